This design comes from an exercise in tuning for a short achievable clock period and few clock cycles per item on the open sky130 flow, not from production work. At most, simulation tests tie the RTL to the original design; equivalence was not proved. Runs are listed by start time; runs that overlapped did not see each other's results, and the first one shown may already differ from the original design. Some runs may be left out. An edit can pass the tests and still lose a function that they never use. No functional check of the RTL was part of runs 1 to 11, 15, 16, 20 to 22, 24 and 25. Power is estimated from default activity; no workload was simulated.

$ cat design/flow/design.v
package ppmfd_pkg;
    localparam int AXIS_CHANNELS = 4;
    localparam int CH_W          = 2;
    localparam int US_W          = 16;
    localparam int AXIS_W        = 8;
    localparam int CFG_IDX_W     = 3;
    localparam int DIV_CNT_W     = $clog2(AXIS_W);
    typedef logic [US_W-1:0]      t_us;
    typedef logic [AXIS_W-1:0]    t_axis;
    typedef logic [CFG_IDX_W-1:0] t_cfg_idx;
    typedef logic [CH_W-1:0]      t_ch;
    localparam t_cfg_idx CFG_CALIBRATE  = t_cfg_idx'(0);
    localparam t_cfg_idx CFG_BUTTON_THR = t_cfg_idx'(1);
    localparam t_cfg_idx CFG_SYNC_MIN   = t_cfg_idx'(2);
    localparam t_cfg_idx CFG_SYNC_MAX   = t_cfg_idx'(3);
    localparam t_cfg_idx CFG_CAL_STEP   = t_cfg_idx'(4);
    localparam t_cfg_idx CFG_JITTER     = t_cfg_idx'(5);
    localparam logic RST_CALIBRATE  = 1'b1;
    localparam t_us  RST_BUTTON_THR = t_us'(1500);
    localparam t_us  RST_SYNC_MIN   = t_us'(5000);
    localparam t_us  RST_SYNC_MAX   = t_us'(20000);
    localparam t_us  RST_CAL_STEP   = t_us'(200);
    localparam t_us  RST_JITTER     = t_us'(20);
    localparam t_us  RST_BOUND      = t_us'(1500);
    localparam t_axis AXIS_FULL = t_axis'(255);
endpackage
module ppm_frame_decoder_calibrated #(
    parameter int FRAME_SLOTS = 7
) (
    input  logic         i_clk,
    input  logic         i_rst_n,
    input  logic         i_in_valid,
    output logic         o_in_ready,
    input  ppmfd_pkg::t_us i_in_interval_us,
    output logic         o_out_valid,
    input  logic         i_out_ready,
    output ppmfd_pkg::t_axis o_out_axis_x,
    output ppmfd_pkg::t_axis o_out_axis_y,
    output ppmfd_pkg::t_axis o_out_axis_rx,
    output ppmfd_pkg::t_axis o_out_axis_ry,
    output logic         o_out_button_a,
    output logic         o_out_button_b,
    input  logic         i_cfg_valid,
    output logic         o_cfg_ready,
    input  ppmfd_pkg::t_cfg_idx i_cfg_idx,
    input  ppmfd_pkg::t_us i_cfg_data
);
    localparam int NCH    = ppmfd_pkg::AXIS_CHANNELS;
    localparam int W      = ppmfd_pkg::US_W;
    localparam int AW     = ppmfd_pkg::AXIS_W;
    localparam int SLOT_W = $clog2(FRAME_SLOTS);
    localparam logic [SLOT_W-1:0] LAST_SLOT  = SLOT_W'(FRAME_SLOTS - 1);
    localparam int BTN_A_SLOT = NCH + 1;
    localparam int BTN_B_SLOT = NCH + 2;
    localparam int CH_Y  = 0;
    localparam int CH_RY = 1;
    localparam int CH_RX = 2;
    localparam int CH_X  = 3;
    localparam int FIFO_D  = 4;
    localparam int FIFO_AW = 2;
    localparam int RES_W   = 4 * AW + 2;
    localparam int OWED_OPEN = 3;
    localparam int OWED_W    = 4;
    localparam int DIV_STEPS = AW;
    logic                 r_rst;
    logic                 r_iv;
    ppmfd_pkg::t_us       r_iv_data;
    logic                 r_cv;
    ppmfd_pkg::t_cfg_idx  r_cv_idx;
    ppmfd_pkg::t_us       r_cv_data;
    logic                 r_ready;
    always_ff @(posedge i_clk) begin
        r_rst     <= !i_rst_n;
        r_iv      <= i_in_valid && r_ready && i_rst_n;
        r_cv      <= i_cfg_valid && r_ready && i_rst_n;
        r_iv_data <= i_in_interval_us;
        r_cv_idx  <= i_cfg_idx;
        r_cv_data <= i_cfg_data;
    end
    assign o_in_ready  = r_ready;
    assign o_cfg_ready = r_ready;
    logic           r_calibrate;
    ppmfd_pkg::t_us r_button_thr;
    ppmfd_pkg::t_us r_sync_min;
    ppmfd_pkg::t_us r_sync_max;
    ppmfd_pkg::t_us r_cal_step;
    ppmfd_pkg::t_us r_jitter;
    logic [SLOT_W-1:0] r_slot;
    ppmfd_pkg::t_us    r_store [FRAME_SLOTS];
    logic              r_resync;
    ppmfd_pkg::t_us    r_min   [NCH];
    ppmfd_pkg::t_us    r_max   [NCH];
    ppmfd_pkg::t_us    r_prev  [NCH];
    ppmfd_pkg::t_axis  r_axis  [NCH];
    logic r_a1_v, r_a2_v, r_b_v, r_c_v;
    ppmfd_pkg::t_us r_a_p   [NCH];
    logic           r_a_lt  [NCH];
    logic           r_a_gt  [NCH];
    ppmfd_pkg::t_us r_a_dlo [NCH];
    ppmfd_pkg::t_us r_a_dhi [NCH];
    ppmfd_pkg::t_us r_a_gap [NCH];
    logic           r_a_cal;
    ppmfd_pkg::t_us r_a_step;
    ppmfd_pkg::t_us r_a_jit;
    logic           r_a_btn_a, r_a_btn_b;
    logic           r_b_j   [NCH];
    ppmfd_pkg::t_us r_c_diff [NCH];
    ppmfd_pkg::t_us r_c_span [NCH];
    logic           r_c_in   [NCH];
    logic           r_c_full [NCH];
    ppmfd_pkg::t_us   r_d_rem  [2][NCH];
    ppmfd_pkg::t_axis r_d_sh   [2][NCH];
    ppmfd_pkg::t_us   r_d_span [2][NCH];
    logic             r_d_j    [2][NCH];
    logic             r_d_in   [2][NCH];
    logic             r_d_full [2][NCH];
    logic             r_d_btn_a [2];
    logic             r_d_btn_b [2];
    logic             r_d_side;
    logic [DIV_STEPS:0] r_dl_v;
    logic [DIV_STEPS:0] r_dl_s;
    logic [OWED_W-1:0]  r_owed;
    logic               r_out_valid;
    logic [RES_W-1:0]   r_out;
    logic [RES_W-1:0]   r_fifo [FIFO_D];
    logic [FIFO_AW-1:0] r_rd, r_wr;
    logic [FIFO_AW:0]   r_cnt;
    logic [SLOT_W-1:0] n_slot;
    logic              w_sync_hit;
    logic              w_close;
    logic              w_drop;
    logic              w_good;
    always_comb begin
        n_slot     = (r_slot == LAST_SLOT) ? '0 : r_slot + SLOT_W'(1);
        w_sync_hit = r_resync && (r_iv_data > r_sync_min) && (r_iv_data < r_sync_max);
        w_close    = r_iv && (n_slot == LAST_SLOT);
        w_drop     = !w_sync_hit && (r_store[0] < r_sync_min);
        w_good     = w_close && !w_drop;
    end
    ppmfd_pkg::t_us w_lo_new [NCH];
    ppmfd_pkg::t_us w_hi_new [NCH];
    logic [W+AW-1:0] w_num   [NCH];
    logic [W:0]      w_trial [2][NCH];
    logic            w_fit   [2][NCH];
    ppmfd_pkg::t_us  w_rem_next [2][NCH];
    ppmfd_pkg::t_axis w_axis_new [NCH];
    logic             w_f_v;
    logic             w_f_s;
    logic [RES_W-1:0] w_res;
    always_comb begin
        for (int c = 0; c < NCH; c++) begin
            w_lo_new[c] = (r_a_cal && r_a_lt[c] && (r_a_dlo[c] < r_a_step)) ? r_a_p[c] : r_min[c];
            w_hi_new[c] = (r_a_cal && r_a_gt[c] && (r_a_dhi[c] < r_a_step)) ? r_a_p[c] : r_max[c];
            w_num[c] = {r_c_diff[c], {AW{1'b0}}} - {{AW{1'b0}}, r_c_diff[c]};
            for (int s = 0; s < 2; s++) begin
                w_trial[s][c]    = {r_d_rem[s][c], r_d_sh[s][c][AW-1]};
                w_fit[s][c]      = (w_trial[s][c] >= {1'b0, r_d_span[s][c]});
                w_rem_next[s][c] = w_fit[s][c] ? W'(w_trial[s][c] - {1'b0, r_d_span[s][c]})
                                               : w_trial[s][c][W-1:0];
            end
        end
        w_f_v = r_dl_v[DIV_STEPS];
        w_f_s = r_dl_s[DIV_STEPS];
        for (int c = 0; c < NCH; c++) begin
            if (r_d_j[w_f_s][c]) begin
                if (r_d_in[w_f_s][c])        w_axis_new[c] = r_d_sh[w_f_s][c];
                else if (r_d_full[w_f_s][c]) w_axis_new[c] = ppmfd_pkg::AXIS_FULL;
                else                         w_axis_new[c] = '0;
            end else begin
                w_axis_new[c] = r_axis[c];
            end
        end
        w_res = {w_axis_new[CH_X], w_axis_new[CH_Y], w_axis_new[CH_RX], w_axis_new[CH_RY],
                 r_d_btn_a[w_f_s], r_d_btn_b[w_f_s]};
    end
    logic w_take;
    logic w_free;
    logic w_push_fifo;
    logic w_pop_fifo;
    logic [OWED_W-1:0] w_owed_up;
    always_comb begin
        w_take      = r_out_valid && i_out_ready;
        w_free      = !r_out_valid || i_out_ready;
        w_pop_fifo  = w_free && (r_cnt != '0);
        w_push_fifo = w_f_v && !(w_free && (r_cnt == '0));
        w_owed_up   = r_owed + OWED_W'(w_good);
    end
    always_ff @(posedge i_clk) begin
        if (w_free) begin
            if (r_cnt != '0) r_out <= r_fifo[r_rd];
            else             r_out <= w_res;
        end
        r_out_valid <= i_rst_n && !r_rst && (r_out_valid && !i_out_ready
                                              || r_cnt != '0 || w_f_v);
        if (w_push_fifo) r_fifo[r_wr] <= w_res;
        if (r_rst) begin
            r_rd    <= '0;
            r_wr    <= '0;
            r_cnt   <= '0;
            r_owed  <= '0;
            r_ready <= 1'b1;
        end else begin
            if (w_pop_fifo)  r_rd <= r_rd + FIFO_AW'(1);
            if (w_push_fifo) r_wr <= r_wr + FIFO_AW'(1);
            r_cnt   <= r_cnt + (FIFO_AW+1)'(w_push_fifo) - (FIFO_AW+1)'(w_pop_fifo);
            r_owed  <= w_owed_up - OWED_W'(w_take);
            r_ready <= (w_owed_up <= OWED_W'(OWED_OPEN));
        end
    end
    always_ff @(posedge i_clk) begin
        if (r_rst) begin
            r_calibrate  <= ppmfd_pkg::RST_CALIBRATE;
            r_button_thr <= ppmfd_pkg::RST_BUTTON_THR;
            r_sync_min   <= ppmfd_pkg::RST_SYNC_MIN;
            r_sync_max   <= ppmfd_pkg::RST_SYNC_MAX;
            r_cal_step   <= ppmfd_pkg::RST_CAL_STEP;
            r_jitter     <= ppmfd_pkg::RST_JITTER;
            r_slot       <= '0;
            r_resync     <= 1'b0;
            r_a1_v       <= 1'b0;
            r_a2_v       <= 1'b0;
            r_b_v        <= 1'b0;
            r_c_v        <= 1'b0;
            r_d_side     <= 1'b0;
            r_dl_v       <= '0;
            for (int k = 0; k < FRAME_SLOTS; k++) begin
                r_store[k] <= '0;
            end
            for (int k = 0; k < NCH; k++) begin
                r_min[k]  <= ppmfd_pkg::RST_BOUND;
                r_max[k]  <= ppmfd_pkg::RST_BOUND;
                r_prev[k] <= '0;
                r_axis[k] <= '0;
            end
        end else begin
            if (r_cv) begin
                case (r_cv_idx)
                    ppmfd_pkg::CFG_CALIBRATE:  r_calibrate  <= r_cv_data[0];
                    ppmfd_pkg::CFG_BUTTON_THR: r_button_thr <= r_cv_data;
                    ppmfd_pkg::CFG_SYNC_MIN:   r_sync_min   <= r_cv_data;
                    ppmfd_pkg::CFG_SYNC_MAX:   r_sync_max   <= r_cv_data;
                    ppmfd_pkg::CFG_CAL_STEP:   r_cal_step   <= r_cv_data;
                    ppmfd_pkg::CFG_JITTER:     r_jitter     <= r_cv_data;
                    default: ;
                endcase
            end
            if (r_iv) begin
                r_store[n_slot] <= r_iv_data;
                if (w_sync_hit) begin
                    r_store[0] <= r_iv_data;
                    r_slot     <= '0;
                    r_resync   <= 1'b0;
                end else begin
                    r_slot <= n_slot;
                end
                if (w_close && w_drop) begin
                    r_resync <= 1'b1;
                end
            end
            r_a1_v <= w_good;
            r_a2_v <= r_a1_v;
            r_b_v  <= r_a2_v;
            r_c_v  <= r_b_v;
            if (r_a2_v) begin
                for (int c = 0; c < NCH; c++) begin
                    r_min[c]  <= w_lo_new[c];
                    r_max[c]  <= w_hi_new[c];
                    r_prev[c] <= r_a_p[c];
                end
            end
            r_dl_v <= {r_dl_v[DIV_STEPS-1:0], r_c_v};
            r_dl_s <= {r_dl_s[DIV_STEPS-1:0], r_d_side};
            if (r_c_v) r_d_side <= !r_d_side;
            if (w_f_v) begin
                for (int c = 0; c < NCH; c++) begin
                    r_axis[c] <= w_axis_new[c];
                end
            end
        end
    end
    always_ff @(posedge i_clk) begin
        if (r_a1_v) begin
            for (int c = 0; c < NCH; c++) begin
                r_a_p[c]   <= r_store[c + 1];
                r_a_lt[c]  <= r_store[c + 1] < r_min[c];
                r_a_gt[c]  <= r_store[c + 1] > r_max[c];
                r_a_dlo[c] <= r_min[c] - r_store[c + 1];
                r_a_dhi[c] <= r_store[c + 1] - r_max[c];
                r_a_gap[c] <= (r_prev[c] > r_store[c + 1]) ? r_prev[c] - r_store[c + 1]
                                                           : r_store[c + 1] - r_prev[c];
            end
            r_a_cal   <= r_calibrate;
            r_a_step  <= r_cal_step;
            r_a_jit   <= r_jitter;
            r_a_btn_a <= !(r_store[BTN_A_SLOT] > r_button_thr);
            r_a_btn_b <= !(r_store[BTN_B_SLOT] > r_button_thr);
        end
        if (r_a2_v) begin
            for (int c = 0; c < NCH; c++) begin
                r_b_j[c] <= r_a_gap[c] < r_a_jit;
            end
        end
        if (r_b_v) begin
            for (int c = 0; c < NCH; c++) begin
                r_c_diff[c] <= r_a_p[c] - r_min[c];
                r_c_span[c] <= r_max[c] - r_min[c];
                r_c_in[c]   <= (r_max[c] > r_min[c]) && (r_a_p[c] > r_min[c])
                               && (r_a_p[c] < r_max[c]);
                r_c_full[c] <= (r_max[c] > r_min[c]) && (r_a_p[c] >= r_max[c]);
            end
        end
        for (int s = 0; s < 2; s++) begin
            if (r_c_v && r_d_side == 1'(s)) begin
                for (int c = 0; c < NCH; c++) begin
                    r_d_rem[s][c]  <= w_num[c][W+AW-1:AW];
                    r_d_sh[s][c]   <= w_num[c][AW-1:0];
                    r_d_span[s][c] <= r_c_span[c];
                    r_d_j[s][c]    <= r_b_j[c];
                    r_d_in[s][c]   <= r_c_in[c];
                    r_d_full[s][c] <= r_c_full[c];
                end
                r_d_btn_a[s] <= r_a_btn_a;
                r_d_btn_b[s] <= r_a_btn_b;
            end else begin
                for (int c = 0; c < NCH; c++) begin
                    r_d_rem[s][c] <= w_rem_next[s][c];
                    r_d_sh[s][c]  <= {r_d_sh[s][c][AW-2:0], w_fit[s][c]};
                end
            end
        end
    end
    assign o_out_valid = r_out_valid;
    assign {o_out_axis_x, o_out_axis_y, o_out_axis_rx, o_out_axis_ry,
            o_out_button_a, o_out_button_b} = r_out;
endmodule
$ cat design/flow/run.sh
#!/bin/bash
# synth_recipe.tcl (not shown) runs the flow's synth.tcl, then flattens the netlist and writes it again
# the make line also repeats each setting of config.mk as NAME=value (left out here)
make -C /OpenROAD-flow-scripts/flow DESIGN_CONFIG=/design/flow/config.mk WORK_HOME=/design/flow/orfs CLKGATE_MAP_FILE= SYNTH_SCRIPT=/design/flow/synth_recipe.tcl finish
$ cat design/flow/config.mk
export PLATFORM = sky130hd
export DESIGN_NAME = ppm_frame_decoder_calibrated
export DESIGN_NICKNAME = ppm_frame_decoder_calibrated
export VERILOG_FILES = /design/flow/design.v
export SDC_FILE = /design/flow/constraint.sdc
export NUM_CORES = 4
export LEC_CHECK = 0
export ABC_CLOCK_PERIOD_IN_PS = 2500
export CAP_MARGIN = 20
export CORE_MARGIN = 2
export CORE_UTILIZATION = 40
export PLACE_DENSITY = 0.6
export SETUP_SLACK_MARGIN = 5
export SLEW_MARGIN = 20
$ cat design/flow/constraint.sdc
create_clock -name core_clock -period 10.0 [get_ports {i_clk}]
set_input_delay 2.0000 -clock core_clock [delete_from_list [all_inputs] [get_ports {i_clk}]]
set_output_delay 2.0000 -clock core_clock [all_outputs]
set_load 0.01 [all_outputs]
==> flow_metrics.env, run 1 <==
export IMPL_boundaryPins=77
export IMPL_yosys_area_top_type_share=0.323
export IMPL_tritoncts_num_buffers=165
export IMPL_gp_congestion=0.900
export IMPL_vias_per_cell=5.47
export IMPL_postSynthRegisterBits=1454
export IMPL_numClockSinks=1454
export IMPL_wire_per_inst_um=20.2
export IMPL_setup_reg_to_reg_worst_slack_ns=6.19
export IMPL_maximum_vdd_ir_drop_mv=0.173
export IMPL_cp_common_cell="inv_1"
export IMPL_crit_path_start_kind="primary input"
export IMPL_postSynthCellCount=7976
export IMPL_tightestPinTransition_ns=1.18
export IMPL_clock_tree_from_tritoncts="built"
export IMPL_outcome="no timing/DRC/antenna violations"
export IMPL_cts_root_buf="clkbuf_16"
export IMPL_fp_dieArea_mm2=0.210
export IMPL_synthTopCellsByArea="edfxtp_1, dfxtp_1, ha_1"
export IMPL_slowest_delay_ns=0.80
export IMPL_placement_io_buffers=76
export IMPL_synthToLayoutAreaGrowth_pct=11.8
export IMPL_cts_repair_resized=0
export IMPL_synth_distinct_cells=95
export IMPL_async_flop_share=0
export IMPL_final_setup_viol_count=0
export IMPL_final_max_slew_violation_count=0
export IMPL_grt_start_max_net_pins=140
export IMPL_floorplan_die_width_um=458
export IMPL_stdcell_count=10900
export IMPL_critical_path_cell_with_the_highest_stage_delay="nand2b_2"
export IMPL_cp_required_ns=10.68
export IMPL_layout_setup_ws_ns=5.27
export IMPL_critical_path_cell_sequence="clkdlybuf4s50_1 -> nand2b_2 -> nand2b_1 -> and2_1 -> inv_1 -> ha_1 -> inv_1 -> ha_1 -> inv_1 -> fa_1 -> xor2_1 -> xnor2_1 -> nor2_1"
export IMPL_clock_tree_buffer_depth=3
export IMPL_slew_headroom=0.213
export IMPL_finalSetupTns_ns=0
export IMPL_drt_first_iter_violations=5016
export IMPL_globalRouteOverflowTotal=0
export IMPL_final_core_util=0.450
export IMPL_fin_crit_sh=0.473
export IMPL_number_of_global_route_vias_before_repair=57800
export IMPL_hold_path_class="flip-flop to flip-flop"
export IMPL_setup_repair_after_global_routing_missed_its_margin="false"
export IMPL_dpl_cell_count=10600
export IMPL_cellLeakagePower_nw=38.4
export IMPL_worst_ep_arrival_time_ns=5.41
export IMPL_ctsHoldBuffers=0
export IMPL_grt_antenna_before_repair=9
export IMPL_post_cts_setup_buffer_count=0
export IMPL_postRouteAntennaNets=0
export IMPL_kind_of_end_point_of_the_critical_path="flip-flop"
export IMPL_mappedNetlistArea_mm2=0.0824
export IMPL_worst_skew_pair_late_latency_ns=0.85
export IMPL_num_rows=166
export IMPL_fmax_ghz=0.211
export IMPL_via_total_after_detailed_routing=59500
export IMPL_die_h_um=458
export IMPL_path_clk_slew_ns=0.06
export IMPL_synth_ff_type="edfxtp_1"
export IMPL_nets=9006
export IMPL_drt_drc_violations_left=0
export IMPL_warning_count_from_the_yosys_run=31
export IMPL_postSynthNetCount=8925
export IMPL_max_cap_violations=0
export IMPL_detailedPlacementHpwl_um=163000
export IMPL_routed_wirelength_um=220000
export IMPL_timing_worst_setup_path_type="primary input to flip-flop"
export IMPL_coreArea_mm2=0.205
export IMPL_seq_area_frac_synth=0.461
export IMPL_syn_area_per_cell_um2=10.3
export IMPL_period_minus_slack_ns=4.73
export IMPL_grt_util_all_layers=0.206
export IMPL_synth_enable_flop_cells=886
export IMPL_power_per_cell_area_mw_per_mm2=190
export IMPL_drive_above_1_share=0.0602
export IMPL_drt_pass1_iterations=6
export IMPL_worstPathMaxFanout=36
export IMPL_grt_first_pass_wirelength_um=339000
export IMPL_floorplan_initialDensity=0.403
export IMPL_htreeDepth=4
export IMPL_placement_setup_worst_slack_ns=4.41
export IMPL_synth_area_leader_cell="edfxtp_1"
export IMPL_clock_skew_after_layout_ns=0.0648
export IMPL_report_final_hold_viol_count=0
[layout make-up]
type	count	area [µm²]
antenna	2	5.00
clock buffer	232	4690
clock inverter	79	1210
fill	19000	112000
inverter	696	2630
multi-input combinational	5612	41100
sequential	1454	38000
tap	2688	3360
timing repair buffer	128	1160
[synthesized netlist by cell type, types with 14 or more instances]
| cell type | instances |
|---|---|
| o211ai_1 | 60 |
| or2_2 | 28 |
| nor2_1 | 637 |
| a211oi_1 | 61 |
| inv_1 | 694 |
| nand3_1 | 132 |
| a21boi_0 | 36 |
| o22a_1 | 34 |
| mux2_2 | 62 |
| o22ai_1 | 15 |
| mux4_2 | 34 |
| and2_1 | 59 |
| xnor2_1 | 276 |
| nand2b_1 | 102 |
| dfxtp_1 | 568 |
| buf_1 | 27 |
| o21ai_0 | 368 |
| o31ai_1 | 33 |
| and3_1 | 42 |
| xor2_1 | 146 |
| o41ai_1 | 20 |
| a31oi_1 | 71 |
| a221oi_1 | 14 |
| nor3_1 | 164 |
| or3_1 | 40 |
| nand2_1 | 566 |
| o21bai_1 | 38 |
| a2111oi_0 | 14 |
| clkbuf_1 | 167 |
| mux2i_1 | 278 |
| a21oi_1 | 540 |
| nor2b_1 | 150 |
| a211o_1 | 16 |
| nor4_1 | 34 |
| edfxtp_1 | 886 |
| fa_1 | 33 |
| o21a_1 | 79 |
| buf_2 | 18 |
| ha_1 | 876 |
| nand4_1 | 124 |
| a21o_1 | 206 |
| o31a_1 | 16 |
[layer usage]
metal  up-vias  part of all wire  global-route usage
met5         -                 0                   0
met4         0             0.028              0.0618
met3       316             0.054              0.0291
met2      1516              0.45               0.325
met1     28800              0.47               0.293
li1      28900                 -                   -
[layout by cell type (no fill, tap or decap), types with 59 or more instances in the layout]
cell type,instances
nor2_1,636
nand2b_1,100
mux2i_1,278
xnor2_1,276
dfxtp_1,562
and2_1,59
inv_1,693
nand2_1,565
nor3_1,164
a211oi_1,61
clkbuf_16,170
nand4_1,124
mux2_2,62
nand3_1,132
ha_1,876
xor2_1,146
a21o_1,206
a21oi_1,537
o21a_1,79
nor2b_1,150
clkdlybuf4s50_1,76
edfxtp_1,886
o21ai_0,365
o211ai_1,60
a31oi_1,70
[path summary, 6_finish.rpt]
path	from	to	cells past startpoint
worst max-delay path	i_out_ready	r_cnt[2]	13
worst min-delay path	r_c_span[3][10]	r_d_span[7][10]	0
worst max register to register	r_iv_data[1]	r_owed[3]	16
worst min register to register	r_c_span[3][10]	r_d_span[7][10]	0
[critical path, delay by kind of cell]
family	cells	cell delay, ns
buffers and inverters	4	0.95
adder cells (fa/ha/maj)	3	0.73
AND/OR/NAND/NOR	4	1.41
XOR/XNOR	2	0.31
[logic make-up (layout without fill, tap and decap cells)]
family / Yosys count / in the layout / share of synthesized area
simple gates: 2142 / 2142 / 0.123
compound gates: 1765 / 1765 / 0.136
flops: 1454 / 1454 / 0.461
buf+inv: 910 / 1135 / 0.0418
fa+ha+maj: 909 / 909 / 0.141
xor+xnor: 422 / 422 / 0.0449
mux: 374 / 374 / 0.0516
other cells: 0 / 2 / 0
[report_power, final]
part	internal, mW	total (mW)	switching [mW]
Combinational	1.71	3.89	2.18
Sequential	6.84	7.13	0.292
Clock	3.82	6.48	2.66
Total	12.4	17.5	5.12
[flip-flops by register name, indices dropped and copies added (netlist names), 32 cells and up, named ones only]
signal,cells
r_store,112
r_axis,32
r_max,64
r_a_gap,64
r_a_dlo,64
r_c_span,64
r_fifo,136
r_prev,64
r_d_span,128
r_a_dhi,64
r_c_diff,64
r_d_sh,64
r_min,64
r_d_rem,128
r_out,34
r_a_p,64
[through the flow]
| stage | instance area (µm²) | power (mW) | hold WS [ns] |
|---|---|---|---|
| after floorplan | 82400 | 10.2 | 0.400 |
| after global placement | 86200 | 11.0 | 0.405 |
| after detailed placement | 86200 | 11.1 | 0.406 |
| after CTS | 92100 | 17.6 | 0.402 |
| after global routing | 92100 | 18.4 | 0.405 |
| final | 92100 | 17.5 | 0.407 |
==> run 2: changes to the inputs <==
--- a/design/flow/config.mk
+++ b/design/flow/config.mk
@@ -7,3 +7,2 @@
 export LEC_CHECK = 0
-export ABC_CLOCK_PERIOD_IN_PS = 2500
 export CAP_MARGIN = 20
@@ -12,3 +11,2 @@
 export PLACE_DENSITY = 0.6
-export SETUP_SLACK_MARGIN = 5
 export SLEW_MARGIN = 20
==> run 2 against run 1 <==
  * Synthesized cell count unchanged
  * Sequential power about the same
  * Clock skew up 0.010 ns
  * Power is 1.1% lower
  * Worst setup slack better by 0.0077 ns
  * Die area is the same
  * Clock power is 3% lower
  * Flip-flop and latch count stayed put
  * Via count is 0.58% lower
  * Register-to-register slack improved by 0.03 ns
  * Critical path type unchanged
  * Highest routed layer is now met5
  * Final cell count about the same
==> flow_metrics.env, run 2 <==
export IMPL_outcome="no timing/DRC/antenna violations"
export IMPL_floorplan_die_width_um=458
export IMPL_postSynthCellCount=7976
export IMPL_drt_pass1_iterations=7
export IMPL_placement_setup_worst_slack_ns=4.38
export IMPL_tritoncts_num_buffers=165
export IMPL_layout_setup_ws_ns=5.28
export IMPL_reg2reg_depth=16
export IMPL_fillerInstances=19000
export IMPL_stdcell_count=10900
export IMPL_clock_skew_after_layout_ns=0.0750
export IMPL_synth_ff_type="edfxtp_1"
export IMPL_max_cap_violations=0
export IMPL_grt_start_max_net_pins=180
export IMPL_period_minus_slack_ns=4.72
export IMPL_num_rows=166
export IMPL_power_clock_fraction=0.364
export IMPL_grtUsageMet1=0.294
export IMPL_grt_first_pass_wirelength_um=340000
export IMPL_placement_io_buffers=76
export IMPL_synth_common_cells="edfxtp_1, ha_1, inv_1"
export IMPL_fmax_ghz=0.212
export IMPL_synth_distinct_cells=95
export IMPL_clock_tree_from_tritoncts="built"
export IMPL_grt_met3_usage=0.0279
export IMPL_cts_repair_resized=0
export IMPL_synth_area_leader_cell="edfxtp_1"
export IMPL_cp_common_cell="inv_1"
export IMPL_drt_drc_violations_left=0
export IMPL_globalRouteOverflowTotal=0
export IMPL_final_setup_viol_count=0
export IMPL_finalSetupTns_ns=0
export IMPL_seq_area_frac_synth=0.461
export IMPL_slew_headroom=0.237
export IMPL_hold_path_class="flip-flop to flip-flop"
export IMPL_synth_enable_flop_cells=886
export IMPL_critical_path_cell_sequence="clkdlybuf4s50_1 -> nand2b_2 -> nand2b_1 -> and2_1 -> inv_1 -> ha_1 -> inv_1 -> ha_1 -> inv_1 -> fa_1 -> xor2_1 -> xnor2_1 -> nor2_1"
export IMPL_use_met2=0.331
export IMPL_leading_cell_type_in_the_layout_fill_and_taps_excluded="edfxtp_1"
export IMPL_synthTopCellsByArea="edfxtp_1, dfxtp_1, ha_1"
export IMPL_setup_repair_after_global_routing_missed_its_margin="false"
export IMPL_hold_path_cell_count=0
export IMPL_fin_crit_sh=0.472
export IMPL_grt_busiest_layer="met2"
export IMPL_htreeDepth=4
export IMPL_detailedPlacementHpwl_um=165000
export IMPL_routed_wirelength_um=221000
export IMPL_grt_util_all_layers=0.207
export IMPL_multi_input_area_mm2=0.0411
export IMPL_largest_register_ff_count=136
export IMPL_report_final_hold_viol_count=0
export IMPL_critical_path_depth=13
export IMPL_nets=9005
export IMPL_postRouteAntennaNets=0
export IMPL_worst_path_dominant_cell_family="simple AND/OR/NAND/NOR gates"
export IMPL_die_h_um=458
export IMPL_number_of_global_route_vias_before_repair=57800
export IMPL_postSynthRegisterBits=1454
export IMPL_seq_power_share=0.412
export IMPL_worstPathMaxFanout=36
export IMPL_maximum_vdd_ir_drop_mv=0.165
export IMPL_syn_area_per_cell_um2=10.3
export IMPL_coreArea_mm2=0.205
export IMPL_wire_per_inst_um=20.3
export IMPL_dpl_cell_count=10600
export IMPL_worst_skew_pair_late_latency_ns=0.86
export IMPL_registers_top_by_ff_count="r_fifo"
export IMPL_ctsHoldBuffers=0
export IMPL_fp_dieArea_mm2=0.210
export IMPL_async_flop_share=0
export IMPL_clock_tree_buffer_depth=3
export IMPL_warning_count_from_the_yosys_run=31
export IMPL_post_cts_setup_buffer_count=0
export IMPL_slowest_delay_ns=0.79
export IMPL_power_switching_fraction=0.294
export IMPL_floorplan_initialDensity=0.403
export IMPL_drive_above_1_share=0.0595
export IMPL_combPwrFrac=0.224
export IMPL_most_frequent_cells_in_the_layout="edfxtp_1, ha_1, inv_1"
export IMPL_final_max_slew_violation_count=0
export IMPL_kind_of_end_point_of_the_critical_path="flip-flop"
export IMPL_worstPathBufferInverterCount=4
export IMPL_mappedNetlistArea_mm2=0.0824
export IMPL_power_per_cell_area_mw_per_mm2=188
export IMPL_worst_ep_arrival_time_ns=5.40
export IMPL_via_total_after_detailed_routing=59200
export IMPL_boundaryPins=77
export IMPL_path_clk_slew_ns=0.06
export IMPL_crit_path_start_kind="primary input"
export IMPL_synth_most_common_cell="edfxtp_1"
export IMPL_gp_congestion=0.904
export IMPL_synthToLayoutAreaGrowth_pct=11.5
export IMPL_tightestPinTransition_ns=1.14
export IMPL_power_net_switching_mw=5.08
export IMPL_cellLeakagePower_nw=38.3
export IMPL_setup_reg_to_reg_worst_slack_ns=6.22
export IMPL_grt_antenna_before_repair=15
export IMPL_yosys_area_top_type_share=0.323
export IMPL_critical_path_cell_with_the_highest_stage_delay="nand2b_2"
export IMPL_cts_root_buf="clkbuf_16"
export IMPL_largest_registers="r_fifo x136, r_d_rem x128, r_d_span x128"
export IMPL_timing_worst_setup_path_type="primary input to flip-flop"
export IMPL_postSynthNetCount=8925
export IMPL_drt_first_iter_violations=4706
export IMPL_cp_required_ns=10.68
export IMPL_vias_per_cell=5.43
export IMPL_regArea_mm2=0.0380
export IMPL_cell_internal_pwr_mw=12.2
export IMPL_numClockSinks=1454
==> run 2: cell counts after synthesis <==
Identical to the previous run, type by type.
==> run 2: final cells by class <==
cell class              count  area share
well taps                2688      0.0366
repair buffers            127      0.0126
inverters                 696      0.0286
clock inverters            75      0.0109
clock buffers             237      0.0506
diodes                      3   0.0000817
flip-flops and latches   1454       0.414
multi-input cells        5612       0.447
==> run 2: cells by family after synthesis <==
logic type	Yosys count	synth area share
simple gates	2142	0.123
flops	1454	0.461
xor+xnor	422	0.0449
buf+inv	910	0.0418
compound gates	1765	0.136
fa+ha+maj	909	0.141
mux	374	0.0516
==> run 2: per-stage QoR <==
| stage | total power, mW | util | area (µm²) | hold slack [ns] |
|---|---|---|---|---|
| 2_1_floorplan | 10.2 | - | 82400 | 0.400 |
| 4_1_cts | 17.4 | 0.449 | 91900 | 0.418 |
| 3_5_place_dp | 11.1 | 0.421 | 86200 | 0.407 |
| 5_1_grt | 18.2 | 0.449 | 91900 | 0.421 |
| 3_3_place_gp | 11.0 | 0.421 | 86200 | 0.404 |
| 6_report | 17.3 | 0.449 | 91900 | 0.415 |
==> run 2: per-layer routing <==
metal	vias up	wire length, µm
met5	-	13
met3	308	11100
met1	28500	105000
met4	2	5280
met2	1434	99500
li1	29000	-
==> run 2: final timing paths <==
| kind | startpoint | to |
|---|---|---|
| max reg2reg | r_iv_data[1] | r_owed[3] |
| min | r_dl_s[0] | r_dl_s[1] |
| max | i_out_ready | r_cnt[2] |
| min reg2reg | r_dl_s[0] | r_dl_s[1] |
==> run 2: power groups by stage <==
stage	combinational, mW	sequential (mW)	clock [mW]
floorplan	3.03	7.15	0
global placement	3.75	7.24	0
detailed placement	3.84	7.25	0
CTS	3.87	7.12	6.43
global route	4.38	7.18	6.66
finish	3.88	7.13	6.29
==> run 3: changes to the inputs <==
--- a/design/flow/design.v
+++ b/design/flow/design.v
@@ -58,8 +58,9 @@
     localparam int CH_X  = 3;
-    localparam int FIFO_D  = 4;
-    localparam int FIFO_AW = 2;
+    localparam int FIFO_D  = 2;
+    localparam int FIFO_AW = 1;
     localparam int RES_W   = 4 * AW + 2;
-    localparam int OWED_OPEN = 3;
-    localparam int OWED_W    = 4;
-    localparam int DIV_STEPS = AW;
+    localparam int OWED_OPEN = FIFO_D;
+    localparam int OWED_W    = 3;
+    localparam int DIV_STEPS = AW / 2;
+    localparam int TW        = W + 4;
     logic                 r_rst;
@@ -94,29 +95,11 @@
     ppmfd_pkg::t_axis  r_axis  [NCH];
-    logic r_a1_v, r_a2_v, r_b_v, r_c_v;
-    ppmfd_pkg::t_us r_a_p   [NCH];
-    logic           r_a_lt  [NCH];
-    logic           r_a_gt  [NCH];
-    ppmfd_pkg::t_us r_a_dlo [NCH];
-    ppmfd_pkg::t_us r_a_dhi [NCH];
-    ppmfd_pkg::t_us r_a_gap [NCH];
-    logic           r_a_cal;
-    ppmfd_pkg::t_us r_a_step;
-    ppmfd_pkg::t_us r_a_jit;
-    logic           r_a_btn_a, r_a_btn_b;
-    logic           r_b_j   [NCH];
-    ppmfd_pkg::t_us r_c_diff [NCH];
-    ppmfd_pkg::t_us r_c_span [NCH];
-    logic           r_c_in   [NCH];
-    logic           r_c_full [NCH];
-    ppmfd_pkg::t_us   r_d_rem  [2][NCH];
-    ppmfd_pkg::t_axis r_d_sh   [2][NCH];
-    ppmfd_pkg::t_us   r_d_span [2][NCH];
-    logic             r_d_j    [2][NCH];
-    logic             r_d_in   [2][NCH];
-    logic             r_d_full [2][NCH];
-    logic             r_d_btn_a [2];
-    logic             r_d_btn_b [2];
-    logic             r_d_side;
-    logic [DIV_STEPS:0] r_dl_v;
-    logic [DIV_STEPS:0] r_dl_s;
+    logic [DIV_STEPS+2:0] r_stage;
+    ppmfd_pkg::t_us r_diff [NCH];
+    ppmfd_pkg::t_us r_span [NCH];
+    logic           r_j    [NCH];
+    logic           r_in   [NCH];
+    logic           r_full [NCH];
+    logic           r_btn_a, r_btn_b;
+    ppmfd_pkg::t_us   r_rem [NCH];
+    ppmfd_pkg::t_axis r_sh  [NCH];
     logic [OWED_W-1:0]  r_owed;
@@ -139,31 +122,78 @@
     end
-    ppmfd_pkg::t_us w_lo_new [NCH];
-    ppmfd_pkg::t_us w_hi_new [NCH];
-    logic [W+AW-1:0] w_num   [NCH];
-    logic [W:0]      w_trial [2][NCH];
-    logic            w_fit   [2][NCH];
-    ppmfd_pkg::t_us  w_rem_next [2][NCH];
-    ppmfd_pkg::t_axis w_axis_new [NCH];
-    logic             w_f_v;
-    logic             w_f_s;
-    logic [RES_W-1:0] w_res;
+    logic [W+1:0] w_lo_room  [NCH];
+    logic [W+1:0] w_hi_room  [NCH];
+    logic [W+1:0] w_jit_dn   [NCH];
+    logic [W+1:0] w_jit_up   [NCH];
+    logic         w_cal_lo   [NCH];
+    logic         w_cal_hi   [NCH];
+    logic         w_j        [NCH];
+    ppmfd_pkg::t_us w_p_lo   [NCH];
+    ppmfd_pkg::t_us w_hi_p   [NCH];
+    ppmfd_pkg::t_us w_hi_lo  [NCH];
+    ppmfd_pkg::t_us w_a_diff [NCH];
+    ppmfd_pkg::t_us w_a_span [NCH];
+    logic         w_a_in     [NCH];
+    logic         w_a_full   [NCH];
+    always_comb begin
+        for (int c = 0; c < NCH; c++) begin
+            w_lo_room[c] = {2'b0, r_min[c]} - {2'b0, r_store[c + 1]} - {2'b0, r_cal_step};
+            w_hi_room[c] = {2'b0, r_store[c + 1]} - {2'b0, r_max[c]} - {2'b0, r_cal_step};
+            w_cal_lo[c]  = r_calibrate && (r_store[c + 1] < r_min[c]) && w_lo_room[c][W+1];
+            w_cal_hi[c]  = r_calibrate && (r_store[c + 1] > r_max[c]) && w_hi_room[c][W+1];
+            w_jit_dn[c]  = {2'b0, r_prev[c]} - {2'b0, r_store[c + 1]} - {2'b0, r_jitter};
+            w_jit_up[c]  = {2'b0, r_store[c + 1]} - {2'b0, r_prev[c]} - {2'b0, r_jitter};
+            w_j[c]       = (r_prev[c] > r_store[c + 1]) ? w_jit_dn[c][W+1] : w_jit_up[c][W+1];
+            w_p_lo[c]    = r_store[c + 1] - r_min[c];
+            w_hi_p[c]    = r_max[c] - r_store[c + 1];
+            w_hi_lo[c]   = r_max[c] - r_min[c];
+            w_a_diff[c]  = w_cal_lo[c] ? '0 : w_p_lo[c];
+            if (w_cal_lo[c])      w_a_span[c] = w_cal_hi[c] ? '0 : w_hi_p[c];
+            else if (w_cal_hi[c]) w_a_span[c] = w_p_lo[c];
+            else                  w_a_span[c] = w_hi_lo[c];
+            w_a_in[c]    = !w_cal_lo[c] && !w_cal_hi[c] && (r_max[c] > r_min[c])
+                           && (r_store[c + 1] > r_min[c]) && (r_store[c + 1] < r_max[c]);
+            if (w_cal_lo[c])      w_a_full[c] = 1'b0;
+            else if (w_cal_hi[c]) w_a_full[c] = r_store[c + 1] > r_min[c];
+            else                  w_a_full[c] = (r_max[c] > r_min[c]) && (r_store[c + 1] >= r_max[c]);
+        end
+    end
+    logic [W+AW-1:0]  w_num  [NCH];
+    logic [TW-1:0]    w_trial [NCH];
+    logic [TW-1:0]    w_t1 [NCH];
+    logic [TW-1:0]    w_t2 [NCH];
+    logic [TW-1:0]    w_t3 [NCH];
+    ppmfd_pkg::t_us   w_rem_next [NCH];
+    logic [1:0]       w_digit [NCH];
     always_comb begin
         for (int c = 0; c < NCH; c++) begin
-            w_lo_new[c] = (r_a_cal && r_a_lt[c] && (r_a_dlo[c] < r_a_step)) ? r_a_p[c] : r_min[c];
-            w_hi_new[c] = (r_a_cal && r_a_gt[c] && (r_a_dhi[c] < r_a_step)) ? r_a_p[c] : r_max[c];
-            w_num[c] = {r_c_diff[c], {AW{1'b0}}} - {{AW{1'b0}}, r_c_diff[c]};
-            for (int s = 0; s < 2; s++) begin
-                w_trial[s][c]    = {r_d_rem[s][c], r_d_sh[s][c][AW-1]};
-                w_fit[s][c]      = (w_trial[s][c] >= {1'b0, r_d_span[s][c]});
-                w_rem_next[s][c] = w_fit[s][c] ? W'(w_trial[s][c] - {1'b0, r_d_span[s][c]})
-                                               : w_trial[s][c][W-1:0];
+            w_num[c]   = {r_diff[c], {AW{1'b0}}} - {{AW{1'b0}}, r_diff[c]};
+            w_trial[c] = {2'b0, r_rem[c], r_sh[c][AW-1:AW-2]};
+            w_t1[c]    = w_trial[c] - {4'b0, r_span[c]};
+            w_t2[c]    = w_trial[c] - {3'b0, r_span[c], 1'b0};
+            w_t3[c]    = w_trial[c] - {4'b0, r_span[c]} - {3'b0, r_span[c], 1'b0};
+            if (!w_t3[c][TW-1]) begin
+                w_digit[c]    = 2'd3;
+                w_rem_next[c] = w_t3[c][W-1:0];
+            end else if (!w_t2[c][TW-1]) begin
+                w_digit[c]    = 2'd2;
+                w_rem_next[c] = w_t2[c][W-1:0];
+            end else if (!w_t1[c][TW-1]) begin
+                w_digit[c]    = 2'd1;
+                w_rem_next[c] = w_t1[c][W-1:0];
+            end else begin
+                w_digit[c]    = 2'd0;
+                w_rem_next[c] = w_trial[c][W-1:0];
             end
         end
-        w_f_v = r_dl_v[DIV_STEPS];
-        w_f_s = r_dl_s[DIV_STEPS];
+    end
+    logic             w_f_v;
+    ppmfd_pkg::t_axis w_axis_new [NCH];
+    logic [RES_W-1:0] w_res;
+    always_comb begin
+        w_f_v = r_stage[DIV_STEPS+2];
         for (int c = 0; c < NCH; c++) begin
-            if (r_d_j[w_f_s][c]) begin
-                if (r_d_in[w_f_s][c])        w_axis_new[c] = r_d_sh[w_f_s][c];
-                else if (r_d_full[w_f_s][c]) w_axis_new[c] = ppmfd_pkg::AXIS_FULL;
-                else                         w_axis_new[c] = '0;
+            if (r_j[c]) begin
+                if (r_in[c])        w_axis_new[c] = r_sh[c];
+                else if (r_full[c]) w_axis_new[c] = ppmfd_pkg::AXIS_FULL;
+                else                w_axis_new[c] = '0;
             end else begin
@@ -173,3 +203,3 @@
         w_res = {w_axis_new[CH_X], w_axis_new[CH_Y], w_axis_new[CH_RX], w_axis_new[CH_RY],
-                 r_d_btn_a[w_f_s], r_d_btn_b[w_f_s]};
+                 r_btn_a, r_btn_b};
     end
@@ -219,8 +249,3 @@
             r_resync     <= 1'b0;
-            r_a1_v       <= 1'b0;
-            r_a2_v       <= 1'b0;
-            r_b_v        <= 1'b0;
-            r_c_v        <= 1'b0;
-            r_d_side     <= 1'b0;
-            r_dl_v       <= '0;
+            r_stage      <= '0;
             for (int k = 0; k < FRAME_SLOTS; k++) begin
@@ -259,16 +284,10 @@
             end
-            r_a1_v <= w_good;
-            r_a2_v <= r_a1_v;
-            r_b_v  <= r_a2_v;
-            r_c_v  <= r_b_v;
-            if (r_a2_v) begin
+            r_stage <= {r_stage[DIV_STEPS+1:0], w_good};
+            if (r_stage[0]) begin
                 for (int c = 0; c < NCH; c++) begin
-                    r_min[c]  <= w_lo_new[c];
-                    r_max[c]  <= w_hi_new[c];
-                    r_prev[c] <= r_a_p[c];
+                    if (w_cal_lo[c]) r_min[c] <= r_store[c + 1];
+                    if (w_cal_hi[c]) r_max[c] <= r_store[c + 1];
+                    r_prev[c] <= r_store[c + 1];
                 end
             end
-            r_dl_v <= {r_dl_v[DIV_STEPS-1:0], r_c_v};
-            r_dl_s <= {r_dl_s[DIV_STEPS-1:0], r_d_side};
-            if (r_c_v) r_d_side <= !r_d_side;
             if (w_f_v) begin
@@ -281,49 +300,20 @@
     always_ff @(posedge i_clk) begin
-        if (r_a1_v) begin
-            for (int c = 0; c < NCH; c++) begin
-                r_a_p[c]   <= r_store[c + 1];
-                r_a_lt[c]  <= r_store[c + 1] < r_min[c];
-                r_a_gt[c]  <= r_store[c + 1] > r_max[c];
-                r_a_dlo[c] <= r_min[c] - r_store[c + 1];
-                r_a_dhi[c] <= r_store[c + 1] - r_max[c];
-                r_a_gap[c] <= (r_prev[c] > r_store[c + 1]) ? r_prev[c] - r_store[c + 1]
-                                                           : r_store[c + 1] - r_prev[c];
-            end
-            r_a_cal   <= r_calibrate;
-            r_a_step  <= r_cal_step;
-            r_a_jit   <= r_jitter;
-            r_a_btn_a <= !(r_store[BTN_A_SLOT] > r_button_thr);
-            r_a_btn_b <= !(r_store[BTN_B_SLOT] > r_button_thr);
-        end
-        if (r_a2_v) begin
-            for (int c = 0; c < NCH; c++) begin
-                r_b_j[c] <= r_a_gap[c] < r_a_jit;
-            end
-        end
-        if (r_b_v) begin
+        if (r_stage[0]) begin
             for (int c = 0; c < NCH; c++) begin
-                r_c_diff[c] <= r_a_p[c] - r_min[c];
-                r_c_span[c] <= r_max[c] - r_min[c];
-                r_c_in[c]   <= (r_max[c] > r_min[c]) && (r_a_p[c] > r_min[c])
-                               && (r_a_p[c] < r_max[c]);
-                r_c_full[c] <= (r_max[c] > r_min[c]) && (r_a_p[c] >= r_max[c]);
+                r_diff[c] <= w_a_diff[c];
+                r_span[c] <= w_a_span[c];
+                r_j[c]    <= w_j[c];
+                r_in[c]   <= w_a_in[c];
+                r_full[c] <= w_a_full[c];
             end
+            r_btn_a <= !(r_store[BTN_A_SLOT] > r_button_thr);
+            r_btn_b <= !(r_store[BTN_B_SLOT] > r_button_thr);
         end
-        for (int s = 0; s < 2; s++) begin
-            if (r_c_v && r_d_side == 1'(s)) begin
-                for (int c = 0; c < NCH; c++) begin
-                    r_d_rem[s][c]  <= w_num[c][W+AW-1:AW];
-                    r_d_sh[s][c]   <= w_num[c][AW-1:0];
-                    r_d_span[s][c] <= r_c_span[c];
-                    r_d_j[s][c]    <= r_b_j[c];
-                    r_d_in[s][c]   <= r_c_in[c];
-                    r_d_full[s][c] <= r_c_full[c];
-                end
-                r_d_btn_a[s] <= r_a_btn_a;
-                r_d_btn_b[s] <= r_a_btn_b;
+        for (int c = 0; c < NCH; c++) begin
+            if (r_stage[1]) begin
+                r_rem[c] <= w_num[c][W+AW-1:AW];
+                r_sh[c]  <= w_num[c][AW-1:0];
             end else begin
-                for (int c = 0; c < NCH; c++) begin
-                    r_d_rem[s][c] <= w_rem_next[s][c];
-                    r_d_sh[s][c]  <= {r_d_sh[s][c][AW-2:0], w_fit[s][c]};
-                end
+                r_rem[c] <= w_rem_next[c];
+                r_sh[c]  <= {r_sh[c][AW-3:0], w_digit[c]};
             end
==> run 3 against run 2 <==
  * Sequential power down 41%
  * Register-to-register slack worse by 2.1 ns
  * Power down 12%
  * Still clean
  * Die area down 17%
  * Sequential share of layout area down 15 points
  * Hold slack better by 0.019 ns
  * Maximum frequency down 20%
  * Critical path depth up 8
  * Worst setup slack worse by 1.2 ns
  * Synthesized area down 17%
==> flow_metrics.env, run 3 <==
export IMPL_outcome="no timing/DRC/antenna violations"
export IMPL_syn_area_per_cell_um2=8.58
export IMPL_registers_top_by_ff_count="r_store"
export IMPL_routed_top_layer="met4"
export IMPL_numClockSinks=816
export IMPL_seq_area_frac_synth=0.291
export IMPL_worstPathMaxFanout=28
export IMPL_worst_skew_pair_late_latency_ns=0.78
export IMPL_detailroute_wirelength_met3_um=14700
export IMPL_tightestPinTransition_ns=1.13
export IMPL_power_per_cell_area_mw_per_mm2=202
export IMPL_grt_antenna_before_repair=3
export IMPL_synth_most_common_cell="ha_1"
export IMPL_post_cts_setup_buffer_count=0
export IMPL_max_cap_violations=0
export IMPL_number_of_global_route_vias_before_repair=55400
export IMPL_tritoncts_num_buffers=102
export IMPL_slew_headroom=0.246
export IMPL_largest_register_ff_count=112
export IMPL_largest_registers="r_store x112, r_fifo x68"
export IMPL_crit_path_start_kind="flip-flop"
export IMPL_cts_root_buf="clkbuf_16"
export IMPL_postSynthRegisterBits=816
export IMPL_dr_wl_met2_um=93500
export IMPL_timing_worst_setup_path_type="flip-flop to flip-flop"
export IMPL_floorplan_die_width_um=418
export IMPL_maximum_vdd_ir_drop_mv=0.178
export IMPL_globalRouteOverflowTotal=0
export IMPL_ctsHoldBuffers=0
export IMPL_postSynthNetCount=8999
export IMPL_synth_area_leader_cell="ha_1"
export IMPL_most_frequent_cells_in_the_layout="ha_1, a21oi_1, nand2_1"
export IMPL_wire_per_inst_um=21.5
export IMPL_hold_path_class="flip-flop to flip-flop"
export IMPL_grt_start_max_net_pins=169
export IMPL_placement_io_buffers=76
export IMPL_warning_count_from_the_yosys_run=34
export IMPL_detailedPlacementHpwl_um=168000
export IMPL_drt_first_iter_violations=4852
export IMPL_fin_crit_sh=0.593
export IMPL_path_clk_slew_ns=0.06
export IMPL_synth_enable_flop_cells=356
export IMPL_fmax_ghz=0.169
export IMPL_die_h_um=418
export IMPL_floorplan_initialDensity=0.404
export IMPL_synth_ff_type="dfxtp_1"
export IMPL_via_total_after_detailed_routing=58600
export IMPL_async_flop_share=0
export IMPL_htreeDepth=3
export IMPL_grt_first_pass_wirelength_um=335000
export IMPL_cellLeakagePower_nw=32.0
export IMPL_yosys_area_top_type_share=0.171
export IMPL_synthToLayoutAreaGrowth_pct=9.49
export IMPL_vias_per_cell=5.75
export IMPL_routed_wirelength_um=219000
export IMPL_final_max_slew_violation_count=0
export IMPL_synth_distinct_cells=94
export IMPL_report_final_hold_viol_count=0
export IMPL_synthTopCellsByArea="ha_1, edfxtp_1, dfxtp_1"
export IMPL_coreArea_mm2=0.170
export IMPL_drt_drc_violations_left=0
export IMPL_postRouteAntennaNets=0
export IMPL_stdcell_area_mm2=0.0750
export IMPL_m1WireLength_um=104000
export IMPL_num_rows=151
export IMPL_fillerInstances=16600
export IMPL_gp_congestion=0.961
export IMPL_nets=8906
export IMPL_boundaryPins=77
export IMPL_cp_required_ns=10.50
export IMPL_setup_repair_after_global_routing_missed_its_margin="false"
export IMPL_cts_repair_resized=0
export IMPL_period_minus_slack_ns=5.93
export IMPL_finalSetupTns_ns=0
export IMPL_drive_above_1_share=0.0482
export IMPL_mappedNetlistArea_mm2=0.0685
export IMPL_postSynthCellCount=7983
export IMPL_clock_tree_from_tritoncts="built"
export IMPL_synth_common_cells="ha_1, a21oi_1, nand2_1"
export IMPL_leading_cell_type_in_the_layout_fill_and_taps_excluded="ha_1"
export IMPL_clock_skew_after_layout_ns=0.0612
export IMPL_worst_ep_arrival_time_ns=6.43
export IMPL_detailed_place_area_mm2=0.0713
export IMPL_fp_dieArea_mm2=0.174
export IMPL_kind_of_end_point_of_the_critical_path="flip-flop"
export IMPL_clock_tree_buffer_depth=3
export IMPL_grt_util_all_layers=0.245
export IMPL_drt_pass1_iterations=7
export IMPL_final_setup_viol_count=0
-- run 3: worst max-delay path, stage by stage, from the launching register on --
cell and delay, ns:
edfxtp_1 0.52, inv_1 0.18, ha_1 0.18, inv_1 0.05, fa_1 0.39, a21oi_1 0.23
o22ai_1 0.15, o41a_1 0.36, a21oi_1 0.35, o21ai_0 0.16, a21oi_1 0.19, xnor2_1 0.15
ha_1 0.27, a2111oi_0 0.48, nand2_1 0.11, o21a_1 0.20, a21oi_1 0.20, or3b_1 0.36
buf_4 0.24, nand2_1 0.34, and3b_1 0.24, a211o_1 0.28
-- run 3: metal layers --
| metal | vias to the layer above | global-route usage |
|---|---|---|
| li1 | 28300 | - |
| met5 | - | 0 |
| met2 | 1962 | 0.374 |
| met1 | 28000 | 0.354 |
| met4 | 0 | 0.0777 |
| met3 | 340 | 0.0350 |
-- run 3: power by group --
group	switching, mW	total [mW]	internal [mW]
registers	0.310	4.18	3.87
clock network	1.68	4.03	2.35
logic	3.90	6.94	3.03
-- run 3: final timing paths --
check                                   start             to  slack [ns]  cells after the start
worst min-delay path               r_stage[5]     r_stage[6]        0.43                      1
worst max register to register  r_store[3][0]  r_span[2][15]        4.07                     21
worst min register to register     r_stage[5]     r_stage[6]        0.43                      1
worst max-delay path            r_store[3][0]  r_span[2][15]        4.07                     21
-- run 3: kinds of logic after synthesis --
| family | count (synthesis) | synth area share |
|---|---|---|
| AO/OA/AOI/OAI | 2198 | 0.208 |
| XOR/XNOR | 503 | 0.0643 |
| adder cells (fa/ha/maj) | 976 | 0.183 |
| buffers and inverters | 1001 | 0.0557 |
| flip-flops | 816 | 0.291 |
| multiplexers | 351 | 0.0528 |
| AND/OR/NAND/NOR | 2138 | 0.146 |
-- run 3: area by class of cell --
cell class	count	area, µm²	share of cell area
antenna	3	7.51	0.000100
clock buffer	139	2950	0.0393
clock inverter	55	707	0.00943
inverter	669	2510	0.0335
multi-input combinational	6166	44900	0.599
sequential	816	19900	0.266
tap	2218	2780	0.0370
timing repair buffer	135	1230	0.0164
-- run 3: through the flow --
step / power (mW) / instances / hold WS (ns) / utilization / worst slack [ns]
floorplan: 9.37 / 7983 / 0.414 / - / 4.99
global placement: 11.0 / 10000 / 0.418 / 0.420 / 4.34
detailed placement: 11.1 / 10000 / 0.426 / 0.420 / 4.23
CTS: 15.2 / 10200 / 0.437 / 0.442 / 4.16
global route: 16.2 / 10200 / 0.444 / 0.442 / 3.62
finish: 15.2 / 10200 / 0.434 / 0.442 / 4.07
==> run 4: changes to the inputs <==
--- a/design/flow/config.mk
+++ b/design/flow/config.mk
@@ -9,4 +9,5 @@
 export CORE_MARGIN = 2
-export CORE_UTILIZATION = 40
-export PLACE_DENSITY = 0.6
+export CORE_UTILIZATION = 60
+export PLACE_DENSITY = 0.7
+export SETUP_SLACK_MARGIN = 5
 export SLEW_MARGIN = 20
==> run 4 against run 3 <==
  * Clock power down 11%
  * Sequential share of layout area down 0.25 points
  * Maximum frequency up 20%
  * Via count up 2.3%
  * Non-clock buffer count up 129
  * Final area up 1.0%
  * Routed wire length down 2.9%
  * Utilization up 23 points
  * Synthesized area unchanged
  * Count of clock-buffer cells in the layout down 11
  * Global-route usage up 11 points
  * Register-to-register slack better by 0.98 ns
  * Critical path type unchanged
  * Largest cell class unchanged
  * Largest power group unchanged
  * Highest routed layer is now met5
==> flow_metrics.env, run 4 <==
export IMPL_crit_path_start_kind="flip-flop"
export IMPL_grt_first_pass_wirelength_um=323000
export IMPL_fmax_ghz=0.202
export IMPL_max_cap_violations=0
export IMPL_drt_drc_violations_left=0
export IMPL_hold_path_class="flip-flop to flip-flop"
export IMPL_fin_crit_sh=0.494
export IMPL_stdcell_area_mm2=0.0757
export IMPL_worstPathMaxFanout=14
export IMPL_report_final_hold_viol_count=0
export IMPL_htreeDepth=3
export IMPL_largest_registers="r_store x112, r_fifo x68"
export IMPL_number_of_global_route_vias_before_repair=56300
export IMPL_drt_first_iter_violations=5425
export IMPL_detailedPlacementHpwl_um=160000
export IMPL_layout_setup_ws_ns=5.06
export IMPL_cellLeakagePower_nw=32.7
export IMPL_yosys_area_top_type_share=0.171
export IMPL_clock_tree_from_tritoncts="built"
export IMPL_synth_ff_type="dfxtp_1"
export IMPL_postSynthCellCount=7983
export IMPL_tritoncts_num_buffers=93
export IMPL_power_per_cell_area_mw_per_mm2=197
export IMPL_drt_pass1_iterations=6
export IMPL_ctsHoldBuffers=0
export IMPL_grt_util_all_layers=0.352
export IMPL_synth_most_common_cell="ha_1"
export IMPL_registers_top_by_ff_count="r_store"
export IMPL_num_rows=123
export IMPL_detailed_place_area_mm2=0.0704
export IMPL_postSynthRegisterBits=816
export IMPL_final_setup_viol_count=0
export IMPL_synth_common_cells="ha_1, a21oi_1, nand2_1"
export IMPL_leading_cell_type_in_the_layout_fill_and_taps_excluded="ha_1"
export IMPL_globalRouteOverflowTotal=0
export IMPL_maximum_vdd_ir_drop_mv=0.155
export IMPL_timing_worst_setup_path_type="flip-flop to flip-flop"
export IMPL_gp_congestion=0.973
export IMPL_worst_ep_arrival_time_ns=5.39
export IMPL_placement_io_buffers=76
export IMPL_numClockSinks=816
export IMPL_async_flop_share=0
export IMPL_final_max_slew_violation_count=0
export IMPL_seq_area_frac_synth=0.291
export IMPL_kind_of_end_point_of_the_critical_path="flip-flop"
export IMPL_mappedNetlistArea_mm2=0.0685
export IMPL_synthTopCellsByArea="ha_1, edfxtp_1, dfxtp_1"
export IMPL_die_h_um=342
export IMPL_routed_wirelength_um=213000
export IMPL_syn_area_per_cell_um2=8.58
export IMPL_vias_per_cell=6.25
export IMPL_boundaryPins=77
export IMPL_tightestPinTransition_ns=1.11
export IMPL_synth_area_leader_cell="ha_1"
export IMPL_worst_skew_pair_late_latency_ns=0.71
export IMPL_fp_dieArea_mm2=0.117
export IMPL_postRouteAntennaNets=0
export IMPL_finalSetupTns_ns=0
export IMPL_synthToLayoutAreaGrowth_pct=10.6
export IMPL_setup_repair_after_global_routing_missed_its_margin="true"
export IMPL_clock_skew_after_layout_ns=0.0288
export IMPL_clock_tree_buffer_depth=3
export IMPL_synth_distinct_cells=94
export IMPL_cp_required_ns=10.45
export IMPL_postSynthNetCount=8999
export IMPL_synth_enable_flop_cells=356
export IMPL_grt_start_max_net_pins=82
export IMPL_outcome="no timing/DRC/antenna violations"
export IMPL_floorplan_die_width_um=342
export IMPL_slew_headroom=0.241
export IMPL_hold_worst_slack_ns=0.443
export IMPL_period_minus_slack_ns=4.94
export IMPL_grt_antenna_before_repair=6
export IMPL_most_frequent_cells_in_the_layout="ha_1, nand2_1, a21oi_1"
export IMPL_drive_above_1_share=0.0802
export IMPL_via_total_after_detailed_routing=60000
export IMPL_path_clk_slew_ns=0.06
export IMPL_warning_count_from_the_yosys_run=34
export IMPL_placement_setup_worst_slack_ns=4.13
export IMPL_coreArea_mm2=0.113
export IMPL_nets=9028
export IMPL_floorplan_initialDensity=0.607
export IMPL_largest_register_ff_count=112
export IMPL_cts_root_buf="clkbuf_16"
export IMPL_wire_per_inst_um=22.2
-- run 4: area by class of cell --
cell class | instances | area, µm²
diodes | 4 | 10.0
clock buffers | 128 | 2650
clock inverters | 47 | 513
fillers | 9307 | 37100
inverters | 669 | 2530
multi-input cells | 6168 | 45700
flip-flops and latches | 816 | 19900
well taps | 1500 | 1880
repair buffers | 264 | 2550
-- run 4: final timing paths --
check	startpoint	end	slack, ns	cells past startpoint
max	r_store[1][1]	r_j[0]	5.06	15
min reg2reg	r_stage[5]	r_stage[6]	0.44	1
max reg2reg	r_store[1][1]	r_j[0]	5.06	15
min	r_stage[5]	r_stage[6]	0.44	1
-- run 4: logic make-up (layout without fill, tap and decap cells) --
family | after synthesis | after routing | synth area share
other | 0 | 4 | 0
flip-flops | 816 | 816 | 0.291
AND/OR/NAND/NOR | 2138 | 2140 | 0.146
AO/OA/AOI/OAI | 2198 | 2198 | 0.208
multiplexers | 351 | 351 | 0.0528
adder cells (fa/ha/maj) | 976 | 976 | 0.183
buffers and inverters | 1001 | 1108 | 0.0557
XOR/XNOR | 503 | 503 | 0.0643
-- run 4: worst max-delay path, cell delays in order, from the launching register on --
cell and delay [ns]:
edfxtp_1 0.49, ha_1 0.36, nor2b_1 0.19, o31ai_4 0.32, a31oi_4 0.16, nor3b_1 0.20, o41ai_4 0.38, buf_12 0.20
mux2_2 0.36, a221o_2 0.44, a221oi_4 0.29, mux2_4 0.34, a2111oi_4 0.35, ha_1 0.29, nand3_1 0.06, o2bb2ai_1 0.24
-- run 4: routing by layer --
layer	global-route usage	wire length, µm
met5	0	52
met4	0.126	8460
met3	0.0627	17700
met2	0.558	94700
met1	0.481	92300
-- run 4: timing repair --
item / 4_1_cts / 5_1_grt
setup buffers: 44 / 75
gates cloned: 4 / 7
endpoints found under the setup margin: 270 / 295
pin swaps: 10 / 58
gates resized for setup: 84 / 185
-- run 4: power breakdown --
group          internal, mW  switching, mW
Sequential             3.87          0.280
Clock                  2.07           1.50
Combinational          3.18           4.00
-- run 4: metrics by stage --
stage	utilization	power, mW	std cells
detailed placement	0.624	11.0	9287
global placement	0.624	10.9	9286
finish	0.671	14.9	9596
CTS	0.659	14.7	9510
global route	0.671	15.8	9592
floorplan	-	9.37	7983
==> run 5: changes to the inputs <==
--- a/design/flow/design.v
+++ b/design/flow/design.v
@@ -26,2 +26,68 @@
 endpackage
+module ppmfd_add #(
+    parameter int W = 16
+) (
+    input  logic [W-1:0] i_a,
+    input  logic [W-1:0] i_b,
+    input  logic         i_cin,
+    output logic [W-1:0] o_sum,
+    output logic         o_cout
+);
+    localparam int LV = $clog2(W);
+    wire [(LV+1)*W-1:0] w_g;
+    wire [(LV+1)*W-1:0] w_p;
+    wire [W-1:0]        w_x;
+    assign w_x        = i_a ^ i_b;
+    assign w_p[W-1:0] = w_x;
+    assign w_g[W-1:0] = (i_a & i_b) | {{(W-1){1'b0}}, w_x[0] & i_cin};
+    genvar l, i;
+    generate
+        for (l = 0; l < LV; l++) begin : g_lv
+            for (i = 0; i < W; i++) begin : g_bit
+                if (i >= (1 << l)) begin : g_op
+                    assign w_g[(l+1)*W+i] = w_g[l*W+i] | (w_p[l*W+i] & w_g[l*W+i-(1<<l)]);
+                    assign w_p[(l+1)*W+i] = w_p[l*W+i] & w_p[l*W+i-(1<<l)];
+                end else begin : g_pass
+                    assign w_g[(l+1)*W+i] = w_g[l*W+i];
+                    assign w_p[(l+1)*W+i] = w_p[l*W+i];
+                end
+            end
+        end
+    endgenerate
+    if (W > 1) begin : g_wide
+        assign o_sum = w_x ^ {w_g[LV*W +: W-1], i_cin};
+    end else begin : g_narrow
+        assign o_sum = w_x ^ i_cin;
+    end
+    assign o_cout = w_g[LV*W+W-1];
+endmodule
+module ppmfd_sub #(
+    parameter int W = 16
+) (
+    input  logic [W-1:0] i_a,
+    input  logic [W-1:0] i_b,
+    output logic [W-1:0] o_diff,
+    output logic         o_lt
+);
+    logic w_cout;
+    ppmfd_add #(.W(W)) u_add (.i_a(i_a), .i_b(~i_b), .i_cin(1'b1), .o_sum(o_diff), .o_cout(w_cout));
+    assign o_lt = !w_cout;
+endmodule
+module ppmfd_sub3 #(
+    parameter int W = 18
+) (
+    input  logic [W-1:0] i_x,
+    input  logic [W-1:0] i_y,
+    input  logic [W-1:0] i_z,
+    output logic [W-1:0] o_diff
+);
+    logic [W-1:0] w_y, w_z, w_s, w_k;
+    logic         w_cout;
+    assign w_y = ~i_y;
+    assign w_z = ~i_z;
+    assign w_s = i_x ^ w_y ^ w_z;
+    assign w_k = (i_x & w_y) | (i_x & w_z) | (w_y & w_z);
+    ppmfd_add #(.W(W)) u_add (.i_a(w_s), .i_b({w_k[W-2:0], 1'b1}), .i_cin(1'b1),
+                              .o_sum(o_diff), .o_cout(w_cout));
+endmodule
 module ppm_frame_decoder_calibrated #(
@@ -115,13 +181,33 @@
     logic              w_good;
+    logic              w_above_min;
+    logic              w_below_max;
+    logic              w_s0_low;
+    ppmfd_pkg::t_us    w_unused0, w_unused1, w_unused2;
+    ppmfd_sub #(.W(W)) u_sync_lo (.i_a(r_sync_min), .i_b(r_iv_data), .o_diff(w_unused0), .o_lt(w_above_min));
+    ppmfd_sub #(.W(W)) u_sync_hi (.i_a(r_iv_data), .i_b(r_sync_max), .o_diff(w_unused1), .o_lt(w_below_max));
+    ppmfd_sub #(.W(W)) u_s0      (.i_a(r_store[0]), .i_b(r_sync_min), .o_diff(w_unused2), .o_lt(w_s0_low));
     always_comb begin
         n_slot     = (r_slot == LAST_SLOT) ? '0 : r_slot + SLOT_W'(1);
-        w_sync_hit = r_resync && (r_iv_data > r_sync_min) && (r_iv_data < r_sync_max);
+        w_sync_hit = r_resync && w_above_min && w_below_max;
         w_close    = r_iv && (n_slot == LAST_SLOT);
-        w_drop     = !w_sync_hit && (r_store[0] < r_sync_min);
+        w_drop     = !w_sync_hit && w_s0_low;
         w_good     = w_close && !w_drop;
     end
-    logic [W+1:0] w_lo_room  [NCH];
-    logic [W+1:0] w_hi_room  [NCH];
-    logic [W+1:0] w_jit_dn   [NCH];
-    logic [W+1:0] w_jit_up   [NCH];
+    logic [NCH-1:0][W+1:0] w_lo_room;
+    logic [NCH-1:0][W+1:0] w_hi_room;
+    logic [NCH-1:0][W+1:0] w_jit_dn;
+    logic [NCH-1:0][W+1:0] w_jit_up;
+    logic [NCH-1:0][W-1:0] w_p_lo;
+    logic [NCH-1:0][W-1:0] w_hi_p;
+    logic [NCH-1:0][W-1:0] w_hi_lo;
+    logic [NCH-1:0][W-1:0] w_lo_p;
+    logic [NCH-1:0][W-1:0] w_p_prev;
+    logic [NCH-1:0]        w_p_lt_lo;
+    logic [NCH-1:0]        w_lo_lt_p;
+    logic [NCH-1:0]        w_hi_lt_p;
+    logic [NCH-1:0]        w_p_lt_hi;
+    logic [NCH-1:0]        w_lo_lt_hi;
+    logic [NCH-1:0]        w_p_lt_prev;
+    logic                  w_thr_lt_a, w_thr_lt_b;
+    ppmfd_pkg::t_us        w_unused3, w_unused4;
     logic         w_cal_lo   [NCH];
@@ -129,5 +215,2 @@
     logic         w_j        [NCH];
-    ppmfd_pkg::t_us w_p_lo   [NCH];
-    ppmfd_pkg::t_us w_hi_p   [NCH];
-    ppmfd_pkg::t_us w_hi_lo  [NCH];
     ppmfd_pkg::t_us w_a_diff [NCH];
@@ -136,14 +219,29 @@
     logic         w_a_full   [NCH];
+    genvar gc;
+    generate
+        for (gc = 0; gc < NCH; gc++) begin : g_a
+            ppmfd_sub3 #(.W(W+2)) u_lo_room (.i_x({2'b0, r_min[gc]}), .i_y({2'b0, r_store[gc+1]}),
+                                             .i_z({2'b0, r_cal_step}), .o_diff(w_lo_room[gc]));
+            ppmfd_sub3 #(.W(W+2)) u_hi_room (.i_x({2'b0, r_store[gc+1]}), .i_y({2'b0, r_max[gc]}),
+                                             .i_z({2'b0, r_cal_step}), .o_diff(w_hi_room[gc]));
+            ppmfd_sub3 #(.W(W+2)) u_jit_dn  (.i_x({2'b0, r_prev[gc]}), .i_y({2'b0, r_store[gc+1]}),
+                                             .i_z({2'b0, r_jitter}), .o_diff(w_jit_dn[gc]));
+            ppmfd_sub3 #(.W(W+2)) u_jit_up  (.i_x({2'b0, r_store[gc+1]}), .i_y({2'b0, r_prev[gc]}),
+                                             .i_z({2'b0, r_jitter}), .o_diff(w_jit_up[gc]));
+            ppmfd_sub #(.W(W)) u_p_lo  (.i_a(r_store[gc+1]), .i_b(r_min[gc]),     .o_diff(w_p_lo[gc]),   .o_lt(w_p_lt_lo[gc]));
+            ppmfd_sub #(.W(W)) u_lo_p  (.i_a(r_min[gc]),     .i_b(r_store[gc+1]), .o_diff(w_lo_p[gc]),   .o_lt(w_lo_lt_p[gc]));
+            ppmfd_sub #(.W(W)) u_hi_p  (.i_a(r_max[gc]),     .i_b(r_store[gc+1]), .o_diff(w_hi_p[gc]),   .o_lt(w_hi_lt_p[gc]));
+            ppmfd_sub #(.W(W)) u_p_hi  (.i_a(r_store[gc+1]), .i_b(r_max[gc]),     .o_diff(),             .o_lt(w_p_lt_hi[gc]));
+            ppmfd_sub #(.W(W)) u_lo_hi (.i_a(r_min[gc]),     .i_b(r_max[gc]),     .o_diff(),             .o_lt(w_lo_lt_hi[gc]));
+            ppmfd_sub #(.W(W)) u_hi_lo (.i_a(r_max[gc]),     .i_b(r_min[gc]),     .o_diff(w_hi_lo[gc]),  .o_lt());
+            ppmfd_sub #(.W(W)) u_p_pv  (.i_a(r_store[gc+1]), .i_b(r_prev[gc]),    .o_diff(w_p_prev[gc]), .o_lt(w_p_lt_prev[gc]));
+        end
+    endgenerate
+    ppmfd_sub #(.W(W)) u_btn_a (.i_a(r_button_thr), .i_b(r_store[BTN_A_SLOT]), .o_diff(w_unused3), .o_lt(w_thr_lt_a));
+    ppmfd_sub #(.W(W)) u_btn_b (.i_a(r_button_thr), .i_b(r_store[BTN_B_SLOT]), .o_diff(w_unused4), .o_lt(w_thr_lt_b));
     always_comb begin
         for (int c = 0; c < NCH; c++) begin
-            w_lo_room[c] = {2'b0, r_min[c]} - {2'b0, r_store[c + 1]} - {2'b0, r_cal_step};
-            w_hi_room[c] = {2'b0, r_store[c + 1]} - {2'b0, r_max[c]} - {2'b0, r_cal_step};
-            w_cal_lo[c]  = r_calibrate && (r_store[c + 1] < r_min[c]) && w_lo_room[c][W+1];
-            w_cal_hi[c]  = r_calibrate && (r_store[c + 1] > r_max[c]) && w_hi_room[c][W+1];
-            w_jit_dn[c]  = {2'b0, r_prev[c]} - {2'b0, r_store[c + 1]} - {2'b0, r_jitter};
-            w_jit_up[c]  = {2'b0, r_store[c + 1]} - {2'b0, r_prev[c]} - {2'b0, r_jitter};
-            w_j[c]       = (r_prev[c] > r_store[c + 1]) ? w_jit_dn[c][W+1] : w_jit_up[c][W+1];
-            w_p_lo[c]    = r_store[c + 1] - r_min[c];
-            w_hi_p[c]    = r_max[c] - r_store[c + 1];
-            w_hi_lo[c]   = r_max[c] - r_min[c];
+            w_cal_lo[c]  = r_calibrate && w_p_lt_lo[c] && w_lo_room[c][W+1];
+            w_cal_hi[c]  = r_calibrate && w_hi_lt_p[c] && w_hi_room[c][W+1];
+            w_j[c]       = w_p_lt_prev[c] ? w_jit_dn[c][W+1] : w_jit_up[c][W+1];
             w_a_diff[c]  = w_cal_lo[c] ? '0 : w_p_lo[c];
@@ -152,23 +250,34 @@
             else                  w_a_span[c] = w_hi_lo[c];
-            w_a_in[c]    = !w_cal_lo[c] && !w_cal_hi[c] && (r_max[c] > r_min[c])
-                           && (r_store[c + 1] > r_min[c]) && (r_store[c + 1] < r_max[c]);
+            w_a_in[c]    = !w_cal_lo[c] && !w_cal_hi[c] && w_lo_lt_hi[c]
+                           && w_lo_lt_p[c] && w_p_lt_hi[c];
             if (w_cal_lo[c])      w_a_full[c] = 1'b0;
-            else if (w_cal_hi[c]) w_a_full[c] = r_store[c + 1] > r_min[c];
-            else                  w_a_full[c] = (r_max[c] > r_min[c]) && (r_store[c + 1] >= r_max[c]);
+            else if (w_cal_hi[c]) w_a_full[c] = w_lo_lt_p[c];
+            else                  w_a_full[c] = w_lo_lt_hi[c] && !w_p_lt_hi[c];
         end
     end
-    logic [W+AW-1:0]  w_num  [NCH];
+    logic [NCH-1:0][W-1:0]  w_rem0;
+    logic [NCH-1:0][AW-1:0] w_sh0;
+    logic [NCH-1:0][TW-1:0] w_t1;
+    logic [NCH-1:0][TW-1:0] w_t2;
+    logic [NCH-1:0][TW-1:0] w_t3;
     logic [TW-1:0]    w_trial [NCH];
-    logic [TW-1:0]    w_t1 [NCH];
-    logic [TW-1:0]    w_t2 [NCH];
-    logic [TW-1:0]    w_t3 [NCH];
     ppmfd_pkg::t_us   w_rem_next [NCH];
     logic [1:0]       w_digit [NCH];
+    generate
+        for (gc = 0; gc < NCH; gc++) begin : g_div
+            ppmfd_add #(.W(W)) u_rem0 (.i_a(r_diff[gc]), .i_b(~{{AW{1'b0}}, r_diff[gc][W-1:AW]}),
+                                       .i_cin(r_diff[gc][AW-1:0] == '0), .o_sum(w_rem0[gc]), .o_cout());
+            ppmfd_add #(.W(AW)) u_sh0 (.i_a(~r_diff[gc][AW-1:0]), .i_b('0), .i_cin(1'b1),
+                                       .o_sum(w_sh0[gc]), .o_cout());
+            ppmfd_sub  #(.W(TW)) u_t1 (.i_a(w_trial[gc]), .i_b({4'b0, r_span[gc]}),
+                                       .o_diff(w_t1[gc]), .o_lt());
+            ppmfd_sub  #(.W(TW)) u_t2 (.i_a(w_trial[gc]), .i_b({3'b0, r_span[gc], 1'b0}),
+                                       .o_diff(w_t2[gc]), .o_lt());
+            ppmfd_sub3 #(.W(TW)) u_t3 (.i_x(w_trial[gc]), .i_y({4'b0, r_span[gc]}),
+                                       .i_z({3'b0, r_span[gc], 1'b0}), .o_diff(w_t3[gc]));
+        end
+    endgenerate
     always_comb begin
         for (int c = 0; c < NCH; c++) begin
-            w_num[c]   = {r_diff[c], {AW{1'b0}}} - {{AW{1'b0}}, r_diff[c]};
             w_trial[c] = {2'b0, r_rem[c], r_sh[c][AW-1:AW-2]};
-            w_t1[c]    = w_trial[c] - {4'b0, r_span[c]};
-            w_t2[c]    = w_trial[c] - {3'b0, r_span[c], 1'b0};
-            w_t3[c]    = w_trial[c] - {4'b0, r_span[c]} - {3'b0, r_span[c], 1'b0};
             if (!w_t3[c][TW-1]) begin
@@ -308,4 +417,4 @@
             end
-            r_btn_a <= !(r_store[BTN_A_SLOT] > r_button_thr);
-            r_btn_b <= !(r_store[BTN_B_SLOT] > r_button_thr);
+            r_btn_a <= !w_thr_lt_a;
+            r_btn_b <= !w_thr_lt_b;
         end
@@ -313,4 +422,4 @@
             if (r_stage[1]) begin
-                r_rem[c] <= w_num[c][W+AW-1:AW];
-                r_sh[c]  <= w_num[c][AW-1:0];
+                r_rem[c] <= w_rem0[c];
+                r_sh[c]  <= w_sh0[c];
             end else begin
--- a/design/flow/config.mk
+++ b/design/flow/config.mk
@@ -9,4 +9,4 @@
 export CORE_MARGIN = 2
-export CORE_UTILIZATION = 60
-export PLACE_DENSITY = 0.7
+export CORE_UTILIZATION = 40
+export PLACE_DENSITY = 0.6
 export SETUP_SLACK_MARGIN = 5
==> run 5 against run 4 <==
  * Non-clock buffer count is 125 lower
  * Via count is 11% lower
  * Power is 5.8% lower
  * Global-route usage is 13 points lower
  * Worst setup slack better by 0.35 ns
  * Still clean
==> flow_metrics.env, run 5 <==
export IMPL_outcome="no timing/DRC/antenna violations"
export IMPL_stdcell_area_mm2=0.0756
export IMPL_htreeDepth=3
export IMPL_crit_path_start_kind="flip-flop"
export IMPL_stdcell_count=9811
export IMPL_maximum_vdd_ir_drop_mv=0.122
export IMPL_final_setup_viol_count=0
export IMPL_combPwrFrac=0.434
export IMPL_drt_drc_violations_left=0
export IMPL_dpl_cell_count=9623
export IMPL_seq_power_share=0.301
export IMPL_critical_path_cell_with_the_highest_stage_delay="o31ai_1"
export IMPL_fin_crit_sh=0.460
export IMPL_hold_path_class="flip-flop to flip-flop"
export IMPL_tightestPinTransition_ns=1.22
export IMPL_worst_path_dominant_cell_family="compound AO/OA/AOI/OAI gates"
export IMPL_postRouteAntennaNets=0
export IMPL_boundaryPins=77
export IMPL_number_of_global_route_vias_before_repair=52400
export IMPL_cell_internal_pwr_mw=8.75
export IMPL_setup_repair_after_global_routing_missed_its_margin="false"
export IMPL_num_rows=152
export IMPL_routed_wirelength_um=197000
export IMPL_power_per_cell_area_mw_per_mm2=186
export IMPL_detailedPlacementHpwl_um=153000
export IMPL_nets=8792
export IMPL_synthTopCellsByArea="ha_1, edfxtp_1, dfxtp_1"
export IMPL_drt_pass1_iterations=5
export IMPL_cts_root_buf="clkbuf_16"
export IMPL_synth_enable_flop_cells=356
export IMPL_grt_start_max_net_pins=135
export IMPL_synth_common_cells="ha_1, inv_1, nand2_1"
export IMPL_max_cap_violations=0
export IMPL_floorplan_initialDensity=0.402
export IMPL_path_clk_slew_ns=0.06
export IMPL_synthToLayoutAreaGrowth_pct=9.68
export IMPL_grt_util_all_layers=0.222
export IMPL_power_clock_fraction=0.265
export IMPL_kind_of_end_point_of_the_critical_path="flip-flop"
export IMPL_report_final_hold_viol_count=0
export IMPL_placement_io_buffers=76
export IMPL_final_core_util=0.441
export IMPL_drive_above_1_share=0.0465
export IMPL_seq_area_frac_synth=0.289
export IMPL_drt_first_iter_violations=3985
export IMPL_die_h_um=419
export IMPL_postSynthNetCount=8766
export IMPL_finalPower_mw=14.0
export IMPL_wire_per_inst_um=20.1
export IMPL_floorplan_die_width_um=419
export IMPL_synth_area_leader_cell="ha_1"
export IMPL_worst_ep_arrival_time_ns=5.16
export IMPL_coreArea_mm2=0.171
export IMPL_registers_top_by_ff_count="r_store"
export IMPL_cellLeakagePower_nw=31.7
export IMPL_tritoncts_num_buffers=98
export IMPL_timing_worst_setup_path_type="flip-flop to flip-flop"
export IMPL_synth_ff_type="dfxtp_1"
export IMPL_async_flop_share=0
export IMPL_most_frequent_cells_in_the_layout="ha_1, inv_1, nand2_1"
export IMPL_synth_distinct_cells=103
export IMPL_slowest_delay_ns=1.01
export IMPL_power_net_switching_mw=5.30
export IMPL_postSynthCellCount=7393
export IMPL_warning_count_from_the_yosys_run=45
export IMPL_critical_path_cell_sequence="inv_1 -> fa_1 -> ha_1 -> and3_1 -> o2111ai_1 -> a21oi_1 -> a2111oi_1 -> o31ai_1 -> a21oi_4 -> and2_1 -> buf_4 -> mux2i_1 -> nor2_1"
export IMPL_largest_register_ff_count=112
export IMPL_fp_dieArea_mm2=0.176
export IMPL_yosys_area_top_type_share=0.183
export IMPL_largest_registers="r_store x112, r_fifo x68"
export IMPL_fmax_ghz=0.217
export IMPL_gp_congestion=0.924
export IMPL_globalRouteOverflowTotal=0
export IMPL_clock_skew_after_layout_ns=0.0388
export IMPL_grt_first_pass_wirelength_um=306000
export IMPL_grt_antenna_before_repair=1
export IMPL_worstPathBufferInverterCount=2
export IMPL_worstPathMaxFanout=22
export IMPL_finalSetupTns_ns=0
export IMPL_layout_setup_ws_ns=5.40
export IMPL_syn_area_per_cell_um2=9.32
export IMPL_via_total_after_detailed_routing=53300
export IMPL_placement_setup_worst_slack_ns=4.98
export IMPL_power_switching_fraction=0.377
export IMPL_detailed_place_area_mm2=0.0722
export IMPL_cp_required_ns=10.56
export IMPL_clock_tree_from_tritoncts="built"
export IMPL_slew_headroom=0.178
export IMPL_postSynthRegisterBits=816
export IMPL_hold_worst_slack_ns=0.449
export IMPL_clock_tree_buffer_depth=3
export IMPL_worst_skew_pair_late_latency_ns=0.73
export IMPL_numClockSinks=816
export IMPL_final_max_slew_violation_count=0
export IMPL_synth_most_common_cell="ha_1"
export IMPL_leading_cell_type_in_the_layout_fill_and_taps_excluded="ha_1"
export IMPL_period_minus_slack_ns=4.60
export IMPL_vias_per_cell=5.43
export IMPL_mappedNetlistArea_mm2=0.0689
[run 5: changes by cell type after synthesis, sizes merged, moves of 42 or more]
cell,delta
fa,+284
clkbuf,-133
xnor2,-112
a21o,-109
a21oi,-102
nand2,-85
nor2,-80
ha,+73
mux2i,-62
o21bai,-54
nand4,-52
xor2,-51
o21a,+47
mux2,-42
[run 5: path summary, 6_finish.rpt]
kind | from | to | slack [ns] | cells past startpoint
worst max-delay path | r_cal_step[10] | r_min[0][0] | 5.40 | 13
worst min register to register | r_stage[5] | r_stage[6] | 0.45 | 1
worst max register to register | r_cal_step[10] | r_min[0][0] | 5.40 | 13
worst min-delay path | r_stage[5] | r_stage[6] | 0.45 | 1
[run 5: kinds of logic (layout without fill, tap and decap cells)]
family	after synthesis	count (layout)	synth area share
compound gates	1900	1902	0.177
xor+xnor	340	340	0.0432
fa+ha+maj	1335	1335	0.278
buf+inv	920	1025	0.0522
flops	816	816	0.289
mux	247	247	0.0366
other cells	0	1	0
simple gates	1835	1835	0.125
[run 5: repair_timing]
action                                  CTS  global route
setup buffers                             0             3
endpoints found under the setup margin    8            21
hold buffers                              0             0
gates resized for setup                   0             4
cloned                                    1             1
[run 5: layer usage]
metal | vias to the layer above | global-route usage | wire, µm
li1 | 26000 | - | -
met1 | 25700 | 0.310 | 92600
met2 | 1235 | 0.355 | 88500
met3 | 285 | 0.0259 | 9080
met4 | 0 | 0.0740 | 6870
met5 | - | 0 | 0
[run 5: area by class of cell]
cell class,count,area (µm²)
Fill cell,16500,95800
Multi-Input combinational cell,5659,45500
Sequential cell,816,19900
Tap cell,2310,2890
Clock buffer,130,2750
Inverter,705,2650
Timing Repair Buffer,139,1290
Clock inverter,51,562
Antenna cell,1,2.50
[run 5: power groups by stage]
stage	clock network (mW)	logic (mW)	registers (mW)
2_1_floorplan	0	4.64	4.19
3_3_place_gp	0	5.92	4.30
3_5_place_dp	0	6.01	4.30
4_1_cts	3.81	6.07	4.23
5_1_grt	3.92	6.83	4.26
6_report	3.72	6.09	4.23
==> run 6: changes to the inputs <==
--- a/design/flow/config.mk
+++ b/design/flow/config.mk
@@ -9,4 +9,4 @@
 export CORE_MARGIN = 2
-export CORE_UTILIZATION = 40
-export PLACE_DENSITY = 0.6
+export CORE_UTILIZATION = 60
+export PLACE_DENSITY = 0.7
 export SETUP_SLACK_MARGIN = 5
==> run 6 against run 5 <==
  * Still clean on timing, DRC and antenna
  * Flip-flop and latch count stayed put
  * Final cell count is 8.3% lower
  * Sequential power hardly changed
  * Critical path depth is 3 higher
  * Largest cell class unchanged
  * Largest power group unchanged
==> flow_metrics.env, run 6 <==
export IMPL_worst_skew_pair_late_latency_ns=0.72
export IMPL_finalPower_mw=14.0
export IMPL_synth_ff_type="dfxtp_1"
export IMPL_floorplan_die_width_um=343
export IMPL_kind_of_end_point_of_the_critical_path="flip-flop"
export IMPL_fp_dieArea_mm2=0.118
export IMPL_tritoncts_num_buffers=92
export IMPL_routed_wirelength_um=193000
export IMPL_power_per_cell_area_mw_per_mm2=188
export IMPL_yosys_area_top_type_share=0.183
export IMPL_period_minus_slack_ns=4.75
export IMPL_placement_setup_worst_slack_ns=4.76
export IMPL_syn_area_per_cell_um2=9.32
export IMPL_maximum_vdd_ir_drop_mv=0.133
export IMPL_synth_distinct_cells=103
export IMPL_placement_io_buffers=76
export IMPL_grt_first_pass_wirelength_um=300000
export IMPL_via_total_after_detailed_routing=54100
export IMPL_ctsHoldBuffers=0
export IMPL_detailedPlacementHpwl_um=149000
export IMPL_cts_root_buf="clkbuf_16"
export IMPL_setup_reg_to_reg_worst_slack_ns=5.25
export IMPL_path_clk_slew_ns=0.06
export IMPL_globalRouteOverflowTotal=0
export IMPL_gp_congestion=0.939
export IMPL_worst_ep_arrival_time_ns=5.29
export IMPL_postSynthRegisterBits=816
export IMPL_finalSetupTns_ns=0
export IMPL_synthToLayoutAreaGrowth_pct=8.05
export IMPL_final_setup_viol_count=0
export IMPL_outcome="no timing/DRC/antenna violations"
export IMPL_numClockSinks=816
export IMPL_worst_r2r_startpoint="r_cal_step[1]"
export IMPL_largest_register_ff_count=112
export IMPL_drt_pass1_iterations=6
export IMPL_async_flop_share=0
export IMPL_slew_headroom=0.266
export IMPL_wire_per_inst_um=21.4
export IMPL_tightestPinTransition_ns=1.10
export IMPL_max_cap_violations=0
export IMPL_postSynthNetCount=8766
export IMPL_grt_util_all_layers=0.326
export IMPL_reg2reg_depth=16
export IMPL_hold_path_class="flip-flop to flip-flop"
export IMPL_synth_area_leader_cell="ha_1"
export IMPL_final_max_slew_violation_count=0
export IMPL_report_final_hold_viol_count=0
export IMPL_postRouteAntennaNets=0
export IMPL_synth_common_cells="ha_1, inv_1, nand2_1"
export IMPL_timing_worst_setup_path_type="flip-flop to flip-flop"
export IMPL_die_h_um=343
export IMPL_coreArea_mm2=0.114
export IMPL_cellLeakagePower_nw=31.6
export IMPL_vias_per_cell=6.01
export IMPL_grt_antenna_before_repair=5
export IMPL_clock_skew_after_layout_ns=0.0398
export IMPL_leading_cell_type_in_the_layout_fill_and_taps_excluded="ha_1"
export IMPL_reg2reg_end="r_min[0][9]"
export IMPL_most_frequent_cells_in_the_layout="ha_1, inv_1, nand2_1"
export IMPL_drt_first_iter_violations=4547
export IMPL_cp_required_ns=10.54
export IMPL_postSynthCellCount=7393
export IMPL_startpoint="r_cal_step[1]"
export IMPL_number_of_global_route_vias_before_repair=52100
export IMPL_setup_repair_after_global_routing_missed_its_margin="false"
export IMPL_warning_count_from_the_yosys_run=45
export IMPL_clock_tree_buffer_depth=3
export IMPL_grt_start_max_net_pins=166
export IMPL_fmax_ghz=0.211
export IMPL_num_rows=124
export IMPL_fin_crit_sh=0.475
export IMPL_drt_drc_violations_left=0
export IMPL_drive_above_1_share=0.0453
export IMPL_boundaryPins=77
export IMPL_detailed_place_area_mm2=0.0712
export IMPL_synth_most_common_cell="ha_1"
export IMPL_largest_registers="r_store x112, r_fifo x68"
export IMPL_crit_path_start_kind="flip-flop"
export IMPL_synthTopCellsByArea="ha_1, edfxtp_1, dfxtp_1"
export IMPL_seq_area_frac_synth=0.289
export IMPL_clock_tree_from_tritoncts="built"
export IMPL_worstPathMaxFanout=46
export IMPL_synth_enable_flop_cells=356
export IMPL_nets=8777
export IMPL_mappedNetlistArea_mm2=0.0689
export IMPL_critPathCapture="r_min[0][9]"
export IMPL_registers_top_by_ff_count="r_store"
export IMPL_stdcell_area_mm2=0.0745
export IMPL_layout_setup_ws_ns=5.25
export IMPL_floorplan_initialDensity=0.604
export IMPL_htreeDepth=3
## run 6: where the power goes
group	total, mW	leakage [nW]	internal, mW	switching, mW
Clock	3.63	1.61	2.11	1.52
Combinational	6.14	22.8	2.70	3.44
Sequential	4.24	7.20	3.87	0.368
## run 6: worst min path at each step
stage / start / endpoint / slack [ns] / cells past startpoint
final: r_stage[5] / r_stage[6] / 0.44 / 1
after global routing: r_stage[5] / r_stage[6] / 0.46 / 1
after CTS: r_stage[5] / r_stage[6] / 0.44 / 1
after detailed placement: r_stage[4] / r_stage[5] / 0.43 / 1
after global placement: r_stage[2] / r_stage[3] / 0.42 / 1
after floorplan: r_stage[2] / r_stage[3] / 0.41 / 1
## run 6: worst max-delay path, cell delays in order (launching register included)
cell	delay (ns)
dfxtp_1	0.38
clkinvlp_4	0.30
buf_4	0.31
fa_1	0.55
ha_1	0.22
o21a_1	0.17
o21a_1	0.16
o21ai_0	0.35
a21oi_1	0.15
a2111oi_2	0.38
o31ai_1	0.22
a21oi_4	0.15
buf_6	0.30
and2_1	0.34
buf_4	0.33
mux2i_1	0.22
nor2_1	0.05
## run 6: cells by family after synthesis
logic type | synth area share
flops | 0.289
simple gates | 0.125
xor+xnor | 0.0432
mux | 0.0366
fa+ha+maj | 0.278
buf+inv | 0.0522
compound gates | 0.177
## run 6: layout make-up
type / count / area [µm²]
fillers: 9519 / 39700
diodes: 1 / 2.50
flip-flops and latches: 816 / 19900
repair buffers: 132 / 1220
multi-input cells: 5657 / 45500
well taps: 1512 / 1890
clock inverters: 49 / 505
inverters: 705 / 2650
clock buffers: 124 / 2760
## run 6: stage by stage
step	util	hold WS (ns)	std cells
6_report	0.652	0.441	8996
4_1_cts	0.652	0.445	8994
3_3_place_gp	0.623	0.418	8821
2_1_floorplan	-	0.414	7393
5_1_grt	0.652	0.456	8995
3_5_place_dp	0.623	0.428	8821
## run 6: layer usage
| layer | routed length, µm | vias up | part of all wire | track usage |
|---|---|---|---|---|
| met5 | 24 | - | 0.00012 | 0 |
| met3 | 15200 | 304 | 0.079 | 0.0575 |
| li1 | - | 26000 | - | - |
| met1 | 87200 | 26000 | 0.45 | 0.469 |
| met4 | 5820 | 4 | 0.030 | 0.0948 |
| met2 | 84300 | 1730 | 0.44 | 0.501 |
## run 6: what timing repair did
item | 4_1_cts | 5_1_grt
endpoints found under the setup margin | 6 | 12
resized for setup | 1 | 3
pin swaps | 0 | 0
setup buffers | 0 | 0
==> run 7: changes to the inputs <==
==> design/flow/flow/run.sh (new file) <==
#!/bin/bash
MARGIN=${MARGIN:-7}
sed -E "s/SETUP_SLACK_MARGIN=[^ ]+/SETUP_SLACK_MARGIN=${MARGIN}/" standard.sh > standard_margin.sh
bash standard_margin.sh > standard.log 2>&1
status=$?
tail -5 standard.log
exit $status
==> design/flow/standard.sh (new file) <==
#!/bin/bash
# synth_recipe.tcl (not shown) runs the flow's synth.tcl, then flattens the netlist and writes it again
# the make line also repeats each setting of config.mk as NAME=value (left out here)
make -C /OpenROAD-flow-scripts/flow DESIGN_CONFIG=/design/flow/config.mk WORK_HOME=/design/flow/orfs CLKGATE_MAP_FILE= SYNTH_SCRIPT=/design/flow/synth_recipe.tcl "${@:-finish}"
--- a/design/flow/config.mk
+++ b/design/flow/config.mk
@@ -9,4 +9,4 @@
 export CORE_MARGIN = 2
-export CORE_UTILIZATION = 60
-export PLACE_DENSITY = 0.7
+export CORE_UTILIZATION = 40
+export PLACE_DENSITY = 0.6
 export SETUP_SLACK_MARGIN = 5
removed: design/flow/run.sh
==> run 7 against run 6 <==
  * Synthesized cell count unchanged
  * Clock power increased by 4%
  * First-iteration DRC count decreased by 14%
  * Routed wire length increased by 15%
  * Die area increased by 49%
  * Non-clock buffer count increased by 519
  * Critical path depth decreased by 1
  * Via count increased by 5.9%
  * Global-route usage decreased by 8.2 points
  * Final area increased by 16%
  * Utilization decreased by 15 points
  * Critical endpoint is now r_span[0][10]
==> flow_metrics.env, run 7 <==
export IMPL_cellLeakagePower_nw=35.9
export IMPL_max_cap_violations=0
export IMPL_synth_ff_type="dfxtp_1"
export IMPL_routed_wirelength_um=222000
export IMPL_cts_root_buf="clkbuf_16"
export IMPL_numClockSinks=816
export IMPL_seq_area_frac_synth=0.289
export IMPL_postSynthRegisterBits=816
export IMPL_num_rows=152
export IMPL_fin_crit_sh=0.376
export IMPL_slew_headroom=0.167
export IMPL_drt_drc_violations_left=0
export IMPL_drive_above_1_share=0.206
export IMPL_synthToLayoutAreaGrowth_pct=24.9
export IMPL_clock_tree_buffer_depth=3
export IMPL_synth_distinct_cells=103
export IMPL_final_max_slew_violation_count=0
export IMPL_floorplan_initialDensity=0.402
export IMPL_gp_congestion=0.920
export IMPL_clock_tree_from_tritoncts="built"
export IMPL_synth_area_leader_cell="ha_1"
export IMPL_tritoncts_num_buffers=98
export IMPL_worst_skew_pair_late_latency_ns=0.76
export IMPL_grt_util_all_layers=0.243
export IMPL_hold_path_class="flip-flop to flip-flop"
export IMPL_finalSetupTns_ns=0
export IMPL_layout_setup_ws_ns=6.24
export IMPL_regArea_mm2=0.0200
export IMPL_detailedPlacementHpwl_um=154000
export IMPL_worstPathMaxFanout=5
export IMPL_outcome="no timing/DRC/antenna violations"
export IMPL_use_met2=0.388
export IMPL_maximum_vdd_ir_drop_mv=0.141
export IMPL_power_clock_fraction=0.232
export IMPL_grtUsageMet1=0.337
export IMPL_report_final_hold_viol_count=0
export IMPL_vias_per_cell=5.53
export IMPL_kind_of_end_point_of_the_critical_path="flip-flop"
export IMPL_postRouteAntennaNets=0
export IMPL_period_minus_slack_ns=3.76
export IMPL_multi_input_area_mm2=0.0499
export IMPL_worst_ep_arrival_time_ns=4.24
export IMPL_placement_io_buffers=76
export IMPL_grt_antenna_before_repair=5
export IMPL_grt_met3_usage=0.0330
export IMPL_power_switching_fraction=0.390
export IMPL_yosys_area_top_type_share=0.183
export IMPL_tightestPinTransition_ns=1.25
export IMPL_via_total_after_detailed_routing=57200
export IMPL_fp_dieArea_mm2=0.176
export IMPL_path_clk_slew_ns=0.06
export IMPL_hold_worst_slack_ns=0.440
export IMPL_registers_top_by_ff_count="r_store"
export IMPL_crit_path_start_kind="flip-flop"
export IMPL_htreeDepth=3
export IMPL_grt_first_pass_wirelength_um=333000
export IMPL_mappedNetlistArea_mm2=0.0689
export IMPL_grt_start_max_net_pins=155
export IMPL_grt_busiest_layer="met2"
export IMPL_largest_registers="r_store x112, r_fifo x68"
export IMPL_drt_first_iter_violations=3931
export IMPL_cell_internal_pwr_mw=9.97
export IMPL_globalRouteOverflowTotal=0
export IMPL_wire_per_inst_um=21.5
export IMPL_largest_register_ff_count=112
export IMPL_timing_worst_setup_path_type="flip-flop to flip-flop"
export IMPL_synth_enable_flop_cells=356
export IMPL_leading_cell_type_in_the_layout_fill_and_taps_excluded="ha_1"
export IMPL_synth_most_common_cell="ha_1"
export IMPL_power_net_switching_mw=6.38
export IMPL_setup_repair_after_global_routing_missed_its_margin="true"
export IMPL_final_core_util=0.502
export IMPL_async_flop_share=0
export IMPL_seq_power_share=0.258
export IMPL_drt_pass1_iterations=5
export IMPL_synth_common_cells="ha_1, inv_1, nand2_1"
export IMPL_final_setup_viol_count=0
export IMPL_synthTopCellsByArea="ha_1, edfxtp_1, dfxtp_1"
export IMPL_boundaryPins=77
export IMPL_nets=9331
export IMPL_die_h_um=419
export IMPL_number_of_global_route_vias_before_repair=55900
export IMPL_clock_skew_after_layout_ns=0.0455
export IMPL_postSynthCellCount=7393
export IMPL_floorplan_die_width_um=419
export IMPL_power_per_cell_area_mw_per_mm2=190
export IMPL_coreArea_mm2=0.171
export IMPL_postSynthNetCount=8766
export IMPL_fillerInstances=15400
export IMPL_placement_setup_worst_slack_ns=5.62
export IMPL_cp_required_ns=10.48
export IMPL_warning_count_from_the_yosys_run=45
export IMPL_most_frequent_cells_in_the_layout="ha_1, inv_1, nand2_1"
export IMPL_ctsHoldBuffers=0
export IMPL_syn_area_per_cell_um2=9.32
export IMPL_combPwrFrac=0.510
export IMPL_fmax_ghz=0.266
[run 7: cell types whose count changed in the layout (fill, tap and decap cells not counted), sizes merged, moves of 12 or more]
cell           change
clkinvlp          +15
clkdlybuf4s50     -38
nand2             +12
inv               -17
clkbuf            +28
buf              +547
[run 7: path summary, 6_finish.rpt]
check	from	to	slack, ns	depth (start not counted)
setup reg to reg	r_cal_step[2]	r_span[0][10]	6.24	15
hold / removal	r_stage[2]	r_stage[3]	0.44	1
setup / recovery	r_cal_step[2]	r_span[0][10]	6.24	15
hold reg to reg	r_stage[2]	r_stage[3]	0.44	1
[run 7: layer usage]
layer	up-vias	share of wire
li1	27200	-
met1	28100	0.45
met2	1616	0.46
met3	335	0.057
met4	2	0.037
met5	-	0.000049
[run 7: logic make-up (layout without fill, tap and decap cells)]
family	Yosys count	after routing	share of synthesized area
AO/OA/AOI/OAI	1900	1906	0.177
buffers and inverters	920	1542	0.0522
AND/OR/NAND/NOR	1835	1858	0.125
other	0	6	0
multiplexers	247	247	0.0366
XOR/XNOR	340	340	0.0432
adder cells (fa/ha/maj)	1335	1335	0.278
flip-flops	816	816	0.289
[run 7: cell type report]
class                   count  area share
clock inverters            44     0.00566
multi-input cells        5686       0.580
flip-flops and latches    816       0.232
repair buffers            651      0.0828
well taps                2310      0.0336
diodes                      6    0.000174
clock buffers             142      0.0341
inverters                 705      0.0320
[run 7: critical path, cell delays in order, from the launching register on]
cell        delay [ns]
dfxtp_2           0.35
clkinvlp_4        0.12
buf_8             0.16
fa_2              0.42
ha_4              0.26
o2111ai_4         0.21
a21oi_2           0.09
a2111oi_4         0.20
nor2_1            0.08
o21ai_1           0.15
nand2_1           0.11
a2111o_2          0.56
buf_12            0.18
clkbuf_16         0.15
mux2i_1           0.30
o21ai_2           0.12
[run 7: stage by stage]
step / instances / power [mW] / area [µm²]
final: 10400 / 16.4 / 86000
after global routing: 10400 / 17.3 / 86000
after CTS: 10200 / 15.5 / 82500
after detailed placement: 9622 / 10.4 / 72600
after global placement: 9620 / 10.3 / 72600
after floorplan: 7393 / 8.97 / 69600
[run 7: power by group through the flow]
stage               clock network (mW)  registers (mW)  logic (mW)
global placement                     0            4.29        6.05
finish                            3.79            4.22        8.34
detailed placement                   0            4.30        6.15
floorplan                            0            4.19        4.77
CTS                               3.84            4.22        7.45
global route                      3.97            4.25        9.06
[run 7: what timing repair did]
action	in CTS	in global routing
pin swaps	256	262
cloned	65	15
setup buffers	342	123
endpoints found under the setup margin	534	411
resized for setup	831	542
==> run 8: changes to the inputs <==
--- a/design/flow/design.v
+++ b/design/flow/design.v
@@ -161,3 +161,8 @@
     ppmfd_pkg::t_axis  r_axis  [NCH];
-    logic [DIV_STEPS+2:0] r_stage;
+    logic [DIV_STEPS+3:0] r_stage;
+    ppmfd_pkg::t_us r_p      [NCH];
+    logic           r_cal_lo [NCH];
+    logic           r_cal_hi [NCH];
+    logic           r_j1     [NCH];
+    logic           r_btn_a1, r_btn_b1;
     ppmfd_pkg::t_us r_diff [NCH];
@@ -199,12 +204,4 @@
     logic [NCH-1:0][W+1:0] w_jit_up;
-    logic [NCH-1:0][W-1:0] w_p_lo;
-    logic [NCH-1:0][W-1:0] w_hi_p;
-    logic [NCH-1:0][W-1:0] w_hi_lo;
-    logic [NCH-1:0][W-1:0] w_lo_p;
-    logic [NCH-1:0][W-1:0] w_p_prev;
     logic [NCH-1:0]        w_p_lt_lo;
-    logic [NCH-1:0]        w_lo_lt_p;
     logic [NCH-1:0]        w_hi_lt_p;
-    logic [NCH-1:0]        w_p_lt_hi;
-    logic [NCH-1:0]        w_lo_lt_hi;
     logic [NCH-1:0]        w_p_lt_prev;
@@ -215,9 +212,5 @@
     logic         w_j        [NCH];
-    ppmfd_pkg::t_us w_a_diff [NCH];
-    ppmfd_pkg::t_us w_a_span [NCH];
-    logic         w_a_in     [NCH];
-    logic         w_a_full   [NCH];
     genvar gc;
     generate
-        for (gc = 0; gc < NCH; gc++) begin : g_a
+        for (gc = 0; gc < NCH; gc++) begin : g_a1
             ppmfd_sub3 #(.W(W+2)) u_lo_room (.i_x({2'b0, r_min[gc]}), .i_y({2'b0, r_store[gc+1]}),
@@ -230,9 +223,5 @@
                                              .i_z({2'b0, r_jitter}), .o_diff(w_jit_up[gc]));
-            ppmfd_sub #(.W(W)) u_p_lo  (.i_a(r_store[gc+1]), .i_b(r_min[gc]),     .o_diff(w_p_lo[gc]),   .o_lt(w_p_lt_lo[gc]));
-            ppmfd_sub #(.W(W)) u_lo_p  (.i_a(r_min[gc]),     .i_b(r_store[gc+1]), .o_diff(w_lo_p[gc]),   .o_lt(w_lo_lt_p[gc]));
-            ppmfd_sub #(.W(W)) u_hi_p  (.i_a(r_max[gc]),     .i_b(r_store[gc+1]), .o_diff(w_hi_p[gc]),   .o_lt(w_hi_lt_p[gc]));
-            ppmfd_sub #(.W(W)) u_p_hi  (.i_a(r_store[gc+1]), .i_b(r_max[gc]),     .o_diff(),             .o_lt(w_p_lt_hi[gc]));
-            ppmfd_sub #(.W(W)) u_lo_hi (.i_a(r_min[gc]),     .i_b(r_max[gc]),     .o_diff(),             .o_lt(w_lo_lt_hi[gc]));
-            ppmfd_sub #(.W(W)) u_hi_lo (.i_a(r_max[gc]),     .i_b(r_min[gc]),     .o_diff(w_hi_lo[gc]),  .o_lt());
-            ppmfd_sub #(.W(W)) u_p_pv  (.i_a(r_store[gc+1]), .i_b(r_prev[gc]),    .o_diff(w_p_prev[gc]), .o_lt(w_p_lt_prev[gc]));
+            ppmfd_sub #(.W(W)) u_p_lo  (.i_a(r_store[gc+1]), .i_b(r_min[gc]),  .o_diff(), .o_lt(w_p_lt_lo[gc]));
+            ppmfd_sub #(.W(W)) u_hi_p  (.i_a(r_max[gc]),     .i_b(r_store[gc+1]), .o_diff(), .o_lt(w_hi_lt_p[gc]));
+            ppmfd_sub #(.W(W)) u_p_pv  (.i_a(r_store[gc+1]), .i_b(r_prev[gc]), .o_diff(), .o_lt(w_p_lt_prev[gc]));
         end
@@ -246,13 +235,27 @@
             w_j[c]       = w_p_lt_prev[c] ? w_jit_dn[c][W+1] : w_jit_up[c][W+1];
-            w_a_diff[c]  = w_cal_lo[c] ? '0 : w_p_lo[c];
-            if (w_cal_lo[c])      w_a_span[c] = w_cal_hi[c] ? '0 : w_hi_p[c];
-            else if (w_cal_hi[c]) w_a_span[c] = w_p_lo[c];
-            else                  w_a_span[c] = w_hi_lo[c];
-            w_a_in[c]    = !w_cal_lo[c] && !w_cal_hi[c] && w_lo_lt_hi[c]
-                           && w_lo_lt_p[c] && w_p_lt_hi[c];
-            if (w_cal_lo[c])      w_a_full[c] = 1'b0;
-            else if (w_cal_hi[c]) w_a_full[c] = w_lo_lt_p[c];
-            else                  w_a_full[c] = w_lo_lt_hi[c] && !w_p_lt_hi[c];
         end
     end
+    ppmfd_pkg::t_us w_lo_new [NCH];
+    ppmfd_pkg::t_us w_hi_new [NCH];
+    logic [NCH-1:0][W-1:0] w_a_diff;
+    logic [NCH-1:0][W-1:0] w_a_span;
+    logic [NCH-1:0]        w_p_lt_lo2;
+    logic [NCH-1:0]        w_lo_lt_p2;
+    logic [NCH-1:0]        w_p_lt_hi2;
+    logic [NCH-1:0]        w_lo_lt_hi2;
+    always_comb begin
+        for (int c = 0; c < NCH; c++) begin
+            w_lo_new[c] = r_cal_lo[c] ? r_p[c] : r_min[c];
+            w_hi_new[c] = r_cal_hi[c] ? r_p[c] : r_max[c];
+        end
+    end
+    generate
+        for (gc = 0; gc < NCH; gc++) begin : g_a2
+            ppmfd_sub #(.W(W)) u_diff  (.i_a(r_p[gc]),       .i_b(w_lo_new[gc]), .o_diff(w_a_diff[gc]), .o_lt(w_p_lt_lo2[gc]));
+            ppmfd_sub #(.W(W)) u_span  (.i_a(w_hi_new[gc]),  .i_b(w_lo_new[gc]), .o_diff(w_a_span[gc]), .o_lt());
+            ppmfd_sub #(.W(W)) u_lo_p  (.i_a(w_lo_new[gc]),  .i_b(r_p[gc]),      .o_diff(), .o_lt(w_lo_lt_p2[gc]));
+            ppmfd_sub #(.W(W)) u_p_hi  (.i_a(r_p[gc]),       .i_b(w_hi_new[gc]), .o_diff(), .o_lt(w_p_lt_hi2[gc]));
+            ppmfd_sub #(.W(W)) u_lo_hi (.i_a(w_lo_new[gc]),  .i_b(w_hi_new[gc]), .o_diff(), .o_lt(w_lo_lt_hi2[gc]));
+        end
+    endgenerate
     logic [NCH-1:0][W-1:0]  w_rem0;
@@ -301,3 +304,3 @@
     always_comb begin
-        w_f_v = r_stage[DIV_STEPS+2];
+        w_f_v = r_stage[DIV_STEPS+3];
         for (int c = 0; c < NCH; c++) begin
@@ -393,7 +396,5 @@
             end
-            r_stage <= {r_stage[DIV_STEPS+1:0], w_good};
+            r_stage <= {r_stage[DIV_STEPS+2:0], w_good};
             if (r_stage[0]) begin
                 for (int c = 0; c < NCH; c++) begin
-                    if (w_cal_lo[c]) r_min[c] <= r_store[c + 1];
-                    if (w_cal_hi[c]) r_max[c] <= r_store[c + 1];
                     r_prev[c] <= r_store[c + 1];
@@ -401,2 +402,8 @@
             end
+            if (r_stage[1]) begin
+                for (int c = 0; c < NCH; c++) begin
+                    r_min[c] <= w_lo_new[c];
+                    r_max[c] <= w_hi_new[c];
+                end
+            end
             if (w_f_v) begin
@@ -411,13 +418,23 @@
             for (int c = 0; c < NCH; c++) begin
+                r_p[c]      <= r_store[c + 1];
+                r_cal_lo[c] <= w_cal_lo[c];
+                r_cal_hi[c] <= w_cal_hi[c];
+                r_j1[c]     <= w_j[c];
+            end
+            r_btn_a1 <= !w_thr_lt_a;
+            r_btn_b1 <= !w_thr_lt_b;
+        end
+        if (r_stage[1]) begin
+            for (int c = 0; c < NCH; c++) begin
                 r_diff[c] <= w_a_diff[c];
                 r_span[c] <= w_a_span[c];
-                r_j[c]    <= w_j[c];
-                r_in[c]   <= w_a_in[c];
-                r_full[c] <= w_a_full[c];
+                r_j[c]    <= r_j1[c];
+                r_in[c]   <= w_lo_lt_p2[c] && w_p_lt_hi2[c];
+                r_full[c] <= w_lo_lt_hi2[c] && !w_p_lt_hi2[c];
             end
-            r_btn_a <= !w_thr_lt_a;
-            r_btn_b <= !w_thr_lt_b;
+            r_btn_a <= r_btn_a1;
+            r_btn_b <= r_btn_b1;
         end
         for (int c = 0; c < NCH; c++) begin
-            if (r_stage[1]) begin
+            if (r_stage[2]) begin
                 r_rem[c] <= w_rem0[c];
==> run 8 against run 7 <==
  * Critical path depth decreased by 1
  * Worst setup slack improved by 0.34 ns
  * Non-clock buffer count decreased by 124
  * Final cell count increased by 0.20%
  * Power decreased by 1.6%
  * Synthesized cell count increased by 1.4%
  * Clock skew increased by 0.0011 ns
  * Critical endpoint is now r_span[1][14]
  * Largest cell class unchanged
==> flow_metrics.env, run 8 <==
export IMPL_path_clk_slew_ns=0.06
export IMPL_worstPathMaxFanout=4
export IMPL_tritoncts_num_buffers=102
export IMPL_drt_first_iter_violations=3495
export IMPL_postRouteAntennaNets=0
export IMPL_routed_wirelength_um=206000
export IMPL_outcome="no timing/DRC/antenna violations"
export IMPL_seq_area_frac_synth=0.311
export IMPL_finalPower_mw=16.1
export IMPL_antennaDiodeCount=0
export IMPL_synth_enable_flop_cells=434
export IMPL_largest_register_ff_count=112
export IMPL_cp_required_ns=10.47
export IMPL_tightestPinTransition_ns=0.987
export IMPL_leading_cell_type_in_the_layout_fill_and_taps_excluded="ha_1"
export IMPL_drt_pass1_iterations=6
export IMPL_detailedPlacementHpwl_um=148000
export IMPL_grt_util_all_layers=0.219
export IMPL_final_setup_viol_count=0
export IMPL_final_max_slew_violation_count=0
export IMPL_gp_congestion=0.893
export IMPL_warning_count_from_the_yosys_run=49
export IMPL_clock_tree_buffer_depth=3
export IMPL_grt_start_max_net_pins=163
export IMPL_die_h_um=427
export IMPL_async_flop_share=0
export IMPL_max_cap_violations=0
export IMPL_num_rows=155
export IMPL_synthToLayoutAreaGrowth_pct=21.1
export IMPL_drt_drc_violations_left=0
export IMPL_setup_repair_after_global_routing_missed_its_margin="true"
export IMPL_report_final_hold_viol_count=0
export IMPL_registers_top_by_ff_count="r_store"
export IMPL_fin_crit_sh=0.342
export IMPL_maximum_vdd_ir_drop_mv=0.140
export IMPL_multi_input_area_mm2=0.0496
export IMPL_wire_per_inst_um=19.9
export IMPL_boundaryPins=77
export IMPL_number_of_global_route_vias_before_repair=55900
export IMPL_cts_root_buf="clkbuf_16"
export IMPL_kind_of_end_point_of_the_critical_path="flip-flop"
export IMPL_fillerInstances=16200
export IMPL_setup_reg_to_reg_worst_slack_ns=6.58
export IMPL_grt_antenna_before_repair=4
export IMPL_fp_dieArea_mm2=0.182
export IMPL_finalSetupTns_ns=0
export IMPL_largest_registers="r_store x112, r_fifo x68"
export IMPL_syn_area_per_cell_um2=9.54
export IMPL_placement_io_buffers=76
export IMPL_floorplan_initialDensity=0.402
export IMPL_yosys_area_top_type_share=0.194
export IMPL_postSynthCellCount=7500
export IMPL_globalRouteOverflowTotal=0
export IMPL_most_frequent_cells_in_the_layout="ha_1, inv_1, nand2_1"
export IMPL_cellLeakagePower_nw=36.3
export IMPL_htreeDepth=3
export IMPL_hold_worst_slack_ns=0.440
export IMPL_synth_area_leader_cell="ha_1"
export IMPL_synth_distinct_cells=99
export IMPL_fmax_ghz=0.293
export IMPL_floorplan_die_width_um=427
export IMPL_synthTopCellsByArea="ha_1, edfxtp_1, dfxtp_1"
export IMPL_synth_common_cells="ha_1, inv_1, nor2_1"
export IMPL_regArea_mm2=0.0223
export IMPL_clock_tree_from_tritoncts="built"
export IMPL_postSynthNetCount=8969
export IMPL_via_total_after_detailed_routing=56100
export IMPL_timing_worst_setup_path_type="flip-flop to flip-flop"
export IMPL_crit_path_start_kind="flip-flop"
export IMPL_worst_skew_pair_late_latency_ns=0.74
export IMPL_mappedNetlistArea_mm2=0.0715
export IMPL_synth_ff_type="dfxtp_1"
export IMPL_slew_headroom=0.341
export IMPL_synth_most_common_cell="ha_1"
export IMPL_coreArea_mm2=0.178
export IMPL_worst_ep_arrival_time_ns=3.89
export IMPL_grt_first_pass_wirelength_um=317000
export IMPL_nets=9407
export IMPL_numClockSinks=895
export IMPL_vias_per_cell=5.40
export IMPL_period_minus_slack_ns=3.42
export IMPL_clock_skew_after_layout_ns=0.0465
export IMPL_power_per_cell_area_mw_per_mm2=186
export IMPL_drive_above_1_share=0.180
export IMPL_postSynthRegisterBits=895
export IMPL_hold_path_class="flip-flop to flip-flop"
run 8: layout make-up:
| type | count | area share |
|---|---|---|
| Clock buffer | 137 | 0.0336 |
| Tap cell | 2355 | 0.0340 |
| Sequential cell | 895 | 0.258 |
| Inverter | 823 | 0.0367 |
| Clock inverter | 55 | 0.00752 |
| Multi-Input combinational cell | 5589 | 0.572 |
| Timing Repair Buffer | 527 | 0.0582 |
run 8: through the flow:
stage	std cells	utilization	setup WS (ns)	cell area, µm²
floorplan	7500	-	6.49	72200
global placement	9772	0.423	5.52	75300
detailed placement	9772	0.423	5.49	75300
CTS	10200	0.469	6.52	83400
global route	10400	0.487	6.46	86600
finish	10400	0.487	6.58	86600
run 8: worst max-delay path, cell delays in order, from the launching register on:
cell and delay [ns]:
edfxtp_1 0.48, buf_12 0.17, mux2i_4 0.26, inv_2 0.08, ha_4 0.17, fa_2 0.34
nor2b_2 0.12, o21ai_2 0.07, a21boi_2 0.17, o21ai_2 0.09, a211oi_2 0.32, nor3_2 0.11
o41ai_2 0.46, a21oi_2 0.13, xnor2_2 0.18
run 8: path summary, 6_finish.rpt:
path / from / endpoint / depth (start not counted)
worst max-delay path: r_cal_lo[1] / r_span[1][14] / 14
worst max register to register: r_cal_lo[1] / r_span[1][14] / 14
worst min-delay path: r_stage[4] / r_stage[5] / 1
worst min register to register: r_stage[4] / r_stage[5] / 1
run 8: report_power, final:
part	switching, mW	internal [mW]	leakage (nW)
registers	0.407	4.20	7.91
logic	3.93	3.56	26.7
clock network	1.69	2.30	1.75
run 8: repair_timing:
item                                    CTS  global route
hold endpoints to repair                  0             0
pin swaps                               225           310
endpoints found under the setup margin  367           262
cloned                                   14             3
gates resized for setup                 711           451
hold buffers                              0             0
setup buffers                           255           145
run 8: layer usage:
layer	global-route usage	vias to the layer above	share of wire
li1	-	27300	-
met2	0.374	1186	0.48
met1	0.295	27400	0.45
met4	0.0573	2	0.025
met3	0.0237	257	0.046
met5	0	-	0.000063
run 8: cell families (layout without fill, tap and decap cells):
kind of cell               count (synthesis)  after routing  synth area share
AOI/OAI and AO/OA                       1779           1783             0.162
xor gates and xnor gates                 296            296            0.0362
adders and majority gates               1437           1437             0.285
buffers and inverters                   1023           1542            0.0541
DFF                                      895            895             0.311
muxes                                    248            248            0.0353
and+or+nand+nor                         1822           1825             0.117
==> run 9: changes to the inputs <==
--- a/design/flow/design.v
+++ b/design/flow/design.v
@@ -38,6 +38,5 @@
     wire [(LV+1)*W-1:0] w_p;
-    wire [W-1:0]        w_x;
-    assign w_x        = i_a ^ i_b;
-    assign w_p[W-1:0] = w_x;
-    assign w_g[W-1:0] = (i_a & i_b) | {{(W-1){1'b0}}, w_x[0] & i_cin};
+    wire [W-1:0]        w_c;
+    assign w_p[W-1:0] = i_a | i_b;
+    assign w_g[W-1:0] = (i_a & i_b) | {{(W-1){1'b0}}, w_p[0] & i_cin};
     genvar l, i;
@@ -57,6 +56,7 @@
     if (W > 1) begin : g_wide
-        assign o_sum = w_x ^ {w_g[LV*W +: W-1], i_cin};
+        assign w_c = {w_g[LV*W +: W-1], i_cin};
     end else begin : g_narrow
-        assign o_sum = w_x ^ i_cin;
+        assign w_c = i_cin;
     end
+    assign o_sum  = i_a ^ (i_b ^ w_c);
     assign o_cout = w_g[LV*W+W-1];
@@ -124,6 +124,6 @@
     localparam int CH_X  = 3;
-    localparam int FIFO_D  = 2;
-    localparam int FIFO_AW = 1;
+    localparam int FIFO_D  = 3;
+    localparam int FIFO_AW = 2;
     localparam int RES_W   = 4 * AW + 2;
-    localparam int OWED_OPEN = FIFO_D;
+    localparam int OWED_OPEN = FIFO_D - 1;
     localparam int OWED_W    = 3;
@@ -146,4 +146,5 @@
     end
-    assign o_in_ready  = r_ready;
-    assign o_cfg_ready = r_ready;
+    logic r_ready_in, r_ready_cfg;
+    assign o_in_ready  = r_ready_in;
+    assign o_cfg_ready = r_ready_cfg;
     logic           r_calibrate;
@@ -162,2 +163,6 @@
     logic [DIV_STEPS+3:0] r_stage;
+    logic [W:0]     r_lo_ms [NCH];
+    logic [W:0]     r_hi_ps [NCH];
+    logic [W:0]     r_pv_lo [NCH];
+    logic [W:0]     r_pv_hi [NCH];
     ppmfd_pkg::t_us r_p      [NCH];
@@ -173,2 +178,3 @@
     logic           r_btn_a, r_btn_b;
+    logic [W+1:0]     r_span3 [NCH];
     ppmfd_pkg::t_us   r_rem [NCH];
@@ -200,9 +206,33 @@
     end
-    logic [NCH-1:0][W+1:0] w_lo_room;
-    logic [NCH-1:0][W+1:0] w_hi_room;
-    logic [NCH-1:0][W+1:0] w_jit_dn;
-    logic [NCH-1:0][W+1:0] w_jit_up;
+    logic [NCH-1:0][W:0] w_lo_ms;
+    logic [NCH-1:0][W:0] w_hi_ps;
+    logic [NCH-1:0][W:0] w_pv_lo;
+    logic [NCH-1:0][W:0] w_pv_hi;
+    genvar gc;
+    generate
+        for (gc = 0; gc < NCH; gc++) begin : g_bnd
+            ppmfd_add #(.W(W+1)) u_lo_ms (.i_a({1'b0, r_min[gc]}), .i_b(~{1'b0, r_cal_step}), .i_cin(1'b1),
+                                          .o_sum(w_lo_ms[gc]), .o_cout());
+            ppmfd_add #(.W(W+1)) u_hi_ps (.i_a({1'b0, r_max[gc]}), .i_b({1'b0, r_cal_step}), .i_cin(1'b0),
+                                          .o_sum(w_hi_ps[gc]), .o_cout());
+            ppmfd_add #(.W(W+1)) u_pv_lo (.i_a({1'b0, r_prev[gc]}), .i_b(~{1'b0, r_jitter}), .i_cin(1'b1),
+                                          .o_sum(w_pv_lo[gc]), .o_cout());
+            ppmfd_add #(.W(W+1)) u_pv_hi (.i_a({1'b0, r_prev[gc]}), .i_b({1'b0, r_jitter}), .i_cin(1'b0),
+                                          .o_sum(w_pv_hi[gc]), .o_cout());
+        end
+    endgenerate
+    always_ff @(posedge i_clk) begin
+        for (int c = 0; c < NCH; c++) begin
+            r_lo_ms[c] <= w_lo_ms[c];
+            r_hi_ps[c] <= w_hi_ps[c];
+            r_pv_lo[c] <= w_pv_lo[c];
+            r_pv_hi[c] <= w_pv_hi[c];
+        end
+    end
     logic [NCH-1:0]        w_p_lt_lo;
     logic [NCH-1:0]        w_hi_lt_p;
-    logic [NCH-1:0]        w_p_lt_prev;
+    logic [NCH-1:0]        w_lo_ms_lt_p;
+    logic [NCH-1:0]        w_p_lt_hi_ps;
+    logic [NCH-1:0]        w_pv_lo_lt_p;
+    logic [NCH-1:0]        w_p_lt_pv_hi;
     logic                  w_thr_lt_a, w_thr_lt_b;
@@ -212,16 +242,10 @@
     logic         w_j        [NCH];
-    genvar gc;
     generate
         for (gc = 0; gc < NCH; gc++) begin : g_a1
-            ppmfd_sub3 #(.W(W+2)) u_lo_room (.i_x({2'b0, r_min[gc]}), .i_y({2'b0, r_store[gc+1]}),
-                                             .i_z({2'b0, r_cal_step}), .o_diff(w_lo_room[gc]));
-            ppmfd_sub3 #(.W(W+2)) u_hi_room (.i_x({2'b0, r_store[gc+1]}), .i_y({2'b0, r_max[gc]}),
-                                             .i_z({2'b0, r_cal_step}), .o_diff(w_hi_room[gc]));
-            ppmfd_sub3 #(.W(W+2)) u_jit_dn  (.i_x({2'b0, r_prev[gc]}), .i_y({2'b0, r_store[gc+1]}),
-                                             .i_z({2'b0, r_jitter}), .o_diff(w_jit_dn[gc]));
-            ppmfd_sub3 #(.W(W+2)) u_jit_up  (.i_x({2'b0, r_store[gc+1]}), .i_y({2'b0, r_prev[gc]}),
-                                             .i_z({2'b0, r_jitter}), .o_diff(w_jit_up[gc]));
-            ppmfd_sub #(.W(W)) u_p_lo  (.i_a(r_store[gc+1]), .i_b(r_min[gc]),  .o_diff(), .o_lt(w_p_lt_lo[gc]));
-            ppmfd_sub #(.W(W)) u_hi_p  (.i_a(r_max[gc]),     .i_b(r_store[gc+1]), .o_diff(), .o_lt(w_hi_lt_p[gc]));
-            ppmfd_sub #(.W(W)) u_p_pv  (.i_a(r_store[gc+1]), .i_b(r_prev[gc]), .o_diff(), .o_lt(w_p_lt_prev[gc]));
+            ppmfd_sub #(.W(W))   u_p_lo  (.i_a(r_store[gc+1]), .i_b(r_min[gc]),  .o_diff(), .o_lt(w_p_lt_lo[gc]));
+            ppmfd_sub #(.W(W))   u_hi_p  (.i_a(r_max[gc]),     .i_b(r_store[gc+1]), .o_diff(), .o_lt(w_hi_lt_p[gc]));
+            ppmfd_sub #(.W(W))   u_lo_ms (.i_a(r_lo_ms[gc][W-1:0]), .i_b(r_store[gc+1]), .o_diff(), .o_lt(w_lo_ms_lt_p[gc]));
+            ppmfd_sub #(.W(W+1)) u_hi_ps (.i_a({1'b0, r_store[gc+1]}), .i_b(r_hi_ps[gc]), .o_diff(), .o_lt(w_p_lt_hi_ps[gc]));
+            ppmfd_sub #(.W(W))   u_pv_lo (.i_a(r_pv_lo[gc][W-1:0]), .i_b(r_store[gc+1]), .o_diff(), .o_lt(w_pv_lo_lt_p[gc]));
+            ppmfd_sub #(.W(W+1)) u_pv_hi (.i_a({1'b0, r_store[gc+1]}), .i_b(r_pv_hi[gc]), .o_diff(), .o_lt(w_p_lt_pv_hi[gc]));
         end
@@ -232,5 +256,5 @@
         for (int c = 0; c < NCH; c++) begin
-            w_cal_lo[c]  = r_calibrate && w_p_lt_lo[c] && w_lo_room[c][W+1];
-            w_cal_hi[c]  = r_calibrate && w_hi_lt_p[c] && w_hi_room[c][W+1];
-            w_j[c]       = w_p_lt_prev[c] ? w_jit_dn[c][W+1] : w_jit_up[c][W+1];
+            w_cal_lo[c] = r_calibrate && w_p_lt_lo[c] && (r_lo_ms[c][W] || w_lo_ms_lt_p[c]);
+            w_cal_hi[c] = r_calibrate && w_hi_lt_p[c] && w_p_lt_hi_ps[c];
+            w_j[c]      = (r_pv_lo[c][W] || w_pv_lo_lt_p[c]) && w_p_lt_pv_hi[c];
         end
@@ -265,2 +289,3 @@
     logic [NCH-1:0][TW-1:0] w_t3;
+    logic [NCH-1:0][W+1:0]  w_span3;
     logic [TW-1:0]    w_trial [NCH];
@@ -278,4 +303,6 @@
                                        .o_diff(w_t2[gc]), .o_lt());
-            ppmfd_sub3 #(.W(TW)) u_t3 (.i_x(w_trial[gc]), .i_y({4'b0, r_span[gc]}),
-                                       .i_z({3'b0, r_span[gc], 1'b0}), .o_diff(w_t3[gc]));
+            ppmfd_sub  #(.W(TW)) u_t3 (.i_a(w_trial[gc]), .i_b({2'b0, r_span3[gc]}),
+                                       .o_diff(w_t3[gc]), .o_lt());
+            ppmfd_add  #(.W(W+2)) u_span3 (.i_a({2'b0, r_span[gc]}), .i_b({1'b0, r_span[gc], 1'b0}),
+                                           .i_cin(1'b0), .o_sum(w_span3[gc]), .o_cout());
         end
@@ -318,21 +345,19 @@
     logic w_take;
-    logic w_free;
-    logic w_push_fifo;
-    logic w_pop_fifo;
-    logic [OWED_W-1:0] w_owed_up;
+    logic w_head_new;
+    logic [FIFO_AW-1:0] w_rd_next;
+    logic [FIFO_AW-1:0] w_wr_inc;
+    logic [FIFO_AW:0]   w_cnt_next;
+    logic [OWED_W-1:0]  w_owed_up;
     always_comb begin
-        w_take      = r_out_valid && i_out_ready;
-        w_free      = !r_out_valid || i_out_ready;
-        w_pop_fifo  = w_free && (r_cnt != '0);
-        w_push_fifo = w_f_v && !(w_free && (r_cnt == '0));
-        w_owed_up   = r_owed + OWED_W'(w_good);
+        w_take     = r_out_valid && i_out_ready;
+        w_rd_next  = !w_take ? r_rd : (r_rd == FIFO_AW'(FIFO_D - 1)) ? '0 : r_rd + FIFO_AW'(1);
+        w_wr_inc   = (r_wr == FIFO_AW'(FIFO_D - 1)) ? '0 : r_wr + FIFO_AW'(1);
+        w_cnt_next = r_cnt + (FIFO_AW+1)'(w_f_v) - (FIFO_AW+1)'(w_take);
+        w_head_new = (r_cnt == '0) || (r_cnt == (FIFO_AW+1)'(1) && w_take);
+        w_owed_up  = r_owed + OWED_W'(w_good);
     end
     always_ff @(posedge i_clk) begin
-        if (w_free) begin
-            if (r_cnt != '0) r_out <= r_fifo[r_rd];
-            else             r_out <= w_res;
-        end
-        r_out_valid <= i_rst_n && !r_rst && (r_out_valid && !i_out_ready
-                                              || r_cnt != '0 || w_f_v);
-        if (w_push_fifo) r_fifo[r_wr] <= w_res;
+        r_out       <= w_head_new ? w_res : r_fifo[w_rd_next];
+        r_out_valid <= i_rst_n && !r_rst && (w_cnt_next != '0);
+        if (w_f_v) r_fifo[r_wr] <= w_res;
         if (r_rst) begin
@@ -342,9 +367,13 @@
             r_owed  <= '0;
-            r_ready <= 1'b1;
+            r_ready     <= 1'b1;
+            r_ready_in  <= 1'b1;
+            r_ready_cfg <= 1'b1;
         end else begin
-            if (w_pop_fifo)  r_rd <= r_rd + FIFO_AW'(1);
-            if (w_push_fifo) r_wr <= r_wr + FIFO_AW'(1);
-            r_cnt   <= r_cnt + (FIFO_AW+1)'(w_push_fifo) - (FIFO_AW+1)'(w_pop_fifo);
+            r_rd    <= w_rd_next;
+            if (w_f_v) r_wr <= w_wr_inc;
+            r_cnt   <= w_cnt_next;
             r_owed  <= w_owed_up - OWED_W'(w_take);
-            r_ready <= (w_owed_up <= OWED_W'(OWED_OPEN));
+            r_ready     <= (w_owed_up <= OWED_W'(OWED_OPEN));
+            r_ready_in  <= (w_owed_up <= OWED_W'(OWED_OPEN));
+            r_ready_cfg <= (w_owed_up <= OWED_W'(OWED_OPEN));
         end
@@ -440,2 +469,3 @@
                 r_rem[c] <= w_rem0[c];
+                r_span3[c] <= w_span3[c];
                 r_sh[c]  <= w_sh0[c];
==> run 9 against run 8 <==
  * Clock power grew 45%
  * Now fails the layout checks on max-slew violations
  * Synthesized area up 14%
  * Worst setup slack got worse by 1.0 ns
  * Hold slack lost 0.017 ns
==> flow_metrics.env, run 9 <==
export IMPL_outcome="failed layout checks"
export IMPL_check_fail_reasons="max-slew violations"
export IMPL_warning_count_from_the_yosys_run=59
export IMPL_final_max_slew_violation_count=4
export IMPL_routed_wirelength_um=277000
export IMPL_use_met2=0.412
export IMPL_clock_tree_buffer_depth=3
export IMPL_drive_above_1_share=0.275
export IMPL_hold_path_class="flip-flop to flip-flop"
export IMPL_synth_enable_flop_cells=506
export IMPL_critical_path_cell_sequence="buf_12 -> mux2i_4 -> inv_2 -> ha_4 -> inv_4 -> fa_2 -> nand2b_1 -> a31o_4 -> a21boi_4 -> a221oi_4 -> o211ai_1 -> o211ai_1 -> a2111oi_2 -> o22ai_2 -> a21o_1 -> a221oi_2 -> o21ai_1 -> a311oi_1 -> a21oi_1"
export IMPL_postSynthRegisterBits=1271
export IMPL_maximum_vdd_ir_drop_mv=0.202
export IMPL_layout_setup_ws_ns=5.56
export IMPL_hold_path_cell_count=0
export IMPL_die_h_um=456
export IMPL_drt_first_iter_violations=6353
export IMPL_timing_worst_setup_path_type="flip-flop to flip-flop"
export IMPL_synth_most_common_cell="nand2_1"
export IMPL_postSynthNetCount=9772
export IMPL_grtUsageMet1=0.336
export IMPL_floorplan_die_width_um=456
export IMPL_fillerInstances=18000
export IMPL_grt_met3_usage=0.0363
export IMPL_tritoncts_num_buffers=149
export IMPL_wire_per_inst_um=21.2
export IMPL_via_total_after_detailed_routing=74200
export IMPL_vias_per_cell=5.69
export IMPL_placement_setup_worst_slack_ns=5.05
export IMPL_synth_distinct_cells=97
export IMPL_finalPower_mw=17.5
export IMPL_synthTopCellsByArea="dfxtp_1, edfxtp_1, xnor2_1"
export IMPL_cp_common_cell="o211ai_1"
export IMPL_floorplan_initialDensity=0.403
export IMPL_slew_headroom=-0.0910
export IMPL_mappedNetlistArea_mm2=0.0816
export IMPL_cts_root_buf="clkbuf_16"
export IMPL_cp_required_ns=10.57
export IMPL_worst_skew_pair_late_latency_ns=0.85
export IMPL_final_setup_viol_count=0
export IMPL_power_per_cell_area_mw_per_mm2=166
export IMPL_hold_path_startpoint="r_j1[3]"
export IMPL_critical_path_cell_with_the_highest_stage_delay="edfxtp_1"
export IMPL_leading_cell_type_in_the_layout_fill_and_taps_excluded="nand2_1"
export IMPL_worstPathMaxFanout=6
export IMPL_grt_first_pass_wirelength_um=415000
export IMPL_hold_worst_slack_ns=0.423
export IMPL_postSynthCellCount=9625
export IMPL_htreeDepth=4
export IMPL_max_cap_violations=0
export IMPL_setup_repair_after_global_routing_missed_its_margin="true"
export IMPL_fmax_ghz=0.225
export IMPL_fp_dieArea_mm2=0.208
export IMPL_most_frequent_cells_in_the_layout="nand2_1, nor2_1, dfxtp_1"
export IMPL_grt_util_all_layers=0.252
export IMPL_clock_skew_after_layout_ns=0.0735
export IMPL_reg2reg_end="r_diff[3][14]"
export IMPL_synth_ff_type="dfxtp_1"
export IMPL_coreArea_mm2=0.203
export IMPL_cellLeakagePower_nw=39.2
export IMPL_grt_start_max_net_pins=154
export IMPL_setup_reg_to_reg_worst_slack_ns=5.56
export IMPL_largest_registers="r_store x112, r_fifo x102, r_span3 x72"
export IMPL_slowest_delay_ns=0.39
export IMPL_nets=10400
export IMPL_ctsHoldBuffers=0
export IMPL_globalRouteOverflowTotal=0
export IMPL_gp_congestion=0.915
export IMPL_synth_area_leader_cell="dfxtp_1"
export IMPL_worst_hold_path_endpoint="r_j[3]"
export IMPL_worst_r2r_startpoint="r_cal_lo[3]"
export IMPL_period_minus_slack_ns=4.44
export IMPL_tightestPinTransition_ns=1.64
export IMPL_yosys_area_top_type_share=0.188
export IMPL_finalSetupTns_ns=0
export IMPL_postRouteAntennaNets=0
export IMPL_registers_top_by_ff_count="r_store"
export IMPL_stdcell_area_mm2=0.106
export IMPL_drt_pass1_iterations=6
export IMPL_largest_register_ff_count=112
export IMPL_clock_tree_from_tritoncts="built"
export IMPL_boundaryPins=77
export IMPL_synthToLayoutAreaGrowth_pct=29.5
export IMPL_synth_common_cells="nand2_1, nor2_1, dfxtp_1"
export IMPL_number_of_global_route_vias_before_repair=70900
export IMPL_async_flop_share=0
export IMPL_seq_area_frac_synth=0.374
export IMPL_reg2reg_depth=19
export IMPL_numClockSinks=1271
export IMPL_detailedPlacementHpwl_um=184000
export IMPL_detailed_place_area_mm2=0.0869
export IMPL_worst_ep_arrival_time_ns=5.01
export IMPL_drt_drc_violations_left=0
export IMPL_syn_area_per_cell_um2=8.48
export IMPL_grt_busiest_layer="met2"
export IMPL_kind_of_end_point_of_the_critical_path="flip-flop"
export IMPL_report_final_hold_viol_count=0
export IMPL_placement_io_buffers=76
export IMPL_crit_path_start_kind="flip-flop"
export IMPL_path_clk_slew_ns=0.06
export IMPL_num_rows=165
export IMPL_grt_antenna_before_repair=6
export IMPL_fin_crit_sh=0.444
-- run 9: cell types whose count changed in the layout (fill, tap and decap cells not counted), sizes merged, moves of 203 or more --
cell   delta
ha     -1043
nand2   +515
o21ai   +203
xnor2   +443
fa      -279
maj3    +521
nor2    +308
buf     +467
dfxtp   +304
-- run 9: repair_timing --
action                     4_1_cts  5_1_grt
gates resized for setup        954      596
hold endpoints to repair         0        0
setup endpoints to repair      492      382
pin swaps                      627      546
cloned                          26        3
setup buffers                  571      267
-- run 9: worst max-delay path: cells and delay by family, from the launching register on --
family                   cells  cell delay (ns)
AO/OA/AOI/OAI               12             2.65
adder cells (fa/ha/maj)      2             0.48
multiplexers                 1             0.25
buffers and inverters        3             0.29
flip-flops                   1             0.39
AND/OR/NAND/NOR              1             0.10
-- run 9: where the power goes --
part / internal [mW] / leakage [nW] / switching (mW)
combinational: 2.58 / 25.7 / 2.95
sequential: 5.73 / 11.0 / 0.497
clock: 3.36 / 2.54 / 2.41
total: 11.7 / 39.2 / 5.86
-- run 9: layout make-up --
| type | count | area (µm²) | share of cell area |
|---|---|---|---|
| Inverter | 668 | 2600 | 0.0246 |
| Tap cell | 2672 | 3340 | 0.0316 |
| Antenna cell | 6 | 15.0 | 0.000142 |
| Timing Repair Buffer | 1003 | 9520 | 0.0900 |
| Multi-Input combinational cell | 7140 | 54400 | 0.514 |
| Clock inverter | 71 | 1010 | 0.00957 |
| Sequential cell | 1271 | 30700 | 0.290 |
| Clock buffer | 208 | 4210 | 0.0398 |
-- run 9: cell families after synthesis --
family	after synthesis	synth area share
flip-flops	1271	0.374
XOR/XNOR	867	0.0932
AND/OR/NAND/NOR	3041	0.170
AO/OA/AOI/OAI	2297	0.183
adder cells (fa/ha/maj)	634	0.0862
buffers and inverters	1223	0.0576
multiplexers	292	0.0365
-- run 9: through the flow --
stage | std cells | util
floorplan | 9625 | -
global placement | 11900 | 0.429
detailed placement | 11900 | 0.429
CTS | 12800 | 0.498
global route | 13000 | 0.522
finish | 13000 | 0.522
-- run 9: worst max path at each step --
stage | startpoint | end | slack (ns) | cells after the start
2_1_floorplan | r_cal_lo[3] | r_diff[3][14] | 5.26 | 25
3_3_place_gp | r_cal_lo[3] | r_diff[3][14] | 5.11 | 19
3_5_place_dp | r_cal_lo[3] | r_diff[3][14] | 5.05 | 19
4_1_cts | r_cal_lo[1] | r_diff[1][14] | 5.74 | 19
5_1_grt | r_cal_lo[3] | r_diff[3][14] | 5.40 | 19
6_report | r_cal_lo[3] | r_diff[3][14] | 5.56 | 19
-- run 9: metal layers --
metal / wire length [µm] / vias to the layer above
met5: 0 / -
li1: - / 35000
met2: 128000 / 2539
met4: 10700 / 0
met1: 120000 / 36200
met3: 17800 / 523
==> run 10: changes to the inputs <==
--- a/design/flow/design.v
+++ b/design/flow/design.v
@@ -35,29 +35,3 @@
 );
-    localparam int LV = $clog2(W);
-    wire [(LV+1)*W-1:0] w_g;
-    wire [(LV+1)*W-1:0] w_p;
-    wire [W-1:0]        w_c;
-    assign w_p[W-1:0] = i_a | i_b;
-    assign w_g[W-1:0] = (i_a & i_b) | {{(W-1){1'b0}}, w_p[0] & i_cin};
-    genvar l, i;
-    generate
-        for (l = 0; l < LV; l++) begin : g_lv
-            for (i = 0; i < W; i++) begin : g_bit
-                if (i >= (1 << l)) begin : g_op
-                    assign w_g[(l+1)*W+i] = w_g[l*W+i] | (w_p[l*W+i] & w_g[l*W+i-(1<<l)]);
-                    assign w_p[(l+1)*W+i] = w_p[l*W+i] & w_p[l*W+i-(1<<l)];
-                end else begin : g_pass
-                    assign w_g[(l+1)*W+i] = w_g[l*W+i];
-                    assign w_p[(l+1)*W+i] = w_p[l*W+i];
-                end
-            end
-        end
-    endgenerate
-    if (W > 1) begin : g_wide
-        assign w_c = {w_g[LV*W +: W-1], i_cin};
-    end else begin : g_narrow
-        assign w_c = i_cin;
-    end
-    assign o_sum  = i_a ^ (i_b ^ w_c);
-    assign o_cout = w_g[LV*W+W-1];
+    assign {o_cout, o_sum} = {1'b0, i_a} + {1'b0, i_b} + {{W{1'b0}}, i_cin};
 endmodule
@@ -71,22 +45,4 @@
 );
-    logic w_cout;
-    ppmfd_add #(.W(W)) u_add (.i_a(i_a), .i_b(~i_b), .i_cin(1'b1), .o_sum(o_diff), .o_cout(w_cout));
-    assign o_lt = !w_cout;
-endmodule
-module ppmfd_sub3 #(
-    parameter int W = 18
-) (
-    input  logic [W-1:0] i_x,
-    input  logic [W-1:0] i_y,
-    input  logic [W-1:0] i_z,
-    output logic [W-1:0] o_diff
-);
-    logic [W-1:0] w_y, w_z, w_s, w_k;
-    logic         w_cout;
-    assign w_y = ~i_y;
-    assign w_z = ~i_z;
-    assign w_s = i_x ^ w_y ^ w_z;
-    assign w_k = (i_x & w_y) | (i_x & w_z) | (w_y & w_z);
-    ppmfd_add #(.W(W)) u_add (.i_a(w_s), .i_b({w_k[W-2:0], 1'b1}), .i_cin(1'b1),
-                              .o_sum(o_diff), .o_cout(w_cout));
+    assign o_diff = i_a - i_b;
+    assign o_lt   = i_a < i_b;
 endmodule
--- a/design/flow/config.mk
+++ b/design/flow/config.mk
@@ -9,4 +9,4 @@
 export CORE_MARGIN = 2
-export CORE_UTILIZATION = 40
-export PLACE_DENSITY = 0.6
+export CORE_UTILIZATION = 60
+export PLACE_DENSITY = 0.7
 export SETUP_SLACK_MARGIN = 5
==> run 10 against run 9 <==
  * The run now finishes clean
  * Clock skew fell by 0.019 ns
  * Critical path depth decreased by 2
  * Register-to-register slack better by 0.98 ns
  * Hold slack worse by 0.011 ns
  * Clock power is 4.2% lower
  * Synthesized cell count down 6.0%
==> flow_metrics.env, run 10 <==
export IMPL_numClockSinks=1271
export IMPL_via_total_after_detailed_routing=69500
export IMPL_postSynthCellCount=9046
export IMPL_final_setup_viol_count=0
export IMPL_placement_io_buffers=76
export IMPL_largest_register_ff_count=112
export IMPL_grt_antenna_before_repair=14
export IMPL_detailed_place_area_mm2=0.0868
export IMPL_period_minus_slack_ns=3.46
export IMPL_worstPathBufferInverterCount=2
export IMPL_crit_path_start_kind="flip-flop"
export IMPL_synth_most_common_cell="ha_1"
export IMPL_most_frequent_cells_in_the_layout="ha_1, inv_1, nor2_1"
export IMPL_worst_skew_pair_late_latency_ns=0.82
export IMPL_mappedNetlistArea_mm2=0.0839
export IMPL_nets=10800
export IMPL_postSynthRegisterBits=1271
export IMPL_yosys_area_top_type_share=0.183
export IMPL_boundaryPins=77
export IMPL_clock_tree_buffer_depth=3
export IMPL_floorplan_die_width_um=378
export IMPL_cellLeakagePower_nw=43.1
export IMPL_reg2reg_depth=17
export IMPL_setup_reg_to_reg_worst_slack_ns=6.54
export IMPL_synth_enable_flop_cells=506
export IMPL_hold_path_cell_count=0
export IMPL_grt_first_pass_wirelength_um=376000
export IMPL_regArea_mm2=0.0306
export IMPL_fillerInstances=10200
export IMPL_tightestPinTransition_ns=1.23
export IMPL_synthTopCellsByArea="dfxtp_1, edfxtp_1, ha_1"
export IMPL_startpoint="r_diff[3][0]"
export IMPL_warning_count_from_the_yosys_run=59
export IMPL_grt_util_all_layers=0.340
export IMPL_slew_headroom=0.178
export IMPL_routed_wirelength_um=255000
export IMPL_ctsHoldBuffers=0
export IMPL_clock_skew_after_layout_ns=0.0540
export IMPL_synth_ff_type="dfxtp_1"
export IMPL_htreeDepth=4
export IMPL_clock_tree_from_tritoncts="built"
export IMPL_timing_worst_setup_path_type="flip-flop to flip-flop"
export IMPL_max_cap_violations=0
export IMPL_worst_r2r_startpoint="r_diff[3][0]"
export IMPL_kind_of_end_point_of_the_critical_path="flip-flop"
export IMPL_grt_start_max_net_pins=175
export IMPL_wire_per_inst_um=22.1
export IMPL_drive_above_1_share=0.170
export IMPL_cts_root_buf="clkbuf_16"
export IMPL_vias_per_cell=6.00
export IMPL_tritoncts_num_buffers=146
export IMPL_worstPathMaxFanout=3
export IMPL_critical_path_cell_sequence="inv_2 -> ha_4 -> nand2_4 -> or3_4 -> nor3_4 -> fa_2 -> inv_2 -> fa_2 -> nor2b_2 -> o21ai_2 -> a21boi_2 -> o21ai_2 -> a221oi_2 -> nand2b_4 -> nor4_2 -> xnor2_1 -> o221ai_1"
export IMPL_final_max_slew_violation_count=0
export IMPL_setup_repair_after_global_routing_missed_its_margin="true"
export IMPL_floorplan_initialDensity=0.603
export IMPL_synth_area_leader_cell="dfxtp_1"
export IMPL_critical_path_cell_with_the_highest_stage_delay="edfxtp_1"
export IMPL_registers_top_by_ff_count="r_store"
export IMPL_stdcell_area_mm2=0.100
export IMPL_drt_drc_violations_left=0
export IMPL_report_final_hold_viol_count=0
export IMPL_globalRouteOverflowTotal=0
export IMPL_slowest_delay_ns=0.44
export IMPL_drt_pass1_iterations=6
export IMPL_coreArea_mm2=0.139
export IMPL_cp_required_ns=10.68
export IMPL_worst_ep_arrival_time_ns=4.14
export IMPL_reg2reg_end="r_rem[3][14]"
export IMPL_drt_first_iter_violations=5897
export IMPL_fmax_ghz=0.289
export IMPL_leading_cell_type_in_the_layout_fill_and_taps_excluded="ha_1"
export IMPL_fp_dieArea_mm2=0.143
export IMPL_number_of_global_route_vias_before_repair=66700
export IMPL_worst_hold_path_endpoint="r_j[3]"
export IMPL_synth_common_cells="ha_1, inv_1, nor2_1"
export IMPL_maximum_vdd_ir_drop_mv=0.190
export IMPL_postRouteAntennaNets=0
export IMPL_synthToLayoutAreaGrowth_pct=19.2
export IMPL_outcome="no timing/DRC/antenna violations"
export IMPL_largest_registers="r_store x112, r_fifo x102, r_span3 x72"
export IMPL_synth_distinct_cells=92
export IMPL_postSynthNetCount=10300
export IMPL_hold_path_class="flip-flop to flip-flop"
export IMPL_die_h_um=378
export IMPL_detailedPlacementHpwl_um=179000
export IMPL_fin_crit_sh=0.346
export IMPL_async_flop_share=0
export IMPL_worst_path_dominant_cell_family="simple AND/OR/NAND/NOR gates"
export IMPL_finalSetupTns_ns=0
export IMPL_multi_input_area_mm2=0.0531
export IMPL_hold_path_startpoint="r_j1[3]"
export IMPL_power_per_cell_area_mw_per_mm2=181
export IMPL_gp_congestion=0.938
export IMPL_syn_area_per_cell_um2=9.27
export IMPL_seq_area_frac_synth=0.364
export IMPL_num_rows=137
export IMPL_path_clk_slew_ns=0.06
-- run 10: changes by cell type in the layout (fill, tap and decap cells not counted), moves of 121 or more --
cell      delta
xnor2_1    -246
a21o_1     +226
buf_4      -251
nand2_1    -500
maj3_1     -135
ha_1      +1107
nand2b_1   -144
buf_6      -121
maj3_2     -390
a21oi_1    +217
inv_1      +290
-- run 10: how the worst max path moves through the flow --
stage	to	slack [ns]	cells past startpoint
after detailed placement	r_out[8]	5.50	8
after global routing	r_rem[3][14]	6.39	17
after CTS	r_rem[3][14]	6.48	17
after floorplan	r_out_valid	6.59	10
after global placement	r_out[12]	5.57	8
final	r_rem[3][14]	6.54	17
-- run 10: kinds of logic after synthesis --
kind of cell / after synthesis / synth area share
buffers and inverters: 1142 / 0.0519
muxes: 314 / 0.0384
DFF: 1271 / 0.364
AOI/OAI and AO/OA: 2224 / 0.172
adders and majority gates: 1234 / 0.188
xor gates and xnor gates: 511 / 0.0534
and+or+nand+nor: 2350 / 0.132
-- run 10: worst register-to-register path, stage by stage, from the launching register on --
cell      delay [ns]
edfxtp_1        0.44
inv_2           0.11
ha_4            0.16
nand2_4         0.05
or3_4           0.35
nor3_4          0.14
fa_2            0.24
inv_2           0.04
fa_2            0.34
nor2b_2         0.15
o21ai_2         0.08
a21boi_2        0.17
o21ai_2         0.10
a221oi_2        0.31
nand2b_4        0.23
nor4_2          0.06
xnor2_1         0.22
o221ai_1        0.16
-- run 10: stage by stage --
stage	hold WS (ns)	util	instances	setup slack [ns]	total power, mW
after global routing	0.419	0.718	11600	6.39	18.9
after CTS	0.410	0.689	11400	6.48	17.3
after detailed placement	0.406	0.624	10800	5.50	11.1
final	0.412	0.718	11600	6.54	18.1
after floorplan	0.400	-	9046	6.59	9.94
after global placement	0.410	0.624	10800	5.57	11.0
-- run 10: area by class of cell --
type                            instances  share of cell area
Antenna cell                            6            0.000150
Clock buffer                          200              0.0410
Clock inverter                         74             0.00862
Inverter                              908              0.0349
Multi-Input combinational cell       6641               0.531
Sequential cell                      1271               0.306
Tap cell                             1876              0.0235
Timing Repair Buffer                  599              0.0548
-- run 10: per-layer routing --
layer  global-route usage  vias up  share of wire  wire length, µm
met1                0.438    33400           0.42           107000
met5                    0        -        0.00038               96
met2                0.545     2264           0.45           116000
li1                     -    33200              -                -
met3               0.0527      653          0.064            16200
met4                0.191       14          0.063            16100
-- run 10: timing repair --
item,CTS,global route
pin swaps,158,322
setup buffers,291,165
setup endpoints to repair,340,287
cloned,9,7
resized for setup,664,603
-- run 10: report_power, final --
| part | total (mW) | switching (mW) | internal [mW] | leakage, nW |
|---|---|---|---|---|
| Clock | 5.53 | 2.36 | 3.16 | 2.43 |
| Combinational | 6.39 | 3.41 | 2.99 | 29.7 |
| Sequential | 6.17 | 0.431 | 5.74 | 11.0 |
==> run 11: changes to the inputs <==
--- a/design/flow/config.mk
+++ b/design/flow/config.mk
@@ -9,4 +9,4 @@
 export CORE_MARGIN = 2
-export CORE_UTILIZATION = 60
-export PLACE_DENSITY = 0.7
+export CORE_UTILIZATION = 40
+export PLACE_DENSITY = 0.6
 export SETUP_SLACK_MARGIN = 5
==> run 11 against run 10 <==
  * Global-route usage decreased by 11 points
  * Final area increased by 1.4%
  * Clock power decreased by 1%
  * Sequential power about the same
  * Critical path type unchanged
  * Critical endpoint is now r_rem[3][4]
==> flow_metrics.env, run 11 <==
export IMPL_syn_area_per_cell_um2=9.27
export IMPL_multi_input_area_mm2=0.0530
export IMPL_drt_pass1_iterations=6
export IMPL_xor_xnor_share_of_the_synthesized_area=0.0534
export IMPL_cellLeakagePower_nw=43.3
export IMPL_postSynthCellCount=9046
export IMPL_stdcell_area_mm2=0.101
export IMPL_worst_ep_arrival_time_ns=4.12
export IMPL_numClockSinks=1271
export IMPL_max_cap_violations=0
export IMPL_kind_of_end_point_of_the_critical_path="flip-flop"
export IMPL_power_switching_fraction=0.337
export IMPL_globalRouteOverflowTotal=0
export IMPL_fin_crit_sh=0.342
export IMPL_fp_dieArea_mm2=0.213
export IMPL_crit_path_start_kind="flip-flop"
export IMPL_report_final_hold_viol_count=0
export IMPL_gp_congestion=0.904
export IMPL_slew_headroom=0.295
export IMPL_worstPathBufferInverterCount=11
export IMPL_synth_ff_type="dfxtp_1"
export IMPL_grt_first_pass_wirelength_um=380000
export IMPL_grt_util_all_layers=0.227
export IMPL_dpl_cell_count=11800
export IMPL_grt_antenna_before_repair=7
export IMPL_worstPathMaxFanout=2
export IMPL_cp_common_cell="buf_6"
export IMPL_hold_path_class="flip-flop to flip-flop"
export IMPL_postSynthRegisterBits=1271
export IMPL_drt_drc_violations_left=0
export IMPL_drive_above_1_share=0.172
export IMPL_outcome="no timing/DRC/antenna violations"
export IMPL_postSynthNetCount=10300
export IMPL_worst_skew_pair_late_latency_ns=0.81
export IMPL_detailedPlacementHpwl_um=182000
export IMPL_layout_setup_ws_ns=6.58
export IMPL_registers_top_by_ff_count="r_store"
export IMPL_synth_most_common_cell="ha_1"
export IMPL_via_total_after_detailed_routing=68300
export IMPL_number_of_global_route_vias_before_repair=66200
export IMPL_synth_common_cells="ha_1, inv_1, nor2_1"
export IMPL_floorplan_die_width_um=462
export IMPL_synthToLayoutAreaGrowth_pct=20.9
export IMPL_tritoncts_num_buffers=145
export IMPL_coreArea_mm2=0.209
export IMPL_period_minus_slack_ns=3.42
export IMPL_synthTopCellsByArea="dfxtp_1, edfxtp_1, ha_1"
export IMPL_postRouteAntennaNets=0
export IMPL_htreeDepth=4
export IMPL_maximum_vdd_ir_drop_mv=0.179
export IMPL_largest_registers="r_store x112, r_fifo x102, r_span3 x72"
export IMPL_final_core_util=0.485
export IMPL_finalSetupTns_ns=0
export IMPL_boundaryPins=77
export IMPL_timing_worst_setup_path_type="flip-flop to flip-flop"
export IMPL_die_h_um=462
export IMPL_slowest_delay_ns=0.42
export IMPL_cell_internal_pwr_mw=11.7
export IMPL_warning_count_from_the_yosys_run=59
export IMPL_synth_distinct_cells=92
export IMPL_cp_required_ns=10.69
export IMPL_power_per_cell_area_mw_per_mm2=174
export IMPL_vias_per_cell=5.45
export IMPL_largest_register_ff_count=112
export IMPL_routed_wirelength_um=253000
export IMPL_placement_setup_worst_slack_ns=5.76
export IMPL_fillerInstances=19200
export IMPL_post_synth_mux_area_share=0.0384
export IMPL_fmax_ghz=0.292
export IMPL_tightestPinTransition_ns=1.06
export IMPL_combPwrFrac=0.341
export IMPL_placement_io_buffers=76
export IMPL_synth_enable_flop_cells=506
export IMPL_mappedNetlistArea_mm2=0.0839
export IMPL_most_frequent_cells_in_the_layout="ha_1, inv_1, nor2_1"
export IMPL_floorplan_initialDensity=0.401
export IMPL_path_clk_slew_ns=0.07
export IMPL_nets=10900
export IMPL_drt_first_iter_violations=4726
export IMPL_area_share_of_and_or_nand_nor_cells_after_synthesis=0.132
export IMPL_clock_tree_from_tritoncts="built"
export IMPL_cts_root_buf="clkbuf_16"
export IMPL_critical_path_cell_with_the_highest_stage_delay="edfxtp_1"
export IMPL_final_setup_viol_count=0
export IMPL_critical_path_cell_sequence="inv_2 -> ha_4 -> nand2_4 -> or3_4 -> nor3_4 -> fa_2 -> inv_2 -> fa_2 -> nor2b_2 -> o21ai_2 -> a21boi_2 -> buf_4 -> buf_6 -> buf_6 -> buf_6 -> buf_6 -> buf_6 -> buf_6 -> buf_6 -> buf_6 -> nor2_2 -> a221o_1"
export IMPL_async_flop_share=0
export IMPL_num_rows=168
export IMPL_finalPower_mw=17.6
export IMPL_seq_power_share=0.349
export IMPL_leading_cell_type_in_the_layout_fill_and_taps_excluded="ha_1"
export IMPL_seq_area_frac_synth=0.364
export IMPL_synth_area_leader_cell="dfxtp_1"
export IMPL_adder_and_majority_cell_fraction_of_the_synthesized_area=0.188
export IMPL_regArea_mm2=0.0306
export IMPL_setup_repair_after_global_routing_missed_its_margin="true"
export IMPL_grt_start_max_net_pins=161
export IMPL_clock_tree_buffer_depth=3
export IMPL_power_clock_fraction=0.311
export IMPL_synth_comb_area_leader="adder cells"
export IMPL_yosys_area_top_type_share=0.183
export IMPL_synth_compound_gate_area_share=0.172
export IMPL_worst_path_dominant_cell_family="buffers and inverters"
export IMPL_wire_per_inst_um=20.2
export IMPL_clock_skew_after_layout_ns=0.0324
export IMPL_final_max_slew_violation_count=0
export IMPL_power_net_switching_mw=5.95
export IMPL_hold_worst_slack_ns=0.420
export IMPL_stdcell_count=12500
export IMPL_detailed_place_area_mm2=0.0880
[run 11: timing repair]
item,4_1_cts,5_1_grt
resized for setup,729,565
setup buffers,311,174
pin swaps,206,327
endpoints found under the setup margin,347,397
hold endpoints to repair,0,0
hold buffers,0,0
gates cloned,10,3
[run 11: area by class of cell]
type,instances,area share
multi-input cells,6639,0.523
flip-flops and latches,1271,0.302
repair buffers,625,0.0571
clock buffers,202,0.0412
well taps,2805,0.0346
inverters,908,0.0343
clock inverters,69,0.00731
diodes,9,0.000222
[run 11: kinds of logic after synthesis]
logic type | after synthesis
AND/OR/NAND/NOR | 2350
AO/OA/AOI/OAI | 2224
flip-flops | 1271
adder cells (fa/ha/maj) | 1234
buffers and inverters | 1142
XOR/XNOR | 511
multiplexers | 314
[run 11: routing by layer]
layer	vias up	GRT usage	part of all wire
met4	0	0.0958	0.041
met3	451	0.0305	0.050
met1	32900	0.303	0.45
li1	33200	-	-
met2	1730	0.369	0.46
met5	-	0	0
[run 11: path summary, 6_finish.rpt]
check	to	startpoint	cells after the start	slack (ns)
setup reg to reg	r_rem[3][4]	r_diff[3][0]	22	6.58
hold reg to reg	r_j[3]	r_j1[3]	0	0.42
setup / recovery	r_rem[3][4]	r_diff[3][0]	22	6.58
hold / removal	r_j[3]	r_j1[3]	0	0.42
[run 11: power by group through the flow]
| stage | Combinational [mW] | Sequential [mW] | Clock [mW] |
|---|---|---|---|
| after floorplan | 3.88 | 6.06 | 0 |
| after global placement | 4.85 | 6.22 | 0 |
| after detailed placement | 4.95 | 6.22 | 0 |
| after CTS | 5.52 | 6.13 | 5.57 |
| after global routing | 6.59 | 6.18 | 5.78 |
| final | 6.00 | 6.15 | 5.47 |
[run 11: worst register-to-register path: stages (launching register included)]
cell	delay [ns]
edfxtp_1	0.42
inv_2	0.10
ha_4	0.15
nand2_4	0.05
or3_4	0.35
nor3_4	0.13
fa_2	0.23
inv_2	0.04
fa_2	0.34
nor2b_2	0.13
o21ai_2	0.08
a21boi_2	0.17
buf_4	0.14
buf_6	0.08
buf_6	0.09
buf_6	0.08
buf_6	0.08
buf_6	0.08
buf_6	0.08
buf_6	0.08
buf_6	0.08
nor2_2	0.03
a221o_1	0.29
==> run 12: changes to the inputs <==
--- a/design/flow/design.v
+++ b/design/flow/design.v
@@ -35,3 +35,29 @@
 );
-    assign {o_cout, o_sum} = {1'b0, i_a} + {1'b0, i_b} + {{W{1'b0}}, i_cin};
+    localparam int LV = $clog2(W);
+    wire [(LV+1)*W-1:0] w_g;
+    wire [(LV+1)*W-1:0] w_p;
+    wire [W-1:0]        w_x;
+    assign w_x        = i_a ^ i_b;
+    assign w_p[W-1:0] = w_x;
+    assign w_g[W-1:0] = (i_a & i_b) | {{(W-1){1'b0}}, w_x[0] & i_cin};
+    genvar l, i;
+    generate
+        for (l = 0; l < LV; l++) begin : g_lv
+            for (i = 0; i < W; i++) begin : g_bit
+                if (i >= (1 << l)) begin : g_op
+                    assign w_g[(l+1)*W+i] = w_g[l*W+i] | (w_p[l*W+i] & w_g[l*W+i-(1<<l)]);
+                    assign w_p[(l+1)*W+i] = w_p[l*W+i] & w_p[l*W+i-(1<<l)];
+                end else begin : g_pass
+                    assign w_g[(l+1)*W+i] = w_g[l*W+i];
+                    assign w_p[(l+1)*W+i] = w_p[l*W+i];
+                end
+            end
+        end
+    endgenerate
+    if (W > 1) begin : g_wide
+        assign o_sum = w_x ^ {w_g[LV*W +: W-1], i_cin};
+    end else begin : g_narrow
+        assign o_sum = w_x ^ i_cin;
+    end
+    assign o_cout = w_g[LV*W+W-1];
 endmodule
@@ -45,4 +71,22 @@
 );
-    assign o_diff = i_a - i_b;
-    assign o_lt   = i_a < i_b;
+    logic w_cout;
+    ppmfd_add #(.W(W)) u_add (.i_a(i_a), .i_b(~i_b), .i_cin(1'b1), .o_sum(o_diff), .o_cout(w_cout));
+    assign o_lt = !w_cout;
+endmodule
+module ppmfd_sub3 #(
+    parameter int W = 18
+) (
+    input  logic [W-1:0] i_x,
+    input  logic [W-1:0] i_y,
+    input  logic [W-1:0] i_z,
+    output logic [W-1:0] o_diff
+);
+    logic [W-1:0] w_y, w_z, w_s, w_k;
+    logic         w_cout;
+    assign w_y = ~i_y;
+    assign w_z = ~i_z;
+    assign w_s = i_x ^ w_y ^ w_z;
+    assign w_k = (i_x & w_y) | (i_x & w_z) | (w_y & w_z);
+    ppmfd_add #(.W(W)) u_add (.i_a(w_s), .i_b({w_k[W-2:0], 1'b1}), .i_cin(1'b1),
+                              .o_sum(o_diff), .o_cout(w_cout));
 endmodule
@@ -102,5 +146,4 @@
     end
-    logic r_ready_in, r_ready_cfg;
-    assign o_in_ready  = r_ready_in;
-    assign o_cfg_ready = r_ready_cfg;
+    assign o_in_ready  = r_ready;
+    assign o_cfg_ready = r_ready;
     logic           r_calibrate;
@@ -119,6 +162,2 @@
     logic [DIV_STEPS+3:0] r_stage;
-    logic [W:0]     r_lo_ms [NCH];
-    logic [W:0]     r_hi_ps [NCH];
-    logic [W:0]     r_pv_lo [NCH];
-    logic [W:0]     r_pv_hi [NCH];
     ppmfd_pkg::t_us r_p      [NCH];
@@ -134,3 +173,2 @@
     logic           r_btn_a, r_btn_b;
-    logic [W+1:0]     r_span3 [NCH];
     ppmfd_pkg::t_us   r_rem [NCH];
@@ -162,33 +200,9 @@
     end
-    logic [NCH-1:0][W:0] w_lo_ms;
-    logic [NCH-1:0][W:0] w_hi_ps;
-    logic [NCH-1:0][W:0] w_pv_lo;
-    logic [NCH-1:0][W:0] w_pv_hi;
-    genvar gc;
-    generate
-        for (gc = 0; gc < NCH; gc++) begin : g_bnd
-            ppmfd_add #(.W(W+1)) u_lo_ms (.i_a({1'b0, r_min[gc]}), .i_b(~{1'b0, r_cal_step}), .i_cin(1'b1),
-                                          .o_sum(w_lo_ms[gc]), .o_cout());
-            ppmfd_add #(.W(W+1)) u_hi_ps (.i_a({1'b0, r_max[gc]}), .i_b({1'b0, r_cal_step}), .i_cin(1'b0),
-                                          .o_sum(w_hi_ps[gc]), .o_cout());
-            ppmfd_add #(.W(W+1)) u_pv_lo (.i_a({1'b0, r_prev[gc]}), .i_b(~{1'b0, r_jitter}), .i_cin(1'b1),
-                                          .o_sum(w_pv_lo[gc]), .o_cout());
-            ppmfd_add #(.W(W+1)) u_pv_hi (.i_a({1'b0, r_prev[gc]}), .i_b({1'b0, r_jitter}), .i_cin(1'b0),
-                                          .o_sum(w_pv_hi[gc]), .o_cout());
-        end
-    endgenerate
-    always_ff @(posedge i_clk) begin
-        for (int c = 0; c < NCH; c++) begin
-            r_lo_ms[c] <= w_lo_ms[c];
-            r_hi_ps[c] <= w_hi_ps[c];
-            r_pv_lo[c] <= w_pv_lo[c];
-            r_pv_hi[c] <= w_pv_hi[c];
-        end
-    end
+    logic [NCH-1:0][W+1:0] w_lo_room;
+    logic [NCH-1:0][W+1:0] w_hi_room;
+    logic [NCH-1:0][W+1:0] w_jit_dn;
+    logic [NCH-1:0][W+1:0] w_jit_up;
     logic [NCH-1:0]        w_p_lt_lo;
     logic [NCH-1:0]        w_hi_lt_p;
-    logic [NCH-1:0]        w_lo_ms_lt_p;
-    logic [NCH-1:0]        w_p_lt_hi_ps;
-    logic [NCH-1:0]        w_pv_lo_lt_p;
-    logic [NCH-1:0]        w_p_lt_pv_hi;
+    logic [NCH-1:0]        w_p_lt_prev;
     logic                  w_thr_lt_a, w_thr_lt_b;
@@ -198,10 +212,16 @@
     logic         w_j        [NCH];
+    genvar gc;
     generate
         for (gc = 0; gc < NCH; gc++) begin : g_a1
-            ppmfd_sub #(.W(W))   u_p_lo  (.i_a(r_store[gc+1]), .i_b(r_min[gc]),  .o_diff(), .o_lt(w_p_lt_lo[gc]));
-            ppmfd_sub #(.W(W))   u_hi_p  (.i_a(r_max[gc]),     .i_b(r_store[gc+1]), .o_diff(), .o_lt(w_hi_lt_p[gc]));
-            ppmfd_sub #(.W(W))   u_lo_ms (.i_a(r_lo_ms[gc][W-1:0]), .i_b(r_store[gc+1]), .o_diff(), .o_lt(w_lo_ms_lt_p[gc]));
-            ppmfd_sub #(.W(W+1)) u_hi_ps (.i_a({1'b0, r_store[gc+1]}), .i_b(r_hi_ps[gc]), .o_diff(), .o_lt(w_p_lt_hi_ps[gc]));
-            ppmfd_sub #(.W(W))   u_pv_lo (.i_a(r_pv_lo[gc][W-1:0]), .i_b(r_store[gc+1]), .o_diff(), .o_lt(w_pv_lo_lt_p[gc]));
-            ppmfd_sub #(.W(W+1)) u_pv_hi (.i_a({1'b0, r_store[gc+1]}), .i_b(r_pv_hi[gc]), .o_diff(), .o_lt(w_p_lt_pv_hi[gc]));
+            ppmfd_sub3 #(.W(W+2)) u_lo_room (.i_x({2'b0, r_min[gc]}), .i_y({2'b0, r_store[gc+1]}),
+                                             .i_z({2'b0, r_cal_step}), .o_diff(w_lo_room[gc]));
+            ppmfd_sub3 #(.W(W+2)) u_hi_room (.i_x({2'b0, r_store[gc+1]}), .i_y({2'b0, r_max[gc]}),
+                                             .i_z({2'b0, r_cal_step}), .o_diff(w_hi_room[gc]));
+            ppmfd_sub3 #(.W(W+2)) u_jit_dn  (.i_x({2'b0, r_prev[gc]}), .i_y({2'b0, r_store[gc+1]}),
+                                             .i_z({2'b0, r_jitter}), .o_diff(w_jit_dn[gc]));
+            ppmfd_sub3 #(.W(W+2)) u_jit_up  (.i_x({2'b0, r_store[gc+1]}), .i_y({2'b0, r_prev[gc]}),
+                                             .i_z({2'b0, r_jitter}), .o_diff(w_jit_up[gc]));
+            ppmfd_sub #(.W(W)) u_p_lo  (.i_a(r_store[gc+1]), .i_b(r_min[gc]),  .o_diff(), .o_lt(w_p_lt_lo[gc]));
+            ppmfd_sub #(.W(W)) u_hi_p  (.i_a(r_max[gc]),     .i_b(r_store[gc+1]), .o_diff(), .o_lt(w_hi_lt_p[gc]));
+            ppmfd_sub #(.W(W)) u_p_pv  (.i_a(r_store[gc+1]), .i_b(r_prev[gc]), .o_diff(), .o_lt(w_p_lt_prev[gc]));
         end
@@ -212,5 +232,5 @@
         for (int c = 0; c < NCH; c++) begin
-            w_cal_lo[c] = r_calibrate && w_p_lt_lo[c] && (r_lo_ms[c][W] || w_lo_ms_lt_p[c]);
-            w_cal_hi[c] = r_calibrate && w_hi_lt_p[c] && w_p_lt_hi_ps[c];
-            w_j[c]      = (r_pv_lo[c][W] || w_pv_lo_lt_p[c]) && w_p_lt_pv_hi[c];
+            w_cal_lo[c]  = r_calibrate && w_p_lt_lo[c] && w_lo_room[c][W+1];
+            w_cal_hi[c]  = r_calibrate && w_hi_lt_p[c] && w_hi_room[c][W+1];
+            w_j[c]       = w_p_lt_prev[c] ? w_jit_dn[c][W+1] : w_jit_up[c][W+1];
         end
@@ -245,3 +265,2 @@
     logic [NCH-1:0][TW-1:0] w_t3;
-    logic [NCH-1:0][W+1:0]  w_span3;
     logic [TW-1:0]    w_trial [NCH];
@@ -259,6 +278,4 @@
                                        .o_diff(w_t2[gc]), .o_lt());
-            ppmfd_sub  #(.W(TW)) u_t3 (.i_a(w_trial[gc]), .i_b({2'b0, r_span3[gc]}),
-                                       .o_diff(w_t3[gc]), .o_lt());
-            ppmfd_add  #(.W(W+2)) u_span3 (.i_a({2'b0, r_span[gc]}), .i_b({1'b0, r_span[gc], 1'b0}),
-                                           .i_cin(1'b0), .o_sum(w_span3[gc]), .o_cout());
+            ppmfd_sub3 #(.W(TW)) u_t3 (.i_x(w_trial[gc]), .i_y({4'b0, r_span[gc]}),
+                                       .i_z({3'b0, r_span[gc], 1'b0}), .o_diff(w_t3[gc]));
         end
@@ -323,5 +340,3 @@
             r_owed  <= '0;
-            r_ready     <= 1'b1;
-            r_ready_in  <= 1'b1;
-            r_ready_cfg <= 1'b1;
+            r_ready <= 1'b1;
         end else begin
@@ -331,5 +346,3 @@
             r_owed  <= w_owed_up - OWED_W'(w_take);
-            r_ready     <= (w_owed_up <= OWED_W'(OWED_OPEN));
-            r_ready_in  <= (w_owed_up <= OWED_W'(OWED_OPEN));
-            r_ready_cfg <= (w_owed_up <= OWED_W'(OWED_OPEN));
+            r_ready <= (w_owed_up <= OWED_W'(OWED_OPEN));
         end
@@ -425,3 +438,2 @@
                 r_rem[c] <= w_rem0[c];
-                r_span3[c] <= w_span3[c];
                 r_sh[c]  <= w_sh0[c];
==> run 12 against run 11 <==
  * Maximum frequency increased by 2.8%
  * Clock power decreased by 21%
  * Utilization increased by 1.3 points
  * Final cell count decreased by 15%
  * Clock skew increased by 0.0021 ns
  * First-iteration DRC count decreased by 20%
  * Sequential power decreased by 24%
  * Register-to-register slack improved by 0.13 ns
  * Die area decreased by 13%
  * Flip-flop and latch count decreased by 340
  * Combinational power increased by 37%
==> flow_metrics.env, run 12 <==
export IMPL_gp_congestion=0.878
export IMPL_period_minus_slack_ns=3.33
export IMPL_synth_enable_flop_cells=434
export IMPL_cp_required_ns=8.00
export IMPL_xor_xnor_share_of_the_synthesized_area=0.0344
export IMPL_die_h_um=430
export IMPL_synth_area_leader_cell="ha_1"
export IMPL_worstPathBufferInverterCount=1
export IMPL_critical_path_cell_sequence="buf_6"
export IMPL_finalSetupTns_ns=0
export IMPL_async_flop_share=0
export IMPL_drive_above_1_share=0.196
export IMPL_use_met2=0.371
export IMPL_placement_setup_worst_slack_ns=5.73
export IMPL_htreeDepth=3
export IMPL_tightestPinTransition_ns=1.15
export IMPL_grt_antenna_before_repair=1
export IMPL_largest_registers="r_store x112, r_fifo x102"
export IMPL_grt_met3_usage=0.0242
export IMPL_ctsHoldBuffers=0
export IMPL_vias_per_cell=5.44
export IMPL_clock_tree_from_tritoncts="built"
export IMPL_clock_tree_buffer_depth=3
export IMPL_max_cap_violations=0
export IMPL_fp_dieArea_mm2=0.185
export IMPL_num_rows=156
export IMPL_grt_busiest_layer="met2"
export IMPL_drt_first_iter_violations=3777
export IMPL_largest_register_ff_count=112
export IMPL_synth_compound_gate_area_share=0.156
export IMPL_cts_root_buf="clkbuf_16"
export IMPL_maximum_vdd_ir_drop_mv=0.146
export IMPL_placement_io_buffers=76
export IMPL_worst_ep_arrival_time_ns=1.33
export IMPL_boundaryPins=77
export IMPL_worst_path_dominant_cell_family="flip-flops"
export IMPL_area_share_of_and_or_nand_nor_cells_after_synthesis=0.120
export IMPL_outcome="no timing/DRC/antenna violations"
export IMPL_slew_headroom=0.233
export IMPL_leading_cell_type_in_the_layout_fill_and_taps_excluded="ha_1"
export IMPL_worst_skew_pair_late_latency_ns=0.78
export IMPL_crit_path_start_kind="flip-flop"
export IMPL_number_of_global_route_vias_before_repair=57600
export IMPL_yosys_area_top_type_share=0.191
export IMPL_synth_most_common_cell="ha_1"
export IMPL_layout_setup_ws_ns=6.67
export IMPL_worstPathMaxFanout=4
export IMPL_adder_and_majority_cell_fraction_of_the_synthesized_area=0.281
export IMPL_kind_of_end_point_of_the_critical_path="primary output"
export IMPL_final_max_slew_violation_count=0
export IMPL_drt_drc_violations_left=0
export IMPL_cellLeakagePower_nw=37.5
export IMPL_fin_crit_sh=0.333
export IMPL_report_final_hold_viol_count=0
export IMPL_seq_area_frac_synth=0.317
export IMPL_wire_per_inst_um=19.9
export IMPL_mappedNetlistArea_mm2=0.0726
export IMPL_postSynthCellCount=7639
export IMPL_post_synth_mux_area_share=0.0383
export IMPL_hold_path_class="flip-flop to flip-flop"
export IMPL_slowest_delay_ns=0.44
export IMPL_fmax_ghz=0.300
export IMPL_grtUsageMet1=0.298
export IMPL_synthToLayoutAreaGrowth_pct=23.8
export IMPL_drt_pass1_iterations=6
export IMPL_final_setup_viol_count=0
export IMPL_syn_area_per_cell_um2=9.50
export IMPL_antennaDiodeCount=0
export IMPL_grt_util_all_layers=0.222
export IMPL_registers_top_by_ff_count="r_store"
export IMPL_globalRouteOverflowTotal=0
export IMPL_synth_common_cells="ha_1, inv_1, nand2_1"
export IMPL_most_frequent_cells_in_the_layout="ha_1, inv_1, nand2_1"
export IMPL_routed_wirelength_um=212000
export IMPL_coreArea_mm2=0.181
export IMPL_detailedPlacementHpwl_um=150000
export IMPL_power_per_cell_area_mw_per_mm2=192
export IMPL_via_total_after_detailed_routing=57900
export IMPL_timing_worst_setup_path_type="flip-flop to primary output"
export IMPL_grt_first_pass_wirelength_um=327000
export IMPL_setup_repair_after_global_routing_missed_its_margin="true"
export IMPL_postSynthRegisterBits=931
export IMPL_floorplan_initialDensity=0.402
export IMPL_tritoncts_num_buffers=109
export IMPL_floorplan_die_width_um=430
export IMPL_synth_comb_area_leader="adder cells"
export IMPL_nets=9658
export IMPL_path_clk_slew_ns=0.06
export IMPL_grt_start_max_net_pins=188
export IMPL_fillerInstances=16000
export IMPL_synthTopCellsByArea="ha_1, edfxtp_1, dfxtp_1"
export IMPL_postRouteAntennaNets=0
export IMPL_postSynthNetCount=9109
export IMPL_clock_skew_after_layout_ns=0.0345
export IMPL_synth_ff_type="dfxtp_1"
export IMPL_synth_distinct_cells=89
export IMPL_numClockSinks=931
export IMPL_critical_path_cell_with_the_highest_stage_delay="dfxtp_4"
export IMPL_warning_count_from_the_yosys_run=49
-- run 12: power breakdown --
part	switching (mW)	total, mW	internal, mW
clock network	1.79	4.32	2.52
logic	4.21	8.21	4.01
registers	0.363	4.69	4.32
total	6.36	17.2	10.9
-- run 12: final cells by class --
type | instances | area, µm² | share of cell area
clock buffers | 149 | 3190 | 0.0355
clock inverters | 59 | 744 | 0.00828
inverters | 813 | 3150 | 0.0350
multi-input cells | 5684 | 50300 | 0.560
flip-flops and latches | 931 | 23100 | 0.257
well taps | 2370 | 2970 | 0.0330
repair buffers | 649 | 6420 | 0.0715
-- run 12: cells by family (layout without fill, tap and decap cells) --
kind of cell               after synthesis  in the layout
muxes                                  273            273
AOI/OAI and AO/OA                     1798           1800
and+or+nand+nor                       1887           1888
DFF                                    931            931
adders and majority gates             1438           1438
xor gates and xnor gates               285            285
buffers and inverters                 1027           1670
-- run 12: repair_timing --
action,in CTS,in global routing
setup endpoints to repair,301,212
pin swaps,241,288
setup buffers,345,156
gates cloned,16,5
resized for setup,925,459
-- run 12: metal layers --
metal | wire length (µm) | vias to the layer above
met3 | 9380 | 308
li1 | - | 27900
met4 | 6560 | 0
met2 | 100000 | 1375
met5 | 0 | -
met1 | 95600 | 28400
-- run 12: final timing paths --
path | depth (start not counted) | startpoint | to | slack (ns)
hold reg to reg | 1 | r_stage[3] | r_stage[4] | 0.44
setup reg to reg | 15 | r_cal_lo[3] | r_span[3][14] | 6.71
setup / recovery | 1 | r_ready | o_in_ready | 6.67
hold / removal | 1 | r_stage[3] | r_stage[4] | 0.44
-- run 12: worst reg2reg max path, cell delays in order, from the launching register on --
cell	delay, ns
edfxtp_1	0.43
buf_6	0.15
buf_12	0.13
mux2i_4	0.17
inv_2	0.07
ha_4	0.17
fa_2	0.35
nor2b_2	0.13
o21ai_2	0.09
a21boi_4	0.18
o211ai_1	0.19
a21oi_2	0.24
nor3_2	0.09
o41ai_2	0.38
a21oi_1	0.13
xnor2_1	0.15
-- run 12: metrics by stage --
step	cells	hold WS, ns	cell area (µm²)	total power, mW	util
global placement	9925	0.422	76300	10.4	0.423
detailed placement	9925	0.428	76300	10.5	0.423
global route	10700	0.458	89900	18.2	0.498
floorplan	7639	0.400	73200	9.05	-
CTS	10500	0.442	86500	16.3	0.479
finish	10700	0.439	89900	17.2	0.498
Testbench counts for the RTL of run 12, summed over its fixed seeds: cycles 11,280, frames 1,590.
==> run 13: changes to the inputs <==
--- a/design/flow/design.v
+++ b/design/flow/design.v
@@ -138,6 +138,10 @@
     logic                 r_ready;
+    logic                 r_ready_d;
+    logic                 r_iv_raw;
+    logic                 r_cv_raw;
     always_ff @(posedge i_clk) begin
         r_rst     <= !i_rst_n;
-        r_iv      <= i_in_valid && r_ready && i_rst_n;
-        r_cv      <= i_cfg_valid && r_ready && i_rst_n;
+        r_iv_raw  <= i_in_valid && i_rst_n;
+        r_cv_raw  <= i_cfg_valid && i_rst_n;
+        r_ready_d <= r_ready;
         r_iv_data <= i_in_interval_us;
@@ -148,2 +152,4 @@
     assign o_cfg_ready = r_ready;
+    assign r_iv = r_iv_raw && r_ready_d;
+    assign r_cv = r_cv_raw && r_ready_d;
     logic           r_calibrate;
@@ -173,2 +179,3 @@
     logic           r_btn_a, r_btn_b;
+    logic [W+1:0]     r_span3 [NCH];
     ppmfd_pkg::t_us   r_rem [NCH];
@@ -239,8 +246,22 @@
     ppmfd_pkg::t_us w_hi_new [NCH];
-    logic [NCH-1:0][W-1:0] w_a_diff;
-    logic [NCH-1:0][W-1:0] w_a_span;
-    logic [NCH-1:0]        w_p_lt_lo2;
-    logic [NCH-1:0]        w_lo_lt_p2;
-    logic [NCH-1:0]        w_p_lt_hi2;
-    logic [NCH-1:0]        w_lo_lt_hi2;
+    logic [NCH-1:0][W-1:0] w_p_lo;
+    logic [NCH-1:0][W-1:0] w_hi_p;
+    logic [NCH-1:0][W-1:0] w_hi_lo;
+    logic [NCH-1:0]        w_lo_lt_p;
+    logic [NCH-1:0]        w_p_lt_hi;
+    logic [NCH-1:0]        w_lo_lt_hi;
+    ppmfd_pkg::t_us w_a_diff [NCH];
+    ppmfd_pkg::t_us w_a_span [NCH];
+    logic           w_a_in   [NCH];
+    logic           w_a_full [NCH];
+    generate
+        for (gc = 0; gc < NCH; gc++) begin : g_a2
+            ppmfd_sub #(.W(W)) u_p_lo  (.i_a(r_p[gc]),   .i_b(r_min[gc]), .o_diff(w_p_lo[gc]),  .o_lt());
+            ppmfd_sub #(.W(W)) u_hi_p  (.i_a(r_max[gc]), .i_b(r_p[gc]),   .o_diff(w_hi_p[gc]),  .o_lt());
+            ppmfd_sub #(.W(W)) u_hi_lo (.i_a(r_max[gc]), .i_b(r_min[gc]), .o_diff(w_hi_lo[gc]), .o_lt());
+            ppmfd_sub #(.W(W)) u_lo_p  (.i_a(r_min[gc]), .i_b(r_p[gc]),   .o_diff(), .o_lt(w_lo_lt_p[gc]));
+            ppmfd_sub #(.W(W)) u_p_hi  (.i_a(r_p[gc]),   .i_b(r_max[gc]), .o_diff(), .o_lt(w_p_lt_hi[gc]));
+            ppmfd_sub #(.W(W)) u_lo_hi (.i_a(r_min[gc]), .i_b(r_max[gc]), .o_diff(), .o_lt(w_lo_lt_hi[gc]));
+        end
+    endgenerate
     always_comb begin
@@ -249,13 +270,12 @@
             w_hi_new[c] = r_cal_hi[c] ? r_p[c] : r_max[c];
+            w_a_diff[c] = r_cal_lo[c] ? '0 : w_p_lo[c];
+            if (r_cal_lo[c])      w_a_span[c] = r_cal_hi[c] ? '0 : w_hi_p[c];
+            else if (r_cal_hi[c]) w_a_span[c] = w_p_lo[c];
+            else                  w_a_span[c] = w_hi_lo[c];
+            w_a_in[c]   = !r_cal_lo[c] && !r_cal_hi[c] && w_lo_lt_p[c] && w_p_lt_hi[c];
+            if (r_cal_lo[c])      w_a_full[c] = 1'b0;
+            else if (r_cal_hi[c]) w_a_full[c] = w_lo_lt_p[c];
+            else                  w_a_full[c] = w_lo_lt_hi[c] && !w_p_lt_hi[c];
         end
     end
-    generate
-        for (gc = 0; gc < NCH; gc++) begin : g_a2
-            ppmfd_sub #(.W(W)) u_diff  (.i_a(r_p[gc]),       .i_b(w_lo_new[gc]), .o_diff(w_a_diff[gc]), .o_lt(w_p_lt_lo2[gc]));
-            ppmfd_sub #(.W(W)) u_span  (.i_a(w_hi_new[gc]),  .i_b(w_lo_new[gc]), .o_diff(w_a_span[gc]), .o_lt());
-            ppmfd_sub #(.W(W)) u_lo_p  (.i_a(w_lo_new[gc]),  .i_b(r_p[gc]),      .o_diff(), .o_lt(w_lo_lt_p2[gc]));
-            ppmfd_sub #(.W(W)) u_p_hi  (.i_a(r_p[gc]),       .i_b(w_hi_new[gc]), .o_diff(), .o_lt(w_p_lt_hi2[gc]));
-            ppmfd_sub #(.W(W)) u_lo_hi (.i_a(w_lo_new[gc]),  .i_b(w_hi_new[gc]), .o_diff(), .o_lt(w_lo_lt_hi2[gc]));
-        end
-    endgenerate
     logic [NCH-1:0][W-1:0]  w_rem0;
@@ -265,2 +285,3 @@
     logic [NCH-1:0][TW-1:0] w_t3;
+    logic [NCH-1:0][W+1:0]  w_span3;
     logic [TW-1:0]    w_trial [NCH];
@@ -278,4 +299,6 @@
                                        .o_diff(w_t2[gc]), .o_lt());
-            ppmfd_sub3 #(.W(TW)) u_t3 (.i_x(w_trial[gc]), .i_y({4'b0, r_span[gc]}),
-                                       .i_z({3'b0, r_span[gc], 1'b0}), .o_diff(w_t3[gc]));
+            ppmfd_sub  #(.W(TW)) u_t3 (.i_a(w_trial[gc]), .i_b({2'b0, r_span3[gc]}),
+                                       .o_diff(w_t3[gc]), .o_lt());
+            ppmfd_add  #(.W(W+2)) u_span3 (.i_a({2'b0, r_span[gc]}), .i_b({1'b0, r_span[gc], 1'b0}),
+                                           .i_cin(1'b0), .o_sum(w_span3[gc]), .o_cout());
         end
@@ -324,3 +347,3 @@
     always_comb begin
-        w_take     = r_out_valid && i_out_ready;
+        w_take     = (r_cnt != '0) && i_out_ready;
         w_rd_next  = !w_take ? r_rd : (r_rd == FIFO_AW'(FIFO_D - 1)) ? '0 : r_rd + FIFO_AW'(1);
@@ -429,4 +452,4 @@
                 r_j[c]    <= r_j1[c];
-                r_in[c]   <= w_lo_lt_p2[c] && w_p_lt_hi2[c];
-                r_full[c] <= w_lo_lt_hi2[c] && !w_p_lt_hi2[c];
+                r_in[c]   <= w_a_in[c];
+                r_full[c] <= w_a_full[c];
             end
@@ -438,2 +461,3 @@
                 r_rem[c] <= w_rem0[c];
+                r_span3[c] <= w_span3[c];
                 r_sh[c]  <= w_sh0[c];
==> run 13 against run 12 <==
  * Still clean
  * Global-route usage is essentially flat
  * Count of clock-buffer cells in the layout decreased by 2
  * Clock power up 4%
  * Critical path depth unchanged
  * Final area is 4.4% higher
==> flow_metrics.env, run 13 <==
export IMPL_outcome="no timing/DRC/antenna violations"
export IMPL_postSynthCellCount=8384
export IMPL_final_max_slew_violation_count=0
export IMPL_fmax_ghz=0.303
export IMPL_period_minus_slack_ns=3.30
export IMPL_floorplan_die_width_um=449
export IMPL_synth_distinct_cells=91
export IMPL_fp_dieArea_mm2=0.202
export IMPL_grt_first_pass_wirelength_um=357000
export IMPL_grt_antenna_before_repair=5
export IMPL_cellLeakagePower_nw=39.3
export IMPL_globalRouteOverflowTotal=0
export IMPL_dpl_cell_count=10900
export IMPL_synthTopCellsByArea="ha_1, edfxtp_1, dfxtp_1"
export IMPL_wire_per_inst_um=20.3
export IMPL_postSynthNetCount=9934
export IMPL_setup_reg_to_reg_worst_slack_ns=6.70
export IMPL_seq_area_frac_synth=0.317
export IMPL_slowest_delay_ns=0.36
export IMPL_worst_ep_arrival_time_ns=1.30
export IMPL_synth_ff_type="edfxtp_1"
export IMPL_timing_worst_setup_path_type="flip-flop to primary output"
export IMPL_nets=10300
export IMPL_fin_crit_sh=0.330
export IMPL_fillerInstances=18200
export IMPL_crit_path_start_kind="flip-flop"
export IMPL_clock_tree_from_tritoncts="built"
export IMPL_most_frequent_cells_in_the_layout="ha_1, inv_1, nand2_1"
export IMPL_vias_per_cell=5.45
export IMPL_critical_path_cell_with_the_highest_stage_delay="dfxtp_4"
export IMPL_coreArea_mm2=0.197
export IMPL_gp_congestion=0.905
export IMPL_synth_enable_flop_cells=506
export IMPL_synth_area_leader_cell="ha_1"
export IMPL_worstPathBufferInverterCount=1
export IMPL_clock_tree_buffer_depth=3
export IMPL_tightestPinTransition_ns=1.21
export IMPL_postSynthRegisterBits=1004
export IMPL_critical_path_cell_sequence="buf_6"
export IMPL_leading_cell_type_in_the_layout_fill_and_taps_excluded="ha_1"
export IMPL_max_cap_violations=0
export IMPL_hold_worst_slack_ns=0.393
export IMPL_kind_of_end_point_of_the_critical_path="primary output"
export IMPL_routed_wirelength_um=234000
export IMPL_placement_setup_worst_slack_ns=5.51
export IMPL_num_rows=163
export IMPL_cts_root_buf="clkbuf_16"
export IMPL_path_clk_slew_ns=0.06
export IMPL_number_of_global_route_vias_before_repair=61700
export IMPL_finalSetupTns_ns=0
export IMPL_floorplan_initialDensity=0.402
export IMPL_worstPathMaxFanout=1
export IMPL_synth_most_common_cell="ha_1"
export IMPL_via_total_after_detailed_routing=62900
export IMPL_layout_setup_ws_ns=6.70
export IMPL_ctsHoldBuffers=0
export IMPL_finalPower_mw=16.1
export IMPL_drt_drc_violations_left=0
export IMPL_detailed_place_area_mm2=0.0831
export IMPL_tritoncts_num_buffers=117
export IMPL_worst_skew_pair_late_latency_ns=0.83
export IMPL_drt_first_iter_violations=4961
export IMPL_report_final_hold_viol_count=0
export IMPL_maximum_vdd_ir_drop_mv=0.158
export IMPL_async_flop_share=0
export IMPL_drive_above_1_share=0.155
export IMPL_stdcell_count=11500
export IMPL_regArea_mm2=0.0254
export IMPL_registers_top_by_ff_count="r_store"
export IMPL_slew_headroom=0.189
export IMPL_detailedPlacementHpwl_um=172000
export IMPL_multi_input_area_mm2=0.0533
export IMPL_largest_register_ff_count=112
export IMPL_placement_io_buffers=76
export IMPL_largest_registers="r_store x112, r_fifo x102, r_span3 x72"
export IMPL_grt_util_all_layers=0.222
export IMPL_drt_pass1_iterations=6
export IMPL_syn_area_per_cell_um2=9.46
export IMPL_mappedNetlistArea_mm2=0.0793
export IMPL_synth_common_cells="ha_1, inv_1, nand2_1"
export IMPL_htreeDepth=3
export IMPL_die_h_um=449
export IMPL_warning_count_from_the_yosys_run=59
export IMPL_clock_skew_after_layout_ns=0.0965
export IMPL_numClockSinks=1004
export IMPL_power_per_cell_area_mw_per_mm2=172
export IMPL_hold_path_class="flip-flop to flip-flop"
export IMPL_setup_repair_after_global_routing_missed_its_margin="true"
export IMPL_stdcell_area_mm2=0.0938
export IMPL_boundaryPins=77
export IMPL_final_setup_viol_count=0
export IMPL_final_core_util=0.476
export IMPL_cp_required_ns=8.00
export IMPL_postRouteAntennaNets=0
export IMPL_synthToLayoutAreaGrowth_pct=18.4
export IMPL_yosys_area_top_type_share=0.195
export IMPL_worst_path_dominant_cell_family="flip-flops"
export IMPL_grt_start_max_net_pins=186
-- run 13: changes by cell type in the layout (fill, tap and decap cells not counted), sizes merged, moves of 56 or more --
cell | before | now
a21o | 144 | 211
edfxtp | 434 | 506
mux2i | 233 | 172
nor2 | 571 | 633
ha | 1109 | 1237
o211ai | 116 | 60
xor2 | 66 | 124
buf | 598 | 458
nand2 | 587 | 651
a21oi | 509 | 645
a211o | 19 | 82
-- run 13: layer usage --
layer	GRT usage	share of wire
met1	0.316	0.47
met2	0.357	0.45
met3	0.0229	0.049
met4	0.0622	0.027
met5	0	0
-- run 13: where the power goes --
| group | switching [mW] | internal (mW) | leakage (nW) | total (mW) |
|---|---|---|---|---|
| sequential | 0.435 | 4.68 | 8.82 | 5.12 |
| combinational | 3.45 | 3.05 | 28.5 | 6.51 |
| clock | 1.92 | 2.59 | 1.96 | 4.51 |
| total | 5.81 | 10.3 | 39.3 | 16.1 |
-- run 13: final cells by class --
cell class / instances / share of cell area
Multi-Input combinational cell: 6381 / 0.568
Tap cell: 2640 / 0.0352
Inverter: 790 / 0.0328
Timing Repair Buffer: 501 / 0.0500
Sequential cell: 1004 / 0.270
Antenna cell: 3 / 0.0000800
Clock buffer: 147 / 0.0339
Clock inverter: 75 / 0.00951
-- run 13: path summary, 6_finish.rpt --
path	end	from	depth (start not counted)
max	o_out_axis_ry[2]	r_out[4]	1
min	r_ready_d	r_ready	0
max reg2reg	r_rem[1][14]	r_diff[1][0]	16
min reg2reg	r_ready_d	r_ready	0
-- run 13: cell families after synthesis --
family	count (synthesis)	share of synthesized area
adder cells (fa/ha/maj)	1522	0.266
flip-flops	1004	0.317
XOR/XNOR	375	0.0414
buffers and inverters	1008	0.0480
AND/OR/NAND/NOR	2120	0.125
multiplexers	213	0.0275
AO/OA/AOI/OAI	2142	0.175
-- run 13: what timing repair did --
action	in CTS	in global routing
pin swaps	178	264
setup endpoints to repair	302	237
gates resized for setup	645	482
setup buffers	230	137
cloned	10	8
Testbench counts for the RTL of run 13, summed over its fixed seeds: cycles 11,280, frames 1,590.
==> run 14: changes to the inputs <==
--- a/design/flow/config.mk
+++ b/design/flow/config.mk
@@ -9,4 +9,4 @@
 export CORE_MARGIN = 2
-export CORE_UTILIZATION = 40
-export PLACE_DENSITY = 0.6
+export CORE_UTILIZATION = 50
+export PLACE_DENSITY = 0.8
 export SETUP_SLACK_MARGIN = 5
==> run 14 against run 13 <==
  * Routed wire length down 0.98%
  * Critical path depth up 15
  * Non-clock buffer count down 9
  * Sequential share of layout area up 0.42 points
  * Final area down 1.6%
  * Critical path type is now flip-flop to flip-flop
  * Count of clock-buffer cells in the layout up 7
  * Still clean on timing, DRC and antenna
==> flow_metrics.env, run 14 <==
export IMPL_gp_congestion=0.948
export IMPL_globalRouteOverflowTotal=0
export IMPL_routed_wirelength_um=231000
export IMPL_grt_util_all_layers=0.268
export IMPL_outcome="no timing/DRC/antenna violations"
export IMPL_drt_drc_violations_left=0
export IMPL_htreeDepth=3
export IMPL_worst_skew_pair_late_latency_ns=0.77
export IMPL_hold_path_class="flip-flop to flip-flop"
export IMPL_antennaDiodeCount=0
export IMPL_tightestPinTransition_ns=1.07
export IMPL_ctsHoldBuffers=0
export IMPL_cts_root_buf="clkbuf_16"
export IMPL_stdcell_count=10900
export IMPL_drt_pass1_iterations=9
export IMPL_clock_tree_buffer_depth=3
export IMPL_yosys_area_top_type_share=0.195
export IMPL_grt_start_max_net_pins=159
export IMPL_synth_most_common_cell="ha_1"
export IMPL_fin_crit_sh=0.334
export IMPL_placement_setup_worst_slack_ns=5.55
export IMPL_report_final_hold_viol_count=0
export IMPL_max_cap_violations=0
export IMPL_detailroute_wirelength_met3_um=18900
export IMPL_worst_r2r_startpoint="r_diff[1][1]"
export IMPL_worst_ep_arrival_time_ns=3.99
export IMPL_setup_reg_to_reg_worst_slack_ns=6.66
export IMPL_synth_area_leader_cell="ha_1"
export IMPL_die_h_um=402
export IMPL_maximum_vdd_ir_drop_mv=0.163
export IMPL_grt_first_pass_wirelength_um=349000
export IMPL_numClockSinks=1004
export IMPL_grt_antenna_before_repair=6
export IMPL_clock_tree_from_tritoncts="built"
export IMPL_synthTopCellsByArea="ha_1, edfxtp_1, dfxtp_1"
export IMPL_slowest_delay_ns=0.46
export IMPL_final_setup_viol_count=0
export IMPL_final_max_slew_violation_count=0
export IMPL_clock_skew_after_layout_ns=0.0672
export IMPL_critical_path_cell_with_the_highest_stage_delay="or4_4"
export IMPL_leading_cell_type_in_the_layout_fill_and_taps_excluded="ha_1"
export IMPL_mappedNetlistArea_mm2=0.0793
export IMPL_power_per_cell_area_mw_per_mm2=171
export IMPL_synthToLayoutAreaGrowth_pct=16.5
export IMPL_drive_above_1_share=0.149
export IMPL_period_minus_slack_ns=3.34
export IMPL_critPathCapture="r_rem[1][14]"
export IMPL_dr_wl_met2_um=107000
export IMPL_vias_per_cell=5.99
export IMPL_fmax_ghz=0.300
export IMPL_largest_registers="r_store x112, r_fifo x102, r_span3 x72"
export IMPL_most_frequent_cells_in_the_layout="ha_1, inv_1, nand2_1"
export IMPL_critical_path_cell_sequence="inv_2 -> ha_4 -> nand4bb_4 -> nor3_4 -> fa_2 -> inv_2 -> fa_2 -> nor2b_1 -> o21ai_1 -> a21boi_1 -> o21ai_1 -> a211oi_2 -> nand2b_4 -> or4_4 -> xnor2_4 -> a221o_1"
export IMPL_coreArea_mm2=0.158
export IMPL_synth_distinct_cells=91
export IMPL_reg2reg_end="r_rem[1][14]"
export IMPL_final_core_util=0.585
export IMPL_floorplan_initialDensity=0.502
export IMPL_wire_per_inst_um=21.2
export IMPL_cp_required_ns=10.65
export IMPL_detailedPlacementHpwl_um=165000
export IMPL_seq_area_frac_synth=0.317
export IMPL_num_rows=146
export IMPL_cellLeakagePower_nw=39.0
export IMPL_m1WireLength_um=95300
export IMPL_synth_enable_flop_cells=506
export IMPL_async_flop_share=0
export IMPL_crit_path_start_kind="flip-flop"
export IMPL_placement_io_buffers=76
export IMPL_warning_count_from_the_yosys_run=59
export IMPL_hold_worst_slack_ns=0.449
export IMPL_nets=10300
export IMPL_dpl_cell_count=10400
export IMPL_worstPathMaxFanout=3
export IMPL_hold_path_startpoint="r_stage[3]"
export IMPL_number_of_global_route_vias_before_repair=63700
export IMPL_synth_ff_type="edfxtp_1"
export IMPL_startpoint="r_diff[1][1]"
export IMPL_floorplan_die_width_um=402
export IMPL_registers_top_by_ff_count="r_store"
export IMPL_layout_setup_ws_ns=6.66
export IMPL_drt_first_iter_violations=6165
export IMPL_syn_area_per_cell_um2=9.46
export IMPL_path_clk_slew_ns=0.06
export IMPL_routed_top_layer="met5"
export IMPL_boundaryPins=77
export IMPL_via_total_after_detailed_routing=65500
export IMPL_setup_repair_after_global_routing_missed_its_margin="true"
export IMPL_postRouteAntennaNets=0
export IMPL_synth_common_cells="ha_1, inv_1, nand2_1"
export IMPL_timing_worst_setup_path_type="flip-flop to flip-flop"
export IMPL_largest_register_ff_count=112
export IMPL_reg2reg_depth=16
export IMPL_fp_dieArea_mm2=0.162
export IMPL_tritoncts_num_buffers=106
export IMPL_slew_headroom=0.284
export IMPL_finalSetupTns_ns=0
export IMPL_kind_of_end_point_of_the_critical_path="flip-flop"
export IMPL_postSynthNetCount=9934
export IMPL_postSynthRegisterBits=1004
export IMPL_postSynthCellCount=8384
run 14: cell types whose count changed in the layout (fill, tap and decap cells not counted), sizes merged, moves of 2 or more:
cell    delta
clkinv    -16
diode      -3
clkbuf     +6
buf        -8
inv        -5
bufinv     -5
and2       -2
run 14: worst min-delay path by stage:
stage	slack (ns)	depth (start not counted)	to
after floorplan	0.39	0	r_ready_d
after global placement	0.41	0	r_ready_d
after detailed placement	0.41	0	r_ready_d
after CTS	0.44	1	r_stage[4]
after global routing	0.45	1	r_stage[4]
final	0.45	1	r_stage[4]
run 14: power breakdown:
| part | total [mW] | switching, mW | internal (mW) |
|---|---|---|---|
| clock | 4.15 | 1.80 | 2.36 |
| combinational | 6.53 | 3.52 | 3.01 |
| sequential | 5.12 | 0.435 | 4.68 |
| total | 15.8 | 5.75 | 10.0 |
run 14: stage by stage:
step           area [µm²]  power, mW
2_1_floorplan       79400       9.09
3_3_place_gp        82300       10.2
3_5_place_dp        82300       10.4
4_1_cts             89200       15.0
5_1_grt             92300       16.6
6_report            92300       15.8
run 14: what timing repair did:
item / 4_1_cts / 5_1_grt
setup buffers: 211 / 158
setup endpoints to repair: 262 / 234
cloned: 6 / 7
pin swaps: 143 / 248
resized for setup: 598 / 456
run 14: layout make-up:
| type | count | area (µm²) |
|---|---|---|
| clock buffer | 154 | 3090 |
| clock inverter | 48 | 611 |
| fill | 12600 | 65500 |
| inverter | 790 | 3080 |
| multi-input combinational | 6379 | 53100 |
| sequential | 1004 | 25300 |
| tap | 2072 | 2590 |
| timing repair buffer | 492 | 4510 |
run 14: cell families after synthesis:
family / count (synthesis) / share of synthesized area
compound gates: 2142 / 0.175
simple gates: 2120 / 0.125
fa+ha+maj: 1522 / 0.266
buf+inv: 1008 / 0.0480
flops: 1004 / 0.317
xor+xnor: 375 / 0.0414
mux: 213 / 0.0275
run 14: routing by layer:
metal  up-vias  track usage
met4         6        0.116
met5         -            0
met3       562       0.0410
li1      30500            -
met1     31600        0.357
met2      2836        0.434
run 14: worst max-delay path: cells and delay by family (launching register included):
family	cells	cell delay (ns)
AO/OA/AOI/OAI	5	0.92
AND/OR/NAND/NOR	5	0.81
adder cells (fa/ha/maj)	3	0.75
flip-flops	1	0.40
buffers and inverters	2	0.16
XOR/XNOR	1	0.16
==> run 15: changes to the inputs <==
--- a/design/flow/design.v
+++ b/design/flow/design.v
@@ -167,3 +167,3 @@
     ppmfd_pkg::t_axis  r_axis  [NCH];
-    logic [DIV_STEPS+3:0] r_stage;
+    logic [DIV_STEPS+4:0] r_stage;
     ppmfd_pkg::t_us r_p      [NCH];
@@ -179,3 +179,9 @@
     logic           r_btn_a, r_btn_b;
+    ppmfd_pkg::t_us   r_rem0  [NCH];
+    ppmfd_pkg::t_axis r_sh0   [NCH];
     logic [W+1:0]     r_span3 [NCH];
+    logic             r_j2    [NCH];
+    logic             r_in2   [NCH];
+    logic             r_full2 [NCH];
+    logic             r_btn_a2, r_btn_b2;
     ppmfd_pkg::t_us   r_rem [NCH];
@@ -327,7 +333,7 @@
     always_comb begin
-        w_f_v = r_stage[DIV_STEPS+3];
+        w_f_v = r_stage[DIV_STEPS+4];
         for (int c = 0; c < NCH; c++) begin
-            if (r_j[c]) begin
-                if (r_in[c])        w_axis_new[c] = r_sh[c];
-                else if (r_full[c]) w_axis_new[c] = ppmfd_pkg::AXIS_FULL;
+            if (r_j2[c]) begin
+                if (r_in2[c])        w_axis_new[c] = r_sh[c];
+                else if (r_full2[c]) w_axis_new[c] = ppmfd_pkg::AXIS_FULL;
                 else                w_axis_new[c] = '0;
@@ -338,3 +344,3 @@
         w_res = {w_axis_new[CH_X], w_axis_new[CH_Y], w_axis_new[CH_RX], w_axis_new[CH_RY],
-                 r_btn_a, r_btn_b};
+                 r_btn_a2, r_btn_b2};
     end
@@ -417,3 +423,3 @@
             end
-            r_stage <= {r_stage[DIV_STEPS+2:0], w_good};
+            r_stage <= {r_stage[DIV_STEPS+3:0], w_good};
             if (r_stage[0]) begin
@@ -458,7 +464,18 @@
         end
-        for (int c = 0; c < NCH; c++) begin
-            if (r_stage[2]) begin
-                r_rem[c] <= w_rem0[c];
+        if (r_stage[2]) begin
+            for (int c = 0; c < NCH; c++) begin
+                r_rem0[c]  <= w_rem0[c];
+                r_sh0[c]   <= w_sh0[c];
                 r_span3[c] <= w_span3[c];
-                r_sh[c]  <= w_sh0[c];
+                r_j2[c]    <= r_j[c];
+                r_in2[c]   <= r_in[c];
+                r_full2[c] <= r_full[c];
+            end
+            r_btn_a2 <= r_btn_a;
+            r_btn_b2 <= r_btn_b;
+        end
+        for (int c = 0; c < NCH; c++) begin
+            if (r_stage[3]) begin
+                r_rem[c] <= r_rem0[c];
+                r_sh[c]  <= r_sh0[c];
             end else begin
--- a/design/flow/config.mk
+++ b/design/flow/config.mk
@@ -9,4 +9,6 @@
 export CORE_MARGIN = 2
-export CORE_UTILIZATION = 50
-export PLACE_DENSITY = 0.8
+export CORE_UTILIZATION = 40
+export CTS_CLUSTER_DIAMETER = 80
+export CTS_CLUSTER_SIZE = 20
+export PLACE_DENSITY = 0.6
 export SETUP_SLACK_MARGIN = 5
==> run 15 against run 14 <==
  * Still clean
  * Global-route usage shrank 5.3 points
  * Clock power down 13%
  * Worst setup slack worse by 0.029 ns
  * Sequential share of layout area increased by 2.3 points
  * Sequential power up 9.6%
  * Count of clock-buffer cells in the layout decreased by 36
  * Routed wire length is 2.0% higher
  * Non-clock buffer count is 92 higher
  * Power grew 0.44%
  * Flip-flop and latch count grew 111
  * Critical endpoint is now r_rem0[2][4]
  * Highest routed layer unchanged
==> flow_metrics.env, run 15 <==
export IMPL_fmax_ghz=0.297
export IMPL_worst_ep_arrival_time_ns=3.87
export IMPL_period_minus_slack_ns=3.37
export IMPL_reg2reg_end="r_rem0[2][4]"
export IMPL_tightestPinTransition_ns=1.22
export IMPL_layout_setup_ws_ns=6.63
export IMPL_worst_r2r_startpoint="r_diff[2][3]"
export IMPL_critical_path_cell_with_the_highest_stage_delay="edfxtp_1"
export IMPL_die_h_um=458
export IMPL_cp_required_ns=10.51
export IMPL_grt_antenna_before_repair=4
export IMPL_most_frequent_cells_in_the_layout="ha_1, nand2_1, inv_1"
export IMPL_postSynthCellCount=8471
export IMPL_hold_path_startpoint="r_btn_a"
export IMPL_largest_registers="r_store x112, r_fifo x102, r_span3 x72"
export IMPL_coreArea_mm2=0.205
export IMPL_finalPower_mw=15.9
export IMPL_kind_of_end_point_of_the_critical_path="flip-flop"
export IMPL_htreeDepth=3
export IMPL_slowest_delay_ns=0.51
export IMPL_setup_reg_to_reg_worst_slack_ns=6.63
export IMPL_via_total_after_detailed_routing=63700
export IMPL_reg2reg_depth=19
export IMPL_power_per_cell_area_mw_per_mm2=165
export IMPL_drive_above_1_share=0.159
export IMPL_vias_per_cell=5.45
export IMPL_async_flop_share=0
export IMPL_cp_common_cell="buf_6"
export IMPL_warning_count_from_the_yosys_run=69
export IMPL_stdcell_count=11700
export IMPL_worstPathMaxFanout=2
export IMPL_syn_area_per_cell_um2=9.71
export IMPL_synth_distinct_cells=104
export IMPL_synthToLayoutAreaGrowth_pct=17.1
export IMPL_synth_area_leader_cell="edfxtp_1"
export IMPL_finalSetupTns_ns=0
export IMPL_hold_path_cell_count=0
export IMPL_tritoncts_num_buffers=82
export IMPL_final_max_slew_violation_count=0
export IMPL_wire_per_inst_um=20.2
export IMPL_path_clk_slew_ns=0.08
export IMPL_mappedNetlistArea_mm2=0.0823
export IMPL_cts_root_buf="clkbuf_16"
export IMPL_final_setup_viol_count=0
export IMPL_clock_tree_from_tritoncts="built"
export IMPL_clock_skew_after_layout_ns=0.0450
export IMPL_synth_enable_flop_cells=616
export IMPL_clock_tree_buffer_depth=3
export IMPL_critical_path_cell_sequence="nor4_4 -> nand2_4 -> nor3_4 -> fa_2 -> inv_2 -> fa_2 -> nor2b_4 -> o21ai_2 -> a21boi_2 -> buf_4 -> buf_6 -> buf_6 -> buf_6 -> buf_6 -> buf_6 -> buf_6 -> buf_6 -> buf_6 -> nor2_1"
export IMPL_floorplan_initialDensity=0.402
export IMPL_synth_ff_type="edfxtp_1"
export IMPL_outcome="no timing/DRC/antenna violations"
export IMPL_hold_path_class="flip-flop to flip-flop"
export IMPL_postSynthRegisterBits=1115
export IMPL_number_of_global_route_vias_before_repair=62100
export IMPL_fin_crit_sh=0.337
export IMPL_fillerInstances=18700
export IMPL_postSynthNetCount=10000
export IMPL_yosys_area_top_type_share=0.225
export IMPL_drt_drc_violations_left=0
export IMPL_num_rows=166
export IMPL_placement_setup_worst_slack_ns=5.56
export IMPL_max_cap_violations=0
export IMPL_leading_cell_type_in_the_layout_fill_and_taps_excluded="ha_1"
export IMPL_ctsHoldBuffers=0
export IMPL_synthTopCellsByArea="edfxtp_1, ha_1, dfxtp_1"
export IMPL_grt_start_max_net_pins=80
export IMPL_slew_headroom=0.187
export IMPL_grt_util_all_layers=0.215
export IMPL_largest_register_ff_count=112
export IMPL_seq_area_frac_synth=0.346
export IMPL_boundaryPins=77
export IMPL_synth_common_cells="ha_1, inv_1, nand2_1"
export IMPL_timing_worst_setup_path_type="flip-flop to flip-flop"
export IMPL_worst_skew_pair_late_latency_ns=0.76
export IMPL_synth_most_common_cell="ha_1"
export IMPL_placement_io_buffers=76
export IMPL_floorplan_die_width_um=458
export IMPL_gp_congestion=0.903
export IMPL_registers_top_by_ff_count="r_store"
export IMPL_cellLeakagePower_nw=39.9
export IMPL_report_final_hold_viol_count=0
export IMPL_drt_first_iter_violations=4550
export IMPL_drt_pass1_iterations=5
export IMPL_detailedPlacementHpwl_um=173000
export IMPL_fp_dieArea_mm2=0.209
export IMPL_grt_first_pass_wirelength_um=357000
export IMPL_numClockSinks=1115
export IMPL_crit_path_start_kind="flip-flop"
export IMPL_routed_wirelength_um=236000
export IMPL_setup_repair_after_global_routing_missed_its_margin="true"
export IMPL_postRouteAntennaNets=0
export IMPL_nets=10500
export IMPL_maximum_vdd_ir_drop_mv=0.128
export IMPL_worst_hold_path_endpoint="r_btn_a2"
export IMPL_dpl_cell_count=11100
export IMPL_globalRouteOverflowTotal=0
run 15: how the worst max path moves through the flow:
| stage | startpoint | to | slack [ns] | cells past startpoint |
|---|---|---|---|---|
| floorplan | i_out_ready | r_out_valid | 6.43 | 10 |
| global placement | i_out_ready | r_out_valid | 5.57 | 11 |
| detailed placement | i_out_ready | r_out_valid | 5.56 | 11 |
| CTS | r_ready | o_cfg_ready | 6.63 | 1 |
| global route | r_diff[2][3] | r_rem0[2][4] | 6.53 | 19 |
| finish | r_diff[2][3] | r_rem0[2][4] | 6.63 | 19 |
run 15: report_power, final:
part | switching (mW) | internal, mW | leakage [nW]
Clock | 1.92 | 1.68 | 1.33
Combinational | 3.52 | 3.14 | 28.8
Sequential | 0.433 | 5.18 | 9.82
run 15: worst max-delay path: cells and delay by family (launching register included):
kind                     cells  cell delay (ns)
AND/OR/NAND/NOR              5             0.81
flip-flops                   1             0.51
AO/OA/AOI/OAI                2             0.28
buffers and inverters       10             0.83
adder cells (fa/ha/maj)      2             0.68
run 15: timing repair:
action / CTS / global route
pin swaps: 171 / 266
setup endpoints to repair: 344 / 326
gates resized for setup: 628 / 594
cloned: 5 / 6
setup buffers: 286 / 160
run 15: cell type report:
type / count / area [µm²] / area share
multi-input cells: 6348 / 53000 / 0.550
well taps: 2688 / 3360 / 0.0349
inverters: 794 / 3090 / 0.0321
repair buffers: 584 / 5410 / 0.0561
clock inverters: 36 / 549 / 0.00570
flip-flops and latches: 1115 / 28700 / 0.298
clock buffers: 118 / 2230 / 0.0231
diodes: 3 / 7.51 / 0.0000779
run 15: through the flow:
stage               hold slack, ns   util  area (µm²)
detailed placement           0.407  0.421       86100
global placement             0.405  0.421       86100
floorplan                    0.394      -       82400
finish                       0.425  0.471       96300
CTS                          0.415  0.454       92900
global route                 0.428  0.471       96300
run 15: metal layers:
layer | GRT usage | part of all wire | vias to the layer above | routed length [µm]
li1 | - | - | 30800 | -
met4 | 0.0632 | 0.030 | 4 | 7170
met5 | 0 | 0.00011 | - | 27
met1 | 0.298 | 0.46 | 31100 | 108000
met2 | 0.352 | 0.46 | 1521 | 109000
met3 | 0.0226 | 0.049 | 314 | 11600
run 15: logic make-up (layout without fill, tap and decap cells):
logic type / Yosys count / in the layout / share of synthesized area
AOI/OAI and AO/OA: 2098 / 2099 / 0.163
xor gates and xnor gates: 389 / 389 / 0.0415
adders and majority gates: 1522 / 1522 / 0.256
buffers and inverters: 1011 / 1532 / 0.0469
DFF: 1115 / 1115 / 0.346
muxes: 207 / 207 / 0.0259
other: 0 / 3 / 0
and+or+nand+nor: 2129 / 2131 / 0.120
==> run 16: changes to the inputs <==
--- a/design/flow/config.mk
+++ b/design/flow/config.mk
@@ -11,3 +11,3 @@
 export CTS_CLUSTER_DIAMETER = 80
-export CTS_CLUSTER_SIZE = 20
+export CTS_CLUSTER_SIZE = 25
 export PLACE_DENSITY = 0.6
==> run 16 against run 15 <==
  * Flip-flop and latch count did not move
  * Critical endpoint is now o_cfg_ready
  * Highest routed layer unchanged
  * Die area did not move
  * Largest cell class unchanged
  * Critical path depth decreased by 18
  * Clock power down 3%
==> flow_metrics.env, run 16 <==
export IMPL_finalSetupTns_ns=0
export IMPL_tightestPinTransition_ns=1.18
export IMPL_warning_count_from_the_yosys_run=69
export IMPL_period_minus_slack_ns=3.32
export IMPL_seq_area_frac_synth=0.346
export IMPL_num_rows=166
export IMPL_fmax_ghz=0.302
export IMPL_timing_worst_setup_path_type="flip-flop to primary output"
export IMPL_drive_above_1_share=0.167
export IMPL_grt_start_max_net_pins=80
export IMPL_synth_common_cells="ha_1, inv_1, nand2_1"
export IMPL_cts_root_buf="clkbuf_16"
export IMPL_tritoncts_num_buffers=74
export IMPL_mappedNetlistArea_mm2=0.0823
export IMPL_synthToLayoutAreaGrowth_pct=17.6
export IMPL_seq_power_share=0.357
export IMPL_power_per_cell_area_mw_per_mm2=163
export IMPL_async_flop_share=0
export IMPL_floorplan_initialDensity=0.402
export IMPL_clock_tree_from_tritoncts="built"
export IMPL_grt_first_pass_wirelength_um=357000
export IMPL_worst_path_dominant_cell_family="flip-flops"
export IMPL_largest_register_ff_count=112
export IMPL_cp_required_ns=8.00
export IMPL_power_net_switching_mw=5.89
export IMPL_syn_area_per_cell_um2=9.71
export IMPL_detailedPlacementHpwl_um=173000
export IMPL_power_switching_fraction=0.374
export IMPL_boundaryPins=77
export IMPL_cellLeakagePower_nw=40.0
export IMPL_crit_path_start_kind="flip-flop"
export IMPL_worst_skew_pair_late_latency_ns=0.77
export IMPL_fin_crit_sh=0.332
export IMPL_combPwrFrac=0.421
export IMPL_report_final_hold_viol_count=0
export IMPL_cell_internal_pwr_mw=9.87
export IMPL_leading_cell_type_in_the_layout_fill_and_taps_excluded="ha_1"
export IMPL_kind_of_end_point_of_the_critical_path="primary output"
export IMPL_registers_top_by_ff_count="r_store"
export IMPL_die_h_um=458
export IMPL_via_total_after_detailed_routing=63700
export IMPL_synth_area_leader_cell="edfxtp_1"
export IMPL_postSynthRegisterBits=1115
export IMPL_clock_tree_buffer_depth=3
export IMPL_postSynthCellCount=8471
export IMPL_synthTopCellsByArea="edfxtp_1, ha_1, dfxtp_1"
export IMPL_hold_worst_slack_ns=0.425
export IMPL_clock_skew_after_layout_ns=0.0647
export IMPL_number_of_global_route_vias_before_repair=62100
export IMPL_numClockSinks=1115
export IMPL_detailed_place_area_mm2=0.0861
export IMPL_htreeDepth=3
export IMPL_outcome="no timing/DRC/antenna violations"
export IMPL_worstPathMaxFanout=3
export IMPL_postSynthNetCount=10000
export IMPL_gp_congestion=0.903
export IMPL_power_clock_fraction=0.222
export IMPL_drt_pass1_iterations=6
export IMPL_synth_distinct_cells=104
export IMPL_wire_per_inst_um=20.2
export IMPL_grt_util_all_layers=0.215
export IMPL_drt_first_iter_violations=4612
export IMPL_slew_headroom=0.210
export IMPL_drt_drc_violations_left=0
export IMPL_final_setup_viol_count=0
export IMPL_grt_antenna_before_repair=4
export IMPL_worst_ep_arrival_time_ns=1.32
export IMPL_worstPathBufferInverterCount=1
export IMPL_routed_wirelength_um=236000
export IMPL_globalRouteOverflowTotal=0
export IMPL_largest_registers="r_store x112, r_fifo x102, r_span3 x72"
export IMPL_placement_io_buffers=76
export IMPL_maximum_vdd_ir_drop_mv=0.138
export IMPL_synth_most_common_cell="ha_1"
export IMPL_vias_per_cell=5.45
export IMPL_final_max_slew_violation_count=0
export IMPL_synth_ff_type="edfxtp_1"
export IMPL_slowest_delay_ns=0.44
export IMPL_most_frequent_cells_in_the_layout="ha_1, nand2_1, inv_1"
export IMPL_floorplan_die_width_um=458
export IMPL_setup_repair_after_global_routing_missed_its_margin="true"
export IMPL_postRouteAntennaNets=0
export IMPL_max_cap_violations=0
export IMPL_coreArea_mm2=0.205
export IMPL_hold_path_class="flip-flop to flip-flop"
export IMPL_ctsHoldBuffers=0
export IMPL_critical_path_cell_with_the_highest_stage_delay="dfxtp_4"
export IMPL_stdcell_area_mm2=0.0968
export IMPL_yosys_area_top_type_share=0.225
export IMPL_nets=10500
export IMPL_critical_path_cell_sequence="buf_6"
export IMPL_synth_enable_flop_cells=616
export IMPL_path_clk_slew_ns=0.09
export IMPL_fp_dieArea_mm2=0.209
==> run 16: worst paths after layout <==
kind           startpoint          end  slack (ns)  cells past startpoint
max               r_ready  o_cfg_ready        6.68                      1
min reg2reg        r_j[3]      r_j2[3]        0.43                      0
min                r_j[3]      r_j2[3]        0.43                      0
max reg2reg  r_diff[1][3]  r_sh0[1][6]        6.70                     21
==> run 16: power by group through the flow <==
stage	clock network [mW]	logic [mW]	registers, mW
2_1_floorplan	0	4.02	5.51
3_3_place_gp	0	5.05	5.66
3_5_place_dp	0	5.18	5.66
4_1_cts	3.59	5.82	5.58
5_1_grt	3.74	7.30	5.66
6_report	3.50	6.63	5.62
==> run 16: cell families after synthesis <==
kind of cell / after synthesis / synth area share
AOI/OAI and AO/OA: 2098 / 0.163
xor gates and xnor gates: 389 / 0.0415
adders and majority gates: 1522 / 0.256
buffers and inverters: 1011 / 0.0469
DFF: 1115 / 0.346
muxes: 207 / 0.0259
and+or+nand+nor: 2129 / 0.120
==> run 16: timing repair <==
action	CTS	global route
setup endpoints to repair	379	328
resized for setup	666	631
cloned	7	6
setup buffers	306	151
pin swaps	200	303
hold endpoints to repair	0	0
==> run 16: through the flow <==
stage / cells / power (mW) / worst slack (ns) / utilization
CTS: 11500 / 15.0 / 6.62 / 0.455
global route: 11700 / 16.7 / 6.57 / 0.473
detailed placement: 11100 / 10.8 / 5.56 / 0.421
global placement: 11100 / 10.7 / 5.57 / 0.421
floorplan: 8471 / 9.52 / 6.43 / -
finish: 11700 / 15.8 / 6.68 / 0.473
==> run 16: layer usage <==
layer	GRT usage	wire length, µm	up-vias
met5	0	27	-
met2	0.356	110000	1431
met4	0.0565	6050	4
met3	0.0231	10800	275
li1	-	-	30900
met1	0.298	108000	31100
==> run 16: area by class of cell <==
| type | count | area [µm²] |
|---|---|---|
| clock buffer | 91 | 2000 |
| fill | 18600 | 108000 |
| sequential | 1115 | 28700 |
| timing repair buffer | 596 | 5480 |
| tap | 2688 | 3360 |
| clock inverter | 47 | 686 |
| inverter | 794 | 3100 |
| antenna | 3 | 7.51 |
| multi-input combinational | 6349 | 53400 |
==> run 17: changes to the inputs <==
--- a/design/flow/design.v
+++ b/design/flow/design.v
@@ -167,3 +167,3 @@
     ppmfd_pkg::t_axis  r_axis  [NCH];
-    logic [DIV_STEPS+4:0] r_stage;
+    logic [DIV_STEPS+3:0] r_stage;
     ppmfd_pkg::t_us r_p      [NCH];
@@ -179,9 +179,3 @@
     logic           r_btn_a, r_btn_b;
-    ppmfd_pkg::t_us   r_rem0  [NCH];
-    ppmfd_pkg::t_axis r_sh0   [NCH];
     logic [W+1:0]     r_span3 [NCH];
-    logic             r_j2    [NCH];
-    logic             r_in2   [NCH];
-    logic             r_full2 [NCH];
-    logic             r_btn_a2, r_btn_b2;
     ppmfd_pkg::t_us   r_rem [NCH];
@@ -333,7 +327,7 @@
     always_comb begin
-        w_f_v = r_stage[DIV_STEPS+4];
+        w_f_v = r_stage[DIV_STEPS+3];
         for (int c = 0; c < NCH; c++) begin
-            if (r_j2[c]) begin
-                if (r_in2[c])        w_axis_new[c] = r_sh[c];
-                else if (r_full2[c]) w_axis_new[c] = ppmfd_pkg::AXIS_FULL;
+            if (r_j[c]) begin
+                if (r_in[c])        w_axis_new[c] = r_sh[c];
+                else if (r_full[c]) w_axis_new[c] = ppmfd_pkg::AXIS_FULL;
                 else                w_axis_new[c] = '0;
@@ -344,3 +338,3 @@
         w_res = {w_axis_new[CH_X], w_axis_new[CH_Y], w_axis_new[CH_RX], w_axis_new[CH_RY],
-                 r_btn_a2, r_btn_b2};
+                 r_btn_a, r_btn_b};
     end
@@ -423,3 +417,3 @@
             end
-            r_stage <= {r_stage[DIV_STEPS+3:0], w_good};
+            r_stage <= {r_stage[DIV_STEPS+2:0], w_good};
             if (r_stage[0]) begin
@@ -464,18 +458,7 @@
         end
-        if (r_stage[2]) begin
-            for (int c = 0; c < NCH; c++) begin
-                r_rem0[c]  <= w_rem0[c];
-                r_sh0[c]   <= w_sh0[c];
-                r_span3[c] <= w_span3[c];
-                r_j2[c]    <= r_j[c];
-                r_in2[c]   <= r_in[c];
-                r_full2[c] <= r_full[c];
-            end
-            r_btn_a2 <= r_btn_a;
-            r_btn_b2 <= r_btn_b;
-        end
         for (int c = 0; c < NCH; c++) begin
-            if (r_stage[3]) begin
-                r_rem[c] <= r_rem0[c];
-                r_sh[c]  <= r_sh0[c];
+            if (r_stage[2]) begin
+                r_rem[c] <= w_rem0[c];
+                r_span3[c] <= w_span3[c];
+                r_sh[c]  <= w_sh0[c];
             end else begin
==> design/flow/flow/run.sh (replaced) <==
#!/bin/bash
MARGIN=${MARGIN:-6.8}
sed -E "s/SETUP_SLACK_MARGIN=[^ ]+/SETUP_SLACK_MARGIN=${MARGIN}/" standard.sh > standard_margin.sh
bash standard_margin.sh > standard.log 2>&1
status=$?
tail -5 standard.log
exit $status
--- a/design/flow/config.mk
+++ b/design/flow/config.mk
@@ -11,3 +11,3 @@
 export CTS_CLUSTER_DIAMETER = 80
-export CTS_CLUSTER_SIZE = 25
+export CTS_CLUSTER_SIZE = 20
 export PLACE_DENSITY = 0.6
==> run 17 against run 16 <==
  * Still clean on timing, DRC and antenna
  * Final area fell by 6.9%
  * Maximum frequency is 0.67% higher
  * Count of clock-buffer cells in the layout increased by 14
  * Hold slack better by 0.015 ns
  * Combinational power down 8.7%
  * Final cell count is 3.0% lower
  * Sequential share of layout area fell by 1.6 points
  * Register-to-register slack barely moved
  * Worst setup slack better by 0.022 ns
  * Die area is 3.6% lower
  * Non-clock buffer count fell by 235
  * Critical path type is now flip-flop to flip-flop
==> flow_metrics.env, run 17 <==
export IMPL_finalSetupTns_ns=0
export IMPL_hold_path_class="flip-flop to flip-flop"
export IMPL_cell_internal_pwr_mw=9.29
export IMPL_max_cap_violations=0
export IMPL_syn_area_per_cell_um2=9.46
export IMPL_cellLeakagePower_nw=37.9
export IMPL_clock_tree_buffer_depth=3
export IMPL_slew_headroom=0.236
export IMPL_worst_skew_pair_late_latency_ns=0.76
export IMPL_worst_path_dominant_cell_family="compound AO/OA/AOI/OAI gates"
export IMPL_outcome="no timing/DRC/antenna violations"
export IMPL_wire_per_inst_um=20.1
export IMPL_number_of_global_route_vias_before_repair=60600
export IMPL_clock_tree_from_tritoncts="built"
export IMPL_report_final_hold_viol_count=0
export IMPL_reg2reg_end="r_rem[0][14]"
export IMPL_die_h_um=449
export IMPL_stdcell_area_mm2=0.0901
export IMPL_floorplan_initialDensity=0.402
export IMPL_floorplan_die_width_um=449
export IMPL_power_switching_fraction=0.376
export IMPL_warning_count_from_the_yosys_run=59
export IMPL_cts_root_buf="clkbuf_16"
export IMPL_tritoncts_num_buffers=88
export IMPL_path_clk_slew_ns=0.09
export IMPL_postSynthRegisterBits=1004
export IMPL_synthToLayoutAreaGrowth_pct=13.7
export IMPL_drt_first_iter_violations=4498
export IMPL_grt_busiest_layer="met2"
export IMPL_setup_reg_to_reg_worst_slack_ns=6.71
export IMPL_seq_power_share=0.342
export IMPL_critPathCapture="r_rem[0][14]"
export IMPL_final_max_slew_violation_count=0
export IMPL_hold_path_cell_count=1
export IMPL_htreeDepth=3
export IMPL_critical_path_cell_sequence="nor2_1 -> nand4bb_1 -> nor3_2 -> fa_2 -> inv_2 -> fa_2 -> nor2b_1 -> o21ai_1 -> a21boi_1 -> o21ai_2 -> a21boi_2 -> o21ai_2 -> and3_1 -> o21a_1 -> a211o_1"
export IMPL_ctsHoldBuffers=0
export IMPL_postRouteAntennaNets=0
export IMPL_synthTopCellsByArea="ha_1, edfxtp_1, dfxtp_1"
export IMPL_worstPathMaxFanout=3
export IMPL_synth_enable_flop_cells=506
export IMPL_routed_wirelength_um=228000
export IMPL_combPwrFrac=0.406
export IMPL_leading_cell_type_in_the_layout_fill_and_taps_excluded="ha_1"
export IMPL_fin_crit_sh=0.329
export IMPL_fmax_ghz=0.304
export IMPL_synth_distinct_cells=91
export IMPL_slowest_delay_ns=0.49
export IMPL_grt_start_max_net_pins=131
export IMPL_grt_antenna_before_repair=2
export IMPL_placement_io_buffers=76
export IMPL_most_frequent_cells_in_the_layout="ha_1, inv_1, nand2_1"
export IMPL_drt_drc_violations_left=0
export IMPL_use_met2=0.352
export IMPL_gp_congestion=0.906
export IMPL_power_clock_fraction=0.252
export IMPL_startpoint="r_diff[0][4]"
export IMPL_grtUsageMet1=0.307
export IMPL_synth_area_leader_cell="ha_1"
export IMPL_reg2reg_depth=15
export IMPL_mappedNetlistArea_mm2=0.0793
export IMPL_critical_path_depth=15
export IMPL_setup_repair_after_global_routing_missed_its_margin="true"
export IMPL_cp_required_ns=10.62
export IMPL_fp_dieArea_mm2=0.202
export IMPL_worst_ep_arrival_time_ns=3.92
export IMPL_clock_skew_after_layout_ns=0.0465
export IMPL_worstPathBufferInverterCount=1
export IMPL_power_net_switching_mw=5.60
export IMPL_period_minus_slack_ns=3.29
export IMPL_critical_path_cell_with_the_highest_stage_delay="edfxtp_1"
export IMPL_vias_per_cell=5.45
export IMPL_globalRouteOverflowTotal=0
export IMPL_postSynthNetCount=9934
export IMPL_numClockSinks=1004
export IMPL_num_rows=163
export IMPL_crit_path_start_kind="flip-flop"
export IMPL_synth_common_cells="ha_1, inv_1, nand2_1"
export IMPL_worst_r2r_startpoint="r_diff[0][4]"
export IMPL_synth_most_common_cell="ha_1"
export IMPL_seq_area_frac_synth=0.317
export IMPL_yosys_area_top_type_share=0.195
export IMPL_largest_registers="r_store x112, r_fifo x102, r_span3 x72"
export IMPL_kind_of_end_point_of_the_critical_path="flip-flop"
export IMPL_registers_top_by_ff_count="r_store"
export IMPL_grt_util_all_layers=0.218
export IMPL_timing_worst_setup_path_type="flip-flop to flip-flop"
export IMPL_postSynthCellCount=8384
export IMPL_drive_above_1_share=0.112
export IMPL_largest_register_ff_count=112
export IMPL_drt_pass1_iterations=7
export IMPL_async_flop_share=0
export IMPL_tightestPinTransition_ns=1.14
export IMPL_finalPower_mw=14.9
export IMPL_grt_first_pass_wirelength_um=350000
export IMPL_via_total_after_detailed_routing=61800
export IMPL_power_per_cell_area_mw_per_mm2=165
export IMPL_coreArea_mm2=0.197
export IMPL_synth_ff_type="edfxtp_1"
export IMPL_detailedPlacementHpwl_um=172000
export IMPL_nets=10200
export IMPL_final_setup_viol_count=0
export IMPL_maximum_vdd_ir_drop_mv=0.138
export IMPL_detailed_place_area_mm2=0.0830
export IMPL_boundaryPins=77
export IMPL_grt_met3_usage=0.0249
## run 17: power by group through the flow
stage          sequential (mW)  clock [mW]  combinational (mW)
5_1_grt                   5.14        3.97                6.67
3_3_place_gp              5.14           0                5.21
6_report                  5.10        3.75                6.05
3_5_place_dp              5.14           0                5.31
2_1_floorplan             5.00           0                4.08
4_1_cts                   5.08        3.83                5.57
## run 17: cell type report
class / instances / area, µm²
diodes: 1 / 2.50
clock buffers: 105 / 2360
clock inverters: 61 / 746
fillers: 18600 / 107000
inverters: 790 / 3040
multi-input cells: 6376 / 52100
flip-flops and latches: 1004 / 25300
well taps: 2640 / 3300
repair buffers: 361 / 3320
## run 17: worst min-delay path by stage
stage          startpoint          to  slack, ns
2_1_floorplan     r_ready   r_ready_d       0.39
3_3_place_gp      r_ready   r_ready_d       0.40
3_5_place_dp      r_ready   r_ready_d       0.40
4_1_cts        r_stage[5]  r_stage[6]       0.43
5_1_grt        r_stage[6]  r_stage[7]       0.46
6_report       r_stage[4]  r_stage[5]       0.44
## run 17: kinds of logic (layout without fill, tap and decap cells)
family,count (synthesis),in the layout,synth area share
DFF,1004,1004,0.317
and+or+nand+nor,2120,2121,0.125
adders and majority gates,1522,1522,0.266
buffers and inverters,1008,1317,0.0480
muxes,213,213,0.0275
xor gates and xnor gates,375,375,0.0414
other,0,1,0
AOI/OAI and AO/OA,2142,2145,0.175
## run 17: per-layer routing
layer | part of all wire | up-vias
met4 | 0.024 | 0
met3 | 0.051 | 240
met2 | 0.46 | 1442
li1 | - | 30200
met1 | 0.47 | 30000
met5 | 0 | -
## run 17: timing repair
item	in CTS	in global routing
endpoints found under the setup margin	211	162
pin swaps	74	138
gates cloned	4	4
setup buffers	122	109
resized for setup	428	331
## run 17: through the flow
stage                     hold slack, ns  setup WS, ns  utilization  cells
after floorplan                    0.394          6.43            -   8384
final                              0.441          6.71        0.457  11300
after global placement             0.401          5.58        0.421  10900
after global routing               0.456          6.54        0.457  11300
after detailed placement           0.401          5.54        0.421  10900
after CTS                          0.432          6.70        0.446  11200
Testbench counts for the RTL of run 17, summed over its fixed seeds: cycles 11,280, frames 1,590.
==> run 18: changes to the inputs <==
==> design/flow/flow/run.sh (replaced) <==
#!/bin/bash
MARGIN=${MARGIN:-7}
sed -E "s/SETUP_SLACK_MARGIN=[^ ]+/SETUP_SLACK_MARGIN=${MARGIN}/" standard.sh > standard_margin.sh
bash standard_margin.sh > standard.log 2>&1
status=$?
tail -5 standard.log
exit $status
==> run 18 against run 17 <==
  * Utilization rose by 1.4 points
  * Die area did not move
  * Hold slack got worse by 0.043 ns
==> flow_metrics.env, run 18 <==
export IMPL_routed_top_layer="met5"
export IMPL_die_h_um=449
export IMPL_drt_first_iter_violations=4834
export IMPL_tritoncts_num_buffers=86
export IMPL_final_setup_viol_count=0
export IMPL_vias_per_cell=5.47
export IMPL_placement_setup_worst_slack_ns=5.51
export IMPL_fillerInstances=18300
export IMPL_synthTopCellsByArea="ha_1, edfxtp_1, dfxtp_1"
export IMPL_synth_area_leader_cell="ha_1"
export IMPL_report_final_hold_viol_count=0
export IMPL_drt_drc_violations_left=0
export IMPL_wire_per_inst_um=20.3
export IMPL_hold_path_class="flip-flop to flip-flop"
export IMPL_worst_hold_path_endpoint="r_ready_d"
export IMPL_m1WireLength_um=110000
export IMPL_nets=10300
export IMPL_largest_register_ff_count=112
export IMPL_cellLeakagePower_nw=38.8
export IMPL_max_cap_violations=0
export IMPL_synthToLayoutAreaGrowth_pct=17.1
export IMPL_detailedPlacementHpwl_um=172000
export IMPL_seq_area_frac_synth=0.317
export IMPL_floorplan_initialDensity=0.402
export IMPL_period_minus_slack_ns=3.26
export IMPL_area_share_of_and_or_nand_nor_cells_after_synthesis=0.125
export IMPL_worst_skew_pair_late_latency_ns=0.75
export IMPL_clock_tree_buffer_depth=3
export IMPL_timing_worst_setup_path_type="flip-flop to flip-flop"
export IMPL_postSynthNetCount=9934
export IMPL_multi_input_area_mm2=0.0534
export IMPL_cp_required_ns=10.58
export IMPL_detailroute_wirelength_met3_um=10900
export IMPL_leading_cell_type_in_the_layout_fill_and_taps_excluded="ha_1"
export IMPL_registers_top_by_ff_count="r_store"
export IMPL_dr_wl_met2_um=106000
export IMPL_maximum_vdd_ir_drop_mv=0.161
export IMPL_clock_tree_from_tritoncts="built"
export IMPL_ctsHoldBuffers=0
export IMPL_hold_path_startpoint="r_ready"
export IMPL_fin_crit_sh=0.326
export IMPL_final_max_slew_violation_count=0
export IMPL_grt_start_max_net_pins=186
export IMPL_synth_most_common_cell="ha_1"
export IMPL_worst_r2r_startpoint="r_diff[1][0]"
export IMPL_syn_area_per_cell_um2=9.46
export IMPL_reg2reg_depth=16
export IMPL_via_total_after_detailed_routing=62800
export IMPL_synth_distinct_cells=91
export IMPL_async_flop_share=0
export IMPL_clock_skew_after_layout_ns=0.0499
export IMPL_critical_path_cell_sequence="inv_2 -> ha_4 -> nand4bb_4 -> nor3_4 -> fa_2 -> inv_2 -> fa_2 -> nor2b_2 -> o21ai_2 -> a21boi_2 -> o21ai_2 -> a211oi_2 -> nand2b_4 -> or4_4 -> xnor2_2 -> a221o_1"
export IMPL_synth_common_cells="ha_1, inv_1, nand2_1"
export IMPL_finalSetupTns_ns=0
export IMPL_grt_antenna_before_repair=5
export IMPL_most_frequent_cells_in_the_layout="ha_1, inv_1, nand2_1"
export IMPL_globalRouteOverflowTotal=0
export IMPL_kind_of_end_point_of_the_critical_path="flip-flop"
export IMPL_power_net_switching_mw=5.77
export IMPL_num_rows=163
export IMPL_synth_comb_area_leader="adder cells"
export IMPL_layout_setup_ws_ns=6.74
export IMPL_combPwrFrac=0.429
export IMPL_placement_io_buffers=76
export IMPL_drt_pass1_iterations=8
export IMPL_postRouteAntennaNets=0
export IMPL_hold_path_cell_count=0
export IMPL_outcome="no timing/DRC/antenna violations"
export IMPL_post_synth_mux_area_share=0.0275
export IMPL_gp_congestion=0.905
export IMPL_slowest_delay_ns=0.44
export IMPL_regArea_mm2=0.0254
export IMPL_power_switching_fraction=0.376
export IMPL_yosys_area_top_type_share=0.195
export IMPL_largest_registers="r_store x112, r_fifo x102, r_span3 x72"
export IMPL_setup_repair_after_global_routing_missed_its_margin="true"
export IMPL_postSynthCellCount=8384
export IMPL_htreeDepth=3
export IMPL_crit_path_start_kind="flip-flop"
export IMPL_cts_root_buf="clkbuf_16"
export IMPL_cell_internal_pwr_mw=9.56
export IMPL_finalPower_mw=15.3
export IMPL_seq_power_share=0.334
export IMPL_floorplan_die_width_um=449
export IMPL_setup_reg_to_reg_worst_slack_ns=6.74
export IMPL_adder_and_majority_cell_fraction_of_the_synthesized_area=0.266
export IMPL_reg2reg_end="r_rem[1][14]"
export IMPL_worstPathMaxFanout=2
export IMPL_slew_headroom=0.257
export IMPL_coreArea_mm2=0.197
export IMPL_number_of_global_route_vias_before_repair=61500
export IMPL_xor_xnor_share_of_the_synthesized_area=0.0414
export IMPL_critical_path_cell_with_the_highest_stage_delay="or4_4"
export IMPL_fmax_ghz=0.307
export IMPL_mappedNetlistArea_mm2=0.0793
export IMPL_worst_path_dominant_cell_family="compound AO/OA/AOI/OAI gates"
export IMPL_postSynthRegisterBits=1004
export IMPL_worstPathBufferInverterCount=2
export IMPL_synth_ff_type="edfxtp_1"
export IMPL_power_clock_fraction=0.238
export IMPL_path_clk_slew_ns=0.08
export IMPL_synth_enable_flop_cells=506
export IMPL_tightestPinTransition_ns=1.11
export IMPL_grt_first_pass_wirelength_um=356000
export IMPL_synth_compound_gate_area_share=0.175
export IMPL_boundaryPins=77
export IMPL_power_per_cell_area_mw_per_mm2=165
export IMPL_worst_ep_arrival_time_ns=3.84
export IMPL_numClockSinks=1004
export IMPL_grt_util_all_layers=0.221
export IMPL_routed_wirelength_um=233000
export IMPL_drive_above_1_share=0.153
export IMPL_fp_dieArea_mm2=0.202
export IMPL_warning_count_from_the_yosys_run=59
[run 18: cell counts after synthesis]
Identical to the previous run, type by type.
[run 18: how the worst max path moves through the flow]
| stage | from | cells past startpoint | endpoint | slack [ns] |
|---|---|---|---|---|
| final | r_diff[1][0] | 16 | r_rem[1][14] | 6.74 |
| after CTS | r_out[4] | 1 | o_out_axis_ry[2] | 6.71 |
| after detailed placement | i_out_ready | 11 | r_out_valid | 5.51 |
| after global placement | i_out_ready | 11 | r_out_valid | 5.56 |
| after global routing | r_diff[1][0] | 16 | r_rem[1][14] | 6.62 |
| after floorplan | i_out_ready | 10 | r_out_valid | 6.43 |
[run 18: kinds of logic (layout without fill, tap and decap cells)]
family	count (synthesis)	count (layout)
flops	1004	1004
xor+xnor	375	375
fa+ha+maj	1522	1522
buf+inv	1008	1454
mux	213	213
other cells	0	2
simple gates	2120	2122
compound gates	2142	2148
[run 18: area by class of cell]
type                            count  share of cell area
Tap cell                         2640              0.0356
Antenna cell                        2           0.0000539
Clock buffer                      106              0.0248
Inverter                          790              0.0332
Sequential cell                  1004               0.273
Timing Repair Buffer              503              0.0501
Clock inverter                     55             0.00738
Multi-Input combinational cell   6380               0.576
[run 18: routing by layer]
metal / vias up / track usage
met5: - / 0
met4: 2 / 0.0640
met3: 267 / 0.0232
met2: 1459 / 0.353
met1: 30600 / 0.315
li1: 30400 / -
[run 18: worst register-to-register path, delay by kind of cell (launching register included)]
| family | cells | cell delay [ns] |
|---|---|---|
| AO/OA/AOI/OAI | 5 | 0.87 |
| AND/OR/NAND/NOR | 5 | 0.81 |
| adder cells (fa/ha/maj) | 3 | 0.78 |
| flip-flops | 1 | 0.40 |
| XOR/XNOR | 1 | 0.16 |
| buffers and inverters | 2 | 0.14 |
[run 18: metrics by stage]
stage,hold WS [ns],std cells,area (µm²),utilization
2_1_floorplan,0.394,8384,79400,-
3_3_place_gp,0.382,10900,83100,0.421
3_5_place_dp,0.378,10900,83100,0.421
4_1_cts,0.396,11300,89800,0.455
5_1_grt,0.415,11500,92800,0.471
6_report,0.398,11500,92900,0.471
[run 18: repair_timing]
item / CTS / global route
setup endpoints to repair: 304 / 219
setup buffers: 242 / 127
cloned: 11 / 6
pin swaps: 194 / 244
gates resized for setup: 697 / 435
[run 18: power by group through the flow]
stage / Combinational [mW] / Clock, mW / Sequential (mW)
CTS: 5.97 / 3.73 / 5.08
global placement: 5.21 / 0 / 5.14
floorplan: 4.10 / 0 / 5.00
finish: 6.57 / 3.64 / 5.11
global route: 7.19 / 3.87 / 5.15
detailed placement: 5.32 / 0 / 5.14
==> run 19: changes to the inputs <==
==> design/flow/flow/run.sh (replaced) <==
#!/bin/bash
MARGIN=${MARGIN:-7}
sed -E -e "s/SETUP_SLACK_MARGIN=[^ ]+/SETUP_SLACK_MARGIN=${MARGIN} SKIP_CTS_REPAIR_TIMING=1/" standard.sh > standard_margin.sh
bash standard_margin.sh > standard.log 2>&1
status=$?
tail -5 standard.log
exit $status
==> run 19 against run 18 <==
  * Critical endpoint is now r_rem[0][14]
  * Die area is the same
  * Largest power group unchanged
  * Worst setup slack lost 0.064 ns
  * Maximum frequency shrank 1.9%
  * Register-to-register slack lost 0.06 ns
  * Sequential share of layout area grew 0.25 points
  * Highest routed layer is now met4
  * Clock skew is essentially flat
  * Non-clock buffer count shrank 61
  * Still clean
==> flow_metrics.env, run 19 <==
export IMPL_hold_worst_slack_ns=0.397
export IMPL_placement_io_buffers=76
export IMPL_grt_util_all_layers=0.213
export IMPL_final_max_slew_violation_count=0
export IMPL_clock_tree_from_tritoncts="built"
export IMPL_floorplan_die_width_um=449
export IMPL_timing_worst_setup_path_type="flip-flop to flip-flop"
export IMPL_drive_above_1_share=0.142
export IMPL_synth_ff_type="edfxtp_1"
export IMPL_mappedNetlistArea_mm2=0.0793
export IMPL_postRouteAntennaNets=0
export IMPL_dpl_cell_count=10900
export IMPL_worst_skew_pair_late_latency_ns=0.75
export IMPL_async_flop_share=0
export IMPL_setup_repair_after_global_routing_missed_its_margin="true"
export IMPL_drt_first_iter_violations=4804
export IMPL_seq_area_frac_synth=0.317
export IMPL_nets=10300
export IMPL_via_total_after_detailed_routing=62400
export IMPL_floorplan_initialDensity=0.402
export IMPL_grt_start_max_net_pins=186
export IMPL_vias_per_cell=5.47
export IMPL_power_switching_fraction=0.376
export IMPL_power_clock_fraction=0.240
export IMPL_postSynthCellCount=8384
export IMPL_synth_most_common_cell="ha_1"
export IMPL_synth_common_cells="ha_1, inv_1, nand2_1"
export IMPL_synth_distinct_cells=91
export IMPL_power_net_switching_mw=5.70
export IMPL_clock_skew_after_layout_ns=0.0498
export IMPL_final_core_util=0.466
export IMPL_synth_area_leader_cell="ha_1"
export IMPL_worst_ep_arrival_time_ns=3.94
export IMPL_fmax_ghz=0.301
export IMPL_most_frequent_cells_in_the_layout="ha_1, inv_1, nand2_1"
export IMPL_largest_registers="r_store x112, r_fifo x102, r_span3 x72"
export IMPL_path_clk_slew_ns=0.08
export IMPL_maximum_vdd_ir_drop_mv=0.159
export IMPL_die_h_um=449
export IMPL_fin_crit_sh=0.332
export IMPL_finalPower_mw=15.2
export IMPL_synth_enable_flop_cells=506
export IMPL_cellLeakagePower_nw=38.4
export IMPL_coreArea_mm2=0.197
export IMPL_warning_count_from_the_yosys_run=59
export IMPL_drt_drc_violations_left=0
export IMPL_cell_internal_pwr_mw=9.48
export IMPL_report_final_hold_viol_count=0
export IMPL_yosys_area_top_type_share=0.195
export IMPL_detailedPlacementHpwl_um=172000
export IMPL_hold_path_class="flip-flop to flip-flop"
export IMPL_numClockSinks=1004
export IMPL_routed_wirelength_um=230000
export IMPL_slew_headroom=0.265
export IMPL_worstPathMaxFanout=4
export IMPL_htreeDepth=3
export IMPL_fp_dieArea_mm2=0.202
export IMPL_gp_congestion=0.905
export IMPL_grt_first_pass_wirelength_um=344000
export IMPL_boundaryPins=77
export IMPL_largest_register_ff_count=112
export IMPL_postSynthRegisterBits=1004
export IMPL_number_of_global_route_vias_before_repair=59400
export IMPL_grt_antenna_before_repair=4
export IMPL_synthToLayoutAreaGrowth_pct=16.0
export IMPL_synthTopCellsByArea="ha_1, edfxtp_1, dfxtp_1"
export IMPL_combPwrFrac=0.424
export IMPL_registers_top_by_ff_count="r_store"
export IMPL_num_rows=163
export IMPL_period_minus_slack_ns=3.32
export IMPL_crit_path_start_kind="flip-flop"
export IMPL_postSynthNetCount=9934
export IMPL_drt_pass1_iterations=6
export IMPL_leading_cell_type_in_the_layout_fill_and_taps_excluded="ha_1"
export IMPL_cts_root_buf="clkbuf_16"
export IMPL_syn_area_per_cell_um2=9.46
export IMPL_wire_per_inst_um=20.1
export IMPL_globalRouteOverflowTotal=0
export IMPL_power_per_cell_area_mw_per_mm2=165
export IMPL_cp_required_ns=10.61
export IMPL_tightestPinTransition_ns=1.10
export IMPL_tritoncts_num_buffers=86
export IMPL_kind_of_end_point_of_the_critical_path="flip-flop"
export IMPL_clock_tree_buffer_depth=3
export IMPL_max_cap_violations=0
export IMPL_stdcell_count=11400
export IMPL_final_setup_viol_count=0
export IMPL_outcome="no timing/DRC/antenna violations"
export IMPL_seq_power_share=0.337
export IMPL_finalSetupTns_ns=0
run 19: cell types whose count changed in the layout (fill, tap and decap cells not counted), sizes merged:
cell           change
o21ai              -1
clkdlybuf4s15      +1
inv                +2
a21o               +1
clkinv             -2
diode              -1
nand2              +1
buf               -61
clkbuf             -1
run 19: kinds of logic after synthesis:
family	count (synthesis)	synth area share
simple gates	2120	0.125
mux	213	0.0275
fa+ha+maj	1522	0.266
flops	1004	0.317
compound gates	2142	0.175
xor+xnor	375	0.0414
buf+inv	1008	0.0480
run 19: area by class of cell:
| class | instances | area [µm²] |
|---|---|---|
| Fill cell | 18400 | 105000 |
| Multi-Input combinational cell | 6381 | 53200 |
| Sequential cell | 1004 | 25300 |
| Timing Repair Buffer | 442 | 4050 |
| Tap cell | 2640 | 3300 |
| Inverter | 790 | 3080 |
| Clock buffer | 106 | 2310 |
| Clock inverter | 55 | 686 |
| Antenna cell | 1 | 2.50 |
run 19: per-layer routing:
| metal | up-vias | track usage | part of all wire | routed length [µm] |
|---|---|---|---|---|
| met5 | - | 0 | 0 | 0 |
| met4 | 0 | 0.0569 | 0.029 | 6590 |
| met3 | 296 | 0.0205 | 0.049 | 11200 |
| met2 | 1527 | 0.339 | 0.45 | 103000 |
| met1 | 30300 | 0.308 | 0.47 | 109000 |
| li1 | 30300 | - | - | - |
run 19: worst paths after layout:
kind	startpoint	end	slack, ns	cells past startpoint
worst min register to register	r_ready	r_ready_d	0.40	0
worst max-delay path	r_diff[0][3]	r_rem[0][14]	6.68	15
worst min-delay path	r_ready	r_ready_d	0.40	0
worst max register to register	r_diff[0][3]	r_rem[0][14]	6.68	15
run 19: metrics by stage:
step	setup WS, ns	cell area (µm²)
final	6.68	91900
after global routing	6.54	91900
after CTS	6.02	86100
after detailed placement	5.51	83100
after global placement	5.56	83100
after floorplan	6.43	79400
run 19: power groups by stage:
stage / clock network (mW) / logic (mW) / registers (mW)
4_1_cts: 3.73 / 5.36 / 5.04
6_report: 3.64 / 6.43 / 5.11
2_1_floorplan: 0 / 4.10 / 5.00
3_5_place_dp: 0 / 5.32 / 5.14
3_3_place_gp: 0 / 5.21 / 5.14
5_1_grt: 3.87 / 7.05 / 5.15
run 19: critical path: stages, from the launching register on:
cell,delay [ns]
edfxtp_1,0.50
nor2_2,0.18
nand4bb_1,0.16
nor3_2,0.24
fa_2,0.25
inv_2,0.04
fa_2,0.34
nor2b_1,0.12
o21ai_1,0.08
a21boi_1,0.17
o21ai_1,0.11
a21boi_1,0.24
o21ai_2,0.12
and3_1,0.19
o21a_1,0.21
a211o_1,0.24
==> run 20: changes to the inputs <==
--- a/design/flow/design.v
+++ b/design/flow/design.v
@@ -167,3 +167,3 @@
     ppmfd_pkg::t_axis  r_axis  [NCH];
-    logic [DIV_STEPS+3:0] r_stage;
+    logic [DIV_STEPS+4:0] r_stage;
     ppmfd_pkg::t_us r_p      [NCH];
@@ -179,2 +179,3 @@
     logic           r_btn_a, r_btn_b;
+    logic             r_btn_a2, r_btn_b2;
     logic [W+1:0]     r_span3 [NCH];
@@ -280,4 +281,3 @@
     end
-    logic [NCH-1:0][W-1:0]  w_rem0;
-    logic [NCH-1:0][AW-1:0] w_sh0;
+    logic [NCH-1:0]         w_r_lt_d;
     logic [NCH-1:0][TW-1:0] w_t1;
@@ -291,6 +291,3 @@
         for (gc = 0; gc < NCH; gc++) begin : g_div
-            ppmfd_add #(.W(W)) u_rem0 (.i_a(r_diff[gc]), .i_b(~{{AW{1'b0}}, r_diff[gc][W-1:AW]}),
-                                       .i_cin(r_diff[gc][AW-1:0] == '0), .o_sum(w_rem0[gc]), .o_cout());
-            ppmfd_add #(.W(AW)) u_sh0 (.i_a(~r_diff[gc][AW-1:0]), .i_b('0), .i_cin(1'b1),
-                                       .o_sum(w_sh0[gc]), .o_cout());
+            ppmfd_sub  #(.W(W)) u_r_d (.i_a(r_rem[gc]), .i_b(r_diff[gc]), .o_diff(), .o_lt(w_r_lt_d[gc]));
             ppmfd_sub  #(.W(TW)) u_t1 (.i_a(w_trial[gc]), .i_b({4'b0, r_span[gc]}),
@@ -323,2 +320,3 @@
     end
+    logic             w_f1_v;
     logic             w_f_v;
@@ -327,6 +325,7 @@
     always_comb begin
-        w_f_v = r_stage[DIV_STEPS+3];
+        w_f1_v = r_stage[DIV_STEPS+3];
+        w_f_v  = r_stage[DIV_STEPS+4];
         for (int c = 0; c < NCH; c++) begin
             if (r_j[c]) begin
-                if (r_in[c])        w_axis_new[c] = r_sh[c];
+                if (r_in[c])        w_axis_new[c] = r_sh[c] - AW'(w_r_lt_d[c]);
                 else if (r_full[c]) w_axis_new[c] = ppmfd_pkg::AXIS_FULL;
@@ -337,4 +336,4 @@
         end
-        w_res = {w_axis_new[CH_X], w_axis_new[CH_Y], w_axis_new[CH_RX], w_axis_new[CH_RY],
-                 r_btn_a, r_btn_b};
+        w_res = {r_axis[CH_X], r_axis[CH_Y], r_axis[CH_RX], r_axis[CH_RY],
+                 r_btn_a2, r_btn_b2};
     end
@@ -417,3 +416,3 @@
             end
-            r_stage <= {r_stage[DIV_STEPS+2:0], w_good};
+            r_stage <= {r_stage[DIV_STEPS+3:0], w_good};
             if (r_stage[0]) begin
@@ -429,3 +428,3 @@
             end
-            if (w_f_v) begin
+            if (w_f1_v) begin
                 for (int c = 0; c < NCH; c++) begin
@@ -458,7 +457,11 @@
         end
+        if (w_f1_v) begin
+            r_btn_a2 <= r_btn_a;
+            r_btn_b2 <= r_btn_b;
+        end
         for (int c = 0; c < NCH; c++) begin
             if (r_stage[2]) begin
-                r_rem[c] <= w_rem0[c];
+                r_rem[c] <= r_diff[c];
                 r_span3[c] <= w_span3[c];
-                r_sh[c]  <= w_sh0[c];
+                r_sh[c]  <= '0;
             end else begin
==> design/flow/flow/run.sh (replaced) <==
#!/bin/bash
MARGIN=${MARGIN:-7}
sed -E "s/SETUP_SLACK_MARGIN=[^ ]+/SETUP_SLACK_MARGIN=${MARGIN}/" standard.sh > standard_margin.sh
bash standard_margin.sh > standard.log 2>&1
status=$?
tail -5 standard.log
exit $status
==> run 20 against run 19 <==
  * Register-to-register slack worse by 0.20 ns
  * Via count is 2.8% lower
  * Non-clock buffer count is 29 higher
  * Routed wire length is 3.2% lower
  * Final cell count is 2.8% lower
  * First-iteration DRC count is 10% lower
  * Synthesized cell count is 2.9% lower
  * Sequential power is 1% higher
  * Highest routed layer is now met5
  * Critical path depth is 4 higher
==> flow_metrics.env, run 20 <==
export IMPL_grt_antenna_before_repair=4
export IMPL_timing_worst_setup_path_type="flip-flop to flip-flop"
export IMPL_grt_start_max_net_pins=121
export IMPL_finalSetupTns_ns=0
export IMPL_numClockSinks=1007
export IMPL_clock_tree_buffer_depth=3
export IMPL_cts_root_buf="clkbuf_16"
export IMPL_syn_area_per_cell_um2=9.52
export IMPL_hold_path_startpoint="r_btn_b"
export IMPL_placement_setup_worst_slack_ns=5.67
export IMPL_synth_common_cells="ha_1, inv_1, nand2_1"
export IMPL_largest_registers="r_store x112, r_fifo x102, r_span3 x72"
export IMPL_worst_r2r_startpoint="r_diff[0][1]"
export IMPL_seq_area_frac_synth=0.326
export IMPL_hold_path_class="flip-flop to flip-flop"
export IMPL_synth_comb_area_leader="adder cells"
export IMPL_synthTopCellsByArea="ha_1, edfxtp_1, dfxtp_1"
export IMPL_period_minus_slack_ns=3.53
export IMPL_number_of_global_route_vias_before_repair=59800
export IMPL_clock_skew_after_layout_ns=0.0427
export IMPL_clock_tree_from_tritoncts="built"
export IMPL_drive_above_1_share=0.155
export IMPL_floorplan_initialDensity=0.403
export IMPL_die_h_um=444
export IMPL_mappedNetlistArea_mm2=0.0774
export IMPL_synth_ff_type="edfxtp_1"
export IMPL_synth_most_common_cell="ha_1"
export IMPL_drt_first_iter_violations=4307
export IMPL_gp_congestion=0.901
export IMPL_detailed_place_area_mm2=0.0812
export IMPL_power_per_cell_area_mw_per_mm2=176
export IMPL_tightestPinTransition_ns=1.09
export IMPL_num_rows=161
export IMPL_grt_first_pass_wirelength_um=341000
export IMPL_routed_wirelength_um=222000
export IMPL_area_share_of_and_or_nand_nor_cells_after_synthesis=0.122
export IMPL_warning_count_from_the_yosys_run=59
export IMPL_kind_of_end_point_of_the_critical_path="flip-flop"
export IMPL_final_max_slew_violation_count=0
export IMPL_max_cap_violations=0
export IMPL_nets=10100
export IMPL_synth_enable_flop_cells=508
export IMPL_tritoncts_num_buffers=84
export IMPL_wire_per_inst_um=20.0
export IMPL_hold_path_cell_count=0
export IMPL_floorplan_die_width_um=444
export IMPL_postSynthCellCount=8137
export IMPL_synth_distinct_cells=85
export IMPL_stdcell_count=11100
export IMPL_reg2reg_end="r_axis[0][7]"
export IMPL_layout_setup_ws_ns=6.47
export IMPL_report_final_hold_viol_count=0
export IMPL_worst_hold_path_endpoint="r_btn_b2"
export IMPL_worst_skew_pair_late_latency_ns=0.75
export IMPL_fmax_ghz=0.283
export IMPL_htreeDepth=3
export IMPL_dpl_cell_count=10600
export IMPL_vias_per_cell=5.47
export IMPL_registers_top_by_ff_count="r_store"
export IMPL_most_frequent_cells_in_the_layout="ha_1, inv_1, nand2_1"
export IMPL_path_clk_slew_ns=0.08
export IMPL_async_flop_share=0
export IMPL_grt_util_all_layers=0.217
export IMPL_worstPathMaxFanout=2
export IMPL_slew_headroom=0.275
export IMPL_synth_compound_gate_area_share=0.172
export IMPL_boundaryPins=77
export IMPL_leading_cell_type_in_the_layout_fill_and_taps_excluded="ha_1"
export IMPL_post_synth_mux_area_share=0.0196
export IMPL_coreArea_mm2=0.192
export IMPL_worst_ep_arrival_time_ns=4.12
export IMPL_cp_required_ns=10.59
export IMPL_stdcell_area_mm2=0.0911
export IMPL_fp_dieArea_mm2=0.197
export IMPL_postRouteAntennaNets=0
export IMPL_postSynthRegisterBits=1007
export IMPL_setup_repair_after_global_routing_missed_its_margin="true"
export IMPL_placement_io_buffers=76
export IMPL_xor_xnor_share_of_the_synthesized_area=0.0385
export IMPL_synthToLayoutAreaGrowth_pct=17.7
export IMPL_fin_crit_sh=0.353
export IMPL_synth_area_leader_cell="ha_1"
export IMPL_final_setup_viol_count=0
export IMPL_ctsHoldBuffers=0
export IMPL_outcome="no timing/DRC/antenna violations"
export IMPL_cellLeakagePower_nw=38.6
export IMPL_maximum_vdd_ir_drop_mv=0.141
export IMPL_largest_register_ff_count=112
export IMPL_postSynthNetCount=9715
export IMPL_detailedPlacementHpwl_um=161000
export IMPL_drt_pass1_iterations=6
export IMPL_globalRouteOverflowTotal=0
export IMPL_crit_path_start_kind="flip-flop"
export IMPL_reg2reg_depth=19
export IMPL_via_total_after_detailed_routing=60700
export IMPL_adder_and_majority_cell_fraction_of_the_synthesized_area=0.274
export IMPL_drt_drc_violations_left=0
export IMPL_yosys_area_top_type_share=0.206
export IMPL_setup_reg_to_reg_worst_slack_ns=6.47
==> run 20: cell types whose count changed after synthesis, sizes merged, moves of 25 or more <==
cell	previous run	this run
a211o	82	15
a211oi	70	102
a21o	211	244
and2	71	42
ha	1237	1273
mux2	41	16
mux2i	172	134
nand2	651	713
nand2b	118	143
nor2	633	564
nor2b	137	164
o211ai	60	116
o21ai	458	433
xnor2	251	224
==> run 20: worst max-delay path by stage <==
stage / start / to / slack [ns]
6_report: r_diff[0][1] / r_axis[0][7] / 6.47
3_3_place_gp: i_out_ready / r_out_valid / 5.67
3_5_place_dp: i_out_ready / r_out_valid / 5.67
5_1_grt: r_diff[2][1] / r_axis[2][7] / 6.26
4_1_cts: r_diff[3][1] / r_axis[3][7] / 6.51
2_1_floorplan: i_out_ready / r_out_valid / 6.43
==> run 20: through the flow <==
step	hold slack (ns)	total power [mW]	utilization
after floorplan	0.394	9.16	-
after global placement	0.410	10.3	0.422
after detailed placement	0.407	10.5	0.422
after CTS	0.427	15.1	0.457
after global routing	0.442	17.0	0.474
final	0.425	16.0	0.474
==> run 20: what timing repair did <==
| action | 4_1_cts | 5_1_grt |
|---|---|---|
| hold endpoints to repair | 0 | 0 |
| resized for setup | 703 | 490 |
| setup buffers | 206 | 126 |
| pin swaps | 231 | 306 |
| endpoints found under the setup margin | 360 | 297 |
| gates cloned | 13 | 8 |
==> run 20: area by class of cell <==
type | instances | area (µm²)
fill | 17800 | 101000
multi-input combinational | 6155 | 52100
sequential | 1007 | 25400
timing repair buffer | 471 | 4430
tap | 2526 | 3160
inverter | 780 | 3030
clock buffer | 111 | 2430
clock inverter | 47 | 568
antenna | 3 | 7.51
==> run 20: critical path, stage by stage, from the launching register on <==
cell and delay (ns):
edfxtp_1 0.39, inv_2 0.10, ha_4 0.20, a21o_1 0.14
a21o_1 0.17, a21o_1 0.19, a21oi_1 0.14, nor2b_1 0.06
o211ai_1 0.20, a21oi_2 0.11, o311ai_2 0.25, o2bb2ai_2 0.22
ha_2 0.26, nand2_2 0.06, or3_4 0.36, nor3_4 0.13
xnor2_1 0.14, a211oi_1 0.09, a21oi_1 0.15, nor2_1 0.05
==> run 20: logic make-up after synthesis <==
logic type      Yosys count
buf+inv                 983
fa+ha+maj              1538
compound gates         2073
xor+xnor                340
simple gates           2046
mux                     150
flops                  1007
==> run 20: report_power, final <==
part           total (mW)  switching [mW]  internal [mW]
clock                3.64            1.83           1.81
combinational        7.21            3.73           3.48
sequential           5.17           0.516           4.66
==> run 20: layer usage <==
layer | vias to the layer above | part of all wire | global-route usage
met5 | - | 0.000045 | 0
met4 | 2 | 0.036 | 0.0728
met3 | 349 | 0.044 | 0.0226
met2 | 1384 | 0.46 | 0.356
met1 | 29500 | 0.46 | 0.299
li1 | 29400 | - | -
==> run 21: changes to the inputs <==
--- a/design/flow/config.mk
+++ b/design/flow/config.mk
@@ -11,3 +11,3 @@
 export CTS_CLUSTER_DIAMETER = 80
-export CTS_CLUSTER_SIZE = 20
+export CTS_CLUSTER_SIZE = 25
 export PLACE_DENSITY = 0.6
==> run 21 against run 20 <==
  * Sequential power barely moved
  * Global-route usage hardly changed
  * Critical path depth did not move
  * Critical endpoint unchanged
==> flow_metrics.env, run 21 <==
export IMPL_number_of_global_route_vias_before_repair=59700
export IMPL_warning_count_from_the_yosys_run=59
export IMPL_power_net_switching_mw=6.15
export IMPL_wire_per_inst_um=20.0
export IMPL_tritoncts_num_buffers=80
export IMPL_num_rows=161
export IMPL_leading_cell_type_in_the_layout_fill_and_taps_excluded="ha_1"
export IMPL_postSynthNetCount=9715
export IMPL_most_frequent_cells_in_the_layout="ha_1, inv_1, nand2_1"
export IMPL_worst_ep_arrival_time_ns=4.06
export IMPL_drive_above_1_share=0.156
export IMPL_postRouteAntennaNets=0
export IMPL_htreeDepth=3
export IMPL_setup_repair_after_global_routing_missed_its_margin="true"
export IMPL_numClockSinks=1007
export IMPL_critical_path_cell_with_the_highest_stage_delay="edfxtp_1"
export IMPL_power_switching_fraction=0.385
export IMPL_worst_path_dominant_cell_family="compound AO/OA/AOI/OAI gates"
export IMPL_maximum_vdd_ir_drop_mv=0.151
export IMPL_floorplan_initialDensity=0.403
export IMPL_power_clock_fraction=0.223
export IMPL_kind_of_end_point_of_the_critical_path="flip-flop"
export IMPL_cts_root_buf="clkbuf_16"
export IMPL_fp_dieArea_mm2=0.197
export IMPL_cellLeakagePower_nw=38.6
export IMPL_clock_tree_buffer_depth=3
export IMPL_final_max_slew_violation_count=0
export IMPL_power_per_cell_area_mw_per_mm2=175
export IMPL_worstPathBufferInverterCount=1
export IMPL_clock_tree_from_tritoncts="built"
export IMPL_grt_start_max_net_pins=121
export IMPL_max_cap_violations=0
export IMPL_fin_crit_sh=0.348
export IMPL_syn_area_per_cell_um2=9.52
export IMPL_vias_per_cell=5.46
export IMPL_postSynthRegisterBits=1007
export IMPL_hold_worst_slack_ns=0.419
export IMPL_floorplan_die_width_um=444
export IMPL_largest_registers="r_store x112, r_fifo x102, r_span3 x72"
export IMPL_grt_antenna_before_repair=3
export IMPL_path_clk_slew_ns=0.09
export IMPL_hold_path_class="flip-flop to flip-flop"
export IMPL_grt_first_pass_wirelength_um=340000
export IMPL_seq_power_share=0.324
export IMPL_cp_common_cell="a21o_1"
export IMPL_dpl_cell_count=10600
export IMPL_cell_internal_pwr_mw=9.84
export IMPL_worstPathMaxFanout=2
export IMPL_globalRouteOverflowTotal=0
export IMPL_report_final_hold_viol_count=0
export IMPL_synth_area_leader_cell="ha_1"
export IMPL_synth_most_common_cell="ha_1"
export IMPL_gp_congestion=0.901
export IMPL_combPwrFrac=0.453
export IMPL_placement_io_buffers=76
export IMPL_coreArea_mm2=0.192
export IMPL_fillerInstances=17700
export IMPL_async_flop_share=0
export IMPL_clock_skew_after_layout_ns=0.0452
export IMPL_seq_area_frac_synth=0.326
export IMPL_ctsHoldBuffers=0
export IMPL_final_setup_viol_count=0
export IMPL_finalPower_mw=16.0
export IMPL_routed_wirelength_um=222000
export IMPL_critical_path_cell_sequence="inv_2 -> ha_4 -> a21o_1 -> a21o_1 -> a21o_1 -> a21oi_1 -> nor2b_1 -> o211ai_1 -> a21oi_2 -> o311ai_4 -> o2bb2ai_4 -> ha_4 -> nand2_2 -> or3_4 -> nor3_4 -> xnor2_1 -> a211oi_1 -> a21oi_1 -> nor2_1"
export IMPL_drt_pass1_iterations=6
export IMPL_largest_register_ff_count=112
export IMPL_drt_first_iter_violations=4239
export IMPL_timing_worst_setup_path_type="flip-flop to flip-flop"
export IMPL_period_minus_slack_ns=3.48
export IMPL_via_total_after_detailed_routing=60600
export IMPL_boundaryPins=77
export IMPL_drt_drc_violations_left=0
export IMPL_finalSetupTns_ns=0
export IMPL_stdcell_count=11100
export IMPL_postSynthCellCount=8137
export IMPL_cp_required_ns=10.59
export IMPL_mappedNetlistArea_mm2=0.0774
export IMPL_synthTopCellsByArea="ha_1, edfxtp_1, dfxtp_1"
export IMPL_detailedPlacementHpwl_um=161000
export IMPL_synth_ff_type="edfxtp_1"
export IMPL_outcome="no timing/DRC/antenna violations"
export IMPL_synth_enable_flop_cells=508
export IMPL_synth_common_cells="ha_1, inv_1, nand2_1"
export IMPL_grt_util_all_layers=0.217
export IMPL_slowest_delay_ns=0.39
export IMPL_fmax_ghz=0.288
export IMPL_slew_headroom=0.271
export IMPL_yosys_area_top_type_share=0.206
export IMPL_registers_top_by_ff_count="r_store"
export IMPL_crit_path_start_kind="flip-flop"
export IMPL_worst_skew_pair_late_latency_ns=0.75
export IMPL_antennaDiodeCount=0
export IMPL_layout_setup_ws_ns=6.52
export IMPL_die_h_um=444
export IMPL_synthToLayoutAreaGrowth_pct=17.8
export IMPL_tightestPinTransition_ns=1.09
export IMPL_synth_distinct_cells=85
export IMPL_nets=10100
export IMPL_placement_setup_worst_slack_ns=5.67
-- run 21: path summary, 6_finish.rpt --
kind / startpoint / to / slack [ns] / depth (start not counted)
worst min register to register: r_stage[3] / r_stage[4] / 0.42 / 1
worst max register to register: r_diff[0][1] / r_axis[0][7] / 6.52 / 19
worst max-delay path: r_diff[0][1] / r_axis[0][7] / 6.52 / 19
worst min-delay path: r_stage[3] / r_stage[4] / 0.42 / 1
-- run 21: cell families (layout without fill, tap and decap cells) --
logic type,after synthesis,count (layout),share of synthesized area
AND/OR/NAND/NOR,2046,2047,0.122
flip-flops,1007,1007,0.326
multiplexers,150,150,0.0196
AO/OA/AOI/OAI,2073,2081,0.172
XOR/XNOR,340,340,0.0385
adder cells (fa/ha/maj),1538,1538,0.274
buffers and inverters,983,1400,0.0480
-- run 21: what timing repair did --
action,4_1_cts,5_1_grt
resized for setup,690,538
pin swaps,229,304
setup buffers,192,138
endpoints found under the hold margin,0,0
cloned,14,9
endpoints found under the setup margin,358,288
-- run 21: area by class of cell --
cell class,count,area (µm²),share of cell area
Clock buffer,85,2050,0.0225
Timing Repair Buffer,470,4450,0.0488
Tap cell,2526,3160,0.0347
Sequential cell,1007,25400,0.279
Multi-Input combinational cell,6156,52300,0.573
Inverter,780,3030,0.0332
Clock inverter,65,828,0.00908
-- run 21: metal layers --
metal,vias up,global-route usage,wire (µm)
met5,-,0,11
met4,2,0.0667,7090
met3,315,0.0235,9870
met2,1314,0.358,103000
met1,29500,0.299,103000
li1,29400,-,-
-- run 21: power by group through the flow --
stage / combinational, mW / sequential (mW) / clock, mW
finish: 7.24 / 5.18 / 3.57
floorplan: 4.15 / 5.01 / 0
global route: 7.92 / 5.22 / 3.80
detailed placement: 5.27 / 5.19 / 0
global placement: 5.16 / 5.19 / 0
CTS: 6.19 / 5.13 / 3.67
-- run 21: per-stage QoR --
stage | area [µm²] | utilization
3_3_place_gp | 81200 | 0.422
6_report | 91200 | 0.474
5_1_grt | 91200 | 0.474
2_1_floorplan | 77600 | -
3_5_place_dp | 81200 | 0.422
4_1_cts | 87700 | 0.456
-- run 21: worst register-to-register path, cell delays in order (launching register included) --
cell	delay, ns
edfxtp_1	0.39
inv_2	0.10
ha_4	0.20
a21o_1	0.14
a21o_1	0.17
a21o_1	0.19
a21oi_1	0.14
nor2b_1	0.06
o211ai_1	0.19
a21oi_2	0.13
o311ai_4	0.28
o2bb2ai_4	0.20
ha_4	0.19
nand2_2	0.05
or3_4	0.36
nor3_4	0.14
xnor2_1	0.13
a211oi_1	0.08
a21oi_1	0.15
nor2_1	0.05
==> run 22: changes to the inputs <==
--- a/design/flow/design.v
+++ b/design/flow/design.v
@@ -167,3 +167,3 @@
     ppmfd_pkg::t_axis  r_axis  [NCH];
-    logic [DIV_STEPS+4:0] r_stage;
+    logic [DIV_STEPS+5:0] r_stage;
     ppmfd_pkg::t_us r_p      [NCH];
@@ -179,2 +179,7 @@
     logic           r_btn_a, r_btn_b;
+    ppmfd_pkg::t_axis r_q      [NCH];
+    logic             r_r_lt_d [NCH];
+    logic             r_j2     [NCH];
+    logic             r_in2    [NCH];
+    logic             r_full2  [NCH];
     logic             r_btn_a2, r_btn_b2;
@@ -321,2 +326,3 @@
     logic             w_f1_v;
+    logic             w_f2_v;
     logic             w_f_v;
@@ -326,8 +332,9 @@
         w_f1_v = r_stage[DIV_STEPS+3];
-        w_f_v  = r_stage[DIV_STEPS+4];
+        w_f2_v = r_stage[DIV_STEPS+4];
+        w_f_v  = r_stage[DIV_STEPS+5];
         for (int c = 0; c < NCH; c++) begin
-            if (r_j[c]) begin
-                if (r_in[c])        w_axis_new[c] = r_sh[c] - AW'(w_r_lt_d[c]);
-                else if (r_full[c]) w_axis_new[c] = ppmfd_pkg::AXIS_FULL;
-                else                w_axis_new[c] = '0;
+            if (r_j2[c]) begin
+                if (r_in2[c])        w_axis_new[c] = r_q[c] - AW'(r_r_lt_d[c]);
+                else if (r_full2[c]) w_axis_new[c] = ppmfd_pkg::AXIS_FULL;
+                else                 w_axis_new[c] = '0;
             end else begin
@@ -416,3 +423,3 @@
             end
-            r_stage <= {r_stage[DIV_STEPS+3:0], w_good};
+            r_stage <= {r_stage[DIV_STEPS+4:0], w_good};
             if (r_stage[0]) begin
@@ -428,3 +435,3 @@
             end
-            if (w_f1_v) begin
+            if (w_f2_v) begin
                 for (int c = 0; c < NCH; c++) begin
@@ -458,2 +465,9 @@
         if (w_f1_v) begin
+            for (int c = 0; c < NCH; c++) begin
+                r_q[c]      <= r_sh[c];
+                r_r_lt_d[c] <= w_r_lt_d[c];
+                r_j2[c]     <= r_j[c];
+                r_in2[c]    <= r_in[c];
+                r_full2[c]  <= r_full[c];
+            end
             r_btn_a2 <= r_btn_a;
--- a/design/flow/config.mk
+++ b/design/flow/config.mk
@@ -11,3 +11,3 @@
 export CTS_CLUSTER_DIAMETER = 80
-export CTS_CLUSTER_SIZE = 25
+export CTS_CLUSTER_SIZE = 20
 export PLACE_DENSITY = 0.6
==> run 22 against run 21 <==
  * Power is 3.0% lower
  * Final cell count is 2.0% higher
  * Register-to-register slack gained 0.18 ns
  * Via count is 1.8% higher
  * First-iteration DRC count is 1.0% higher
  * Clock power grew 3%
  * Count of clock-buffer cells in the layout is 23 higher
  * Sequential share of layout area grew 1.4 points
  * Utilization down 0.87 points
  * Die area is 2.7% higher
  * Hold slack lost 0.014 ns
  * Critical endpoint is now o_cfg_ready
  * Highest routed layer is now met4
==> flow_metrics.env, run 22 <==
export IMPL_setup_reg_to_reg_worst_slack_ns=6.70
export IMPL_worst_skew_pair_late_latency_ns=0.75
export IMPL_timing_worst_setup_path_type="flip-flop to primary output"
export IMPL_hold_path_cell_count=0
export IMPL_synth_distinct_cells=90
export IMPL_warning_count_from_the_yosys_run=69
export IMPL_kind_of_end_point_of_the_critical_path="primary output"
export IMPL_async_flop_share=0
export IMPL_power_clock_fraction=0.238
export IMPL_most_frequent_cells_in_the_layout="ha_1, inv_1, nor2_1"
export IMPL_postSynthCellCount=8261
export IMPL_worst_path_dominant_cell_family="flip-flops"
export IMPL_floorplan_initialDensity=0.403
export IMPL_die_h_um=450
export IMPL_multi_input_area_mm2=0.0515
export IMPL_worstPathMaxFanout=3
export IMPL_placement_setup_worst_slack_ns=5.67
export IMPL_worst_ep_arrival_time_ns=1.41
export IMPL_synth_area_leader_cell="edfxtp_1"
export IMPL_drt_first_iter_violations=4283
export IMPL_registers_top_by_ff_count="r_store"
export IMPL_critical_path_depth=1
export IMPL_nets=10200
export IMPL_postSynthNetCount=9840
export IMPL_regArea_mm2=0.0269
export IMPL_power_per_cell_area_mw_per_mm2=169
export IMPL_largest_register_ff_count=112
export IMPL_synthToLayoutAreaGrowth_pct=15.5
export IMPL_grt_start_max_net_pins=101
export IMPL_layout_setup_ws_ns=6.59
export IMPL_crit_path_start_kind="flip-flop"
export IMPL_fillerInstances=18400
export IMPL_synth_most_common_cell="ha_1"
export IMPL_path_clk_slew_ns=0.08
export IMPL_tightestPinTransition_ns=1.14
export IMPL_critical_path_cell_sequence="buf_6"
export IMPL_vias_per_cell=5.45
export IMPL_hold_path_class="flip-flop to flip-flop"
export IMPL_cp_required_ns=8.00
export IMPL_worstPathBufferInverterCount=1
export IMPL_ctsHoldBuffers=0
export IMPL_fp_dieArea_mm2=0.202
export IMPL_setup_repair_after_global_routing_missed_its_margin="true"
export IMPL_final_setup_viol_count=0
export IMPL_power_net_switching_mw=5.71
export IMPL_seq_power_share=0.343
export IMPL_postSynthRegisterBits=1056
export IMPL_reg2reg_depth=15
export IMPL_floorplan_die_width_um=450
export IMPL_leading_cell_type_in_the_layout_fill_and_taps_excluded="ha_1"
export IMPL_final_max_slew_violation_count=0
export IMPL_clock_tree_from_tritoncts="built"
export IMPL_slowest_delay_ns=0.49
export IMPL_htreeDepth=3
export IMPL_cts_root_buf="clkbuf_16"
export IMPL_tritoncts_num_buffers=84
export IMPL_grt_antenna_before_repair=4
export IMPL_via_total_after_detailed_routing=61600
export IMPL_synth_common_cells="ha_1, inv_1, nor2_1"
export IMPL_power_switching_fraction=0.368
export IMPL_drt_drc_violations_left=0
export IMPL_grt_util_all_layers=0.215
export IMPL_synth_enable_flop_cells=556
export IMPL_postRouteAntennaNets=0
export IMPL_coreArea_mm2=0.197
export IMPL_fin_crit_sh=0.341
export IMPL_drive_above_1_share=0.133
export IMPL_outcome="no timing/DRC/antenna violations"
export IMPL_max_cap_violations=0
export IMPL_cellLeakagePower_nw=38.6
export IMPL_routed_wirelength_um=226000
export IMPL_period_minus_slack_ns=3.41
export IMPL_dpl_cell_count=10800
export IMPL_wire_per_inst_um=20.0
export IMPL_fmax_ghz=0.294
export IMPL_gp_congestion=0.899
export IMPL_final_core_util=0.465
export IMPL_yosys_area_top_type_share=0.210
export IMPL_seq_area_frac_synth=0.336
export IMPL_combPwrFrac=0.419
export IMPL_number_of_global_route_vias_before_repair=60600
export IMPL_num_rows=163
export IMPL_cell_internal_pwr_mw=9.80
export IMPL_finalSetupTns_ns=0
export IMPL_boundaryPins=77
export IMPL_grt_first_pass_wirelength_um=348000
export IMPL_mappedNetlistArea_mm2=0.0795
export IMPL_hold_worst_slack_ns=0.405
export IMPL_largest_registers="r_store x112, r_fifo x102, r_span3 x72"
export IMPL_synthTopCellsByArea="edfxtp_1, ha_1, dfxtp_1"
export IMPL_placement_io_buffers=76
export IMPL_syn_area_per_cell_um2=9.63
export IMPL_report_final_hold_viol_count=0
export IMPL_synth_ff_type="edfxtp_1"
export IMPL_globalRouteOverflowTotal=0
export IMPL_detailedPlacementHpwl_um=166000
export IMPL_drt_pass1_iterations=6
export IMPL_slew_headroom=0.238
export IMPL_numClockSinks=1056
export IMPL_clock_tree_buffer_depth=3
export IMPL_stdcell_count=11300
export IMPL_clock_skew_after_layout_ns=0.0402
export IMPL_maximum_vdd_ir_drop_mv=0.138
export IMPL_critical_path_cell_with_the_highest_stage_delay="dfxtp_4"
==> run 22: power by group through the flow <==
stage	sequential, mW	clock [mW]	combinational, mW
after global placement	5.39	0	5.08
after CTS	5.30	3.78	5.78
after global routing	5.36	3.93	7.17
after floorplan	5.22	0	4.10
final	5.32	3.69	6.50
after detailed placement	5.39	0	5.20
==> run 22: per-layer routing <==
| metal | track usage | part of all wire | routed length [µm] | vias up |
|---|---|---|---|---|
| met2 | 0.354 | 0.46 | 104000 | 1326 |
| met4 | 0.0565 | 0.026 | 5990 | 0 |
| met1 | 0.299 | 0.47 | 107000 | 30000 |
| li1 | - | - | - | 30000 |
| met5 | 0 | 0 | 0 | - |
| met3 | 0.0259 | 0.042 | 9560 | 282 |
==> run 22: worst paths after layout <==
check	from	end
worst max-delay path	r_ready	o_cfg_ready
worst min-delay path	r_btn_b	r_btn_b2
worst max register to register	r_store[0][1]	r_owed[2]
worst min register to register	r_btn_b	r_btn_b2
==> run 22: what timing repair did <==
| item | CTS | global route |
|---|---|---|
| endpoints found under the setup margin | 415 | 261 |
| pin swaps | 129 | 230 |
| gates resized for setup | 565 | 397 |
| setup buffers | 200 | 120 |
| gates cloned | 5 | 5 |
==> run 22: logic make-up (layout without fill, tap and decap cells) <==
| group | count (synthesis) | count (layout) | synth area share |
|---|---|---|---|
| AOI/OAI and AO/OA | 2171 | 2172 | 0.177 |
| and+or+nand+nor | 2043 | 2043 | 0.119 |
| DFF | 1056 | 1056 | 0.336 |
| xor gates and xnor gates | 307 | 307 | 0.0338 |
| buffers and inverters | 989 | 1390 | 0.0471 |
| muxes | 144 | 144 | 0.0184 |
| other | 0 | 5 | 0 |
| adders and majority gates | 1551 | 1551 | 0.269 |
==> run 22: area by class of cell <==
class | count | area share
antenna | 5 | 0.000136
clock buffer | 108 | 0.0258
clock inverter | 48 | 0.00641
inverter | 787 | 0.0336
multi-input combinational | 6217 | 0.561
sequential | 1056 | 0.293
tap | 2640 | 0.0360
timing repair buffer | 447 | 0.0445
==> run 22: through the flow <==
stage | power (mW) | instance area, µm²
2_1_floorplan | 9.32 | 79600
3_3_place_gp | 10.5 | 83200
3_5_place_dp | 10.6 | 83200
4_1_cts | 14.9 | 89400
5_1_grt | 16.5 | 91900
6_report | 15.5 | 91900
==> run 23: changes to the inputs <==
==> design/flow/design.v: back to that of run 13 <==
--- a/design/flow/config.mk
+++ b/design/flow/config.mk
@@ -9,6 +9,6 @@
 export CORE_MARGIN = 2
-export CORE_UTILIZATION = 40
+export CORE_UTILIZATION = 50
 export CTS_CLUSTER_DIAMETER = 80
 export CTS_CLUSTER_SIZE = 20
-export PLACE_DENSITY = 0.6
+export PLACE_DENSITY = 0.65
 export SETUP_SLACK_MARGIN = 5
==> run 23 against run 22 <==
  * Global-route usage rose by 5.7 points
  * Routed wire length rose by 2.5%
  * Critical path depth rose by 14
  * Worst setup slack improved by 0.13 ns
  * Critical endpoint is now r_rem[1][9]
==> flow_metrics.env, run 23 <==
export IMPL_fmax_ghz=0.305
export IMPL_detailedPlacementHpwl_um=168000
export IMPL_postSynthNetCount=9934
export IMPL_kind_of_end_point_of_the_critical_path="flip-flop"
export IMPL_worst_ep_arrival_time_ns=3.91
export IMPL_floorplan_die_width_um=402
export IMPL_vias_per_cell=5.81
export IMPL_placement_io_buffers=76
export IMPL_largest_registers="r_store x112, r_fifo x102, r_span3 x72"
export IMPL_fillerInstances=13400
export IMPL_mappedNetlistArea_mm2=0.0793
export IMPL_postSynthCellCount=8384
export IMPL_grt_first_pass_wirelength_um=349000
export IMPL_seq_area_frac_synth=0.317
export IMPL_finalSetupTns_ns=0
export IMPL_postRouteAntennaNets=0
export IMPL_largest_register_ff_count=112
export IMPL_final_setup_viol_count=0
export IMPL_synthToLayoutAreaGrowth_pct=16.7
export IMPL_timing_worst_setup_path_type="flip-flop to flip-flop"
export IMPL_stdcell_count=11000
export IMPL_slew_headroom=0.264
export IMPL_outcome="no timing/DRC/antenna violations"
export IMPL_report_final_hold_viol_count=0
export IMPL_cellLeakagePower_nw=39.0
export IMPL_path_clk_slew_ns=0.08
export IMPL_layout_setup_ws_ns=6.73
export IMPL_maximum_vdd_ir_drop_mv=0.140
export IMPL_worstPathMaxFanout=5
export IMPL_stdcell_area_mm2=0.0925
export IMPL_cell_internal_pwr_mw=9.55
export IMPL_hold_path_class="flip-flop to flip-flop"
export IMPL_placement_setup_worst_slack_ns=5.59
export IMPL_grt_start_max_net_pins=93
export IMPL_tritoncts_num_buffers=76
export IMPL_clock_tree_from_tritoncts="built"
export IMPL_grt_util_all_layers=0.272
export IMPL_drt_first_iter_violations=5302
export IMPL_drive_above_1_share=0.158
export IMPL_globalRouteOverflowTotal=0
export IMPL_wire_per_inst_um=21.1
export IMPL_fp_dieArea_mm2=0.162
export IMPL_setup_repair_after_global_routing_missed_its_margin="true"
export IMPL_final_core_util=0.586
export IMPL_postSynthRegisterBits=1004
export IMPL_final_max_slew_violation_count=0
export IMPL_most_frequent_cells_in_the_layout="ha_1, inv_1, nand2_1"
export IMPL_async_flop_share=0
export IMPL_coreArea_mm2=0.158
export IMPL_leading_cell_type_in_the_layout_fill_and_taps_excluded="ha_1"
export IMPL_synth_ff_type="edfxtp_1"
export IMPL_dpl_cell_count=10400
export IMPL_crit_path_start_kind="flip-flop"
export IMPL_synth_area_leader_cell="ha_1"
export IMPL_power_switching_fraction=0.375
export IMPL_seq_power_share=0.335
export IMPL_hold_path_cell_count=1
export IMPL_combPwrFrac=0.447
export IMPL_synth_most_common_cell="ha_1"
export IMPL_yosys_area_top_type_share=0.195
export IMPL_fin_crit_sh=0.327
export IMPL_max_cap_violations=0
export IMPL_worst_skew_pair_late_latency_ns=0.72
export IMPL_cp_required_ns=10.63
export IMPL_numClockSinks=1004
export IMPL_syn_area_per_cell_um2=9.46
export IMPL_nets=10400
export IMPL_drt_drc_violations_left=0
export IMPL_hold_worst_slack_ns=0.435
export IMPL_clock_tree_buffer_depth=3
export IMPL_detailed_place_area_mm2=0.0824
export IMPL_number_of_global_route_vias_before_repair=61400
export IMPL_boundaryPins=77
export IMPL_power_per_cell_area_mw_per_mm2=165
export IMPL_clock_skew_after_layout_ns=0.0323
export IMPL_htreeDepth=3
export IMPL_drt_pass1_iterations=6
export IMPL_num_rows=146
export IMPL_grt_antenna_before_repair=6
export IMPL_routed_wirelength_um=232000
export IMPL_tightestPinTransition_ns=1.09
export IMPL_floorplan_initialDensity=0.502
export IMPL_synth_common_cells="ha_1, inv_1, nand2_1"
export IMPL_warning_count_from_the_yosys_run=59
export IMPL_cts_root_buf="clkbuf_16"
export IMPL_die_h_um=402
export IMPL_power_clock_fraction=0.218
export IMPL_registers_top_by_ff_count="r_store"
export IMPL_power_net_switching_mw=5.73
export IMPL_period_minus_slack_ns=3.27
export IMPL_finalPower_mw=15.3
export IMPL_reg2reg_depth=15
export IMPL_gp_congestion=0.922
export IMPL_via_total_after_detailed_routing=63600
export IMPL_synthTopCellsByArea="ha_1, edfxtp_1, dfxtp_1"
export IMPL_synth_distinct_cells=91
export IMPL_synth_enable_flop_cells=506
run 23: cells by family after synthesis:
family	count (synthesis)	share of synthesized area
fa+ha+maj	1522	0.266
mux	213	0.0275
xor+xnor	375	0.0414
flops	1004	0.317
simple gates	2120	0.125
compound gates	2142	0.175
buf+inv	1008	0.0480
run 23: per-layer routing:
metal  vias up  wire length (µm)  global-route usage  share of wire
li1      30600                 -                   -              -
met1     30900            106000               0.392           0.46
met2      1854            105000               0.431           0.45
met3       312             14400              0.0335          0.062
met4         4              6170              0.0711          0.027
met5         -                29                   0        0.00013
run 23: critical path, stage by stage (launching register included):
cell and delay, ns:
edfxtp_1 0.47, buf_6 0.16, buf_6 0.11, inv_4 0.05, ha_4 0.20, o211ai_1 0.27
a21oi_2 0.13, o21a_1 0.20, o2111a_1 0.28, o211ai_1 0.20, buf_4 0.16, and2_4 0.21
buf_12 0.14, mux2i_1 0.33, mux2i_1 0.15, mux2i_1 0.14
run 23: worst paths after layout:
| check | to | slack, ns | from |
|---|---|---|---|
| hold / removal | r_stage[6] | 0.43 | r_stage[5] |
| setup reg to reg | r_rem[1][9] | 6.73 | r_span[1][0] |
| setup / recovery | r_rem[1][9] | 6.73 | r_span[1][0] |
| hold reg to reg | r_stage[6] | 0.43 | r_stage[5] |
run 23: final cells by class:
cell class,instances,area [µm²],area share
Tap cell,2072,2590,0.0280
Antenna cell,2,5.00,0.0000541
Inverter,790,3060,0.0331
Multi-Input combinational cell,6379,53600,0.579
Clock inverter,38,479,0.00518
Clock buffer,103,2110,0.0228
Sequential cell,1004,25400,0.274
Timing Repair Buffer,575,5330,0.0576
run 23: power by group through the flow:
stage / combinational [mW] / sequential, mW / clock [mW]
final: 6.83 / 5.12 / 3.33
after global routing: 7.43 / 5.15 / 3.52
after CTS: 5.92 / 5.08 / 3.38
after detailed placement: 5.31 / 5.14 / 0
after global placement: 5.20 / 5.14 / 0
after floorplan: 4.10 / 5.00 / 0
run 23: repair_timing:
action                     in CTS  in global routing
setup buffers                 252                185
resized for setup             648                570
hold buffers                    0                  0
gates cloned                    8                  8
pin swaps                     182                282
setup endpoints to repair     267                236
Testbench counts for the RTL of run 23, summed over its fixed seeds: cycles 11,280, frames 1,590.
==> run 24: changes to the inputs <==
--- a/design/flow/design.v
+++ b/design/flow/design.v
@@ -139,2 +139,4 @@
     logic                 r_ready_d;
+    logic                 r_cfg_ready;
+    logic                 r_cfg_ready_d;
     logic                 r_iv_raw;
@@ -146,2 +148,4 @@
         r_ready_d <= r_ready;
+        r_cfg_ready   <= i_rst_n;
+        r_cfg_ready_d <= r_cfg_ready;
         r_iv_data <= i_in_interval_us;
@@ -151,5 +155,5 @@
     assign o_in_ready  = r_ready;
-    assign o_cfg_ready = r_ready;
+    assign o_cfg_ready = r_cfg_ready;
     assign r_iv = r_iv_raw && r_ready_d;
-    assign r_cv = r_cv_raw && r_ready_d;
+    assign r_cv = r_cv_raw && r_cfg_ready_d;
     logic           r_calibrate;
@@ -183,2 +187,3 @@
     logic [OWED_W-1:0]  r_owed;
+    logic               r_drop_d;
     logic               r_out_valid;
@@ -352,3 +357,3 @@
         w_head_new = (r_cnt == '0) || (r_cnt == (FIFO_AW+1)'(1) && w_take);
-        w_owed_up  = r_owed + OWED_W'(w_good);
+        w_owed_up  = r_owed + OWED_W'(w_close) - OWED_W'(r_drop_d);
     end
@@ -363,2 +368,3 @@
             r_owed  <= '0;
+            r_drop_d <= 1'b0;
             r_ready <= 1'b1;
@@ -369,2 +375,3 @@
             r_owed  <= w_owed_up - OWED_W'(w_take);
+            r_drop_d <= w_close && w_drop;
             r_ready <= (w_owed_up <= OWED_W'(OWED_OPEN));
--- a/design/flow/config.mk
+++ b/design/flow/config.mk
@@ -9,6 +9,6 @@
 export CORE_MARGIN = 2
-export CORE_UTILIZATION = 50
+export CORE_UTILIZATION = 40
 export CTS_CLUSTER_DIAMETER = 80
 export CTS_CLUSTER_SIZE = 20
-export PLACE_DENSITY = 0.65
+export PLACE_DENSITY = 0.6
 export SETUP_SLACK_MARGIN = 5
==> run 24 against run 23 <==
  * Still clean
  * Synthesized area down 0.44%
  * Power decreased by 3.2%
  * Sequential power about the same
  * Combinational power decreased by 6.1%
  * Worst setup slack worse by 0.085 ns
  * Clock power shrank 2%
  * Hold slack got worse by 0.069 ns
  * Routed wire length shrank 0.39%
  * Largest cell class unchanged
  * Highest routed layer unchanged
==> flow_metrics.env, run 24 <==
export IMPL_outcome="no timing/DRC/antenna violations"
export IMPL_power_clock_fraction=0.222
export IMPL_final_core_util=0.470
export IMPL_syn_area_per_cell_um2=9.45
export IMPL_postRouteAntennaNets=0
export IMPL_grt_antenna_before_repair=6
export IMPL_synth_area_leader_cell="ha_1"
export IMPL_seq_power_share=0.344
export IMPL_most_frequent_cells_in_the_layout="ha_1, inv_1, nand2_1"
export IMPL_floorplan_initialDensity=0.401
export IMPL_grt_util_all_layers=0.223
export IMPL_drt_first_iter_violations=4352
export IMPL_final_max_slew_violation_count=0
export IMPL_power_switching_fraction=0.376
export IMPL_placement_io_buffers=76
export IMPL_finalPower_mw=14.8
export IMPL_wire_per_inst_um=20.1
export IMPL_routed_wirelength_um=231000
export IMPL_drive_above_1_share=0.155
export IMPL_yosys_area_top_type_share=0.196
export IMPL_cell_internal_pwr_mw=9.23
export IMPL_postSynthCellCount=8355
export IMPL_fillerInstances=18200
export IMPL_power_per_cell_area_mw_per_mm2=160
export IMPL_globalRouteOverflowTotal=0
export IMPL_synth_ff_type="edfxtp_1"
export IMPL_nets=10300
export IMPL_worst_ep_arrival_time_ns=3.96
export IMPL_leading_cell_type_in_the_layout_fill_and_taps_excluded="ha_1"
export IMPL_largest_registers="r_store x112, r_fifo x102, r_span3 x72"
export IMPL_hold_worst_slack_ns=0.366
export IMPL_cellLeakagePower_nw=39.2
export IMPL_largest_register_ff_count=112
export IMPL_synthToLayoutAreaGrowth_pct=17.2
export IMPL_synth_enable_flop_cells=506
export IMPL_reg2reg_depth=14
export IMPL_num_rows=163
export IMPL_grt_first_pass_wirelength_um=355000
export IMPL_reg2reg_end="r_rem[0][14]"
export IMPL_fp_dieArea_mm2=0.201
export IMPL_worst_hold_path_endpoint="r_cfg_ready_d"
export IMPL_detailedPlacementHpwl_um=169000
export IMPL_combPwrFrac=0.434
export IMPL_numClockSinks=1007
export IMPL_coreArea_mm2=0.197
export IMPL_worst_r2r_startpoint="r_diff[0][1]"
export IMPL_registers_top_by_ff_count="r_store"
export IMPL_via_total_after_detailed_routing=62600
export IMPL_setup_repair_after_global_routing_missed_its_margin="true"
export IMPL_warning_count_from_the_yosys_run=59
export IMPL_postSynthRegisterBits=1007
export IMPL_stdcell_count=11500
export IMPL_timing_worst_setup_path_type="flip-flop to flip-flop"
export IMPL_clock_tree_from_tritoncts="built"
export IMPL_period_minus_slack_ns=3.36
export IMPL_gp_congestion=0.905
export IMPL_path_clk_slew_ns=0.08
export IMPL_die_h_um=448
export IMPL_tightestPinTransition_ns=1.03
export IMPL_worstPathMaxFanout=3
export IMPL_clock_tree_buffer_depth=3
export IMPL_final_setup_viol_count=0
export IMPL_htreeDepth=3
export IMPL_setup_reg_to_reg_worst_slack_ns=6.64
export IMPL_slew_headroom=0.313
export IMPL_async_flop_share=0
export IMPL_tritoncts_num_buffers=75
export IMPL_synth_most_common_cell="ha_1"
export IMPL_clock_skew_after_layout_ns=0.0379
export IMPL_fin_crit_sh=0.336
export IMPL_hold_path_cell_count=0
export IMPL_power_net_switching_mw=5.56
export IMPL_floorplan_die_width_um=448
export IMPL_cts_root_buf="clkbuf_16"
export IMPL_postSynthNetCount=9906
export IMPL_max_cap_violations=0
export IMPL_finalSetupTns_ns=0
export IMPL_seq_area_frac_synth=0.320
export IMPL_hold_path_class="flip-flop to flip-flop"
export IMPL_crit_path_start_kind="flip-flop"
export IMPL_report_final_hold_viol_count=0
export IMPL_fmax_ghz=0.298
export IMPL_drt_pass1_iterations=6
export IMPL_hold_path_startpoint="r_cfg_ready"
export IMPL_number_of_global_route_vias_before_repair=61800
export IMPL_dpl_cell_count=10900
export IMPL_vias_per_cell=5.46
export IMPL_kind_of_end_point_of_the_critical_path="flip-flop"
export IMPL_synth_distinct_cells=83
export IMPL_mappedNetlistArea_mm2=0.0789
export IMPL_boundaryPins=77
export IMPL_maximum_vdd_ir_drop_mv=0.155
export IMPL_synthTopCellsByArea="ha_1, edfxtp_1, dfxtp_1"
export IMPL_worst_skew_pair_late_latency_ns=0.73
export IMPL_drt_drc_violations_left=0
export IMPL_cp_required_ns=10.60
export IMPL_synth_common_cells="ha_1, inv_1, nand2_1"
export IMPL_grt_start_max_net_pins=79
## run 24: cell count changes after synthesis, sizes merged, moves of 27 or more
| cell | previous run | this run |
|---|---|---|
| nand2 | 651 | 696 |
| inv | 786 | 826 |
| and2 | 71 | 24 |
| nand2b | 118 | 91 |
| a21o | 211 | 264 |
| o211ai | 60 | 114 |
| a211o | 82 | 26 |
| nor2 | 633 | 606 |
## run 24: cell type report
type                            instances  area [µm²]  share of cell area
Tap cell                             2640        3300              0.0357
Inverter                              828        3210              0.0347
Sequential cell                      1007       25400               0.275
Clock inverter                         42         552             0.00597
Antenna cell                            1        2.50           0.0000271
Multi-Input combinational cell       6316       52900               0.572
Clock buffer                           97        2000              0.0217
Timing Repair Buffer                  534        5030              0.0544
## run 24: through the flow
stage	instance area, µm²	setup slack, ns
2_1_floorplan	79100	6.42
6_report	92500	6.64
4_1_cts	89400	6.72
3_3_place_gp	82800	5.71
3_5_place_dp	82800	5.64
5_1_grt	92500	6.54
## run 24: how the worst max path moves through the flow
stage | start | to | slack (ns)
2_1_floorplan | i_out_ready | r_out_valid | 6.42
3_3_place_gp | i_out_ready | r_out_valid | 5.71
3_5_place_dp | i_out_ready | r_out_valid | 5.64
4_1_cts | r_out[10] | o_out_axis_rx[0] | 6.72
5_1_grt | r_diff[0][0] | r_rem[0][14] | 6.54
6_report | r_diff[0][1] | r_rem[0][14] | 6.64
## run 24: timing repair
item | CTS | global route
hold endpoints to repair | 0 | 0
gates resized for setup | 653 | 473
pin swaps | 156 | 279
endpoints found under the setup margin | 341 | 257
setup buffers | 252 | 148
hold buffers | 0 | 0
gates cloned | 9 | 3
## run 24: cell families (layout without fill, tap and decap cells)
group,count (synthesis),count (layout),share of synthesized area
buf+inv,1036,1501,0.0495
fa+ha+maj,1523,1523,0.267
xor+xnor,367,367,0.0407
compound gates,2190,2194,0.179
mux,213,213,0.0278
other cells,0,1,0
simple gates,2019,2019,0.117
flops,1007,1007,0.320
## run 24: power by group through the flow
stage | registers (mW) | clock network [mW] | logic, mW
2_1_floorplan | 5.00 | 0 | 3.99
3_3_place_gp | 5.15 | 0 | 5.04
3_5_place_dp | 5.15 | 0 | 5.17
4_1_cts | 5.09 | 3.35 | 5.88
5_1_grt | 5.14 | 3.50 | 7.06
6_report | 5.10 | 3.28 | 6.41
## run 24: per-layer routing
layer  wire (µm)  global-route usage  part of all wire
met2      105000               0.360              0.45
met3       11700              0.0219             0.051
met5          27                   0           0.00012
met4        5590              0.0580             0.024
met1      109000               0.319              0.47
## run 24: critical path: stages (launching register included)
cell and delay (ns):
edfxtp_1 0.40, inv_2 0.06, ha_4 0.17, nand4bb_4 0.10, nor3_2 0.06, fa_2 0.41, fa_2 0.35, a21o_1 0.17
a21oi_2 0.15, nor2b_1 0.07, o21a_1 0.20, o41ai_4 0.41, nand3_2 0.15, xnor2_2 0.20, a221o_1 0.35
==> run 25: changes to the inputs <==
--- a/design/flow/design.v
+++ b/design/flow/design.v
@@ -171,3 +171,3 @@
     ppmfd_pkg::t_axis  r_axis  [NCH];
-    logic [DIV_STEPS+3:0] r_stage;
+    logic [DIV_STEPS+5:0] r_stage;
     ppmfd_pkg::t_us r_p      [NCH];
@@ -183,2 +183,8 @@
     logic           r_btn_a, r_btn_b;
+    ppmfd_pkg::t_axis r_q      [NCH];
+    logic             r_r_lt_d [NCH];
+    logic             r_j2     [NCH];
+    logic             r_in2    [NCH];
+    logic             r_full2  [NCH];
+    logic             r_btn_a2, r_btn_b2;
     logic [W+1:0]     r_span3 [NCH];
@@ -285,4 +291,3 @@
     end
-    logic [NCH-1:0][W-1:0]  w_rem0;
-    logic [NCH-1:0][AW-1:0] w_sh0;
+    logic [NCH-1:0]         w_r_lt_d;
     logic [NCH-1:0][TW-1:0] w_t1;
@@ -296,6 +301,3 @@
         for (gc = 0; gc < NCH; gc++) begin : g_div
-            ppmfd_add #(.W(W)) u_rem0 (.i_a(r_diff[gc]), .i_b(~{{AW{1'b0}}, r_diff[gc][W-1:AW]}),
-                                       .i_cin(r_diff[gc][AW-1:0] == '0), .o_sum(w_rem0[gc]), .o_cout());
-            ppmfd_add #(.W(AW)) u_sh0 (.i_a(~r_diff[gc][AW-1:0]), .i_b('0), .i_cin(1'b1),
-                                       .o_sum(w_sh0[gc]), .o_cout());
+            ppmfd_sub  #(.W(W)) u_r_d (.i_a(r_rem[gc]), .i_b(r_diff[gc]), .o_diff(), .o_lt(w_r_lt_d[gc]));
             ppmfd_sub  #(.W(TW)) u_t1 (.i_a(w_trial[gc]), .i_b({4'b0, r_span[gc]}),
@@ -328,2 +330,4 @@
     end
+    logic             w_f1_v;
+    logic             w_f2_v;
     logic             w_f_v;
@@ -332,8 +336,10 @@
     always_comb begin
-        w_f_v = r_stage[DIV_STEPS+3];
+        w_f1_v = r_stage[DIV_STEPS+3];
+        w_f2_v = r_stage[DIV_STEPS+4];
+        w_f_v  = r_stage[DIV_STEPS+5];
         for (int c = 0; c < NCH; c++) begin
-            if (r_j[c]) begin
-                if (r_in[c])        w_axis_new[c] = r_sh[c];
-                else if (r_full[c]) w_axis_new[c] = ppmfd_pkg::AXIS_FULL;
-                else                w_axis_new[c] = '0;
+            if (r_j2[c]) begin
+                if (r_in2[c])        w_axis_new[c] = r_q[c] - AW'(r_r_lt_d[c]);
+                else if (r_full2[c]) w_axis_new[c] = ppmfd_pkg::AXIS_FULL;
+                else                 w_axis_new[c] = '0;
             end else begin
@@ -342,4 +348,4 @@
         end
-        w_res = {w_axis_new[CH_X], w_axis_new[CH_Y], w_axis_new[CH_RX], w_axis_new[CH_RY],
-                 r_btn_a, r_btn_b};
+        w_res = {r_axis[CH_X], r_axis[CH_Y], r_axis[CH_RX], r_axis[CH_RY],
+                 r_btn_a2, r_btn_b2};
     end
@@ -424,3 +430,3 @@
             end
-            r_stage <= {r_stage[DIV_STEPS+2:0], w_good};
+            r_stage <= {r_stage[DIV_STEPS+4:0], w_good};
             if (r_stage[0]) begin
@@ -436,3 +442,3 @@
             end
-            if (w_f_v) begin
+            if (w_f2_v) begin
                 for (int c = 0; c < NCH; c++) begin
@@ -465,7 +471,18 @@
         end
+        if (w_f1_v) begin
+            for (int c = 0; c < NCH; c++) begin
+                r_q[c]      <= r_sh[c];
+                r_r_lt_d[c] <= w_r_lt_d[c];
+                r_j2[c]     <= r_j[c];
+                r_in2[c]    <= r_in[c];
+                r_full2[c]  <= r_full[c];
+            end
+            r_btn_a2 <= r_btn_a;
+            r_btn_b2 <= r_btn_b;
+        end
         for (int c = 0; c < NCH; c++) begin
             if (r_stage[2]) begin
-                r_rem[c] <= w_rem0[c];
+                r_rem[c] <= r_diff[c];
                 r_span3[c] <= w_span3[c];
-                r_sh[c]  <= w_sh0[c];
+                r_sh[c]  <= '0;
             end else begin
==> run 25 against run 24 <==
  * Final area is essentially flat
  * Still clean on timing, DRC and antenna
  * Worst setup slack got worse by 0.022 ns
  * Synthesized area rose by 0.78%
  * Hold slack better by 0.0047 ns
  * Sequential share of layout area is 1.6 points higher
==> flow_metrics.env, run 25 <==
export IMPL_outcome="no timing/DRC/antenna violations"
export IMPL_synth_most_common_cell="ha_1"
export IMPL_floorplan_initialDensity=0.403
export IMPL_post_synth_mux_area_share=0.0178
export IMPL_seq_power_share=0.336
export IMPL_maximum_vdd_ir_drop_mv=0.161
export IMPL_detailed_place_area_mm2=0.0834
export IMPL_boundaryPins=77
export IMPL_synthTopCellsByArea="edfxtp_1, ha_1, dfxtp_1"
export IMPL_postSynthRegisterBits=1059
export IMPL_grt_busiest_layer="met2"
export IMPL_final_max_slew_violation_count=0
export IMPL_final_setup_viol_count=0
export IMPL_critical_path_cell_sequence="buf_6"
export IMPL_detailedPlacementHpwl_um=163000
export IMPL_drt_drc_violations_left=0
export IMPL_finalSetupTns_ns=0
export IMPL_routed_wirelength_um=223000
export IMPL_async_flop_share=0
export IMPL_tritoncts_num_buffers=86
export IMPL_setup_repair_after_global_routing_missed_its_margin="true"
export IMPL_fp_dieArea_mm2=0.202
export IMPL_warning_count_from_the_yosys_run=69
export IMPL_synth_comb_area_leader="adder cells"
export IMPL_cts_root_buf="clkbuf_16"
export IMPL_slew_headroom=0.245
export IMPL_grt_util_all_layers=0.212
export IMPL_cell_internal_pwr_mw=9.96
export IMPL_xor_xnor_share_of_the_synthesized_area=0.0370
export IMPL_via_total_after_detailed_routing=61400
export IMPL_postSynthNetCount=9869
export IMPL_setup_reg_to_reg_worst_slack_ns=6.72
export IMPL_syn_area_per_cell_um2=9.60
export IMPL_die_h_um=450
export IMPL_grt_antenna_before_repair=6
export IMPL_mappedNetlistArea_mm2=0.0795
export IMPL_synth_area_leader_cell="edfxtp_1"
export IMPL_power_switching_fraction=0.376
export IMPL_number_of_global_route_vias_before_repair=60200
export IMPL_synth_distinct_cells=82
export IMPL_htreeDepth=3
export IMPL_critical_path_cell_with_the_highest_stage_delay="dfxtp_4"
export IMPL_power_net_switching_mw=6.00
export IMPL_registers_top_by_ff_count="r_store"
export IMPL_multi_input_area_mm2=0.0516
export IMPL_synth_ff_type="edfxtp_1"
export IMPL_clock_skew_after_layout_ns=0.0483
export IMPL_grtUsageMet1=0.296
export IMPL_coreArea_mm2=0.197
export IMPL_synthToLayoutAreaGrowth_pct=16.4
export IMPL_hold_path_startpoint="r_cfg_ready"
export IMPL_reg2reg_end="r_j1[2]"
export IMPL_power_per_cell_area_mw_per_mm2=172
export IMPL_use_met2=0.345
export IMPL_slowest_delay_ns=0.49
export IMPL_tightestPinTransition_ns=1.13
export IMPL_worstPathMaxFanout=2
export IMPL_leading_cell_type_in_the_layout_fill_and_taps_excluded="ha_1"
export IMPL_drt_pass1_iterations=6
export IMPL_worst_path_dominant_cell_family="flip-flops"
export IMPL_regArea_mm2=0.0269
export IMPL_floorplan_die_width_um=450
export IMPL_gp_congestion=0.911
export IMPL_adder_and_majority_cell_fraction_of_the_synthesized_area=0.269
export IMPL_yosys_area_top_type_share=0.210
export IMPL_timing_worst_setup_path_type="flip-flop to primary output"
export IMPL_fillerInstances=18500
export IMPL_wire_per_inst_um=19.7
export IMPL_reg2reg_depth=14
export IMPL_area_share_of_and_or_nand_nor_cells_after_synthesis=0.120
export IMPL_kind_of_end_point_of_the_critical_path="primary output"
export IMPL_antennaDiodeCount=0
export IMPL_worst_ep_arrival_time_ns=1.38
export IMPL_stdcell_area_mm2=0.0926
export IMPL_clock_tree_buffer_depth=3
export IMPL_max_cap_violations=0
export IMPL_period_minus_slack_ns=3.38
export IMPL_clock_tree_from_tritoncts="built"
export IMPL_placement_io_buffers=76
export IMPL_worst_skew_pair_late_latency_ns=0.75
export IMPL_largest_registers="r_store x112, r_fifo x102, r_span3 x72"
export IMPL_largest_register_ff_count=112
export IMPL_fin_crit_sh=0.338
export IMPL_combPwrFrac=0.433
export IMPL_synth_compound_gate_area_share=0.169
export IMPL_hold_path_cell_count=0
export IMPL_numClockSinks=1059
export IMPL_drive_above_1_share=0.140
export IMPL_report_final_hold_viol_count=0
export IMPL_cellLeakagePower_nw=39.4
export IMPL_postSynthCellCount=8290
export IMPL_path_clk_slew_ns=0.08
export IMPL_nets=10200
export IMPL_power_clock_fraction=0.231
export IMPL_grt_start_max_net_pins=89
export IMPL_most_frequent_cells_in_the_layout="ha_1, inv_1, nand2_1"
export IMPL_seq_area_frac_synth=0.336
export IMPL_drt_first_iter_violations=4215
export IMPL_synth_common_cells="ha_1, inv_1, nand2_1"
export IMPL_globalRouteOverflowTotal=0
export IMPL_worst_hold_path_endpoint="r_cfg_ready_d"
export IMPL_ctsHoldBuffers=0
export IMPL_postRouteAntennaNets=0
export IMPL_crit_path_start_kind="flip-flop"
export IMPL_hold_path_class="flip-flop to flip-flop"
export IMPL_worstPathBufferInverterCount=1
export IMPL_synth_enable_flop_cells=556
export IMPL_grt_first_pass_wirelength_um=344000
export IMPL_worst_r2r_startpoint="r_jitter[1]"
export IMPL_fmax_ghz=0.296
export IMPL_cp_required_ns=8.00
export IMPL_grt_met3_usage=0.0288
export IMPL_vias_per_cell=5.41
export IMPL_num_rows=163
==> run 25: worst max-delay path by stage <==
| stage | from | slack, ns | cells after the start | endpoint |
|---|---|---|---|---|
| 3_3_place_gp | i_out_ready | 5.68 | 11 | r_out_valid |
| 2_1_floorplan | i_out_ready | 6.43 | 10 | r_out_valid |
| 4_1_cts | r_ready | 6.57 | 1 | o_in_ready |
| 6_report | r_ready | 6.62 | 1 | o_in_ready |
| 3_5_place_dp | i_out_ready | 5.57 | 11 | r_out_valid |
| 5_1_grt | r_ready | 6.59 | 1 | o_in_ready |
==> run 25: worst reg2reg max path: stages (launching register included) <==
cell	delay, ns
dfxtp_2	0.36
clkinvlp_4	0.16
buf_12	0.17
fa_1	0.49
ha_1	0.31
o21a_1	0.17
o21a_1	0.16
o21ai_0	0.22
a21oi_1	0.12
o21ai_1	0.14
a21oi_1	0.09
o31a_1	0.25
o21ai_0	0.14
a21oi_1	0.11
mux2i_4	0.21
==> run 25: repair_timing <==
action,in CTS,in global routing
gates resized for setup,666,427
gates cloned,12,6
endpoints found under the setup margin,270,215
pin swaps,174,269
setup buffers,182,133
==> run 25: per-stage QoR <==
stage	hold WS, ns	util	instances	total power [mW]	setup WS, ns
2_1_floorplan	0.382	-	8290	9.32	6.43
3_3_place_gp	0.365	0.422	10900	10.4	5.68
3_5_place_dp	0.343	0.422	10900	10.6	5.57
4_1_cts	0.367	0.455	11200	15.3	6.57
5_1_grt	0.381	0.469	11300	16.9	6.59
6_report	0.371	0.469	11300	16.0	6.62
==> run 25: layout make-up <==
type	instances	area share
multi-input combinational	6161	0.557
inverter	867	0.0363
clock inverter	54	0.00746
clock buffer	106	0.0250
timing repair buffer	460	0.0470
sequential	1059	0.291
tap	2640	0.0357
==> run 25: power by group through the flow <==
stage	clock, mW	sequential (mW)	combinational [mW]
detailed placement	0	5.41	5.18
CTS	3.79	5.32	6.15
global route	3.94	5.40	7.57
floorplan	0	5.24	4.08
global placement	0	5.40	5.05
finish	3.69	5.36	6.91
==> run 25: logic make-up after synthesis <==
logic type                 Yosys count
and+or+nand+nor                   2043
muxes                              140
DFF                               1059
adders and majority gates         1551
AOI/OAI and AO/OA                 2088
xor gates and xnor gates           336
buffers and inverters             1073
==> run 25: routing by layer <==
metal  routed length (µm)  part of all wire
met5                    0                 0
met1               103000              0.46
met3                11400             0.051
met2               103000              0.46
met4                 5820             0.026
==> run 26: changes to the inputs <==
--- a/design/flow/design.v
+++ b/design/flow/design.v
@@ -218,9 +218,26 @@
     end
+    logic [NCH-1:0][W:0] w_pv_lo;
+    logic [NCH-1:0][W:0] w_pv_hi;
+    logic [W:0]          r_pv_lo [NCH];
+    logic [W:0]          r_pv_hi [NCH];
+    generate
+        for (genvar gp = 0; gp < NCH; gp++) begin : g_pv
+            ppmfd_add #(.W(W+1)) u_pv_lo (.i_a({1'b0, r_prev[gp]}), .i_b(~{1'b0, r_jitter}), .i_cin(1'b1),
+                                          .o_sum(w_pv_lo[gp]), .o_cout());
+            ppmfd_add #(.W(W+1)) u_pv_hi (.i_a({1'b0, r_prev[gp]}), .i_b({1'b0, r_jitter}), .i_cin(1'b0),
+                                          .o_sum(w_pv_hi[gp]), .o_cout());
+        end
+    endgenerate
+    always_ff @(posedge i_clk) begin
+        for (int c = 0; c < NCH; c++) begin
+            r_pv_lo[c] <= w_pv_lo[c];
+            r_pv_hi[c] <= w_pv_hi[c];
+        end
+    end
     logic [NCH-1:0][W+1:0] w_lo_room;
     logic [NCH-1:0][W+1:0] w_hi_room;
-    logic [NCH-1:0][W+1:0] w_jit_dn;
-    logic [NCH-1:0][W+1:0] w_jit_up;
+    logic [NCH-1:0]        w_pv_lo_lt_p;
+    logic [NCH-1:0]        w_p_lt_pv_hi;
     logic [NCH-1:0]        w_p_lt_lo;
     logic [NCH-1:0]        w_hi_lt_p;
-    logic [NCH-1:0]        w_p_lt_prev;
     logic                  w_thr_lt_a, w_thr_lt_b;
@@ -237,9 +254,6 @@
                                              .i_z({2'b0, r_cal_step}), .o_diff(w_hi_room[gc]));
-            ppmfd_sub3 #(.W(W+2)) u_jit_dn  (.i_x({2'b0, r_prev[gc]}), .i_y({2'b0, r_store[gc+1]}),
-                                             .i_z({2'b0, r_jitter}), .o_diff(w_jit_dn[gc]));
-            ppmfd_sub3 #(.W(W+2)) u_jit_up  (.i_x({2'b0, r_store[gc+1]}), .i_y({2'b0, r_prev[gc]}),
-                                             .i_z({2'b0, r_jitter}), .o_diff(w_jit_up[gc]));
             ppmfd_sub #(.W(W)) u_p_lo  (.i_a(r_store[gc+1]), .i_b(r_min[gc]),  .o_diff(), .o_lt(w_p_lt_lo[gc]));
             ppmfd_sub #(.W(W)) u_hi_p  (.i_a(r_max[gc]),     .i_b(r_store[gc+1]), .o_diff(), .o_lt(w_hi_lt_p[gc]));
-            ppmfd_sub #(.W(W)) u_p_pv  (.i_a(r_store[gc+1]), .i_b(r_prev[gc]), .o_diff(), .o_lt(w_p_lt_prev[gc]));
+            ppmfd_sub #(.W(W))   u_pv_lo (.i_a(r_pv_lo[gc][W-1:0]), .i_b(r_store[gc+1]), .o_diff(), .o_lt(w_pv_lo_lt_p[gc]));
+            ppmfd_sub #(.W(W+1)) u_pv_hi (.i_a({1'b0, r_store[gc+1]}), .i_b(r_pv_hi[gc]), .o_diff(), .o_lt(w_p_lt_pv_hi[gc]));
         end
@@ -252,3 +266,3 @@
             w_cal_hi[c]  = r_calibrate && w_hi_lt_p[c] && w_hi_room[c][W+1];
-            w_j[c]       = w_p_lt_prev[c] ? w_jit_dn[c][W+1] : w_jit_up[c][W+1];
+            w_j[c]       = (r_pv_lo[c][W] || w_pv_lo_lt_p[c]) && w_p_lt_pv_hi[c];
         end
==> run 26 against run 25 <==
  * Largest cell class unchanged
  * Synthesized cell count rose by 8.0%
  * Non-clock buffer count down 38
  * Highest routed layer is now met5
  * Synthesized area grew 6.1%
  * Maximum frequency is 4.3% higher
  * Register-to-register slack better by 0.08 ns
  * Via count rose by 7.2%
  * Hold slack better by 0.0016 ns
  * Worst setup slack better by 0.14 ns
  * Power is 4.3% higher
  * Utilization decreased by 0.54 points
  * Still clean
  * Sequential share of layout area grew 1.3 points
==> flow_metrics.env, run 26 <==
export IMPL_via_total_after_detailed_routing=65800
export IMPL_seq_area_frac_synth=0.348
export IMPL_drt_drc_violations_left=0
export IMPL_clock_tree_buffer_depth=3
export IMPL_synthTopCellsByArea="ha_1, edfxtp_1, dfxtp_1"
export IMPL_slew_headroom=0.176
export IMPL_power_per_cell_area_mw_per_mm2=171
export IMPL_htreeDepth=3
export IMPL_routed_top_layer="met5"
export IMPL_synth_common_cells="ha_1, inv_1, nand2_1"
export IMPL_hold_path_class="flip-flop to flip-flop"
export IMPL_cts_root_buf="clkbuf_16"
export IMPL_coreArea_mm2=0.210
export IMPL_setup_reg_to_reg_worst_slack_ns=6.80
export IMPL_num_rows=168
export IMPL_crit_path_start_kind="flip-flop"
export IMPL_worst_skew_pair_late_latency_ns=0.77
export IMPL_worstPathMaxFanout=2
export IMPL_most_frequent_cells_in_the_layout="ha_1, inv_1, nand2_1"
export IMPL_fin_crit_sh=0.324
export IMPL_layout_setup_ws_ns=6.76
export IMPL_reg2reg_depth=13
export IMPL_mappedNetlistArea_mm2=0.0844
export IMPL_final_max_slew_violation_count=0
export IMPL_dr_wl_met2_um=108000
export IMPL_final_core_util=0.463
export IMPL_tritoncts_num_buffers=94
export IMPL_floorplan_die_width_um=463
export IMPL_kind_of_end_point_of_the_critical_path="primary output"
export IMPL_async_flop_share=0
export IMPL_detailroute_wirelength_met3_um=12000
export IMPL_max_cap_violations=0
export IMPL_maximum_vdd_ir_drop_mv=0.152
export IMPL_vias_per_cell=5.43
export IMPL_startpoint="r_ready"
export IMPL_setup_repair_after_global_routing_missed_its_margin="true"
export IMPL_dpl_cell_count=11600
export IMPL_boundaryPins=77
export IMPL_placement_setup_worst_slack_ns=5.53
export IMPL_syn_area_per_cell_um2=9.43
export IMPL_timing_worst_setup_path_type="flip-flop to primary output"
export IMPL_grt_first_pass_wirelength_um=369000
export IMPL_critical_path_depth=1
export IMPL_clock_tree_from_tritoncts="built"
export IMPL_wire_per_inst_um=19.9
export IMPL_worst_path_dominant_cell_family="flip-flops"
export IMPL_fp_dieArea_mm2=0.215
export IMPL_period_minus_slack_ns=3.24
export IMPL_drt_pass1_iterations=6
export IMPL_slowest_delay_ns=0.37
export IMPL_synth_ff_type="dfxtp_1"
export IMPL_gp_congestion=0.912
export IMPL_leading_cell_type_in_the_layout_fill_and_taps_excluded="ha_1"
export IMPL_finalSetupTns_ns=0
export IMPL_globalRouteOverflowTotal=0
export IMPL_grt_util_all_layers=0.216
export IMPL_cellLeakagePower_nw=42.2
export IMPL_warning_count_from_the_yosys_run=73
export IMPL_hold_worst_slack_ns=0.372
export IMPL_nets=10800
export IMPL_cp_required_ns=8.00
export IMPL_postSynthCellCount=8952
export IMPL_postSynthNetCount=10500
export IMPL_tightestPinTransition_ns=1.23
export IMPL_die_h_um=463
export IMPL_worst_r2r_startpoint="r_cal_step[1]"
export IMPL_largest_register_ff_count=112
export IMPL_grt_start_max_net_pins=126
export IMPL_final_setup_viol_count=0
export IMPL_worstPathBufferInverterCount=1
export IMPL_synth_most_common_cell="ha_1"
export IMPL_critical_path_cell_with_the_highest_stage_delay="dfxtp_2"
export IMPL_worst_ep_arrival_time_ns=1.24
export IMPL_yosys_area_top_type_share=0.199
export IMPL_largest_registers="r_store x112, r_fifo x102, r_span3 x72"
export IMPL_synth_distinct_cells=99
export IMPL_finalPower_mw=16.6
export IMPL_drive_above_1_share=0.131
export IMPL_placement_io_buffers=76
export IMPL_stdcell_area_mm2=0.0972
export IMPL_drt_first_iter_violations=4833
export IMPL_m1WireLength_um=115000
export IMPL_registers_top_by_ff_count="r_store"
export IMPL_postRouteAntennaNets=0
export IMPL_synth_enable_flop_cells=556
export IMPL_stdcell_count=12100
export IMPL_reg2reg_end="r_cal_hi[1]"
export IMPL_number_of_global_route_vias_before_repair=64200
export IMPL_synth_area_leader_cell="ha_1"
export IMPL_fmax_ghz=0.308
export IMPL_detailedPlacementHpwl_um=180000
export IMPL_clock_skew_after_layout_ns=0.0429
export IMPL_postSynthRegisterBits=1191
export IMPL_synthToLayoutAreaGrowth_pct=15.1
export IMPL_critPathCapture="o_in_ready"
export IMPL_report_final_hold_viol_count=0
export IMPL_routed_wirelength_um=242000
export IMPL_path_clk_slew_ns=0.08
export IMPL_detailed_place_area_mm2=0.0883
export IMPL_numClockSinks=1191
export IMPL_outcome="no timing/DRC/antenna violations"
export IMPL_critical_path_cell_sequence="buf_6"
export IMPL_floorplan_initialDensity=0.402
export IMPL_grt_antenna_before_repair=15
[run 26: cell count changes after synthesis, moves of 33 or more]
cell	before	now
inv_1	864	920
nand2_1	650	756
a211o_1	81	42
dfxtp_1	503	635
xnor2_1	202	283
fa_1	266	154
ha_1	1273	1341
nand3_1	64	112
o211ai_1	75	120
a21oi_1	632	665
clkbuf_1	158	192
[run 26: worst min path at each step]
stage,start,to,slack [ns],cells after the start
3_5_place_dp,r_cfg_ready,r_cfg_ready_d,0.34,0
6_report,r_cfg_ready,r_cfg_ready_d,0.37,0
5_1_grt,r_cfg_ready,r_cfg_ready_d,0.38,0
2_1_floorplan,r_cfg_ready,r_cfg_ready_d,0.38,0
4_1_cts,r_cfg_ready,r_cfg_ready_d,0.37,0
3_3_place_gp,r_cfg_ready,r_cfg_ready_d,0.35,0
[run 26: layer usage]
layer | vias to the layer above | global-route usage
li1 | 32100 | -
met4 | 2 | 0.0590
met5 | - | 0
met2 | 1612 | 0.345
met1 | 31700 | 0.309
met3 | 316 | 0.0234
[run 26: kinds of logic (layout without fill, tap and decap cells)]
family,count (synthesis),count (layout),share of synthesized area
AND/OR/NAND/NOR,2260,2263,0.125
adder cells (fa/ha/maj),1496,1496,0.235
buffers and inverters,1161,1518,0.0523
other,0,8,0
flip-flops,1191,1191,0.348
multiplexers,168,168,0.0203
AO/OA/AOI/OAI,2251,2254,0.175
XOR/XNOR,425,425,0.0441
[run 26: area by class of cell]
cell class	count	area, µm²
Multi-Input combinational cell	6606	53500
Fill cell	19700	113000
Inverter	922	3540
Sequential cell	1191	29600
Clock inverter	52	651
Clock buffer	122	2690
Timing Repair Buffer	422	3740
Tap cell	2805	3510
Antenna cell	8	20.0
[run 26: report_power, final]
part | internal (mW) | total, mW | leakage [nW] | switching (mW)
Sequential | 5.43 | 5.89 | 10.4 | 0.457
Combinational | 3.16 | 6.65 | 30.1 | 3.48
Clock | 2.04 | 4.11 | 1.62 | 2.06
Total | 10.6 | 16.6 | 42.2 | 6.00
[run 26: repair_timing]
action                                  in CTS  in global routing
resized for setup                          597                424
setup buffers                              167                120
endpoints found under the setup margin     370                222
pin swaps                                  129                226
cloned                                       7                  5
hold buffers                                 0                  0
Testbench counts for the RTL of run 26, summed over its fixed seeds: cycles 11,296, frames 1,590.
==> run 27: changes to the inputs <==
--- a/design/flow/config.mk
+++ b/design/flow/config.mk
@@ -11,3 +11,3 @@
 export CTS_CLUSTER_DIAMETER = 80
-export CTS_CLUSTER_SIZE = 20
+export CTS_CLUSTER_SIZE = 25
 export PLACE_DENSITY = 0.6
==> run 27 against run 26 <==
  * Sequential share of layout area fell by 0.080 points
  * Clock skew up 0.0026 ns
  * Still clean
  * Largest power group unchanged
  * Final cell count about the same
  * Hold slack improved by 0.0074 ns
  * Power increased by 0.98%
  * Critical endpoint unchanged
  * Via count is 0.33% higher
==> flow_metrics.env, run 27 <==
export IMPL_timing_worst_setup_path_type="flip-flop to primary output"
export IMPL_adder_and_majority_cell_fraction_of_the_synthesized_area=0.235
export IMPL_crit_path_start_kind="flip-flop"
export IMPL_final_setup_viol_count=0
export IMPL_drive_above_1_share=0.133
export IMPL_fin_crit_sh=0.324
export IMPL_cp_required_ns=8.00
export IMPL_async_flop_share=0
export IMPL_reg2reg_depth=13
export IMPL_via_total_after_detailed_routing=66000
export IMPL_postSynthNetCount=10500
export IMPL_postSynthCellCount=8952
export IMPL_power_switching_fraction=0.371
export IMPL_finalPower_mw=16.8
export IMPL_critical_path_cell_with_the_highest_stage_delay="dfxtp_2"
export IMPL_synth_most_common_cell="ha_1"
export IMPL_reg2reg_end="r_cal_hi[1]"
export IMPL_floorplan_die_width_um=463
export IMPL_fillerInstances=19700
export IMPL_boundaryPins=77
export IMPL_cellLeakagePower_nw=42.2
export IMPL_tightestPinTransition_ns=1.26
export IMPL_coreArea_mm2=0.210
export IMPL_worstPathMaxFanout=2
export IMPL_worstPathBufferInverterCount=1
export IMPL_floorplan_initialDensity=0.402
export IMPL_slew_headroom=0.158
export IMPL_most_frequent_cells_in_the_layout="ha_1, inv_1, nand2_1"
export IMPL_mappedNetlistArea_mm2=0.0844
export IMPL_globalRouteOverflowTotal=0
export IMPL_numClockSinks=1191
export IMPL_final_max_slew_violation_count=0
export IMPL_period_minus_slack_ns=3.24
export IMPL_drt_drc_violations_left=0
export IMPL_power_per_cell_area_mw_per_mm2=172
export IMPL_clock_tree_buffer_depth=3
export IMPL_path_clk_slew_ns=0.09
export IMPL_nets=10800
export IMPL_routed_wirelength_um=243000
export IMPL_clock_skew_after_layout_ns=0.0454
export IMPL_setup_repair_after_global_routing_missed_its_margin="true"
export IMPL_warning_count_from_the_yosys_run=73
export IMPL_synth_ff_type="dfxtp_1"
export IMPL_leading_cell_type_in_the_layout_fill_and_taps_excluded="ha_1"
export IMPL_postSynthRegisterBits=1191
export IMPL_grt_start_max_net_pins=126
export IMPL_synth_area_leader_cell="ha_1"
export IMPL_report_final_hold_viol_count=0
export IMPL_hold_worst_slack_ns=0.380
export IMPL_critPathCapture="o_in_ready"
export IMPL_synthTopCellsByArea="ha_1, edfxtp_1, dfxtp_1"
export IMPL_critical_path_depth=1
export IMPL_seq_area_frac_synth=0.348
export IMPL_placement_setup_worst_slack_ns=5.53
export IMPL_slowest_delay_ns=0.37
export IMPL_synth_common_cells="ha_1, inv_1, nand2_1"
export IMPL_startpoint="r_ready"
export IMPL_largest_registers="r_store x112, r_fifo x102, r_span3 x72"
export IMPL_kind_of_end_point_of_the_critical_path="primary output"
export IMPL_fp_dieArea_mm2=0.215
export IMPL_drt_first_iter_violations=5063
export IMPL_worst_r2r_startpoint="r_cal_step[1]"
export IMPL_tritoncts_num_buffers=91
export IMPL_htreeDepth=3
export IMPL_max_cap_violations=0
export IMPL_clock_tree_from_tritoncts="built"
export IMPL_synth_comb_area_leader="adder cells"
export IMPL_registers_top_by_ff_count="r_store"
export IMPL_power_clock_fraction=0.245
export IMPL_layout_setup_ws_ns=6.76
export IMPL_grt_antenna_before_repair=15
export IMPL_worst_ep_arrival_time_ns=1.24
export IMPL_area_share_of_and_or_nand_nor_cells_after_synthesis=0.125
export IMPL_gp_congestion=0.912
export IMPL_hold_path_class="flip-flop to flip-flop"
export IMPL_vias_per_cell=5.44
export IMPL_outcome="no timing/DRC/antenna violations"
export IMPL_number_of_global_route_vias_before_repair=64200
export IMPL_finalSetupTns_ns=0
export IMPL_num_rows=168
export IMPL_grt_util_all_layers=0.217
export IMPL_post_synth_mux_area_share=0.0203
export IMPL_final_core_util=0.465
export IMPL_seq_power_share=0.351
export IMPL_synth_distinct_cells=99
export IMPL_maximum_vdd_ir_drop_mv=0.148
export IMPL_setup_reg_to_reg_worst_slack_ns=6.78
export IMPL_worst_path_dominant_cell_family="flip-flops"
export IMPL_worst_skew_pair_late_latency_ns=0.78
export IMPL_cell_internal_pwr_mw=10.6
export IMPL_cts_root_buf="clkbuf_16"
export IMPL_drt_pass1_iterations=5
export IMPL_largest_register_ff_count=112
export IMPL_ctsHoldBuffers=0
export IMPL_regArea_mm2=0.0296
export IMPL_synth_enable_flop_cells=556
export IMPL_detailedPlacementHpwl_um=180000
export IMPL_combPwrFrac=0.404
export IMPL_syn_area_per_cell_um2=9.43
export IMPL_placement_io_buffers=76
export IMPL_critical_path_cell_sequence="buf_6"
export IMPL_grt_first_pass_wirelength_um=370000
export IMPL_yosys_area_top_type_share=0.199
export IMPL_die_h_um=463
export IMPL_wire_per_inst_um=20.1
export IMPL_power_net_switching_mw=6.24
export IMPL_fmax_ghz=0.308
export IMPL_synth_compound_gate_area_share=0.175
export IMPL_postRouteAntennaNets=0
export IMPL_xor_xnor_share_of_the_synthesized_area=0.0441
export IMPL_multi_input_area_mm2=0.0537
export IMPL_synthToLayoutAreaGrowth_pct=15.5
## run 27: what timing repair did
action                     4_1_cts  5_1_grt
resized for setup              606      430
pin swaps                      129      227
setup endpoints to repair      372      221
cloned                          12        7
setup buffers                  171      114
## run 27: power groups by stage
stage	sequential, mW	clock (mW)	combinational [mW]
2_1_floorplan	5.78	0	4.15
3_3_place_gp	5.96	0	5.16
3_5_place_dp	5.95	0	5.27
4_1_cts	5.86	4.22	5.99
5_1_grt	5.93	4.40	7.43
6_report	5.89	4.12	6.79
## run 27: how the worst min path moves through the flow
| stage | end | depth (start not counted) | startpoint |
|---|---|---|---|
| 4_1_cts | r_cfg_ready_d | 0 | r_cfg_ready |
| 6_report | r_cfg_ready_d | 0 | r_cfg_ready |
| 5_1_grt | r_cfg_ready_d | 0 | r_cfg_ready |
| 3_3_place_gp | r_cfg_ready_d | 0 | r_cfg_ready |
| 3_5_place_dp | r_cfg_ready_d | 0 | r_cfg_ready |
| 2_1_floorplan | r_cfg_ready_d | 0 | r_cfg_ready |
## run 27: metal layers
| layer | vias to the layer above | GRT usage | wire [µm] | part of all wire |
|---|---|---|---|---|
| met5 | - | 0 | 13 | 0.000053 |
| met1 | 31900 | 0.308 | 116000 | 0.48 |
| li1 | 32200 | - | - | - |
| met3 | 322 | 0.0240 | 12000 | 0.049 |
| met2 | 1695 | 0.347 | 109000 | 0.45 |
| met4 | 2 | 0.0598 | 6810 | 0.028 |
## run 27: area by class of cell
| type | count | share of cell area |
|---|---|---|
| Sequential cell | 1191 | 0.304 |
| Inverter | 922 | 0.0362 |
| Clock buffer | 103 | 0.0247 |
| Timing Repair Buffer | 423 | 0.0389 |
| Multi-Input combinational cell | 6610 | 0.551 |
| Clock inverter | 69 | 0.00951 |
| Tap cell | 2805 | 0.0360 |
| Antenna cell | 6 | 0.000154 |
## run 27: cells by family after synthesis
| kind of cell | Yosys count |
|---|---|
| adders and majority gates | 1496 |
| DFF | 1191 |
| AOI/OAI and AO/OA | 2251 |
| xor gates and xnor gates | 425 |
| muxes | 168 |
| buffers and inverters | 1161 |
| and+or+nand+nor | 2260 |
## run 27: stage by stage
step,area [µm²],instances
5_1_grt,97500,12100
4_1_cts,94700,12000
3_3_place_gp,88300,11600
6_report,97500,12100
3_5_place_dp,88300,11600
2_1_floorplan,84500,8952
==> run 28: changes to the inputs <==
--- a/design/flow/design.v
+++ b/design/flow/design.v
@@ -220,4 +220,8 @@
     logic [NCH-1:0][W:0] w_pv_hi;
+    logic [NCH-1:0][W:0] w_lo_ms;
+    logic [NCH-1:0][W:0] w_hi_ps;
     logic [W:0]          r_pv_lo [NCH];
     logic [W:0]          r_pv_hi [NCH];
+    logic [W:0]          r_lo_ms [NCH];
+    logic [W:0]          r_hi_ps [NCH];
     generate
@@ -228,2 +232,6 @@
                                           .o_sum(w_pv_hi[gp]), .o_cout());
+            ppmfd_add #(.W(W+1)) u_lo_ms (.i_a({1'b0, r_min[gp]}), .i_b(~{1'b0, r_cal_step}), .i_cin(1'b1),
+                                          .o_sum(w_lo_ms[gp]), .o_cout());
+            ppmfd_add #(.W(W+1)) u_hi_ps (.i_a({1'b0, r_max[gp]}), .i_b({1'b0, r_cal_step}), .i_cin(1'b0),
+                                          .o_sum(w_hi_ps[gp]), .o_cout());
         end
@@ -234,6 +242,8 @@
             r_pv_hi[c] <= w_pv_hi[c];
+            r_lo_ms[c] <= w_lo_ms[c];
+            r_hi_ps[c] <= w_hi_ps[c];
         end
     end
-    logic [NCH-1:0][W+1:0] w_lo_room;
-    logic [NCH-1:0][W+1:0] w_hi_room;
+    logic [NCH-1:0]        w_lo_ms_lt_p;
+    logic [NCH-1:0]        w_p_lt_hi_ps;
     logic [NCH-1:0]        w_pv_lo_lt_p;
@@ -250,6 +260,4 @@
         for (gc = 0; gc < NCH; gc++) begin : g_a1
-            ppmfd_sub3 #(.W(W+2)) u_lo_room (.i_x({2'b0, r_min[gc]}), .i_y({2'b0, r_store[gc+1]}),
-                                             .i_z({2'b0, r_cal_step}), .o_diff(w_lo_room[gc]));
-            ppmfd_sub3 #(.W(W+2)) u_hi_room (.i_x({2'b0, r_store[gc+1]}), .i_y({2'b0, r_max[gc]}),
-                                             .i_z({2'b0, r_cal_step}), .o_diff(w_hi_room[gc]));
+            ppmfd_sub #(.W(W))   u_lo_ms (.i_a(r_lo_ms[gc][W-1:0]), .i_b(r_store[gc+1]), .o_diff(), .o_lt(w_lo_ms_lt_p[gc]));
+            ppmfd_sub #(.W(W+1)) u_hi_ps (.i_a({1'b0, r_store[gc+1]}), .i_b(r_hi_ps[gc]), .o_diff(), .o_lt(w_p_lt_hi_ps[gc]));
             ppmfd_sub #(.W(W)) u_p_lo  (.i_a(r_store[gc+1]), .i_b(r_min[gc]),  .o_diff(), .o_lt(w_p_lt_lo[gc]));
@@ -264,4 +272,4 @@
         for (int c = 0; c < NCH; c++) begin
-            w_cal_lo[c]  = r_calibrate && w_p_lt_lo[c] && w_lo_room[c][W+1];
-            w_cal_hi[c]  = r_calibrate && w_hi_lt_p[c] && w_hi_room[c][W+1];
+            w_cal_lo[c]  = r_calibrate && w_p_lt_lo[c] && (r_lo_ms[c][W] || w_lo_ms_lt_p[c]);
+            w_cal_hi[c]  = r_calibrate && w_hi_lt_p[c] && w_p_lt_hi_ps[c];
             w_j[c]       = (r_pv_lo[c][W] || w_pv_lo_lt_p[c]) && w_p_lt_pv_hi[c];
--- a/design/flow/config.mk
+++ b/design/flow/config.mk
@@ -11,3 +11,3 @@
 export CTS_CLUSTER_DIAMETER = 80
-export CTS_CLUSTER_SIZE = 25
+export CTS_CLUSTER_SIZE = 20
 export PLACE_DENSITY = 0.6
==> run 28 against run 27 <==
  * Sequential share of layout area up 0.99 points
  * Sequential power up 9.7%
  * Final cell count up 7.0%
  * Critical path type unchanged
  * Worst setup slack worse by 0.14 ns
  * Via count up 8.1%
  * Clock power up about 10%
  * Still clean
  * Maximum frequency down 4.0%
  * Clock skew down 0.012 ns
  * Utilization down 0.050 points
  * Routed wire length up 9.7%
  * Synthesized cell count up 7.3%
==> flow_metrics.env, run 28 <==
export IMPL_drt_pass1_iterations=6
export IMPL_cts_root_buf="clkbuf_16"
export IMPL_kind_of_end_point_of_the_critical_path="primary output"
export IMPL_finalSetupTns_ns=0
export IMPL_leading_cell_type_in_the_layout_fill_and_taps_excluded="ha_1"
export IMPL_synthTopCellsByArea="ha_1, edfxtp_1, dfxtp_1"
export IMPL_reg2reg_end="r_span[3][14]"
export IMPL_synth_area_leader_cell="ha_1"
export IMPL_fmax_ghz=0.296
export IMPL_grt_util_all_layers=0.223
export IMPL_detailedPlacementHpwl_um=198000
export IMPL_postRouteAntennaNets=0
export IMPL_worst_hold_path_endpoint="r_cfg_ready_d"
export IMPL_slew_headroom=0.218
export IMPL_postSynthRegisterBits=1327
export IMPL_warning_count_from_the_yosys_run=77
export IMPL_seq_area_frac_synth=0.359
export IMPL_final_setup_viol_count=0
export IMPL_cp_required_ns=8.00
export IMPL_max_cap_violations=0
export IMPL_clock_skew_after_layout_ns=0.0334
export IMPL_combPwrFrac=0.385
export IMPL_num_rows=173
export IMPL_path_clk_slew_ns=0.08
export IMPL_fp_dieArea_mm2=0.227
export IMPL_postSynthNetCount=11100
export IMPL_drive_above_1_share=0.127
export IMPL_outcome="no timing/DRC/antenna violations"
export IMPL_worstPathMaxFanout=2
export IMPL_largest_register_ff_count=112
export IMPL_htreeDepth=3
export IMPL_grt_antenna_before_repair=14
export IMPL_clock_tree_buffer_depth=3
export IMPL_gp_congestion=0.912
export IMPL_yosys_area_top_type_share=0.197
export IMPL_maximum_vdd_ir_drop_mv=0.136
export IMPL_postSynthCellCount=9602
export IMPL_clock_tree_from_tritoncts="built"
export IMPL_most_frequent_cells_in_the_layout="ha_1, inv_1, nand2_1"
export IMPL_worst_path_dominant_cell_family="flip-flops"
export IMPL_async_flop_share=0
export IMPL_finalPower_mw=17.9
export IMPL_critical_path_cell_with_the_highest_stage_delay="dfxtp_4"
export IMPL_hold_path_class="flip-flop to flip-flop"
export IMPL_seq_power_share=0.361
export IMPL_cellLeakagePower_nw=44.7
export IMPL_slowest_delay_ns=0.48
export IMPL_via_total_after_detailed_routing=71400
export IMPL_reg2reg_depth=12
export IMPL_largest_registers="r_store x112, r_fifo x102, r_span3 x72"
export IMPL_number_of_global_route_vias_before_repair=69300
export IMPL_die_h_um=477
export IMPL_power_per_cell_area_mw_per_mm2=174
export IMPL_drt_first_iter_violations=5467
export IMPL_timing_worst_setup_path_type="flip-flop to primary output"
export IMPL_vias_per_cell=5.50
export IMPL_syn_area_per_cell_um2=9.32
export IMPL_critical_path_cell_sequence="buf_6"
export IMPL_worstPathBufferInverterCount=1
export IMPL_synth_distinct_cells=100
export IMPL_period_minus_slack_ns=3.38
export IMPL_crit_path_start_kind="flip-flop"
export IMPL_synth_ff_type="dfxtp_1"
export IMPL_power_clock_fraction=0.254
export IMPL_floorplan_initialDensity=0.402
export IMPL_synthToLayoutAreaGrowth_pct=15.4
export IMPL_worst_skew_pair_late_latency_ns=0.78
export IMPL_wire_per_inst_um=20.6
export IMPL_setup_reg_to_reg_worst_slack_ns=6.82
export IMPL_nets=11400
export IMPL_report_final_hold_viol_count=0
export IMPL_coreArea_mm2=0.222
export IMPL_ctsHoldBuffers=0
export IMPL_grt_start_max_net_pins=125
export IMPL_placement_io_buffers=76
export IMPL_routed_wirelength_um=267000
export IMPL_setup_repair_after_global_routing_missed_its_margin="true"
export IMPL_numClockSinks=1327
export IMPL_grt_first_pass_wirelength_um=402000
export IMPL_globalRouteOverflowTotal=0
export IMPL_hold_path_cell_count=0
export IMPL_mappedNetlistArea_mm2=0.0894
export IMPL_drt_drc_violations_left=0
export IMPL_final_max_slew_violation_count=0
export IMPL_registers_top_by_ff_count="r_store"
export IMPL_boundaryPins=77
export IMPL_worst_r2r_startpoint="r_p[3][0]"
export IMPL_synth_most_common_cell="ha_1"
export IMPL_power_net_switching_mw=6.43
export IMPL_synth_enable_flop_cells=556
export IMPL_tritoncts_num_buffers=104
export IMPL_power_switching_fraction=0.359
export IMPL_worst_ep_arrival_time_ns=1.38
export IMPL_cell_internal_pwr_mw=11.5
export IMPL_fin_crit_sh=0.338
export IMPL_floorplan_die_width_um=477
export IMPL_synth_common_cells="ha_1, inv_1, dfxtp_1"
export IMPL_hold_path_startpoint="r_cfg_ready"
export IMPL_tightestPinTransition_ns=1.17
-- run 28: changes by cell type after synthesis, sizes merged, moves of 62 or more --
cell,previous run,this run
dfxtp,635,771
ha,1341,1409
fa,154,42
xnor2,283,367
o211ai,121,59
nor2,600,712
-- run 28: power groups by stage --
stage / clock, mW / sequential, mW / combinational [mW]
2_1_floorplan: 0 / 6.34 / 4.21
3_3_place_gp: 0 / 6.53 / 5.23
3_5_place_dp: 0 / 6.53 / 5.36
4_1_cts: 4.65 / 6.42 / 6.01
5_1_grt: 4.84 / 6.50 / 7.50
6_report: 4.55 / 6.46 / 6.89
-- run 28: layout make-up --
class | instances | area (µm²)
Clock inverter | 63 | 785
Clock buffer | 133 | 2860
Multi-Input combinational cell | 7094 | 55800
Tap cell | 2975 | 3720
Fill cell | 20900 | 119000
Timing Repair Buffer | 430 | 3990
Inverter | 951 | 3650
Antenna cell | 5 | 12.5
Sequential cell | 1327 | 32300
-- run 28: timing repair --
item                                    in CTS  in global routing
gates resized for setup                    542                492
endpoints found under the hold margin        0                  0
cloned                                      10                 10
endpoints found under the setup margin     319                246
pin swaps                                  104                265
setup buffers                              134                136
-- run 28: metal layers --
| layer | routed length [µm] | vias to the layer above | global-route usage |
|---|---|---|---|
| met5 | 41 | - | 0 |
| met4 | 8280 | 6 | 0.0666 |
| met3 | 14200 | 348 | 0.0297 |
| met2 | 119000 | 1790 | 0.356 |
| met1 | 126000 | 34400 | 0.312 |
| li1 | - | 34800 | - |
-- run 28: how the worst max path moves through the flow --
stage,startpoint,endpoint,slack [ns],depth (start not counted)
6_report,r_ready,o_in_ready,6.62,1
5_1_grt,r_ready,o_in_ready,6.55,1
4_1_cts,r_ready,o_in_ready,6.57,1
3_5_place_dp,i_out_ready,r_out[5],5.46,9
3_3_place_gp,i_out_ready,r_out[7],5.49,9
2_1_floorplan,i_out_ready,r_out_valid,6.43,10
-- run 28: metrics by stage --
stage                     utilization  instance area, µm²  hold WS (ns)  setup WS, ns  instances
after floorplan                     -               89500         0.382          6.43       9602
after global placement          0.421               93700         0.350          5.49      12500
after detailed placement        0.421               93700         0.345          5.46      12500
after CTS                       0.449               99800         0.369          6.57      12800
after global routing            0.464              103000         0.375          6.55      13000
final                           0.464              103000         0.369          6.62      13000
-- run 28: cell families (layout without fill, tap and decap cells) --
family / Yosys count / in the layout / synth area share
simple gates: 2510 / 2513 / 0.133
compound gates: 2444 / 2445 / 0.182
fa+ha+maj: 1451 / 1451 / 0.206
flops: 1327 / 1327 / 0.359
buf+inv: 1185 / 1577 / 0.0503
xor+xnor: 531 / 531 / 0.0520
mux: 154 / 154 / 0.0175
other cells: 0 / 5 / 0
Testbench counts for the RTL of run 28, summed over its fixed seeds: cycles 11,296, frames 1,590.

==> static timing again, ports no longer ideal <==
The results above use ideal ports. As a check the final layouts listed here were re-extracted and re-timed, cells and wires unchanged.
Step 1 (the two cells are an assumption about what drives the block):
set clk [get_ports {i_clk}]
set_driving_cell -lib_cell sky130_fd_sc_hd__clkbuf_16 $clk
set_driving_cell -lib_cell sky130_fd_sc_hd__buf_2 [delete_from_list [all_inputs] $clk]
Step 2 moves the port delays by t, midway between the first and last clock arrival at a register: inputs arrive t later, outputs are due t later. That takes back most of the time a late clock gives input paths.
Slacks: no drivers / after step 1 / after step 2; pairs: no drivers / after step 1.
run	t, ns	slack for setup (ns)	worst setup path at the end	clock arrival spread, ns	slew at the worst register clock pin (ns)
run 1	0.897	5.269 / 5.324 / 4.427	input to register	0.071 / 0.070	0.06 / 0.06
run 2	0.900	5.277 / 5.333 / 4.433	input to register	0.076 / 0.076	0.07 / 0.07
run 3	0.828	4.072 / 4.072 / 4.072	register to register	0.067 / 0.067	0.07 / 0.07
run 4	0.777	5.055 / 5.055 / 5.055	register to register	0.031 / 0.030	0.07 / 0.07
run 5	0.794	5.402 / 5.402 / 5.402	register to register	0.039 / 0.040	0.07 / 0.07
run 6	0.784	5.253 / 5.253 / 4.776	input to register	0.045 / 0.045	0.07 / 0.07
run 7	0.811	6.238 / 6.238 / 6.238	register to register	0.047 / 0.047	0.07 / 0.07
run 8	0.805	6.582 / 6.520 / 6.351	input to register	0.053 / 0.053	0.07 / 0.07
run 9	0.898	5.565 / 5.565 / 5.565	register to register	0.074 / 0.074	0.07 / 0.07
run 10	0.883	6.542 / 6.542 / 6.267	input to register	0.057 / 0.057	0.07 / 0.07
run 11	0.899	6.576 / 6.529 / 6.290	input to register	0.033 / 0.033	0.07 / 0.07
run 12	0.845	6.669 / 6.584 / 6.278	input to register	0.038 / 0.038	0.07 / 0.07
run 13	0.863	6.702 / 6.615 / 6.257	input to register	0.099 / 0.100	0.08 / 0.08
run 14	0.827	6.663 / 6.663 / 6.294	input to register	0.074 / 0.074	0.07 / 0.07
run 15	0.825	6.635 / 6.610 / 6.200	input to register	0.055 / 0.054	0.10 / 0.10
run 16	0.812	6.684 / 6.599 / 6.146	input to register	0.088 / 0.088	0.11 / 0.11
run 17	0.828	6.706 / 6.672 / 6.099	input to register	0.052 / 0.052	0.09 / 0.09
run 18	0.807	6.739 / 6.688 / 6.300	input to register	0.064 / 0.064	0.09 / 0.09
run 19	0.799	6.675 / 6.675 / 6.288	input to register	0.059 / 0.059	0.09 / 0.09
run 20	0.810	6.471 / 6.471 / 6.215	input to register	0.048 / 0.048	0.09 / 0.09
run 21	0.809	6.524 / 6.523 / 6.191	input to register	0.056 / 0.056	0.10 / 0.10
run 22	0.815	6.595 / 6.509 / 6.183	input to register	0.048 / 0.048	0.09 / 0.09
run 23	0.792	6.726 / 6.655 / 6.105	input to register	0.041 / 0.041	0.09 / 0.09
run 24	0.811	6.641 / 6.641 / 6.192	input to register	0.048 / 0.048	0.09 / 0.09
run 25	0.810	6.619 / 6.538 / 6.216	input to register	0.054 / 0.055	0.09 / 0.09
run 26	0.837	6.758 / 6.664 / 6.259	input to register	0.056 / 0.057	0.09 / 0.09
run 27	0.852	6.757 / 6.665 / 6.253	input to register	0.054 / 0.054	0.10 / 0.10
run 28	0.849	6.622 / 6.532 / 6.276	input to register	0.041 / 0.041	0.09 / 0.09
For run 2, which loses most, drivers alone change the setup slack by +0.056 ns; drivers and shift together by -0.844 ns.
